Source: an optimization exercise on an open RTL-to-GDS flow (aim: small area and a short achievable clock period). Production flows keep margins and buffers that such runs may drop. RTL that was checked went through simulation tests only; none was proved equivalent to the original. Order is by start time. A run may have started before the one above it ended, and the first run may already hold edits. The series may have gaps, and a smaller design here may also do less where the tests do not look. Only the layout flow was run in runs 5 to 18, 22, 24, 25, 28, 31 to 35, 40, 41, 57 and 61; the RTL was not checked for function there.

==> design/flow/run.sh <==
#!/bin/bash
# synth_recipe.tcl (not shown) runs the flow's synth.tcl, then flattens the netlist and writes it again
# the make line also repeats each setting of config.mk as NAME=value (left out here)
make -C /OpenROAD-flow-scripts/flow DESIGN_CONFIG=/design/flow/config.mk WORK_HOME=/design/flow/orfs CLKGATE_MAP_FILE= SYNTH_SCRIPT=/design/flow/synth_recipe.tcl finish
==> design/flow/config.mk <==
export PLATFORM = sky130hd
export DESIGN_NAME = invaders_top
export DESIGN_NICKNAME = invaders_top
export VERILOG_FILES = /design/flow/design.v
export SDC_FILE = /design/flow/constraint.sdc
export NUM_CORES = 4
export LEC_CHECK = 0
export CAP_MARGIN = 20
export CORE_MARGIN = 2
export CORE_UTILIZATION = 40
export SLEW_MARGIN = 20
==> design/flow/constraint.sdc <==
create_clock -name core_clock -period 6.0 [get_ports {clk}]
set_input_delay 1.2000 -clock core_clock [delete_from_list [all_inputs] [get_ports {clk}]]
set_output_delay 1.2000 -clock core_clock [all_outputs]
set_load 0.01 [all_outputs]
==> design/flow/design.v <==
`default_nettype none
package invaders_pkg;
    typedef logic [9:0] coord_t;
    typedef struct packed {
        coord_t x;
        coord_t y;
    } pos_t;
    typedef struct packed {
        logic       game_over;
        logic       game_win;
        logic [1:0] lives;
    } status_t;
    localparam int SCREEN_WIDTH  = 640;
    localparam int SCREEN_HEIGHT = 480;
    localparam int   ALIEN_W         = 16;
    localparam int   ALIEN_H         = 16;
    localparam int   ALIEN_H_SPACING = 60;
    localparam int   ALIEN_V_SPACING = 45;
    localparam pos_t ALIEN_START     = {10'd50, 10'd50};
    localparam int   ALIEN_STEP      = 2;
    localparam int   ALIEN_DROP      = 20;
    localparam int     SHIP_W       = 16;
    localparam int     SHIP_H       = 30;
    localparam coord_t SHIP_Y       = 10'd440;
    localparam coord_t SHIP_START_X = 10'd320;
    localparam int     ROCKET_W     = 7;
    localparam int     ROCKET_H     = 3;
    localparam int     ROCKET_SPEED = 2;
    localparam int     LASER_W      = 7;
    localparam int     LASER_H      = 3;
    localparam int     LASER_SPEED  = 1;
    localparam logic [5:0]  EXPLOSION_TICKS = 6'd35;
    localparam logic [1:0]  START_LIVES     = 2'd3;
    localparam logic [7:0]  POINTS_PER_KILL = 8'd10;
    localparam logic [7:0]  START_PERIOD    = 8'd8;
    localparam logic [15:0] LFSR_SEED       = 16'hACE1;
    localparam logic [2:0] REG_CONTROL    = 3'd0;
    localparam logic [2:0] REG_STATUS     = 3'd1;
    localparam logic [2:0] REG_SCORE      = 3'd2;
    localparam logic [2:0] REG_HIGH_SCORE = 3'd3;
    localparam logic [2:0] REG_SHIP_X     = 3'd4;
    localparam logic [2:0] REG_ALIVE      = 3'd5;
endpackage
`default_nettype wire
`timescale 1ns/1ps
`default_nettype none
import invaders_pkg::*;
module alien_fleet #(
    parameter int ALIEN_COLS = 6,
    parameter int ALIEN_ROWS = 3
) (
    input  wire logic                             clk,
    input  wire logic                             reset,
    input  wire logic                             step,
    input  wire logic                             restart,
    input  wire logic                             kill,
    input  wire logic [4:0]                       kill_index,
    input  wire logic                             period_dec,
    output invaders_pkg::pos_t                    fleet_origin,
    output logic [ALIEN_COLS*ALIEN_ROWS-1:0]      alive,
    output logic                                  bottom_reached
);
    logic                  dir_right;
    logic [7:0]            period;
    logic [7:0]            count;
    logic [ALIEN_COLS-1:0] col_live;
    logic [ALIEN_ROWS-1:0] row_live;
    int                    left_col;
    int                    right_col;
    int                    low_row;
    invaders_pkg::coord_t                left_edge;
    invaders_pkg::coord_t                right_edge;
    invaders_pkg::coord_t                bottom_edge;
    logic                  hit_edge;
    always_comb begin
        col_live = '0;
        row_live = '0;
        for (int r = 0; r < ALIEN_ROWS; r++) begin
            for (int c = 0; c < ALIEN_COLS; c++) begin
                if (alive[r*ALIEN_COLS + c]) begin
                    col_live[c] = 1'b1;
                    row_live[r] = 1'b1;
                end
            end
        end
    end
    always_comb begin
        left_col  = 0;
        right_col = 0;
        low_row   = 0;
        for (int c = ALIEN_COLS - 1; c >= 0; c--) begin
            if (col_live[c]) left_col = c;
        end
        for (int c = 0; c < ALIEN_COLS; c++) begin
            if (col_live[c]) right_col = c;
        end
        for (int r = 0; r < ALIEN_ROWS; r++) begin
            if (row_live[r]) low_row = r;
        end
    end
    assign left_edge   = fleet_origin.x + invaders_pkg::coord_t'(left_col * ALIEN_H_SPACING);
    assign right_edge  = fleet_origin.x + invaders_pkg::coord_t'(right_col * ALIEN_H_SPACING + ALIEN_W);
    assign bottom_edge = fleet_origin.y + invaders_pkg::coord_t'(low_row * ALIEN_V_SPACING + ALIEN_H);
    assign hit_edge = dir_right ? (right_edge + ALIEN_STEP > SCREEN_WIDTH)
                                : (left_edge < ALIEN_STEP);
    assign bottom_reached = (|alive) && (bottom_edge >= SHIP_Y - 50);
    always_ff @(posedge clk or posedge reset) begin
        if (reset) begin
            fleet_origin <= ALIEN_START;
            dir_right    <= 1'b1;
            period       <= START_PERIOD;
            count        <= '0;
            alive        <= '1;
        end else if (restart) begin
            fleet_origin <= ALIEN_START;
            dir_right    <= 1'b1;
            period       <= START_PERIOD;
            count        <= '0;
            alive        <= '1;
        end else if (step) begin
            if (kill) begin
                alive[kill_index] <= 1'b0;
            end
            if (period_dec && period > 8'd1) begin
                period <= period - 8'd1;
            end
            if (count + 8'd1 >= period) begin
                count <= '0;
                if (hit_edge) begin
                    dir_right      <= !dir_right;
                    fleet_origin.y <= fleet_origin.y + invaders_pkg::coord_t'(ALIEN_DROP);
                end else if (dir_right) begin
                    fleet_origin.x <= fleet_origin.x + invaders_pkg::coord_t'(ALIEN_STEP);
                end else begin
                    fleet_origin.x <= fleet_origin.x - invaders_pkg::coord_t'(ALIEN_STEP);
                end
            end else begin
                count <= count + 8'd1;
            end
        end
    end
endmodule
`default_nettype wire
`timescale 1ns/1ps
`default_nettype none
import invaders_pkg::*;
module rocket_unit #(
    parameter int ALIEN_COLS = 6,
    parameter int ALIEN_ROWS = 3
) (
    input  wire logic                             clk,
    input  wire logic                             reset,
    input  wire logic                             step,
    input  wire logic                             restart,
    input  wire logic                             fire,
    input  wire logic                             left,
    input  wire logic                             right,
    input  wire logic                             ship_hit,
    input  wire invaders_pkg::pos_t               fleet_origin,
    input  wire logic [ALIEN_COLS*ALIEN_ROWS-1:0] alive,
    output invaders_pkg::pos_t                    ship_pos,
    output logic                                  kill,
    output logic [4:0]                            kill_index
);
    invaders_pkg::coord_t     ship_x;
    logic [5:0] explode_timer;
    logic       rocket_active;
    invaders_pkg::pos_t       rocket;
    logic       hit;
    assign ship_pos = {ship_x, SHIP_Y};
    always_comb begin
        invaders_pkg::coord_t ax;
        invaders_pkg::coord_t ay;
        hit        = 1'b0;
        kill_index = '0;
        for (int i = ALIEN_COLS*ALIEN_ROWS - 1; i >= 0; i--) begin
            ax = fleet_origin.x + invaders_pkg::coord_t'((i % ALIEN_COLS) * ALIEN_H_SPACING);
            ay = fleet_origin.y + invaders_pkg::coord_t'((i / ALIEN_COLS) * ALIEN_V_SPACING);
            if (alive[i] && rocket.x < ax + ALIEN_W && rocket.x + ROCKET_W > ax
                    && rocket.y < ay + ALIEN_H && rocket.y + ROCKET_H > ay) begin
                hit        = 1'b1;
                kill_index = 5'(i);
            end
        end
    end
    assign kill = step && rocket_active && hit;
    always_ff @(posedge clk or posedge reset) begin
        if (reset) begin
            ship_x        <= SHIP_START_X;
            explode_timer <= '0;
            rocket_active <= 1'b0;
            rocket        <= '0;
        end else if (restart) begin
            ship_x        <= SHIP_START_X;
            explode_timer <= '0;
            rocket_active <= 1'b0;
            rocket        <= '0;
        end else if (step) begin
            if (right) begin
                if (ship_x < SCREEN_WIDTH - SHIP_W - 1) ship_x <= ship_x + 1'b1;
            end else if (left && ship_x > 1) begin
                ship_x <= ship_x - 1'b1;
            end
            if (ship_hit) begin
                explode_timer <= EXPLOSION_TICKS;
            end else if (explode_timer != '0) begin
                explode_timer <= explode_timer - 1'b1;
            end
            if (kill) begin
                rocket_active <= 1'b0;
            end else if (rocket_active) begin
                if (rocket.y < ROCKET_SPEED) begin
                    rocket_active <= 1'b0;
                end else begin
                    rocket.y <= rocket.y - invaders_pkg::coord_t'(ROCKET_SPEED);
                end
            end else if (fire && explode_timer == '0) begin
                rocket_active <= 1'b1;
                rocket.x      <= ship_x + invaders_pkg::coord_t'((SHIP_W - ROCKET_W) / 2);
                rocket.y      <= SHIP_Y - invaders_pkg::coord_t'(ROCKET_H);
            end
        end
    end
endmodule
`default_nettype wire
`timescale 1ns/1ps
`default_nettype none
import invaders_pkg::*;
module alien_laser #(
    parameter int ALIEN_COLS = 6,
    parameter int ALIEN_ROWS = 3
) (
    input  wire logic                             clk,
    input  wire logic                             reset,
    input  wire logic                             step,
    input  wire logic                             restart,
    input  wire invaders_pkg::pos_t               fleet_origin,
    input  wire logic [ALIEN_COLS*ALIEN_ROWS-1:0] alive,
    input  wire invaders_pkg::pos_t               ship_pos,
    output logic                                  ship_hit
);
    localparam int CW = $clog2(ALIEN_COLS + 1);
    localparam int RW = $clog2(ALIEN_ROWS + 1);
    logic [15:0]   lfsr;
    logic          laser_active;
    invaders_pkg::pos_t          laser;
    logic [CW-1:0] scan_col;
    logic [RW-1:0] scan_row;
    logic          can_shoot;
    invaders_pkg::coord_t        shoot_x;
    invaders_pkg::coord_t        shoot_y;
    logic          overlap;
    always_ff @(posedge clk or posedge reset) begin
        if (reset) begin
            lfsr <= LFSR_SEED;
        end else if (restart) begin
            lfsr <= LFSR_SEED;
        end else begin
            lfsr <= {lfsr[14:0], lfsr[15] ^ lfsr[13] ^ lfsr[12] ^ lfsr[10]};
        end
    end
    always_comb begin
        can_shoot = alive[int'(scan_row) * ALIEN_COLS + int'(scan_col)];
        for (int r = 0; r < ALIEN_ROWS; r++) begin
            if (r > int'(scan_row) && alive[r*ALIEN_COLS + int'(scan_col)]) begin
                can_shoot = 1'b0;
            end
        end
    end
    assign shoot_x = fleet_origin.x
                   + invaders_pkg::coord_t'(int'(scan_col) * ALIEN_H_SPACING + (ALIEN_W - LASER_W) / 2);
    assign shoot_y = fleet_origin.y + invaders_pkg::coord_t'(int'(scan_row) * ALIEN_V_SPACING + ALIEN_H);
    assign overlap = laser.x < ship_pos.x + SHIP_W && laser.x + LASER_W > ship_pos.x
                  && laser.y < ship_pos.y + SHIP_H && laser.y + LASER_H > ship_pos.y;
    assign ship_hit = step && laser_active && overlap;
    always_ff @(posedge clk or posedge reset) begin
        if (reset) begin
            laser_active <= 1'b0;
            laser        <= '0;
            scan_col     <= '0;
            scan_row     <= '0;
        end else if (restart) begin
            laser_active <= 1'b0;
            laser        <= '0;
            scan_col     <= '0;
            scan_row     <= '0;
        end else if (step) begin
            if (ship_hit) begin
                laser_active <= 1'b0;
            end else if (laser_active) begin
                if (laser.y + LASER_H >= SCREEN_HEIGHT) begin
                    laser_active <= 1'b0;
                end else begin
                    laser.y <= laser.y + invaders_pkg::coord_t'(LASER_SPEED);
                end
            end else begin
                if (can_shoot && lfsr[0]) begin
                    laser_active <= 1'b1;
                    laser        <= {shoot_x, shoot_y};
                end
                if (scan_col == CW'(ALIEN_COLS - 1)) begin
                    scan_col <= '0;
                    scan_row <= (scan_row == RW'(ALIEN_ROWS - 1)) ? '0 : scan_row + 1'b1;
                end else begin
                    scan_col <= scan_col + 1'b1;
                end
            end
        end
    end
endmodule
`default_nettype wire
`timescale 1ns/1ps
`default_nettype none
import invaders_pkg::*;
module game_status #(
    parameter int ALIEN_COLS = 6,
    parameter int ALIEN_ROWS = 3
) (
    input  wire logic                             clk,
    input  wire logic                             reset,
    input  wire logic                             step,
    input  wire logic                             restart,
    input  wire logic                             kill,
    input  wire logic                             ship_hit,
    input  wire logic                             bottom_reached,
    input  wire logic [ALIEN_COLS*ALIEN_ROWS-1:0] alive,
    output invaders_pkg::status_t                 status,
    output logic [7:0]                            score,
    output logic [7:0]                            high_score,
    output logic                                  period_dec
);
    logic [1:0] kill_count;
    assign period_dec = step && kill && kill_count == 2'd2;
    always_ff @(posedge clk or posedge reset) begin
        if (reset) begin
            status     <= {1'b0, 1'b0, START_LIVES};
            score      <= '0;
            high_score <= '0;
            kill_count <= '0;
        end else begin
            if (score > high_score) high_score <= score;
            if (restart) begin
                status     <= {1'b0, 1'b0, START_LIVES};
                score      <= '0;
                kill_count <= '0;
            end else begin
                if (step && kill) begin
                    score      <= score + POINTS_PER_KILL;
                    kill_count <= (kill_count == 2'd2) ? 2'd0 : kill_count + 2'd1;
                end
                if (step && ship_hit && status.lives != 2'd0) begin
                    status.lives <= status.lives - 2'd1;
                end
                if (status.lives == 2'd0 || bottom_reached) status.game_over <= 1'b1;
                if (alive == '0) status.game_win <= 1'b1;
            end
        end
    end
endmodule
`default_nettype wire
`timescale 1ns/1ps
`default_nettype none
import invaders_pkg::*;
module invaders_regs #(
    parameter int ALIEN_COLS = 6,
    parameter int ALIEN_ROWS = 3
) (
    input  wire logic                             clk,
    input  wire logic                             reset,
    input  wire logic                             frame_tick,
    input  wire logic                             wb_cyc,
    input  wire logic                             wb_stb,
    input  wire logic                             wb_we,
    input  wire logic [2:0]                       wb_adr,
    input  wire logic [31:0]                      wb_dat_w,
    output logic [31:0]                           wb_dat_r,
    output logic                                  wb_ack,
    input  wire invaders_pkg::status_t            status,
    input  wire logic [7:0]                       score,
    input  wire logic [7:0]                       high_score,
    input  wire invaders_pkg::pos_t               ship_pos,
    input  wire logic [ALIEN_COLS*ALIEN_ROWS-1:0] alive,
    output logic                                  step,
    output logic                                  restart
);
    logic        run;
    logic        req;
    logic [31:0] read_data;
    assign req  = wb_cyc && wb_stb && !wb_ack;
    assign step = frame_tick && run && !status.game_over && !status.game_win;
    always_comb begin
        case (wb_adr)
            REG_CONTROL:    read_data = {31'b0, run};
            REG_STATUS:     read_data = 32'(status);
            REG_SCORE:      read_data = 32'(score);
            REG_HIGH_SCORE: read_data = 32'(high_score);
            REG_SHIP_X:     read_data = 32'(ship_pos.x);
            REG_ALIVE:      read_data = 32'(alive);
            default:        read_data = '0;
        endcase
    end
    always_ff @(posedge clk or posedge reset) begin
        if (reset) begin
            run     <= 1'b0;
            wb_ack  <= 1'b0;
            restart <= 1'b0;
        end else begin
            wb_ack  <= req;
            restart <= 1'b0;
            if (req && wb_we && wb_adr == REG_CONTROL) begin
                run     <= wb_dat_w[0];
                restart <= wb_dat_w[1];
            end
        end
    end
    always_ff @(posedge clk) begin
        if (req) wb_dat_r <= read_data;
    end
endmodule
`default_nettype wire
`timescale 1ns/1ps
`default_nettype none
import invaders_pkg::*;
module invaders_top #(
    parameter int ALIEN_COLS = 6,
    parameter int ALIEN_ROWS = 3
) (
    input  wire logic        clk,
    input  wire logic        reset,
    input  wire logic        frame_tick,
    input  wire logic        fire,
    input  wire logic        left,
    input  wire logic        right,
    input  wire logic        wb_cyc,
    input  wire logic        wb_stb,
    input  wire logic        wb_we,
    input  wire logic [2:0]  wb_adr,
    input  wire logic [31:0] wb_dat_w,
    output logic [31:0]      wb_dat_r,
    output logic             wb_ack
);
    logic                             step;
    logic                             restart;
    invaders_pkg::pos_t                             fleet_origin;
    invaders_pkg::pos_t                             ship_pos;
    logic [ALIEN_COLS*ALIEN_ROWS-1:0] alive;
    logic                             bottom_reached;
    logic                             kill;
    logic [4:0]                       kill_index;
    logic                             ship_hit;
    logic                             fleet_period_dec;
    invaders_pkg::status_t                          status;
    logic [7:0]                       score;
    logic [7:0]                       high_score;
    invaders_regs #(.ALIEN_COLS(ALIEN_COLS), .ALIEN_ROWS(ALIEN_ROWS)) u_regs (
        .clk        (clk),
        .reset      (reset),
        .frame_tick (frame_tick),
        .wb_cyc     (wb_cyc),
        .wb_stb     (wb_stb),
        .wb_we      (wb_we),
        .wb_adr     (wb_adr),
        .wb_dat_w   (wb_dat_w),
        .wb_dat_r   (wb_dat_r),
        .wb_ack     (wb_ack),
        .status     (status),
        .score      (score),
        .high_score (high_score),
        .ship_pos   (ship_pos),
        .alive      (alive),
        .step       (step),
        .restart    (restart)
    );
    alien_fleet #(.ALIEN_COLS(ALIEN_COLS), .ALIEN_ROWS(ALIEN_ROWS)) u_fleet (
        .clk            (clk),
        .reset          (reset),
        .step           (step),
        .restart        (restart),
        .kill           (kill),
        .kill_index     (kill_index),
        .period_dec     (fleet_period_dec),
        .fleet_origin   (fleet_origin),
        .alive          (alive),
        .bottom_reached (bottom_reached)
    );
    rocket_unit #(.ALIEN_COLS(ALIEN_COLS), .ALIEN_ROWS(ALIEN_ROWS)) u_rocket (
        .clk          (clk),
        .reset        (reset),
        .step         (step),
        .restart      (restart),
        .fire         (fire),
        .left         (left),
        .right        (right),
        .ship_hit     (ship_hit),
        .fleet_origin (fleet_origin),
        .alive        (alive),
        .ship_pos     (ship_pos),
        .kill         (kill),
        .kill_index   (kill_index)
    );
    alien_laser #(.ALIEN_COLS(ALIEN_COLS), .ALIEN_ROWS(ALIEN_ROWS)) u_laser (
        .clk          (clk),
        .reset        (reset),
        .step         (step),
        .restart      (restart),
        .fleet_origin (fleet_origin),
        .alive        (alive),
        .ship_pos     (ship_pos),
        .ship_hit     (ship_hit)
    );
    game_status #(.ALIEN_COLS(ALIEN_COLS), .ALIEN_ROWS(ALIEN_ROWS)) u_status (
        .clk            (clk),
        .reset          (reset),
        .step           (step),
        .restart        (restart),
        .kill           (kill),
        .ship_hit       (ship_hit),
        .bottom_reached (bottom_reached),
        .alive          (alive),
        .status         (status),
        .score          (score),
        .high_score     (high_score),
        .period_dec     (fleet_period_dec)
    );
endmodule
`default_nettype wire
==> run_results.csv, run 1 <==
group,metric,value,unit
status,status,"no timing/DRC/antenna violations",
cells_and_area,area_growth,9.81,%
synth,synth_comb_area_leader,"adder cells",
detailed_routing,dr.pass1.iters,18,
sta,drv_slew,0,
placed_design,dpl.hpwl,40900,um
synth,async_reset_ff_share,89.6,%
die,io_pins,77,
cells_and_area,drive_gt1_share,10.2,%
cells_and_area,multiInputGateArea,13600,um2
global_routing,grt.busiest_layer,"met2",
synth,post-synth-top-area-fraction,21.4,%
global_routing,grt_usage,21.7,%
setup_path,cp-end-kind,"flip-flop",
sta,hold_viol_final,0,
synth,ys_top_cells_by_area,"ha_1, dfrtp_1, xnor2_1",
synth,syn_area,19000,um2
cells_and_area,seqCellArea,4470,um2
detailed_routing,drt-initial-drc-count,1205,
synth,synth_top_cell_by_area,"ha_1",
synth,synthAdderAreaFrac,23.3,%
cells_and_area,nFillCells,4571,
synth,ys_seq_area_share,23.6,%
sta,post-route-min-period,5.59,ns
die,fp.dieH,222,um
synth,synth_edf_count,18,
min_path,min_path_type,"flip-flop to flip-flop",
sta,fin_crit_sh,93.2,%
cts,cts-root-buf,"clkbuf_16",
sta,fin_worst_skew,0.0114,ns
die,die_w,222,um
global_routing,met1_usage,29.9,%
setup_path,path_max_fanout,6,
synth,yosys_warnings,5,
global_routing,use_met3,2.16,%
cts,cts_htree_levels,4,
synth,synthFlopType,"dfrtp_1",
cts,clock-sinks,173,
detailed_routing,drcViolationCount,0,
synth,synth_cells,2152,
cts,insertion_delay,0.46,ns
cells_and_area,final_cell_mix,"ha_1, inv_1, nor2_1",
detailed_routing,post_drt_wl_per_cell,19.0,um
cts,cts_tree,"built",
sta,fmax,179,MHz
detailed_routing,viasPerCell,5.76,
sta,finalSetupViolCount,0,
global_routing,grt_pass1_vias,15886,
global_routing,antenna_found_initial,0,
run,maxCapViolCount,0,
cells_and_area,diodes,0,
sta,worstMarginPinSlew,1.07,ns
die,rows,79,
placed_design,place_inst,2783,
setup_path,worstPathArrival,5.94,ns
cts,cts_buffers,17,
cts,clkSlewWorstSetupHoldPaths,0.07,ns
die,die-area,49200,um2
synth,synth-xor-area-share,8.17,%
setup_path,cp-start-kind,"flip-flop",
synth,synth_mux_area_share,3.25,%
die,start_util,40.6,%
synth,synth_area_per_cell,8.81,um2
global_routing,grt_start_max_net_pins,77,
placed_design,io_buffers,32,
global_routing,grt_pass1_wl,86300,um
die,coreArea,46700,um2
detailed_routing,via_count,16224,
global_routing,overflow,0,
setup_path,worstPathRequired,6.35,ns
placed_design,place_congestion,0.928,
cells_and_area,final_common_cell,"ha_1",
detailed_routing,totalWireLength,53500,um
global_routing,met2_usage,36.0,%
cts,cts_buffer_depth,2,
cells_and_area,fin_nets,2584,
setup_path,path_class,"flip-flop to flip-flop",
sta,rsz0062_at_grt,"true",
cells_and_area,fin_cells,2818,
synth,synth_compound_area_share,18.3,%
synth,ys_types,114,
detailed_routing,postRouteAntennaNets,0,
synth,ys_seq_elements,173,
sta,relSlewSlack,28.5,%
synth,synth-simple-area-share,17.7,%
## kinds of logic (layout without fill, tap and decap cells)
group / count (synthesis) / count (layout)
AOI/OAI and AO/OA: 507 / 507
xor gates and xnor gates: 176 / 176
adders and majority gates: 343 / 343
buffers and inverters: 252 / 296
DFF: 173 / 173
muxes: 49 / 49
other: 2 / 17
and+or+nand+nor: 650 / 650
## worst max-delay path, cell delays in order, from the launching register on
cell and delay, ns:
dfrtp_1 0.40, clkinvlp_4 0.23, buf_4 0.23, ha_1 0.19, a21bo_2 0.26, xnor2_2 0.20
ha_1 0.22, nand2_1 0.09, nor2_1 0.14, xor2_1 0.09, ha_1 0.30, o21ai_0 0.08
nand2b_1 0.08, a21oi_1 0.07, a211o_1 0.33, o211ai_1 0.30, o21ai_1 0.15, o21a_1 0.23
a311oi_4 0.35, nor2_1 0.11, inv_1 0.07, ha_1 0.16, nor3_1 0.06, and4_1 0.24
a2111o_1 0.44, and3b_1 0.34, a31oi_1 0.12
## synth_stat cells (all sizes together) (6+ instances only)
cell and number:
o22ai 12, mux2 11, a21oi 119, ha 324
nor2 160, xor2 40, a31oi 41, fa 18
nand2 118, dfstp 38, nor2b 33, o31ai 11
nor3 60, nand4 31, inv 166, xnor2 136
and4 8, o21bai 16, mux4 9, a21o 35
o21a 29, nor4 20, or2 13, dfrtp 117
nor3b 15, a2111oi 6, and2 9, a221oi 7
and3 31, mux2i 29, buf 30, nand3 66
clkbuf 52, o211ai 20, nand3b 6, a21boi 6
or3 31, a211oi 34, nand2b 29, edfxtp 18
a211o 8, o21ai 99
## metal layers
layer | wire [um] | part of all wire [%] | up-vias
li1 | - | - | 7862
met1 | 25100 | 47 | 7898
met2 | 25100 | 47 | 391
met3 | 2050 | 3.8 | 73
met4 | 1240 | 2.3 | 0
met5 | 0 | 0 | -
## stage by stage
stage,hold WS (ns),setup TNS [ns],utilization [%],cell area (um2),setup slack [ns]
floorplan,0.410,0,-,19000,0.414
global placement,0.414,-0.0500,43.2,20100,-0.0500
detailed placement,0.415,-0.0966,43.2,20100,-0.0879
CTS,0.447,0,44.4,20700,0.0205
global route,0.454,0,44.6,20800,0.00502
finish,0.439,0,44.6,20800,0.406
## state kept, by name, indices dropped and copies added, names as in the netlist, 4 cells and up
name                    count
u_fleet.alive              18
u_fleet.count               8
u_fleet.fleet_origin       18
u_fleet.period              8
u_laser.laser              20
u_laser.lfsr               16
u_regs.wb_dat_r            18
u_rocket.explode_timer      6
u_rocket.rocket            20
u_rocket.ship_x            10
u_status.high_score         7
u_status.score              7
u_status.status             4
## area by class of cell
type                    instances  share of cell area, %
inverters                     167                   3.05
flip-flops and latches        173                   21.5
clock buffers                  17                   2.04
multi-input cells            1742                   65.2
repair buffers                 97                   3.88
well taps                     607                   3.65
clock inverters                15                  0.715
## path summary, 6_finish.rpt
check                                          from                   to  slack [ns]  cells after the start
setup / recovery           u_fleet.fleet_origin[13]     u_fleet.alive[2]        0.41                     26
hold / removal                      u_laser.lfsr[9]     u_laser.lfsr[10]        0.44                      1
setup reg to reg           u_fleet.fleet_origin[13]     u_fleet.alive[2]        0.41                     26
hold reg to reg                     u_laser.lfsr[9]     u_laser.lfsr[10]        0.44                      1
max in group asynchronous                     reset  u_rocket.rocket[11]        3.68                      3
min in group asynchronous                     reset    u_fleet.period[5]        1.24                      2
## what timing repair did
action | in CTS | in global routing
setup buffers | 0 | 3
pin swaps | 0 | 2
setup endpoints to repair | 2 | 30
cloned | 0 | 0
hold buffers | 0 | 0
resized for setup | 2 | 14
Power of run 1 is not shown: the default activity estimate is doubtful for this run.
==> run 2, diff against run 1 <==
==> design/flow/design.v (replaced) <==
`default_nettype none
package invaders_pkg;
    typedef logic [9:0] coord_t;
    typedef struct packed {
        coord_t x;
        coord_t y;
    } pos_t;
    typedef struct packed {
        logic       game_over;
        logic       game_win;
        logic [1:0] lives;
    } status_t;
    localparam int SCREEN_WIDTH  = 640;
    localparam int SCREEN_HEIGHT = 480;
    localparam int   ALIEN_W         = 16;
    localparam int   ALIEN_H         = 16;
    localparam int   ALIEN_H_SPACING = 60;
    localparam int   ALIEN_V_SPACING = 45;
    localparam pos_t ALIEN_START     = {10'd50, 10'd50};
    localparam int   ALIEN_STEP      = 2;
    localparam int   ALIEN_DROP      = 20;
    localparam int     SHIP_W       = 16;
    localparam int     SHIP_H       = 30;
    localparam coord_t SHIP_Y       = 10'd440;
    localparam coord_t SHIP_START_X = 10'd320;
    localparam int     ROCKET_W     = 7;
    localparam int     ROCKET_H     = 3;
    localparam int     ROCKET_SPEED = 2;
    localparam int     LASER_W      = 7;
    localparam int     LASER_H      = 3;
    localparam int     LASER_SPEED  = 1;
    localparam logic [5:0]  EXPLOSION_TICKS = 6'd35;
    localparam logic [1:0]  START_LIVES     = 2'd3;
    localparam logic [7:0]  POINTS_PER_KILL = 8'd10;
    localparam logic [7:0]  START_PERIOD    = 8'd8;
    localparam logic [15:0] LFSR_SEED       = 16'hACE1;
    localparam logic [2:0] REG_CONTROL    = 3'd0;
    localparam logic [2:0] REG_STATUS     = 3'd1;
    localparam logic [2:0] REG_SCORE      = 3'd2;
    localparam logic [2:0] REG_HIGH_SCORE = 3'd3;
    localparam logic [2:0] REG_SHIP_X     = 3'd4;
    localparam logic [2:0] REG_ALIVE      = 3'd5;
endpackage
`default_nettype wire
`timescale 1ns/1ps
`default_nettype none
module invaders_top #(
    parameter int ALIEN_COLS = 6,
    parameter int ALIEN_ROWS = 3
) (
    input  wire logic        clk,
    input  wire logic        reset,
    input  wire logic        frame_tick,
    input  wire logic        fire,
    input  wire logic        left,
    input  wire logic        right,
    input  wire logic        wb_cyc,
    input  wire logic        wb_stb,
    input  wire logic        wb_we,
    input  wire logic [2:0]  wb_adr,
    input  wire logic [31:0] wb_dat_w,
    output logic [31:0]      wb_dat_r,
    output logic             wb_ack
);
    logic        run, restart;
    logic [17:0] dat;
    logic        game_over, game_win;
    logic [1:0]  lives;
    logic [2:0]  kq, hq;         
    logic [1:0]  kr, hr;         
    logic        dir_right;
    logic [2:0]  count;
    logic [8:0]  fx;             
    logic [6:0]  fy;             
    logic [17:0] alive;
    logic [9:0]  ship_x;
    logic [5:0]  explode;
    logic        ra;             
    logic [9:0]  rx;
    logic [7:0]  ry;             
    logic        la;             
    logic [8:0]  lx;             
    logic [8:0]  ly;
    logic [15:0] lfsr;
    logic [2:0]  scol;
    logic [1:0]  srow;
    logic req, step;
    assign req  = wb_cyc && wb_stb && !wb_ack;
    assign step = frame_tick && run && !game_over && !game_win;
    function automatic logic [7:0] score_of(input logic [2:0] q, input logic [1:0] r);
        score_of = 8'd0;
        for (int i = 0; i < 32; i++)
            if ({q, r} == 5'(i)) score_of = 8'((i / 4) * 30 + (i % 4) * 10);
    endfunction
    function automatic logic ge_c(input logic [9:0] a, input logic [9:0] k);
        ge_c = 1'b1;
        for (int i = 0; i < 10; i++)
            ge_c = k[i] ? (a[i] && ge_c) : (a[i] || ge_c);
    endfunction
    function automatic logic le_c(input logic [9:0] a, input logic [9:0] k);
        le_c = 1'b1;
        for (int i = 0; i < 10; i++)
            le_c = k[i] ? (!a[i] || le_c) : (!a[i] && le_c);
    endfunction
    logic [2:0]  sel_q;
    logic [1:0]  sel_r;
    logic [17:0] read_data;
    assign sel_q = wb_adr[0] ? hq : kq;
    assign sel_r = wb_adr[0] ? hr : kr;
    always_comb begin
        case (wb_adr)
            3'd0:    read_data = {17'b0, run};
            3'd1:    read_data = {14'b0, game_over, game_win, lives};
            3'd2,
            3'd3:    read_data = {10'b0, score_of(sel_q, sel_r)};
            3'd4:    read_data = {8'b0, ship_x};
            3'd5:    read_data = alive;
            default: read_data = '0;
        endcase
    end
    always_ff @(posedge clk) dat <= read_data;
    assign wb_dat_r = {14'b0, dat};
    always_ff @(posedge clk or posedge reset) begin
        if (reset) begin
            run     <= 1'b0;
            wb_ack  <= 1'b0;
            restart <= 1'b0;
        end else begin
            wb_ack  <= req;
            restart <= 1'b0;
            if (req && wb_we && wb_adr == 3'd0) begin
                run     <= wb_dat_w[0];
                restart <= wb_dat_w[1];
            end
        end
    end
    logic [5:0] col_live;
    logic [2:0] row_live;
    always_comb begin
        for (int c = 0; c < 6; c++)
            col_live[c] = alive[c] | alive[6+c] | alive[12+c];
        for (int r = 0; r < 3; r++)
            row_live[r] = |alive[r*6 +: 6];
    end
    logic hit_right, hit_left, hit_edge;
    always_comb begin
        hit_right = 1'b0;
        hit_left  = 1'b0;
        for (int c = 0; c < 6; c++) begin
            if (col_live[c] && fx == 9'(312 - 30*c)) hit_right = 1'b1;
            if (col_live[c] && fx == 9'(512 - 30*c)) hit_left  = 1'b1;
        end
    end
    assign hit_edge = dir_right ? hit_right : hit_left;
    logic bottom_reached;
    assign bottom_reached = (row_live[2] && ge_c(10'(fy), 10'd71))
                         || (row_live[1] && ge_c(10'(fy), 10'd82))
                         || (row_live[0] && ge_c(10'(fy), 10'd93));
    logic move;
    assign move = ({1'b0, count} + {1'b0, kq}) >= 4'd7;
    logic [9:0] dxr;
    logic [8:0] dyr;
    logic [5:0] col_hit;
    logic [2:0] row_hit;
    logic [17:0] hit_vec;
    logic        kill;
    assign dxr = rx - {fx, 1'b0};
    assign dyr = {1'b0, ry} - {1'b0, fy, 1'b0};
    always_comb begin
        for (int c = 0; c < 6; c++)
            col_hit[c] = (c == 0) ? (ge_c(dxr, 10'd1018) || le_c(dxr, 10'd15))
                                  : (ge_c(dxr, 10'(60*c - 6)) && le_c(dxr, 10'(60*c + 15)));
        row_hit[0] = le_c({1'b0, dyr}, 10'd8);
        row_hit[1] = ge_c({1'b0, dyr}, 10'd22) && le_c({1'b0, dyr}, 10'd30);
        row_hit[2] = ge_c({1'b0, dyr}, 10'd45) && le_c({1'b0, dyr}, 10'd53);
        for (int r = 0; r < 3; r++)
            for (int c = 0; c < 6; c++)
                hit_vec[r*6+c] = alive[r*6+c] && col_hit[c] && row_hit[r];
    end
    assign kill = step && ra && (|hit_vec);
    logic       can_shoot;
    logic [2:0] col_alive;
    always_comb begin
        for (int r = 0; r < 3; r++) col_alive[r] = alive[r*6 + int'(scol)];
        case (srow)
            2'd0:    can_shoot = col_alive[0] && !col_alive[1] && !col_alive[2];
            2'd1:    can_shoot = col_alive[1] && !col_alive[2];
            default: can_shoot = col_alive[2];
        endcase
    end
    logic [8:0] shoot_x;         
    logic [8:0] shoot_y;
    assign shoot_x = fx + 9'(30 * int'(scol) + 2);
    assign shoot_y = {fy, 2'b10} + 9'(45 * int'(srow) + 16);
    logic [9:0] dxl;
    logic       overlap, ship_hit;
    assign dxl      = {lx, 1'b0} - ship_x;
    assign overlap  = (ge_c(dxl, 10'd1018) || le_c(dxl, 10'd15))
                   && ge_c({1'b0, ly}, 10'd438) && le_c({1'b0, ly}, 10'd469);
    assign ship_hit = step && la && overlap;
    always_ff @(posedge clk or posedge reset) begin
        if (reset) begin
            lfsr <= 16'hACE1;
        end else if (restart) begin
            lfsr <= 16'hACE1;
        end else begin
            lfsr <= {lfsr[14:0], lfsr[15] ^ lfsr[13] ^ lfsr[12] ^ lfsr[10]};
        end
    end
    always_ff @(posedge clk or posedge reset) begin
        if (reset) begin
            hq <= '0;
            hr <= '0;
        end else if ({kq, kr} > {hq, hr}) begin
            hq <= kq;
            hr <= kr;
        end
    end
    always_ff @(posedge clk or posedge reset) begin
        if (reset) begin
            game_over <= 1'b0;
            game_win  <= 1'b0;
            lives     <= 2'd3;
            kq        <= '0;
            kr        <= '0;
        end else if (restart) begin
            game_over <= 1'b0;
            game_win  <= 1'b0;
            lives     <= 2'd3;
            kq        <= '0;
            kr        <= '0;
        end else begin
            if (kill) begin
                if (kr == 2'd2) begin
                    kr <= 2'd0;
                    kq <= kq + 3'd1;
                end else begin
                    kr <= kr + 2'd1;
                end
            end
            if (ship_hit && lives != 2'd0) lives <= lives - 2'd1;
            if (lives == 2'd0 || bottom_reached) game_over <= 1'b1;
            if (alive == '0) game_win <= 1'b1;
        end
    end
    always_ff @(posedge clk or posedge reset) begin
        if (reset) begin
            fx        <= 9'd25;
            fy        <= 7'd12;
            dir_right <= 1'b1;
            count     <= '0;
            alive     <= '1;
        end else if (restart) begin
            fx        <= 9'd25;
            fy        <= 7'd12;
            dir_right <= 1'b1;
            count     <= '0;
            alive     <= '1;
        end else if (step) begin
            if (ra) alive <= alive & ~hit_vec;
            if (move) begin
                count <= '0;
                if (hit_edge) begin
                    dir_right <= !dir_right;
                    fy        <= fy + 7'd5;
                end else if (dir_right) begin
                    fx <= fx + 9'd1;
                end else begin
                    fx <= fx - 9'd1;
                end
            end else begin
                count <= count + 3'd1;
            end
        end
    end
    always_ff @(posedge clk or posedge reset) begin
        if (reset) begin
            ship_x  <= 10'd320;
            explode <= '0;
            ra      <= 1'b0;
        end else if (restart) begin
            ship_x  <= 10'd320;
            explode <= '0;
            ra      <= 1'b0;
        end else if (step) begin
            if (right) begin
                if (!ge_c(ship_x, 10'd623)) ship_x <= ship_x + 10'd1;
            end else if (left && ge_c(ship_x, 10'd2)) begin
                ship_x <= ship_x - 10'd1;
            end
            if (ship_hit) explode <= 6'd35;
            else if (explode != '0) explode <= explode - 6'd1;
            if (kill) ra <= 1'b0;
            else if (ra) begin
                if (ry == 8'd0) ra <= 1'b0;
            end else if (fire && explode == '0) ra <= 1'b1;
        end
    end
    always_ff @(posedge clk) begin
        if (step) begin
            if (ra) ry <= ry - 8'd1;
            else begin
                rx <= ship_x + 10'd4;
                ry <= 8'd218;
            end
        end
    end
    always_ff @(posedge clk or posedge reset) begin
        if (reset) begin
            la   <= 1'b0;
            scol <= '0;
            srow <= '0;
        end else if (restart) begin
            la   <= 1'b0;
            scol <= '0;
            srow <= '0;
        end else if (step) begin
            if (ship_hit) la <= 1'b0;
            else if (la) begin
                if (ge_c({1'b0, ly}, 10'd477)) la <= 1'b0;
            end else begin
                if (can_shoot && lfsr[0]) la <= 1'b1;
                if (scol == 3'd5) begin
                    scol <= '0;
                    srow <= (srow == 2'd2) ? 2'd0 : srow + 2'd1;
                end else begin
                    scol <= scol + 3'd1;
                end
            end
        end
    end
    always_ff @(posedge clk) begin
        if (step) begin
            if (la) ly <= ly + 9'd1;
            else begin
                lx <= shoot_x;
                ly <= shoot_y;
            end
        end
    end
endmodule
`default_nettype wire
==> run 2 against run 1 <==
Utilization grew 0.37 points. Clock-buffer cell count rose by 4. Synthesized cell count down 46%. Die area decreased by 42%. Non-clock buffer count is 57 lower. First-iteration DRC count decreased by 46%. Area after synthesis down 43%. Global-route usage decreased by 2.5 points. Sequential cell count shrank 26. Fmax up 34%. Worst setup slack better by 1.4 ns. Worst hold slack worse by 0.010 ns. Highest routed layer unchanged.
==> run_results.csv, run 2 <==
group,metric,value,unit
sta,relSlewSlack,37.9,%
cells_and_area,area_growth,11.4,%
synth,syn_area,10800,um2
setup_path,path_cells,"ha_1, inv_1, fa_1, a211oi_2, nor2_2, nor2_2, nand3_1, nor4_1, a22oi_1, o32ai_4, a2111oi_4, a2111oi_4, mux2_4",
synth,yosys_warnings,1,
cts,holdBufCountCts,0,
detailed_routing,post_drt_wl_per_cell,17.1,um
global_routing,grt_pass1_vias,8378,
detailed_routing,postRouteAntennaNets,0,
global_routing,antenna_found_initial,0,
die,start_util,40.4,%
cts,cts-root-buf,"clkbuf_16",
setup_path,worstPathArrival,4.50,ns
setup_path,path_class,"flip-flop to flip-flop",
cells_and_area,drive_gt1_share,10.2,%
placed_design,dpl.hpwl,19300,um
cts,post_cts_buffers,0,
global_routing,grt_start_max_net_pins,70,
detailed_routing,dr.pass1.iters,5,
sta,finalSetupViolCount,0,
detailed_routing,drt-initial-drc-count,650,
die,io_pins,77,
cts,clkSlewWorstSetupHoldPaths,0.07,ns
sta,rsz0062_at_grt,"false",
cts,cts_tree,"built",
setup_path,worst-path-buf-inv,1,
cells_and_area,final_core_util,45.0,%
cells_and_area,final_cell_mix,"nor2_1, ha_1, nand2_1",
synth,ys_seq_area_share,35.3,%
sta,post-route-min-period,4.18,ns
detailed_routing,viasPerCell,5.56,
synth,async_reset_ff_share,63.9,%
sta,hold_viol_final,0,
status,status,"no timing/DRC/antenna violations",
cts,clock-sinks,147,
global_routing,overflow,0,
die,rows,60,
die,coreArea,26700,um2
cells_and_area,diodes,0,
cts,insertion_delay,0.44,ns
cells_and_area,fin_nets,1344,
synth,synth_most_common_cell,"nor2_1",
setup_path,cp_top_family,"compound AO/OA/AOI/OAI gates",
placed_design,place_congestion,0.875,
min_path,min_path_type,"flip-flop to flip-flop",
sta,worstMarginPinSlew,0.924,ns
setup_path,max_stage_delay,0.61,ns
sta,fmax,239,MHz
placed_design,pre_cts_ws,1.42,ns
cts,cts_htree_levels,4,
synth,synthFlopType,"dfrtp_1",
synth,synth_area_per_cell,9.26,um2
synth,ys_types,90,
setup_path,crit_slowest_cell,"dfstp_2",
setup_path,cp-end-kind,"flip-flop",
synth,synth_edf_count,35,
detailed_routing,drcViolationCount,0,
cts,cts_resized,0,
synth,post-synth-top-area-fraction,13.4,%
cts,cts_buffer_depth,2,
sta,fin_setup_tns,0,ns
synth,ys_top_cells_by_area,"dfrtp_1, ha_1, edfxtp_1",
synth,synth_top_cell_by_area,"dfrtp_1",
cells_and_area,final_common_cell,"nor2_1",
setup_path,path_max_fanout,8,
cells_and_area,design_area,12000,um2
sta,fin_crit_sh,69.7,%
sta,fin_worst_skew,0.0104,ns
synth,synth_common_cells,"nor2_1, ha_1, nand2_1",
setup_path,worstPathRequired,6.32,ns
die,die_w,168,um
placed_design,io_buffers,32,
detailed_routing,totalWireLength,26400,um
die,die-area,28300,um2
setup_path,cp-start-kind,"flip-flop",
cts,cts_buffers,17,
detailed_routing,via_count,8609,
synth,synth_cells,1166,
global_routing,grt_pass1_wl,43400,um
placed_design,placed_area,11400,um2
synth,ys_seq_elements,147,
run,maxCapViolCount,0,
cells_and_area,top_regs,"alive (18), dat (18), lfsr (16)",
sta,finalWorstSetupSlack,1.82,ns
sta,drv_slew,0,
die,fp.dieH,168,um
global_routing,grt_usage,19.2,%
[run 2: worst paths after layout]
check / startpoint / endpoint / slack [ns] / cells past startpoint
worst max-delay path: fx[0] / kq[0] / 1.82 / 13
worst min-delay path: lfsr[14] / lfsr[15] / 0.43 / 1
worst max register to register: fx[0] / kq[0] / 1.82 / 13
worst min register to register: lfsr[14] / lfsr[15] / 0.43 / 1
max in group asynchronous: reset / alive[7] / 3.72 / 3
min in group asynchronous: reset / lfsr[12] / 1.21 / 2
[run 2: final cells by class]
class,instances,area [um2]
Clock buffer,21,482
Sequential cell,147,3810
Tap cell,341,427
Multi-Input combinational cell,906,6510
Inverter,82,310
Timing Repair Buffer,40,380
Fill cell,2527,14700
Clock inverter,11,111
[run 2: per-layer routing]
metal  share of wire, %  vias to the layer above  wire (um)  GRT usage (%)
met5                  0                        -          0              0
met4                2.3                        0        597           6.60
met3                4.4                       41       1160           3.22
met2                 46                      197      12200           31.5
met1                 47                     4100      12400           25.7
li1                   -                     4271          -              -
[run 2: through the flow]
stage                     hold WS (ns)  std cells
final                            0.428       1548
after global routing             0.440       1548
after CTS                        0.431       1548
after detailed placement         0.416       1516
after global placement           0.415       1516
after floorplan                  0.410       1179
[run 2: cell families after synthesis]
logic type                 Yosys count  synth area share, %
and+or+nand+nor                    392                 18.3
AOI/OAI and AO/OA                  294                 18.7
DFF                                147                 35.3
buffers and inverters              126                 4.90
adders and majority gates          106                 13.2
xor gates and xnor gates            59                 4.86
muxes                               41                 4.68
other                                1               0.0347
Power of run 2 is not shown: the default activity estimate is doubtful for this run.
==> run 3, diff against run 2 <==
--- a/design/flow/config.mk
+++ b/design/flow/config.mk
@@ -9,3 +9,4 @@
 export CORE_MARGIN = 2
 export CORE_UTILIZATION = 40
+export SETUP_SLACK_MARGIN = 3
 export SLEW_MARGIN = 20
==> run 3 against run 2 <==
Still clean. Clock skew increased by 0.0035 ns. Worst hold slack worse by 0.0050 ns. Non-clock buffer count is 59 higher. Wire length increased by 8.1%. First-iteration DRC count up 5.4%. Sequential cell count unchanged. Area after synthesis stayed put. Global-route usage grew 0.82 points. Clock-buffer cell count fell by 4. Synthesized cell count unchanged. Critical endpoint is now kq[2].
==> run_results.csv, run 3 <==
group,metric,value,unit
synth,synth_area_per_cell,9.26,um2
die,fp.dieH,168,um
die,die_w,168,um
die,start_util,40.4,%
cells_and_area,final_cell_mix,"nor2_1, nand2_1, ha_1",
die,rows,60,
setup_path,cp-end-kind,"flip-flop",
cells_and_area,final_core_util,49.6,%
cells_and_area,multiInputGateArea,7220,um2
die,die-area,28300,um2
detailed_routing,post_drt_wl_per_cell,17.8,um
min_path,min_path_type,"flip-flop to flip-flop",
synth,ys_seq_area_share,35.3,%
setup_path,worst-path-buf-inv,4,
sta,fin_crit_sh,64.1,%
global_routing,grt_pass1_vias,8576,
setup_path,max_stage_delay,0.55,ns
global_routing,grt_start_max_net_pins,77,
synth,synth_most_common_cell,"nor2_1",
cts,cts_htree_levels,4,
setup_path,cp-start-kind,"flip-flop",
global_routing,overflow,0,
synth,async_reset_ff_share,63.9,%
sta,finalWorstSetupSlack,2.15,ns
detailed_routing,met3_wirelength,1170,um
cts,cts-root-buf,"clkbuf_16",
cts,clock-sinks,147,
die,coreArea,26700,um2
synth,synthFlopType,"dfrtp_1",
synth,post-synth-top-area-fraction,13.4,%
setup_path,crit_slowest_cell,"dfstp_2",
cells_and_area,area_growth,22.7,%
cts,insertion_delay,0.43,ns
cells_and_area,drive_gt1_share,23.6,%
sta,fmax,260,MHz
cells_and_area,fin_nets,1403,
synth,syn_area,10800,um2
setup_path,path_max_fanout,5,
sta,post-route-min-period,3.85,ns
synth,ys_top_cells_by_area,"dfrtp_1, ha_1, edfxtp_1",
cells_and_area,seqCellArea,3830,um2
status,status,"no timing/DRC/antenna violations",
cts,holdBufCountCts,0,
synth,yosys_warnings,1,
synth,synth_cells,1166,
synth,ys_seq_elements,147,
run,maxCapViolCount,0,
cts,clkSlewWorstSetupHoldPaths,0.08,ns
setup_path,path_cells,"ha_4, inv_2, fa_2, a211oi_4, nor2_4, o311ai_4, nand3_4, buf_4, o32ai_4, a22o_1, a2111oi_4, buf_4, buf_6, a211oi_4, mux2_4",
sta,finalSetupViolCount,0,
detailed_routing,dr.pass1.iters,6,
synth,synth_edf_count,35,
cts,cts_buffer_depth,2,
sta,fin_setup_tns,0,ns
setup_path,worstPathArrival,4.17,ns
global_routing,antenna_found_initial,0,
detailed_routing,postRouteAntennaNets,0,
detailed_routing,viasPerCell,5.62,
global_routing,met1_usage,27.1,%
cells_and_area,nFillCells,2434,
cells_and_area,final_common_cell,"nor2_1",
detailed_routing,via_count,9036,
detailed_routing,drcViolationCount,0,
placed_design,dpl.hpwl,19700,um
setup_path,worstPathRequired,6.32,ns
global_routing,grt_pass1_wl,45100,um
global_routing,grt_usage,20.0,%
placed_design,io_buffers,32,
synth,synth_common_cells,"nor2_1, ha_1, nand2_1",
detailed_routing,drt-initial-drc-count,685,
cts,cts_buffers,17,
global_routing,met2_usage,32.9,%
detailed_routing,wl_met1,13200,um
sta,drv_slew,0,
sta,relSlewSlack,38.4,%
detailed_routing,routed.top_layer,"met4",
global_routing,grt.busiest_layer,"met2",
global_routing,use_met3,2.44,%
sta,hold_viol_final,0,
setup_path,cp_top_family,"compound AO/OA/AOI/OAI gates",
placed_design,pre_cts_ws,1.73,ns
synth,ys_types,90,
cells_and_area,diodes,0,
sta,rsz0062_at_grt,"true",
sta,fin_worst_skew,0.0139,ns
die,io_pins,77,
detailed_routing,wl_met2,13600,um
detailed_routing,totalWireLength,28500,um
synth,synth_top_cell_by_area,"dfrtp_1",
placed_design,place_congestion,0.874,
cells_and_area,top_regs,"alive (18), dat (18), lfsr (16)",
cts,cts_tree,"built",
setup_path,path_class,"flip-flop to flip-flop",
sta,worstMarginPinSlew,0.924,ns
-- run 3: cell count changes in the layout (fill, tap and decap cells not counted), sizes merged --
cell	previous run	this run
inv	88	87
clkbuf	21	18
clkinvlp	0	5
clkdlybuf4s50	32	30
buf	8	68
-- run 3: logic make-up after synthesis --
group                      share of synthesized area (%)
muxes                                               4.68
AOI/OAI and AO/OA                                   18.7
xor gates and xnor gates                            4.86
and+or+nand+nor                                     18.3
adders and majority gates                           13.2
buffers and inverters                               4.90
DFF                                                 35.3
other                                             0.0347
-- run 3: cell type report --
class / count / share of cell area [%]
Sequential cell: 147 / 28.9
Clock inverter: 15 / 1.22
Multi-Input combinational cell: 906 / 54.5
Inverter: 82 / 2.44
Clock buffer: 17 / 3.21
Timing Repair Buffer: 99 / 6.46
Tap cell: 341 / 3.22
-- run 3: what timing repair did --
action | in CTS | in global routing
gates resized for setup | 68 | 82
pin swaps | 47 | 49
setup buffers | 31 | 29
endpoints found under the setup margin | 57 | 54
-- run 3: worst paths after layout --
| kind | from | end | slack (ns) | cells after the start |
|---|---|---|---|---|
| setup / recovery | fx[0] | kq[2] | 2.15 | 15 |
| hold / removal | lfsr[9] | lfsr[10] | 0.42 | 1 |
| setup reg to reg | fx[0] | kq[2] | 2.15 | 15 |
| hold reg to reg | lfsr[9] | lfsr[10] | 0.42 | 1 |
| max in group asynchronous | reset | fy[0] | 3.74 | 3 |
| min in group asynchronous | reset | ship_x[7] | 1.16 | 2 |
-- run 3: per-stage QoR --
step           cells  hold slack (ns)  instance area (um2)
3_5_place_dp    1515            0.426                11600
6_report        1607            0.423                13200
3_3_place_gp    1515            0.415                11600
5_1_grt         1607            0.449                13200
4_1_cts         1578            0.431                12700
2_1_floorplan   1179            0.410                11000
Power of run 3 is not shown: the default activity estimate is doubtful for this run.
==> run 4, diff against run 3 <==
--- a/design/flow/config.mk
+++ b/design/flow/config.mk
@@ -9,4 +9,4 @@
 export CORE_MARGIN = 2
 export CORE_UTILIZATION = 40
-export SETUP_SLACK_MARGIN = 3
+export SETUP_SLACK_MARGIN = 2
 export SLEW_MARGIN = 20
==> run 4 against run 3 <==
Critical path depth decreased by 1. Final cell count fell by 3.0%. Register-to-register slack worse by 0.11 ns. Critical endpoint is now kq[0]. Sequential share of layout area is 2.2 points higher. Via count down 4.1%. Critical path type unchanged. Die area unchanged. Clock skew is 0.0040 ns lower. Synthesized cell count unchanged. Highest routed layer unchanged. Clock-buffer cell count up 4.
==> run_results.csv, run 4 <==
group,metric,value,unit
synth,synth_area_per_cell,9.26,um2
cts,cts_buffers,17,
cts,cts_buffer_depth,2,
cells_and_area,final_cell_mix,"nor2_1, ha_1, nand2_1",
synth,synthFlopType,"dfrtp_1",
sta,fin_worst_skew,0.00984,ns
global_routing,overflow,0,
die,io_pins,77,
cells_and_area,fin_nets,1354,
global_routing,grt_pass1_wl,43500,um
synth,ys_seq_elements,147,
global_routing,grt_pass1_vias,8434,
synth,yosys_warnings,1,
setup_path,max_stage_delay,0.56,ns
synth,ys_seq_area_share,35.3,%
setup_path,cp_top_family,"compound AO/OA/AOI/OAI gates",
synth,synth_top_cell_by_area,"dfrtp_1",
global_routing,grt_start_max_net_pins,70,
detailed_routing,drcViolationCount,0,
sta,fmax,252,MHz
sta,drv_slew,0,
setup_path,cp-end-kind,"flip-flop",
cells_and_area,final_core_util,45.9,%
synth,syn_area,10800,um2
cts,holdBufCountCts,0,
min_path,min_path_type,"flip-flop to flip-flop",
sta,worstMarginPinSlew,1.04,ns
cts,cts_tree,"built",
placed_design,io_buffers,32,
detailed_routing,viasPerCell,5.56,
detailed_routing,via_count,8668,
cells_and_area,diodes,0,
die,fp.dieH,168,um
cts,clock-sinks,147,
setup_path,path_cells,"ha_4, inv_1, fa_2, a211oi_4, nor2_4, o311ai_4, nand3_4, buf_6, o32ai_4, a22o_1, a2111oi_4, buf_4, a2111oi_4, mux2_4",
sta,post-route-min-period,3.96,ns
cts,clkSlewWorstSetupHoldPaths,0.07,ns
setup_path,path_max_fanout,5,
global_routing,antenna_found_initial,0,
synth,ys_top_cells_by_area,"dfrtp_1, ha_1, edfxtp_1",
die,start_util,40.4,%
placed_design,dpl.hpwl,19300,um
detailed_routing,post_drt_wl_per_cell,17.0,um
setup_path,cp-start-kind,"flip-flop",
cells_and_area,area_growth,13.6,%
sta,finalSetupViolCount,0,
cts,insertion_delay,0.44,ns
detailed_routing,dr.pass1.iters,5,
cts,cts-root-buf,"clkbuf_16",
die,rows,60,
synth,post-synth-top-area-fraction,13.4,%
cells_and_area,drive_gt1_share,12.2,%
setup_path,path_class,"flip-flop to flip-flop",
sta,rsz0062_at_grt,"true",
detailed_routing,drt-initial-drc-count,608,
setup_path,crit_top_cell,"a2111oi_4",
setup_path,crit_slowest_cell,"dfstp_2",
die,coreArea,26700,um2
detailed_routing,postRouteAntennaNets,0,
setup_path,worstPathArrival,4.28,ns
sta,relSlewSlack,29.8,%
status,status,"no timing/DRC/antenna violations",
synth,synth_cells,1166,
placed_design,place_congestion,0.875,
synth,synth_common_cells,"nor2_1, ha_1, nand2_1",
cells_and_area,nFillCells,2506,
cells_and_area,top_regs,"alive (18), dat (18), lfsr (16)",
sta,fin_setup_tns,0,ns
die,die_w,168,um
sta,fin_crit_sh,66.0,%
cells_and_area,final_common_cell,"nor2_1",
detailed_routing,totalWireLength,26600,um
synth,synth_most_common_cell,"nor2_1",
global_routing,grt_usage,19.3,%
setup_path,worst-path-buf-inv,3,
cts,cts_htree_levels,4,
synth,ys_types,90,
die,die-area,28300,um2
setup_path,worstPathRequired,6.32,ns
synth,synth_edf_count,35,
synth,async_reset_ff_share,63.9,%
sta,hold_viol_final,0,
run,maxCapViolCount,0,
## run 4: changes by cell type in the layout (fill, tap and decap cells not counted), sizes merged
cell	change
inv	+1
clkdlybuf4s50	+2
buf	-50
clkinvlp	-5
clkbuf	+3
## run 4: what timing repair did
action / CTS / global route
pin swaps: 5 / 13
resized for setup: 11 / 17
endpoints found under the setup margin: 5 / 5
setup buffers: 3 / 7
## run 4: final timing paths
path                                from  depth (start not counted)       end  slack [ns]
min in group asynchronous          reset                          2  lfsr[12]        1.21
worst max register to register     fx[0]                         14     kq[0]        2.04
worst min-delay path            lfsr[14]                          1  lfsr[15]        0.43
worst max-delay path               fx[0]                         14     kq[0]        2.04
max in group asynchronous          reset                          3  alive[7]        3.73
worst min register to register  lfsr[14]                          1  lfsr[15]        0.43
## run 4: cell families after synthesis
| kind of cell | synth area share (%) |
|---|---|
| xor+xnor | 4.86 |
| simple gates | 18.3 |
| compound gates | 18.7 |
| flops | 35.3 |
| buf+inv | 4.90 |
| fa+ha+maj | 13.2 |
| mux | 4.68 |
| other cells | 0.0347 |
## run 4: layout make-up
| cell class | count | area, um2 | share of cell area [%] |
|---|---|---|---|
| Multi-Input combinational cell | 906 | 6650 | 54.3 |
| Sequential cell | 147 | 3810 | 31.1 |
| Clock buffer | 21 | 482 | 3.93 |
| Timing Repair Buffer | 50 | 459 | 3.75 |
| Tap cell | 341 | 427 | 3.48 |
| Inverter | 82 | 310 | 2.53 |
| Clock inverter | 11 | 111 | 0.909 |
## run 4: metal layers
layer	GRT usage, %	wire, um
met1	25.5	12500
met2	31.7	12300
met3	3.46	1070
met4	6.86	691
met5	0	0
## run 4: per-stage QoR
stage	area, um2	std cells	setup WS, ns	hold WS, ns
2_1_floorplan	10800	1179	2.34	0.410
5_1_grt	12300	1558	1.91	0.440
4_1_cts	12100	1551	1.99	0.431
3_3_place_gp	11400	1516	1.49	0.415
6_report	12300	1558	2.04	0.428
3_5_place_dp	11400	1516	1.42	0.416
Power of run 4 is not shown: the default activity estimate is doubtful for this run.
==> run 5, diff against run 4 <==
--- a/design/flow/design.v
+++ b/design/flow/design.v
@@ -77,6 +77,6 @@
     logic [5:0]  explode;
     logic        ra;             
-    logic [9:0]  rx;
-    logic [7:0]  ry;             
+    logic [9:0]  drx;            
+    logic [8:0]  dry;            
     logic        la;             
     logic [8:0]  lx;             
@@ -159,19 +159,19 @@
     logic move;
     assign move = ({1'b0, count} + {1'b0, kq}) >= 4'd7;
-    logic [9:0] dxr;
-    logic [8:0] dyr;
+    logic fmove, fdrop, fleft;
+    assign fmove = step && move && !hit_edge;    
+    assign fdrop = step && move && hit_edge;     
+    assign fleft = !dir_right;
     logic [5:0] col_hit;
     logic [2:0] row_hit;
     logic [17:0] hit_vec;
     logic        kill;
-    assign dxr = rx - {fx, 1'b0};
-    assign dyr = {1'b0, ry} - {1'b0, fy, 1'b0};
     always_comb begin
         for (int c = 0; c < 6; c++)
-            col_hit[c] = (c == 0) ? (ge_c(dxr, 10'd1018) || le_c(dxr, 10'd15))
-                                  : (ge_c(dxr, 10'(60*c - 6)) && le_c(dxr, 10'(60*c + 15)));
-        row_hit[0] = le_c({1'b0, dyr}, 10'd8);
-        row_hit[1] = ge_c({1'b0, dyr}, 10'd22) && le_c({1'b0, dyr}, 10'd30);
-        row_hit[2] = ge_c({1'b0, dyr}, 10'd45) && le_c({1'b0, dyr}, 10'd53);
+            col_hit[c] = (c == 0) ? (ge_c(drx, 10'd1014) || le_c(drx, 10'd11))
+                                  : (ge_c(drx, 10'(60*c - 10)) && le_c(drx, 10'(60*c + 11)));
+        row_hit[0] = le_c({1'b0, dry}, 10'd8);
+        row_hit[1] = ge_c({1'b0, dry}, 10'd22) && le_c({1'b0, dry}, 10'd30);
+        row_hit[2] = ge_c({1'b0, dry}, 10'd45) && le_c({1'b0, dry}, 10'd53);
         for (int r = 0; r < 3; r++)
             for (int c = 0; c < 6; c++)
@@ -179,4 +179,12 @@
     end
     assign kill = step && ra && (|hit_vec);
+    logic [8:0] ry;
+    logic       r_top;
+    assign ry    = dry + {1'b0, fy, 1'b0};
+    assign r_top = (ry == 9'd0);
+    logic [9:0] rxb;
+    logic [8:0] ryb;
+    assign rxb = ra ? drx : (ship_x - {fx, 1'b0});
+    assign ryb = ra ? (dry - 9'd1) : (9'd218 - {1'b0, fy, 1'b0});
     logic       can_shoot;
     logic [2:0] col_alive;
@@ -293,5 +301,5 @@
             if (kill) ra <= 1'b0;
             else if (ra) begin
-                if (ry == 8'd0) ra <= 1'b0;
+                if (r_top) ra <= 1'b0;
             end else if (fire && explode == '0) ra <= 1'b1;
         end
@@ -299,9 +307,7 @@
     always_ff @(posedge clk) begin
         if (step) begin
-            if (ra) ry <= ry - 8'd1;
-            else begin
-                rx <= ship_x + 10'd4;
-                ry <= 8'd218;
-            end
+            drx[0]   <= rxb[0];
+            drx[9:1] <= fmove ? (fleft ? rxb[9:1] + 9'd1 : rxb[9:1] - 9'd1) : rxb[9:1];
+            dry      <= fdrop ? ryb - 9'd10 : ryb;
         end
     end
--- a/design/flow/config.mk
+++ b/design/flow/config.mk
@@ -6,7 +6,8 @@
 export NUM_CORES = 4
 export LEC_CHECK = 0
+export ABC_CLOCK_PERIOD_IN_PS = 2500
 export CAP_MARGIN = 20
 export CORE_MARGIN = 2
 export CORE_UTILIZATION = 40
-export SETUP_SLACK_MARGIN = 2
+export SETUP_SLACK_MARGIN = 3
 export SLEW_MARGIN = 20
==> run 5 against run 4 <==
Worst hold slack improved by 0.0016 ns. Final cell count increased by 6.9%. Utilization increased by 1.8 points. Sequential share of layout area decreased by 1.8 points. Sequential cell count increased by 1. Clock skew increased by 0.00064 ns. Critical path type unchanged. Critical endpoint is now drx[7]. Largest cell class unchanged. Highest routed layer unchanged.
==> run_results.csv, run 5 <==
group,metric,value,unit
detailed_routing,post_drt_wl_per_cell,17.0,um
die,coreArea,27600,um2
placed_design,io_buffers,32,
setup_path,worstPathArrival,3.54,ns
die,fp.dieH,171,um
die,die-area,29300,um2
min_path,min_path_type,"flip-flop to flip-flop",
synth,synth_common_cells,"nand2_1, ha_1, nor2_1",
sta,fmax,297,MHz
sta,hold_viol_final,0,
global_routing,overflow,0,
die,die_w,171,um
global_routing,antenna_found_initial,0,
setup_path,worst-path-buf-inv,8,
die,io_pins,77,
sta,finalSetupViolCount,0,
sta,drv_slew,0,
setup_path,max_stage_delay,0.56,ns
cells_and_area,fin_nets,1439,
setup_path,crit_top_cell,"buf_6",
cells_and_area,drive_gt1_share,17.3,%
cts,cts-root-buf,"clkbuf_16",
global_routing,grt_pass1_vias,8498,
synth,ys_top_cells_by_area,"dfrtp_1, ha_1, edfxtp_1",
cells_and_area,seqCellArea,3860,um2
detailed_routing,viasPerCell,5.44,
setup_path,path_class,"flip-flop to flip-flop",
synth,ys_seq_area_share,34.3,%
global_routing,grt_usage,19.5,%
cells_and_area,final_cell_mix,"nand2_1, nor2_1, ha_1",
synth,synth_cells,1223,
synth,synth_most_common_cell,"nand2_1",
sta,fin_crit_sh,56.0,%
cells_and_area,area_growth,17.8,%
placed_design,dpl.hpwl,19800,um
cells_and_area,top_regs,"alive (18), dat (18), lfsr (16)",
setup_path,worstPathRequired,6.18,ns
synth,synth_edf_count,36,
cells_and_area,final_common_cell,"nand2_1",
cts,cts_buffers,17,
setup_path,r2r-start,"fx[0]",
detailed_routing,totalWireLength,28300,um
sta,fin_setup_tns,0,ns
sta,post-route-min-period,3.36,ns
die,start_util,40.5,%
sta,fin_worst_skew,0.0105,ns
run,maxCapViolCount,0,
cells_and_area,diodes,0,
detailed_routing,drcViolationCount,0,
placed_design,place_congestion,0.854,
cts,clock-sinks,148,
synth,syn_area,11200,um2
setup_path,cp_top_family,"buffers and inverters",
sta,relSlewSlack,40.6,%
detailed_routing,drt-initial-drc-count,790,
status,status,"no timing/DRC/antenna violations",
synth,post-synth-top-area-fraction,13.0,%
setup_path,cp-end-kind,"flip-flop",
cts,clkSlewWorstSetupHoldPaths,0.07,ns
global_routing,grt_start_max_net_pins,60,
setup_path,crit_slowest_cell,"dfstp_2",
detailed_routing,via_count,9065,
synth,synth_area_per_cell,9.15,um2
cts,cts_htree_levels,4,
cts,holdBufCountCts,0,
cts,cts_tree,"built",
synth,async_reset_ff_share,63.5,%
cts,cts_buffer_depth,2,
cells_and_area,nFillCells,2596,
cts,insertion_delay,0.43,ns
synth,synthFlopType,"dfrtp_1",
sta,rsz0062_at_grt,"true",
synth,yosys_warnings,1,
setup_path,crit_start,"fx[0]",
global_routing,grt_pass1_wl,44900,um
synth,ys_types,83,
setup_path,path_max_fanout,2,
synth,synth_top_cell_by_area,"dfrtp_1",
cells_and_area,multiInputGateArea,7240,um2
min_path,min_from,"lfsr[9]",
detailed_routing,postRouteAntennaNets,0,
die,rows,61,
setup_path,cp-start-kind,"flip-flop",
setup_path,path_cells,"ha_4, inv_2, fa_2, a21o_1, a21oi_2, nor2b_1, o21a_1, nor2_2, xor2_1, o21ai_2, buf_4, buf_6, buf_6, buf_6, buf_6, buf_6, buf_6, mux2_4",
sta,worstMarginPinSlew,0.884,ns
synth,ys_seq_elements,148,
detailed_routing,dr.pass1.iters,5,
-- run 5: changes by cell type after synthesis, sizes merged, moves of 6 or more --
cell,change
nand2,+29
o21ai,-17
xnor2,+16
ha,+13
xor2,+12
clkbuf,+9
nand3,-7
o22ai,-6
-- run 5: routing by layer --
metal	vias up	track usage, %	part of all wire [%]
met5	-	0	0
met3	42	2.83	3.7
met4	0	6.96	2.4
met2	185	32.1	47
met1	4397	26.2	47
li1	4441	-	-
-- run 5: worst paths after layout --
path,cells after the start,to,slack [ns]
max,18,drx[7],2.64
min reg2reg,1,lfsr[10],0.43
min in group asynchronous,2,lfsr[14],1.26
max reg2reg,18,drx[7],2.64
max in group asynchronous,3,scol[2],3.43
min,1,lfsr[10],0.43
-- run 5: logic make-up after synthesis --
family / share of synthesized area (%)
simple gates: 19.0
compound gates: 15.6
flops: 34.3
buf+inv: 5.12
fa+ha+maj: 14.4
xor+xnor: 6.88
mux: 4.73
other cells: 0.0335
-- run 5: stage by stage --
step                      cell area [um2]  instances  worst slack, ns  util (%)  hold WS [ns]
after floorplan                     11300       1236             2.80         -         0.410
after global placement              11900       1597             1.72      43.2         0.416
after detailed placement            11900       1597             1.69      43.2         0.416
after CTS                           12800       1648             2.65      46.4         0.432
after global routing                13200       1666             2.48      47.7         0.471
final                               13200       1666             2.64      47.7         0.430
-- run 5: layout make-up --
cell class,instances,share of cell area [%]
Tap cell,378,3.59
Multi-Input combinational cell,953,54.9
Clock inverter,10,0.693
Inverter,78,2.34
Sequential cell,148,29.3
Timing Repair Buffer,77,5.34
Clock buffer,22,3.84
-- run 5: repair_timing --
| action | CTS | global route |
|---|---|---|
| setup endpoints to repair | 94 | 40 |
| setup buffers | 19 | 18 |
| pin swaps | 11 | 18 |
| gates resized for setup | 42 | 52 |
Power of run 5 is not shown: the default activity estimate is doubtful for this run.
==> run 6, diff against run 5 <==
--- a/design/flow/config.mk
+++ b/design/flow/config.mk
@@ -6,5 +6,4 @@
 export NUM_CORES = 4
 export LEC_CHECK = 0
-export ABC_CLOCK_PERIOD_IN_PS = 2500
 export CAP_MARGIN = 20
 export CORE_MARGIN = 2
==> run 6 against run 5 <==
Wire length did not move. Clock-buffer cell count did not move. Clock skew did not move. Global-route usage did not move. Sequential cell count did not move. Worst hold slack did not move. Via count did not move. Die area did not move. Final cell count did not move. Critical path depth did not move. Critical endpoint unchanged. Largest cell class unchanged.
==> run_results.csv, run 6 <==
group,metric,value,unit
status,status,"no timing/DRC/antenna violations",
synth,synth_area_per_cell,9.15,um2
synth,async_reset_ff_share,63.5,%
setup_path,worstPathArrival,3.54,ns
global_routing,antenna_found_initial,0,
cells_and_area,top_regs,"alive (18), dat (18), lfsr (16)",
cells_and_area,fin_nets,1439,
sta,fin_crit_sh,56.0,%
synth,synthFlopType,"dfrtp_1",
min_path,min_path_type,"flip-flop to flip-flop",
cells_and_area,area_growth,17.8,%
cells_and_area,nFillCells,2596,
cts,cts_buffer_depth,2,
cts,clock-sinks,148,
placed_design,pre_cts_ws,1.69,ns
synth,ys_seq_area_share,34.3,%
cells_and_area,final_cell_mix,"nand2_1, nor2_1, ha_1",
synth,yosys_warnings,1,
die,die_w,171,um
setup_path,worstPathRequired,6.18,ns
cells_and_area,final_core_util,47.7,%
cts,clkSlewWorstSetupHoldPaths,0.07,ns
cts,cts-root-buf,"clkbuf_16",
cells_and_area,multiInputGateArea,7240,um2
global_routing,met1_usage,26.2,%
setup_path,path_max_fanout,2,
synth,syn_area,11200,um2
setup_path,cp-end-kind,"flip-flop",
synth,synth_common_cells,"nand2_1, ha_1, nor2_1",
global_routing,use_met3,2.83,%
cells_and_area,drive_gt1_share,17.3,%
synth,post-synth-top-area-fraction,13.0,%
sta,fmax,297,MHz
global_routing,grt_pass1_wl,44900,um
global_routing,grt_pass1_vias,8498,
die,fp.dieH,171,um
sta,hold_viol_final,0,
placed_design,place_congestion,0.854,
cells_and_area,fin_cells,1666,
cells_and_area,diodes,0,
detailed_routing,postRouteAntennaNets,0,
setup_path,path_class,"flip-flop to flip-flop",
synth,synth_top_cell_by_area,"dfrtp_1",
global_routing,grt_start_max_net_pins,60,
die,coreArea,27600,um2
die,io_pins,77,
die,start_util,40.5,%
detailed_routing,via_count,9065,
synth,ys_types,83,
sta,fin_worst_skew,0.0105,ns
sta,post-route-min-period,3.36,ns
cells_and_area,final_common_cell,"nand2_1",
sta,finalSetupViolCount,0,
cts,holdBufCountCts,0,
detailed_routing,post_drt_wl_per_cell,17.0,um
global_routing,grt.busiest_layer,"met2",
run,maxCapViolCount,0,
global_routing,grt_usage,19.5,%
placed_design,dpl.hpwl,19800,um
detailed_routing,dr.pass1.iters,5,
synth,synth_most_common_cell,"nand2_1",
cells_and_area,design_area,13200,um2
synth,ys_seq_elements,148,
cts,cts_tree,"built",
sta,drv_slew,0,
setup_path,cp-start-kind,"flip-flop",
detailed_routing,viasPerCell,5.44,
die,rows,61,
detailed_routing,drt-initial-drc-count,790,
synth,synth_edf_count,36,
sta,rsz0062_at_grt,"true",
synth,synth_cells,1223,
placed_design,place_inst,1597,
cts,cts_htree_levels,4,
die,die-area,29300,um2
global_routing,overflow,0,
placed_design,io_buffers,32,
sta,timing.hold.ws,0.430,ns
cts,cts_resized,42,
sta,fin_setup_tns,0,ns
cells_and_area,seqCellArea,3860,um2
cts,cts_buffers,17,
sta,finalWorstSetupSlack,2.64,ns
cts,post_cts_buffers,19,
cts,insertion_delay,0.43,ns
sta,relSlewSlack,40.6,%
sta,worstMarginPinSlew,0.884,ns
placed_design,placed_area,11900,um2
synth,ys_top_cells_by_area,"dfrtp_1, ha_1, edfxtp_1",
detailed_routing,drcViolationCount,0,
global_routing,met2_usage,32.1,%
detailed_routing,totalWireLength,28300,um
## run 6: cell counts in the layout (fill, tap and decap cells not counted)
Identical to the previous run, type by type.
## run 6: cell families (layout without fill, tap and decap cells)
kind of cell / count (synthesis) / count (layout) / synth area share [%]
AND/OR/NAND/NOR: 426 / 426 / 19.0
AO/OA/AOI/OAI: 262 / 262 / 15.6
flip-flops: 148 / 148 / 34.3
buffers and inverters: 135 / 187 / 5.12
adder cells (fa/ha/maj): 120 / 120 / 14.4
XOR/XNOR: 87 / 87 / 6.88
multiplexers: 44 / 44 / 4.73
other: 1 / 14 / 0.0335
## run 6: worst paths after layout
check | startpoint | end | slack [ns] | cells after the start
max | fx[0] | drx[7] | 2.64 | 18
min | lfsr[9] | lfsr[10] | 0.43 | 1
max reg2reg | fx[0] | drx[7] | 2.64 | 18
min reg2reg | lfsr[9] | lfsr[10] | 0.43 | 1
max in group asynchronous | reset | scol[2] | 3.43 | 3
min in group asynchronous | reset | lfsr[14] | 1.26 | 2
## run 6: worst max-delay path, cell delays in order, from the launching register on
cell and delay (ns):
dfstp_2 0.56, ha_4 0.14, inv_2 0.03, fa_2 0.34, a21o_1 0.17, a21oi_2 0.15, nor2b_1 0.06, o21a_1 0.19
nor2_2 0.09, xor2_1 0.22, o21ai_2 0.13, buf_4 0.18, buf_6 0.10, buf_6 0.10, buf_6 0.10, buf_6 0.10
buf_6 0.10, buf_6 0.10, mux2_4 0.24
## run 6: area by class of cell
type | instances | share of cell area, %
clock buffers | 22 | 3.84
clock inverters | 10 | 0.693
inverters | 78 | 2.34
multi-input cells | 953 | 54.9
flip-flops and latches | 148 | 29.3
well taps | 378 | 3.59
repair buffers | 77 | 5.34
## run 6: per-layer routing
| layer | up-vias | share of wire, % |
|---|---|---|
| met4 | 0 | 2.4 |
| met5 | - | 0 |
| li1 | 4441 | - |
| met1 | 4397 | 47 |
| met3 | 42 | 3.7 |
| met2 | 185 | 47 |
Power of run 6 is not shown: the default activity estimate is doubtful for this run.
==> run 7, diff against run 6 <==
--- a/design/flow/design.v
+++ b/design/flow/design.v
@@ -63,4 +63,51 @@
     output logic             wb_ack
 );
+    localparam logic [5:0] EXP_START = 6'd1;     
+    localparam logic [5:0] EXP_DONE  = 6'd11;    
+    function automatic logic ge_c(input logic [9:0] a, input logic [9:0] k);
+        ge_c = 1'b1;
+        for (int i = 0; i < 10; i++)
+            ge_c = k[i] ? (a[i] && ge_c) : (a[i] || ge_c);
+    endfunction
+    function automatic logic le_c(input logic [9:0] a, input logic [9:0] k);
+        le_c = 1'b1;
+        for (int i = 0; i < 10; i++)
+            le_c = k[i] ? (!a[i] || le_c) : (!a[i] && le_c);
+    endfunction
+    function automatic logic [9:0] add(input logic [9:0] a, input logic [9:0] b, input logic cin);
+        logic [9:0] g, p, gg, pp, gn, pn;
+        g  = a & b;
+        p  = a ^ b;
+        gg = g;
+        pp = p;
+        gg[0] = g[0] | (p[0] & cin);
+        for (int d = 1; d < 10; d = d * 2) begin
+            gn = gg;
+            pn = pp;
+            for (int i = d; i < 10; i++) begin
+                gn[i] = gg[i] | (pp[i] & gg[i-d]);
+                pn[i] = pp[i] & pp[i-d];
+            end
+            gg = gn;
+            pp = pn;
+        end
+        add[0] = p[0] ^ cin;
+        for (int i = 1; i < 10; i++) add[i] = p[i] ^ gg[i-1];
+    endfunction
+    function automatic logic [9:0] add3(input logic [9:0] a, input logic [9:0] b, input logic [9:0] c);
+        logic [9:0] s, m;
+        s = a ^ b ^ c;
+        m = (a & b) | (a & c) | (b & c);
+        add3 = add(s, {m[8:0], 1'b0}, 1'b0);
+    endfunction
+    function automatic logic [9:0] incdec(input logic [9:0] x, input logic dec);
+        for (int i = 0; i < 10; i++)
+            incdec[i] = x[i] ^ (dec ? ~|(x & ((10'd1 << i) - 10'd1)) : &(x | ~((10'd1 << i) - 10'd1)));
+    endfunction
+    function automatic logic [7:0] score_of(input logic [2:0] q, input logic [1:0] r);
+        score_of = 8'd0;
+        for (int i = 0; i < 32; i++)
+            if ({q, r} == 5'(i)) score_of = 8'((i / 4) * 30 + (i % 4) * 10);
+    endfunction
     logic        run, restart;
     logic [17:0] dat;
@@ -88,19 +135,4 @@
     assign req  = wb_cyc && wb_stb && !wb_ack;
     assign step = frame_tick && run && !game_over && !game_win;
-    function automatic logic [7:0] score_of(input logic [2:0] q, input logic [1:0] r);
-        score_of = 8'd0;
-        for (int i = 0; i < 32; i++)
-            if ({q, r} == 5'(i)) score_of = 8'((i / 4) * 30 + (i % 4) * 10);
-    endfunction
-    function automatic logic ge_c(input logic [9:0] a, input logic [9:0] k);
-        ge_c = 1'b1;
-        for (int i = 0; i < 10; i++)
-            ge_c = k[i] ? (a[i] && ge_c) : (a[i] || ge_c);
-    endfunction
-    function automatic logic le_c(input logic [9:0] a, input logic [9:0] k);
-        le_c = 1'b1;
-        for (int i = 0; i < 10; i++)
-            le_c = k[i] ? (!a[i] || le_c) : (!a[i] && le_c);
-    endfunction
     logic [2:0]  sel_q;
     logic [1:0]  sel_r;
@@ -159,10 +191,9 @@
     logic move;
     assign move = ({1'b0, count} + {1'b0, kq}) >= 4'd7;
-    logic fmove, fdrop, fleft;
+    logic fmove, fdrop;
     assign fmove = step && move && !hit_edge;    
     assign fdrop = step && move && hit_edge;     
-    assign fleft = !dir_right;
-    logic [5:0] col_hit;
-    logic [2:0] row_hit;
+    logic [5:0]  col_hit;
+    logic [2:0]  row_hit;
     logic [17:0] hit_vec;
     logic        kill;
@@ -179,12 +210,26 @@
     end
     assign kill = step && ra && (|hit_vec);
-    logic [8:0] ry;
     logic       r_top;
-    assign ry    = dry + {1'b0, fy, 1'b0};
-    assign r_top = (ry == 9'd0);
-    logic [9:0] rxb;
-    logic [8:0] ryb;
-    assign rxb = ra ? drx : (ship_x - {fx, 1'b0});
-    assign ryb = ra ? (dry - 9'd1) : (9'd218 - {1'b0, fy, 1'b0});
+    always_comb begin
+        logic [8:0] a, b;
+        a = dry;
+        b = {1'b0, fy, 1'b0};
+        r_top = 1'b1;
+        for (int i = 0; i < 9; i++)
+            if ((a[i] ^ b[i]) != ((i == 0) ? 1'b0 : (a[i-1] | b[i-1]))) r_top = 1'b0;
+    end
+    logic [9:0] rx_a, rx_b, rx_k, drx_n;
+    logic [9:0] ry_a, ry_k, dry_n;
+    always_comb begin
+        rx_a = ra ? drx : ship_x;
+        rx_b = ra ? 10'd0 : ~{fx, 1'b0};
+        rx_k = {9'd0, !ra};
+        if (fmove) rx_k = dir_right ? rx_k - 10'd2 : rx_k + 10'd2;
+        drx_n = add3(rx_a, rx_b, rx_k);
+        ry_a = {1'b0, ra ? dry : ~{1'b0, fy, 1'b0}};
+        ry_k = ra ? 10'(-1) : 10'd219;
+        if (fdrop) ry_k = ry_k - 10'd10;
+        dry_n = add(ry_a, ry_k, 1'b0);
+    end
     logic       can_shoot;
     logic [2:0] col_alive;
@@ -197,12 +242,15 @@
         endcase
     end
-    logic [8:0] shoot_x;         
-    logic [8:0] shoot_y;
-    assign shoot_x = fx + 9'(30 * int'(scol) + 2);
-    assign shoot_y = {fy, 2'b10} + 9'(45 * int'(srow) + 16);
+    logic [9:0] sx_k, sy_k, shoot_x, shoot_y;
+    always_comb begin
+        sx_k = 10'(30 * int'(scol));
+        sy_k = 10'(45 * int'(srow) + 18);
+    end
+    assign shoot_x = add({1'b0, fx}, sx_k, 1'b0);
+    assign shoot_y = add({1'b0, fy, 2'b00}, sy_k, 1'b0);
     logic [9:0] dxl;
     logic       overlap, ship_hit;
-    assign dxl      = {lx, 1'b0} - ship_x;
-    assign overlap  = (ge_c(dxl, 10'd1018) || le_c(dxl, 10'd15))
+    assign dxl      = add({lx, 1'b0}, ~ship_x, 1'b1);
+    assign overlap  = (ge_c(dxl, 10'd1014) || le_c(dxl, 10'd11))
                    && ge_c({1'b0, ly}, 10'd438) && le_c({1'b0, ly}, 10'd469);
     assign ship_hit = step && la && overlap;
@@ -271,9 +319,7 @@
                 if (hit_edge) begin
                     dir_right <= !dir_right;
-                    fy        <= fy + 7'd5;
-                end else if (dir_right) begin
-                    fx <= fx + 9'd1;
+                    fy        <= 7'(add(10'(fy), 10'd5, 1'b0));
                 end else begin
-                    fx <= fx - 9'd1;
+                    fx <= 9'(incdec(10'(fx), !dir_right));
                 end
             end else begin
@@ -282,32 +328,30 @@
         end
     end
+    logic       ship_r, ship_l;
+    assign ship_r = right && !ge_c(ship_x, 10'd623);
+    assign ship_l = !right && left && ge_c(ship_x, 10'd2);
     always_ff @(posedge clk or posedge reset) begin
         if (reset) begin
             ship_x  <= 10'd320;
-            explode <= '0;
+            explode <= EXP_DONE;
             ra      <= 1'b0;
         end else if (restart) begin
             ship_x  <= 10'd320;
-            explode <= '0;
+            explode <= EXP_DONE;
             ra      <= 1'b0;
         end else if (step) begin
-            if (right) begin
-                if (!ge_c(ship_x, 10'd623)) ship_x <= ship_x + 10'd1;
-            end else if (left && ge_c(ship_x, 10'd2)) begin
-                ship_x <= ship_x - 10'd1;
-            end
-            if (ship_hit) explode <= 6'd35;
-            else if (explode != '0) explode <= explode - 6'd1;
+            if (ship_r || ship_l) ship_x <= incdec(ship_x, ship_l);
+            if (ship_hit) explode <= EXP_START;
+            else if (explode != EXP_DONE) explode <= {explode[4:0], explode[5] ^ explode[4]};
             if (kill) ra <= 1'b0;
             else if (ra) begin
                 if (r_top) ra <= 1'b0;
-            end else if (fire && explode == '0) ra <= 1'b1;
+            end else if (fire && explode == EXP_DONE) ra <= 1'b1;
         end
     end
     always_ff @(posedge clk) begin
         if (step) begin
-            drx[0]   <= rxb[0];
-            drx[9:1] <= fmove ? (fleft ? rxb[9:1] + 9'd1 : rxb[9:1] - 9'd1) : rxb[9:1];
-            dry      <= fdrop ? ryb - 9'd10 : ryb;
+            drx <= drx_n;
+            dry <= dry_n[8:0];
         end
     end
@@ -338,8 +382,8 @@
     always_ff @(posedge clk) begin
         if (step) begin
-            if (la) ly <= ly + 9'd1;
+            if (la) ly <= 9'(incdec({1'b0, ly}, 1'b0));
             else begin
-                lx <= shoot_x;
-                ly <= shoot_y;
+                lx <= shoot_x[8:0];
+                ly <= shoot_y[8:0];
             end
         end
--- a/design/flow/config.mk
+++ b/design/flow/config.mk
@@ -9,4 +9,4 @@
 export CORE_MARGIN = 2
 export CORE_UTILIZATION = 40
-export SETUP_SLACK_MARGIN = 3
+export SETUP_SLACK_MARGIN = 4
 export SLEW_MARGIN = 20
==> run 7 against run 6 <==
Area after synthesis is 6.0% lower. Non-clock buffer count rose by 117. Final cell count decreased by 0.60%. Sequential share of layout area down 2.4 points. Die area shrank 5.9%. Highest routed layer unchanged.
==> run_results.csv, run 7 <==
group,metric,value,unit
synth,synth_common_cells,"nand2_1, inv_1, nor2_1",
cts,cts_buffers,17,
global_routing,overflow,0,
detailed_routing,wl_met1,13200,um
detailed_routing,dr.pass1.iters,5,
die,start_util,40.6,%
sta,fin_worst_skew,0.0130,ns
synth,ys_types,84,
global_routing,grt_start_max_net_pins,81,
status,status,"no timing/DRC/antenna violations",
die,coreArea,25900,um2
setup_path,r2r-start,"fx[0]",
detailed_routing,totalWireLength,31100,um
die,die-area,27600,um2
cts,clkSlewWorstSetupHoldPaths,0.07,ns
synth,syn_area,10500,um2
sta,finalSetupViolCount,0,
die,fp.dieH,166,um
die,die_w,166,um
cells_and_area,drive_gt1_share,38.8,%
sta,worstMarginPinSlew,0.847,ns
detailed_routing,post_drt_wl_per_cell,18.8,um
sta,hold_viol_final,0,
setup_path,worstPathRequired,6.19,ns
setup_path,cp-end-kind,"flip-flop",
cells_and_area,top_regs,"alive (18), dat (18), lfsr (16)",
sta,post-route-min-period,4.18,ns
setup_path,crit_start,"fx[0]",
min_path,min_path_type,"flip-flop to flip-flop",
setup_path,path_max_fanout,7,
placed_design,place_congestion,0.860,
min_path,whs_endpoint,"lfsr[15]",
global_routing,grt_pass1_wl,48500,um
sta,fin_crit_sh,69.7,%
synth,async_reset_ff_share,63.5,%
min_path,min_from,"lfsr[14]",
global_routing,antenna_found_initial,0,
die,rows,59,
setup_path,worst-r2r-setup-slack,1.82,ns
synth,yosys_warnings,1,
global_routing,grt_usage,22.0,%
setup_path,cp-start-kind,"flip-flop",
sta,relSlewSlack,43.6,%
sta,drv_slew,0,
cells_and_area,fin_nets,1440,
sta,fmax,239,MHz
synth,ys_top_cells_by_area,"dfrtp_1, edfxtp_1, dfstp_2",
cts,insertion_delay,0.44,ns
synth,synth_top_cell_by_area,"dfrtp_1",
setup_path,reg2reg_depth,18,
setup_path,path_class,"flip-flop to flip-flop",
synth,ys_seq_area_share,36.5,%
cells_and_area,area_growth,37.2,%
sta,fin_setup_tns,0,ns
detailed_routing,routed.top_layer,"met4",
synth,synth_cells,1142,
detailed_routing,met3_wirelength,1730,um
detailed_routing,postRouteAntennaNets,0,
cts,cts_buffer_depth,2,
global_routing,grt_pass1_vias,9094,
run,maxCapViolCount,0,
setup_path,worstPathArrival,4.37,ns
detailed_routing,via_count,9324,
detailed_routing,drcViolationCount,0,
cts,cts_htree_levels,4,
sta,rsz0062_at_grt,"true",
cts,cts_tree,"built",
die,io_pins,77,
synth,ys_seq_elements,148,
placed_design,place_inst,1464,
detailed_routing,viasPerCell,5.63,
detailed_routing,drt-initial-drc-count,710,
setup_path,r2r_end,"drx[9]",
cells_and_area,diodes,0,
synth,synth_area_per_cell,9.21,um2
synth,post-synth-top-area-fraction,13.1,%
cts,holdBufCountCts,0,
cts,cts-root-buf,"clkbuf_16",
min_path,hold_depth,1,
cells_and_area,fin_cells,1656,
synth,synthFlopType,"dfrtp_1",
cells_and_area,final_cell_mix,"buf_4, nand2_1, nor2_1",
detailed_routing,wl_met2,15200,um
cells_and_area,final_common_cell,"buf_4",
placed_design,dpl.hpwl,19200,um
synth,synth_edf_count,36,
synth,synth_most_common_cell,"nand2_1",
placed_design,io_buffers,32,
setup_path,worstSetupEndpoint,"drx[9]",
cts,clock-sinks,148,
==> run 7: critical path, stage by stage, from the launching register on <==
cell and delay (ns):
dfstp_4 0.52, nor3b_4 0.30, o31ai_4 0.14, nor4_4 0.32, nor4_2 0.09, mux4_2 0.56
nand3_4 0.14, inv_4 0.04, fa_1 0.51, inv_2 0.05, fa_2 0.39, inv_2 0.05
a21o_1 0.11, a21oi_2 0.06, o21bai_1 0.18, a21oi_2 0.10, o21ai_2 0.13, xnor2_1 0.14
xnor2_1 0.09
==> run 7: kinds of logic (layout without fill, tap and decap cells) <==
| logic type | after synthesis | after routing | synth area share [%] |
|---|---|---|---|
| fa+ha+maj | 88 | 88 | 11.7 |
| flops | 148 | 148 | 36.5 |
| mux | 48 | 48 | 5.52 |
| compound gates | 256 | 257 | 15.8 |
| buf+inv | 153 | 318 | 6.10 |
| simple gates | 376 | 376 | 18.3 |
| other cells | 1 | 14 | 0.0357 |
| xor+xnor | 72 | 72 | 6.00 |
==> run 7: metal layers <==
layer,vias to the layer above,track usage (%)
met5,-,0
met4,0,7.75
met3,64,4.72
met2,296,36.5
met1,4597,28.4
li1,4367,-
==> run 7: final cells by class <==
class	count	area, um2
sequential	148	3880
clock buffer	17	425
clock inverter	15	184
fill	2189	11500
tap	335	419
timing repair inverter	1	8.76
inverter	91	394
timing repair buffer	194	1760
multi-input combinational	855	7360
==> run 7: timing repair <==
action | 4_1_cts | 5_1_grt
endpoints found under the setup margin | 249 | 164
pin swaps | 94 | 80
cloned | 5 | 0
resized for setup | 238 | 108
setup buffers | 105 | 50
==> run 7: metrics by stage <==
step	setup WS (ns)	util (%)	hold WS [ns]	area, um2
after global routing	1.61	55.7	0.443	14400
after floorplan	1.84	-	0.410	11200
final	1.82	55.7	0.434	14400
after global placement	0.949	44.4	0.416	11500
after detailed placement	0.885	44.4	0.414	11500
after CTS	1.90	52.3	0.435	13600
Power of run 7 is not shown: the default activity estimate is doubtful for this run.
==> run 8, diff against run 7 <==
--- a/design/flow/config.mk
+++ b/design/flow/config.mk
@@ -9,4 +9,4 @@
 export CORE_MARGIN = 2
 export CORE_UTILIZATION = 40
-export SETUP_SLACK_MARGIN = 4
+export SETUP_SLACK_MARGIN = 3
 export SLEW_MARGIN = 20
==> run 8 against run 7 <==
Die area did not move. Sequential share of layout area rose by 3.5 points. Area after synthesis did not move. Largest cell class unchanged. Worst hold slack barely moved. Still clean. Critical endpoint unchanged. Clock skew rose by 0.00054 ns. Critical path depth did not move.
==> run_results.csv, run 8 <==
group,metric,value,unit
setup_path,r2r-start,"alive[9]",
detailed_routing,via_count,8701,
setup_path,crit_top_cell,"a21oi_2",
synth,synth_top_cell_by_area,"dfrtp_1",
synth,ys_seq_area_share,36.5,%
min_path,whs_endpoint,"lfsr[10]",
sta,drv_slew,0,
setup_path,path_max_fanout,3,
cells_and_area,design_area,12700,um2
setup_path,cp-start-kind,"flip-flop",
cells_and_area,drive_gt1_share,22.2,%
synth,synthFlopType,"dfrtp_1",
setup_path,cp.depth,18,
sta,fmax,239,MHz
global_routing,antenna_found_initial,0,
cells_and_area,fin_cells,1567,
detailed_routing,postRouteAntennaNets,0,
sta,rsz0062_at_grt,"true",
cts,clkSlewWorstSetupHoldPaths,0.08,ns
sta,fin_crit_sh,69.7,%
sta,fin_setup_tns,0,ns
cts,post_cts_buffers,49,
setup_path,crit_slowest_cell,"mux4_2",
cells_and_area,top_regs,"alive (18), dat (18), lfsr (16)",
setup_path,worstPathRequired,6.18,ns
die,coreArea,25900,um2
setup_path,path_cells,"nor3_1, or4_4, a21oi_2, o211ai_1, mux4_2, nand3_4, inv_4, fa_1, inv_2, fa_2, inv_2, a21o_1, a21oi_2, o21bai_1, a21oi_2, o21ai_1, xnor2_1, xnor2_1",
synth,synth_edf_count,36,
synth,post-synth-top-area-fraction,13.1,%
setup_path,r2r_end,"drx[9]",
cells_and_area,final_cell_mix,"nand2_1, inv_1, nor2_1",
status,status,"no timing/DRC/antenna violations",
die,start_util,40.6,%
synth,syn_area,10500,um2
cells_and_area,seqCellArea,3870,um2
detailed_routing,drt-initial-drc-count,673,
setup_path,cp-end-kind,"flip-flop",
placed_design,dpl.hpwl,19000,um
synth,ys_seq_elements,148,
cts,cts_htree_levels,4,
sta,hold_viol_final,0,
detailed_routing,drcViolationCount,0,
cells_and_area,fin_nets,1351,
setup_path,cp_top_family,"adder cells",
placed_design,pre_cts_ws,1.01,ns
cells_and_area,nFillCells,2393,
placed_design,io_buffers,32,
die,die_w,166,um
global_routing,grt_start_max_net_pins,94,
cts,cts_buffers,17,
cts,clock-sinks,148,
cts,cts_resized,78,
die,rows,59,
setup_path,path_class,"flip-flop to flip-flop",
synth,ys_types,84,
min_path,hold_depth,1,
placed_design,placed_area,11200,um2
cells_and_area,diodes,0,
cts,cts-root-buf,"clkbuf_16",
run,maxCapViolCount,0,
die,fp.dieH,166,um
sta,timing.hold.ws,0.434,ns
placed_design,place_inst,1469,
cells_and_area,final_core_util,49.1,%
sta,post-route-min-period,4.18,ns
sta,fin_worst_skew,0.0135,ns
min_path,min_path_type,"flip-flop to flip-flop",
cells_and_area,final_common_cell,"nand2_1",
placed_design,place_congestion,0.895,
cells_and_area,multiInputGateArea,6490,um2
global_routing,grt_usage,19.9,%
## run 8: changes by cell type in the layout (fill, tap and decap cells not counted), sizes merged
cell / change
buf: -110
clkdlybuf4s15: -1
dlymetal6s2s: +1
bufinv: -2
inv: +1
clkinvlp: +2
clkdlybuf4s50: +23
clkinv: -1
a31oi: -1
dlygate4sd2: -1
## run 8: worst max path at each step
stage / from / endpoint
2_1_floorplan: fx[1] / drx[9]
3_3_place_gp: frame_tick / drx[9]
3_5_place_dp: frame_tick / drx[9]
4_1_cts: fx[0] / drx[9]
5_1_grt: count[0] / drx[9]
6_report: alive[9] / drx[9]
## run 8: cell families (layout without fill, tap and decap cells)
logic type,count (synthesis),after routing,synth area share (%)
AND/OR/NAND/NOR,376,376,18.3
AO/OA/AOI/OAI,256,256,15.8
buffers and inverters,153,230,6.10
flip-flops,148,148,36.5
adder cells (fa/ha/maj),88,88,11.7
XOR/XNOR,72,72,6.00
multiplexers,48,48,5.52
other,1,14,0.0357
## run 8: final cells by class
cell class | instances | share of cell area (%)
repair inverters | 1 | 0.0688
well taps | 335 | 3.29
repair buffers | 106 | 7.87
multi-input cells | 854 | 51.0
clock inverters | 15 | 1.18
flip-flops and latches | 148 | 30.4
inverters | 91 | 2.89
clock buffers | 17 | 3.34
## run 8: per-layer routing
metal | up-vias | wire length, um | GRT usage, %
met2 | 251 | 13000 | 33.3
met4 | 0 | 637 | 6.16
met1 | 4221 | 12300 | 26.7
li1 | 4181 | - | -
met5 | - | 0 | 0
met3 | 48 | 1370 | 2.88
## run 8: worst reg2reg max path, cell delays in order, from the launching register on
cell and delay, ns:
dfstp_2 0.55, nor3_1 0.08, or4_4 0.42, a21oi_2 0.14, o211ai_1 0.10, mux4_2 0.56
nand3_4 0.12, inv_4 0.04, fa_1 0.53, inv_2 0.06, fa_2 0.39, inv_2 0.06
a21o_1 0.13, a21oi_2 0.07, o21bai_1 0.20, a21oi_2 0.09, o21ai_1 0.16, xnor2_1 0.15
xnor2_1 0.08
Power of run 8 is not shown: the default activity estimate is doubtful for this run.
==> run 9, diff against run 8 <==
--- a/design/flow/design.v
+++ b/design/flow/design.v
@@ -135,15 +135,14 @@
     assign req  = wb_cyc && wb_stb && !wb_ack;
     assign step = frame_tick && run && !game_over && !game_win;
-    logic [2:0]  sel_q;
-    logic [1:0]  sel_r;
+    logic [7:0]  score, high_score;
     logic [17:0] read_data;
-    assign sel_q = wb_adr[0] ? hq : kq;
-    assign sel_r = wb_adr[0] ? hr : kr;
+    assign score      = score_of(kq, kr);
+    assign high_score = score_of(hq, hr);
     always_comb begin
         case (wb_adr)
             3'd0:    read_data = {17'b0, run};
             3'd1:    read_data = {14'b0, game_over, game_win, lives};
-            3'd2,
-            3'd3:    read_data = {10'b0, score_of(sel_q, sel_r)};
+            3'd2:    read_data = {10'b0, score};
+            3'd3:    read_data = {10'b0, high_score};
             3'd4:    read_data = {8'b0, ship_x};
             3'd5:    read_data = alive;
@@ -192,6 +191,6 @@
     assign move = ({1'b0, count} + {1'b0, kq}) >= 4'd7;
     logic fmove, fdrop;
-    assign fmove = step && move && !hit_edge;    
-    assign fdrop = step && move && hit_edge;     
+    assign fmove = move && !hit_edge;            
+    assign fdrop = move && hit_edge;             
     logic [5:0]  col_hit;
     logic [2:0]  row_hit;
@@ -209,5 +208,5 @@
                 hit_vec[r*6+c] = alive[r*6+c] && col_hit[c] && row_hit[r];
     end
-    assign kill = step && ra && (|hit_vec);
+    assign kill = ra && (|hit_vec);              
     logic       r_top;
     always_comb begin
@@ -254,5 +253,5 @@
     assign overlap  = (ge_c(dxl, 10'd1014) || le_c(dxl, 10'd11))
                    && ge_c({1'b0, ly}, 10'd438) && le_c({1'b0, ly}, 10'd469);
-    assign ship_hit = step && la && overlap;
+    assign ship_hit = la && overlap;             
     always_ff @(posedge clk or posedge reset) begin
         if (reset) begin
@@ -287,5 +286,5 @@
             kr        <= '0;
         end else begin
-            if (kill) begin
+            if (step && kill) begin
                 if (kr == 2'd2) begin
                     kr <= 2'd0;
@@ -295,5 +294,5 @@
                 end
             end
-            if (ship_hit && lives != 2'd0) lives <= lives - 2'd1;
+            if (step && ship_hit && lives != 2'd0) lives <= lives - 2'd1;
             if (lives == 2'd0 || bottom_reached) game_over <= 1'b1;
             if (alive == '0) game_win <= 1'b1;
==> run 9 against run 8 <==
First-iteration DRC count increased by 28%. Wire length up 7.0%. Worst setup slack improved by 0.16 ns. Design area is 2.1% higher. Clock-buffer cell count grew 2. Utilization decreased by 0.91 points. Critical path type unchanged. Critical endpoint unchanged.
==> run_results.csv, run 9 <==
group,metric,value,unit
cells_and_area,seqCellArea,3860,um2
cells_and_area,multi_input_area_share,52.9,%
die,coreArea,27000,um2
cells_and_area,multiInputGateArea,6880,um2
setup_path,crit_start,"fx[1]",
cells_and_area,nNonClkInverters,98,
synth,synth_edf_count,36,
die,rows,60,
cells_and_area,final-nonclk-buf-share,6.77,%
cts,clock-sinks,148,
synth,synth_most_common_cell,"inv_1",
sta,drv_slew,0,
cells_and_area,drive_gt1_share,20.8,%
setup_path,cp.depth,19,
sta,fin_crit_sh,67.0,%
setup_path,path_cells,"buf_4, or4_4, a2111oi_4, o31ai_1, o21bai_4, nand2_2, fa_1, inv_1, ha_2, inv_2, fa_2, inv_2, a21oi_2, o21ai_2, a21o_1, nand2_2, a21oi_4, xnor2_2, xnor2_1",
die,die_w,170,um
synth,synth_top_cell_by_area,"dfrtp_1",
cells_and_area,fin_cells,1632,
setup_path,crit_slowest_cell,"or4_4",
cells_and_area,top_regs,"alive (18), dat (18), lfsr (16)",
setup_path,cp-start-kind,"flip-flop",
sta,hold_viol_final,0,
placed_design,place_congestion,0.891,
setup_path,r2r-start,"fx[1]",
setup_path,cp-end-kind,"flip-flop",
cells_and_area,final_cell_mix,"inv_1, nand2_1, nor2_1",
cells_and_area,seq_share,29.7,%
cts,clkSlewWorstSetupHoldPaths,0.07,ns
synth,post-synth-top-area-fraction,12.5,%
sta,finalSetupViolCount,0,
synth,ys_types,84,
sta,fin_setup_tns,0,ns
detailed_routing,postRouteAntennaNets,0,
detailed_routing,drcViolationCount,0,
global_routing,antenna_found_initial,0,
setup_path,path_max_fanout,4,
cts,cts_htree_levels,4,
detailed_routing,via_count,9134,
global_routing,overflow,0,
cells_and_area,nonClockBufferCount,101,
setup_path,worstSetupEndpoint,"drx[9]",
cells_and_area,nFillCells,2525,
cells_and_area,largest_class,"multi-input gates",
setup_path,r2r_end,"drx[9]",
sta,fmax,249,MHz
synth,syn_area,11000,um2
synth,synthFlopType,"dfrtp_1",
global_routing,grt_start_max_net_pins,76,
run,maxCapViolCount,0,
placed_design,io_buffers,32,
detailed_routing,viasPerCell,5.60,
cells_and_area,diodes,0,
cts,cts_tree,"built",
die,tapCellCount,341,
die,start_util,40.7,%
setup_path,path_class,"flip-flop to flip-flop",
min_path,min_path_type,"flip-flop to flip-flop",
status,status,"no timing/DRC/antenna violations",
global_routing,grt_usage,20.5,%
sta,fin_worst_skew,0.0130,ns
cells_and_area,clockNetworkAreaShare,4.33,%
placed_design,dpl.hpwl,19600,um
cells_and_area,multi_input_gates,912,
placed_design,place_inst,1538,
synth,ys_seq_elements,148,
cells_and_area,seq_cell_count,148,
synth,ys_seq_area_share,35.0,%
sta,rsz0062_at_grt,"true",
detailed_routing,drt-initial-drc-count,860,
setup_path,cp_top_family,"compound AO/OA/AOI/OAI gates",
[run 9: cell types whose count changed in the layout (fill, tap and decap cells not counted), moves of 6 or more]
| cell | change |
|---|---|
| o21ai_0 | +11 |
| a21oi_1 | +6 |
| xor2_1 | +9 |
| nand3_1 | +9 |
| inv_1 | +6 |
| a21o_1 | +7 |
| o211ai_1 | +8 |
[run 9: cells by family (layout without fill, tap and decap cells)]
family,Yosys count,count (layout),synth area share (%)
other cells,1,14,0.0342
compound gates,278,279,16.5
xor+xnor,82,82,6.54
mux,38,38,4.18
flops,148,148,35.0
simple gates,407,407,19.6
fa+ha+maj,92,92,11.6
buf+inv,170,231,6.52
[run 9: through the flow]
| step | util [%] | hold WS, ns | cell area [um2] | worst slack (ns) |
|---|---|---|---|---|
| 3_5_place_dp | 42.8 | 0.418 | 11500 | 1.44 |
| 3_3_place_gp | 42.8 | 0.419 | 11500 | 1.47 |
| 4_1_cts | 46.5 | 0.433 | 12500 | 1.98 |
| 6_report | 48.2 | 0.429 | 13000 | 1.98 |
| 5_1_grt | 48.2 | 0.442 | 13000 | 1.82 |
| 2_1_floorplan | - | 0.410 | 11100 | 1.86 |
[run 9: repair_timing]
action,CTS,global route
endpoints found under the setup margin,73,49
setup buffers,39,21
pin swaps,28,36
gates resized for setup,42,54
cloned,1,1
[run 9: worst min path at each step]
stage	start	endpoint	slack, ns	cells after the start
after floorplan	lfsr[9]	lfsr[10]	0.41	1
after global placement	lfsr[14]	lfsr[15]	0.42	1
after detailed placement	lfsr[14]	lfsr[15]	0.42	1
after CTS	lfsr[14]	lfsr[15]	0.43	1
after global routing	lfsr[14]	lfsr[15]	0.44	1
final	lfsr[14]	lfsr[15]	0.43	1
[run 9: layer usage]
metal | vias to the layer above | GRT usage, % | wire length [um]
li1 | 4424 | - | -
met5 | - | 0 | 0
met2 | 244 | 32.8 | 13800
met3 | 48 | 4.17 | 1460
met1 | 4418 | 27.5 | 13200
met4 | 0 | 7.58 | 775
Power of run 9 is not shown: the default activity estimate is doubtful for this run.
==> run 10, diff against run 9 <==
--- a/design/flow/config.mk
+++ b/design/flow/config.mk
@@ -9,4 +9,4 @@
 export CORE_MARGIN = 2
 export CORE_UTILIZATION = 40
-export SETUP_SLACK_MARGIN = 3
+export SETUP_SLACK_MARGIN = 4
 export SLEW_MARGIN = 20
==> run 10 against run 9 <==
Fmax down 1.7%. Largest cell class unchanged. Via count is 8.4% higher. Sequential share of layout area fell by 4.3 points. Non-clock buffer count rose by 118. Area after synthesis is the same. Worst hold slack better by 0.0061 ns. Still clean on timing, DRC and antenna.
==> run_results.csv, run 10 <==
group,metric,value,unit
cells_and_area,diodes,0,
cts,cts_buffer_depth,2,
setup_path,path_cells,"or3_4, or4b_1, a21boi_1, o31ai_1, o21bai_4, nand3_4, buf_4, buf_8, fa_1, inv_2, ha_4, a21oi_2, o21ai_2, buf_4, buf_4, buf_4, buf_4, buf_4, xor2_1",
placed_design,dpl.hpwl,19900,um
setup_path,crit_slowest_cell,"or4b_1",
cells_and_area,top_regs,"alive (18), dat (18), lfsr (16)",
sta,post-route-min-period,4.09,ns
min_path,min_path_type,"flip-flop to flip-flop",
synth,synth_edf_count,36,
setup_path,path_class,"flip-flop to flip-flop",
die,rows,60,
cells_and_area,final_common_cell,"buf_4",
die,fp.dieH,170,um
detailed_routing,dr.pass1.iters,5,
cts,cts_tree,"built",
setup_path,cp-end-kind,"flip-flop",
cells_and_area,area_growth,39.0,%
setup_path,cp-start-kind,"flip-flop",
setup_path,r2r-start,"fx[1]",
cells_and_area,drive_gt1_share,41.0,%
cts,cts_buffers,17,
cts,insertion_delay,0.44,ns
sta,fin_setup_tns,0,ns
detailed_routing,postRouteAntennaNets,0,
synth,post-synth-top-area-fraction,12.5,%
synth,async_reset_ff_share,63.5,%
detailed_routing,drcViolationCount,0,
sta,drv_slew,0,
setup_path,max_stage_delay,0.50,ns
global_routing,grt_pass1_wl,51200,um
die,coreArea,27000,um2
setup_path,worstPathArrival,4.27,ns
setup_path,crit_top_cell,"buf_4",
global_routing,grt_usage,22.5,%
synth,synth_area_per_cell,9.03,um2
detailed_routing,totalWireLength,32700,um
synth,synth_top_cell_by_area,"dfrtp_1",
cts,holdBufCountCts,0,
synth,ys_types,84,
die,die-area,28800,um2
sta,relSlewSlack,34.7,%
synth,syn_area,11000,um2
detailed_routing,viasPerCell,5.65,
setup_path,crit_start,"fx[1]",
global_routing,grt_pass1_vias,9615,
placed_design,io_buffers,32,
sta,worstMarginPinSlew,0.980,ns
cts,cts-root-buf,"clkbuf_16",
cells_and_area,multiInputGateArea,7950,um2
cells_and_area,seqCellArea,3890,um2
placed_design,place_congestion,0.828,
cts,cts_htree_levels,4,
cts,clkSlewWorstSetupHoldPaths,0.07,ns
status,status,"no timing/DRC/antenna violations",
cells_and_area,final_cell_mix,"buf_4, nand2_1, nor2_1",
synth,yosys_warnings,1,
cells_and_area,fin_nets,1533,
synth,ys_seq_area_share,35.0,%
synth,synth_common_cells,"inv_1, nand2_1, nor2_1",
sta,hold_viol_final,0,
sta,fin_worst_skew,0.0116,ns
sta,rsz0062_at_grt,"true",
cts,clock-sinks,148,
global_routing,antenna_found_initial,0,
sta,fin_crit_sh,68.2,%
die,start_util,40.7,%
run,maxCapViolCount,0,
global_routing,overflow,0,
die,die_w,170,um
synth,synthFlopType,"dfrtp_1",
setup_path,worstPathRequired,6.18,ns
synth,ys_seq_elements,148,
sta,fmax,245,MHz
min_path,min_from,"lfsr[4]",
synth,ys_top_cells_by_area,"dfrtp_1, edfxtp_1, dfstp_2",
sta,finalSetupViolCount,0,
detailed_routing,post_drt_wl_per_cell,18.7,um
detailed_routing,drt-initial-drc-count,807,
cells_and_area,nFillCells,2263,
synth,synth_cells,1216,
die,io_pins,77,
global_routing,grt_start_max_net_pins,91,
synth,synth_most_common_cell,"inv_1",
setup_path,path_max_fanout,4,
detailed_routing,via_count,9897,
[run 10: final cells by class]
class                   instances  area share [%]
multi-input cells             913            52.1
flip-flops and latches        148            25.5
repair buffers                219            12.7
clock buffers                  19            3.12
well taps                     341            2.80
inverters                      97            2.70
clock inverters                13           0.984
repair inverters                2           0.115
[run 10: cells by family after synthesis]
family / Yosys count / share of synthesized area (%)
AND/OR/NAND/NOR: 407 / 19.6
flip-flops: 148 / 35.0
AO/OA/AOI/OAI: 278 / 16.5
adder cells (fa/ha/maj): 92 / 11.6
multiplexers: 38 / 4.18
XOR/XNOR: 82 / 6.54
other: 1 / 0.0342
buffers and inverters: 170 / 6.52
[run 10: worst max-delay path, delay by kind of cell, from the launching register on]
kind / cells / cell delay [ns]
adders and majority gates: 2 / 0.61
and+or+nand+nor: 3 / 1.01
xor gates and xnor gates: 1 / 0.13
DFF: 1 / 0.43
buffers and inverters: 8 / 0.95
AOI/OAI and AO/OA: 5 / 0.72
[run 10: layer usage]
layer	global-route usage [%]	part of all wire, %
met1	29.9	45
met2	37.1	48
met3	3.68	4.3
met4	7.73	2.9
met5	0	0
[run 10: worst paths after layout]
kind	to	slack, ns	depth (start not counted)
min in group asynchronous	explode[2]	1.12	2
worst max-delay path	drx[5]	1.91	19
worst min register to register	lfsr[5]	0.44	1
worst min-delay path	lfsr[5]	0.44	1
worst max register to register	drx[5]	1.91	19
max in group asynchronous	ship_x[6]	4.12	3
[run 10: through the flow]
stage	std cells	hold slack, ns	utilization, %	setup WS, ns	cell area [um2]
finish	1752	0.435	56.6	1.91	15300
global route	1752	0.465	56.6	1.82	15300
global placement	1536	0.415	44.7	1.49	12100
detailed placement	1536	0.418	44.7	1.44	12100
CTS	1719	0.440	53.8	2.03	14500
floorplan	1229	0.410	-	1.86	11800
[run 10: what timing repair did]
action,CTS,global route
cloned,5,1
pin swaps,98,68
resized for setup,278,116
setup endpoints to repair,217,122
setup buffers,146,32
Power of run 10 is not shown: the default activity estimate is doubtful for this run.
==> run 11, diff against run 10 <==
--- a/design/flow/design.v
+++ b/design/flow/design.v
@@ -106,7 +106,5 @@
     endfunction
     function automatic logic [7:0] score_of(input logic [2:0] q, input logic [1:0] r);
-        score_of = 8'd0;
-        for (int i = 0; i < 32; i++)
-            if ({q, r} == 5'(i)) score_of = 8'((i / 4) * 30 + (i % 4) * 10);
+        score_of = {q, 5'b0} - {4'b0, q, 1'b0} + {3'b0, r, 3'b0} + {5'b0, r, 1'b0};
     endfunction
     logic        run, restart;
@@ -121,4 +119,6 @@
     logic [6:0]  fy;             
     logic [17:0] alive;
+    logic [8:0]  fx_n;
+    logic        dir_n;
     logic [9:0]  ship_x;
     logic [5:0]  explode;
@@ -127,5 +127,5 @@
     logic [8:0]  dry;            
     logic        la;             
-    logic [8:0]  lx;             
+    logic [9:0]  lo;             
     logic [8:0]  ly;
     logic [15:0] lfsr;
@@ -135,14 +135,13 @@
     assign req  = wb_cyc && wb_stb && !wb_ack;
     assign step = frame_tick && run && !game_over && !game_win;
-    logic [7:0]  score, high_score;
+    logic [7:0]  score;
     logic [17:0] read_data;
-    assign score      = score_of(kq, kr);
-    assign high_score = score_of(hq, hr);
+    assign score = score_of(wb_adr[0] ? hq : kq, wb_adr[0] ? hr : kr);
     always_comb begin
         case (wb_adr)
             3'd0:    read_data = {17'b0, run};
             3'd1:    read_data = {14'b0, game_over, game_win, lives};
-            3'd2:    read_data = {10'b0, score};
-            3'd3:    read_data = {10'b0, high_score};
+            3'd2,
+            3'd3:    read_data = {10'b0, score};
             3'd4:    read_data = {8'b0, ship_x};
             3'd5:    read_data = alive;
@@ -174,14 +173,7 @@
             row_live[r] = |alive[r*6 +: 6];
     end
-    logic hit_right, hit_left, hit_edge;
-    always_comb begin
-        hit_right = 1'b0;
-        hit_left  = 1'b0;
-        for (int c = 0; c < 6; c++) begin
-            if (col_live[c] && fx == 9'(312 - 30*c)) hit_right = 1'b1;
-            if (col_live[c] && fx == 9'(512 - 30*c)) hit_left  = 1'b1;
-        end
-    end
-    assign hit_edge = dir_right ? hit_right : hit_left;
+    logic [5:0] at_edge, at_edge_n;
+    logic       hit_edge;
+    assign hit_edge = |(col_live & at_edge);
     logic bottom_reached;
     assign bottom_reached = (row_live[2] && ge_c(10'(fy), 10'd71))
@@ -193,4 +185,13 @@
     assign fmove = move && !hit_edge;            
     assign fdrop = move && hit_edge;             
+    logic [8:0] fx_inc, fx_dec;
+    assign fx_inc = 9'(incdec(10'(fx), 1'b0));
+    assign fx_dec = 9'(incdec(10'(fx), 1'b1));
+    always_comb begin
+        fx_n  = fmove ? (dir_right ? fx_inc : fx_dec) : fx;
+        dir_n = dir_right ^ fdrop;
+        for (int c = 0; c < 6; c++)
+            at_edge_n[c] = dir_n ? (fx_n == 9'(312 - 30*c)) : (fx_n == 9'(512 - 30*c));
+    end
     logic [5:0]  col_hit;
     logic [2:0]  row_hit;
@@ -243,13 +244,13 @@
     logic [9:0] sx_k, sy_k, shoot_x, shoot_y;
     always_comb begin
-        sx_k = 10'(30 * int'(scol));
+        sx_k = 10'(60 * int'(scol) - 11);
         sy_k = 10'(45 * int'(srow) + 18);
     end
-    assign shoot_x = add({1'b0, fx}, sx_k, 1'b0);
+    assign shoot_x = add({fx, 1'b0}, sx_k, 1'b0);
     assign shoot_y = add({1'b0, fy, 2'b00}, sy_k, 1'b0);
     logic [9:0] dxl;
     logic       overlap, ship_hit;
-    assign dxl      = add({lx, 1'b0}, ~ship_x, 1'b1);
-    assign overlap  = (ge_c(dxl, 10'd1014) || le_c(dxl, 10'd11))
+    assign dxl      = add(ship_x, ~lo, 1'b1);
+    assign overlap  = le_c(dxl, 10'd21)
                    && ge_c({1'b0, ly}, 10'd438) && le_c({1'b0, ly}, 10'd469);
     assign ship_hit = la && overlap;             
@@ -304,4 +305,5 @@
             fy        <= 7'd12;
             dir_right <= 1'b1;
+            at_edge   <= '0;
             count     <= '0;
             alive     <= '1;
@@ -310,16 +312,15 @@
             fy        <= 7'd12;
             dir_right <= 1'b1;
+            at_edge   <= '0;
             count     <= '0;
             alive     <= '1;
         end else if (step) begin
             if (ra) alive <= alive & ~hit_vec;
+            fx        <= fx_n;
+            dir_right <= dir_n;
+            at_edge   <= at_edge_n;
             if (move) begin
                 count <= '0;
-                if (hit_edge) begin
-                    dir_right <= !dir_right;
-                    fy        <= 7'(add(10'(fy), 10'd5, 1'b0));
-                end else begin
-                    fx <= 9'(incdec(10'(fx), !dir_right));
-                end
+                if (hit_edge) fy <= 7'(add(10'(fy), 10'd5, 1'b0));
             end else begin
                 count <= count + 3'd1;
@@ -383,5 +384,5 @@
             if (la) ly <= 9'(incdec({1'b0, ly}, 1'b0));
             else begin
-                lx <= shoot_x[8:0];
+                lo <= shoot_x;
                 ly <= shoot_y[8:0];
             end
--- a/design/flow/config.mk
+++ b/design/flow/config.mk
@@ -9,4 +9,4 @@
 export CORE_MARGIN = 2
 export CORE_UTILIZATION = 40
-export SETUP_SLACK_MARGIN = 4
+export SETUP_SLACK_MARGIN = 3
 export SLEW_MARGIN = 20
==> run 11 against run 10 <==
Via count decreased by 13%. Design area is 15% lower. Global-route usage decreased by 2.7 points. Largest cell class unchanged. Highest routed layer unchanged.
==> run_results.csv, run 11 <==
group,metric,value,unit
status,status,"no timing/DRC/antenna violations",
sta,finalSetupViolCount,0,
synth,async_reset_ff_share,64.9,%
placed_design,placed_area,11600,um2
sta,drv_slew,0,
synth,synth_cells,1172,
setup_path,worst-path-buf-inv,3,
placed_design,pre_cts_ws,1.70,ns
sta,hold_viol_final,0,
synth,synth_common_cells,"nand2_1, nor2_1, inv_1",
cts,cts_tree,"built",
detailed_routing,postRouteAntennaNets,0,
die,coreArea,26900,um2
synth,synth_edf_count,36,
detailed_routing,dr.pass1.iters,7,
synth,syn_area,10900,um2
setup_path,r2r_end,"drx[9]",
setup_path,path_cells,"ha_4, fa_2, a31oi_4, a211oi_4, inv_2, fa_2, inv_2, ha_4, inv_2, fa_2, nor2b_2, o21ai_2, a21boi_2, o21a_1, o21ai_1, nand2b_1, a21oi_2, xnor2_1",
setup_path,path_class,"flip-flop to flip-flop",
cts,cts_buffers,17,
cells_and_area,nFillCells,2493,
synth,synth_top_cell_by_area,"dfrtp_1",
setup_path,reg2reg_depth,18,
cts,insertion_delay,0.43,ns
cells_and_area,final_common_cell,"nand2_1",
synth,ys_top_cells_by_area,"dfrtp_1, edfxtp_1, dfstp_2",
min_path,min_path_type,"flip-flop to flip-flop",
sta,fmax,252,MHz
detailed_routing,viasPerCell,5.46,
cts,clkSlewWorstSetupHoldPaths,0.07,ns
cells_and_area,top_regs,"alive (18), dat (18), lfsr (16)",
synth,ys_types,84,
sta,worstMarginPinSlew,0.925,ns
global_routing,grt_start_max_net_pins,51,
die,die_w,169,um
global_routing,antenna_found_initial,0,
cts,cts-root-buf,"clkbuf_16",
sta,fin_worst_skew,0.00813,ns
die,rows,60,
global_routing,grt_usage,19.8,%
die,die-area,28700,um2
detailed_routing,drt-initial-drc-count,628,
cts,cts_htree_levels,4,
min_path,hold_depth,1,
synth,ys_seq_elements,154,
run,maxCapViolCount,0,
cells_and_area,area_growth,18.7,%
die,start_util,40.7,%
sta,fin_crit_sh,66.1,%
cells_and_area,diodes,0,
setup_path,max_stage_delay,0.56,ns
synth,yosys_warnings,1,
cts,cts_buffer_depth,2,
cells_and_area,design_area,13000,um2
sta,relSlewSlack,37.8,%
cells_and_area,final_cell_mix,"nand2_1, nor2_1, inv_1",
synth,synth_area_per_cell,9.33,um2
setup_path,worstPathArrival,4.15,ns
global_routing,overflow,0,
setup_path,path_max_fanout,4,
detailed_routing,post_drt_wl_per_cell,17.9,um
min_path,whs_endpoint,"lfsr[15]",
sta,post-route-min-period,3.97,ns
die,fp.dieH,169,um
synth,synth_most_common_cell,"nand2_1",
setup_path,worstPathRequired,6.18,ns
setup_path,crit_slowest_cell,"fa_2",
placed_design,place_congestion,0.880,
synth,ys_seq_area_share,36.5,%
setup_path,cp-end-kind,"flip-flop",
cells_and_area,drive_gt1_share,20.9,%
cts,holdBufCountCts,0,
synth,synthFlopType,"dfrtp_1",
cells_and_area,fin_nets,1366,
detailed_routing,drcViolationCount,0,
die,io_pins,77,
setup_path,worst-r2r-setup-slack,2.03,ns
setup_path,cp_top_family,"adder cells",
min_path,min_from,"lfsr[14]",
setup_path,cp-start-kind,"flip-flop",
global_routing,grt_pass1_wl,44700,um
setup_path,r2r-start,"kq[0]",
placed_design,io_buffers,32,
detailed_routing,via_count,8645,
detailed_routing,totalWireLength,28400,um
sta,finalWorstSetupSlack,2.03,ns
sta,rsz0062_at_grt,"true",
placed_design,dpl.hpwl,19900,um
sta,fin_setup_tns,0,ns
global_routing,grt_pass1_vias,8327,
synth,post-synth-top-area-fraction,14.0,%
cts,clock-sinks,154,
-- run 11: cell types whose count changed after synthesis, sizes merged, moves of 8 or more --
cell,change
a21oi,-25
inv,-9
mux2,+9
nand2,+15
nand3,-18
nor4,-10
o21ai,-10
o31ai,+9
xnor2,+11
xor2,+8
-- run 11: what timing repair did --
action,in CTS,in global routing
endpoints found under the setup margin,73,41
gates cloned,0,0
setup buffers,20,30
pin swaps,24,31
gates resized for setup,62,48
-- run 11: area by class of cell --
cell class	instances	area [um2]	area share (%)
repair buffers	91	807	6.21
inverters	90	358	2.75
clock inverters	12	108	0.828
flip-flops and latches	154	4010	30.8
clock buffers	20	479	3.69
well taps	341	427	3.28
multi-input cells	875	6810	52.4
-- run 11: kinds of logic after synthesis --
family / count (synthesis) / synth area share, %
AO/OA/AOI/OAI: 248 / 15.7
adder cells (fa/ha/maj): 93 / 11.6
multiplexers: 44 / 4.85
AND/OR/NAND/NOR: 375 / 17.3
flip-flops: 154 / 36.5
other: 1 / 0.0343
XOR/XNOR: 101 / 8.09
buffers and inverters: 156 / 5.90
-- run 11: metrics by stage --
stage	hold WS, ns	instances	util [%]
after floorplan	0.410	1185	-
after global placement	0.413	1501	43.0
after detailed placement	0.417	1501	43.0
after CTS	0.430	1553	46.7
after global routing	0.452	1583	48.3
final	0.427	1583	48.3
-- run 11: layer usage --
metal | global-route usage (%) | vias up | wire [um]
li1 | - | 4214 | -
met3 | 3.03 | 40 | 1340
met4 | 7.02 | 0 | 775
met2 | 31.9 | 240 | 13300
met5 | 0 | - | 0
met1 | 27.2 | 4151 | 12900
-- run 11: worst max-delay path by stage --
stage	slack (ns)	cells past startpoint	end	from
after floorplan	2.13	18	drx[9]	kq[0]
after detailed placement	1.70	15	drx[9]	kq[0]
after global routing	1.85	19	drx[9]	kq[0]
after global placement	1.73	18	drx[9]	kq[0]
final	2.03	18	drx[9]	kq[0]
after CTS	2.08	18	drx[9]	kq[0]
Power of run 11 is not shown: the default activity estimate is doubtful for this run.
==> run 12, diff against run 11 <==
--- a/design/flow/config.mk
+++ b/design/flow/config.mk
@@ -9,4 +9,4 @@
 export CORE_MARGIN = 2
 export CORE_UTILIZATION = 40
-export SETUP_SLACK_MARGIN = 3
+export SETUP_SLACK_MARGIN = 2
 export SLEW_MARGIN = 20
==> run 12 against run 11 <==
Still clean. Design area decreased by 6.3%. Area after synthesis unchanged. Clock skew increased by 0.0074 ns. Sequential share of layout area increased by 2.0 points. Register-to-register slack got worse by 0.07 ns. Largest cell class unchanged.
==> run_results.csv, run 12 <==
group,metric,value,unit
status,status,"no timing/DRC/antenna violations",
synth,ys_seq_elements,154,
synth,synth_top_cell_by_area,"dfrtp_1",
cts,clkSlewWorstSetupHoldPaths,0.07,ns
synth,post-synth-top-area-fraction,14.0,%
setup_path,worstPathArrival,4.21,ns
sta,hold_viol_final,0,
cells_and_area,diodes,0,
cts,cts_htree_levels,4,
synth,syn_area,10900,um2
global_routing,antenna_found_initial,0,
sta,post-route-min-period,4.04,ns
placed_design,io_buffers,32,
detailed_routing,post_drt_wl_per_cell,17.4,um
cells_and_area,fin_cells,1541,
sta,finalSetupViolCount,0,
run,maxCapViolCount,0,
setup_path,max_stage_delay,0.56,ns
synth,async_reset_ff_share,64.9,%
die,rows,60,
setup_path,worstPathRequired,6.17,ns
die,coreArea,26900,um2
die,start_util,40.7,%
detailed_routing,postRouteAntennaNets,0,
synth,synthFlopType,"dfrtp_1",
synth,synth_common_cells,"nand2_1, nor2_1, inv_1",
cells_and_area,fin_nets,1324,
setup_path,path_max_fanout,11,
placed_design,dpl.hpwl,19600,um
cts,cts_tree,"built",
detailed_routing,drt-initial-drc-count,691,
detailed_routing,via_count,8408,
synth,ys_types,84,
die,fp.dieH,169,um
setup_path,r2r-start,"kq[0]",
synth,ys_top_cells_by_area,"dfrtp_1, edfxtp_1, dfstp_2",
cts,insertion_delay,0.43,ns
setup_path,cp-end-kind,"flip-flop",
detailed_routing,drcViolationCount,0,
synth,synth_most_common_cell,"nand2_1",
sta,fin_crit_sh,67.3,%
cells_and_area,final_cell_mix,"nand2_1, nor2_1, inv_1",
sta,drv_slew,0,
placed_design,placed_area,11500,um2
synth,synth_cells,1172,
detailed_routing,viasPerCell,5.46,
die,io_pins,77,
cells_and_area,top_regs,"alive (18), dat (18), lfsr (16)",
synth,synth_area_per_cell,9.33,um2
sta,relSlewSlack,42.4,%
global_routing,grt_start_max_net_pins,59,
sta,worstMarginPinSlew,0.857,ns
synth,synth_edf_count,36,
die,die-area,28700,um2
synth,yosys_warnings,1,
synth,ys_seq_area_share,36.5,%
min_path,min_from,"lfsr[14]",
setup_path,path_class,"flip-flop to flip-flop",
placed_design,place_inst,1503,
cells_and_area,design_area,12200,um2
placed_design,place_congestion,0.884,
sta,fin_worst_skew,0.0155,ns
die,die_w,169,um
cts,cts_buffers,17,
cts,clock-sinks,154,
cells_and_area,final_common_cell,"nand2_1",
setup_path,crit_top_cell,"o21ai_1",
global_routing,overflow,0,
sta,rsz0062_at_grt,"true",
global_routing,grt_pass1_vias,7927,
sta,fmax,248,MHz
setup_path,cp-start-kind,"flip-flop",
global_routing,grt_usage,19.4,%
setup_path,crit_slowest_cell,"fa_1",
detailed_routing,dr.pass1.iters,6,
setup_path,crit_start,"kq[0]",
cts,cts_buffer_depth,2,
cells_and_area,area_growth,11.3,%
cells_and_area,drive_gt1_share,12.5,%
cts,cts-root-buf,"clkbuf_16",
min_path,min_path_type,"flip-flop to flip-flop",
global_routing,grt_pass1_wl,43800,um
sta,fin_setup_tns,0,ns
setup_path,path_cells,"ha_4, fa_2, xor2_1, a31oi_2, a211oi_4, buf_4, nand2_8, fa_1, inv_1, ha_1, o21ai_1, a21boi_1, o21a_1, o21ai_1, nand2b_1, a21oi_2, xnor2_1",
detailed_routing,totalWireLength,26800,um
run 12: worst paths after layout:
check	endpoint	slack (ns)	cells past startpoint
setup / recovery	drx[9]	1.96	17
hold / removal	lfsr[15]	0.43	1
setup reg to reg	drx[9]	1.96	17
hold reg to reg	lfsr[15]	0.43	1
max in group asynchronous	scol[0]	3.65	3
min in group asynchronous	ship_x[7]	1.26	2
run 12: repair_timing:
action,CTS,global route
setup buffers,4,2
pin swaps,6,6
hold buffers,0,0
endpoints found under the setup margin,9,7
resized for setup,9,5
run 12: cell families after synthesis:
| logic type | after synthesis | synth area share, % |
|---|---|---|
| fa+ha+maj | 93 | 11.6 |
| compound gates | 248 | 15.7 |
| other cells | 1 | 0.0343 |
| simple gates | 375 | 17.3 |
| buf+inv | 156 | 5.90 |
| mux | 44 | 4.85 |
| xor+xnor | 101 | 8.09 |
| flops | 154 | 36.5 |
run 12: layer usage:
metal	global-route usage [%]	vias up	part of all wire [%]
li1	-	4120	-
met1	27.8	4045	48
met2	30.2	211	46
met3	2.73	32	4.0
met4	6.73	0	2.4
met5	0	-	0
run 12: final cells by class:
type | count | area [um2]
multi-input cells | 875 | 6410
repair buffers | 49 | 448
inverters | 90 | 340
clock inverters | 15 | 130
clock buffers | 17 | 425
well taps | 341 | 427
flip-flops and latches | 154 | 4000
fillers | 2536 | 14700
run 12: per-stage QoR:
stage / util (%) / hold WS, ns / setup slack, ns
final: 45.3 / 0.433 / 1.96
after global routing: 45.3 / 0.452 / 1.81
after CTS: 45.2 / 0.440 / 1.94
after detailed placement: 42.9 / 0.415 / 1.47
after global placement: 42.9 / 0.416 / 1.54
after floorplan: - / 0.410 / 2.00
run 12: worst max-delay path: cells and delay by family (launching register included):
| kind | cells | cell delay [ns] |
|---|---|---|
| flops | 1 | 0.45 |
| buf+inv | 2 | 0.24 |
| fa+ha+maj | 4 | 1.39 |
| xor+xnor | 2 | 0.26 |
| simple gates | 2 | 0.20 |
| compound gates | 7 | 1.22 |
Power of run 12 is not shown: the default activity estimate is doubtful for this run.
==> run 13, diff against run 12 <==
--- a/design/flow/design.v
+++ b/design/flow/design.v
@@ -75,5 +75,5 @@
             le_c = k[i] ? (!a[i] || le_c) : (!a[i] && le_c);
     endfunction
-    function automatic logic [9:0] add(input logic [9:0] a, input logic [9:0] b, input logic cin);
+    function automatic logic [10:0] carries(input logic [9:0] a, input logic [9:0] b, input logic cin);
         logic [9:0] g, p, gg, pp, gn, pn;
         g  = a & b;
@@ -92,12 +92,10 @@
             pp = pn;
         end
-        add[0] = p[0] ^ cin;
-        for (int i = 1; i < 10; i++) add[i] = p[i] ^ gg[i-1];
+        carries = {gg, cin};
     endfunction
-    function automatic logic [9:0] add3(input logic [9:0] a, input logic [9:0] b, input logic [9:0] c);
-        logic [9:0] s, m;
-        s = a ^ b ^ c;
-        m = (a & b) | (a & c) | (b & c);
-        add3 = add(s, {m[8:0], 1'b0}, 1'b0);
+    function automatic logic [9:0] add(input logic [9:0] a, input logic [9:0] b, input logic cin);
+        logic [10:0] c;
+        c   = carries(a, b, cin);
+        add = a ^ b ^ c[9:0];
     endfunction
     function automatic logic [9:0] incdec(input logic [9:0] x, input logic dec);
@@ -108,4 +106,8 @@
         score_of = {q, 5'b0} - {4'b0, q, 1'b0} + {3'b0, r, 3'b0} + {5'b0, r, 1'b0};
     endfunction
+    function automatic logic [63:0] move_table();
+        for (int i = 0; i < 64; i++) move_table[i] = (i % 8) + (i / 8) >= 7;
+    endfunction
+    localparam logic [63:0] MOVE_T = move_table();
     logic        run, restart;
     logic [17:0] dat;
@@ -117,16 +119,17 @@
     logic [2:0]  count;
     logic [8:0]  fx;             
-    logic [6:0]  fy;             
+    logic [4:0]  fn;             
+    logic [5:0]  at_edge;        
     logic [17:0] alive;
-    logic [8:0]  fx_n;
-    logic        dir_n;
     logic [9:0]  ship_x;
     logic [5:0]  explode;
     logic        ra;             
     logic [9:0]  drx;            
-    logic [8:0]  dry;            
+    logic [5:0]  ra_;            
+    logic [3:0]  rb;             
     logic        la;             
     logic [9:0]  lo;             
-    logic [8:0]  ly;
+    logic [4:0]  la_;            
+    logic [4:0]  lb;             
     logic [15:0] lfsr;
     logic [2:0]  scol;
@@ -173,17 +176,18 @@
             row_live[r] = |alive[r*6 +: 6];
     end
-    logic [5:0] at_edge, at_edge_n;
-    logic       hit_edge;
+    logic hit_edge;
     assign hit_edge = |(col_live & at_edge);
     logic bottom_reached;
-    assign bottom_reached = (row_live[2] && ge_c(10'(fy), 10'd71))
-                         || (row_live[1] && ge_c(10'(fy), 10'd82))
-                         || (row_live[0] && ge_c(10'(fy), 10'd93));
+    assign bottom_reached = (row_live[2] && fn >= 5'd12)
+                         || (row_live[1] && fn >= 5'd14)
+                         || (row_live[0] && fn >= 5'd17);
     logic move;
-    assign move = ({1'b0, count} + {1'b0, kq}) >= 4'd7;
+    assign move = MOVE_T[{kq, count}];
     logic fmove, fdrop;
     assign fmove = move && !hit_edge;            
     assign fdrop = move && hit_edge;             
-    logic [8:0] fx_inc, fx_dec;
+    logic [8:0] fx_inc, fx_dec, fx_n;
+    logic       dir_n;
+    logic [5:0] at_edge_n;
     assign fx_inc = 9'(incdec(10'(fx), 1'b0));
     assign fx_dec = 9'(incdec(10'(fx), 1'b1));
@@ -202,7 +206,7 @@
             col_hit[c] = (c == 0) ? (ge_c(drx, 10'd1014) || le_c(drx, 10'd11))
                                   : (ge_c(drx, 10'(60*c - 10)) && le_c(drx, 10'(60*c + 11)));
-        row_hit[0] = le_c({1'b0, dry}, 10'd8);
-        row_hit[1] = ge_c({1'b0, dry}, 10'd22) && le_c({1'b0, dry}, 10'd30);
-        row_hit[2] = ge_c({1'b0, dry}, 10'd45) && le_c({1'b0, dry}, 10'd53);
+        row_hit[0] = (ra_ == 6'd2 && rb >= 4'd4) || (ra_ == 6'd3 && rb <= 4'd2);
+        row_hit[1] = (ra_ == 6'd4 && rb >= 4'd6) || (ra_ == 6'd5 && rb <= 4'd4);
+        row_hit[2] = (ra_ == 6'd6 && rb >= 4'd9) || (ra_ == 6'd7 && rb <= 4'd7);
         for (int r = 0; r < 3; r++)
             for (int c = 0; c < 6; c++)
@@ -210,25 +214,32 @@
     end
     assign kill = ra && (|hit_vec);              
-    logic       r_top;
+    logic r_top;
     always_comb begin
-        logic [8:0] a, b;
-        a = dry;
-        b = {1'b0, fy, 1'b0};
-        r_top = 1'b1;
-        for (int i = 0; i < 9; i++)
+        logic [5:0] a, b;
+        a = ra_;
+        b = {1'b0, fn};
+        r_top = (rb == 4'd0);
+        for (int i = 0; i < 6; i++)
             if ((a[i] ^ b[i]) != ((i == 0) ? 1'b0 : (a[i-1] | b[i-1]))) r_top = 1'b0;
     end
-    logic [9:0] rx_a, rx_b, rx_k, drx_n;
-    logic [9:0] ry_a, ry_k, dry_n;
+    logic [9:0] rs, drx_n;
     always_comb begin
-        rx_a = ra ? drx : ship_x;
-        rx_b = ra ? 10'd0 : ~{fx, 1'b0};
-        rx_k = {9'd0, !ra};
-        if (fmove) rx_k = dir_right ? rx_k - 10'd2 : rx_k + 10'd2;
-        drx_n = add3(rx_a, rx_b, rx_k);
-        ry_a = {1'b0, ra ? dry : ~{1'b0, fy, 1'b0}};
-        ry_k = ra ? 10'(-1) : 10'd219;
-        if (fdrop) ry_k = ry_k - 10'd10;
-        dry_n = add(ry_a, ry_k, 1'b0);
+        rs = ra ? drx : add(ship_x, ~{fx, 1'b0}, 1'b1);
+        drx_n[0] = rs[0];
+        for (int i = 1; i < 10; i++)
+            drx_n[i] = rs[i] ^ ((fmove && !dir_right && &(rs[9:1] | ~((9'd1 << (i-1)) - 9'd1)))
+                             || (fmove &&  dir_right && ~|(rs[9:1] & ((9'd1 << (i-1)) - 9'd1))));
+    end
+    logic [5:0] ra_s, ra_n;
+    logic [3:0] rb_n;
+    always_comb begin
+        if (ra) begin
+            rb_n = (rb == 4'd0) ? 4'd9 : rb - 4'd1;
+            ra_s = (rb == 4'd0) ? ra_ - 6'd1 : ra_;
+        end else begin
+            rb_n = 4'd8;
+            ra_s = 6'd21 - {1'b0, fn};
+        end
+        ra_n = fdrop ? ra_s - 6'd1 : ra_s;
     end
     logic       can_shoot;
@@ -242,17 +253,26 @@
         endcase
     end
-    logic [9:0] sx_k, sy_k, shoot_x, shoot_y;
+    logic [9:0] shoot_lo;
+    logic [4:0] shoot_a, shoot_b;
+    assign shoot_lo = add({fx, 1'b0}, 10'(60 * int'(scol) - 11), 1'b0);
+    assign shoot_a  = fn + 5'(3 + 2 * int'(srow));
+    assign shoot_b  = 5'(6 + 5 * int'(srow));
+    logic [10:0] cl;
+    logic [9:0]  pl, dl;
+    logic        hi_zero, overlap_x, overlap_y, overlap, ship_hit;
     always_comb begin
-        sx_k = 10'(60 * int'(scol) - 11);
-        sy_k = 10'(45 * int'(srow) + 18);
-    end
-    assign shoot_x = add({fx, 1'b0}, sx_k, 1'b0);
-    assign shoot_y = add({1'b0, fy, 2'b00}, sy_k, 1'b0);
-    logic [9:0] dxl;
-    logic       overlap, ship_hit;
-    assign dxl      = add(ship_x, ~lo, 1'b1);
-    assign overlap  = le_c(dxl, 10'd21)
-                   && ge_c({1'b0, ly}, 10'd438) && le_c({1'b0, ly}, 10'd469);
-    assign ship_hit = la && overlap;             
+        cl = carries(ship_x, ~lo, 1'b1);
+        pl = ship_x ^ ~lo;
+        dl = pl ^ cl[9:0];
+        hi_zero = (pl[5] == cl[5]);
+        for (int i = 6; i < 10; i++)
+            if (pl[i] != (ship_x[i-1] | ~lo[i-1])) hi_zero = 1'b0;
+    end
+    assign overlap_x = hi_zero && le_c({5'd0, dl[4:0]}, 10'd21);
+    assign overlap_y = (la_ == 5'd21 && lb >= 5'd18) || la_ == 5'd22 || (la_ == 5'd23 && lb <= 5'd9);
+    assign overlap   = overlap_x && overlap_y;
+    assign ship_hit  = la && overlap;            
+    logic laser_end;                             
+    assign laser_end = la_ >= 5'd24 || (la_ == 5'd23 && lb >= 5'd17);
     always_ff @(posedge clk or posedge reset) begin
         if (reset) begin
@@ -303,5 +323,5 @@
         if (reset) begin
             fx        <= 9'd25;
-            fy        <= 7'd12;
+            fn        <= '0;
             dir_right <= 1'b1;
             at_edge   <= '0;
@@ -310,5 +330,5 @@
         end else if (restart) begin
             fx        <= 9'd25;
-            fy        <= 7'd12;
+            fn        <= '0;
             dir_right <= 1'b1;
             at_edge   <= '0;
@@ -320,13 +340,9 @@
             dir_right <= dir_n;
             at_edge   <= at_edge_n;
-            if (move) begin
-                count <= '0;
-                if (hit_edge) fy <= 7'(add(10'(fy), 10'd5, 1'b0));
-            end else begin
-                count <= count + 3'd1;
-            end
+            if (fdrop) fn <= fn + 5'd1;
+            count     <= move ? 3'd0 : count + 3'd1;
         end
     end
-    logic       ship_r, ship_l;
+    logic ship_r, ship_l;
     assign ship_r = right && !ge_c(ship_x, 10'd623);
     assign ship_l = !right && left && ge_c(ship_x, 10'd2);
@@ -353,5 +369,6 @@
         if (step) begin
             drx <= drx_n;
-            dry <= dry_n[8:0];
+            ra_ <= ra_n;
+            rb  <= rb_n;
         end
     end
@@ -368,5 +385,5 @@
             if (ship_hit) la <= 1'b0;
             else if (la) begin
-                if (ge_c({1'b0, ly}, 10'd477)) la <= 1'b0;
+                if (laser_end) la <= 1'b0;
             end else begin
                 if (can_shoot && lfsr[0]) la <= 1'b1;
@@ -382,8 +399,15 @@
     always_ff @(posedge clk) begin
         if (step) begin
-            if (la) ly <= 9'(incdec({1'b0, ly}, 1'b0));
-            else begin
-                lo <= shoot_x;
-                ly <= shoot_y[8:0];
+            if (la) begin
+                if (lb == 5'd19) begin
+                    lb  <= '0;
+                    la_ <= la_ + 5'd1;
+                end else begin
+                    lb  <= lb + 5'd1;
+                end
+            end else begin
+                lo  <= shoot_lo;
+                la_ <= shoot_a;
+                lb  <= shoot_b;
             end
         end
--- a/design/flow/config.mk
+++ b/design/flow/config.mk
@@ -9,4 +9,4 @@
 export CORE_MARGIN = 2
 export CORE_UTILIZATION = 40
-export SETUP_SLACK_MARGIN = 2
+export SETUP_SLACK_MARGIN = 3
 export SLEW_MARGIN = 20
==> run 13 against run 12 <==
Register-to-register slack gained 0.91 ns. Sequential share of layout area shrank 1.6 points. Critical path depth shrank 6. Worst hold slack gained 0.0011 ns. Global-route usage grew 0.71 points. Design area grew 5.4%. Final cell count grew 1.8%. Die area shrank 1.1%. Fmax grew 29%.
==> run_results.csv, run 13 <==
group,metric,value,unit
cells_and_area,drive_gt1_share,19.2,%
die,coreArea,26700,um2
min_path,min_path_type,"flip-flop to flip-flop",
cells_and_area,area_growth,18.6,%
synth,synth_compound_area_share,15.9,%
synth,synth_most_common_cell,"ha_1",
die,start_util,40.5,%
die,die_w,168,um
status,status,"no timing/DRC/antenna violations",
synth,post-synth-top-area-fraction,14.1,%
synth,ys_top_cells_by_area,"dfrtp_1, edfxtp_1, ha_1",
sta,relSlewSlack,50.9,%
synth,synthFlopType,"dfrtp_1",
detailed_routing,viasPerCell,5.54,
synth,synth_area_per_cell,9.47,um2
setup_path,path_class,"flip-flop to flip-flop",
cts,cts_tree,"built",
global_routing,antenna_found_initial,0,
cts,clkSlewWorstSetupHoldPaths,0.07,ns
synth,synth_edf_count,38,
setup_path,worst-path-buf-inv,1,
setup_path,cp_top_family,"adder cells",
sta,fmax,320,MHz
setup_path,worstPathRequired,6.18,ns
detailed_routing,post_drt_wl_per_cell,18.2,um
setup_path,path_cells,"fa_2, ha_4, fa_2, xor2_1, ha_1, inv_1, o21bai_1, a21oi_2, o21bai_1, a21oi_2, xnor2_1",
synth,ys_seq_area_share,37.0,%
cts,cts_buffers,17,
synth,synth_cells,1142,
cells_and_area,final_common_cell,"ha_1",
detailed_routing,drt-initial-drc-count,674,
detailed_routing,totalWireLength,28600,um
setup_path,worstPathArrival,3.31,ns
cells_and_area,fin_nets,1352,
synth,synthAdderAreaFrac,11.3,%
setup_path,cp-start-kind,"flip-flop",
cells_and_area,top_regs,"alive (18), dat (18), lfsr (16)",
run,maxCapViolCount,0,
detailed_routing,postRouteAntennaNets,0,
global_routing,overflow,0,
detailed_routing,via_count,8683,
synth,async_reset_ff_share,63.6,%
synth,ys_seq_elements,154,
placed_design,place_congestion,0.913,
synth,synth_comb_area_leader,"simple AND/OR/NAND/NOR gates",
synth,ys_types,84,
synth,synth-simple-area-share,17.9,%
die,fp.dieH,168,um
cts,cts_buffer_depth,2,
sta,hold_viol_final,0,
setup_path,path_max_fanout,3,
cells_and_area,diodes,0,
sta,fin_worst_skew,0.0103,ns
global_routing,grt_pass1_wl,45000,um
global_routing,grt_start_max_net_pins,51,
sta,rsz0062_at_grt,"true",
cts,cts_htree_levels,4,
placed_design,io_buffers,32,
sta,worstMarginPinSlew,0.734,ns
setup_path,max_stage_delay,0.62,ns
cts,holdBufCountCts,0,
cts,cts-root-buf,"clkbuf_16",
synth,synth_top_cell_by_area,"dfrtp_1",
detailed_routing,dr.pass1.iters,5,
sta,post-route-min-period,3.12,ns
die,die-area,28400,um2
synth,syn_area,10800,um2
sta,drv_slew,0,
synth,synth_mux_area_share,4.48,%
sta,fin_crit_sh,52.1,%
cts,clock-sinks,154,
cells_and_area,final_cell_mix,"ha_1, inv_1, nand2_1",
global_routing,grt_pass1_vias,8123,
cts,insertion_delay,0.43,ns
global_routing,grt_usage,20.2,%
sta,finalSetupViolCount,0,
synth,synth_common_cells,"ha_1, inv_1, nand2_1",
setup_path,cp-end-kind,"flip-flop",
setup_path,crit_slowest_cell,"fa_2",
synth,yosys_warnings,1,
detailed_routing,drcViolationCount,0,
die,io_pins,77,
synth,synth-xor-area-share,7.99,%
placed_design,dpl.hpwl,19700,um
die,rows,60,
sta,fin_setup_tns,0,ns
run 13: cell count changes after synthesis, sizes merged, moves of 8 or more:
cell,previous run,this run
nand2b,20,28
a21o,29,16
nor2,89,70
o21ai,50,62
ha,79,88
nand2,102,72
fa,14,6
xor2,33,25
and2,2,10
inv,87,77
nor3,26,37
run 13: cell type report:
cell class              instances  area [um2]
inverters                      78         327
clock buffers                  19         464
clock inverters                13         104
multi-input cells             863        6600
flip-flops and latches        154        4010
well taps                     341         427
repair buffers                100         900
fillers                      2501       13900
run 13: logic make-up after synthesis:
group,after synthesis
AO/OA/AOI/OAI,259
XOR/XNOR,94
adder cells (fa/ha/maj),94
buffers and inverters,138
flip-flops,154
multiplexers,40
other,1
AND/OR/NAND/NOR,362
run 13: metal layers:
metal / GRT usage (%) / routed length (um)
met3: 3.11 / 1390
met5: 0 / 0
met1: 27.9 / 13300
met2: 31.9 / 13100
met4: 7.83 / 746
run 13: final timing paths:
check	startpoint	endpoint	slack [ns]	cells past startpoint
max in group asynchronous	reset	fx[1]	3.65	3
worst min-delay path	lfsr[14]	lfsr[15]	0.43	1
worst max register to register	scol[0]	lo[9]	2.88	11
worst min register to register	lfsr[14]	lfsr[15]	0.43	1
worst max-delay path	scol[0]	lo[9]	2.88	11
min in group asynchronous	reset	hq[0]	1.23	2
run 13: per-stage QoR:
step / util, % / worst slack [ns] / cell area [um2] / cells / hold slack [ns]
final: 48.0 / 2.88 / 12800 / 1568 / 0.434
after global routing: 48.0 / 2.77 / 12800 / 1568 / 0.459
after CTS: 46.2 / 2.84 / 12400 / 1532 / 0.437
after detailed placement: 42.8 / 1.89 / 11400 / 1478 / 0.420
after global placement: 42.8 / 1.91 / 11400 / 1478 / 0.415
after floorplan: - / 3.02 / 10900 / 1155 / 0.410
run 13: what timing repair did:
item / 4_1_cts / 5_1_grt
endpoints found under the setup margin: 61 / 26
resized for setup: 38 / 43
setup buffers: 21 / 36
pin swaps: 10 / 24
gates cloned: 1 / 0
Power of run 13 is not shown: the default activity estimate is doubtful for this run.
==> run 14, diff against run 13 <==
--- a/design/flow/config.mk
+++ b/design/flow/config.mk
@@ -9,4 +9,4 @@
 export CORE_MARGIN = 2
 export CORE_UTILIZATION = 40
-export SETUP_SLACK_MARGIN = 3
+export SETUP_SLACK_MARGIN = 2
 export SLEW_MARGIN = 20
==> run 14 against run 13 <==
Still clean on timing, DRC and antenna. Via count down 2.2%. Clock skew about the same. Worst setup slack worse by 0.52 ns. Wire length down 4.7%. First-iteration DRC count unchanged. Synthesized cell count unchanged. Largest cell class unchanged.
==> run_results.csv, run 14 <==
group,metric,value,unit
status,status,"no timing/DRC/antenna violations",
sta,rsz0062_at_grt,"false",
synth,async_reset_ff_share,63.6,%
setup_path,crit_start,"scol[0]",
cts,cts_buffer_depth,2,
detailed_routing,post_drt_wl_per_cell,18.0,um
setup_path,r2r-start,"scol[0]",
synth,ys_seq_area_share,37.0,%
cts,cts-root-buf,"clkbuf_16",
cells_and_area,nFillCells,2572,
cts,post_cts_buffers,0,
sta,hold_viol_final,0,
synth,synth_area_per_cell,9.47,um2
cts,cts_resized,0,
detailed_routing,postRouteAntennaNets,0,
synth,synth_cells,1142,
placed_design,dpl.hpwl,20000,um
global_routing,grt_usage,19.6,%
sta,relSlewSlack,37.7,%
cells_and_area,diodes,0,
cells_and_area,fin_cells,1511,
sta,fin_worst_skew,0.0101,ns
cells_and_area,final_core_util,44.8,%
cells_and_area,drive_gt1_share,10.3,%
sta,fin_setup_tns,0,ns
setup_path,path_class,"flip-flop to flip-flop",
cts,cts_tree,"built",
setup_path,worstPathArrival,3.82,ns
min_path,min_from,"lfsr[14]",
synth,synth_edf_count,38,
die,die_w,168,um
cells_and_area,final_common_cell,"ha_1",
detailed_routing,drt-initial-drc-count,674,
min_path,min_path_type,"flip-flop to flip-flop",
synth,ys_seq_elements,154,
global_routing,grt_pass1_vias,8102,
sta,worstMarginPinSlew,0.922,ns
placed_design,pre_cts_ws,1.67,ns
global_routing,grt_start_max_net_pins,54,
cells_and_area,design_area,12000,um2
setup_path,worst-r2r-setup-slack,2.36,ns
sta,fmax,275,MHz
detailed_routing,totalWireLength,27200,um
cts,cts_buffers,17,
cts,insertion_delay,0.43,ns
setup_path,path_max_fanout,14,
synth,syn_area,10800,um2
setup_path,cp-start-kind,"flip-flop",
synth,yosys_warnings,1,
cells_and_area,final_cell_mix,"ha_1, inv_1, nand2_1",
die,die-area,28400,um2
cells_and_area,area_growth,10.7,%
detailed_routing,viasPerCell,5.62,
setup_path,worstPathRequired,6.18,ns
sta,fin_crit_sh,60.7,%
placed_design,placed_area,11400,um2
sta,finalWorstSetupSlack,2.36,ns
die,fp.dieH,168,um
sta,drv_slew,0,
cts,holdBufCountCts,0,
synth,synth_most_common_cell,"ha_1",
global_routing,overflow,0,
placed_design,place_inst,1479,
synth,ys_types,84,
synth,synth_common_cells,"ha_1, inv_1, nand2_1",
cells_and_area,fin_nets,1295,
placed_design,place_congestion,0.863,
sta,timing.hold.ws,0.430,ns
synth,post-synth-top-area-fraction,14.1,%
run,maxCapViolCount,0,
die,io_pins,77,
die,rows,60,
sta,post-route-min-period,3.64,ns
setup_path,cp-end-kind,"flip-flop",
cts,cts_htree_levels,4,
detailed_routing,dr.pass1.iters,5,
cts,clock-sinks,154,
synth,synth_top_cell_by_area,"dfrtp_1",
detailed_routing,drcViolationCount,0,
synth,synthFlopType,"dfrtp_1",
synth,ys_top_cells_by_area,"dfrtp_1, edfxtp_1, ha_1",
cts,clkSlewWorstSetupHoldPaths,0.07,ns
cells_and_area,top_regs,"alive (18), dat (18), lfsr (16)",
global_routing,antenna_found_initial,0,
detailed_routing,via_count,8494,
die,coreArea,26700,um2
sta,finalSetupViolCount,0,
placed_design,io_buffers,32,
global_routing,grt_pass1_wl,44000,um
die,start_util,40.5,%
==> run 14: cell counts after synthesis <==
No cell type changed its count.
==> run 14: cell families (layout without fill, tap and decap cells) <==
| kind of cell | after synthesis | after routing | share of synthesized area (%) |
|---|---|---|---|
| AO/OA/AOI/OAI | 259 | 259 | 15.9 |
| XOR/XNOR | 94 | 94 | 7.99 |
| adder cells (fa/ha/maj) | 94 | 94 | 11.3 |
| buffers and inverters | 138 | 153 | 5.38 |
| flip-flops | 154 | 154 | 37.0 |
| multiplexers | 40 | 40 | 4.48 |
| other | 1 | 14 | 0.0347 |
| AND/OR/NAND/NOR | 362 | 362 | 17.9 |
==> run 14: critical path, cell delays in order (launching register included) <==
cell      delay, ns
dfrtp_1        0.75
fa_1           0.57
ha_1           0.26
fa_1           0.51
nor3_1         0.26
xnor2_1        0.17
ha_1           0.29
a21oi_1        0.21
o21bai_1       0.10
a21oi_1        0.19
xnor2_1        0.08
==> run 14: routing by layer <==
| layer | up-vias | share of wire (%) | global-route usage, % |
|---|---|---|---|
| li1 | 4095 | - | - |
| met1 | 4118 | 47 | 27.6 |
| met2 | 248 | 46 | 31.5 |
| met3 | 33 | 5.2 | 2.53 |
| met4 | 0 | 2.0 | 6.30 |
| met5 | - | 0 | 0 |
==> run 14: worst paths after layout <==
kind | to | cells after the start
setup / recovery | lo[9] | 10
hold / removal | lfsr[15] | 1
setup reg to reg | lo[9] | 10
hold reg to reg | lfsr[15] | 1
max in group asynchronous | scol[2] | 3
min in group asynchronous | ship_x[3] | 2
==> run 14: final cells by class <==
cell class / instances / area, um2 / area share [%]
Clock buffer: 17 / 425 / 3.55
Timing Repair Buffer: 43 / 405 / 3.38
Multi-Input combinational cell: 863 / 6290 / 52.5
Tap cell: 341 / 427 / 3.56
Clock inverter: 15 / 140 / 1.17
Inverter: 78 / 295 / 2.46
Sequential cell: 154 / 4000 / 33.4
Power of run 14 is not shown: the default activity estimate is doubtful for this run.
==> run 15, diff against run 14 <==
--- a/design/flow/config.mk
+++ b/design/flow/config.mk
@@ -9,4 +9,4 @@
 export CORE_MARGIN = 2
 export CORE_UTILIZATION = 40
-export SETUP_SLACK_MARGIN = 2
+export SETUP_SLACK_MARGIN = 3.5
 export SLEW_MARGIN = 20
==> run 15 against run 14 <==
Area after synthesis is the same. Worst setup slack improved by 0.47 ns. Via count is 9.0% higher. Design area grew 22%. Largest cell class unchanged.
==> run_results.csv, run 15 <==
group,metric,value,unit
cells_and_area,final_cell_mix,"buf_4, ha_1, nand2_1",
setup_path,cp-end-kind,"flip-flop",
synth,synth-simple-area-share,17.9,%
placed_design,io_buffers,32,
global_routing,overflow,0,
detailed_routing,wl_met1,13700,um
cells_and_area,diodes,0,
cts,holdBufCountCts,0,
sta,relSlewSlack,39.0,%
synth,ys_top_cells_by_area,"dfrtp_1, edfxtp_1, ha_1",
synth,synth_mux_area_share,4.48,%
global_routing,grt_pass1_vias,8869,
synth,synth_top_cell_by_area,"dfrtp_1",
setup_path,max_stage_delay,0.64,ns
synth,synth_compound_area_share,15.9,%
sta,hold_viol_final,0,
cells_and_area,fin_nets,1458,
cts,cts_buffer_depth,2,
sta,drv_slew,0,
setup_path,path_class,"flip-flop to flip-flop",
setup_path,cp-start-kind,"flip-flop",
cts,cts-root-buf,"clkbuf_16",
synth,synth_most_common_cell,"ha_1",
die,die_w,168,um
global_routing,use_met3,6.34,%
detailed_routing,met3_wirelength,2050,um
run,maxCapViolCount,0,
sta,finalSetupViolCount,0,
synth,synth_area_per_cell,9.47,um2
cts,clock-sinks,154,
global_routing,antenna_found_initial,0,
sta,worstMarginPinSlew,0.902,ns
synth,synth_common_cells,"ha_1, inv_1, nand2_1",
cells_and_area,area_growth,35.6,%
detailed_routing,routed.top_layer,"met4",
synth,syn_area,10800,um2
status,status,"no timing/DRC/antenna violations",
placed_design,dpl.hpwl,20100,um
cts,insertion_delay,0.43,ns
die,io_pins,77,
setup_path,worstPathRequired,6.19,ns
setup_path,path_max_fanout,3,
synth,synth_edf_count,38,
sta,fin_crit_sh,52.8,%
die,start_util,40.5,%
global_routing,grt_start_max_net_pins,60,
detailed_routing,via_count,9260,
synth,ys_types,84,
min_path,min_path_type,"flip-flop to flip-flop",
sta,fin_setup_tns,0,ns
detailed_routing,dr.pass1.iters,5,
setup_path,cp_top_family,"adder cells",
global_routing,grt_pass1_wl,49200,um
detailed_routing,drcViolationCount,0,
cts,cts_tree,"built",
cells_and_area,drive_gt1_share,34.4,%
synth,ys_seq_area_share,37.0,%
cells_and_area,top_regs,"alive (18), dat (18), lfsr (16)",
sta,rsz0062_at_grt,"true",
synth,yosys_warnings,1,
detailed_routing,totalWireLength,32200,um
synth,synthFlopType,"dfrtp_1",
setup_path,worst-path-buf-inv,1,
setup_path,crit_slowest_cell,"fa_2",
sta,fmax,316,MHz
synth,ys_seq_elements,154,
sta,post-route-min-period,3.17,ns
detailed_routing,post_drt_wl_per_cell,19.2,um
global_routing,met1_usage,28.2,%
cells_and_area,final_common_cell,"buf_4",
global_routing,grt_usage,22.2,%
setup_path,path_cells,"fa_2, ha_4, fa_2, xor2_1, ha_1, inv_1, o21bai_1, a21oi_2, o21bai_1, a21oi_1, xnor2_1",
detailed_routing,wl_met2,15400,um
synth,synth_comb_area_leader,"simple AND/OR/NAND/NOR gates",
die,coreArea,26700,um2
die,die-area,28400,um2
synth,synthAdderAreaFrac,11.3,%
detailed_routing,postRouteAntennaNets,0,
synth,synth-xor-area-share,7.99,%
detailed_routing,viasPerCell,5.53,
detailed_routing,drt-initial-drc-count,779,
sta,fin_worst_skew,0.0137,ns
die,fp.dieH,168,um
global_routing,met2_usage,36.3,%
cts,cts_buffers,17,
placed_design,place_congestion,0.906,
synth,post-synth-top-area-fraction,14.1,%
die,rows,60,
synth,async_reset_ff_share,63.6,%
global_routing,grt.busiest_layer,"met2",
setup_path,worstPathArrival,3.36,ns
cts,clkSlewWorstSetupHoldPaths,0.08,ns
cts,cts_htree_levels,4,
synth,synth_cells,1142,
[run 15: area by class of cell]
type                    instances  area, um2
clock buffers                  17        425
clock inverters                15        181
fillers                      2288      12100
inverters                      78        345
multi-input cells             864       7390
flip-flops and latches        154       4020
well taps                     341        427
repair buffers                204       1860
repair inverters                1       16.3
[run 15: cell families (layout without fill, tap and decap cells)]
kind of cell | after synthesis | in the layout
buffers and inverters | 138 | 315
flip-flops | 154 | 154
AO/OA/AOI/OAI | 259 | 260
other | 1 | 14
AND/OR/NAND/NOR | 362 | 362
multiplexers | 40 | 40
XOR/XNOR | 94 | 94
adder cells (fa/ha/maj) | 94 | 94
[run 15: final timing paths]
path / from / endpoint / slack, ns / cells past startpoint
max in group asynchronous: reset / scol[0] / 3.80 / 3
worst max register to register: scol[0] / lo[9] / 2.83 / 11
min in group asynchronous: reset / ship_x[1] / 1.06 / 2
worst min register to register: lfsr[9] / lfsr[10] / 0.43 / 1
worst max-delay path: scol[0] / lo[9] / 2.83 / 11
worst min-delay path: lfsr[9] / lfsr[10] / 0.43 / 1
[run 15: repair_timing]
item | 4_1_cts | 5_1_grt
pin swaps | 84 | 60
gates resized for setup | 149 | 91
gates cloned | 3 | 0
setup buffers | 123 | 39
endpoints found under the setup margin | 97 | 61
[run 15: through the flow]
stage	area [um2]	cells	utilization, %	setup slack, ns	hold slack [ns]
after global routing	14700	1674	54.9	2.72	0.444
after floorplan	11200	1155	-	3.02	0.410
final	14700	1674	54.9	2.83	0.434
after global placement	11700	1477	43.6	2.18	0.415
after detailed placement	11700	1477	43.6	2.18	0.421
after CTS	14000	1635	52.2	2.85	0.439
[run 15: worst reg2reg max path: cells and delay by family, from the launching register on]
kind / cells / cell delay (ns)
compound gates: 4 / 0.47
xor+xnor: 2 / 0.29
fa+ha+maj: 4 / 1.59
buf+inv: 1 / 0.05
flops: 1 / 0.53
Power of run 15 is not shown: the default activity estimate is doubtful for this run.
==> run 16, diff against run 15 <==
--- a/design/flow/config.mk
+++ b/design/flow/config.mk
@@ -9,4 +9,4 @@
 export CORE_MARGIN = 2
 export CORE_UTILIZATION = 40
-export SETUP_SLACK_MARGIN = 3.5
+export SETUP_SLACK_MARGIN = 4
 export SLEW_MARGIN = 20
==> run 16 against run 15 <==
Die area did not move. Worst hold slack improved by 0.0049 ns. Wire length rose by 5.6%. Clock-buffer cell count did not move. Critical path type unchanged. Largest cell class unchanged. Highest routed layer unchanged.
==> run_results.csv, run 16 <==
group,metric,value,unit
status,status,"no timing/DRC/antenna violations",
setup_path,path_class,"flip-flop to flip-flop",
synth,async_reset_ff_share,63.6,%
global_routing,grt_pass1_vias,9464,
global_routing,grt_start_max_net_pins,43,
cts,cts_buffer_depth,2,
detailed_routing,totalWireLength,34000,um
cts,insertion_delay,0.44,ns
cts,cts_htree_levels,4,
sta,hold_viol_final,0,
detailed_routing,drcViolationCount,0,
cts,clkSlewWorstSetupHoldPaths,0.07,ns
synth,synth_most_common_cell,"ha_1",
sta,relSlewSlack,39.2,%
cells_and_area,seqCellArea,4050,um2
setup_path,worst-path-buf-inv,1,
placed_design,place_congestion,0.870,
synth,post-synth-top-area-fraction,14.1,%
synth,syn_area,10800,um2
detailed_routing,routed.top_layer,"met4",
sta,post-route-min-period,3.13,ns
synth,synth_common_cells,"ha_1, inv_1, nand2_1",
detailed_routing,via_count,9759,
sta,fin_worst_skew,0.0123,ns
sta,fin_setup_tns,0,ns
setup_path,crit_slowest_cell,"fa_2",
sta,fmax,320,MHz
setup_path,max_stage_delay,0.64,ns
setup_path,cp-start-kind,"flip-flop",
detailed_routing,viasPerCell,5.71,
detailed_routing,drt-initial-drc-count,1033,
global_routing,overflow,0,
global_routing,antenna_found_initial,0,
cts,cts_tree,"built",
synth,yosys_warnings,1,
cells_and_area,area_growth,41.2,%
placed_design,dpl.hpwl,20200,um
min_path,min_path_type,"flip-flop to flip-flop",
synth,ys_types,84,
placed_design,io_buffers,32,
synth,synthFlopType,"dfrtp_1",
synth,synth_top_cell_by_area,"dfrtp_1",
sta,drv_slew,0,
cells_and_area,diodes,0,
cells_and_area,nFillCells,2182,
synth,synth_area_per_cell,9.47,um2
cells_and_area,top_regs,"alive (18), dat (18), lfsr (16)",
sta,finalSetupViolCount,0,
synth,ys_seq_elements,154,
detailed_routing,postRouteAntennaNets,0,
setup_path,path_max_fanout,3,
die,die_w,168,um
global_routing,grt_pass1_wl,52000,um
sta,rsz0062_at_grt,"true",
cts,clock-sinks,154,
setup_path,cp-end-kind,"flip-flop",
cells_and_area,fin_nets,1492,
cts,cts-root-buf,"clkbuf_16",
die,coreArea,26700,um2
setup_path,cp_top_family,"adder cells",
synth,ys_top_cells_by_area,"dfrtp_1, edfxtp_1, ha_1",
detailed_routing,wl_met2,16600,um
detailed_routing,wl_met1,14600,um
cells_and_area,final_cell_mix,"buf_4, nand2_1, ha_1",
cells_and_area,final_common_cell,"buf_4",
setup_path,worstPathArrival,3.31,ns
die,io_pins,77,
die,fp.dieH,168,um
global_routing,grt_usage,23.3,%
detailed_routing,post_drt_wl_per_cell,19.9,um
synth,synth_cells,1142,
die,die-area,28400,um2
die,rows,60,
setup_path,worstPathRequired,6.19,ns
synth,ys_seq_area_share,37.0,%
cts,cts_buffers,17,
sta,fin_crit_sh,52.2,%
cells_and_area,drive_gt1_share,42.3,%
run,maxCapViolCount,0,
detailed_routing,met3_wirelength,1760,um
cells_and_area,multiInputGateArea,7760,um2
setup_path,path_cells,"fa_2, ha_4, fa_2, xor2_1, ha_1, inv_2, o21bai_4, a21oi_2, o21bai_1, a21oi_2, xnor2_1",
synth,synth_edf_count,38,
cts,holdBufCountCts,0,
detailed_routing,dr.pass1.iters,5,
sta,worstMarginPinSlew,0.899,ns
die,start_util,40.5,%
[run 16: path summary, 6_finish.rpt]
kind / from / cells after the start / end / slack (ns)
min: lfsr[14] / 1 / lfsr[15] / 0.44
max reg2reg: scol[0] / 11 / lo[9] / 2.87
min reg2reg: lfsr[14] / 1 / lfsr[15] / 0.44
max in group asynchronous: reset / 3 / explode[1] / 4.16
max: scol[0] / 11 / lo[9] / 2.87
min in group asynchronous: reset / 2 / restart / 1.17
[run 16: metrics by stage]
stage | hold WS (ns) | worst slack, ns | cells | cell area (um2) | utilization, %
after floorplan | 0.410 | 3.02 | 1155 | 11500 | -
after global placement | 0.416 | 1.86 | 1477 | 11900 | 44.4
after detailed placement | 0.423 | 1.81 | 1477 | 11900 | 44.4
after CTS | 0.447 | 2.83 | 1647 | 14200 | 53.3
after global routing | 0.470 | 2.75 | 1708 | 15300 | 57.1
final | 0.439 | 2.87 | 1708 | 15300 | 57.1
[run 16: layout make-up]
| cell class | count | share of cell area, % |
|---|---|---|
| well taps | 341 | 2.79 |
| clock inverters | 15 | 1.13 |
| multi-input cells | 865 | 50.8 |
| flip-flops and latches | 154 | 26.5 |
| repair inverters | 2 | 0.0655 |
| clock buffers | 17 | 2.79 |
| inverters | 78 | 2.17 |
| repair buffers | 236 | 13.7 |
[run 16: timing repair]
action | in CTS | in global routing
cloned | 4 | 0
endpoints found under the setup margin | 251 | 165
pin swaps | 84 | 83
setup buffers | 134 | 61
gates resized for setup | 279 | 135
[run 16: layer usage]
metal,global-route usage (%),vias up
li1,-,4510
met1,31.0,4806
met2,38.9,368
met3,2.97,75
met4,8.85,0
met5,0,-
[run 16: kinds of logic after synthesis]
logic type               synth area share (%)
XOR/XNOR                                 7.99
other                                  0.0347
adder cells (fa/ha/maj)                  11.3
multiplexers                             4.48
AO/OA/AOI/OAI                            15.9
buffers and inverters                    5.38
AND/OR/NAND/NOR                          17.9
flip-flops                               37.0
Power of run 16 is not shown: the default activity estimate is doubtful for this run.
==> run 17, diff against run 16 <==
--- a/design/flow/config.mk
+++ b/design/flow/config.mk
@@ -8,5 +8,5 @@
 export CAP_MARGIN = 20
 export CORE_MARGIN = 2
-export CORE_UTILIZATION = 40
-export SETUP_SLACK_MARGIN = 4
+export CORE_UTILIZATION = 65
+export SETUP_SLACK_MARGIN = 3
 export SLEW_MARGIN = 20
==> run 17 against run 16 <==
Design area fell by 18%. Clock skew rose by 0.0013 ns. First-iteration DRC count fell by 7.6%. Synthesized cell count unchanged. Sequential cell count did not move. Global-route usage is 8.3 points higher. Non-clock buffer count is 152 lower. Via count shrank 9.6%. Fmax decreased by 0.46%. Utilization grew 19 points.
==> run_results.csv, run 17 <==
group,metric,value,unit
setup_path,worstPathArrival,3.33,ns
cts,holdBufCountCts,0,
sta,hold_viol_final,0,
die,io_pins,77,
cells_and_area,final_common_cell,"ha_1",
global_routing,grt_start_max_net_pins,62,
global_routing,grt.busiest_layer,"met2",
synth,synth_cells,1142,
detailed_routing,totalWireLength,27700,um
cells_and_area,design_area,12500,um2
detailed_routing,drcViolationCount,0,
detailed_routing,drt-initial-drc-count,955,
synth,ys_seq_area_share,37.0,%
synth,synth_top_cell_by_area,"dfrtp_1",
setup_path,reg2reg_depth,11,
sta,fin_setup_tns,0,ns
cells_and_area,fin_nets,1337,
placed_design,pre_cts_ws,1.74,ns
setup_path,r2r_end,"lo[9]",
placed_design,io_buffers,32,
die,die_w,133,um
detailed_routing,viasPerCell,6.16,
global_routing,grt_pass1_wl,43500,um
global_routing,grt_pass1_vias,8360,
global_routing,met2_usage,50.4,%
cells_and_area,final_core_util,76.1,%
die,start_util,65.9,%
setup_path,path_max_fanout,3,
synth,post-synth-top-area-fraction,14.1,%
sta,rsz0062_at_grt,"true",
setup_path,cp-start-kind,"flip-flop",
sta,finalWorstSetupSlack,2.86,ns
synth,synth_most_common_cell,"ha_1",
synth,synth_area_per_cell,9.47,um2
cts,cts_buffer_depth,2,
sta,fmax,318,MHz
die,rows,47,
min_path,min_path_type,"flip-flop to flip-flop",
cts,cts_buffers,17,
status,status,"no timing/DRC/antenna violations",
setup_path,r2r-start,"scol[0]",
cts,clkSlewWorstSetupHoldPaths,0.07,ns
synth,synth_common_cells,"ha_1, inv_1, nand2_1",
cts,insertion_delay,0.44,ns
detailed_routing,dr.pass1.iters,6,
cts,clock-sinks,154,
placed_design,dpl.hpwl,18800,um
sta,finalSetupViolCount,0,
setup_path,crit_slowest_cell,"fa_2",
cts,cts-root-buf,"clkbuf_16",
die,coreArea,16400,um2
synth,syn_area,10800,um2
cells_and_area,final_cell_mix,"ha_1, inv_1, nand2_1",
sta,worstMarginPinSlew,1.04,ns
min_path,hold_depth,1,
cts,cts_htree_levels,4,
placed_design,place_congestion,0.928,
placed_design,placed_area,11300,um2
synth,ys_seq_elements,154,
setup_path,worst-path-buf-inv,1,
synth,async_reset_ff_share,63.6,%
global_routing,overflow,0,
setup_path,cp_top_family,"adder cells",
setup_path,cp-end-kind,"flip-flop",
cells_and_area,top_regs,"alive (18), dat (18), lfsr (16)",
setup_path,max_stage_delay,0.57,ns
synth,synthFlopType,"dfrtp_1",
sta,relSlewSlack,29.9,%
setup_path,path_class,"flip-flop to flip-flop",
cells_and_area,diodes,0,
cts,cts_tree,"built",
[run 17: cell counts after synthesis]
Identical to the previous run, type by type.
[run 17: how the worst max path moves through the flow]
stage / start / to / slack (ns) / cells past startpoint
2_1_floorplan: fx[1] / at_edge[2] / 3.02 / 9
3_3_place_gp: wb_adr[0] / dat[7] / 1.71 / 9
3_5_place_dp: wb_adr[0] / dat[7] / 1.74 / 9
4_1_cts: scol[0] / lo[9] / 2.85 / 11
5_1_grt: scol[0] / lo[9] / 2.71 / 11
6_report: scol[0] / lo[9] / 2.86 / 11
[run 17: cell type report]
| cell class | instances | area, um2 |
|---|---|---|
| clock buffers | 19 | 433 |
| repair buffers | 84 | 737 |
| fillers | 1169 | 3920 |
| clock inverters | 13 | 109 |
| inverters | 78 | 317 |
| repair inverters | 1 | 8.76 |
| well taps | 220 | 275 |
| multi-input cells | 863 | 6600 |
| flip-flops and latches | 154 | 4010 |
[run 17: cells by family (layout without fill, tap and decap cells)]
group | Yosys count | in the layout | share of synthesized area (%)
simple gates | 362 | 362 | 17.9
fa+ha+maj | 94 | 94 | 11.3
compound gates | 259 | 259 | 15.9
flops | 154 | 154 | 37.0
buf+inv | 138 | 195 | 5.38
xor+xnor | 94 | 94 | 7.99
mux | 40 | 40 | 4.48
other cells | 1 | 14 | 0.0347
[run 17: repair_timing]
item / 4_1_cts / 5_1_grt
endpoints found under the setup margin: 40 / 30
pin swaps: 19 / 14
cloned: 0 / 1
setup buffers: 29 / 16
gates resized for setup: 27 / 50
[run 17: metrics by stage]
stage,hold WS (ns),cells
2_1_floorplan,0.410,1155
3_3_place_gp,0.415,1354
3_5_place_dp,0.423,1354
4_1_cts,0.439,1415
5_1_grt,0.449,1432
6_report,0.436,1432
[run 17: layer usage]
| metal | up-vias | routed length [um] |
|---|---|---|
| met5 | - | 0 |
| met4 | 0 | 939 |
| met3 | 70 | 2280 |
| met2 | 365 | 12900 |
| met1 | 4205 | 11600 |
| li1 | 4183 | - |
Power of run 17 is not shown: the default activity estimate is doubtful for this run.
==> run 18, diff against run 17 <==
--- a/design/flow/config.mk
+++ b/design/flow/config.mk
@@ -6,7 +6,8 @@
 export NUM_CORES = 4
 export LEC_CHECK = 0
+export ABC_AREA = 1
 export CAP_MARGIN = 20
 export CORE_MARGIN = 2
-export CORE_UTILIZATION = 65
+export CORE_UTILIZATION = 40
 export SETUP_SLACK_MARGIN = 3
 export SLEW_MARGIN = 20
==> run 18 against run 17 <==
Sequential cell count stayed put. Sequential share of layout area is 0.37 points lower. Design area is 0.96% higher. Utilization decreased by 30 points. Critical endpoint unchanged. Die area rose by 66%. Wire length is 7.0% higher. Non-clock buffer count fell by 36. Largest cell class unchanged. Via count grew 13%. Still clean. Highest routed layer unchanged.
==> run_results.csv, run 18 <==
group,metric,value,unit
status,status,"no timing/DRC/antenna violations",
die,rows,61,
cts,cts_tree,"built",
cts,insertion_delay,0.45,ns
synth,ys_seq_area_share,35.8,%
setup_path,path_class,"flip-flop to flip-flop",
cells_and_area,largest_class,"multi-input gates",
synth,async_reset_ff_share,63.6,%
sta,rsz0062_at_grt,"true",
cells_and_area,seq_share,31.8,%
synth,synth_top_cell_by_area,"dfrtp_1",
sta,worstMarginPinSlew,0.665,ns
synth,syn_area,11200,um2
detailed_routing,drcViolationCount,0,
cells_and_area,nonClockBufferCount,48,
cells_and_area,nNonClkInverters,204,
cts,clock-sinks,154,
cells_and_area,final-nonclk-buf-share,3.51,%
global_routing,grt_pass1_vias,9269,
cts,cts_buffers,17,
synth,synth_most_common_cell,"nand2_1",
cts,clkSlewWorstSetupHoldPaths,0.07,ns
setup_path,max_stage_delay,0.59,ns
cells_and_area,design_area,12600,um2
setup_path,cp-start-kind,"flip-flop",
setup_path,path_max_fanout,3,
synth,synth_area_per_cell,7.50,um2
cells_and_area,clockNetworkAreaShare,4.75,%
cts,holdBufCountCts,0,
die,start_util,40.5,%
setup_path,crit_slowest_cell,"fa_2",
cells_and_area,nFillCells,2795,
cells_and_area,seqCellArea,4010,um2
placed_design,placed_area,11800,um2
cells_and_area,fin_cells,1922,
synth,ys_seq_elements,154,
cells_and_area,final_cell_mix,"nand2_1, inv_1, nor2_1",
global_routing,grt_pass1_wl,47600,um
sta,relSlewSlack,55.6,%
detailed_routing,drt-initial-drc-count,770,
placed_design,place_inst,1879,
cells_and_area,seq_cell_count,154,
cells_and_area,nClkBuffers,17,
setup_path,cp-end-kind,"flip-flop",
sta,fmax,323,MHz
cts,cts-root-buf,"clkbuf_16",
cells_and_area,fin_nets,1669,
die,coreArea,27600,um2
cts,cts_buffer_depth,2,
cells_and_area,diodes,0,
die,io_pins,77,
cells_and_area,final_common_cell,"nand2_1",
min_path,min_path_type,"flip-flop to flip-flop",
synth,synth_cells,1491,
setup_path,worstPathArrival,3.29,ns
cells_and_area,multi_input_gates,1106,
sta,timing.hold.ws,0.431,ns
placed_design,dpl.hpwl,22000,um
cells_and_area,top_regs,"alive (18), dat (18), lfsr (16)",
cells_and_area,multi_input_area_share,50.0,%
cells_and_area,final_core_util,45.6,%
detailed_routing,totalWireLength,29700,um
synth,post-synth-top-area-fraction,13.6,%
sta,fin_setup_tns,0,ns
sta,finalWorstSetupSlack,2.90,ns
detailed_routing,dr.pass1.iters,6,
synth,synthFlopType,"dfrtp_1",
die,die_w,171,um
cts,cts_htree_levels,4,
global_routing,overflow,0,
sta,finalSetupViolCount,0,
==> run 18: changes by cell type in the layout (fill, tap and decap cells not counted), sizes merged, moves of 15 or more <==
cell | before | now
nand2 | 72 | 357
mux2i | 27 | 0
inv | 86 | 206
nand2b | 28 | 0
and3 | 20 | 2
nor2 | 70 | 149
nand4 | 8 | 25
nand3 | 25 | 126
xnor2 | 69 | 13
buf | 53 | 16
nor2b | 19 | 0
o21ai | 62 | 124
xor2 | 25 | 40
==> run 18: final timing paths <==
path / endpoint / startpoint / depth (start not counted)
min: lfsr[5] / lfsr[4] / 1
min in group asynchronous: hq[1] / reset / 2
max: lo[9] / scol[2] / 12
max in group asynchronous: at_edge[5] / reset / 3
min reg2reg: lfsr[5] / lfsr[4] / 1
max reg2reg: lo[9] / scol[2] / 12
==> run 18: metal layers <==
| metal | GRT usage, % | wire [um] |
|---|---|---|
| met1 | 28.0 | 13700 |
| met4 | 7.96 | 799 |
| met2 | 34.3 | 13800 |
| met3 | 2.49 | 1330 |
| met5 | 0 | 0 |
==> run 18: worst max-delay path: cells and delay by family (launching register included) <==
| kind | cells | cell delay [ns] |
|---|---|---|
| compound gates | 2 | 0.22 |
| fa+ha+maj | 4 | 1.65 |
| buf+inv | 1 | 0.06 |
| simple gates | 3 | 0.19 |
| xor+xnor | 2 | 0.30 |
| flops | 1 | 0.44 |
==> run 18: cell families after synthesis <==
| group | synth area share, % |
|---|---|
| other | 0.0335 |
| flip-flops | 35.8 |
| AO/OA/AOI/OAI | 11.6 |
| AND/OR/NAND/NOR | 28.4 |
| adder cells (fa/ha/maj) | 10.9 |
| multiplexers | 0.101 |
| XOR/XNOR | 4.15 |
| buffers and inverters | 8.98 |
==> run 18: timing repair <==
action | 4_1_cts | 5_1_grt
cloned | 0 | 1
resized for setup | 10 | 16
setup endpoints to repair | 13 | 41
setup buffers | 8 | 2
pin swaps | 6 | 4
Power of run 18 is not shown: the default activity estimate is doubtful for this run.
==> run 19, diff against run 18 <==
--- a/design/flow/design.v
+++ b/design/flow/design.v
@@ -189,5 +189,5 @@
     logic [8:0] fx_inc, fx_dec, fx_n;
     logic       dir_n;
-    logic [5:0] at_edge_n;
+    logic [5:0] edge_move, edge_drop, at_edge_n;
     assign fx_inc = 9'(incdec(10'(fx), 1'b0));
     assign fx_dec = 9'(incdec(10'(fx), 1'b1));
@@ -195,6 +195,9 @@
         fx_n  = fmove ? (dir_right ? fx_inc : fx_dec) : fx;
         dir_n = dir_right ^ fdrop;
-        for (int c = 0; c < 6; c++)
-            at_edge_n[c] = dir_n ? (fx_n == 9'(312 - 30*c)) : (fx_n == 9'(512 - 30*c));
+        for (int c = 0; c < 6; c++) begin
+            edge_move[c] = dir_right ? (fx == 9'(312 - 30*c - 1)) : (fx == 9'(512 - 30*c + 1));
+            edge_drop[c] = dir_right ? (fx == 9'(512 - 30*c))     : (fx == 9'(312 - 30*c));
+        end
+        at_edge_n = !move ? at_edge : (hit_edge ? edge_drop : edge_move);
     end
     logic [5:0]  col_hit;
@@ -255,5 +258,16 @@
     logic [9:0] shoot_lo;
     logic [4:0] shoot_a, shoot_b;
-    assign shoot_lo = add({fx, 1'b0}, 10'(60 * int'(scol) - 11), 1'b0);
+    logic [9:0] shoot_k;
+    always_comb begin
+        case (scol)
+            3'd0:    shoot_k = 10'(-11);
+            3'd1:    shoot_k = 10'd49;
+            3'd2:    shoot_k = 10'd109;
+            3'd3:    shoot_k = 10'd169;
+            3'd4:    shoot_k = 10'd229;
+            default: shoot_k = 10'd289;
+        endcase
+    end
+    assign shoot_lo = add({fx, 1'b0}, shoot_k, 1'b0);
     assign shoot_a  = fn + 5'(3 + 2 * int'(srow));
     assign shoot_b  = 5'(6 + 5 * int'(srow));
==> run 19 against run 18 <==
Still clean on timing, DRC and antenna. Die area down 1.7%. Worst hold slack better by 0.0038 ns. Fmax up 5.2%. Wire length down 1.9%. Final cell count down 5.6%. Area after synthesis down 1.8%. Global-route usage up 0.16 points. Sequential share of layout area up 0.92 points. Synthesized cell count down 4.0%. Utilization down 0.21 points. Sequential cell count unchanged. Critical path type is now input pin to flip-flop. Largest cell class unchanged. Highest routed layer unchanged.
==> run_results.csv, run 19 <==
group,metric,value,unit
global_routing,use_met3,3.71,%
cells_and_area,diodes,0,
global_routing,antenna_found_initial,0,
die,coreArea,27000,um2
placed_design,dpl.hpwl,21800,um
cts,holdBufCountCts,0,
cells_and_area,design_area,12200,um2
die,die_w,170,um
cells_and_area,final_common_cell,"nand2_1",
detailed_routing,drt-initial-drc-count,768,
detailed_routing,viasPerCell,5.21,
sta,fin_setup_tns,0,ns
global_routing,overflow,0,
cts,insertion_delay,0.44,ns
cells_and_area,fin_nets,1587,
sta,worstMarginPinSlew,0.818,ns
placed_design,placed_area,11600,um2
setup_path,worstSetupEndpoint,"ra",
synth,synth_top_cell_by_area,"dfrtp_1",
cts,cts_buffers,17,
setup_path,r2r_end,"drx[9]",
cells_and_area,top_regs,"alive (18), dat (18), lfsr (16)",
die,start_util,40.8,%
cts,cts-root-buf,"clkbuf_16",
setup_path,cp-end-kind,"flip-flop",
setup_path,crit_start,"frame_tick",
detailed_routing,wl_met1,13600,um
detailed_routing,routed.top_layer,"met4",
synth,yosys_warnings,1,
detailed_routing,met3_wirelength,1500,um
sta,relSlewSlack,45.2,%
setup_path,r2r-start,"fx[4]",
detailed_routing,totalWireLength,29100,um
cts,cts_htree_levels,4,
global_routing,grt.busiest_layer,"met2",
sta,fin_crit_sh,49.1,%
cts,cts_tree,"built",
die,rows,60,
synth,syn_area,11000,um2
synth,post-synth-top-area-fraction,13.9,%
min_path,hold_depth,1,
setup_path,worst-path-buf-inv,1,
sta,fmax,340,MHz
detailed_routing,drcViolationCount,0,
synth,synth_most_common_cell,"nand2_1",
setup_path,worstPathArrival,3.30,ns
sta,rsz0062_at_grt,"true",
setup_path,cp-start-kind,"input pin",
synth,synth_area_per_cell,7.67,um2
cts,cts_buffer_depth,2,
cts,clock-sinks,154,
setup_path,cp.depth,7,
synth,synthFlopType,"dfrtp_1",
synth,ys_seq_area_share,36.4,%
synth,synth_cells,1432,
setup_path,path_class,"input pin to flip-flop",
min_path,min_path_type,"flip-flop to flip-flop",
detailed_routing,dr.pass1.iters,5,
global_routing,met2_usage,34.3,%
status,status,"no timing/DRC/antenna violations",
synth,async_reset_ff_share,63.6,%
setup_path,cp_top_family,"simple AND/OR/NAND/NOR gates",
sta,finalSetupViolCount,0,
die,io_pins,77,
synth,ys_top_cells_by_area,"dfrtp_1, edfxtp_1, nand2_1",
setup_path,reg2reg_depth,14,
detailed_routing,wl_met2,13300,um
setup_path,crit_slowest_cell,"nor2_1",
cells_and_area,final_core_util,45.4,%
global_routing,grt_pass1_wl,47600,um
global_routing,grt_pass1_vias,9137,
-- run 19: worst reg2reg max path: stages (launching register included) --
cell	delay, ns
dfstp_2	0.63
inv_1	0.19
ha_1	0.40
a21oi_1	0.29
nor2_1	0.08
nor2_1	0.12
nand2_1	0.06
nand2_1	0.05
nand3_1	0.17
o21ai_2	0.17
nand2_1	0.07
nor2_1	0.10
nand3_1	0.11
nand3b_1	0.11
nand2_1	0.06
-- run 19: final cells by class --
type                    count  area, um2
clock buffers              17        425
clock inverters            15        198
fillers                  2675      14700
inverters                 210        795
multi-input cells        1037       6020
flip-flops and latches    154       4000
well taps                 341        427
repair buffers             40        379
-- run 19: cell families (layout without fill, tap and decap cells) --
kind of cell / count (synthesis) / in the layout / synth area share (%)
other: 1 / 14 / 0.0341
muxes: 2 / 2 / 0.194
buffers and inverters: 254 / 282 / 9.43
xor gates and xnor gates: 54 / 54 / 4.31
adders and majority gates: 83 / 83 / 9.66
DFF: 154 / 154 / 36.4
and+or+nand+nor: 656 / 656 / 27.9
AOI/OAI and AO/OA: 228 / 228 / 12.0
-- run 19: per-stage QoR --
| step | setup slack (ns) | std cells | hold slack (ns) |
|---|---|---|---|
| after floorplan | 3.01 | 1445 | 0.410 |
| after global placement | 2.23 | 1779 | 0.414 |
| after detailed placement | 2.12 | 1779 | 0.418 |
| after CTS | 3.00 | 1811 | 0.437 |
| after global routing | 2.94 | 1814 | 0.450 |
| final | 3.06 | 1814 | 0.435 |
-- run 19: how the worst min path moves through the flow --
stage                   from  slack [ns]        to
global route         lfsr[9]        0.45  lfsr[10]
global placement    lfsr[14]        0.41  lfsr[15]
floorplan            lfsr[9]        0.41  lfsr[10]
finish              lfsr[14]        0.43  lfsr[15]
CTS                 lfsr[14]        0.44  lfsr[15]
detailed placement  lfsr[14]        0.42  lfsr[15]
-- run 19: what timing repair did --
item                                    CTS  global route
endpoints found under the hold margin     0             0
endpoints found under the setup margin   19            16
gates resized for setup                   7             8
pin swaps                                 1             1
setup buffers                             0             3
Power of run 19 is not shown: the default activity estimate is doubtful for this run.
==> run 20, diff against run 19 <==
==> design/flow/flow/run.sh (new file) <==
#!/bin/bash
# The standard layout (standard.sh), with buf_4 cells as the port
# buffers instead of the delay cells buffer_ports picks by default.
set -euo pipefail
export BUFFER_PORTS_ARGS="-buffer_cell sky130_fd_sc_hd__buf_4"
bash standard.sh > standard.log 2>&1
==> design/flow/standard.sh (new file) <==
#!/bin/bash
# synth_recipe.tcl (not shown) runs the flow's synth.tcl, then flattens the netlist and writes it again
# the make line also repeats each setting of config.mk as NAME=value (left out here)
make -C /OpenROAD-flow-scripts/flow DESIGN_CONFIG=/design/flow/config.mk WORK_HOME=/design/flow/orfs CLKGATE_MAP_FILE= SYNTH_SCRIPT=/design/flow/synth_recipe.tcl "${@:-finish}"
--- a/design/flow/config.mk
+++ b/design/flow/config.mk
@@ -10,4 +10,5 @@
 export CORE_MARGIN = 2
 export CORE_UTILIZATION = 40
+export CTS_BUF_LIST = sky130_fd_sc_hd__clkbuf_4 sky130_fd_sc_hd__clkbuf_8
 export SETUP_SLACK_MARGIN = 3
 export SLEW_MARGIN = 20
removed: design/flow/run.sh
==> run 20 against run 19 <==
Still clean on timing, DRC and antenna. Wire length hardly changed. Sequential cell count stayed put. Design area is 2.7% lower. Worst setup slack better by 0.11 ns.
==> run_results.csv, run 20 <==
group,metric,value,unit
cts,cts_buffers,17,
setup_path,r2r-start,"fx[3]",
cts,clock-sinks,154,
detailed_routing,post_drt_wl_per_cell,16.1,um
sta,timing.hold.ws,0.440,ns
synth,syn_area,11000,um2
detailed_routing,wl_met1,13500,um
placed_design,place_congestion,0.925,
status,status,"no timing/DRC/antenna violations",
sta,relSlewSlack,50.5,%
global_routing,grt.busiest_layer,"met2",
sta,fmax,353,MHz
detailed_routing,via_count,9556,
synth,ys_seq_area_share,36.4,%
sta,fin_crit_sh,47.2,%
setup_path,worstPathRequired,6.31,ns
placed_design,io_buffers,32,
cts,cts_htree_levels,4,
setup_path,cp-end-kind,"flip-flop",
cells_and_area,final_common_cell,"nand2_1",
detailed_routing,wl_met2,13100,um
sta,rsz0062_at_grt,"false",
placed_design,dpl.hpwl,22000,um
setup_path,worstPathArrival,3.14,ns
detailed_routing,met3_wirelength,1470,um
die,die_w,170,um
setup_path,cp-start-kind,"flip-flop",
detailed_routing,viasPerCell,5.27,
die,coreArea,27000,um2
global_routing,antenna_found_initial,0,
synth,ys_types,63,
die,rows,60,
sta,fin_setup_tns,0,ns
sta,hold_viol_final,0,
cells_and_area,area_growth,8.47,%
sta,post-route-min-period,2.83,ns
synth,synth_edf_count,38,
synth,ys_top_cells_by_area,"dfrtp_1, edfxtp_1, nand2_1",
sta,finalSetupViolCount,0,
placed_design,pre_cts_ws,2.80,ns
cts,cts_buffer_depth,2,
synth,synth_top_cell_by_area,"dfrtp_1",
die,io_pins,77,
synth,synthFlopType,"dfrtp_1",
die,fp.dieH,170,um
min_path,min_path_type,"flip-flop to flip-flop",
cts,clkSlewWorstSetupHoldPaths,0.11,ns
cts,post_cts_buffers,0,
setup_path,crit_start,"fx[3]",
sta,drv_slew,0,
synth,synth_most_common_cell,"nand2_1",
detailed_routing,drt-initial-drc-count,859,
detailed_routing,dr.pass1.iters,5,
global_routing,grt_start_max_net_pins,44,
global_routing,grt_pass1_vias,9130,
die,die-area,28800,um2
detailed_routing,totalWireLength,29100,um
cts,insertion_delay,0.48,ns
synth,synth_common_cells,"nand2_1, inv_1, nor2_1",
synth,async_reset_ff_share,63.6,%
synth,ys_seq_elements,154,
global_routing,use_met3,3.87,%
run,maxCapViolCount,0,
global_routing,met1_usage,27.8,%
sta,finalWorstSetupSlack,3.17,ns
synth,yosys_warnings,1,
cells_and_area,final_cell_mix,"nand2_1, inv_1, nor2_1",
detailed_routing,routed.top_layer,"met4",
global_routing,grt_usage,20.9,%
die,start_util,40.8,%
synth,synth_area_per_cell,7.67,um2
detailed_routing,drcViolationCount,0,
cells_and_area,drive_gt1_share,13.5,%
cts,cts_tree,"built",
cts,cts-root-buf,"clkbuf_8",
synth,post-synth-top-area-fraction,13.9,%
sta,fin_worst_skew,0.0223,ns
setup_path,path_class,"flip-flop to flip-flop",
global_routing,grt_pass1_wl,47100,um
cells_and_area,diodes,0,
cells_and_area,top_regs,"alive (18), dat (18), lfsr (16)",
cells_and_area,fin_nets,1585,
min_path,min_from,"lfsr[14]",
synth,synth_cells,1432,
detailed_routing,postRouteAntennaNets,0,
global_routing,met2_usage,33.3,%
global_routing,overflow,0,
sta,worstMarginPinSlew,0.738,ns
setup_path,path_max_fanout,6,
run 20: cell types whose count changed in the layout (fill, tap and decap cells not counted), sizes merged:
| cell | before | now |
|---|---|---|
| buf | 9 | 38 |
| bufinv | 1 | 0 |
| clkdlybuf4s50 | 31 | 0 |
| clkinvlp | 1 | 2 |
run 20: timing repair:
item / in CTS / in global routing
hold buffers: 0 / 0
resized for setup: 0 / 2
setup endpoints to repair: 0 / 5
run 20: final cells by class:
class / instances / area, um2
Clock buffer: 17 / 234
Clock inverter: 15 / 175
Fill cell: 2687 / 15000
Inverter: 210 / 792
Multi-Input combinational cell: 1037 / 6000
Sequential cell: 154 / 4000
Tap cell: 341 / 427
Timing Repair Buffer: 38 / 285
run 20: worst paths after layout:
kind	to	slack (ns)	cells after the start
worst max-delay path	drx[7]	3.17	12
worst min-delay path	lfsr[15]	0.44	1
worst max register to register	drx[7]	3.17	12
worst min register to register	lfsr[15]	0.44	1
max in group asynchronous	fx[2]	4.44	3
min in group asynchronous	lfsr[4]	0.66	2
run 20: logic make-up (layout without fill, tap and decap cells):
family	count (synthesis)	after routing	synth area share, %
fa+ha+maj	83	83	9.66
flops	154	154	36.4
mux	2	2	0.194
buf+inv	254	280	9.43
simple gates	656	656	27.9
compound gates	228	228	12.0
other cells	1	14	0.0341
xor+xnor	54	54	4.31
run 20: metrics by stage:
stage	cell area [um2]	util [%]	std cells
CTS	11900	44.2	1812
detailed placement	11500	42.7	1780
global placement	11500	42.7	1780
finish	11900	44.2	1812
global route	11900	44.2	1812
floorplan	11000	-	1445
run 20: worst max-delay path, cell delays in order, from the launching register on:
cell and delay, ns:
dfstp_2 0.62, inv_1 0.16, ha_1 0.40, a21oi_1 0.28, nand2_1 0.11, o21bai_1 0.14, nand3_1 0.17, nand2_1 0.24
nand2_1 0.11, inv_1 0.08, nand3_1 0.06, nand2_1 0.08, xor2_1 0.21
Power of run 20 is not shown: the default activity estimate is doubtful for this run.
==> run 21, diff against run 20 <==
==> design/flow/run.sh (new file) <==
#!/bin/bash
# synth_recipe.tcl (not shown) runs the flow's synth.tcl, then flattens the netlist and writes it again
# the make line also repeats each setting of config.mk as NAME=value (left out here)
make -C /OpenROAD-flow-scripts/flow DESIGN_CONFIG=/design/flow/config.mk WORK_HOME=/design/flow/orfs CLKGATE_MAP_FILE= SYNTH_SCRIPT=/design/flow/synth_recipe.tcl finish
removed: design/flow/flow/run.sh
removed: design/flow/standard.sh
==> run 21 against run 20 <==
Sequential cell count is the same. Die area is the same. Wire length shrank 0.66%. Final cell count is essentially flat. Largest cell class unchanged. Highest routed layer unchanged.
==> run_results.csv, run 21 <==
group,metric,value,unit
die,die_w,170,um
sta,fin_setup_tns,0,ns
cts,holdBufCountCts,0,
setup_path,cp-end-kind,"flip-flop",
setup_path,worstPathRequired,6.39,ns
global_routing,grt_start_max_net_pins,55,
detailed_routing,drt-initial-drc-count,845,
setup_path,worstPathArrival,3.37,ns
sta,finalSetupViolCount,0,
cells_and_area,nFillCells,2708,
die,coreArea,27000,um2
cts,cts_resized,4,
placed_design,place_congestion,0.934,
setup_path,worstSetupEndpoint,"alive[3]",
synth,synth_top_cell_by_area,"dfrtp_1",
die,fp.dieH,170,um
synth,ys_seq_area_share,36.4,%
die,rows,60,
synth,ys_types,63,
cts,post_cts_buffers,0,
synth,syn_area,11000,um2
sta,rsz0062_at_grt,"true",
die,io_pins,77,
global_routing,grt_pass1_vias,9103,
sta,hold_viol_final,0,
sta,worstMarginPinSlew,0.768,ns
cts,cts-root-buf,"clkbuf_8",
setup_path,cp-start-kind,"input pin",
detailed_routing,post_drt_wl_per_cell,16.0,um
detailed_routing,via_count,9437,
cts,cts_buffers,17,
synth,synth_area_per_cell,7.67,um2
synth,synth_cells,1432,
cells_and_area,final_common_cell,"nand2_1",
global_routing,grt_usage,21.0,%
cts,cts_buffer_depth,2,
cells_and_area,fin_cells,1813,
sta,fin_worst_skew,0.0250,ns
cells_and_area,drive_gt1_share,11.5,%
setup_path,path_max_fanout,18,
die,start_util,40.8,%
detailed_routing,drcViolationCount,0,
placed_design,dpl.hpwl,21800,um
sta,post-route-min-period,2.99,ns
cells_and_area,fin_nets,1586,
cells_and_area,diodes,0,
sta,drv_slew,0,
detailed_routing,postRouteAntennaNets,0,
sta,relSlewSlack,48.6,%
synth,synth_edf_count,38,
run,maxCapViolCount,0,
global_routing,overflow,0,
min_path,min_path_type,"flip-flop to flip-flop",
sta,fmax,335,MHz
synth,synth_most_common_cell,"nand2_1",
cts,cts_htree_levels,4,
synth,async_reset_ff_share,63.6,%
synth,yosys_warnings,1,
setup_path,worst-r2r-setup-slack,3.10,ns
placed_design,io_buffers,32,
sta,fin_crit_sh,49.8,%
detailed_routing,dr.pass1.iters,6,
cells_and_area,final_core_util,44.7,%
cells_and_area,area_growth,9.61,%
cells_and_area,top_regs,"alive (18), dat (18), lfsr (16)",
synth,synthFlopType,"dfrtp_1",
cts,cts_tree,"built",
cts,clock-sinks,154,
global_routing,grt_pass1_wl,47300,um
setup_path,path_class,"input pin to flip-flop",
cts,insertion_delay,0.49,ns
die,die-area,28800,um2
placed_design,place_inst,1779,
synth,ys_top_cells_by_area,"dfrtp_1, edfxtp_1, nand2_1",
setup_path,r2r_end,"drx[9]",
detailed_routing,totalWireLength,28900,um
sta,timing.hold.ws,0.443,ns
setup_path,reg2reg_depth,14,
cts,clkSlewWorstSetupHoldPaths,0.10,ns
detailed_routing,viasPerCell,5.21,
synth,synth_common_cells,"nand2_1, inv_1, nor2_1",
synth,post-synth-top-area-fraction,13.9,%
status,status,"no timing/DRC/antenna violations",
setup_path,crit_start,"frame_tick",
setup_path,r2r-start,"fx[4]",
cells_and_area,final_cell_mix,"nand2_1, inv_1, nor2_1",
global_routing,antenna_found_initial,0,
synth,ys_seq_elements,154,
run 21: changes by cell type in the layout (fill, tap and decap cells not counted), sizes merged:
cell,previous run,this run
buf,38,7
bufinv,0,1
clkdlybuf4s50,0,31
clkbuf,17,18
clkinvlp,2,1
run 21: worst min-delay path by stage:
stage,from,end,slack [ns],cells after the start
after CTS,wb_ack,wb_ack,0.45,1
after global placement,lfsr[14],lfsr[15],0.41,1
after global routing,lfsr[9],lfsr[10],0.46,1
after floorplan,lfsr[9],lfsr[10],0.41,1
final,wb_ack,wb_ack,0.44,1
after detailed placement,lfsr[14],lfsr[15],0.42,1
run 21: per-layer routing:
metal,track usage [%],vias to the layer above,part of all wire [%]
met1,28.5,4402,47
met2,33.7,236,46
met4,7.17,0,2.5
li1,-,4760,-
met3,3.68,39,5.4
met5,0,-,0
run 21: cell families (layout without fill, tap and decap cells):
kind of cell    count (synthesis)  after routing  share of synthesized area (%)
flops                         154            154                           36.4
simple gates                  656            656                           27.9
xor+xnor                       54             54                           4.31
compound gates                228            228                           12.0
fa+ha+maj                      83             83                           9.66
other cells                     1             14                         0.0341
mux                             2              2                          0.194
buf+inv                       254            281                           9.43
run 21: area by class of cell:
cell class,count,area (um2),share of cell area (%)
multi-input combinational,1037,6010,49.9
sequential,154,4000,33.2
inverter,210,792,6.58
tap,341,427,3.54
timing repair buffer,39,384,3.19
clock buffer,17,234,1.94
clock inverter,15,198,1.64
run 21: worst max-delay path, stage by stage:
cell             delay (ns)
clkdlybuf4s50_1        0.47
nand4_2                0.30
nor2_1                 0.66
inv_2                  0.29
nor3_1                 0.33
o21ai_0                0.12
run 21: through the flow:
step	setup slack (ns)	area, um2
2_1_floorplan	3.01	11000
3_3_place_gp	2.23	11600
3_5_place_dp	2.12	11600
4_1_cts	2.93	12000
5_1_grt	2.85	12000
6_report	3.01	12000
Power of run 21 is not shown: the default activity estimate is doubtful for this run.
==> run 22, diff against run 21 <==
--- a/design/flow/design.v
+++ b/design/flow/design.v
@@ -75,4 +75,7 @@
             le_c = k[i] ? (!a[i] || le_c) : (!a[i] && le_c);
     endfunction
+    function automatic logic win(input logic [9:0] a, input logic [9:0] lo, input logic [9:0] hi);
+        win = (lo <= hi) ? (ge_c(a, lo) && le_c(a, hi)) : (ge_c(a, lo) || le_c(a, hi));
+    endfunction
     function automatic logic [10:0] carries(input logic [9:0] a, input logic [9:0] b, input logic cin);
         logic [9:0] g, p, gg, pp, gn, pn;
@@ -126,8 +129,10 @@
     logic        ra;             
     logic [9:0]  drx;            
+    logic [5:0]  col_hit;        
     logic [5:0]  ra_;            
     logic [3:0]  rb;             
     logic        la;             
     logic [9:0]  lo;             
+    logic        ovl_x;          
     logic [4:0]  la_;            
     logic [4:0]  lb;             
@@ -138,13 +143,14 @@
     assign req  = wb_cyc && wb_stb && !wb_ack;
     assign step = frame_tick && run && !game_over && !game_win;
-    logic [7:0]  score;
+    logic [7:0]  score, high_score;
     logic [17:0] read_data;
-    assign score = score_of(wb_adr[0] ? hq : kq, wb_adr[0] ? hr : kr);
+    assign score      = score_of(kq, kr);
+    assign high_score = score_of(hq, hr);
     always_comb begin
         case (wb_adr)
             3'd0:    read_data = {17'b0, run};
             3'd1:    read_data = {14'b0, game_over, game_win, lives};
-            3'd2,
-            3'd3:    read_data = {10'b0, score};
+            3'd2:    read_data = {10'b0, score};
+            3'd3:    read_data = {10'b0, high_score};
             3'd4:    read_data = {8'b0, ship_x};
             3'd5:    read_data = alive;
@@ -201,12 +207,8 @@
         at_edge_n = !move ? at_edge : (hit_edge ? edge_drop : edge_move);
     end
-    logic [5:0]  col_hit;
     logic [2:0]  row_hit;
     logic [17:0] hit_vec;
     logic        kill;
     always_comb begin
-        for (int c = 0; c < 6; c++)
-            col_hit[c] = (c == 0) ? (ge_c(drx, 10'd1014) || le_c(drx, 10'd11))
-                                  : (ge_c(drx, 10'(60*c - 10)) && le_c(drx, 10'(60*c + 11)));
         row_hit[0] = (ra_ == 6'd2 && rb >= 4'd4) || (ra_ == 6'd3 && rb <= 4'd2);
         row_hit[1] = (ra_ == 6'd4 && rb >= 4'd6) || (ra_ == 6'd5 && rb <= 4'd4);
@@ -226,11 +228,19 @@
             if ((a[i] ^ b[i]) != ((i == 0) ? 1'b0 : (a[i-1] | b[i-1]))) r_top = 1'b0;
     end
+    logic       f_right, f_left;
     logic [9:0] rs, drx_n;
+    logic [5:0] col_hit_n;
+    assign f_right = step && fmove && dir_right;
+    assign f_left  = step && fmove && !dir_right;
     always_comb begin
         rs = ra ? drx : add(ship_x, ~{fx, 1'b0}, 1'b1);
         drx_n[0] = rs[0];
         for (int i = 1; i < 10; i++)
-            drx_n[i] = rs[i] ^ ((fmove && !dir_right && &(rs[9:1] | ~((9'd1 << (i-1)) - 9'd1)))
-                             || (fmove &&  dir_right && ~|(rs[9:1] & ((9'd1 << (i-1)) - 9'd1))));
+            drx_n[i] = rs[i] ^ ((f_left  && &(rs[9:1] | ~((9'd1 << (i-1)) - 9'd1)))
+                             || (f_right && ~|(rs[9:1] & ((9'd1 << (i-1)) - 9'd1))));
+        for (int c = 0; c < 6; c++)
+            col_hit_n[c] = f_right ? win(drx, 10'(60*c - 8),  10'(60*c + 13))
+                         : f_left  ? win(drx, 10'(60*c - 12), 10'(60*c + 9))
+                         :           win(drx, 10'(60*c - 10), 10'(60*c + 11));
     end
     logic [5:0] ra_s, ra_n;
@@ -272,19 +282,17 @@
     assign shoot_a  = fn + 5'(3 + 2 * int'(srow));
     assign shoot_b  = 5'(6 + 5 * int'(srow));
-    logic [10:0] cl;
-    logic [9:0]  pl, dl;
-    logic        hi_zero, overlap_x, overlap_y, overlap, ship_hit;
-    always_comb begin
-        cl = carries(ship_x, ~lo, 1'b1);
-        pl = ship_x ^ ~lo;
-        dl = pl ^ cl[9:0];
-        hi_zero = (pl[5] == cl[5]);
-        for (int i = 6; i < 10; i++)
-            if (pl[i] != (ship_x[i-1] | ~lo[i-1])) hi_zero = 1'b0;
-    end
-    assign overlap_x = hi_zero && le_c({5'd0, dl[4:0]}, 10'd21);
+    logic       ship_r, ship_l, s_right, s_left;
+    logic [9:0] dl;
+    logic       ovl_x_n, overlap_y, ship_hit;
+    assign ship_r  = right && !ge_c(ship_x, 10'd623);
+    assign ship_l  = !right && left && ge_c(ship_x, 10'd2);
+    assign s_right = step && ship_r;
+    assign s_left  = step && ship_l;
+    assign dl      = add(ship_x, ~lo, 1'b1);
+    assign ovl_x_n = s_right ? win(dl, 10'(-1), 10'd20)
+                   : s_left  ? win(dl, 10'd1, 10'd22)
+                   :           win(dl, 10'd0, 10'd21);
     assign overlap_y = (la_ == 5'd21 && lb >= 5'd18) || la_ == 5'd22 || (la_ == 5'd23 && lb <= 5'd9);
-    assign overlap   = overlap_x && overlap_y;
-    assign ship_hit  = la && overlap;            
+    assign ship_hit  = la && ovl_x && overlap_y;   
     logic laser_end;                             
     assign laser_end = la_ >= 5'd24 || (la_ == 5'd23 && lb >= 5'd17);
@@ -358,7 +366,4 @@
         end
     end
-    logic ship_r, ship_l;
-    assign ship_r = right && !ge_c(ship_x, 10'd623);
-    assign ship_l = !right && left && ge_c(ship_x, 10'd2);
     always_ff @(posedge clk or posedge reset) begin
         if (reset) begin
@@ -381,6 +386,8 @@
     end
     always_ff @(posedge clk) begin
+        drx     <= drx_n;
+        col_hit <= col_hit_n;
+        ovl_x   <= ovl_x_n;
         if (step) begin
-            drx <= drx_n;
             ra_ <= ra_n;
             rb  <= rb_n;
==> design/flow/flow/run.sh (new file) <==
#!/bin/bash
# The standard layout (standard.sh), with buf_4 cells as the port
# buffers instead of the delay cells buffer_ports picks by default.
set -euo pipefail
export BUFFER_PORTS_ARGS="-buffer_cell sky130_fd_sc_hd__buf_4"
bash standard.sh > standard.log 2>&1
==> design/flow/standard.sh (new file) <==
#!/bin/bash
# synth_recipe.tcl (not shown) runs the flow's synth.tcl, then flattens the netlist and writes it again
# the make line also repeats each setting of config.mk as NAME=value (left out here)
make -C /OpenROAD-flow-scripts/flow DESIGN_CONFIG=/design/flow/config.mk WORK_HOME=/design/flow/orfs CLKGATE_MAP_FILE= SYNTH_SCRIPT=/design/flow/synth_recipe.tcl "${@:-finish}"
removed: design/flow/run.sh
==> run 22 against run 21 <==
Largest cell class unchanged. Synthesized cell count rose by 15%. Area after synthesis rose by 6.5%. Still clean on timing, DRC and antenna. Register-to-register slack improved by 0.09 ns. Critical path depth rose by 9.
==> run_results.csv, run 22 <==
group,metric,value,unit
detailed_routing,viasPerCell,5.08,
detailed_routing,via_count,10454,
cells_and_area,top_regs,"alive (18), dat (18), lfsr (16)",
synth,synth_area_per_cell,7.14,um2
sta,fin_setup_tns,0,ns
sta,worstMarginPinSlew,0.909,ns
detailed_routing,drt-initial-drc-count,640,
placed_design,place_congestion,0.896,
global_routing,grt_usage,20.5,%
global_routing,grt_start_max_net_pins,57,
cells_and_area,fin_nets,1796,
cells_and_area,multiInputGateArea,6480,um2
cells_and_area,final_cell_mix,"nand2_1, inv_1, nand3_1",
setup_path,reg2reg_depth,15,
synth,synthAdderAreaFrac,9.92,%
setup_path,crit_top_cell,"nand2_1",
detailed_routing,dr.pass1.iters,6,
cells_and_area,final_common_cell,"nand2_1",
sta,hold_viol_final,0,
placed_design,placed_area,12300,um2
die,io_pins,77,
synth,synth_comb_area_leader,"simple AND/OR/NAND/NOR gates",
min_path,min_from,"lfsr[4]",
setup_path,worstPathRequired,6.23,ns
cells_and_area,nFillCells,2950,
detailed_routing,post_drt_wl_per_cell,14.9,um
run,maxCapViolCount,0,
cts,cts_buffer_depth,2,
setup_path,crit_slowest_cell,"dfrtp_2",
status,status,"no timing/DRC/antenna violations",
die,die-area,30600,um2
setup_path,worst-r2r-setup-slack,3.19,ns
setup_path,r2r_end,"lo[9]",
synth,synth_compound_area_share,12.0,%
cells_and_area,final_core_util,44.1,%
synth,ys_types,56,
die,coreArea,28800,um2
placed_design,io_buffers,32,
cells_and_area,area_growth,8.42,%
cts,clkSlewWorstSetupHoldPaths,0.10,ns
cells_and_area,design_area,12700,um2
global_routing,overflow,0,
synth,synth_cells,1640,
synth,synth_common_cells,"nand2_1, inv_1, nand3_1",
setup_path,cp-end-kind,"flip-flop",
sta,fin_crit_sh,46.9,%
synth,ys_seq_area_share,34.6,%
cts,cts_resized,3,
setup_path,max_stage_delay,0.51,ns
cts,cts_tree,"built",
synth,ys_top_cells_by_area,"dfrtp_1, nand2_1, ha_1",
die,rows,62,
setup_path,cp-start-kind,"flip-flop",
cts,insertion_delay,0.48,ns
detailed_routing,totalWireLength,30600,um
synth,async_reset_ff_share,60.9,%
min_path,min_path_type,"flip-flop to flip-flop",
cts,post_cts_buffers,0,
cts,clock-sinks,161,
sta,timing.hold.ws,0.437,ns
synth,yosys_warnings,1,
sta,drv_slew,0,
sta,fin_worst_skew,0.0152,ns
placed_design,dpl.hpwl,23200,um
setup_path,path_max_fanout,11,
min_path,hold_depth,1,
synth,synth_mux_area_share,0.0962,%
synth,synth-xor-area-share,3.59,%
cts,cts_htree_levels,4,
cells_and_area,drive_gt1_share,9.62,%
cts,holdBufCountCts,0,
synth,synth-simple-area-share,29.2,%
detailed_routing,drcViolationCount,0,
setup_path,worstPathArrival,3.04,ns
synth,post-synth-top-area-fraction,13.0,%
die,fp.dieH,175,um
die,start_util,40.7,%
cells_and_area,seqCellArea,4050,um2
sta,rsz0062_at_grt,"false",
sta,fmax,355,MHz
cts,cts_buffers,17,
global_routing,antenna_found_initial,0,
synth,synthFlopType,"dfrtp_1",
synth,synth_edf_count,29,
synth,ys_seq_elements,161,
setup_path,path_cells,"nand2_1, inv_1, ha_1, o22ai_2, inv_1, ha_1, a21oi_1, o21ai_0, or2_2, nand2_1, a21oi_1, o21ai_1, nand2_1, nand2_1, nand2_1",
setup_path,cp_top_family,"compound AO/OA/AOI/OAI gates",
sta,finalSetupViolCount,0,
synth,synth_most_common_cell,"nand2_1",
global_routing,grt_pass1_wl,50400,um
cells_and_area,diodes,0,
global_routing,grt_pass1_vias,9950,
setup_path,r2r-start,"scol[0]",
cts,cts-root-buf,"clkbuf_8",
sta,post-route-min-period,2.81,ns
min_path,whs_endpoint,"lfsr[5]",
setup_path,worst-path-buf-inv,2,
die,die_w,175,um
synth,syn_area,11700,um2
detailed_routing,postRouteAntennaNets,0,
synth,synth_top_cell_by_area,"dfrtp_1",
setup_path,path_class,"flip-flop to flip-flop",
sta,relSlewSlack,38.9,%
==> run 22: worst max path at each step <==
stage,from,endpoint,depth (start not counted)
after floorplan,frame_tick,srow[0],10
after global placement,scol[2],lo[9],14
after detailed placement,scol[2],lo[9],14
after CTS,scol[0],lo[9],13
after global routing,scol[0],lo[9],15
final,scol[0],lo[9],15
==> run 22: routing by layer <==
layer  share of wire [%]  up-vias  track usage, %
li1                    -     5356               -
met1                  48     4804            28.1
met2                  45      247            32.9
met3                 4.9       47            3.15
met4                 2.4        0            7.47
met5                   0        -               0
==> run 22: cells by family after synthesis <==
logic type	Yosys count
flip-flops	161
other	1
buffers and inverters	310
XOR/XNOR	48
adder cells (fa/ha/maj)	91
AND/OR/NAND/NOR	786
AO/OA/AOI/OAI	242
multiplexers	1
==> run 22: cell type report <==
cell class                      count  share of cell area (%)
Clock buffer                       23                    2.25
Clock inverter                      9                   0.848
Inverter                          260                    7.73
Multi-Input combinational cell   1182                    51.1
Sequential cell                   161                    31.9
Tap cell                          384                    3.79
Timing Repair Buffer               39                    2.41
==> run 22: through the flow <==
step	std cells	worst slack, ns
finish	2058	3.19
CTS	2057	3.02
global placement	2025	2.78
detailed placement	2025	2.83
global route	2058	3.02
floorplan	1653	3.11
Power of run 22 is not shown: the default activity estimate is doubtful for this run.
==> run 23, diff against run 22 <==
==> design/flow/design.v: back to that of run 19 <==
--- a/design/flow/config.mk
+++ b/design/flow/config.mk
@@ -11,4 +11,4 @@
 export CORE_UTILIZATION = 40
 export CTS_BUF_LIST = sky130_fd_sc_hd__clkbuf_4 sky130_fd_sc_hd__clkbuf_8
-export SETUP_SLACK_MARGIN = 3
+export SETUP_SLACK_MARGIN = 3.8
 export SLEW_MARGIN = 20
==> run 23 against run 22 <==
Still clean on timing, DRC and antenna. Global-route usage grew 1.3 points. Clock skew grew 0.0065 ns. Fmax up 18%. Largest cell class unchanged.
==> run_results.csv, run 23 <==
group,metric,value,unit
die,fp.dieH,170,um
sta,fin_crit_sh,39.7,%
placed_design,pre_cts_ws,2.74,ns
min_path,min_path_type,"flip-flop to flip-flop",
sta,hold_viol_final,0,
sta,drv_slew,0,
global_routing,grt_pass1_wl,49800,um
status,status,"no timing/DRC/antenna violations",
cells_and_area,fin_nets,1699,
synth,ys_top_cells_by_area,"dfrtp_1, edfxtp_1, nand2_1",
sta,relSlewSlack,38.1,%
setup_path,reg2reg_depth,14,
detailed_routing,postRouteAntennaNets,0,
setup_path,worst-path-buf-inv,4,
synth,ys_types,63,
die,coreArea,27000,um2
global_routing,grt_usage,21.8,%
cts,clkSlewWorstSetupHoldPaths,0.11,ns
cts,insertion_delay,0.48,ns
sta,fin_setup_tns,0,ns
sta,rsz0062_at_grt,"true",
cts,cts-root-buf,"clkbuf_8",
global_routing,antenna_found_initial,0,
min_path,hold_depth,1,
synth,synth_edf_count,38,
die,io_pins,77,
setup_path,cp.depth,14,
setup_path,crit_slowest_cell,"dfstp_2",
synth,synth_common_cells,"nand2_1, inv_1, nor2_1",
die,die-area,28800,um2
synth,syn_area,11000,um2
cts,clock-sinks,154,
sta,fmax,419,MHz
detailed_routing,drcViolationCount,0,
setup_path,path_class,"flip-flop to flip-flop",
cts,cts_buffers,17,
synth,ys_seq_elements,154,
setup_path,path_cells,"clkinvlp_4, ha_4, nand2_2, inv_2, nand2_2, nand2_2, o21bai_1, nand3_1, nand2_4, buf_4, buf_6, nand3_2, nand2_1, xor2_1",
sta,fin_worst_skew,0.0217,ns
cells_and_area,top_regs,"alive (18), dat (18), lfsr (16)",
setup_path,cp_top_family,"flip-flops",
sta,worstMarginPinSlew,0.929,ns
detailed_routing,via_count,10181,
synth,async_reset_ff_share,63.6,%
synth,post-synth-top-area-fraction,13.9,%
global_routing,grt_pass1_vias,9612,
global_routing,grt_start_max_net_pins,59,
setup_path,path_max_fanout,5,
die,die_w,170,um
detailed_routing,dr.pass1.iters,5,
placed_design,io_buffers,32,
cells_and_area,diodes,0,
setup_path,crit_top_cell,"nand2_2",
synth,synthFlopType,"dfrtp_1",
cts,cts_tree,"built",
setup_path,cp-start-kind,"flip-flop",
cells_and_area,final_common_cell,"nand2_1",
setup_path,worstPathRequired,6.23,ns
global_routing,overflow,0,
run,maxCapViolCount,0,
placed_design,placed_area,11600,um2
synth,synth_cells,1432,
cts,cts_buffer_depth,2,
detailed_routing,post_drt_wl_per_cell,16.1,um
sta,timing.hold.ws,0.440,ns
placed_design,place_congestion,0.913,
cts,cts_htree_levels,4,
setup_path,worstPathArrival,2.61,ns
sta,finalSetupViolCount,0,
detailed_routing,viasPerCell,5.29,
detailed_routing,totalWireLength,31100,um
cts,holdBufCountCts,0,
placed_design,dpl.hpwl,21400,um
setup_path,cp-end-kind,"flip-flop",
cells_and_area,area_growth,25.2,%
detailed_routing,drt-initial-drc-count,806,
cells_and_area,nFillCells,2600,
die,start_util,40.8,%
cells_and_area,drive_gt1_share,29.7,%
sta,finalWorstSetupSlack,3.62,ns
synth,yosys_warnings,1,
cells_and_area,design_area,13800,um2
sta,post-route-min-period,2.38,ns
die,rows,60,
synth,ys_seq_area_share,36.4,%
setup_path,max_stage_delay,0.58,ns
synth,synth_top_cell_by_area,"dfrtp_1",
synth,synth_area_per_cell,7.67,um2
synth,synth_most_common_cell,"nand2_1",
cells_and_area,final_cell_mix,"nand2_1, inv_1, buf_4",
## run 23: cell types whose count changed after synthesis, sizes merged, moves of 11 or more
cell	before	now
nand4	21	33
nand3	152	113
nand2	406	307
inv	256	210
o21ai	117	128
dfxtp	34	18
## run 23: worst paths after layout
check,end,slack (ns),from
setup / recovery,drx[6],3.62,fx[3]
hold / removal,lfsr[15],0.44,lfsr[14]
setup reg to reg,drx[6],3.62,fx[3]
hold reg to reg,lfsr[15],0.44,lfsr[14]
max in group asynchronous,scol[1],4.07,reset
min in group asynchronous,hq[2],0.87,reset
## run 23: what timing repair did
action,4_1_cts,5_1_grt
setup buffers,77,37
pin swaps,52,60
gates cloned,2,0
endpoints found under the setup margin,123,66
gates resized for setup,116,87
## run 23: cell type report
class	instances	area [um2]	area share, %
flip-flops and latches	154	4020	29.2
clock inverters	15	195	1.42
repair inverters	1	7.51	0.0546
repair buffers	151	1240	9.05
inverters	210	842	6.12
well taps	341	427	3.10
clock buffers	17	234	1.70
multi-input cells	1037	6780	49.3
## run 23: cell families (layout without fill, tap and decap cells)
kind of cell / count (synthesis) / in the layout / share of synthesized area (%)
simple gates: 656 / 656 / 27.9
buf+inv: 254 / 394 / 9.43
compound gates: 228 / 228 / 12.0
flops: 154 / 154 / 36.4
fa+ha+maj: 83 / 83 / 9.66
xor+xnor: 54 / 54 / 4.31
mux: 2 / 2 / 0.194
other cells: 1 / 14 / 0.0341
## run 23: per-stage QoR
step	util, %	instances
after floorplan	-	1445
after global placement	43.1	1778
after global routing	51.0	1926
after detailed placement	43.1	1778
after CTS	48.8	1889
final	51.0	1926
## run 23: per-layer routing
metal  up-vias  share of wire (%)  track usage [%]
li1       4991                  -                -
met1      4855                 45             29.6
met2       275                 48             36.3
met3        60                4.1             3.10
met4         0                2.6             6.58
met5         -                  0                0
Power of run 23 is not shown: the default activity estimate is doubtful for this run.
==> run 24, diff against run 23 <==
==> design/flow/design.v: back to that of run 22 <==
--- a/design/flow/config.mk
+++ b/design/flow/config.mk
@@ -11,4 +11,4 @@
 export CORE_UTILIZATION = 40
 export CTS_BUF_LIST = sky130_fd_sc_hd__clkbuf_4 sky130_fd_sc_hd__clkbuf_8
-export SETUP_SLACK_MARGIN = 3.8
+export SETUP_SLACK_MARGIN = 3.4
 export SLEW_MARGIN = 20
==> run 24 against run 23 <==
Fmax is 5.3% lower. Worst setup slack worse by 0.13 ns. Global-route usage is 1.7 points lower. Area after synthesis is 6.5% higher. Worst hold slack better by 0.0029 ns. Sequential share of layout area is 2.1 points higher. Synthesized cell count is 15% higher.
==> run_results.csv, run 24 <==
group,metric,value,unit
cells_and_area,final_cell_mix,"nand2_1, inv_1, nand3_1",
placed_design,io_buffers,32,
min_path,min_path_type,"flip-flop to flip-flop",
synth,ys_seq_area_share,34.6,%
setup_path,path_max_fanout,10,
setup_path,cp.depth,10,
global_routing,grt_start_max_net_pins,61,
global_routing,grt_pass1_vias,9765,
setup_path,crit_slowest_cell,"dfrtp_2",
sta,fin_crit_sh,42.0,%
sta,finalSetupViolCount,0,
cts,cts-root-buf,"clkbuf_8",
die,die_w,175,um
detailed_routing,postRouteAntennaNets,0,
sta,drv_slew,0,
setup_path,cp_top_family,"compound AO/OA/AOI/OAI gates",
sta,post-route-min-period,2.52,ns
detailed_routing,wl_met1,14700,um
global_routing,antenna_found_initial,0,
synth,syn_area,11700,um2
sta,hold_viol_final,0,
cells_and_area,drive_gt1_share,12.7,%
detailed_routing,drt-initial-drc-count,809,
setup_path,r2r-start,"scol[2]",
detailed_routing,totalWireLength,30600,um
setup_path,path_cells,"buf_4, a21oi_1, ha_1, inv_1, fa_1, o211ai_1, nand2_1, a21oi_1, nor2_1, xnor2_1",
die,die-area,30600,um2
die,rows,62,
cts,clkSlewWorstSetupHoldPaths,0.11,ns
detailed_routing,routed.top_layer,"met4",
cts,cts_resized,11,
placed_design,pre_cts_ws,2.86,ns
synth,synth_area_per_cell,7.14,um2
detailed_routing,met3_wirelength,1580,um
status,status,"no timing/DRC/antenna violations",
setup_path,worstPathArrival,2.75,ns
synth,synth_cells,1640,
synth,ys_top_cells_by_area,"dfrtp_1, nand2_1, ha_1",
setup_path,worstPathRequired,6.23,ns
setup_path,cp-start-kind,"flip-flop",
die,io_pins,77,
synth,ys_types,56,
sta,fin_setup_tns,0,ns
cells_and_area,area_growth,10.8,%
synth,synth_common_cells,"nand2_1, inv_1, nand3_1",
setup_path,cp-end-kind,"flip-flop",
detailed_routing,drcViolationCount,0,
detailed_routing,post_drt_wl_per_cell,14.7,um
setup_path,crit_top_cell,"a21oi_1",
cells_and_area,diodes,0,
cells_and_area,multiInputGateArea,6600,um2
cts,holdBufCountCts,0,
synth,yosys_warnings,1,
die,coreArea,28800,um2
synth,synthFlopType,"dfrtp_1",
sta,relSlewSlack,40.0,%
cts,post_cts_buffers,1,
cells_and_area,fin_nets,1816,
setup_path,worstSetupEndpoint,"lo[8]",
cts,cts_buffer_depth,2,
run,maxCapViolCount,0,
cts,clock-sinks,161,
detailed_routing,wl_met2,13800,um
cells_and_area,final_common_cell,"nand2_1",
synth,synth_edf_count,29,
placed_design,place_inst,2024,
global_routing,overflow,0,
cells_and_area,top_regs,"alive (18), dat (18), lfsr (16)",
global_routing,grt_usage,20.2,%
synth,ys_seq_elements,161,
cells_and_area,seqCellArea,4060,um2
==> run 24: cell types whose count changed in the layout (fill, tap and decap cells not counted), moves of 16 or more <==
cell / delta
nor2_1: +19
inv_1: +79
dfxtp_1: +16
inv_2: -21
ha_1: +24
nand2_1: +129
o21ai_1: -21
o21ai_0: +23
nand3_1: +58
nand2_2: -21
buf_4: -77
a21oi_1: +19
==> run 24: kinds of logic after synthesis <==
group | after synthesis | share of synthesized area, %
other | 1 | 0.0320
adder cells (fa/ha/maj) | 91 | 9.92
flip-flops | 161 | 34.6
AO/OA/AOI/OAI | 242 | 12.0
AND/OR/NAND/NOR | 786 | 29.2
multiplexers | 1 | 0.0962
XOR/XNOR | 48 | 3.59
buffers and inverters | 310 | 10.6
==> run 24: worst min-delay path by stage <==
| stage | from | endpoint | cells past startpoint |
|---|---|---|---|
| 2_1_floorplan | lfsr[9] | lfsr[10] | 1 |
| 3_3_place_gp | lfsr[9] | lfsr[10] | 1 |
| 3_5_place_dp | lfsr[14] | lfsr[15] | 1 |
| 4_1_cts | wb_ack | wb_ack | 1 |
| 5_1_grt | lfsr[9] | lfsr[10] | 1 |
| 6_report | lfsr[9] | lfsr[10] | 1 |
==> run 24: metal layers <==
metal  global-route usage (%)  up-vias
met1                     28.1     4922
met5                        0        -
met4                     6.15        0
met2                     32.1      276
li1                         -     5408
met3                     3.35       39
==> run 24: metrics by stage <==
step                      util, %  area (um2)  hold WS (ns)
after floorplan                 -       11800         0.410
after global placement       42.8       12300         0.411
after detailed placement     42.8       12300         0.427
after CTS                    44.2       12700         0.451
after global routing         45.0       13000         0.451
final                        45.0       13000         0.443
==> run 24: layout make-up <==
type / count / share of cell area [%]
clock buffers: 17 / 1.80
clock inverters: 15 / 1.12
inverters: 260 / 7.69
multi-input cells: 1182 / 50.9
flip-flops and latches: 161 / 31.3
well taps: 384 / 3.71
repair buffers: 59 / 3.45
Power of run 24 is not shown: the default activity estimate is doubtful for this run.
==> run 25, diff against run 24 <==
--- a/design/flow/design.v
+++ b/design/flow/design.v
@@ -130,4 +130,5 @@
     logic [9:0]  drx;            
     logic [5:0]  col_hit;        
+    logic        raw;            
     logic [5:0]  ra_;            
     logic [3:0]  rb;             
@@ -229,14 +230,25 @@
     end
     logic       f_right, f_left;
-    logic [9:0] rs, drx_n;
+    logic [9:0] drx_rel, drx_fly, drx_n;
+    logic       raw_n;
     logic [5:0] col_hit_n;
     assign f_right = step && fmove && dir_right;
     assign f_left  = step && fmove && !dir_right;
+    assign drx_rel = add(drx, ~{fx, 1'b0}, 1'b1);
     always_comb begin
-        rs = ra ? drx : add(ship_x, ~{fx, 1'b0}, 1'b1);
-        drx_n[0] = rs[0];
+        drx_fly[0] = drx[0];
         for (int i = 1; i < 10; i++)
-            drx_n[i] = rs[i] ^ ((f_left  && &(rs[9:1] | ~((9'd1 << (i-1)) - 9'd1)))
-                             || (f_right && ~|(rs[9:1] & ((9'd1 << (i-1)) - 9'd1))));
+            drx_fly[i] = drx[i] ^ ((f_left  && &(drx[9:1] | ~((9'd1 << (i-1)) - 9'd1)))
+                                || (f_right && ~|(drx[9:1] & ((9'd1 << (i-1)) - 9'd1))));
+        if (!ra) begin
+            drx_n = ship_x;
+            raw_n = 1'b1;
+        end else if (raw) begin
+            drx_n = (f_right || f_left) ? drx : drx_rel;
+            raw_n = f_right || f_left;
+        end else begin
+            drx_n = drx_fly;
+            raw_n = 1'b0;
+        end
         for (int c = 0; c < 6; c++)
             col_hit_n[c] = f_right ? win(drx, 10'(60*c - 8),  10'(60*c + 13))
@@ -387,4 +399,5 @@
     always_ff @(posedge clk) begin
         drx     <= drx_n;
+        raw     <= raw_n;
         col_hit <= col_hit_n;
         ovl_x   <= ovl_x_n;
==> run 25 against run 24 <==
Clock skew increased by 0.0033 ns. Non-clock buffer count unchanged. Sequential share of layout area increased by 0.93 points. Still clean on timing, DRC and antenna. First-iteration DRC count increased by 21%. Critical path depth increased by 4. Area after synthesis hardly changed.
==> run_results.csv, run 25 <==
group,metric,value,unit
detailed_routing,totalWireLength,32800,um
setup_path,worstPathRequired,6.22,ns
sta,post-route-min-period,2.58,ns
cells_and_area,area_growth,10.4,%
detailed_routing,postRouteAntennaNets,0,
sta,relSlewSlack,47.1,%
global_routing,grt_usage,21.6,%
cells_and_area,drive_gt1_share,12.1,%
global_routing,grt_start_max_net_pins,55,
synth,synth_area_per_cell,7.37,um2
placed_design,io_buffers,32,
cells_and_area,final_common_cell,"nand2_1",
sta,fin_crit_sh,42.9,%
cells_and_area,diodes,0,
cts,cts_resized,6,
setup_path,path_max_fanout,6,
cells_and_area,design_area,12900,um2
synth,synthAdderAreaFrac,10.0,%
setup_path,cp-end-kind,"flip-flop",
placed_design,placed_area,12300,um2
die,die-area,30700,um2
cts,holdBufCountCts,0,
global_routing,antenna_found_initial,0,
detailed_routing,drt-initial-drc-count,975,
setup_path,cp-start-kind,"flip-flop",
detailed_routing,drcViolationCount,0,
die,rows,62,
setup_path,worstPathArrival,2.80,ns
synth,synth_mux_area_share,0.0961,%
synth,synthFlopType,"dfrtp_1",
global_routing,grt_pass1_vias,9863,
min_path,min_path_type,"flip-flop to flip-flop",
die,die_w,175,um
sta,hold_viol_final,0,
synth,post-synth-top-area-fraction,13.0,%
synth,ys_seq_elements,162,
detailed_routing,via_count,10632,
setup_path,path_cells,"nand2_1, inv_1, ha_1, o22ai_4, inv_1, ha_1, a21oi_1, o21ai_1, o21ai_0, nand2_1, a21oi_1, nor2_1, nor2_1, xor2_1",
die,io_pins,77,
cts,post_cts_buffers,2,
cells_and_area,final_core_util,44.9,%
synth,synth_compound_area_share,13.6,%
cts,cts_tree,"built",
sta,drv_slew,0,
status,status,"no timing/DRC/antenna violations",
synth,ys_top_cells_by_area,"dfrtp_1, nand2_1, edfxtp_1",
synth,synth-xor-area-share,3.96,%
cts,cts-root-buf,"clkbuf_8",
synth,synth_cells,1590,
setup_path,cp_top_family,"compound AO/OA/AOI/OAI gates",
synth,ys_types,58,
min_path,hold_depth,1,
cells_and_area,final_cell_mix,"nand2_1, inv_1, nor2_1",
cells_and_area,top_regs,"alive (18), dat (18), lfsr (16)",
die,coreArea,28800,um2
synth,yosys_warnings,1,
run,maxCapViolCount,0,
cts,clock-sinks,162,
cells_and_area,fin_nets,1766,
sta,fin_setup_tns,0,ns
synth,synth-simple-area-share,26.9,%
synth,synth_comb_area_leader,"simple AND/OR/NAND/NOR gates",
synth,ys_seq_area_share,35.5,%
sta,finalSetupViolCount,0,
die,start_util,40.7,%
min_path,min_from,"lfsr[4]",
synth,synth_edf_count,38,
placed_design,pre_cts_ws,2.54,ns
setup_path,crit_slowest_cell,"dfrtp_2",
setup_path,r2r-start,"scol[0]",
synth,syn_area,11700,um2
## run 25: cell types whose count changed after synthesis, moves of 5 or more
cell / change
nand2_1: -64
nand3_1: -35
inv_1: -28
o21ai_0: +24
nor2_1: +18
a21oi_1: +15
nand4_1: +11
edfxtp_1: +9
dfxtp_1: -8
o211ai_1: -7
nor3_1: +6
o22ai_1: +5
## run 25: worst max-delay path by stage
stage                from   endpoint  slack (ns)
2_1_floorplan  frame_tick     drx[2]        3.13
5_1_grt           scol[0]      lo[9]        3.28
3_3_place_gp   frame_tick  ship_x[9]        2.53
3_5_place_dp   frame_tick  ship_x[9]        2.54
6_report          scol[0]      lo[9]        3.42
4_1_cts           scol[1]      lo[9]        3.23
## run 25: per-stage QoR
step | hold WS, ns | std cells
after floorplan | 0.410 | 1603
after global placement | 0.415 | 1972
after detailed placement | 0.416 | 1972
after CTS | 0.436 | 2006
after global routing | 0.437 | 2027
final | 0.437 | 2027
## run 25: layout make-up
| class | instances | area (um2) | area share (%) |
|---|---|---|---|
| clock buffer | 18 | 248 | 1.92 |
| clock inverter | 14 | 126 | 0.977 |
| inverter | 230 | 886 | 6.85 |
| multi-input combinational | 1159 | 6560 | 50.7 |
| sequential | 162 | 4170 | 32.2 |
| tap | 384 | 480 | 3.72 |
| timing repair buffer | 59 | 455 | 3.52 |
| timing repair inverter | 1 | 5.00 | 0.0387 |
## run 25: routing by layer
| metal | GRT usage (%) | part of all wire [%] |
|---|---|---|
| met5 | 0 | 0 |
| met4 | 5.56 | 1.6 |
| met3 | 2.76 | 4.8 |
| met2 | 35.8 | 47 |
| met1 | 29.8 | 47 |
## run 25: worst reg2reg max path, cell delays in order, from the launching register on
cell	delay, ns
dfrtp_2	0.46
nand2_1	0.13
inv_1	0.09
ha_1	0.21
o22ai_4	0.21
inv_1	0.07
ha_1	0.27
a21oi_1	0.17
o21ai_1	0.11
o21ai_0	0.15
nand2_1	0.09
a21oi_1	0.13
nor2_1	0.06
nor2_1	0.10
xor2_1	0.07
Power of run 25 is not shown: the default activity estimate is doubtful for this run.
==> run 26, diff against run 25 <==
==> design/flow/design.v: back to that of run 19 <==
--- a/design/flow/config.mk
+++ b/design/flow/config.mk
@@ -11,4 +11,4 @@
 export CORE_UTILIZATION = 40
 export CTS_BUF_LIST = sky130_fd_sc_hd__clkbuf_4 sky130_fd_sc_hd__clkbuf_8
-export SETUP_SLACK_MARGIN = 3.4
+export SETUP_SLACK_MARGIN = 3.6
 export SLEW_MARGIN = 20
==> run 26 against run 25 <==
Still clean on timing, DRC and antenna. Final cell count decreased by 7.9%. Clock-buffer cell count increased by 1. Clock skew decreased by 0.0060 ns. Via count decreased by 7.7%. Largest cell class unchanged. Highest routed layer unchanged.
==> run_results.csv, run 26 <==
group,metric,value,unit
setup_path,cp-end-kind,"flip-flop",
die,die-area,28800,um2
detailed_routing,post_drt_wl_per_cell,16.0,um
cells_and_area,final_cell_mix,"nand2_1, inv_1, nor2_1",
setup_path,crit_slowest_cell,"dfstp_2",
synth,synth_cells,1432,
setup_path,path_class,"flip-flop to flip-flop",
placed_design,place_congestion,0.927,
sta,post-route-min-period,2.40,ns
sta,fin_crit_sh,39.9,%
global_routing,grt_pass1_wl,47100,um
synth,synthFlopType,"dfrtp_1",
cells_and_area,fin_nets,1639,
cts,clock-sinks,154,
die,rows,60,
setup_path,cp-start-kind,"flip-flop",
cts,clkSlewWorstSetupHoldPaths,0.09,ns
cts,holdBufCountCts,0,
sta,fmax,417,MHz
setup_path,max_stage_delay,0.57,ns
detailed_routing,viasPerCell,5.26,
sta,finalSetupViolCount,0,
sta,fin_worst_skew,0.0122,ns
die,coreArea,27000,um2
setup_path,worstPathArrival,2.64,ns
cells_and_area,final_common_cell,"nand2_1",
status,status,"no timing/DRC/antenna violations",
global_routing,antenna_found_initial,0,
sta,drv_slew,0,
synth,ys_top_cells_by_area,"dfrtp_1, edfxtp_1, nand2_1",
detailed_routing,dr.pass1.iters,7,
synth,ys_seq_elements,154,
cts,cts_tree,"built",
detailed_routing,totalWireLength,29900,um
setup_path,path_max_fanout,5,
synth,synth_area_per_cell,7.67,um2
cts,insertion_delay,0.48,ns
cells_and_area,design_area,12800,um2
synth,synth_common_cells,"nand2_1, inv_1, nor2_1",
run,maxCapViolCount,0,
placed_design,dpl.hpwl,22000,um
cells_and_area,top_regs,"alive (18), dat (18), lfsr (16)",
detailed_routing,drcViolationCount,0,
cts,cts_buffers,17,
setup_path,worstPathRequired,6.24,ns
sta,timing.hold.ws,0.438,ns
sta,fin_setup_tns,0,ns
min_path,min_path_type,"flip-flop to flip-flop",
global_routing,grt_pass1_vias,9140,
global_routing,grt_usage,21.0,%
sta,worstMarginPinSlew,0.878,ns
cts,cts_htree_levels,4,
sta,hold_viol_final,0,
detailed_routing,drt-initial-drc-count,746,
synth,async_reset_ff_share,63.6,%
synth,synth_top_cell_by_area,"dfrtp_1",
synth,yosys_warnings,1,
detailed_routing,via_count,9816,
synth,post-synth-top-area-fraction,13.9,%
synth,ys_types,63,
setup_path,cp_top_family,"simple AND/OR/NAND/NOR gates",
detailed_routing,postRouteAntennaNets,0,
setup_path,crit_top_cell,"nand2_1",
global_routing,grt_start_max_net_pins,54,
sta,relSlewSlack,41.1,%
die,io_pins,77,
cts,cts-root-buf,"clkbuf_8",
cts,cts_buffer_depth,2,
synth,ys_seq_area_share,36.4,%
synth,syn_area,11000,um2
die,die_w,170,um
global_routing,overflow,0,
cells_and_area,drive_gt1_share,22.7,%
die,fp.dieH,170,um
setup_path,worst-path-buf-inv,1,
die,start_util,40.8,%
sta,rsz0062_at_grt,"true",
placed_design,placed_area,11500,um2
synth,synth_most_common_cell,"nand2_1",
cells_and_area,area_growth,16.8,%
cells_and_area,diodes,0,
placed_design,io_buffers,32,
synth,synth_edf_count,38,
setup_path,path_cells,"clkinvlp_4, ha_4, nand2_1, nor3_2, nand2_1, nand4_1, xor2_2, nand2_1, o21ai_2, nand3b_1, nand2_1",
run 26: cells by family (layout without fill, tap and decap cells):
logic type / Yosys count / after routing / share of synthesized area (%)
AO/OA/AOI/OAI: 228 / 228 / 12.0
XOR/XNOR: 54 / 54 / 4.31
AND/OR/NAND/NOR: 656 / 656 / 27.9
multiplexers: 2 / 2 / 0.194
other: 1 / 14 / 0.0341
flip-flops: 154 / 154 / 36.4
buffers and inverters: 254 / 334 / 9.43
adder cells (fa/ha/maj): 83 / 83 / 9.66
run 26: what timing repair did:
action                     4_1_cts  5_1_grt
gates cloned                     1        1
setup buffers                    7       47
pin swaps                        4       41
gates resized for setup         36       86
setup endpoints to repair       64       38
run 26: layout make-up:
| class | count | area (um2) |
|---|---|---|
| repair inverters | 1 | 5.00 |
| inverters | 210 | 821 |
| fillers | 2655 | 14100 |
| well taps | 341 | 427 |
| multi-input cells | 1037 | 6420 |
| clock inverters | 13 | 134 |
| clock buffers | 19 | 255 |
| repair buffers | 91 | 754 |
| flip-flops and latches | 154 | 4020 |
run 26: layer usage:
metal	track usage (%)	vias up	wire, um
li1	-	4852	-
met4	9.62	0	1080
met2	33.4	257	13500
met3	4.03	54	1520
met1	27.5	4653	13800
met5	0	-	0
run 26: path summary, 6_finish.rpt:
check | start | end | slack (ns) | depth (start not counted)
min | lfsr[4] | lfsr[5] | 0.44 | 1
min reg2reg | lfsr[4] | lfsr[5] | 0.44 | 1
max reg2reg | fx[4] | drx[9] | 3.60 | 11
min in group asynchronous | reset | lfsr[9] | 0.89 | 3
max in group asynchronous | reset | ship_x[0] | 4.55 | 3
max | fx[4] | drx[9] | 3.60 | 11
run 26: per-stage QoR:
stage | setup WS (ns) | instances | utilization (%)
5_1_grt | 3.48 | 1866 | 47.6
3_3_place_gp | 2.84 | 1778 | 42.8
6_report | 3.60 | 1866 | 47.6
4_1_cts | 3.49 | 1818 | 45.0
3_5_place_dp | 2.83 | 1778 | 42.8
2_1_floorplan | 3.20 | 1445 | -
Power of run 26 is not shown: the default activity estimate is doubtful for this run.
==> run 27, diff against run 26 <==
--- a/design/flow/config.mk
+++ b/design/flow/config.mk
@@ -11,4 +11,5 @@
 export CORE_UTILIZATION = 40
 export CTS_BUF_LIST = sky130_fd_sc_hd__clkbuf_4 sky130_fd_sc_hd__clkbuf_8
-export SETUP_SLACK_MARGIN = 3.6
+export SETUP_SLACK_MARGIN = 3.4
 export SLEW_MARGIN = 20
+export TNS_END_PERCENT = 5
==> run 27 against run 26 <==
Critical path type is now input pin to flip-flop. Worst hold slack improved by 0.0020 ns. Area after synthesis did not move. Register-to-register slack got worse by 0.19 ns. Wire length shrank 2.0%. Global-route usage barely moved. Via count is 2.6% lower. Non-clock buffer count shrank 44. Synthesized cell count unchanged. Clock-buffer cell count decreased by 2. Sequential share of layout area increased by 1.8 points. Fmax shrank 9.3%. Final cell count down 2.4%.
==> run_results.csv, run 27 <==
group,metric,value,unit
sta,fmax,378,MHz
global_routing,grt_start_max_net_pins,44,
global_routing,grt_pass1_wl,47100,um
synth,synth-simple-area-share,27.9,%
detailed_routing,totalWireLength,29300,um
min_path,min_from,"lfsr[14]",
setup_path,cp-start-kind,"input pin",
detailed_routing,viasPerCell,5.25,
sta,fin_crit_sh,44.1,%
global_routing,grt_usage,20.9,%
placed_design,place_congestion,0.925,
global_routing,grt_pass1_vias,9142,
cts,cts_htree_levels,4,
synth,synth_top_cell_by_area,"dfrtp_1",
cells_and_area,top_regs,"alive (18), dat (18), lfsr (16)",
setup_path,r2r_end,"explode[4]",
sta,rsz0062_at_grt,"true",
synth,async_reset_ff_share,63.6,%
synth,synth_mux_area_share,0.194,%
synth,ys_types,63,
cells_and_area,seqCellArea,4010,um2
synth,synth_edf_count,38,
synth,ys_seq_area_share,36.4,%
synth,ys_top_cells_by_area,"dfrtp_1, edfxtp_1, nand2_1",
sta,drv_slew,0,
cells_and_area,drive_gt1_share,15.4,%
placed_design,io_buffers,32,
global_routing,antenna_found_initial,0,
cts,clkSlewWorstSetupHoldPaths,0.11,ns
detailed_routing,via_count,9559,
setup_path,worstPathRequired,6.35,ns
detailed_routing,dr.pass1.iters,5,
sta,hold_viol_final,0,
synth,synth-xor-area-share,4.31,%
sta,finalWorstSetupSlack,3.36,ns
cells_and_area,final_cell_mix,"nand2_1, inv_1, nor2_1",
run,maxCapViolCount,0,
min_path,whs_endpoint,"lfsr[15]",
cts,cts-root-buf,"clkbuf_8",
sta,fin_setup_tns,0,ns
placed_design,place_inst,1780,
synth,synthFlopType,"dfrtp_1",
cts,cts_buffer_depth,2,
cells_and_area,area_growth,9.93,%
detailed_routing,drcViolationCount,0,
min_path,hold_depth,1,
die,coreArea,27000,um2
cts,cts_buffers,17,
cts,clock-sinks,154,
cells_and_area,fin_cells,1821,
synth,synth_compound_area_share,12.0,%
die,die-area,28800,um2
setup_path,cp-end-kind,"flip-flop",
synth,synth_cells,1432,
setup_path,worstPathArrival,3.00,ns
detailed_routing,postRouteAntennaNets,0,
die,fp.dieH,170,um
placed_design,pre_cts_ws,2.80,ns
setup_path,r2r-start,"ship_x[6]",
cells_and_area,final_common_cell,"nand2_1",
sta,finalSetupViolCount,0,
synth,synth_most_common_cell,"nand2_1",
setup_path,path_class,"input pin to flip-flop",
sta,worstMarginPinSlew,0.772,ns
synth,synth_comb_area_leader,"simple AND/OR/NAND/NOR gates",
setup_path,reg2reg_depth,14,
synth,yosys_warnings,1,
synth,syn_area,11000,um2
synth,ys_seq_elements,154,
die,start_util,40.8,%
sta,fin_worst_skew,0.0222,ns
synth,synth_area_per_cell,7.67,um2
cts,insertion_delay,0.49,ns
setup_path,worst-r2r-setup-slack,3.41,ns
global_routing,overflow,0,
detailed_routing,post_drt_wl_per_cell,16.1,um
synth,synthAdderAreaFrac,9.66,%
sta,post-route-min-period,2.64,ns
cells_and_area,nFillCells,2681,
placed_design,dpl.hpwl,22000,um
min_path,min_path_type,"flip-flop to flip-flop",
die,rows,60,
die,io_pins,77,
sta,timing.hold.ws,0.440,ns
synth,synth_common_cells,"nand2_1, inv_1, nor2_1",
cells_and_area,multiInputGateArea,6080,um2
cts,cts_tree,"built",
status,status,"no timing/DRC/antenna violations",
synth,post-synth-top-area-fraction,13.9,%
detailed_routing,drt-initial-drc-count,893,
cells_and_area,diodes,0,
setup_path,path_max_fanout,12,
sta,relSlewSlack,48.3,%
die,die_w,170,um
cells_and_area,fin_nets,1594,
run 27: worst max path at each step:
stage            endpoint  startpoint
5_1_grt        at_edge[2]    alive[6]
2_1_floorplan      dat[7]   wb_adr[0]
6_report           dat[7]   wb_adr[0]
4_1_cts        explode[4]   ship_x[6]
3_5_place_dp       dat[7]   wb_adr[0]
3_3_place_gp       dat[7]   wb_adr[0]
run 27: cells by family (layout without fill, tap and decap cells):
logic type | count (synthesis) | in the layout
fa+ha+maj | 83 | 83
other cells | 1 | 14
buf+inv | 254 | 289
mux | 2 | 2
simple gates | 656 | 656
xor+xnor | 54 | 54
flops | 154 | 154
compound gates | 228 | 228
run 27: layout make-up:
cell class,instances,share of cell area [%]
well taps,341,3.53
inverters,210,6.65
multi-input cells,1037,50.3
flip-flops and latches,154,33.2
clock buffers,17,1.94
clock inverters,15,1.45
repair buffers,47,2.92
run 27: per-stage QoR:
step	util, %	area [um2]
after global placement	42.7	11500
after global routing	44.8	12100
after detailed placement	42.7	11500
after floorplan	-	11000
final	44.8	12100
after CTS	44.4	12000
run 27: layer usage:
metal	GRT usage (%)	routed length, um	vias up
li1	-	-	4763
met2	33.3	13200	259
met1	27.8	13500	4486
met4	9.18	1060	0
met5	0	0	-
met3	3.94	1510	51
run 27: what timing repair did:
| item | CTS | global route |
|---|---|---|
| setup buffers | 0 | 9 |
| pin swaps | 0 | 2 |
| hold endpoints to repair | 0 | 0 |
| hold buffers | 0 | 0 |
| endpoints found under the setup margin | 16 | 41 |
| gates resized for setup | 12 | 15 |
run 27: worst max-delay path: stages:
cell and delay, ns:
buf_4 0.15, inv_1 0.09, or2_2 0.27, o21ai_1 0.11, inv_1 0.09, ha_1 0.30, nand2_1 0.07, nand2_1 0.07
nand2_1 0.08, nand2_1 0.09, nor3b_2 0.18, xor2_1 0.16, o221ai_1 0.12
Power of run 27 is not shown: the default activity estimate is doubtful for this run.
==> run 28, diff against run 27 <==
--- a/design/flow/design.v
+++ b/design/flow/design.v
@@ -126,4 +126,5 @@
     logic        ra;             
     logic [9:0]  drx;            
+    logic        raw;            
     logic [5:0]  ra_;            
     logic [3:0]  rb;             
@@ -226,11 +227,25 @@
             if ((a[i] ^ b[i]) != ((i == 0) ? 1'b0 : (a[i-1] | b[i-1]))) r_top = 1'b0;
     end
-    logic [9:0] rs, drx_n;
+    logic       f_right, f_left;
+    logic [9:0] drx_rel, drx_fly, drx_n;
+    logic       raw_n;
+    assign f_right = step && fmove && dir_right;
+    assign f_left  = step && fmove && !dir_right;
+    assign drx_rel = add(drx, ~{fx, 1'b0}, 1'b1);
     always_comb begin
-        rs = ra ? drx : add(ship_x, ~{fx, 1'b0}, 1'b1);
-        drx_n[0] = rs[0];
+        drx_fly[0] = drx[0];
         for (int i = 1; i < 10; i++)
-            drx_n[i] = rs[i] ^ ((fmove && !dir_right && &(rs[9:1] | ~((9'd1 << (i-1)) - 9'd1)))
-                             || (fmove &&  dir_right && ~|(rs[9:1] & ((9'd1 << (i-1)) - 9'd1))));
+            drx_fly[i] = drx[i] ^ ((f_left  && &(drx[9:1] | ~((9'd1 << (i-1)) - 9'd1)))
+                                || (f_right && ~|(drx[9:1] & ((9'd1 << (i-1)) - 9'd1))));
+        if (!ra) begin
+            drx_n = ship_x;
+            raw_n = 1'b1;
+        end else if (raw) begin
+            drx_n = (f_right || f_left) ? drx : drx_rel;
+            raw_n = f_right || f_left;
+        end else begin
+            drx_n = drx_fly;
+            raw_n = 1'b0;
+        end
     end
     logic [5:0] ra_s, ra_n;
@@ -381,6 +396,7 @@
     end
     always_ff @(posedge clk) begin
+        drx <= drx_n;
+        raw <= raw_n;
         if (step) begin
-            drx <= drx_n;
             ra_ <= ra_n;
             rb  <= rb_n;
--- a/design/flow/config.mk
+++ b/design/flow/config.mk
@@ -13,3 +13,2 @@
 export SETUP_SLACK_MARGIN = 3.4
 export SLEW_MARGIN = 20
-export TNS_END_PERCENT = 5
==> run 28 against run 27 <==
Sequential cell count rose by 1. Clock-buffer cell count unchanged. Area after synthesis barely moved. Via count up 2.0%. Global-route usage grew 0.26 points. Wire length increased by 1.3%. Critical path depth is 1 higher. Critical path type unchanged.
==> run_results.csv, run 28 <==
group,metric,value,unit
status,status,"no timing/DRC/antenna violations",
synth,synth_cells,1458,
die,io_pins,77,
synth,ys_types,59,
die,rows,60,
run,maxCapViolCount,0,
setup_path,path_max_fanout,6,
setup_path,cp-start-kind,"input pin",
sta,fin_worst_skew,0.0189,ns
detailed_routing,viasPerCell,5.29,
cts,cts_htree_levels,4,
detailed_routing,totalWireLength,29600,um
setup_path,worstPathRequired,6.35,ns
min_path,min_path_type,"flip-flop to flip-flop",
detailed_routing,via_count,9750,
cells_and_area,nFillCells,2706,
cells_and_area,final_cell_mix,"nand2_1, inv_1, nor2_1",
cells_and_area,drive_gt1_share,15.0,%
die,die_w,170,um
cts,cts-root-buf,"clkbuf_8",
sta,fin_setup_tns,0,ns
cts,cts_buffer_depth,2,
placed_design,io_buffers,32,
sta,fmax,378,MHz
die,coreArea,27000,um2
sta,worstMarginPinSlew,0.855,ns
synth,synthFlopType,"dfrtp_1",
cells_and_area,diodes,0,
cells_and_area,final_common_cell,"nand2_1",
setup_path,worstPathArrival,2.99,ns
synth,synth_mux_area_share,0.103,%
synth,synth_top_cell_by_area,"dfrtp_1",
die,start_util,40.7,%
synth,post-synth-top-area-fraction,13.9,%
cts,cts_tree,"built",
synth,syn_area,11000,um2
placed_design,dpl.hpwl,22100,um
sta,drv_slew,0,
global_routing,overflow,0,
cells_and_area,top_regs,"alive (18), dat (18), lfsr (16)",
sta,rsz0062_at_grt,"true",
cells_and_area,fin_cells,1843,
synth,synth_common_cells,"nand2_1, inv_1, nor2_1",
synth,synthAdderAreaFrac,9.78,%
synth,ys_seq_elements,155,
sta,finalSetupViolCount,0,
cells_and_area,fin_nets,1617,
synth,synth-simple-area-share,27.6,%
global_routing,antenna_found_initial,0,
detailed_routing,postRouteAntennaNets,0,
detailed_routing,drt-initial-drc-count,935,
cells_and_area,area_growth,10.6,%
setup_path,cp-end-kind,"flip-flop",
die,fp.dieH,170,um
cells_and_area,design_area,12100,um2
cts,clkSlewWorstSetupHoldPaths,0.11,ns
synth,ys_top_cells_by_area,"dfrtp_1, edfxtp_1, nand2_1",
detailed_routing,post_drt_wl_per_cell,16.1,um
placed_design,placed_area,11500,um2
synth,ys_seq_area_share,36.6,%
synth,synth_compound_area_share,13.0,%
global_routing,grt_usage,21.2,%
synth,synth_most_common_cell,"nand2_1",
synth,synth_comb_area_leader,"simple AND/OR/NAND/NOR gates",
detailed_routing,drcViolationCount,0,
cts,holdBufCountCts,0,
synth,synth_edf_count,38,
cts,insertion_delay,0.47,ns
sta,relSlewSlack,42.8,%
cts,clock-sinks,155,
global_routing,grt_pass1_wl,48400,um
sta,fin_crit_sh,44.0,%
synth,async_reset_ff_share,63.2,%
placed_design,place_congestion,0.905,
sta,post-route-min-period,2.64,ns
global_routing,grt_pass1_vias,9243,
global_routing,grt_start_max_net_pins,40,
placed_design,place_inst,1798,
die,die-area,28800,um2
synth,synth-xor-area-share,3.51,%
sta,hold_viol_final,0,
setup_path,path_class,"input pin to flip-flop",
synth,synth_area_per_cell,7.53,um2
cts,cts_buffers,17,
detailed_routing,dr.pass1.iters,5,
synth,yosys_warnings,1,
-- run 28: cell count changes after synthesis, sizes merged, moves of 9 or more --
cell	before	now
nand4	33	21
nand2	307	298
xor2	38	29
nor2	141	173
a21oi	50	63
nor3	29	40
inv	210	188
-- run 28: per-stage QoR --
stage               setup slack (ns)  util, %  hold WS [ns]
CTS                             3.31     44.3         0.443
global route                    3.24     45.1         0.473
floorplan                       2.86        -         0.410
finish                          3.36     45.1         0.438
global placement                2.66     42.6         0.413
detailed placement              2.61     42.6         0.415
-- run 28: cell type report --
class	instances	area (um2)	area share, %
clock inverters	15	161	1.33
inverters	193	738	6.08
clock buffers	17	234	1.93
well taps	341	427	3.51
flip-flops and latches	155	4030	33.1
multi-input cells	1071	6130	50.5
repair buffers	51	429	3.53
-- run 28: layer usage --
metal  vias to the layer above  part of all wire (%)  GRT usage, %
met4                         0                   2.3          6.95
met1                      4575                    47          29.3
met3                        32                   5.4          3.50
li1                       4873                     -             -
met2                       270                    45          33.8
met5                         -                     0             0
-- run 28: worst max-delay path, cell delays in order --
cell and delay (ns):
buf_12 0.09, inv_4 0.03, or2_4 0.23, o21ai_4 0.06
inv_2 0.07, ha_4 0.22, o21ai_2 0.11, nand2_1 0.09
a211o_1 0.32, nor2_1 0.10, nand2_1 0.07, or2_4 0.23
nand3_2 0.07, o221ai_2 0.08
-- run 28: worst paths after layout --
path | startpoint | end | slack, ns | depth (start not counted)
max in group asynchronous | reset | alive[3] | 4.10 | 3
max | wb_adr[0] | dat[7] | 3.36 | 14
min in group asynchronous | reset | at_edge[2] | 0.90 | 2
max reg2reg | scol[1] | lo[9] | 3.46 | 14
min reg2reg | lfsr[4] | lfsr[5] | 0.44 | 1
min | lfsr[4] | lfsr[5] | 0.44 | 1
-- run 28: repair_timing --
item                                   in CTS  in global routing
endpoints found under the hold margin       0                  0
resized for setup                          15                 24
gates cloned                                0                  2
setup endpoints to repair                  16                 31
pin swaps                                   4                  8
setup buffers                               1                 10
Power of run 28 is not shown: the default activity estimate is doubtful for this run.
==> run 29, diff against run 28 <==
--- a/design/flow/design.v
+++ b/design/flow/design.v
@@ -126,5 +126,4 @@
     logic        ra;             
     logic [9:0]  drx;            
-    logic        raw;            
     logic [5:0]  ra_;            
     logic [3:0]  rb;             
@@ -227,25 +226,11 @@
             if ((a[i] ^ b[i]) != ((i == 0) ? 1'b0 : (a[i-1] | b[i-1]))) r_top = 1'b0;
     end
-    logic       f_right, f_left;
-    logic [9:0] drx_rel, drx_fly, drx_n;
-    logic       raw_n;
-    assign f_right = step && fmove && dir_right;
-    assign f_left  = step && fmove && !dir_right;
-    assign drx_rel = add(drx, ~{fx, 1'b0}, 1'b1);
+    logic [9:0] rs, drx_n;
     always_comb begin
-        drx_fly[0] = drx[0];
+        rs = ra ? drx : add(ship_x, ~{fx, 1'b0}, 1'b1);
+        drx_n[0] = rs[0];
         for (int i = 1; i < 10; i++)
-            drx_fly[i] = drx[i] ^ ((f_left  && &(drx[9:1] | ~((9'd1 << (i-1)) - 9'd1)))
-                                || (f_right && ~|(drx[9:1] & ((9'd1 << (i-1)) - 9'd1))));
-        if (!ra) begin
-            drx_n = ship_x;
-            raw_n = 1'b1;
-        end else if (raw) begin
-            drx_n = (f_right || f_left) ? drx : drx_rel;
-            raw_n = f_right || f_left;
-        end else begin
-            drx_n = drx_fly;
-            raw_n = 1'b0;
-        end
+            drx_n[i] = rs[i] ^ ((fmove && !dir_right && &(rs[9:1] | ~((9'd1 << (i-1)) - 9'd1)))
+                             || (fmove &&  dir_right && ~|(rs[9:1] & ((9'd1 << (i-1)) - 9'd1))));
     end
     logic [5:0] ra_s, ra_n;
@@ -396,7 +381,6 @@
     end
     always_ff @(posedge clk) begin
-        drx <= drx_n;
-        raw <= raw_n;
         if (step) begin
+            drx <= drx_n;
             ra_ <= ra_n;
             rb  <= rb_n;
==> run 29 against run 28 <==
Area after synthesis hardly changed. Critical path depth is 1 lower. Design area is 0.81% higher. Register-to-register slack better by 0.03 ns. Wire length is 1.1% lower. Sequential cell count is 1 lower. Clock-buffer cell count stayed put. Critical endpoint is now drx[9].
==> run_results.csv, run 29 <==
group,metric,value,unit
setup_path,worstPathRequired,6.25,ns
status,status,"no timing/DRC/antenna violations",
min_path,min_path_type,"flip-flop to flip-flop",
setup_path,crit_top_cell,"nand2_1",
synth,synth_edf_count,38,
setup_path,cp-end-kind,"flip-flop",
global_routing,overflow,0,
cells_and_area,final_cell_mix,"nand2_1, inv_1, nor2_1",
cts,cts_htree_levels,4,
sta,fin_crit_sh,41.9,%
detailed_routing,post_drt_wl_per_cell,16.0,um
detailed_routing,drt-initial-drc-count,780,
detailed_routing,dr.pass1.iters,5,
cells_and_area,fin_cells,1826,
cts,insertion_delay,0.49,ns
synth,synth_most_common_cell,"nand2_1",
synth,synth_area_per_cell,7.67,um2
cells_and_area,fin_nets,1599,
placed_design,dpl.hpwl,21900,um
die,die-area,28800,um2
synth,yosys_warnings,1,
cts,clkSlewWorstSetupHoldPaths,0.12,ns
detailed_routing,viasPerCell,5.22,
global_routing,grt_pass1_wl,47100,um
synth,synthFlopType,"dfrtp_1",
detailed_routing,postRouteAntennaNets,0,
cts,cts_resized,15,
global_routing,grt_pass1_vias,9179,
placed_design,place_inst,1778,
placed_design,placed_area,11500,um2
synth,async_reset_ff_share,63.6,%
run,maxCapViolCount,0,
sta,fin_worst_skew,0.0253,ns
cells_and_area,multiInputGateArea,6170,um2
detailed_routing,via_count,9528,
synth,synth_top_cell_by_area,"dfrtp_1",
die,rows,60,
setup_path,worst-r2r-setup-slack,3.49,ns
cts,cts-root-buf,"clkbuf_8",
setup_path,path_max_fanout,5,
setup_path,worstPathArrival,2.76,ns
die,io_pins,77,
sta,finalWorstSetupSlack,3.49,ns
die,start_util,40.8,%
cts,post_cts_buffers,2,
setup_path,path_cells,"clkinvlp_4, ha_4, nand2_1, inv_1, nand3_2, inv_1, nand2_1, nand4_1, xor2_2, nand2_1, o21ai_0, nand3b_1, nand2_1",
setup_path,path_class,"flip-flop to flip-flop",
sta,hold_viol_final,0,
placed_design,pre_cts_ws,2.47,ns
sta,post-route-min-period,2.51,ns
cells_and_area,drive_gt1_share,16.8,%
setup_path,crit_slowest_cell,"dfstp_2",
setup_path,max_stage_delay,0.64,ns
sta,relSlewSlack,43.0,%
sta,worstMarginPinSlew,0.855,ns
global_routing,antenna_found_initial,1,
global_routing,grt_start_max_net_pins,62,
cells_and_area,final_common_cell,"nand2_1",
cells_and_area,design_area,12200,um2
sta,drv_slew,0,
synth,synth_cells,1432,
cells_and_area,final_core_util,45.4,%
cells_and_area,area_growth,11.5,%
cts,cts_tree,"built",
synth,ys_types,63,
cts,holdBufCountCts,0,
cts,clock-sinks,154,
sta,rsz0062_at_grt,"true",
global_routing,grt_usage,20.8,%
die,fp.dieH,170,um
cts,cts_buffer_depth,2,
synth,ys_seq_elements,154,
synth,ys_top_cells_by_area,"dfrtp_1, edfxtp_1, nand2_1",
detailed_routing,drcViolationCount,0,
synth,ys_seq_area_share,36.4,%
synth,synth_common_cells,"nand2_1, inv_1, nor2_1",
setup_path,cp_top_family,"flip-flops",
cells_and_area,top_regs,"alive (18), dat (18), lfsr (16)",
sta,finalSetupViolCount,0,
setup_path,cp-start-kind,"flip-flop",
cells_and_area,nFillCells,2708,
die,die_w,170,um
synth,syn_area,11000,um2
detailed_routing,totalWireLength,29300,um
placed_design,place_congestion,0.931,
cts,cts_buffers,17,
placed_design,io_buffers,32,
sta,timing.hold.ws,0.441,ns
cells_and_area,diodes,0,
die,coreArea,27000,um2
cells_and_area,seqCellArea,4010,um2
sta,fin_setup_tns,0,ns
sta,fmax,398,MHz
synth,post-synth-top-area-fraction,13.9,%
setup_path,worst-path-buf-inv,3,
run 29: cell types whose count changed after synthesis, moves of 8 or more:
cell,change
inv_1,+11
inv_2,+11
xor2_1,+9
o21ai_1,+8
nand4_1,+10
o21ai_0,-8
nor2_1,-31
a21oi_1,-12
nor3_1,-11
nand3_1,-8
run 29: layout make-up:
| cell class | count | share of cell area [%] |
|---|---|---|
| multi-input combinational | 1037 | 50.4 |
| sequential | 154 | 32.7 |
| inverter | 210 | 6.58 |
| tap | 341 | 3.48 |
| timing repair buffer | 51 | 3.26 |
| clock buffer | 17 | 1.91 |
| clock inverter | 15 | 1.62 |
| timing repair inverter | 1 | 0.0409 |
run 29: kinds of logic (layout without fill, tap and decap cells):
| kind of cell | count (synthesis) | after routing | share of synthesized area (%) |
|---|---|---|---|
| AND/OR/NAND/NOR | 656 | 656 | 27.9 |
| XOR/XNOR | 54 | 54 | 4.31 |
| other | 1 | 14 | 0.0341 |
| flip-flops | 154 | 154 | 36.4 |
| adder cells (fa/ha/maj) | 83 | 83 | 9.66 |
| AO/OA/AOI/OAI | 228 | 228 | 12.0 |
| buffers and inverters | 254 | 294 | 9.43 |
| multiplexers | 2 | 2 | 0.194 |
run 29: per-layer routing:
| metal | share of wire [%] | routed length, um | track usage [%] | vias up |
|---|---|---|---|---|
| met5 | 0 | 0 | 0 | - |
| met4 | 3.3 | 966 | 7.95 | 0 |
| met3 | 5.5 | 1620 | 2.82 | 54 |
| met2 | 46 | 13300 | 33.8 | 244 |
| met1 | 46 | 13400 | 28.3 | 4445 |
| li1 | - | - | - | 4785 |
run 29: path summary, 6_finish.rpt:
check | from | end | cells after the start
min in group asynchronous | reset | lfsr[4] | 3
min reg2reg | lfsr[9] | lfsr[10] | 1
max reg2reg | fx[3] | drx[9] | 13
max | fx[3] | drx[9] | 13
min | lfsr[9] | lfsr[10] | 1
max in group asynchronous | reset | ship_x[1] | 3
Power of run 29 is not shown: the default activity estimate is doubtful for this run.
==> run 30, diff against run 29 <==
--- a/design/flow/config.mk
+++ b/design/flow/config.mk
@@ -9,6 +9,7 @@
 export CAP_MARGIN = 20
 export CORE_MARGIN = 2
-export CORE_UTILIZATION = 40
+export CORE_UTILIZATION = 60
 export CTS_BUF_LIST = sky130_fd_sc_hd__clkbuf_4 sky130_fd_sc_hd__clkbuf_8
+export CTS_CLUSTER_SIZE = 40
 export SETUP_SLACK_MARGIN = 3.4
 export SLEW_MARGIN = 20
==> run 30 against run 29 <==
Synthesized cell count unchanged. First-iteration DRC count decreased by 10%. Worst setup slack got worse by 0.0067 ns. Critical path depth decreased by 7. Critical endpoint is now alive[12]. Die area decreased by 33%. Global-route usage increased by 8.9 points. Sequential share of layout area increased by 0.35 points. Via count increased by 2.7%. Worst hold slack got worse by 0.00062 ns.
==> run_results.csv, run 30 <==
group,metric,value,unit
synth,ys_top_cells_by_area,"dfrtp_1, edfxtp_1, nand2_1",
detailed_routing,post_drt_wl_per_cell,16.8,um
sta,post-route-min-period,2.52,ns
die,rows,49,
die,start_util,61.2,%
detailed_routing,drcViolationCount,0,
synth,syn_area,11000,um2
global_routing,grt_pass1_wl,46000,um
setup_path,worst-r2r-setup-slack,3.49,ns
synth,async_reset_ff_share,63.6,%
min_path,whs_endpoint,"lfsr[5]",
sta,drv_slew,0,
setup_path,path_class,"input pin to flip-flop",
synth,synth_common_cells,"nand2_1, inv_1, nor2_1",
synth,synth_most_common_cell,"nand2_1",
setup_path,cp-end-kind,"flip-flop",
min_path,min_path_type,"flip-flop to flip-flop",
placed_design,dpl.hpwl,21100,um
synth,ys_seq_area_share,36.4,%
detailed_routing,viasPerCell,5.69,
die,die_w,139,um
sta,fin_setup_tns,0,ns
setup_path,path_max_fanout,18,
cells_and_area,design_area,12100,um2
synth,synth_top_cell_by_area,"dfrtp_1",
sta,fin_worst_skew,0.0125,ns
sta,finalSetupViolCount,0,
synth,synthFlopType,"dfrtp_1",
detailed_routing,routed.top_layer,"met4",
global_routing,grt_pass1_vias,8995,
synth,yosys_warnings,1,
setup_path,worstPathArrival,2.89,ns
global_routing,antenna_found_initial,0,
cts,clock-sinks,154,
cells_and_area,final_common_cell,"nand2_1",
synth,ys_seq_elements,154,
detailed_routing,drt-initial-drc-count,700,
sta,fmax,397,MHz
cells_and_area,final_cell_mix,"nand2_1, inv_1, nor2_1",
cts,cts_htree_levels,4,
setup_path,r2r-start,"fx[3]",
cells_and_area,drive_gt1_share,17.0,%
detailed_routing,dr.pass1.iters,5,
setup_path,cp-start-kind,"input pin",
synth,synth_edf_count,38,
cells_and_area,diodes,0,
cts,insertion_delay,0.48,ns
placed_design,io_buffers,32,
cts,cts_tree,"built",
global_routing,grt_usage,29.8,%
cts,cts_buffer_depth,2,
sta,rsz0062_at_grt,"false",
run,maxCapViolCount,0,
sta,relSlewSlack,45.7,%
detailed_routing,wl_met1,12800,um
min_path,min_from,"lfsr[4]",
sta,fin_crit_sh,42.0,%
global_routing,grt_start_max_net_pins,55,
status,status,"no timing/DRC/antenna violations",
die,coreArea,18000,um2
cts,clkSlewWorstSetupHoldPaths,0.09,ns
sta,hold_viol_final,0,
die,io_pins,77,
setup_path,worstPathRequired,6.37,ns
cells_and_area,fin_nets,1606,
sta,timing.hold.ws,0.441,ns
cts,cts_buffers,17,
placed_design,placed_area,11400,um2
synth,synth_area_per_cell,7.67,um2
global_routing,overflow,0,
cts,cts-root-buf,"clkbuf_8",
synth,post-synth-top-area-fraction,13.9,%
die,die-area,19400,um2
cells_and_area,area_growth,10.3,%
sta,worstMarginPinSlew,0.810,ns
synth,ys_types,63,
min_path,hold_depth,1,
setup_path,r2r_end,"drx[9]",
placed_design,place_congestion,0.922,
detailed_routing,via_count,9786,
cells_and_area,top_regs,"alive (18), dat (18), lfsr (16)",
detailed_routing,postRouteAntennaNets,0,
synth,synth_cells,1432,
die,fp.dieH,139,um
detailed_routing,wl_met2,13300,um
detailed_routing,met3_wirelength,1930,um
detailed_routing,totalWireLength,28800,um
setup_path,reg2reg_depth,14,
run 30: cell count changes in the layout (fill, tap and decap cells not counted), moves of 2 or more:
cell	change
nand2_1	+2
inv_6	+3
o21ai_2	+3
clkinv_4	+2
bufinv_16	+2
clkinv_8	-7
buf_4	+7
run 30: per-stage QoR:
step           setup WS, ns  std cells  util (%)
2_1_floorplan          3.20       1445         -
3_3_place_gp           2.55       1667      63.4
3_5_place_dp           2.52       1667      63.4
4_1_cts                3.40       1703      65.9
5_1_grt                3.32       1721      67.4
6_report               3.48       1721      67.4
run 30: metal layers:
metal	vias up	track usage [%]
met4	0	10.2
met5	-	0
met1	4589	40.6
li1	4813	-
met3	56	5.64
met2	328	47.8
run 30: how the worst max path moves through the flow:
stage | end | start | cells after the start
floorplan | dat[7] | wb_adr[0] | 13
finish | alive[12] | frame_tick | 6
global placement | srow[1] | frame_tick | 7
global route | drx[9] | fx[3] | 14
detailed placement | srow[0] | frame_tick | 7
CTS | srow[0] | frame_tick | 7
run 30: worst max-delay path: stages:
cell	delay, ns
buf_4	0.09
nand4_2	0.38
nor2_1	0.55
inv_2	0.26
nor3_1	0.30
o21ai_0	0.11
run 30: cell families after synthesis:
family	share of synthesized area (%)
AO/OA/AOI/OAI	12.0
flip-flops	36.4
adder cells (fa/ha/maj)	9.66
XOR/XNOR	4.31
multiplexers	0.194
other	0.0341
AND/OR/NAND/NOR	27.9
buffers and inverters	9.43
run 30: area by class of cell:
type | count | area, um2
tap | 229 | 287
timing repair buffer | 58 | 452
clock inverter | 15 | 178
multi-input combinational | 1037 | 6150
clock buffer | 17 | 234
sequential | 154 | 4010
inverter | 210 | 806
fill | 1551 | 5850
timing repair inverter | 1 | 5.00
run 30: what timing repair did:
| action | in CTS | in global routing |
|---|---|---|
| pin swaps | 0 | 7 |
| setup buffers | 3 | 18 |
| hold buffers | 0 | 0 |
| endpoints found under the setup margin | 32 | 24 |
| resized for setup | 10 | 31 |
| gates cloned | 1 | 0 |
Power of run 30 is not shown: the default activity estimate is doubtful for this run.
==> run 31, diff against run 30 <==
--- a/design/flow/design.v
+++ b/design/flow/design.v
@@ -75,28 +75,4 @@
             le_c = k[i] ? (!a[i] || le_c) : (!a[i] && le_c);
     endfunction
-    function automatic logic [10:0] carries(input logic [9:0] a, input logic [9:0] b, input logic cin);
-        logic [9:0] g, p, gg, pp, gn, pn;
-        g  = a & b;
-        p  = a ^ b;
-        gg = g;
-        pp = p;
-        gg[0] = g[0] | (p[0] & cin);
-        for (int d = 1; d < 10; d = d * 2) begin
-            gn = gg;
-            pn = pp;
-            for (int i = d; i < 10; i++) begin
-                gn[i] = gg[i] | (pp[i] & gg[i-d]);
-                pn[i] = pp[i] & pp[i-d];
-            end
-            gg = gn;
-            pp = pn;
-        end
-        carries = {gg, cin};
-    endfunction
-    function automatic logic [9:0] add(input logic [9:0] a, input logic [9:0] b, input logic cin);
-        logic [10:0] c;
-        c   = carries(a, b, cin);
-        add = a ^ b ^ c[9:0];
-    endfunction
     function automatic logic [9:0] incdec(input logic [9:0] x, input logic dec);
         for (int i = 0; i < 10; i++)
@@ -118,16 +94,20 @@
     logic        dir_right;
     logic [2:0]  count;
-    logic [8:0]  fx;             
+    logic [4:0]  fa;             
+    logic [4:0]  fb;             
     logic [4:0]  fn;             
-    logic [5:0]  at_edge;        
     logic [17:0] alive;
-    logic [9:0]  ship_x;
+    logic [3:0]  sa;             
+    logic [5:0]  sb;             
     logic [5:0]  explode;
     logic        ra;             
-    logic [9:0]  drx;            
+    logic [4:0]  d1;             
+    logic [5:0]  d0;             
+    logic        raw;            
     logic [5:0]  ra_;            
     logic [3:0]  rb;             
     logic        la;             
-    logic [9:0]  lo;             
+    logic [3:0]  lxa;            
+    logic [5:0]  lxb;            
     logic [4:0]  la_;            
     logic [4:0]  lb;             
@@ -138,4 +118,6 @@
     assign req  = wb_cyc && wb_stb && !wb_ack;
     assign step = frame_tick && run && !game_over && !game_win;
+    logic [9:0]  ship_x;
+    assign ship_x = {sa, 6'b0} - {4'b0, sa, 2'b0} + {4'b0, sb};
     logic [7:0]  score;
     logic [17:0] read_data;
@@ -176,10 +158,18 @@
             row_live[r] = |alive[r*6 +: 6];
     end
-    logic hit_edge;
-    assign hit_edge = |(col_live & at_edge);
+    logic hit_right, hit_left, hit_edge;
+    always_comb begin
+        hit_right = 1'b0;
+        hit_left  = 1'b0;
+        for (int c = 0; c < 6; c++) begin
+            if (col_live[c] && fa == 5'(10 - c)) hit_right = 1'b1;
+            if (col_live[c] && fa == 5'(-c))     hit_left  = 1'b1;
+        end
+        hit_edge = dir_right ? (hit_right && fb == 5'd12) : (hit_left && fb == 5'd0);
+    end
     logic bottom_reached;
-    assign bottom_reached = (row_live[2] && fn >= 5'd12)
-                         || (row_live[1] && fn >= 5'd14)
-                         || (row_live[0] && fn >= 5'd17);
+    assign bottom_reached = (row_live[2] && ge_c(10'(fn), 10'd12))
+                         || (row_live[1] && ge_c(10'(fn), 10'd14))
+                         || (row_live[0] && ge_c(10'(fn), 10'd17));
     logic move;
     assign move = MOVE_T[{kq, count}];
@@ -187,29 +177,39 @@
     assign fmove = move && !hit_edge;            
     assign fdrop = move && hit_edge;             
-    logic [8:0] fx_inc, fx_dec, fx_n;
-    logic       dir_n;
-    logic [5:0] edge_move, edge_drop, at_edge_n;
-    assign fx_inc = 9'(incdec(10'(fx), 1'b0));
-    assign fx_dec = 9'(incdec(10'(fx), 1'b1));
+    logic [4:0] fa_n, fb_n;
     always_comb begin
-        fx_n  = fmove ? (dir_right ? fx_inc : fx_dec) : fx;
-        dir_n = dir_right ^ fdrop;
-        for (int c = 0; c < 6; c++) begin
-            edge_move[c] = dir_right ? (fx == 9'(312 - 30*c - 1)) : (fx == 9'(512 - 30*c + 1));
-            edge_drop[c] = dir_right ? (fx == 9'(512 - 30*c))     : (fx == 9'(312 - 30*c));
+        fa_n = fa;
+        fb_n = fb;
+        if (fmove) begin
+            if (dir_right) begin
+                if (fb == 5'd29) begin
+                    fb_n = 5'd0;
+                    fa_n = 5'(incdec(10'(fa), 1'b0));
+                end else begin
+                    fb_n = 5'(incdec(10'(fb), 1'b0));
+                end
+            end else begin
+                if (fb == 5'd0) begin
+                    fb_n = 5'd29;
+                    fa_n = 5'(incdec(10'(fa), 1'b1));
+                end else begin
+                    fb_n = 5'(incdec(10'(fb), 1'b1));
+                end
+            end
         end
-        at_edge_n = !move ? at_edge : (hit_edge ? edge_drop : edge_move);
     end
+    logic        d0_lo, d0_hi;
     logic [5:0]  col_hit;
     logic [2:0]  row_hit;
     logic [17:0] hit_vec;
     logic        kill;
+    assign d0_lo = le_c(10'(d0), 10'd11);
+    assign d0_hi = ge_c(10'(d0), 10'd50);
     always_comb begin
         for (int c = 0; c < 6; c++)
-            col_hit[c] = (c == 0) ? (ge_c(drx, 10'd1014) || le_c(drx, 10'd11))
-                                  : (ge_c(drx, 10'(60*c - 10)) && le_c(drx, 10'(60*c + 11)));
-        row_hit[0] = (ra_ == 6'd2 && rb >= 4'd4) || (ra_ == 6'd3 && rb <= 4'd2);
-        row_hit[1] = (ra_ == 6'd4 && rb >= 4'd6) || (ra_ == 6'd5 && rb <= 4'd4);
-        row_hit[2] = (ra_ == 6'd6 && rb >= 4'd9) || (ra_ == 6'd7 && rb <= 4'd7);
+            col_hit[c] = (d1 == 5'(c) && d0_lo) || (d1 == 5'(c - 1) && d0_hi);
+        row_hit[0] = (ra_ == 6'd2 && ge_c(10'(rb), 10'd4)) || (ra_ == 6'd3 && le_c(10'(rb), 10'd2));
+        row_hit[1] = (ra_ == 6'd4 && ge_c(10'(rb), 10'd6)) || (ra_ == 6'd5 && le_c(10'(rb), 10'd4));
+        row_hit[2] = (ra_ == 6'd6 && ge_c(10'(rb), 10'd9)) || (ra_ == 6'd7 && le_c(10'(rb), 10'd7));
         for (int r = 0; r < 3; r++)
             for (int c = 0; c < 6; c++)
@@ -226,11 +226,45 @@
             if ((a[i] ^ b[i]) != ((i == 0) ? 1'b0 : (a[i-1] | b[i-1]))) r_top = 1'b0;
     end
-    logic [9:0] rs, drx_n;
+    logic       f_right, f_left;
+    logic [6:0] rel0;
+    logic [4:0] d1_n;
+    logic [5:0] d0_n;
+    logic       raw_n;
+    assign f_right = step && fmove && dir_right;
+    assign f_left  = step && fmove && !dir_right;
+    assign rel0    = {1'b0, d0} - {1'b0, fb, 1'b0};
     always_comb begin
-        rs = ra ? drx : add(ship_x, ~{fx, 1'b0}, 1'b1);
-        drx_n[0] = rs[0];
-        for (int i = 1; i < 10; i++)
-            drx_n[i] = rs[i] ^ ((fmove && !dir_right && &(rs[9:1] | ~((9'd1 << (i-1)) - 9'd1)))
-                             || (fmove &&  dir_right && ~|(rs[9:1] & ((9'd1 << (i-1)) - 9'd1))));
+        d1_n  = d1;
+        d0_n  = d0;
+        raw_n = 1'b0;
+        if (!ra) begin
+            d1_n  = {1'b0, sa};
+            d0_n  = sb;
+            raw_n = 1'b1;
+        end else if (raw) begin
+            if (f_right || f_left) begin
+                raw_n = 1'b1;
+            end else if (rel0[6]) begin
+                d0_n = 6'(rel0 + 7'd60);
+                d1_n = d1 - fa - 5'd1;
+            end else begin
+                d0_n = rel0[5:0];
+                d1_n = d1 - fa;
+            end
+        end else if (f_right) begin
+            if (!ge_c(10'(d0), 10'd2)) begin
+                d0_n = {5'd29, d0[0]};
+                d1_n = 5'(incdec(10'(d1), 1'b1));
+            end else begin
+                d0_n = {5'(incdec(10'(d0[5:1]), 1'b1)), d0[0]};
+            end
+        end else if (f_left) begin
+            if (ge_c(10'(d0), 10'd58)) begin
+                d0_n = {5'd0, d0[0]};
+                d1_n = 5'(incdec(10'(d1), 1'b0));
+            end else begin
+                d0_n = {5'(incdec(10'(d0[5:1]), 1'b0)), d0[0]};
+            end
+        end
     end
     logic [5:0] ra_s, ra_n;
@@ -238,11 +272,11 @@
     always_comb begin
         if (ra) begin
-            rb_n = (rb == 4'd0) ? 4'd9 : rb - 4'd1;
-            ra_s = (rb == 4'd0) ? ra_ - 6'd1 : ra_;
+            rb_n = (rb == 4'd0) ? 4'd9 : 4'(incdec(10'(rb), 1'b1));
+            ra_s = (rb == 4'd0) ? 6'(incdec(10'(ra_), 1'b1)) : ra_;
         end else begin
             rb_n = 4'd8;
             ra_s = 6'd21 - {1'b0, fn};
         end
-        ra_n = fdrop ? ra_s - 6'd1 : ra_s;
+        ra_n = fdrop ? 6'(incdec(10'(ra_s), 1'b1)) : ra_s;
     end
     logic       can_shoot;
@@ -256,37 +290,23 @@
         endcase
     end
-    logic [9:0] shoot_lo;
+    logic [3:0] shoot_xa;
+    logic [5:0] shoot_xb;
     logic [4:0] shoot_a, shoot_b;
-    logic [9:0] shoot_k;
-    always_comb begin
-        case (scol)
-            3'd0:    shoot_k = 10'(-11);
-            3'd1:    shoot_k = 10'd49;
-            3'd2:    shoot_k = 10'd109;
-            3'd3:    shoot_k = 10'd169;
-            3'd4:    shoot_k = 10'd229;
-            default: shoot_k = 10'd289;
-        endcase
-    end
-    assign shoot_lo = add({fx, 1'b0}, shoot_k, 1'b0);
+    assign shoot_xb = ge_c(10'(fb), 10'd28) ? 6'({fb, 1'b0} - 6'd56) : 6'({fb, 1'b0} + 6'd4);
+    assign shoot_xa = 4'(fa + 5'(scol) + 5'(ge_c(10'(fb), 10'd28)));
     assign shoot_a  = fn + 5'(3 + 2 * int'(srow));
     assign shoot_b  = 5'(6 + 5 * int'(srow));
-    logic [10:0] cl;
-    logic [9:0]  pl, dl;
-    logic        hi_zero, overlap_x, overlap_y, overlap, ship_hit;
-    always_comb begin
-        cl = carries(ship_x, ~lo, 1'b1);
-        pl = ship_x ^ ~lo;
-        dl = pl ^ cl[9:0];
-        hi_zero = (pl[5] == cl[5]);
-        for (int i = 6; i < 10; i++)
-            if (pl[i] != (ship_x[i-1] | ~lo[i-1])) hi_zero = 1'b0;
-    end
-    assign overlap_x = hi_zero && le_c({5'd0, dl[4:0]}, 10'd21);
-    assign overlap_y = (la_ == 5'd21 && lb >= 5'd18) || la_ == 5'd22 || (la_ == 5'd23 && lb <= 5'd9);
-    assign overlap   = overlap_x && overlap_y;
-    assign ship_hit  = la && overlap;            
+    logic [6:0] e;
+    logic [4:0] ad;
+    logic       overlap_x, overlap_y, ship_hit;
+    assign e  = {1'b0, lxb} - {1'b0, sb};
+    assign ad = {1'b0, lxa} - {1'b0, sa};
+    assign overlap_x = (ad == 5'd0  && (ge_c(10'(e), 10'd122) || le_c(10'(e), 10'd15)))
+                    || (ad == 5'd1  && ge_c(10'(e), 10'd64) && le_c(10'(e), 10'd83))
+                    || (ad == 5'h1f && ge_c(10'(e), 10'd54) && le_c(10'(e), 10'd63));
+    assign overlap_y = (la_ == 5'd21 && ge_c(10'(lb), 10'd18)) || la_ == 5'd22 || (la_ == 5'd23 && le_c(10'(lb), 10'd9));
+    assign ship_hit  = la && overlap_x && overlap_y;     
     logic laser_end;                             
-    assign laser_end = la_ >= 5'd24 || (la_ == 5'd23 && lb >= 5'd17);
+    assign laser_end = ge_c(10'(la_), 10'd24) || (la_ == 5'd23 && ge_c(10'(lb), 10'd17));
     always_ff @(posedge clk or posedge reset) begin
         if (reset) begin
@@ -336,40 +356,56 @@
     always_ff @(posedge clk or posedge reset) begin
         if (reset) begin
-            fx        <= 9'd25;
+            fa        <= 5'd0;
+            fb        <= 5'd25;
             fn        <= '0;
             dir_right <= 1'b1;
-            at_edge   <= '0;
             count     <= '0;
             alive     <= '1;
         end else if (restart) begin
-            fx        <= 9'd25;
+            fa        <= 5'd0;
+            fb        <= 5'd25;
             fn        <= '0;
             dir_right <= 1'b1;
-            at_edge   <= '0;
             count     <= '0;
             alive     <= '1;
         end else if (step) begin
             if (ra) alive <= alive & ~hit_vec;
-            fx        <= fx_n;
-            dir_right <= dir_n;
-            at_edge   <= at_edge_n;
-            if (fdrop) fn <= fn + 5'd1;
+            fa        <= fa_n;
+            fb        <= fb_n;
+            dir_right <= dir_right ^ fdrop;
+            if (fdrop) fn <= 5'(incdec(10'(fn), 1'b0));
             count     <= move ? 3'd0 : count + 3'd1;
         end
     end
     logic ship_r, ship_l;
-    assign ship_r = right && !ge_c(ship_x, 10'd623);
-    assign ship_l = !right && left && ge_c(ship_x, 10'd2);
+    assign ship_r = right && !(sa == 4'd10 && ge_c(10'(sb), 10'd23));
+    assign ship_l = !right && left && (sa != 4'd0 || ge_c(10'(sb), 10'd2));
     always_ff @(posedge clk or posedge reset) begin
         if (reset) begin
-            ship_x  <= 10'd320;
+            sa      <= 4'd5;
+            sb      <= 6'd20;
             explode <= EXP_DONE;
             ra      <= 1'b0;
         end else if (restart) begin
-            ship_x  <= 10'd320;
+            sa      <= 4'd5;
+            sb      <= 6'd20;
             explode <= EXP_DONE;
             ra      <= 1'b0;
         end else if (step) begin
-            if (ship_r || ship_l) ship_x <= incdec(ship_x, ship_l);
+            if (ship_r) begin
+                if (sb == 6'd59) begin
+                    sb <= 6'd0;
+                    sa <= 4'(incdec(10'(sa), 1'b0));
+                end else begin
+                    sb <= 6'(incdec(10'(sb), 1'b0));
+                end
+            end else if (ship_l) begin
+                if (sb == 6'd0) begin
+                    sb <= 6'd59;
+                    sa <= 4'(incdec(10'(sa), 1'b1));
+                end else begin
+                    sb <= 6'(incdec(10'(sb), 1'b1));
+                end
+            end
             if (ship_hit) explode <= EXP_START;
             else if (explode != EXP_DONE) explode <= {explode[4:0], explode[5] ^ explode[4]};
@@ -381,6 +417,8 @@
     end
     always_ff @(posedge clk) begin
+        d1  <= d1_n;
+        d0  <= d0_n;
+        raw <= raw_n;
         if (step) begin
-            drx <= drx_n;
             ra_ <= ra_n;
             rb  <= rb_n;
@@ -416,10 +454,11 @@
                 if (lb == 5'd19) begin
                     lb  <= '0;
-                    la_ <= la_ + 5'd1;
+                    la_ <= 5'(incdec(10'(la_), 1'b0));
                 end else begin
-                    lb  <= lb + 5'd1;
+                    lb  <= 5'(incdec(10'(lb), 1'b0));
                 end
             end else begin
-                lo  <= shoot_lo;
+                lxa <= shoot_xa;
+                lxb <= shoot_xb;
                 la_ <= shoot_a;
                 lb  <= shoot_b;
--- a/design/flow/config.mk
+++ b/design/flow/config.mk
@@ -9,7 +9,6 @@
 export CAP_MARGIN = 20
 export CORE_MARGIN = 2
-export CORE_UTILIZATION = 60
+export CORE_UTILIZATION = 40
 export CTS_BUF_LIST = sky130_fd_sc_hd__clkbuf_4 sky130_fd_sc_hd__clkbuf_8
-export CTS_CLUSTER_SIZE = 40
 export SETUP_SLACK_MARGIN = 3.4
 export SLEW_MARGIN = 20
==> run 31 against run 30 <==
Die area is 50% higher. Critical path depth is 9 higher. Sequential cell count is 3 lower. Area after synthesis is 1.3% higher. Synthesized cell count is 0.77% higher. Design area is 5.7% higher.
==> run_results.csv, run 31 <==
group,metric,value,unit
synth,yosys_warnings,1,
die,rows,61,
cells_and_area,top_regs,"alive (18), dat (18), lfsr (16)",
sta,worstMarginPinSlew,0.855,ns
cts,cts_htree_levels,4,
setup_path,cp-start-kind,"input pin",
sta,finalSetupViolCount,0,
die,fp.dieH,171,um
status,status,"no timing/DRC/antenna violations",
synth,synth_top_cell_by_area,"dfrtp_1",
detailed_routing,routed.top_layer,"met4",
synth,synth_compound_area_share,13.1,%
sta,drv_slew,0,
detailed_routing,wl_met1,13500,um
placed_design,io_buffers,32,
sta,fin_crit_sh,41.2,%
cells_and_area,fin_nets,1672,
synth,synth_edf_count,38,
cts,clkSlewWorstSetupHoldPaths,0.11,ns
cts,insertion_delay,0.49,ns
cts,post_cts_buffers,8,
cts,cts-root-buf,"clkbuf_8",
cts,clock-sinks,151,
setup_path,worstPathRequired,6.35,ns
detailed_routing,totalWireLength,28200,um
cells_and_area,design_area,12800,um2
global_routing,overflow,0,
synth,ys_seq_elements,151,
die,die_w,171,um
die,die-area,29200,um2
cells_and_area,final_common_cell,"nand2_1",
global_routing,grt_pass1_wl,45400,um
synth,ys_top_cells_by_area,"dfrtp_1, ha_1, nand2_1",
sta,fin_worst_skew,0.0218,ns
synth,synth_area_per_cell,7.72,um2
global_routing,met2_usage,32.0,%
synth,async_reset_ff_share,61.6,%
synth,synthFlopType,"dfrtp_1",
detailed_routing,met3_wirelength,1410,um
cells_and_area,final_cell_mix,"nand2_1, inv_1, nor2_1",
sta,rsz0062_at_grt,"true",
sta,post-route-min-period,2.47,ns
synth,synth_most_common_cell,"nand2_1",
die,io_pins,77,
synth,syn_area,11100,um2
die,coreArea,27600,um2
cts,cts_resized,17,
synth,ys_seq_area_share,35.2,%
setup_path,cp-end-kind,"flip-flop",
global_routing,grt_usage,19.8,%
cts,cts_buffer_depth,2,
global_routing,antenna_found_initial,0,
placed_design,dpl.hpwl,21000,um
cells_and_area,drive_gt1_share,19.8,%
detailed_routing,wl_met2,12900,um
synth,synth_mux_area_share,0.191,%
placed_design,placed_area,11800,um2
setup_path,path_class,"input pin to flip-flop",
detailed_routing,drt-initial-drc-count,739,
synth,synth_common_cells,"nand2_1, inv_1, nor2_1",
detailed_routing,drcViolationCount,0,
setup_path,worstPathArrival,2.82,ns
detailed_routing,post_drt_wl_per_cell,14.8,um
detailed_routing,via_count,9622,
global_routing,grt_pass1_vias,8978,
cts,cts_buffers,17,
min_path,min_path_type,"flip-flop to flip-flop",
detailed_routing,dr.pass1.iters,5,
synth,synth-xor-area-share,3.37,%
synth,ys_types,63,
cells_and_area,area_growth,15.0,%
sta,hold_viol_final,0,
synth,post-synth-top-area-fraction,12.1,%
global_routing,met1_usage,27.5,%
die,start_util,40.3,%
global_routing,use_met3,3.26,%
detailed_routing,viasPerCell,5.05,
sta,relSlewSlack,43.0,%
cts,cts_tree,"built",
synth,synth_comb_area_leader,"simple AND/OR/NAND/NOR gates",
global_routing,grt_start_max_net_pins,61,
synth,synthAdderAreaFrac,13.4,%
detailed_routing,postRouteAntennaNets,0,
cells_and_area,nFillCells,2760,
run,maxCapViolCount,0,
synth,synth_cells,1443,
synth,synth-simple-area-share,25.6,%
global_routing,grt.busiest_layer,"met2",
cts,holdBufCountCts,0,
cells_and_area,diodes,0,
sta,fmax,405,MHz
setup_path,path_max_fanout,12,
sta,fin_setup_tns,0,ns
placed_design,place_congestion,0.916,
## run 31: changes by cell type in the layout (fill, tap and decap cells not counted), sizes merged, moves of 8 or more
cell,previous run,this run
buf,58,77
nor2,141,150
xor2,38,23
a21oi,50,59
nand3b,10,1
nand2,307,322
ha,80,108
nand4,33,16
nor3,29,21
nand3,113,100
## run 31: layout make-up
cell class                 instances  area, um2  area share (%)
multi-input combinational       1050       6540            51.1
sequential                       151       3930            30.7
inverter                         215        840            6.56
timing repair buffer              77        602            4.70
tap                              378        473            3.69
clock buffer                      17        234            1.83
clock inverter                    15        183            1.43
timing repair inverter             1       8.76          0.0684
## run 31: worst max-delay path, cell delays in order
cell	delay [ns]
buf_8	0.12
inv_4	0.04
or2_4	0.22
o21ai_2	0.08
inv_2	0.08
ha_4	0.15
a21oi_1	0.12
o21ai_1	0.09
nand2_1	0.07
inv_1	0.05
nor2_2	0.14
inv_2	0.05
nor3_2	0.12
xor2_1	0.16
o221ai_1	0.11
## run 31: path summary, 6_finish.rpt
path,from,endpoint,slack [ns],depth (start not counted)
setup / recovery,wb_adr[0],dat[7],3.53,15
hold / removal,lfsr[14],lfsr[15],0.44,1
setup reg to reg,d0[1],kq[1],3.54,19
hold reg to reg,lfsr[14],lfsr[15],0.44,1
max in group asynchronous,reset,fb[1],3.78,3
min in group asynchronous,reset,lfsr[4],0.84,2
## run 31: per-stage QoR
stage                     hold WS [ns]  util [%]  setup WS [ns]  cells
final                            0.442      46.3           3.53   1904
after CTS                        0.446      44.6           3.40   1871
after floorplan                  0.410         -           3.09   1456
after detailed placement         0.423      42.6           2.73   1831
after global placement           0.411      42.6           2.73   1831
after global routing             0.454      46.3           3.37   1904
## run 31: cell families after synthesis
logic type      after synthesis
flops                       151
fa+ha+maj                   115
xor+xnor                     42
compound gates              249
other cells                   1
simple gates                628
buf+inv                     255
mux                           2
Power of run 31 is not shown: the default activity estimate is doubtful for this run.
==> run 32, diff against run 31 <==
--- a/design/flow/config.mk
+++ b/design/flow/config.mk
@@ -11,4 +11,4 @@
 export CORE_UTILIZATION = 40
 export CTS_BUF_LIST = sky130_fd_sc_hd__clkbuf_4 sky130_fd_sc_hd__clkbuf_8
-export SETUP_SLACK_MARGIN = 3.4
+export SETUP_SLACK_MARGIN = 3.8
 export SLEW_MARGIN = 20
==> run 32 against run 31 <==
Synthesized cell count unchanged. Worst setup slack better by 0.056 ns. Via count up 7.8%. Global-route usage rose by 1.6 points.
==> run_results.csv, run 32 <==
group,metric,value,unit
cells_and_area,design_area,14600,um2
global_routing,antenna_found_initial,0,
cells_and_area,final_core_util,52.7,%
sta,post-route-min-period,2.41,ns
placed_design,dpl.hpwl,21300,um
detailed_routing,viasPerCell,5.18,
global_routing,grt_pass1_wl,49000,um
cells_and_area,top_regs,"alive (18), dat (18), lfsr (16)",
placed_design,io_buffers,32,
sta,finalSetupViolCount,0,
die,start_util,40.3,%
die,coreArea,27600,um2
detailed_routing,via_count,10375,
die,fp.dieH,171,um
die,io_pins,77,
global_routing,grt_start_max_net_pins,45,
detailed_routing,postRouteAntennaNets,0,
synth,synth_area_per_cell,7.72,um2
placed_design,placed_area,11900,um2
sta,timing.hold.ws,0.440,ns
sta,drv_slew,0,
die,die_w,171,um
synth,synth_top_cell_by_area,"dfrtp_1",
cts,cts_tree,"built",
global_routing,overflow,0,
setup_path,worst-r2r-setup-slack,3.59,ns
sta,fin_crit_sh,40.2,%
synth,yosys_warnings,1,
synth,ys_seq_area_share,35.2,%
setup_path,crit_top_cell,"nand2_1",
cts,insertion_delay,0.49,ns
sta,fin_setup_tns,0,ns
synth,ys_seq_elements,151,
setup_path,path_cells,"clkinvlp_4, ha_4, nand2_2, or2_1, nand3_1, nand2_1, nand2_2, inv_2, buf_4, nand2_1, nand3_4, nand3_4, nand2_4, nand2_1, nand2_1",
setup_path,cp-start-kind,"flip-flop",
detailed_routing,drcViolationCount,0,
setup_path,max_stage_delay,0.58,ns
cts,cts_buffers,17,
min_path,min_path_type,"flip-flop to flip-flop",
cts,cts_buffer_depth,2,
setup_path,cp.depth,15,
sta,rsz0062_at_grt,"true",
detailed_routing,drt-initial-drc-count,927,
sta,hold_viol_final,0,
cells_and_area,fin_nets,1769,
synth,post-synth-top-area-fraction,12.1,%
cts,clock-sinks,151,
sta,finalWorstSetupSlack,3.59,ns
setup_path,cp-end-kind,"flip-flop",
cells_and_area,diodes,0,
setup_path,path_class,"flip-flop to flip-flop",
placed_design,place_congestion,0.912,
synth,synthFlopType,"dfrtp_1",
min_path,hold_depth,1,
setup_path,cp_top_family,"simple AND/OR/NAND/NOR gates",
min_path,whs_endpoint,"lfsr[5]",
cts,cts_htree_levels,4,
run,maxCapViolCount,0,
cells_and_area,drive_gt1_share,33.9,%
synth,async_reset_ff_share,61.6,%
placed_design,place_inst,1831,
sta,fmax,414,MHz
cells_and_area,fin_cells,2001,
cts,cts-root-buf,"clkbuf_8",
placed_design,pre_cts_ws,2.80,ns
setup_path,worstPathRequired,6.37,ns
global_routing,grt_pass1_vias,9682,
setup_path,r2r_end,"explode[2]",
detailed_routing,dr.pass1.iters,6,
detailed_routing,post_drt_wl_per_cell,15.7,um
setup_path,path_max_fanout,7,
die,rows,61,
synth,synth_most_common_cell,"nand2_1",
sta,worstMarginPinSlew,0.641,ns
setup_path,worstPathArrival,2.79,ns
synth,ys_top_cells_by_area,"dfrtp_1, ha_1, nand2_1",
detailed_routing,totalWireLength,31400,um
sta,relSlewSlack,56.9,%
setup_path,worst-path-buf-inv,3,
synth,ys_types,63,
cells_and_area,final_cell_mix,"nand2_1, inv_1, buf_4",
synth,synth_cells,1443,
setup_path,r2r-start,"sb[4]",
synth,synth_edf_count,38,
synth,synth_common_cells,"nand2_1, inv_1, nor2_1",
setup_path,reg2reg_depth,15,
synth,syn_area,11100,um2
min_path,min_from,"lfsr[4]",
status,status,"no timing/DRC/antenna violations",
cells_and_area,area_growth,30.9,%
setup_path,crit_slowest_cell,"dfstp_2",
die,die-area,29200,um2
cells_and_area,final_common_cell,"nand2_1",
sta,fin_worst_skew,0.0254,ns
cts,clkSlewWorstSetupHoldPaths,0.11,ns
global_routing,grt_usage,21.4,%
-- run 32: cell counts after synthesis --
Identical to the previous run, type by type.
-- run 32: how the worst max path moves through the flow --
stage / startpoint / to
finish: sb[4] / explode[2]
global route: sb[4] / explode[2]
CTS: sb[4] / explode[2]
detailed placement: wb_adr[0] / dat[7]
global placement: wb_adr[0] / dat[7]
floorplan: wb_adr[0] / dat[7]
-- run 32: layout make-up --
cell class | instances | area (um2)
tap | 378 | 473
timing repair inverter | 1 | 8.76
multi-input combinational | 1050 | 7370
fill | 2581 | 13100
clock buffer | 17 | 234
inverter | 215 | 878
clock inverter | 15 | 169
timing repair buffer | 174 | 1510
sequential | 151 | 3930
-- run 32: worst reg2reg max path: stages, from the launching register on --
cell and delay [ns]:
dfstp_2 0.58, clkinvlp_4 0.13, ha_4 0.31, nand2_2 0.05, or2_1 0.24, nand3_1 0.07
nand2_1 0.06, nand2_2 0.08, inv_2 0.05, buf_4 0.12, nand2_1 0.10, nand3_4 0.16
nand3_4 0.15, nand2_4 0.09, nand2_1 0.06, nand2_1 0.06
-- run 32: cells by family (layout without fill, tap and decap cells) --
kind of cell    after synthesis  count (layout)  synth area share (%)
simple gates                628             628                  25.6
other cells                   1              14                0.0337
xor+xnor                     42              42                  3.37
compound gates              249             249                  13.1
buf+inv                     255             422                  9.18
mux                           2               2                 0.191
fa+ha+maj                   115             115                  13.4
flops                       151             151                  35.2
-- run 32: layer usage --
metal | up-vias | routed length (um) | GRT usage [%]
met1 | 4954 | 14100 | 28.4
li1 | 5089 | - | -
met3 | 52 | 1580 | 3.93
met2 | 280 | 15000 | 35.0
met4 | 0 | 784 | 7.26
met5 | - | 0 | 0
-- run 32: repair_timing --
item,4_1_cts,5_1_grt
pin swaps,91,79
hold buffers,0,0
setup endpoints to repair,82,81
setup buffers,101,34
cloned,2,1
resized for setup,183,159
Power of run 32 is not shown: the default activity estimate is doubtful for this run.
==> run 33, diff against run 32 <==
--- a/design/flow/design.v
+++ b/design/flow/design.v
@@ -102,7 +102,6 @@
     logic [5:0]  explode;
     logic        ra;             
-    logic [4:0]  d1;             
-    logic [5:0]  d0;             
-    logic        raw;            
+    logic [3:0]  rxa;            
+    logic [5:0]  rxb;            
     logic [5:0]  ra_;            
     logic [3:0]  rb;             
@@ -199,14 +198,19 @@
         end
     end
-    logic        d0_lo, d0_hi;
+    logic [6:0]  t;
+    logic [4:0]  k;
+    logic        t_mid, t_hi, t_lo;
     logic [5:0]  col_hit;
     logic [2:0]  row_hit;
     logic [17:0] hit_vec;
     logic        kill;
-    assign d0_lo = le_c(10'(d0), 10'd11);
-    assign d0_hi = ge_c(10'(d0), 10'd50);
+    assign t     = {1'b0, rxb} - {1'b0, fb, 1'b0};
+    assign k     = {1'b0, rxa} - fa;
+    assign t_mid = ge_c(10'(t), 10'd118) || le_c(10'(t), 10'd11);      
+    assign t_hi  = ge_c(10'(t), 10'd50) && le_c(10'(t), 10'd63);       
+    assign t_lo  = ge_c(10'(t), 10'd64) && le_c(10'(t), 10'd79);       
     always_comb begin
         for (int c = 0; c < 6; c++)
-            col_hit[c] = (d1 == 5'(c) && d0_lo) || (d1 == 5'(c - 1) && d0_hi);
+            col_hit[c] = (k == 5'(c) && t_mid) || (k == 5'(c - 1) && t_hi) || (k == 5'(c + 1) && t_lo);
         row_hit[0] = (ra_ == 6'd2 && ge_c(10'(rb), 10'd4)) || (ra_ == 6'd3 && le_c(10'(rb), 10'd2));
         row_hit[1] = (ra_ == 6'd4 && ge_c(10'(rb), 10'd6)) || (ra_ == 6'd5 && le_c(10'(rb), 10'd4));
@@ -226,46 +230,4 @@
             if ((a[i] ^ b[i]) != ((i == 0) ? 1'b0 : (a[i-1] | b[i-1]))) r_top = 1'b0;
     end
-    logic       f_right, f_left;
-    logic [6:0] rel0;
-    logic [4:0] d1_n;
-    logic [5:0] d0_n;
-    logic       raw_n;
-    assign f_right = step && fmove && dir_right;
-    assign f_left  = step && fmove && !dir_right;
-    assign rel0    = {1'b0, d0} - {1'b0, fb, 1'b0};
-    always_comb begin
-        d1_n  = d1;
-        d0_n  = d0;
-        raw_n = 1'b0;
-        if (!ra) begin
-            d1_n  = {1'b0, sa};
-            d0_n  = sb;
-            raw_n = 1'b1;
-        end else if (raw) begin
-            if (f_right || f_left) begin
-                raw_n = 1'b1;
-            end else if (rel0[6]) begin
-                d0_n = 6'(rel0 + 7'd60);
-                d1_n = d1 - fa - 5'd1;
-            end else begin
-                d0_n = rel0[5:0];
-                d1_n = d1 - fa;
-            end
-        end else if (f_right) begin
-            if (!ge_c(10'(d0), 10'd2)) begin
-                d0_n = {5'd29, d0[0]};
-                d1_n = 5'(incdec(10'(d1), 1'b1));
-            end else begin
-                d0_n = {5'(incdec(10'(d0[5:1]), 1'b1)), d0[0]};
-            end
-        end else if (f_left) begin
-            if (ge_c(10'(d0), 10'd58)) begin
-                d0_n = {5'd0, d0[0]};
-                d1_n = 5'(incdec(10'(d1), 1'b0));
-            end else begin
-                d0_n = {5'(incdec(10'(d0[5:1]), 1'b0)), d0[0]};
-            end
-        end
-    end
     logic [5:0] ra_s, ra_n;
     logic [3:0] rb_n;
@@ -417,7 +379,8 @@
     end
     always_ff @(posedge clk) begin
-        d1  <= d1_n;
-        d0  <= d0_n;
-        raw <= raw_n;
+        if (!ra) begin
+            rxa <= sa;
+            rxb <= sb;
+        end
         if (step) begin
             ra_ <= ra_n;
--- a/design/flow/config.mk
+++ b/design/flow/config.mk
@@ -11,4 +11,4 @@
 export CORE_UTILIZATION = 40
 export CTS_BUF_LIST = sky130_fd_sc_hd__clkbuf_4 sky130_fd_sc_hd__clkbuf_8
-export SETUP_SLACK_MARGIN = 3.8
+export SETUP_SLACK_MARGIN = 3.4
 export SLEW_MARGIN = 20
==> run 33 against run 32 <==
Die area is 7.1% lower. Critical path depth is 4 higher. Synthesized cell count is 9.6% lower. Global-route usage is 1.9 points lower. Design area is 18% lower. Wire length is 19% lower. Worst setup slack worse by 0.39 ns. Clock-buffer cell count stayed put. Sequential share of layout area is 5.7 points higher. Utilization is 5.6 points lower.
==> run_results.csv, run 33 <==
group,metric,value,unit
setup_path,crit_start,"rxa[0]",
synth,synthAdderAreaFrac,13.4,%
run,maxCapViolCount,0,
setup_path,reg2reg_depth,19,
cells_and_area,diodes,0,
synth,synth_comb_area_leader,"simple AND/OR/NAND/NOR gates",
cells_and_area,fin_nets,1522,
detailed_routing,post_drt_wl_per_cell,14.9,um
detailed_routing,via_count,8774,
cts,cts_htree_levels,4,
synth,synth_edf_count,38,
global_routing,antenna_found_initial,0,
placed_design,place_congestion,0.878,
synth,synth_area_per_cell,7.91,um2
global_routing,grt_start_max_net_pins,75,
synth,synth_most_common_cell,"nand2_1",
cells_and_area,final_common_cell,"nand2_1",
cts,clock-sinks,149,
synth,synth_top_cell_by_area,"dfrtp_1",
setup_path,path_class,"flip-flop to flip-flop",
die,coreArea,25300,um2
die,rows,58,
global_routing,grt_pass1_wl,41700,um
setup_path,path_max_fanout,5,
cells_and_area,top_regs,"alive (18), dat (18), lfsr (16)",
global_routing,overflow,0,
synth,ys_types,57,
sta,worstMarginPinSlew,1.00,ns
setup_path,crit_top_cell,"nand2_1",
placed_design,pre_cts_ws,2.56,ns
detailed_routing,drt-initial-drc-count,571,
synth,async_reset_ff_share,62.4,%
detailed_routing,dr.pass1.iters,6,
min_path,hold_depth,1,
synth,synth_mux_area_share,0.206,%
sta,rsz0062_at_grt,"true",
die,die-area,27100,um2
cells_and_area,drive_gt1_share,20.7,%
die,start_util,40.9,%
synth,synth_compound_area_share,12.6,%
cts,holdBufCountCts,0,
die,io_pins,77,
cts,cts_tree,"built",
setup_path,r2r_end,"kq[0]",
setup_path,worst-r2r-setup-slack,3.20,ns
synth,synthFlopType,"dfrtp_1",
detailed_routing,drcViolationCount,0,
synth,yosys_warnings,1,
synth,ys_seq_elements,149,
detailed_routing,postRouteAntennaNets,0,
cells_and_area,area_growth,15.3,%
synth,synth_cells,1305,
setup_path,max_stage_delay,0.57,ns
synth,syn_area,10300,um2
cts,cts_buffer_depth,2,
sta,finalWorstSetupSlack,3.20,ns
cts,cts-root-buf,"clkbuf_8",
sta,hold_viol_final,0,
setup_path,cp-start-kind,"flip-flop",
cells_and_area,final_cell_mix,"nand2_1, inv_1, nor2_1",
synth,ys_top_cells_by_area,"dfrtp_1, ha_1, edfxtp_1",
setup_path,worstSetupEndpoint,"kq[0]",
synth,synth-xor-area-share,2.80,%
sta,fmax,357,MHz
setup_path,crit_slowest_cell,"fa_2",
sta,fin_crit_sh,46.7,%
detailed_routing,viasPerCell,5.12,
sta,fin_worst_skew,0.0167,ns
global_routing,grt_pass1_vias,8327,
die,die_w,165,um
sta,finalSetupViolCount,0,
setup_path,worstPathRequired,6.41,ns
status,status,"no timing/DRC/antenna violations",
die,fp.dieH,165,um
global_routing,grt_usage,19.5,%
cts,cts_buffers,17,
cells_and_area,nFillCells,2531,
placed_design,io_buffers,32,
cells_and_area,final_core_util,47.1,%
synth,synth-simple-area-share,24.3,%
sta,post-route-min-period,2.80,ns
min_path,min_path_type,"flip-flop to flip-flop",
detailed_routing,totalWireLength,25600,um
synth,ys_seq_area_share,37.5,%
cts,insertion_delay,0.47,ns
setup_path,worstPathArrival,3.21,ns
cts,clkSlewWorstSetupHoldPaths,0.11,ns
synth,post-synth-top-area-fraction,13.1,%
setup_path,cp-end-kind,"flip-flop",
sta,fin_setup_tns,0,ns
sta,drv_slew,0,
setup_path,r2r-start,"rxa[0]",
placed_design,dpl.hpwl,18800,um
sta,relSlewSlack,33.1,%
synth,synth_common_cells,"nand2_1, inv_1, nor2_1",
setup_path,path_cells,"inv_2, ha_4, inv_4, fa_2, inv_2, or2_4, nor2_1, nand2_2, nor2_1, nor2_2, nand2_2, nand3_1, nand2_1, nor2_2, nand3_4, nand3_4, nand2_4, nand2_1, nand2_1",
## run 33: how the worst min path moves through the flow
| stage | from | endpoint | slack [ns] |
|---|---|---|---|
| 2_1_floorplan | lfsr[9] | lfsr[10] | 0.41 |
| 3_3_place_gp | lfsr[4] | lfsr[5] | 0.41 |
| 3_5_place_dp | lfsr[14] | lfsr[15] | 0.42 |
| 4_1_cts | wb_ack | wb_ack | 0.44 |
| 5_1_grt | wb_ack | wb_ack | 0.46 |
| 6_report | lfsr[14] | lfsr[15] | 0.44 |
## run 33: stage by stage
step	hold slack, ns	cells	area [um2]
finish	0.441	1715	11900
global route	0.461	1715	11900
CTS	0.444	1704	11600
detailed placement	0.418	1649	10900
global placement	0.412	1649	10900
floorplan	0.410	1318	10400
## run 33: logic make-up (layout without fill, tap and decap cells)
logic type,after synthesis,in the layout
AOI/OAI and AO/OA,226,226
muxes,2,2
DFF,149,149
adders and majority gates,106,106
xor gates and xnor gates,33,33
buffers and inverters,236,302
and+or+nand+nor,552,553
other,1,14
## run 33: layer usage
metal	vias to the layer above	wire, um	global-route usage, %
met5	-	0	0
met4	0	624	7.11
met3	37	925	3.62
met2	172	12200	31.9
met1	4140	11800	25.8
li1	4425	-	-
## run 33: repair_timing
item,CTS,global route
pin swaps,17,22
setup endpoints to repair,45,57
setup buffers,22,11
resized for setup,32,65
gates cloned,1,0
## run 33: layout make-up
class                      instances  area [um2]  area share, %
clock inverter                    15         184           1.54
timing repair buffer              68         522           4.38
clock buffer                      17         234           1.97
sequential                       149        3890           32.6
multi-input combinational        934        5880           49.4
inverter                         202         785           6.59
tap                              330         413           3.47
## run 33: critical path, delay by kind of cell, from the launching register on
kind,cells,cell delay [ns]
simple gates,14,1.48
fa+ha+maj,2,0.71
flops,1,0.39
buf+inv,3,0.18
Power of run 33 is not shown: the default activity estimate is doubtful for this run.
==> run 34, diff against run 33 <==
--- a/design/flow/config.mk
+++ b/design/flow/config.mk
@@ -11,4 +11,4 @@
 export CORE_UTILIZATION = 40
 export CTS_BUF_LIST = sky130_fd_sc_hd__clkbuf_4 sky130_fd_sc_hd__clkbuf_8
-export SETUP_SLACK_MARGIN = 3.4
+export SETUP_SLACK_MARGIN = 3.6
 export SLEW_MARGIN = 20
==> run 34 against run 33 <==
Wire length rose by 2.2%. Final cell count rose by 0.93%. Utilization is 1.3 points higher. Via count is 0.10% higher. Design area up 2.8%. Global-route usage grew 0.38 points. Die area is the same. Sequential share of layout area decreased by 0.89 points. Register-to-register slack hardly changed. Worst setup slack improved by 0.0060 ns. Non-clock buffer count grew 16. Largest cell class unchanged. Highest routed layer unchanged.
==> run_results.csv, run 34 <==
group,metric,value,unit
setup_path,cp-start-kind,"flip-flop",
detailed_routing,post_drt_wl_per_cell,15.1,um
synth,ys_types,57,
sta,relSlewSlack,54.2,%
setup_path,worstPathRequired,6.37,ns
setup_path,path_class,"flip-flop to flip-flop",
run,maxCapViolCount,0,
cts,cts_buffer_depth,2,
cts,cts_tree,"built",
die,die-area,27100,um2
die,die_w,165,um
cells_and_area,area_growth,18.5,%
global_routing,grt_usage,19.9,%
die,rows,58,
cts,cts_htree_levels,4,
global_routing,grt_pass1_wl,42500,um
synth,synth_cells,1305,
cells_and_area,final_common_cell,"nand2_1",
placed_design,dpl.hpwl,19000,um
sta,fin_setup_tns,0,ns
synth,syn_area,10300,um2
detailed_routing,drcViolationCount,0,
cts,clkSlewWorstSetupHoldPaths,0.11,ns
synth,synth_edf_count,38,
setup_path,max_stage_delay,0.57,ns
setup_path,worstPathArrival,3.17,ns
sta,fin_crit_sh,46.6,%
detailed_routing,drt-initial-drc-count,531,
cells_and_area,final_cell_mix,"nand2_1, inv_1, nor2_1",
die,coreArea,25300,um2
synth,synth_common_cells,"nand2_1, inv_1, nor2_1",
sta,drv_slew,0,
synth,synth_area_per_cell,7.91,um2
placed_design,io_buffers,32,
detailed_routing,via_count,8783,
synth,async_reset_ff_share,62.4,%
global_routing,grt_pass1_vias,8427,
synth,ys_seq_elements,149,
setup_path,path_max_fanout,6,
global_routing,overflow,0,
die,io_pins,77,
synth,ys_top_cells_by_area,"dfrtp_1, ha_1, edfxtp_1",
status,status,"no timing/DRC/antenna violations",
setup_path,cp-end-kind,"flip-flop",
sta,rsz0062_at_grt,"true",
synth,synth_most_common_cell,"nand2_1",
sta,worstMarginPinSlew,0.686,ns
synth,ys_seq_area_share,37.5,%
sta,fmax,358,MHz
cells_and_area,top_regs,"alive (18), dat (18), lfsr (16)",
setup_path,worst-path-buf-inv,1,
cts,clock-sinks,149,
setup_path,cp_top_family,"simple AND/OR/NAND/NOR gates",
detailed_routing,dr.pass1.iters,5,
sta,post-route-min-period,2.80,ns
synth,synthFlopType,"dfrtp_1",
setup_path,crit_slowest_cell,"dfstp_2",
global_routing,grt_start_max_net_pins,66,
sta,fin_worst_skew,0.0193,ns
synth,synth_top_cell_by_area,"dfrtp_1",
cts,cts_buffers,17,
detailed_routing,totalWireLength,26100,um
min_path,min_path_type,"flip-flop to flip-flop",
global_routing,antenna_found_initial,0,
synth,post-synth-top-area-fraction,13.1,%
setup_path,crit_top_cell,"nand2_2",
setup_path,path_cells,"ha_2, fa_2, or2_1, nand3_2, nand2_2, nand3b_1, nand2_2, nand2_2, nand2_1, inv_2, nand2_2, nor2_4, nand3_4, nand3_4, nand2_4, nand2_1, nand2_1",
die,start_util,40.9,%
sta,hold_viol_final,0,
die,fp.dieH,165,um
cts,insertion_delay,0.47,ns
cells_and_area,fin_nets,1538,
detailed_routing,viasPerCell,5.07,
detailed_routing,postRouteAntennaNets,0,
placed_design,place_congestion,0.872,
cells_and_area,diodes,0,
cts,cts-root-buf,"clkbuf_8",
synth,yosys_warnings,1,
sta,finalSetupViolCount,0,
cells_and_area,drive_gt1_share,24.6,%
[run 34: routing by layer]
metal	vias to the layer above	wire length, um	GRT usage [%]
li1	4452	-	-
met1	4143	12200	26.4
met2	163	12700	34.0
met3	25	870	3.19
met4	0	342	4.86
met5	-	0	0
[run 34: cell type report]
class,count,area (um2)
fill,2472,13000
multi-input combinational,934,6090
sequential,149,3890
inverter,202,778
timing repair buffer,84,662
tap,330,413
clock buffer,17,234
clock inverter,15,174
[run 34: worst paths after layout]
check | end | from | cells past startpoint | slack (ns)
setup / recovery | kq[2] | fb[0] | 17 | 3.20
hold / removal | lfsr[15] | lfsr[14] | 1 | 0.44
setup reg to reg | kq[2] | fb[0] | 17 | 3.20
hold reg to reg | lfsr[15] | lfsr[14] | 1 | 0.44
max in group asynchronous | fb[1] | reset | 3 | 4.14
min in group asynchronous | explode[4] | reset | 2 | 0.80
[run 34: metrics by stage]
| stage | hold WS [ns] | worst slack, ns | instances | util [%] | cell area (um2) |
|---|---|---|---|---|---|
| final | 0.439 | 3.20 | 1731 | 48.5 | 12200 |
| after global routing | 0.462 | 3.03 | 1731 | 48.5 | 12200 |
| after CTS | 0.441 | 3.23 | 1716 | 47.0 | 11900 |
| after detailed placement | 0.414 | 2.59 | 1649 | 43.5 | 11000 |
| after global placement | 0.411 | 2.63 | 1649 | 43.5 | 11000 |
| after floorplan | 0.410 | 3.14 | 1318 | - | 10500 |
[run 34: cell families (layout without fill, tap and decap cells)]
logic type                 count (synthesis)  after routing  synth area share [%]
adders and majority gates                106            106                  13.4
other                                      1             14                0.0363
and+or+nand+nor                          552            553                  24.3
xor gates and xnor gates                  33             33                  2.80
DFF                                      149            149                  37.5
buffers and inverters                    236            318                  9.26
AOI/OAI and AO/OA                        226            226                  12.6
muxes                                      2              2                 0.206
[run 34: repair_timing]
action / CTS / global route
setup buffers: 34 / 15
endpoints found under the setup margin: 66 / 80
cloned: 1 / 0
hold buffers: 0 / 0
pin swaps: 14 / 17
gates resized for setup: 56 / 77
Power of run 34 is not shown: the default activity estimate is doubtful for this run.
==> run 35, diff against run 34 <==
--- a/design/flow/design.v
+++ b/design/flow/design.v
@@ -75,4 +75,23 @@
             le_c = k[i] ? (!a[i] || le_c) : (!a[i] && le_c);
     endfunction
+    function automatic logic [9:0] add(input logic [9:0] a, input logic [9:0] b, input logic cin);
+        logic [9:0] g, p, gg, pp, gn, pn;
+        g  = a & b;
+        p  = a ^ b;
+        gg = g;
+        pp = p;
+        gg[0] = g[0] | (p[0] & cin);
+        for (int d = 1; d < 10; d = d * 2) begin
+            gn = gg;
+            pn = pp;
+            for (int i = d; i < 10; i++) begin
+                gn[i] = gg[i] | (pp[i] & gg[i-d]);
+                pn[i] = pp[i] & pp[i-d];
+            end
+            gg = gn;
+            pp = pn;
+        end
+        add = p ^ {gg[8:0], cin};
+    endfunction
     function automatic logic [9:0] incdec(input logic [9:0] x, input logic dec);
         for (int i = 0; i < 10; i++)
@@ -205,6 +224,9 @@
     logic [17:0] hit_vec;
     logic        kill;
-    assign t     = {1'b0, rxb} - {1'b0, fb, 1'b0};
-    assign k     = {1'b0, rxa} - fa;
+    logic [9:0]  t10, k10;
+    assign t10   = add({4'd0, rxb}, ~{4'd0, fb, 1'b0}, 1'b1);
+    assign k10   = add({6'd0, rxa}, ~{{5{fa[4]}}, fa}, 1'b1);
+    assign t     = t10[6:0];
+    assign k     = k10[4:0];
     assign t_mid = ge_c(10'(t), 10'd118) || le_c(10'(t), 10'd11);      
     assign t_hi  = ge_c(10'(t), 10'd50) && le_c(10'(t), 10'd63);       
@@ -262,6 +284,9 @@
     logic [4:0] ad;
     logic       overlap_x, overlap_y, ship_hit;
-    assign e  = {1'b0, lxb} - {1'b0, sb};
-    assign ad = {1'b0, lxa} - {1'b0, sa};
+    logic [9:0] e10, ad10;
+    assign e10 = add({4'd0, lxb}, ~{4'd0, sb}, 1'b1);
+    assign ad10 = add({6'd0, lxa}, ~{6'd0, sa}, 1'b1);
+    assign e  = e10[6:0];
+    assign ad = ad10[4:0];
     assign overlap_x = (ad == 5'd0  && (ge_c(10'(e), 10'd122) || le_c(10'(e), 10'd15)))
                     || (ad == 5'd1  && ge_c(10'(e), 10'd64) && le_c(10'(e), 10'd83))
--- a/design/flow/config.mk
+++ b/design/flow/config.mk
@@ -11,4 +11,4 @@
 export CORE_UTILIZATION = 40
 export CTS_BUF_LIST = sky130_fd_sc_hd__clkbuf_4 sky130_fd_sc_hd__clkbuf_8
-export SETUP_SLACK_MARGIN = 3.6
+export SETUP_SLACK_MARGIN = 3.4
 export SLEW_MARGIN = 20
==> run 35 against run 34 <==
Critical path depth is 3 higher. Area after synthesis is 0.41% higher. Register-to-register slack hardly changed. Die area is 0.40% higher. Sequential share of layout area is 0.92 points lower. Clock-buffer cell count stayed put. First-iteration DRC count is 21% higher. Still clean on timing, DRC and antenna. Global-route usage is 0.36 points higher. Design area is 3.0% higher. Wire length is 3.2% higher.
==> run_results.csv, run 35 <==
group,metric,value,unit
status,status,"no timing/DRC/antenna violations",
die,die_w,165,um
detailed_routing,viasPerCell,5.12,
cells_and_area,fin_nets,1575,
cts,cts_buffers,17,
synth,synth_top_cell_by_area,"dfrtp_1",
die,rows,58,
synth,ys_seq_elements,149,
synth,yosys_warnings,1,
run,maxCapViolCount,0,
die,io_pins,77,
sta,post-route-min-period,2.80,ns
detailed_routing,totalWireLength,27000,um
sta,fmax,357,MHz
detailed_routing,via_count,9053,
cells_and_area,clockNetworkAreaShare,3.28,%
cts,cts-root-buf,"clkbuf_8",
synth,ys_top_cells_by_area,"dfrtp_1, ha_1, edfxtp_1",
setup_path,worst-path-buf-inv,2,
cells_and_area,nClkBuffers,17,
synth,async_reset_ff_share,62.4,%
cells_and_area,seq_cell_count,149,
cts,cts_tree,"built",
setup_path,max_stage_delay,0.47,ns
global_routing,grt_pass1_vias,8539,
synth,synth_most_common_cell,"nand2_1",
cells_and_area,seqCellArea,3890,um2
synth,synthFlopType,"dfrtp_1",
die,fp.dieH,165,um
synth,ys_seq_area_share,37.4,%
placed_design,io_buffers,32,
die,start_util,40.9,%
cts,cts_buffer_depth,2,
sta,fin_worst_skew,0.0167,ns
detailed_routing,met3_wirelength,890,um
cells_and_area,nonClockBufferCount,88,
sta,fin_crit_sh,46.7,%
cells_and_area,multi_input_area_share,50.7,%
setup_path,worstPathRequired,6.38,ns
setup_path,crit_slowest_cell,"dfrtp_2",
cells_and_area,largest_class,"multi-input gates",
detailed_routing,postRouteAntennaNets,0,
synth,synth_cells,1337,
sta,fin_setup_tns,0,ns
cells_and_area,final_common_cell,"nand2_1",
sta,worstMarginPinSlew,0.815,ns
global_routing,grt_pass1_wl,43300,um
synth,synth_edf_count,38,
setup_path,cp_top_family,"simple AND/OR/NAND/NOR gates",
die,coreArea,25300,um2
global_routing,grt.busiest_layer,"met2",
cells_and_area,nNonClkInverters,213,
global_routing,grt_usage,20.3,%
sta,hold_viol_final,0,
cells_and_area,nFillCells,2453,
detailed_routing,drt-initial-drc-count,645,
synth,ys_types,62,
cts,clock-sinks,149,
placed_design,place_congestion,0.887,
cells_and_area,area_growth,21.5,%
detailed_routing,post_drt_wl_per_cell,15.3,um
setup_path,path_cells,"inv_1, ha_2, a21oi_4, nand2_4, nand2_4, nand2_8, nand2_4, nor2_4, inv_2, nor2_4, nor2_2, nand2_2, nand2_2, nand2_2, nor2_4, nand3_2, o21bai_4, nand2_4, nand2_1, o21ai_1",
placed_design,place_inst,1682,
setup_path,path_class,"flip-flop to flip-flop",
cells_and_area,diodes,0,
setup_path,cp-end-kind,"flip-flop",
global_routing,use_met3,2.89,%
cells_and_area,final-nonclk-buf-share,5.43,%
die,die-area,27200,um2
cells_and_area,multi_input_gates,956,
global_routing,met2_usage,34.2,%
## run 35: cell types whose count changed in the layout (fill, tap and decap cells not counted), moves of 9 or more
cell and change:
a21oi_1 -12, nand2_1 +9, inv_1 +11, o21ai_0 +23, nor2_4 +11, o21ai_1 -9
nor2_1 -11, nand2_2 +10
## run 35: stage by stage
stage | worst slack [ns] | hold WS, ns
5_1_grt | 3.01 | 0.466
3_5_place_dp | 2.66 | 0.419
4_1_cts | 3.29 | 0.444
6_report | 3.20 | 0.444
2_1_floorplan | 3.12 | 0.410
3_3_place_gp | 2.74 | 0.414
## run 35: kinds of logic (layout without fill, tap and decap cells)
logic type	after synthesis	in the layout	share of synthesized area [%]
AND/OR/NAND/NOR	566	567	23.6
other	1	14	0.0362
AO/OA/AOI/OAI	232	232	13.0
adder cells (fa/ha/maj)	106	106	13.2
multiplexers	2	2	0.205
flip-flops	149	149	37.4
buffers and inverters	246	333	9.48
XOR/XNOR	35	35	3.03
## run 35: worst paths after layout
check / start / end / slack, ns / cells past startpoint
worst min register to register: lfsr[4] / lfsr[5] / 0.44 / 1
worst max register to register: fa[3] / kr[0] / 3.20 / 20
max in group asynchronous: reset / fa[1] / 3.95 / 4
min in group asynchronous: reset / la / 0.86 / 3
worst max-delay path: fa[3] / kr[0] / 3.20 / 20
worst min-delay path: lfsr[4] / lfsr[5] / 0.44 / 1
## run 35: worst reg2reg max path: cells and delay by family (launching register included)
| family | cells | cell delay (ns) |
|---|---|---|
| simple gates | 14 | 1.23 |
| flops | 1 | 0.47 |
| buf+inv | 2 | 0.20 |
| compound gates | 3 | 0.47 |
| fa+ha+maj | 1 | 0.33 |
## run 35: timing repair
item	in CTS	in global routing
hold endpoints to repair	0	0
resized for setup	106	106
cloned	2	0
endpoints found under the setup margin	38	54
setup buffers	27	25
pin swaps	32	44
Power of run 35 is not shown: the default activity estimate is doubtful for this run.
==> run 36, diff against run 35 <==
--- a/design/flow/design.v
+++ b/design/flow/design.v
@@ -75,5 +75,5 @@
             le_c = k[i] ? (!a[i] || le_c) : (!a[i] && le_c);
     endfunction
-    function automatic logic [9:0] add(input logic [9:0] a, input logic [9:0] b, input logic cin);
+    function automatic logic [10:0] carries(input logic [9:0] a, input logic [9:0] b, input logic cin);
         logic [9:0] g, p, gg, pp, gn, pn;
         g  = a & b;
@@ -92,5 +92,10 @@
             pp = pn;
         end
-        add = p ^ {gg[8:0], cin};
+        carries = {gg, cin};
+    endfunction
+    function automatic logic [9:0] add(input logic [9:0] a, input logic [9:0] b, input logic cin);
+        logic [10:0] c;
+        c   = carries(a, b, cin);
+        add = a ^ b ^ c[9:0];
     endfunction
     function automatic logic [9:0] incdec(input logic [9:0] x, input logic dec);
@@ -113,19 +118,16 @@
     logic        dir_right;
     logic [2:0]  count;
-    logic [4:0]  fa;             
-    logic [4:0]  fb;             
+    logic [8:0]  fx;             
     logic [4:0]  fn;             
+    logic [5:0]  at_edge;        
     logic [17:0] alive;
-    logic [3:0]  sa;             
-    logic [5:0]  sb;             
+    logic [9:0]  ship_x;
     logic [5:0]  explode;
     logic        ra;             
-    logic [3:0]  rxa;            
-    logic [5:0]  rxb;            
+    logic [9:0]  drx;            
     logic [5:0]  ra_;            
     logic [3:0]  rb;             
     logic        la;             
-    logic [3:0]  lxa;            
-    logic [5:0]  lxb;            
+    logic [9:0]  lo;             
     logic [4:0]  la_;            
     logic [4:0]  lb;             
@@ -136,15 +138,14 @@
     assign req  = wb_cyc && wb_stb && !wb_ack;
     assign step = frame_tick && run && !game_over && !game_win;
-    logic [9:0]  ship_x;
-    assign ship_x = {sa, 6'b0} - {4'b0, sa, 2'b0} + {4'b0, sb};
-    logic [7:0]  score;
+    logic [7:0]  score, high_score;
     logic [17:0] read_data;
-    assign score = score_of(wb_adr[0] ? hq : kq, wb_adr[0] ? hr : kr);
+    assign score      = score_of(kq, kr);
+    assign high_score = score_of(hq, hr);
     always_comb begin
         case (wb_adr)
             3'd0:    read_data = {17'b0, run};
             3'd1:    read_data = {14'b0, game_over, game_win, lives};
-            3'd2,
-            3'd3:    read_data = {10'b0, score};
+            3'd2:    read_data = {10'b0, score};
+            3'd3:    read_data = {10'b0, high_score};
             3'd4:    read_data = {8'b0, ship_x};
             3'd5:    read_data = alive;
@@ -176,18 +177,10 @@
             row_live[r] = |alive[r*6 +: 6];
     end
-    logic hit_right, hit_left, hit_edge;
-    always_comb begin
-        hit_right = 1'b0;
-        hit_left  = 1'b0;
-        for (int c = 0; c < 6; c++) begin
-            if (col_live[c] && fa == 5'(10 - c)) hit_right = 1'b1;
-            if (col_live[c] && fa == 5'(-c))     hit_left  = 1'b1;
-        end
-        hit_edge = dir_right ? (hit_right && fb == 5'd12) : (hit_left && fb == 5'd0);
-    end
+    logic hit_edge;
+    assign hit_edge = |(col_live & at_edge);
     logic bottom_reached;
-    assign bottom_reached = (row_live[2] && ge_c(10'(fn), 10'd12))
-                         || (row_live[1] && ge_c(10'(fn), 10'd14))
-                         || (row_live[0] && ge_c(10'(fn), 10'd17));
+    assign bottom_reached = (row_live[2] && fn >= 5'd12)
+                         || (row_live[1] && fn >= 5'd14)
+                         || (row_live[0] && fn >= 5'd17);
     logic move;
     assign move = MOVE_T[{kq, count}];
@@ -195,47 +188,29 @@
     assign fmove = move && !hit_edge;            
     assign fdrop = move && hit_edge;             
-    logic [4:0] fa_n, fb_n;
+    logic [8:0] fx_inc, fx_dec, fx_n;
+    logic       dir_n;
+    logic [5:0] edge_move, edge_drop, at_edge_n;
+    assign fx_inc = 9'(incdec(10'(fx), 1'b0));
+    assign fx_dec = 9'(incdec(10'(fx), 1'b1));
     always_comb begin
-        fa_n = fa;
-        fb_n = fb;
-        if (fmove) begin
-            if (dir_right) begin
-                if (fb == 5'd29) begin
-                    fb_n = 5'd0;
-                    fa_n = 5'(incdec(10'(fa), 1'b0));
-                end else begin
-                    fb_n = 5'(incdec(10'(fb), 1'b0));
-                end
-            end else begin
-                if (fb == 5'd0) begin
-                    fb_n = 5'd29;
-                    fa_n = 5'(incdec(10'(fa), 1'b1));
-                end else begin
-                    fb_n = 5'(incdec(10'(fb), 1'b1));
-                end
-            end
+        fx_n  = fmove ? (dir_right ? fx_inc : fx_dec) : fx;
+        dir_n = dir_right ^ fdrop;
+        for (int c = 0; c < 6; c++) begin
+            edge_move[c] = dir_right ? (fx == 9'(312 - 30*c - 1)) : (fx == 9'(512 - 30*c + 1));
+            edge_drop[c] = dir_right ? (fx == 9'(512 - 30*c))     : (fx == 9'(312 - 30*c));
         end
+        at_edge_n = !move ? at_edge : (hit_edge ? edge_drop : edge_move);
     end
-    logic [6:0]  t;
-    logic [4:0]  k;
-    logic        t_mid, t_hi, t_lo;
     logic [5:0]  col_hit;
     logic [2:0]  row_hit;
     logic [17:0] hit_vec;
     logic        kill;
-    logic [9:0]  t10, k10;
-    assign t10   = add({4'd0, rxb}, ~{4'd0, fb, 1'b0}, 1'b1);
-    assign k10   = add({6'd0, rxa}, ~{{5{fa[4]}}, fa}, 1'b1);
-    assign t     = t10[6:0];
-    assign k     = k10[4:0];
-    assign t_mid = ge_c(10'(t), 10'd118) || le_c(10'(t), 10'd11);      
-    assign t_hi  = ge_c(10'(t), 10'd50) && le_c(10'(t), 10'd63);       
-    assign t_lo  = ge_c(10'(t), 10'd64) && le_c(10'(t), 10'd79);       
     always_comb begin
         for (int c = 0; c < 6; c++)
-            col_hit[c] = (k == 5'(c) && t_mid) || (k == 5'(c - 1) && t_hi) || (k == 5'(c + 1) && t_lo);
-        row_hit[0] = (ra_ == 6'd2 && ge_c(10'(rb), 10'd4)) || (ra_ == 6'd3 && le_c(10'(rb), 10'd2));
-        row_hit[1] = (ra_ == 6'd4 && ge_c(10'(rb), 10'd6)) || (ra_ == 6'd5 && le_c(10'(rb), 10'd4));
-        row_hit[2] = (ra_ == 6'd6 && ge_c(10'(rb), 10'd9)) || (ra_ == 6'd7 && le_c(10'(rb), 10'd7));
+            col_hit[c] = (c == 0) ? (ge_c(drx, 10'd1014) || le_c(drx, 10'd11))
+                                  : (ge_c(drx, 10'(60*c - 10)) && le_c(drx, 10'(60*c + 11)));
+        row_hit[0] = (ra_ == 6'd2 && rb >= 4'd4) || (ra_ == 6'd3 && rb <= 4'd2);
+        row_hit[1] = (ra_ == 6'd4 && rb >= 4'd6) || (ra_ == 6'd5 && rb <= 4'd4);
+        row_hit[2] = (ra_ == 6'd6 && rb >= 4'd9) || (ra_ == 6'd7 && rb <= 4'd7);
         for (int r = 0; r < 3; r++)
             for (int c = 0; c < 6; c++)
@@ -252,15 +227,23 @@
             if ((a[i] ^ b[i]) != ((i == 0) ? 1'b0 : (a[i-1] | b[i-1]))) r_top = 1'b0;
     end
+    logic [9:0] rs, drx_n;
+    always_comb begin
+        rs = ra ? drx : add(ship_x, ~{fx, 1'b0}, 1'b1);
+        drx_n[0] = rs[0];
+        for (int i = 1; i < 10; i++)
+            drx_n[i] = rs[i] ^ ((fmove && !dir_right && &(rs[9:1] | ~((9'd1 << (i-1)) - 9'd1)))
+                             || (fmove &&  dir_right && ~|(rs[9:1] & ((9'd1 << (i-1)) - 9'd1))));
+    end
     logic [5:0] ra_s, ra_n;
     logic [3:0] rb_n;
     always_comb begin
         if (ra) begin
-            rb_n = (rb == 4'd0) ? 4'd9 : 4'(incdec(10'(rb), 1'b1));
-            ra_s = (rb == 4'd0) ? 6'(incdec(10'(ra_), 1'b1)) : ra_;
+            rb_n = (rb == 4'd0) ? 4'd9 : rb - 4'd1;
+            ra_s = (rb == 4'd0) ? ra_ - 6'd1 : ra_;
         end else begin
             rb_n = 4'd8;
             ra_s = 6'd21 - {1'b0, fn};
         end
-        ra_n = fdrop ? 6'(incdec(10'(ra_s), 1'b1)) : ra_s;
+        ra_n = fdrop ? ra_s - 6'd1 : ra_s;
     end
     logic       can_shoot;
@@ -274,26 +257,37 @@
         endcase
     end
-    logic [3:0] shoot_xa;
-    logic [5:0] shoot_xb;
+    logic [9:0] shoot_lo;
     logic [4:0] shoot_a, shoot_b;
-    assign shoot_xb = ge_c(10'(fb), 10'd28) ? 6'({fb, 1'b0} - 6'd56) : 6'({fb, 1'b0} + 6'd4);
-    assign shoot_xa = 4'(fa + 5'(scol) + 5'(ge_c(10'(fb), 10'd28)));
+    logic [9:0] shoot_k;
+    always_comb begin
+        case (scol)
+            3'd0:    shoot_k = 10'(-11);
+            3'd1:    shoot_k = 10'd49;
+            3'd2:    shoot_k = 10'd109;
+            3'd3:    shoot_k = 10'd169;
+            3'd4:    shoot_k = 10'd229;
+            default: shoot_k = 10'd289;
+        endcase
+    end
+    assign shoot_lo = add({fx, 1'b0}, shoot_k, 1'b0);
     assign shoot_a  = fn + 5'(3 + 2 * int'(srow));
     assign shoot_b  = 5'(6 + 5 * int'(srow));
-    logic [6:0] e;
-    logic [4:0] ad;
-    logic       overlap_x, overlap_y, ship_hit;
-    logic [9:0] e10, ad10;
-    assign e10 = add({4'd0, lxb}, ~{4'd0, sb}, 1'b1);
-    assign ad10 = add({6'd0, lxa}, ~{6'd0, sa}, 1'b1);
-    assign e  = e10[6:0];
-    assign ad = ad10[4:0];
-    assign overlap_x = (ad == 5'd0  && (ge_c(10'(e), 10'd122) || le_c(10'(e), 10'd15)))
-                    || (ad == 5'd1  && ge_c(10'(e), 10'd64) && le_c(10'(e), 10'd83))
-                    || (ad == 5'h1f && ge_c(10'(e), 10'd54) && le_c(10'(e), 10'd63));
-    assign overlap_y = (la_ == 5'd21 && ge_c(10'(lb), 10'd18)) || la_ == 5'd22 || (la_ == 5'd23 && le_c(10'(lb), 10'd9));
-    assign ship_hit  = la && overlap_x && overlap_y;     
+    logic [10:0] cl;
+    logic [9:0]  pl, dl;
+    logic        hi_zero, overlap_x, overlap_y, overlap, ship_hit;
+    always_comb begin
+        cl = carries(ship_x, ~lo, 1'b1);
+        pl = ship_x ^ ~lo;
+        dl = pl ^ cl[9:0];
+        hi_zero = (pl[5] == cl[5]);
+        for (int i = 6; i < 10; i++)
+            if (pl[i] != (ship_x[i-1] | ~lo[i-1])) hi_zero = 1'b0;
+    end
+    assign overlap_x = hi_zero && le_c({5'd0, dl[4:0]}, 10'd21);
+    assign overlap_y = (la_ == 5'd21 && lb >= 5'd18) || la_ == 5'd22 || (la_ == 5'd23 && lb <= 5'd9);
+    assign overlap   = overlap_x && overlap_y;
+    assign ship_hit  = la && overlap;            
     logic laser_end;                             
-    assign laser_end = ge_c(10'(la_), 10'd24) || (la_ == 5'd23 && ge_c(10'(lb), 10'd17));
+    assign laser_end = la_ >= 5'd24 || (la_ == 5'd23 && lb >= 5'd17);
     always_ff @(posedge clk or posedge reset) begin
         if (reset) begin
@@ -343,56 +337,40 @@
     always_ff @(posedge clk or posedge reset) begin
         if (reset) begin
-            fa        <= 5'd0;
-            fb        <= 5'd25;
+            fx        <= 9'd25;
             fn        <= '0;
             dir_right <= 1'b1;
+            at_edge   <= '0;
             count     <= '0;
             alive     <= '1;
         end else if (restart) begin
-            fa        <= 5'd0;
-            fb        <= 5'd25;
+            fx        <= 9'd25;
             fn        <= '0;
             dir_right <= 1'b1;
+            at_edge   <= '0;
             count     <= '0;
             alive     <= '1;
         end else if (step) begin
             if (ra) alive <= alive & ~hit_vec;
-            fa        <= fa_n;
-            fb        <= fb_n;
-            dir_right <= dir_right ^ fdrop;
-            if (fdrop) fn <= 5'(incdec(10'(fn), 1'b0));
+            fx        <= fx_n;
+            dir_right <= dir_n;
+            at_edge   <= at_edge_n;
+            if (fdrop) fn <= fn + 5'd1;
             count     <= move ? 3'd0 : count + 3'd1;
         end
     end
     logic ship_r, ship_l;
-    assign ship_r = right && !(sa == 4'd10 && ge_c(10'(sb), 10'd23));
-    assign ship_l = !right && left && (sa != 4'd0 || ge_c(10'(sb), 10'd2));
+    assign ship_r = right && !ge_c(ship_x, 10'd623);
+    assign ship_l = !right && left && ge_c(ship_x, 10'd2);
     always_ff @(posedge clk or posedge reset) begin
         if (reset) begin
-            sa      <= 4'd5;
-            sb      <= 6'd20;
+            ship_x  <= 10'd320;
             explode <= EXP_DONE;
             ra      <= 1'b0;
         end else if (restart) begin
-            sa      <= 4'd5;
-            sb      <= 6'd20;
+            ship_x  <= 10'd320;
             explode <= EXP_DONE;
             ra      <= 1'b0;
         end else if (step) begin
-            if (ship_r) begin
-                if (sb == 6'd59) begin
-                    sb <= 6'd0;
-                    sa <= 4'(incdec(10'(sa), 1'b0));
-                end else begin
-                    sb <= 6'(incdec(10'(sb), 1'b0));
-                end
-            end else if (ship_l) begin
-                if (sb == 6'd0) begin
-                    sb <= 6'd59;
-                    sa <= 4'(incdec(10'(sa), 1'b1));
-                end else begin
-                    sb <= 6'(incdec(10'(sb), 1'b1));
-                end
-            end
+            if (ship_r || ship_l) ship_x <= incdec(ship_x, ship_l);
             if (ship_hit) explode <= EXP_START;
             else if (explode != EXP_DONE) explode <= {explode[4:0], explode[5] ^ explode[4]};
@@ -404,9 +382,6 @@
     end
     always_ff @(posedge clk) begin
-        if (!ra) begin
-            rxa <= sa;
-            rxb <= sb;
-        end
         if (step) begin
+            drx <= drx_n;
             ra_ <= ra_n;
             rb  <= rb_n;
@@ -442,11 +417,10 @@
                 if (lb == 5'd19) begin
                     lb  <= '0;
-                    la_ <= 5'(incdec(10'(la_), 1'b0));
+                    la_ <= la_ + 5'd1;
                 end else begin
-                    lb  <= 5'(incdec(10'(lb), 1'b0));
+                    lb  <= lb + 5'd1;
                 end
             end else begin
-                lxa <= shoot_xa;
-                lxb <= shoot_xb;
+                lo  <= shoot_lo;
                 la_ <= shoot_a;
                 lb  <= shoot_b;
==> run 36 against run 35 <==
Still clean. Clock-buffer cell count is 2 higher. Clock skew up 0.0080 ns. Wire length increased by 11%. Critical endpoint is now at_edge[4]. Highest routed layer unchanged.
==> run_results.csv, run 36 <==
group,metric,value,unit
setup_path,cp-start-kind,"flip-flop",
sta,fin_setup_tns,0,ns
synth,synth_common_cells,"nand2_1, inv_1, nor2_1",
placed_design,place_inst,1873,
cells_and_area,design_area,12500,um2
placed_design,io_buffers,32,
cts,cts-root-buf,"clkbuf_8",
synth,synth_most_common_cell,"nand2_1",
global_routing,antenna_found_initial,0,
cts,clock-sinks,154,
sta,fin_crit_sh,41.6,%
synth,async_reset_ff_share,63.6,%
cells_and_area,area_growth,11.8,%
cts,cts_buffers,17,
detailed_routing,viasPerCell,5.18,
die,die_w,171,um
synth,synth_area_per_cell,7.52,um2
global_routing,met1_usage,28.7,%
global_routing,use_met3,2.90,%
synth,ys_types,64,
synth,synth_edf_count,38,
cts,insertion_delay,0.47,ns
synth,synthFlopType,"dfrtp_1",
setup_path,max_stage_delay,0.65,ns
setup_path,worstPathArrival,2.87,ns
cells_and_area,final_cell_mix,"nand2_1, inv_1, nor2_1",
detailed_routing,post_drt_wl_per_cell,15.5,um
cts,cts_buffer_depth,2,
cells_and_area,diodes,0,
detailed_routing,drt-initial-drc-count,828,
die,start_util,40.4,%
setup_path,path_cells,"nor3_1, o22ai_1, nor2_1, nand2_2, inv_2, ha_4, xnor2_1, o2111ai_1, a2111oi_2, nand2_1, o22ai_1",
cells_and_area,drive_gt1_share,15.0,%
cts,cts_tree,"built",
setup_path,cp-end-kind,"flip-flop",
sta,timing.hold.ws,0.445,ns
placed_design,placed_area,11800,um2
synth,synth_top_cell_by_area,"dfrtp_1",
sta,finalSetupViolCount,0,
setup_path,cp_top_family,"compound AO/OA/AOI/OAI gates",
cts,cts_htree_levels,4,
synth,ys_top_cells_by_area,"dfrtp_1, edfxtp_1, ha_1",
die,die-area,29400,um2
setup_path,worstPathRequired,6.38,ns
sta,drv_slew,0,
cells_and_area,final_common_cell,"nand2_1",
sta,fin_worst_skew,0.0248,ns
sta,rsz0062_at_grt,"true",
setup_path,path_max_fanout,7,
sta,worstMarginPinSlew,0.808,ns
placed_design,dpl.hpwl,22200,um
global_routing,met2_usage,34.2,%
detailed_routing,postRouteAntennaNets,0,
global_routing,grt_pass1_wl,47700,um
detailed_routing,totalWireLength,29900,um
status,status,"no timing/DRC/antenna violations",
synth,syn_area,11200,um2
global_routing,overflow,0,
detailed_routing,via_count,9990,
die,coreArea,27700,um2
sta,finalWorstSetupSlack,3.50,ns
cells_and_area,fin_nets,1670,
sta,fmax,401,MHz
synth,synth_cells,1489,
sta,post-route-min-period,2.50,ns
synth,yosys_warnings,1,
cts,clkSlewWorstSetupHoldPaths,0.09,ns
placed_design,pre_cts_ws,2.70,ns
min_path,min_path_type,"flip-flop to flip-flop",
global_routing,grt.busiest_layer,"met2",
detailed_routing,dr.pass1.iters,5,
synth,ys_seq_area_share,35.7,%
global_routing,grt_start_max_net_pins,75,
global_routing,grt_usage,20.8,%
cells_and_area,top_regs,"alive (18), dat (18), lfsr (16)",
run,maxCapViolCount,0,
detailed_routing,drcViolationCount,0,
cells_and_area,nFillCells,2772,
setup_path,crit_slowest_cell,"dfstp_2",
die,io_pins,77,
cts,holdBufCountCts,0,
synth,post-synth-top-area-fraction,13.6,%
die,fp.dieH,171,um
setup_path,path_class,"flip-flop to flip-flop",
cells_and_area,fin_cells,1927,
placed_design,place_congestion,0.979,
setup_path,crit_top_cell,"o22ai_1",
global_routing,grt_pass1_vias,9059,
setup_path,worst-path-buf-inv,1,
synth,ys_seq_elements,154,
cells_and_area,final_core_util,45.2,%
sta,hold_viol_final,0,
sta,relSlewSlack,45.7,%
die,rows,61,
[run 36: path summary, 6_finish.rpt]
| check | startpoint | end | slack [ns] | cells after the start |
|---|---|---|---|---|
| max | alive[0] | at_edge[4] | 3.50 | 11 |
| min reg2reg | lfsr[14] | lfsr[15] | 0.45 | 1 |
| min in group asynchronous | reset | wb_ack | 0.76 | 2 |
| max in group asynchronous | reset | fx[2] | 4.07 | 3 |
| min | lfsr[14] | lfsr[15] | 0.45 | 1 |
| max reg2reg | alive[0] | at_edge[4] | 3.50 | 11 |
[run 36: area by class of cell]
cell class                      instances  area, um2  share of cell area, %
Clock buffer                           19        255                   2.04
Clock inverter                         13        156                   1.25
Inverter                              223        868                   6.93
Multi-Input combinational cell       1081       6320                   50.4
Sequential cell                       154       4010                   32.0
Tap cell                              378        473                   3.78
Timing Repair Buffer                   58        443                   3.54
Timing Repair inverter                  1       5.00                 0.0400
[run 36: kinds of logic after synthesis]
family                     count (synthesis)  synth area share (%)
AOI/OAI and AO/OA                        249                  13.1
xor gates and xnor gates                  52                  4.07
adders and majority gates                 90                  10.3
buffers and inverters                    267                  9.75
DFF                                      154                  35.7
muxes                                      1                 0.101
other                                      1                0.0335
and+or+nand+nor                          675                  27.0
[run 36: timing repair]
action | CTS | global route
gates cloned | 1 | 0
hold endpoints to repair | 0 | 0
resized for setup | 14 | 34
pin swaps | 2 | 10
setup buffers | 3 | 18
endpoints found under the setup margin | 44 | 30
[run 36: metal layers]
metal	vias to the layer above	routed length [um]
li1	5009	-
met1	4673	13800
met2	266	14000
met3	42	1410
met4	0	674
met5	-	0
Power of run 36 is not shown: the default activity estimate is doubtful for this run.
==> run 37, diff against run 36 <==
--- a/design/flow/config.mk
+++ b/design/flow/config.mk
@@ -11,4 +11,4 @@
 export CORE_UTILIZATION = 40
 export CTS_BUF_LIST = sky130_fd_sc_hd__clkbuf_4 sky130_fd_sc_hd__clkbuf_8
-export SETUP_SLACK_MARGIN = 3.4
+export SETUP_SLACK_MARGIN = 3.7
 export SLEW_MARGIN = 20
==> run 37 against run 36 <==
Utilization up 3.6 points. Register-to-register slack improved by 0.13 ns. Critical path depth stayed put.
==> run_results.csv, run 37 <==
group,metric,value,unit
sta,fin_crit_sh,39.4,%
min_path,whs_endpoint,"lfsr[15]",
detailed_routing,postRouteAntennaNets,0,
setup_path,worstPathArrival,2.75,ns
setup_path,worstPathRequired,6.39,ns
synth,synth_common_cells,"nand2_1, inv_1, nor2_1",
synth,synth-xor-area-share,4.07,%
synth,synth-simple-area-share,27.0,%
synth,synthAdderAreaFrac,10.3,%
synth,ys_types,64,
cts,insertion_delay,0.47,ns
cts,cts_buffers,17,
cts,cts_htree_levels,4,
synth,syn_area,11200,um2
cells_and_area,area_growth,20.7,%
setup_path,worst-r2r-setup-slack,3.63,ns
die,die_w,171,um
setup_path,reg2reg_depth,11,
sta,finalSetupViolCount,0,
die,start_util,40.4,%
detailed_routing,drt-initial-drc-count,684,
sta,finalWorstSetupSlack,3.63,ns
sta,rsz0062_at_grt,"true",
sta,fin_setup_tns,0,ns
cells_and_area,fin_cells,1987,
global_routing,grt_pass1_wl,49400,um
synth,synthFlopType,"dfrtp_1",
synth,ys_top_cells_by_area,"dfrtp_1, edfxtp_1, ha_1",
die,io_pins,77,
global_routing,grt.busiest_layer,"met2",
cells_and_area,final_common_cell,"nand2_1",
cells_and_area,top_regs,"alive (18), dat (18), lfsr (16)",
cells_and_area,drive_gt1_share,23.3,%
placed_design,place_congestion,0.928,
setup_path,r2r-start,"alive[0]",
setup_path,r2r_end,"at_edge[4]",
placed_design,pre_cts_ws,2.85,ns
global_routing,overflow,0,
placed_design,io_buffers,32,
cts,clock-sinks,154,
run,maxCapViolCount,0,
synth,synth_area_per_cell,7.52,um2
detailed_routing,dr.pass1.iters,5,
setup_path,path_class,"flip-flop to flip-flop",
sta,drv_slew,0,
global_routing,met1_usage,27.8,%
die,coreArea,27700,um2
setup_path,crit_start,"alive[0]",
synth,synth_most_common_cell,"nand2_1",
min_path,hold_depth,1,
cells_and_area,nFillCells,2720,
status,status,"no timing/DRC/antenna violations",
cts,clkSlewWorstSetupHoldPaths,0.10,ns
detailed_routing,post_drt_wl_per_cell,15.8,um
synth,synth_mux_area_share,0.101,%
cts,cts_tree,"built",
cts,holdBufCountCts,0,
synth,synth_edf_count,38,
cts,cts-root-buf,"clkbuf_8",
placed_design,place_inst,1873,
cells_and_area,final_cell_mix,"nand2_1, inv_1, nor2_1",
global_routing,grt_pass1_vias,9647,
detailed_routing,viasPerCell,5.18,
synth,post-synth-top-area-fraction,13.6,%
synth,ys_seq_area_share,35.7,%
synth,yosys_warnings,1,
synth,synth_top_cell_by_area,"dfrtp_1",
global_routing,grt_usage,21.5,%
sta,fmax,423,MHz
placed_design,dpl.hpwl,22200,um
synth,async_reset_ff_share,63.6,%
detailed_routing,totalWireLength,31400,um
setup_path,cp-end-kind,"flip-flop",
cells_and_area,fin_nets,1730,
min_path,min_path_type,"flip-flop to flip-flop",
global_routing,grt_start_max_net_pins,46,
synth,synth_compound_area_share,13.1,%
min_path,min_from,"lfsr[14]",
global_routing,use_met3,4.19,%
cts,cts_buffer_depth,2,
setup_path,worstSetupEndpoint,"at_edge[4]",
synth,synth_comb_area_leader,"simple AND/OR/NAND/NOR gates",
global_routing,met2_usage,34.9,%
sta,worstMarginPinSlew,0.868,ns
detailed_routing,drcViolationCount,0,
die,fp.dieH,171,um
synth,ys_seq_elements,154,
global_routing,antenna_found_initial,0,
synth,synth_cells,1489,
setup_path,path_max_fanout,5,
sta,post-route-min-period,2.37,ns
detailed_routing,via_count,10291,
sta,hold_viol_final,0,
setup_path,cp-start-kind,"flip-flop",
sta,fin_worst_skew,0.0204,ns
cells_and_area,diodes,0,
die,rows,61,
die,die-area,29400,um2
sta,relSlewSlack,42.0,%
==> run 37: cell counts after synthesis <==
No cell type changed its count.
==> run 37: final cells by class <==
class | count | area (um2) | share of cell area (%)
flip-flops and latches | 154 | 4020 | 29.7
repair buffers | 118 | 960 | 7.10
clock buffers | 20 | 269 | 1.99
clock inverters | 12 | 161 | 1.19
well taps | 378 | 473 | 3.50
inverters | 223 | 898 | 6.65
multi-input cells | 1082 | 6740 | 49.8
==> run 37: what timing repair did <==
action	4_1_cts	5_1_grt
pin swaps	24	48
setup buffers	38	43
endpoints found under the setup margin	78	43
resized for setup	61	101
cloned	0	1
==> run 37: layer usage <==
layer / up-vias / part of all wire (%)
met4: 0 / 3.5
met2: 266 / 47
met5: - / 0
met3: 54 / 4.8
met1: 4848 / 45
li1: 5123 / -
==> run 37: through the flow <==
stage	area [um2]	hold slack [ns]	util (%)
after floorplan	11400	0.410	-
after global placement	11900	0.414	42.8
after detailed placement	11900	0.418	42.8
after CTS	12800	0.443	46.1
after global routing	13500	0.461	48.8
final	13500	0.437	48.8
==> run 37: worst max-delay path, stage by stage (launching register included) <==
cell and delay, ns:
dfstp_2 0.61, nor3_1 0.09, o22ai_1 0.20, nor2_2 0.07, nand2_4 0.09, inv_4 0.06, ha_4 0.35, xnor2_2 0.14
o2111ai_1 0.15, a2111oi_2 0.31, nand2_1 0.09, o22ai_1 0.10
==> run 37: logic make-up (layout without fill, tap and decap cells) <==
| logic type | Yosys count | in the layout |
|---|---|---|
| xor+xnor | 52 | 52 |
| compound gates | 249 | 249 |
| buf+inv | 267 | 373 |
| other cells | 1 | 14 |
| mux | 1 | 1 |
| fa+ha+maj | 90 | 90 |
| flops | 154 | 154 |
| simple gates | 675 | 676 |
Power of run 37 is not shown: the default activity estimate is doubtful for this run.
==> run 38, diff against run 37 <==
--- a/design/flow/config.mk
+++ b/design/flow/config.mk
@@ -11,4 +11,4 @@
 export CORE_UTILIZATION = 40
 export CTS_BUF_LIST = sky130_fd_sc_hd__clkbuf_4 sky130_fd_sc_hd__clkbuf_8
-export SETUP_SLACK_MARGIN = 3.7
+export SETUP_SLACK_MARGIN = 3.8
 export SLEW_MARGIN = 20
==> run 38 against run 37 <==
Wire length rose by 2.4%. Clock skew barely moved. Highest routed layer unchanged. Fmax fell by 0.58%. Largest cell class unchanged. Utilization rose by 1.8 points.
==> run_results.csv, run 38 <==
group,metric,value,unit
cts,insertion_delay,0.48,ns
die,fp.dieH,171,um
synth,ys_top_cells_by_area,"dfrtp_1, edfxtp_1, ha_1",
detailed_routing,drt-initial-drc-count,819,
sta,fmax,420,MHz
cts,cts_buffer_depth,2,
global_routing,grt_pass1_vias,9728,
sta,hold_viol_final,0,
cells_and_area,final_cell_mix,"nand2_1, inv_1, nor2_1",
die,io_pins,77,
cells_and_area,final_core_util,50.6,%
min_path,min_path_type,"flip-flop to flip-flop",
global_routing,antenna_found_initial,0,
synth,synth_top_cell_by_area,"dfrtp_1",
sta,fin_worst_skew,0.0209,ns
sta,finalWorstSetupSlack,3.62,ns
global_routing,met1_usage,28.6,%
detailed_routing,viasPerCell,5.21,
setup_path,cp-end-kind,"flip-flop",
detailed_routing,met3_wirelength,1870,um
cells_and_area,top_regs,"alive (18), dat (18), lfsr (16)",
global_routing,overflow,0,
global_routing,grt_pass1_wl,49900,um
global_routing,grt.busiest_layer,"met2",
sta,worstMarginPinSlew,0.814,ns
setup_path,worstPathRequired,6.25,ns
cells_and_area,diodes,0,
synth,synth_most_common_cell,"nand2_1",
cells_and_area,fin_cells,2014,
setup_path,path_max_fanout,5,
detailed_routing,postRouteAntennaNets,0,
placed_design,dpl.hpwl,22300,um
detailed_routing,post_drt_wl_per_cell,16.0,um
detailed_routing,drcViolationCount,0,
synth,yosys_warnings,1,
detailed_routing,totalWireLength,32100,um
synth,async_reset_ff_share,63.6,%
sta,finalSetupViolCount,0,
synth,synth_common_cells,"nand2_1, inv_1, nor2_1",
synth,ys_seq_elements,154,
detailed_routing,wl_met1,13900,um
synth,synth_edf_count,38,
placed_design,pre_cts_ws,2.87,ns
die,coreArea,27700,um2
synth,ys_seq_area_share,35.7,%
cts,cts_buffers,17,
status,status,"no timing/DRC/antenna violations",
synth,syn_area,11200,um2
setup_path,worstPathArrival,2.63,ns
setup_path,cp-start-kind,"flip-flop",
cts,clkSlewWorstSetupHoldPaths,0.09,ns
cells_and_area,drive_gt1_share,27.4,%
cts,cts_tree,"built",
global_routing,met2_usage,36.1,%
sta,relSlewSlack,45.3,%
detailed_routing,wl_met2,15300,um
cells_and_area,area_growth,25.2,%
synth,synth_area_per_cell,7.52,um2
detailed_routing,routed.top_layer,"met4",
cts,cts_htree_levels,4,
cells_and_area,final_common_cell,"nand2_1",
global_routing,use_met3,2.97,%
synth,post-synth-top-area-fraction,13.6,%
cts,cts-root-buf,"clkbuf_8",
global_routing,grt_usage,21.7,%
sta,fin_setup_tns,0,ns
die,rows,61,
synth,ys_types,64,
synth,synth_cells,1489,
placed_design,place_inst,1872,
die,die_w,171,um
cts,clock-sinks,154,
sta,rsz0062_at_grt,"true",
detailed_routing,dr.pass1.iters,5,
placed_design,place_congestion,0.945,
die,start_util,40.4,%
detailed_routing,via_count,10496,
placed_design,io_buffers,32,
synth,synthFlopType,"dfrtp_1",
cts,holdBufCountCts,0,
cells_and_area,fin_nets,1757,
setup_path,path_class,"flip-flop to flip-flop",
run,maxCapViolCount,0,
global_routing,grt_start_max_net_pins,56,
sta,post-route-min-period,2.38,ns
sta,fin_crit_sh,39.7,%
sta,drv_slew,0,
die,die-area,29400,um2
## run 38: cell counts after synthesis
No cell type changed its count.
## run 38: what timing repair did
action                                  4_1_cts  5_1_grt
gates cloned                                  0        1
endpoints found under the setup margin      143       61
setup buffers                                51       57
resized for setup                            64      171
hold endpoints to repair                      0        0
pin swaps                                    16       76
## run 38: layout make-up
type                            count  area (um2)
Clock buffer                       20         269
Clock inverter                     12         126
Fill cell                        2690       13700
Inverter                          223         926
Multi-Input combinational cell   1082        6990
Sequential cell                   154        4020
Tap cell                          378         473
Timing Repair Buffer              145        1210
## run 38: worst max-delay path: stages (launching register included)
cell and delay [ns]:
dfstp_2 0.60, buf_6 0.14, ha_4 0.20, nand2_1 0.05, o21ai_0 0.13, nor2_1 0.29
inv_1 0.15, nor3_4 0.27, nand4_1 0.15, nand3_1 0.11, nand2_1 0.05
## run 38: through the flow
stage,hold WS (ns),cell area [um2]
2_1_floorplan,0.410,11400
3_3_place_gp,0.414,11900
3_5_place_dp,0.423,11900
4_1_cts,0.447,12900
5_1_grt,0.463,14000
6_report,0.442,14000
## run 38: cells by family (layout without fill, tap and decap cells)
logic type | Yosys count | count (layout) | synth area share, %
other | 1 | 14 | 0.0335
multiplexers | 1 | 1 | 0.101
buffers and inverters | 267 | 400 | 9.75
adder cells (fa/ha/maj) | 90 | 90 | 10.3
flip-flops | 154 | 154 | 35.7
XOR/XNOR | 52 | 52 | 4.07
AO/OA/AOI/OAI | 249 | 249 | 13.1
AND/OR/NAND/NOR | 675 | 676 | 27.0
## run 38: worst paths after layout
check / from / endpoint / slack (ns) / cells past startpoint
worst min register to register: lfsr[14] / lfsr[15] / 0.44 / 1
min in group asynchronous: reset / hq[0] / 0.70 / 2
worst max-delay path: fx[0] / drx[8] / 3.62 / 10
max in group asynchronous: reset / fn[1] / 4.43 / 3
worst min-delay path: lfsr[14] / lfsr[15] / 0.44 / 1
worst max register to register: fx[0] / drx[8] / 3.62 / 10
Power of run 38 is not shown: the default activity estimate is doubtful for this run.
==> run 39, diff against run 38 <==
--- a/design/flow/config.mk
+++ b/design/flow/config.mk
@@ -11,4 +11,4 @@
 export CORE_UTILIZATION = 40
 export CTS_BUF_LIST = sky130_fd_sc_hd__clkbuf_4 sky130_fd_sc_hd__clkbuf_8
-export SETUP_SLACK_MARGIN = 3.8
+export SETUP_SLACK_MARGIN = 3.6
 export SLEW_MARGIN = 20
==> run 39 against run 38 <==
Critical path depth increased by 3. Via count is 2.3% lower. Critical path type unchanged. Die area did not move. Final cell count decreased by 2.1%. Utilization fell by 3.3 points. Design area fell by 6.5%. Area after synthesis did not move. Critical endpoint is now at_edge[4]. First-iteration DRC count grew 7.1%.
==> run_results.csv, run 39 <==
group,metric,value,unit
synth,synth_area_per_cell,7.52,um2
detailed_routing,drt-initial-drc-count,877,
global_routing,met2_usage,35.2,%
cells_and_area,fin_nets,1713,
sta,fin_setup_tns,0,ns
detailed_routing,postRouteAntennaNets,0,
cts,cts_buffer_depth,2,
global_routing,grt_pass1_wl,48900,um
sta,rsz0062_at_grt,"true",
synth,ys_types,64,
global_routing,overflow,0,
cts,cts_tree,"built",
sta,finalSetupViolCount,0,
cts,insertion_delay,0.48,ns
synth,synth_common_cells,"nand2_1, inv_1, nor2_1",
setup_path,path_max_fanout,6,
placed_design,io_buffers,32,
global_routing,use_met3,3.11,%
die,coreArea,27700,um2
sta,relSlewSlack,43.6,%
sta,worstMarginPinSlew,0.840,ns
synth,syn_area,11200,um2
sta,fin_worst_skew,0.0258,ns
placed_design,place_congestion,0.915,
synth,async_reset_ff_share,63.6,%
synth,synth_top_cell_by_area,"dfrtp_1",
detailed_routing,drcViolationCount,0,
cells_and_area,final_common_cell,"nand2_1",
global_routing,grt_pass1_vias,9553,
global_routing,grt.busiest_layer,"met2",
cts,clkSlewWorstSetupHoldPaths,0.11,ns
synth,ys_seq_area_share,35.7,%
sta,post-route-min-period,2.33,ns
global_routing,grt_start_max_net_pins,53,
cts,cts-root-buf,"clkbuf_8",
synth,ys_top_cells_by_area,"dfrtp_1, edfxtp_1, ha_1",
cells_and_area,top_regs,"alive (18), dat (18), lfsr (16)",
die,start_util,40.4,%
detailed_routing,via_count,10255,
status,status,"no timing/DRC/antenna violations",
detailed_routing,viasPerCell,5.20,
cells_and_area,area_growth,17.0,%
detailed_routing,post_drt_wl_per_cell,15.6,um
global_routing,antenna_found_initial,0,
cts,cts_resized,35,
detailed_routing,totalWireLength,30700,um
synth,yosys_warnings,1,
setup_path,path_class,"flip-flop to flip-flop",
run,maxCapViolCount,0,
synth,synthFlopType,"dfrtp_1",
synth,ys_seq_elements,154,
cts,post_cts_buffers,17,
sta,fin_crit_sh,38.9,%
sta,hold_viol_final,0,
placed_design,dpl.hpwl,22300,um
synth,post-synth-top-area-fraction,13.6,%
synth,synth_edf_count,38,
cts,cts_buffers,17,
cts,clock-sinks,154,
die,die_w,171,um
setup_path,cp-end-kind,"flip-flop",
cts,holdBufCountCts,0,
synth,synth_cells,1489,
die,fp.dieH,171,um
global_routing,grt_usage,21.3,%
cts,cts_htree_levels,4,
cells_and_area,final_cell_mix,"nand2_1, inv_1, nor2_1",
synth,synth_most_common_cell,"nand2_1",
die,io_pins,77,
setup_path,cp-start-kind,"flip-flop",
sta,drv_slew,0,
setup_path,worstPathArrival,2.73,ns
global_routing,met1_usage,28.5,%
sta,fmax,429,MHz
setup_path,worstPathRequired,6.40,ns
min_path,min_path_type,"flip-flop to flip-flop",
detailed_routing,dr.pass1.iters,6,
cells_and_area,final_core_util,47.3,%
cells_and_area,drive_gt1_share,20.4,%
die,rows,61,
die,die-area,29400,um2
-- run 39: cell type report --
cell class                      count  area, um2
Fill cell                        2765      14600
Clock buffer                       17        234
Timing Repair Buffer              100        774
Inverter                          223        877
Clock inverter                     15        175
Antenna cell                        1       2.50
Multi-Input combinational cell   1083       6550
Tap cell                          378        473
Sequential cell                   154       4020
-- run 39: critical path: stages, from the launching register on --
cell	delay [ns]
dfstp_2	0.61
inv_4	0.06
nand3_2	0.05
nand2_1	0.05
o21ai_1	0.07
nor2_1	0.06
nand2_2	0.13
inv_4	0.06
ha_4	0.33
xnor2_4	0.14
o2111ai_2	0.17
a2111oi_4	0.30
nand2_1	0.11
o22ai_2	0.12
-- run 39: kinds of logic (layout without fill, tap and decap cells) --
family          count (synthesis)  in the layout  share of synthesized area [%]
xor+xnor                       52             52                           4.07
other cells                     1             15                         0.0335
fa+ha+maj                      90             90                           10.3
compound gates                249            249                           13.1
buf+inv                       267            355                           9.75
mux                             1              1                          0.101
simple gates                  675            677                           27.0
flops                         154            154                           35.7
-- run 39: routing by layer --
layer | wire length [um] | vias to the layer above
li1 | - | 5093
met1 | 14000 | 4832
met2 | 14200 | 287
met3 | 1630 | 43
met4 | 904 | 0
met5 | 0 | -
-- run 39: final timing paths --
check	to	slack, ns	from	depth (start not counted)
max	at_edge[4]	3.67	alive[14]	13
min	lfsr[15]	0.44	lfsr[14]	1
max reg2reg	at_edge[4]	3.67	alive[14]	13
min reg2reg	lfsr[15]	0.44	lfsr[14]	1
max in group asynchronous	fx[5]	4.52	reset	3
min in group asynchronous	hr[1]	0.88	reset	3
-- run 39: stage by stage --
step	instance area, um2	worst slack [ns]	instances	hold WS (ns)
floorplan	11300	3.37	1502	0.410
global placement	11800	2.65	1874	0.414
detailed placement	11800	2.62	1874	0.420
CTS	12400	3.58	1923	0.448
global route	13100	3.51	1970	0.457
finish	13100	3.67	1971	0.442
Power of run 39 is not shown: the default activity estimate is doubtful for this run.
==> run 40, diff against run 39 <==
--- a/design/flow/design.v
+++ b/design/flow/design.v
@@ -120,5 +120,4 @@
     logic [8:0]  fx;             
     logic [4:0]  fn;             
-    logic [5:0]  at_edge;        
     logic [17:0] alive;
     logic [9:0]  ship_x;
@@ -177,6 +176,14 @@
             row_live[r] = |alive[r*6 +: 6];
     end
-    logic hit_edge;
-    assign hit_edge = |(col_live & at_edge);
+    logic hit_right, hit_left, hit_edge;
+    always_comb begin
+        hit_right = 1'b0;
+        hit_left  = 1'b0;
+        for (int c = 0; c < 6; c++) begin
+            if (col_live[c] && fx == 9'(312 - 30*c)) hit_right = 1'b1;
+            if (col_live[c] && fx == 9'(512 - 30*c)) hit_left  = 1'b1;
+        end
+    end
+    assign hit_edge = dir_right ? hit_right : hit_left;
     logic bottom_reached;
     assign bottom_reached = (row_live[2] && fn >= 5'd12)
@@ -190,5 +197,4 @@
     logic [8:0] fx_inc, fx_dec, fx_n;
     logic       dir_n;
-    logic [5:0] edge_move, edge_drop, at_edge_n;
     assign fx_inc = 9'(incdec(10'(fx), 1'b0));
     assign fx_dec = 9'(incdec(10'(fx), 1'b1));
@@ -196,9 +202,4 @@
         fx_n  = fmove ? (dir_right ? fx_inc : fx_dec) : fx;
         dir_n = dir_right ^ fdrop;
-        for (int c = 0; c < 6; c++) begin
-            edge_move[c] = dir_right ? (fx == 9'(312 - 30*c - 1)) : (fx == 9'(512 - 30*c + 1));
-            edge_drop[c] = dir_right ? (fx == 9'(512 - 30*c))     : (fx == 9'(312 - 30*c));
-        end
-        at_edge_n = !move ? at_edge : (hit_edge ? edge_drop : edge_move);
     end
     logic [5:0]  col_hit;
@@ -340,5 +341,4 @@
             fn        <= '0;
             dir_right <= 1'b1;
-            at_edge   <= '0;
             count     <= '0;
             alive     <= '1;
@@ -347,5 +347,4 @@
             fn        <= '0;
             dir_right <= 1'b1;
-            at_edge   <= '0;
             count     <= '0;
             alive     <= '1;
@@ -354,5 +353,4 @@
             fx        <= fx_n;
             dir_right <= dir_n;
-            at_edge   <= at_edge_n;
             if (fdrop) fn <= fn + 5'd1;
             count     <= move ? 3'd0 : count + 3'd1;
--- a/design/flow/config.mk
+++ b/design/flow/config.mk
@@ -11,4 +11,4 @@
 export CORE_UTILIZATION = 40
 export CTS_BUF_LIST = sky130_fd_sc_hd__clkbuf_4 sky130_fd_sc_hd__clkbuf_8
-export SETUP_SLACK_MARGIN = 3.6
+export SETUP_SLACK_MARGIN = 3.4
 export SLEW_MARGIN = 20
==> run 40 against run 39 <==
Fmax fell by 7.6%. Worst hold slack got worse by 0.0016 ns. Register-to-register slack got worse by 0.19 ns. Design area shrank 8.3%. Synthesized cell count is 1.3% lower. Worst setup slack got worse by 0.19 ns. Sequential cell count decreased by 6. Final cell count shrank 4.9%. Utilization down 1.5 points. Die area is 4.3% lower. Critical path type is now input pin to flip-flop.
==> run_results.csv, run 40 <==
group,metric,value,unit
synth,synth_top_cell_by_area,"dfrtp_1",
placed_design,io_buffers,32,
placed_design,pre_cts_ws,2.63,ns
sta,finalSetupViolCount,0,
synth,yosys_warnings,1,
synth,synth_area_per_cell,7.29,um2
sta,hold_viol_final,0,
sta,worstMarginPinSlew,0.968,ns
detailed_routing,post_drt_wl_per_cell,16.0,um
synth,async_reset_ff_share,62.2,%
cts,cts_htree_levels,4,
cells_and_area,nFillCells,2650,
setup_path,worstPathRequired,6.32,ns
detailed_routing,drt-initial-drc-count,851,
synth,ys_seq_area_share,35.9,%
cells_and_area,design_area,12000,um2
cts,cts-root-buf,"clkbuf_8",
setup_path,crit_slowest_cell,"nand3_1",
cts,cts_buffers,17,
sta,drv_slew,0,
cts,clkSlewWorstSetupHoldPaths,0.09,ns
detailed_routing,viasPerCell,5.28,
detailed_routing,postRouteAntennaNets,0,
run,maxCapViolCount,0,
setup_path,cp-end-kind,"flip-flop",
synth,ys_seq_elements,148,
sta,finalWorstSetupSlack,3.48,ns
synth,syn_area,10700,um2
detailed_routing,via_count,9890,
synth,synth_common_cells,"nand2_1, inv_1, nor2_1",
sta,fmax,396,MHz
cells_and_area,fin_nets,1656,
die,die-area,28100,um2
global_routing,grt_start_max_net_pins,67,
cells_and_area,diodes,0,
setup_path,path_cells,"buf_4, nand3_1, o21ai_0, a221oi_1, o21ai_0",
synth,synth_cells,1470,
sta,relSlewSlack,35.1,%
cells_and_area,top_regs,"alive (18), dat (18), lfsr (16)",
cts,cts_buffer_depth,2,
setup_path,path_max_fanout,18,
setup_path,max_stage_delay,0.70,ns
sta,fin_setup_tns,0,ns
detailed_routing,dr.pass1.iters,6,
synth,ys_top_cells_by_area,"dfrtp_1, nand2_1, edfxtp_1",
sta,rsz0062_at_grt,"true",
setup_path,path_class,"input pin to flip-flop",
synth,synth_edf_count,38,
detailed_routing,drcViolationCount,0,
die,io_pins,77,
sta,fin_crit_sh,42.1,%
sta,post-route-min-period,2.52,ns
setup_path,crit_top_cell,"o21ai_0",
cells_and_area,final_cell_mix,"nand2_1, inv_1, nor2_1",
global_routing,grt_pass1_wl,47100,um
setup_path,worstPathArrival,2.84,ns
global_routing,overflow,0,
synth,ys_types,55,
cts,clock-sinks,148,
synth,post-synth-top-area-fraction,12.8,%
cts,cts_tree,"built",
status,status,"no timing/DRC/antenna violations",
cells_and_area,area_growth,12.1,%
global_routing,grt_usage,21.3,%
cells_and_area,drive_gt1_share,14.2,%
detailed_routing,totalWireLength,30000,um
sta,fin_worst_skew,0.0215,ns
die,coreArea,26200,um2
die,die_w,168,um
die,start_util,40.9,%
setup_path,cp-start-kind,"input pin",
placed_design,placed_area,11200,um2
die,fp.dieH,168,um
cells_and_area,final_core_util,45.8,%
cells_and_area,fin_cells,1874,
cells_and_area,final_common_cell,"nand2_1",
min_path,min_path_type,"flip-flop to flip-flop",
synth,synthFlopType,"dfrtp_1",
placed_design,dpl.hpwl,21500,um
die,rows,59,
global_routing,grt_pass1_vias,9045,
placed_design,place_inst,1810,
sta,timing.hold.ws,0.440,ns
cts,insertion_delay,0.47,ns
global_routing,antenna_found_initial,0,
placed_design,place_congestion,0.896,
synth,synth_most_common_cell,"nand2_1",
## run 40: worst max-delay path, delay by kind of cell
kind | cells | cell delay, ns
AOI/OAI and AO/OA | 3 | 0.78
buffers and inverters | 1 | 0.16
and+or+nand+nor | 1 | 0.70
## run 40: kinds of logic (layout without fill, tap and decap cells)
family                   Yosys count  count (layout)  synth area share [%]
adder cells (fa/ha/maj)           86              86                  10.3
XOR/XNOR                          44              44                  3.60
flip-flops                       148             148                  35.9
AO/OA/AOI/OAI                    225             225                  11.9
buffers and inverters            254             310                  9.49
AND/OR/NAND/NOR                  711             711                  28.7
other                              1              14                0.0350
multiplexers                       1               1                 0.105
## run 40: path summary, 6_finish.rpt
kind                       slack (ns)  depth (start not counted)       from          to
hold / removal                   0.44                          1     wb_ack      wb_ack
max in group asynchronous        3.88                          3      reset          ra
min in group asynchronous        0.79                          2      reset  explode[4]
hold reg to reg                  0.44                          1     wb_ack      wb_ack
setup / recovery                 3.48                          5  wb_adr[2]      dat[1]
setup reg to reg                 3.48                         11      fx[2]      drx[8]
## run 40: final cells by class
| cell class | count | area (um2) | area share, % |
|---|---|---|---|
| clock buffers | 18 | 241 | 2.01 |
| clock inverters | 14 | 140 | 1.17 |
| inverters | 211 | 822 | 6.84 |
| multi-input cells | 1081 | 6030 | 50.2 |
| flip-flops and latches | 148 | 3860 | 32.1 |
| well taps | 335 | 419 | 3.49 |
| repair buffers | 63 | 473 | 3.94 |
| repair inverters | 4 | 22.5 | 0.187 |
## run 40: repair_timing
item / CTS / global route
resized for setup: 22 / 29
hold buffers: 0 / 0
cloned: 3 / 1
setup buffers: 7 / 21
pin swaps: 1 / 6
setup endpoints to repair: 50 / 30
## run 40: per-layer routing
layer	vias up	GRT usage, %	wire length, um
li1	4925	-	-
met1	4595	29.3	14000
met2	323	33.6	13500
met3	47	3.76	1850
met4	0	7.98	705
met5	-	0	0
Power of run 40 is not shown: the default activity estimate is doubtful for this run.
==> run 41, diff against run 40 <==
--- a/design/flow/config.mk
+++ b/design/flow/config.mk
@@ -11,4 +11,4 @@
 export CORE_UTILIZATION = 40
 export CTS_BUF_LIST = sky130_fd_sc_hd__clkbuf_4 sky130_fd_sc_hd__clkbuf_8
-export SETUP_SLACK_MARGIN = 3.4
+export SETUP_SLACK_MARGIN = 3.6
 export SLEW_MARGIN = 20
==> run 41 against run 40 <==
Design area is 4.9% higher. Sequential cell count is the same. Worst hold slack worse by 0.0023 ns. Non-clock buffer count grew 27. Clock skew about the same. Clock-buffer cell count decreased by 1. Via count up 1.1%. Final cell count grew 1.3%. Worst setup slack gained 0.16 ns. Critical path depth is 9 higher.
==> run_results.csv, run 41 <==
group,metric,value,unit
min_path,hold_depth,1,
synth,ys_seq_area_share,35.9,%
synth,synth_edf_count,38,
cells_and_area,final_cell_mix,"nand2_1, inv_1, nor2_1",
sta,worstMarginPinSlew,0.957,ns
die,die_w,168,um
cells_and_area,area_growth,17.7,%
setup_path,cp-end-kind,"flip-flop",
sta,hold_viol_final,0,
cts,cts_buffer_depth,2,
setup_path,crit_slowest_cell,"dfstp_2",
setup_path,crit_top_cell,"nand2_1",
setup_path,worstPathArrival,2.61,ns
sta,post-route-min-period,2.37,ns
die,io_pins,77,
synth,syn_area,10700,um2
synth,ys_top_cells_by_area,"dfrtp_1, nand2_1, edfxtp_1",
setup_path,path_class,"flip-flop to flip-flop",
sta,fin_setup_tns,0,ns
setup_path,path_max_fanout,5,
run,maxCapViolCount,0,
cells_and_area,fin_nets,1680,
cells_and_area,top_regs,"alive (18), dat (18), lfsr (16)",
placed_design,dpl.hpwl,22100,um
global_routing,overflow,0,
min_path,whs_endpoint,"lfsr[15]",
global_routing,grt_start_max_net_pins,49,
setup_path,worst-r2r-setup-slack,3.63,ns
sta,fin_crit_sh,39.5,%
setup_path,r2r-start,"fx[4]",
synth,synth_top_cell_by_area,"dfrtp_1",
setup_path,path_cells,"clkinv_4, ha_4, nand2_4, or2_4, nand3_2, nand2_1, nand3_2, nand2_4, nor2_4, nand2_1, nor2_1, nand2_2, nand3b_1, nand2_1",
cts,cts-root-buf,"clkbuf_8",
setup_path,cp_top_family,"simple AND/OR/NAND/NOR gates",
die,die-area,28100,um2
placed_design,place_congestion,0.935,
cells_and_area,nFillCells,2554,
sta,drv_slew,0,
setup_path,cp-start-kind,"flip-flop",
cts,insertion_delay,0.49,ns
global_routing,grt_usage,21.5,%
synth,synthFlopType,"dfrtp_1",
setup_path,max_stage_delay,0.59,ns
detailed_routing,post_drt_wl_per_cell,16.1,um
cts,cts_buffers,17,
sta,fin_worst_skew,0.0215,ns
detailed_routing,postRouteAntennaNets,0,
synth,synth_cells,1470,
global_routing,antenna_found_initial,0,
global_routing,grt_pass1_wl,47700,um
synth,synth_common_cells,"nand2_1, inv_1, nor2_1",
sta,rsz0062_at_grt,"true",
synth,ys_types,55,
setup_path,crit_start,"fx[4]",
sta,fmax,422,MHz
die,coreArea,26200,um2
setup_path,r2r_end,"drx[9]",
cts,clock-sinks,148,
cts,clkSlewWorstSetupHoldPaths,0.09,ns
detailed_routing,via_count,9997,
setup_path,cp.depth,14,
status,status,"no timing/DRC/antenna violations",
synth,synth_most_common_cell,"nand2_1",
die,rows,59,
setup_path,worst-path-buf-inv,1,
cells_and_area,drive_gt1_share,20.6,%
cells_and_area,final_common_cell,"nand2_1",
die,fp.dieH,168,um
synth,ys_seq_elements,148,
synth,post-synth-top-area-fraction,12.8,%
setup_path,reg2reg_depth,14,
min_path,min_path_type,"flip-flop to flip-flop",
synth,yosys_warnings,1,
placed_design,io_buffers,32,
cells_and_area,diodes,0,
detailed_routing,viasPerCell,5.27,
min_path,min_from,"lfsr[14]",
detailed_routing,dr.pass1.iters,6,
detailed_routing,totalWireLength,30600,um
cts,cts_tree,"built",
setup_path,worstSetupEndpoint,"drx[9]",
setup_path,worstPathRequired,6.25,ns
cts,holdBufCountCts,0,
synth,synth_area_per_cell,7.29,um2
detailed_routing,drt-initial-drc-count,702,
die,start_util,40.9,%
sta,finalSetupViolCount,0,
sta,relSlewSlack,36.0,%
cts,cts_htree_levels,4,
detailed_routing,drcViolationCount,0,
synth,async_reset_ff_share,62.2,%
global_routing,grt_pass1_vias,8919,
## run 41: final cells by class
type	count	area, um2	area share [%]
multi-input cells	1081	6370	50.6
flip-flops and latches	148	3870	30.7
inverters	211	830	6.58
repair buffers	90	704	5.59
well taps	335	419	3.33
clock buffers	17	234	1.86
clock inverters	15	165	1.31
repair inverters	1	7.51	0.0596
## run 41: metal layers
metal	vias up	share of wire, %	GRT usage, %	wire [um]
met5	-	0	0	0
met4	0	1.5	5.07	467
met3	29	5.6	3.73	1720
met2	279	46	34.7	14000
met1	4705	47	30.0	14400
li1	4984	-	-	-
## run 41: worst reg2reg max path, delay by kind of cell (launching register included)
kind	cells	cell delay (ns)
buffers and inverters	1	0.09
DFF	1	0.59
adders and majority gates	1	0.33
and+or+nand+nor	12	1.15
## run 41: per-stage QoR
stage / area, um2 / cells / setup WS (ns) / utilization, % / hold slack [ns]
global placement: 11300 / 1811 / 3.02 / 43.1 / 0.414
floorplan: 10800 / 1483 / 3.47 / - / 0.410
finish: 12600 / 1898 / 3.63 / 48.1 / 0.438
detailed placement: 11300 / 1811 / 2.96 / 43.1 / 0.414
global route: 12600 / 1898 / 3.50 / 48.1 / 0.456
CTS: 12000 / 1865 / 3.54 / 45.7 / 0.445
## run 41: kinds of logic (layout without fill, tap and decap cells)
logic type / count (synthesis) / count (layout) / synth area share (%)
and+or+nand+nor: 711 / 711 / 28.7
buffers and inverters: 254 / 334 / 9.49
AOI/OAI and AO/OA: 225 / 225 / 11.9
DFF: 148 / 148 / 35.9
adders and majority gates: 86 / 86 / 10.3
xor gates and xnor gates: 44 / 44 / 3.60
other: 1 / 14 / 0.0350
muxes: 1 / 1 / 0.105
## run 41: timing repair
item | 4_1_cts | 5_1_grt
gates resized for setup | 51 | 104
pin swaps | 9 | 41
setup buffers | 21 | 33
gates cloned | 1 | 0
endpoints found under the setup margin | 44 | 48
Power of run 41 is not shown: the default activity estimate is doubtful for this run.
==> run 42, diff against run 41 <==
--- a/design/flow/design.v
+++ b/design/flow/design.v
@@ -195,10 +195,9 @@
     assign fmove = move && !hit_edge;            
     assign fdrop = move && hit_edge;             
-    logic [8:0] fx_inc, fx_dec, fx_n;
+    logic [8:0] fx_step, fx_n;
     logic       dir_n;
-    assign fx_inc = 9'(incdec(10'(fx), 1'b0));
-    assign fx_dec = 9'(incdec(10'(fx), 1'b1));
+    assign fx_step = 9'(incdec(10'(fx), !dir_right));
     always_comb begin
-        fx_n  = fmove ? (dir_right ? fx_inc : fx_dec) : fx;
+        fx_n  = fmove ? fx_step : fx;
         dir_n = dir_right ^ fdrop;
     end
@@ -300,9 +299,18 @@
         end
     end
+    logic kills_gt;
+    always_comb begin
+        logic [4:0] a, b;
+        a = {kq, kr};
+        b = {hq, hr};
+        kills_gt = 1'b0;
+        for (int i = 0; i < 5; i++)
+            kills_gt = (a[i] && !b[i]) || (!(a[i] ^ b[i]) && kills_gt);
+    end
     always_ff @(posedge clk or posedge reset) begin
         if (reset) begin
             hq <= '0;
             hr <= '0;
-        end else if ({kq, kr} > {hq, hr}) begin
+        end else if (kills_gt) begin
             hq <= kq;
             hr <= kr;
--- a/design/flow/config.mk
+++ b/design/flow/config.mk
@@ -11,4 +11,4 @@
 export CORE_UTILIZATION = 40
 export CTS_BUF_LIST = sky130_fd_sc_hd__clkbuf_4 sky130_fd_sc_hd__clkbuf_8
-export SETUP_SLACK_MARGIN = 3.6
+export SETUP_SLACK_MARGIN = 3.7
 export SLEW_MARGIN = 20
==> run 42 against run 41 <==
Global-route usage is 0.54 points lower. Critical path depth is 2 higher. Clock-buffer cell count stayed put. Clock skew is 0.0049 ns lower. Utilization is 1.3 points higher. Final cell count is 0.37% higher. Design area is 2.1% higher. Sequential share of layout area is 0.68 points lower. Critical path type unchanged. Critical endpoint unchanged.
==> run_results.csv, run 42 <==
group,metric,value,unit
synth,async_reset_ff_share,62.2,%
detailed_routing,via_count,9904,
min_path,hold_depth,1,
synth,synthAdderAreaFrac,10.0,%
sta,worstMarginPinSlew,0.876,ns
sta,fmax,421,MHz
global_routing,antenna_found_initial,0,
detailed_routing,postRouteAntennaNets,0,
global_routing,grt_start_max_net_pins,51,
synth,synth_common_cells,"nand2_1, inv_1, nor2_1",
setup_path,path_max_fanout,8,
cts,clkSlewWorstSetupHoldPaths,0.10,ns
status,status,"no timing/DRC/antenna violations",
synth,synth_area_per_cell,7.32,um2
sta,timing.hold.ws,0.442,ns
synth,synth_cells,1451,
synth,ys_seq_elements,148,
cts,cts_buffer_depth,2,
cells_and_area,final_cell_mix,"nand2_1, inv_1, nor2_1",
sta,relSlewSlack,41.4,%
placed_design,place_inst,1795,
synth,synth_mux_area_share,0.106,%
cells_and_area,drive_gt1_share,23.4,%
detailed_routing,dr.pass1.iters,7,
cells_and_area,final_common_cell,"nand2_1",
global_routing,grt_pass1_vias,9196,
setup_path,cp-start-kind,"flip-flop",
cts,insertion_delay,0.46,ns
synth,post-synth-top-area-fraction,13.0,%
synth,synth_most_common_cell,"nand2_1",
detailed_routing,post_drt_wl_per_cell,15.7,um
sta,finalWorstSetupSlack,3.62,ns
cells_and_area,fin_nets,1684,
sta,drv_slew,0,
synth,yosys_warnings,1,
die,coreArea,26100,um2
die,fp.dieH,167,um
synth,synth-simple-area-share,28.5,%
synth,ys_seq_area_share,36.3,%
placed_design,pre_cts_ws,2.71,ns
cells_and_area,top_regs,"alive (18), dat (18), lfsr (16)",
cells_and_area,diodes,0,
cts,cts-root-buf,"clkbuf_8",
detailed_routing,totalWireLength,29900,um
cts,clock-sinks,148,
sta,rsz0062_at_grt,"true",
detailed_routing,drt-initial-drc-count,833,
placed_design,placed_area,11200,um2
sta,fin_crit_sh,39.6,%
synth,synthFlopType,"dfrtp_1",
min_path,min_path_type,"flip-flop to flip-flop",
synth,synth_comb_area_leader,"simple AND/OR/NAND/NOR gates",
placed_design,io_buffers,32,
detailed_routing,drcViolationCount,0,
global_routing,grt_usage,20.9,%
synth,syn_area,10600,um2
die,die-area,27900,um2
synth,synth_top_cell_by_area,"dfrtp_1",
cells_and_area,final_core_util,49.4,%
sta,finalSetupViolCount,0,
detailed_routing,viasPerCell,5.20,
cells_and_area,fin_cells,1905,
die,io_pins,77,
synth,ys_top_cells_by_area,"dfrtp_1, nand2_1, edfxtp_1",
die,rows,59,
cts,cts_htree_levels,4,
die,start_util,40.7,%
sta,fin_setup_tns,0,ns
synth,synth-xor-area-share,3.22,%
cells_and_area,design_area,12900,um2
placed_design,place_congestion,0.907,
synth,ys_types,57,
global_routing,overflow,0,
synth,synth_compound_area_share,12.3,%
sta,hold_viol_final,0,
setup_path,reg2reg_depth,16,
die,die_w,167,um
setup_path,path_class,"flip-flop to flip-flop",
placed_design,dpl.hpwl,21200,um
cts,cts_buffers,17,
sta,fin_worst_skew,0.0166,ns
global_routing,grt_pass1_wl,47200,um
cells_and_area,area_growth,21.3,%
run,maxCapViolCount,0,
synth,synth_edf_count,38,
setup_path,cp-end-kind,"flip-flop",
setup_path,worstPathArrival,2.60,ns
cts,cts_tree,"built",
sta,post-route-min-period,2.38,ns
setup_path,worstPathRequired,6.22,ns
-- run 42: repair_timing --
| action | CTS | global route |
|---|---|---|
| setup buffers | 44 | 30 |
| hold buffers | 0 | 0 |
| endpoints found under the setup margin | 67 | 53 |
| pin swaps | 21 | 48 |
| cloned | 1 | 2 |
| endpoints found under the hold margin | 0 | 0 |
| gates resized for setup | 74 | 98 |
-- run 42: layer usage --
metal	share of wire [%]	track usage, %	up-vias
met4	2.1	6.26	0
met3	4.3	3.59	37
met1	46	28.4	4659
li1	-	-	4960
met5	0	0	-
met2	47	34.2	248
-- run 42: layout make-up --
type | count | area, um2
clock buffers | 17 | 234
repair buffers | 111 | 881
flip-flops and latches | 148 | 3860
clock inverters | 15 | 206
fillers | 2552 | 13200
well taps | 335 | 419
repair inverters | 2 | 10.0
inverters | 214 | 842
multi-input cells | 1063 | 6410
-- run 42: path summary, 6_finish.rpt --
path	slack, ns	start	to
setup / recovery	3.62	fx[4]	drx[9]
hold / removal	0.44	lfsr[14]	lfsr[15]
min in group asynchronous	0.71	reset	lfsr[8]
setup reg to reg	3.62	fx[4]	drx[9]
hold reg to reg	0.44	lfsr[14]	lfsr[15]
max in group asynchronous	4.23	reset	ra
-- run 42: critical path: stages, from the launching register on --
cell and delay (ns):
dfstp_2 0.57, inv_4 0.06, ha_4 0.24, a21oi_2 0.20
nor2_1 0.08, nor2_1 0.13, nand2_1 0.08, nand2_1 0.06
nand2_1 0.09, a21boi_2 0.20, nor2_1 0.07, nand2_1 0.08
nor2_1 0.04, nand2_1 0.08, nand2_1 0.06, nand2_1 0.05
nand2_1 0.05
-- run 42: kinds of logic after synthesis --
kind of cell | after synthesis
AND/OR/NAND/NOR | 696
buffers and inverters | 254
AO/OA/AOI/OAI | 229
flip-flops | 148
adder cells (fa/ha/maj) | 83
XOR/XNOR | 39
other | 1
multiplexers | 1
Power of run 42 is not shown: the default activity estimate is doubtful for this run.
==> run 43, diff against run 42 <==
--- a/design/flow/config.mk
+++ b/design/flow/config.mk
@@ -11,4 +11,5 @@
 export CORE_UTILIZATION = 40
 export CTS_BUF_LIST = sky130_fd_sc_hd__clkbuf_4 sky130_fd_sc_hd__clkbuf_8
-export SETUP_SLACK_MARGIN = 3.7
+export PLACE_DENSITY = 0.8
+export SETUP_SLACK_MARGIN = 3.6
 export SLEW_MARGIN = 20
==> run 43 against run 42 <==
First-iteration DRC count is 69% higher. Critical path depth stayed put. Area after synthesis stayed put. Final cell count is 1.1% lower. Clock-buffer cell count stayed put. Worst hold slack worse by 0.0052 ns. Die area stayed put. Worst setup slack worse by 0.060 ns.
==> run_results.csv, run 43 <==
group,metric,value,unit
cells_and_area,drive_gt1_share,20.3,%
detailed_routing,via_count,10300,
detailed_routing,drt-initial-drc-count,1408,
synth,ys_types,57,
detailed_routing,post_drt_wl_per_cell,15.7,um
cts,clkSlewWorstSetupHoldPaths,0.10,ns
die,io_pins,77,
cts,insertion_delay,0.48,ns
synth,synth_edf_count,38,
cts,cts-root-buf,"clkbuf_8",
placed_design,pre_cts_ws,2.61,ns
global_routing,met1_usage,25.8,%
setup_path,crit_slowest_cell,"dfstp_2",
detailed_routing,postRouteAntennaNets,0,
sta,hold_viol_final,0,
synth,yosys_warnings,1,
synth,ys_seq_area_share,36.3,%
run,maxCapViolCount,0,
placed_design,dpl.hpwl,20200,um
status,status,"no timing/DRC/antenna violations",
placed_design,io_buffers,32,
cells_and_area,area_growth,17.6,%
global_routing,grt_pass1_wl,46400,um
sta,post-route-min-period,2.44,ns
synth,syn_area,10600,um2
global_routing,antenna_found_initial,0,
sta,fin_worst_skew,0.0143,ns
synth,synth_top_cell_by_area,"dfrtp_1",
sta,fmax,410,MHz
die,coreArea,26100,um2
cts,clock-sinks,148,
global_routing,met2_usage,33.2,%
cells_and_area,top_regs,"alive (18), dat (18), lfsr (16)",
synth,synth_most_common_cell,"nand2_1",
min_path,min_path_type,"flip-flop to flip-flop",
sta,relSlewSlack,44.6,%
setup_path,cp_top_family,"simple AND/OR/NAND/NOR gates",
synth,async_reset_ff_share,62.2,%
detailed_routing,drcViolationCount,0,
setup_path,worst-path-buf-inv,1,
die,rows,59,
synth,ys_top_cells_by_area,"dfrtp_1, nand2_1, edfxtp_1",
cells_and_area,nFillCells,2353,
sta,fin_setup_tns,0,ns
sta,drv_slew,0,
setup_path,reg2reg_depth,16,
global_routing,grt.busiest_layer,"met2",
synth,synth_cells,1451,
synth,synth_common_cells,"nand2_1, inv_1, nor2_1",
cts,cts_tree,"built",
setup_path,worstPathRequired,6.24,ns
sta,finalSetupViolCount,0,
sta,finalWorstSetupSlack,3.56,ns
setup_path,path_cells,"clkinv_4, ha_4, a21oi_4, nor2_1, nor2_1, nand2_1, nand2_1, nand2_2, a21boi_4, nor2_1, nand2_1, nor2_1, nand2_1, nand2_1, nand2_1, nand2_1",
synth,synthFlopType,"dfrtp_1",
cells_and_area,final_cell_mix,"nand2_1, inv_1, nor2_1",
setup_path,max_stage_delay,0.57,ns
cts,cts_buffer_depth,2,
global_routing,grt_pass1_vias,9597,
setup_path,crit_top_cell,"nand2_1",
detailed_routing,totalWireLength,29600,um
global_routing,overflow,0,
die,die_w,167,um
detailed_routing,dr.pass1.iters,8,
min_path,hold_depth,1,
cts,cts_buffers,17,
setup_path,path_max_fanout,6,
die,die-area,27900,um2
sta,rsz0062_at_grt,"true",
setup_path,cp.depth,16,
setup_path,path_class,"flip-flop to flip-flop",
sta,fin_crit_sh,40.6,%
setup_path,cp-end-kind,"flip-flop",
cells_and_area,final_common_cell,"nand2_1",
global_routing,grt_usage,20.2,%
synth,post-synth-top-area-fraction,13.0,%
global_routing,use_met3,3.87,%
die,start_util,40.7,%
setup_path,worstPathArrival,2.68,ns
placed_design,place_congestion,0.981,
synth,ys_seq_elements,148,
cells_and_area,diodes,0,
detailed_routing,viasPerCell,5.47,
synth,synth_area_per_cell,7.32,um2
cells_and_area,fin_nets,1663,
sta,worstMarginPinSlew,0.831,ns
global_routing,grt_start_max_net_pins,62,
setup_path,cp-start-kind,"flip-flop",
die,fp.dieH,167,um
cts,cts_htree_levels,4,
[run 43: stage by stage]
step	instances	utilization (%)	area, um2	hold WS (ns)
finish	1884	47.9	12500	0.436
global route	1884	47.9	12500	0.452
detailed placement	1794	43.0	11200	0.418
floorplan	1464	-	10700	0.410
CTS	1838	45.3	11800	0.439
global placement	1794	43.0	11200	0.416
[run 43: final cells by class]
cell class | instances | area, um2 | share of cell area (%)
multi-input cells | 1062 | 6230 | 49.9
clock buffers | 17 | 234 | 1.87
repair buffers | 90 | 701 | 5.61
inverters | 214 | 842 | 6.74
well taps | 335 | 419 | 3.36
clock inverters | 15 | 181 | 1.45
repair inverters | 3 | 17.5 | 0.140
flip-flops and latches | 148 | 3860 | 30.9
[run 43: repair_timing]
action | 4_1_cts | 5_1_grt
setup buffers | 10 | 45
hold buffers | 0 | 0
resized for setup | 31 | 93
pin swaps | 4 | 31
setup endpoints to repair | 61 | 37
cloned | 2 | 1
[run 43: logic make-up (layout without fill, tap and decap cells)]
kind of cell,after synthesis,in the layout,share of synthesized area [%]
AOI/OAI and AO/OA,229,229,12.3
xor gates and xnor gates,39,39,3.22
adders and majority gates,83,83,10.0
buffers and inverters,254,339,9.56
DFF,148,148,36.3
muxes,1,1,0.106
other,1,14,0.0353
and+or+nand+nor,696,696,28.5
[run 43: metal layers]
layer	wire, um	vias up
li1	-	4923
met1	12200	4810
met2	14000	476
met3	2160	91
met4	1190	0
met5	0	-
[run 43: worst paths after layout]
kind / from / slack [ns] / end
setup / recovery: fx[4] / 3.56 / drx[9]
hold / removal: lfsr[9] / 0.44 / lfsr[10]
setup reg to reg: fx[4] / 3.56 / drx[9]
hold reg to reg: lfsr[9] / 0.44 / lfsr[10]
max in group asynchronous: reset / 3.86 / ra
min in group asynchronous: reset / 0.80 / lfsr[9]
Power of run 43 is not shown: the default activity estimate is doubtful for this run.
==> run 44, diff against run 43 <==
==> design/flow/flow/run.sh (replaced) <==
#!/bin/bash
# The standard layout (standard.sh), with buf_4 cells as the port
# buffers instead of the delay cells buffer_ports picks by default.
set -euo pipefail
export BUFFER_PORTS_ARGS="-buffer_cell sky130_fd_sc_hd__buf_2"
bash standard.sh > standard.log 2>&1
--- a/design/flow/config.mk
+++ b/design/flow/config.mk
@@ -11,5 +11,4 @@
 export CORE_UTILIZATION = 40
 export CTS_BUF_LIST = sky130_fd_sc_hd__clkbuf_4 sky130_fd_sc_hd__clkbuf_8
-export PLACE_DENSITY = 0.8
 export SETUP_SLACK_MARGIN = 3.6
 export SLEW_MARGIN = 20
==> run 44 against run 43 <==
Still clean. Worst setup slack better by 0.035 ns. Sequential cell count stayed put. Synthesized cell count stayed put. Clock skew is 0.014 ns higher. Wire length is 0.43% higher. Design area is 0.16% lower. Sequential share of layout area is 0.10 points higher. Area after synthesis stayed put. Non-clock buffer count is 3 lower. Register-to-register slack better by 0.04 ns. Worst hold slack hardly changed. Die area stayed put. Critical path type unchanged.
==> run_results.csv, run 44 <==
group,metric,value,unit
status,status,"no timing/DRC/antenna violations",
cells_and_area,diodes,0,
cells_and_area,fin_nets,1659,
sta,drv_slew,0,
setup_path,reg2reg_depth,13,
setup_path,cp-end-kind,"flip-flop",
synth,syn_area,10600,um2
cts,cts_tree,"built",
sta,relSlewSlack,46.8,%
cells_and_area,nFillCells,2604,
synth,synth_edf_count,38,
setup_path,path_max_fanout,6,
synth,synthFlopType,"dfrtp_1",
cts,holdBufCountCts,0,
cells_and_area,top_regs,"alive (18), dat (18), lfsr (16)",
detailed_routing,drt-initial-drc-count,891,
sta,worstMarginPinSlew,0.794,ns
setup_path,worstPathRequired,6.39,ns
setup_path,worst-r2r-setup-slack,3.60,ns
sta,fmax,416,MHz
synth,ys_seq_area_share,36.3,%
min_path,min_path_type,"flip-flop to flip-flop",
detailed_routing,dr.pass1.iters,6,
detailed_routing,viasPerCell,5.25,
sta,post-route-min-period,2.40,ns
sta,fin_setup_tns,0,ns
cts,cts_resized,37,
global_routing,grt_start_max_net_pins,58,
die,die_w,167,um
sta,rsz0062_at_grt,"true",
min_path,hold_depth,1,
synth,synth_top_cell_by_area,"dfrtp_1",
placed_design,place_congestion,0.919,
setup_path,cp-start-kind,"flip-flop",
placed_design,io_buffers,32,
cts,cts_buffers,17,
detailed_routing,via_count,9864,
setup_path,path_class,"flip-flop to flip-flop",
cts,clock-sinks,148,
cells_and_area,drive_gt1_share,21.2,%
die,die-area,27900,um2
synth,synth_cells,1451,
sta,fin_worst_skew,0.0278,ns
cts,cts_htree_levels,4,
die,io_pins,77,
detailed_routing,totalWireLength,29700,um
global_routing,grt_pass1_wl,47100,um
synth,synth_common_cells,"nand2_1, inv_1, nor2_1",
sta,hold_viol_final,0,
synth,post-synth-top-area-fraction,13.0,%
cells_and_area,final_cell_mix,"nand2_1, inv_1, nor2_1",
synth,synth_area_per_cell,7.32,um2
cts,cts_buffer_depth,2,
run,maxCapViolCount,0,
die,rows,59,
synth,async_reset_ff_share,62.2,%
detailed_routing,post_drt_wl_per_cell,15.8,um
global_routing,grt_usage,21.1,%
sta,fin_crit_sh,40.1,%
synth,ys_seq_elements,148,
die,start_util,40.7,%
cts,cts-root-buf,"clkbuf_8",
global_routing,antenna_found_initial,0,
synth,yosys_warnings,1,
die,coreArea,26100,um2
cells_and_area,area_growth,17.4,%
placed_design,dpl.hpwl,21000,um
cts,post_cts_buffers,21,
cts,clkSlewWorstSetupHoldPaths,0.11,ns
setup_path,worstPathArrival,2.79,ns
global_routing,overflow,0,
cells_and_area,final_common_cell,"nand2_1",
detailed_routing,drcViolationCount,0,
synth,synth_most_common_cell,"nand2_1",
synth,ys_types,57,
detailed_routing,postRouteAntennaNets,0,
cts,insertion_delay,0.49,ns
global_routing,grt_pass1_vias,8955,
synth,ys_top_cells_by_area,"dfrtp_1, nand2_1, edfxtp_1",
die,fp.dieH,167,um
sta,finalSetupViolCount,0,
==> run 44: worst max-delay path: stages, from the launching register on <==
cell and delay (ns):
dfrtp_2 0.43, clkinvlp_4 0.11, buf_4 0.15, fa_2 0.55
nor2_1 0.04, a22oi_1 0.22, o22ai_2 0.13, nor2_4 0.16
buf_4 0.15, nor2_4 0.05, nand2_4 0.13, nand2_4 0.08
nand2_1 0.06, nand2_1 0.06
==> run 44: layout make-up <==
cell class                 count  area (um2)  share of cell area, %
sequential                   148        3870                   31.0
clock buffer                  17         234                   1.88
inverter                     214         833                   6.68
clock inverter                15         184                   1.48
tap                          335         419                   3.36
timing repair inverter         2        12.5                  0.100
timing repair buffer          87         596                   4.78
multi-input combinational   1062        6320                   50.7
==> run 44: routing by layer <==
layer	global-route usage, %	part of all wire (%)	up-vias
met5	0	0	-
met4	6.86	2.2	0
met3	3.54	6.0	51
met2	32.9	45	315
met1	29.9	47	4585
li1	-	-	4913
==> run 44: per-stage QoR <==
stage	hold WS [ns]	setup WS, ns	util [%]	std cells	area, um2
3_3_place_gp	0.413	2.60	42.7	1794	11100
2_1_floorplan	0.410	3.39	-	1464	10700
3_5_place_dp	0.415	2.55	42.7	1794	11100
5_1_grt	0.445	3.47	47.8	1880	12500
6_report	0.436	3.60	47.8	1880	12500
4_1_cts	0.437	3.57	45.4	1849	11800
==> run 44: worst paths after layout <==
path,startpoint,to
min in group asynchronous,reset,explode[4]
max in group asynchronous,reset,fx[1]
setup / recovery,ship_x[1],explode[2]
hold reg to reg,lfsr[9],lfsr[10]
setup reg to reg,ship_x[1],explode[2]
hold / removal,lfsr[9],lfsr[10]
==> run 44: cell families (layout without fill, tap and decap cells) <==
kind of cell	count (synthesis)	in the layout	share of synthesized area [%]
AOI/OAI and AO/OA	229	229	12.3
xor gates and xnor gates	39	39	3.22
adders and majority gates	83	83	10.0
buffers and inverters	254	335	9.56
DFF	148	148	36.3
muxes	1	1	0.106
other	1	14	0.0353
and+or+nand+nor	696	696	28.5
Power of run 44 is not shown: the default activity estimate is doubtful for this run.
==> run 45, diff against run 44 <==
==> design/flow/flow/run.sh (replaced) <==
#!/bin/bash
# The standard layout (standard.sh), with buf_4 cells as the port
# buffers instead of the delay cells buffer_ports picks by default.
set -euo pipefail
export BUFFER_PORTS_ARGS="-buffer_cell sky130_fd_sc_hd__buf_4"
bash standard.sh > standard.log 2>&1
==> run 45 against run 44 <==
Still clean on timing, DRC and antenna. Non-clock buffer count shrank 11. Clock-buffer cell count did not move. Design area down 0.53%. Synthesized cell count unchanged. Clock skew decreased by 0.0077 ns. Worst setup slack improved by 0.035 ns. Register-to-register slack gained 0.03 ns.
==> run_results.csv, run 45 <==
group,metric,value,unit
synth,synth_edf_count,38,
synth,synth_area_per_cell,7.32,um2
synth,synth_most_common_cell,"nand2_1",
synth,synthFlopType,"dfrtp_1",
die,coreArea,26100,um2
setup_path,cp_top_family,"simple AND/OR/NAND/NOR gates",
setup_path,crit_top_cell,"nand2_1",
detailed_routing,drcViolationCount,0,
synth,synth_cells,1451,
cts,cts-root-buf,"clkbuf_8",
synth,async_reset_ff_share,62.2,%
global_routing,overflow,0,
sta,relSlewSlack,50.0,%
setup_path,worstPathRequired,6.22,ns
die,rows,59,
cells_and_area,diodes,0,
synth,ys_seq_area_share,36.3,%
cts,clkSlewWorstSetupHoldPaths,0.11,ns
cts,cts_tree,"built",
cells_and_area,final_common_cell,"nand2_1",
cts,holdBufCountCts,0,
synth,ys_types,57,
synth,syn_area,10600,um2
synth,ys_seq_elements,148,
global_routing,met2_usage,33.1,%
sta,finalWorstSetupSlack,3.63,ns
global_routing,grt_usage,21.0,%
setup_path,cp-end-kind,"flip-flop",
run,maxCapViolCount,0,
sta,timing.hold.ws,0.443,ns
cts,cts_buffer_depth,2,
global_routing,grt.busiest_layer,"met2",
detailed_routing,totalWireLength,29200,um
sta,post-route-min-period,2.37,ns
placed_design,pre_cts_ws,2.54,ns
detailed_routing,via_count,9734,
cells_and_area,final_cell_mix,"nand2_1, inv_1, nor2_1",
global_routing,grt_pass1_wl,47200,um
detailed_routing,dr.pass1.iters,5,
sta,fin_setup_tns,0,ns
detailed_routing,viasPerCell,5.21,
cells_and_area,nFillCells,2598,
global_routing,antenna_found_initial,0,
cts,insertion_delay,0.48,ns
cells_and_area,fin_nets,1647,
placed_design,dpl.hpwl,21200,um
cells_and_area,drive_gt1_share,19.6,%
global_routing,grt_start_max_net_pins,51,
global_routing,grt_pass1_vias,8967,
synth,ys_top_cells_by_area,"dfrtp_1, nand2_1, edfxtp_1",
sta,worstMarginPinSlew,0.747,ns
cells_and_area,fin_cells,1868,
sta,fin_crit_sh,39.5,%
detailed_routing,post_drt_wl_per_cell,15.6,um
setup_path,worstPathArrival,2.59,ns
cells_and_area,area_growth,16.8,%
sta,hold_viol_final,0,
sta,fin_worst_skew,0.0201,ns
cells_and_area,seqCellArea,3870,um2
placed_design,place_congestion,0.902,
synth,yosys_warnings,1,
sta,fmax,422,MHz
cts,cts_buffers,17,
die,fp.dieH,167,um
global_routing,use_met3,2.66,%
die,die_w,167,um
detailed_routing,postRouteAntennaNets,0,
synth,synth_common_cells,"nand2_1, inv_1, nor2_1",
global_routing,met1_usage,30.3,%
sta,rsz0062_at_grt,"true",
placed_design,place_inst,1795,
min_path,min_path_type,"flip-flop to flip-flop",
sta,drv_slew,0,
synth,post-synth-top-area-fraction,13.0,%
setup_path,path_cells,"inv_4, ha_4, nand2_2, inv_2, nand2_1, nand2_1, o21bai_1, nand3_2, nand2_2, buf_6, nor2_4, nand2_1, nor2_1, nand2_1, nand3_1, nand2_1",
sta,finalSetupViolCount,0,
cts,clock-sinks,148,
cells_and_area,multiInputGateArea,6260,um2
die,start_util,40.7,%
detailed_routing,drt-initial-drc-count,746,
placed_design,io_buffers,32,
die,die-area,27900,um2
setup_path,max_stage_delay,0.58,ns
setup_path,cp-start-kind,"flip-flop",
cts,cts_htree_levels,4,
setup_path,path_max_fanout,5,
setup_path,worst-path-buf-inv,3,
setup_path,path_class,"flip-flop to flip-flop",
synth,synth_top_cell_by_area,"dfrtp_1",
status,status,"no timing/DRC/antenna violations",
cells_and_area,top_regs,"alive (18), dat (18), lfsr (16)",
die,io_pins,77,
setup_path,crit_slowest_cell,"dfstp_2",
-- run 45: cell counts after synthesis --
No cell type changed its count.
-- run 45: cells by family after synthesis --
kind of cell             after synthesis  synth area share (%)
multiplexers                           1                 0.106
buffers and inverters                254                  9.56
XOR/XNOR                              39                  3.22
flip-flops                           148                  36.3
AND/OR/NAND/NOR                      696                  28.5
AO/OA/AOI/OAI                        229                  12.3
adder cells (fa/ha/maj)               83                  10.0
other                                  1                0.0353
-- run 45: final cells by class --
class / count / area share, %
Clock buffer: 17 / 1.89
Clock inverter: 15 / 1.48
Inverter: 214 / 6.70
Multi-Input combinational cell: 1062 / 50.5
Sequential cell: 148 / 31.2
Tap cell: 335 / 3.38
Timing Repair Buffer: 76 / 4.82
Timing Repair inverter: 1 / 0.0605
-- run 45: worst paths after layout --
| kind | startpoint | end | slack (ns) | depth (start not counted) |
|---|---|---|---|---|
| worst max-delay path | fx[3] | drx[8] | 3.63 | 16 |
| worst min-delay path | lfsr[9] | lfsr[10] | 0.44 | 1 |
| worst max register to register | fx[3] | drx[8] | 3.63 | 16 |
| worst min register to register | lfsr[9] | lfsr[10] | 0.44 | 1 |
| max in group asynchronous | reset | ra | 4.27 | 3 |
| min in group asynchronous | reset | lfsr[9] | 0.67 | 2 |
-- run 45: routing by layer --
| metal | wire length (um) | vias up |
|---|---|---|
| met4 | 434 | 0 |
| met2 | 13400 | 216 |
| met1 | 14200 | 4588 |
| met3 | 1180 | 36 |
| li1 | - | 4894 |
| met5 | 0 | - |
-- run 45: repair_timing --
action,in CTS,in global routing
setup buffers,18,21
resized for setup,45,86
pin swaps,7,30
setup endpoints to repair,59,55
gates cloned,1,0
-- run 45: stage by stage --
step,cell area [um2],util (%)
floorplan,10700,-
global placement,11200,43.0
detailed placement,11200,43.0
CTS,11900,45.7
global route,12400,47.6
finish,12400,47.6
Power of run 45 is not shown: the default activity estimate is doubtful for this run.
==> run 46, diff against run 45 <==
--- a/design/flow/config.mk
+++ b/design/flow/config.mk
@@ -6,5 +6,4 @@
 export NUM_CORES = 4
 export LEC_CHECK = 0
-export ABC_AREA = 1
 export CAP_MARGIN = 20
 export CORE_MARGIN = 2
==> run 46 against run 45 <==
Worst setup slack lost 0.32 ns. Fmax down 12%. Wire length decreased by 4.8%. Clock-buffer cell count unchanged. Synthesized cell count down 23%. Global-route usage about the same.
==> run_results.csv, run 46 <==
group,metric,value,unit
synth,syn_area,10300,um2
synth,synth_top_cell_by_area,"dfrtp_1",
detailed_routing,dr.pass1.iters,5,
sta,fmax,372,MHz
global_routing,grt_usage,21.0,%
global_routing,overflow,0,
setup_path,worstPathRequired,6.19,ns
cells_and_area,multiInputGateArea,6620,um2
sta,relSlewSlack,38.2,%
detailed_routing,drcViolationCount,0,
synth,ys_seq_area_share,37.4,%
detailed_routing,met3_wirelength,1410,um
cells_and_area,final_cell_mix,"buf_4, nand2_1, nor2_1",
cts,clkSlewWorstSetupHoldPaths,0.09,ns
sta,worstMarginPinSlew,0.928,ns
synth,synth_area_per_cell,9.26,um2
run,maxCapViolCount,0,
detailed_routing,routed.top_layer,"met4",
cells_and_area,drive_gt1_share,29.6,%
detailed_routing,post_drt_wl_per_cell,17.9,um
setup_path,worstPathArrival,2.88,ns
cells_and_area,fin_nets,1342,
sta,rsz0062_at_grt,"true",
detailed_routing,wl_met1,12400,um
synth,async_reset_ff_share,62.2,%
cells_and_area,area_growth,23.3,%
detailed_routing,postRouteAntennaNets,0,
cts,cts_htree_levels,4,
die,die_w,165,um
setup_path,cp-end-kind,"flip-flop",
min_path,min_from,"lfsr[9]",
setup_path,cp-start-kind,"flip-flop",
sta,post-route-min-period,2.69,ns
detailed_routing,viasPerCell,5.51,
synth,ys_types,81,
cells_and_area,fin_cells,1558,
detailed_routing,via_count,8584,
setup_path,worst-path-buf-inv,4,
cts,clock-sinks,148,
sta,drv_slew,0,
cells_and_area,final_common_cell,"buf_4",
detailed_routing,totalWireLength,27800,um
sta,fin_setup_tns,0,ns
die,coreArea,25300,um2
detailed_routing,wl_met2,13300,um
global_routing,grt_pass1_wl,44100,um
synth,yosys_warnings,1,
synth,synth_cells,1113,
placed_design,io_buffers,32,
setup_path,cp_top_family,"simple AND/OR/NAND/NOR gates",
setup_path,crit_start,"fx[1]",
placed_design,place_congestion,0.851,
placed_design,dpl.hpwl,18300,um
setup_path,path_cells,"buf_4, nor4_4, nor3b_2, o211ai_1, a221oi_4, buf_4, nor3_4, buf_12, buf_4, xor2_1",
cts,cts-root-buf,"clkbuf_8",
die,rows,58,
cts,insertion_delay,0.47,ns
min_path,min_path_type,"flip-flop to flip-flop",
setup_path,max_stage_delay,0.43,ns
setup_path,crit_slowest_cell,"dfrtp_2",
cells_and_area,diodes,0,
setup_path,path_class,"flip-flop to flip-flop",
die,die-area,27100,um2
setup_path,path_max_fanout,16,
sta,finalWorstSetupSlack,3.31,ns
cells_and_area,nFillCells,2325,
synth,ys_top_cells_by_area,"dfrtp_1, edfxtp_1, ha_1",
cells_and_area,top_regs,"alive (18), dat (18), lfsr (16)",
global_routing,grt_start_max_net_pins,87,
synth,synthFlopType,"dfrtp_1",
status,status,"no timing/DRC/antenna violations",
placed_design,pre_cts_ws,2.54,ns
setup_path,r2r-start,"fx[1]",
die,io_pins,77,
global_routing,antenna_found_initial,0,
die,fp.dieH,165,um
sta,fin_crit_sh,44.8,%
synth,synth_most_common_cell,"nand2_1",
synth,post-synth-top-area-fraction,13.4,%
global_routing,grt_pass1_vias,8422,
setup_path,crit_top_cell,"buf_4",
sta,hold_viol_final,0,
sta,fin_worst_skew,0.0158,ns
cts,holdBufCountCts,0,
synth,ys_seq_elements,148,
sta,finalSetupViolCount,0,
cts,cts_tree,"built",
detailed_routing,drt-initial-drc-count,673,
synth,synth_edf_count,38,
synth,synth_common_cells,"nand2_1, inv_1, ha_1",
cts,cts_buffer_depth,2,
cells_and_area,seqCellArea,3870,um2
placed_design,place_inst,1429,
cts,cts_buffers,17,
die,start_util,40.8,%
## run 46: cell type report
class                   instances  share of cell area [%]
multi-input cells             832                    52.1
flip-flops and latches        148                    30.5
repair buffers                134                    8.71
well taps                     330                    3.25
inverters                      82                    2.62
clock buffers                  17                    1.84
clock inverters                15                    1.04
## run 46: per-layer routing
metal  vias up  track usage, %
li1       4130               -
met2       254            34.8
met3        47            3.21
met1      4153            27.4
met5         -               0
met4         0            8.62
## run 46: worst register-to-register path, stage by stage, from the launching register on
cell	delay, ns
dfrtp_2	0.43
buf_4	0.16
nor4_4	0.40
nor3b_2	0.23
o211ai_1	0.16
a221oi_4	0.34
buf_4	0.18
nor3_4	0.04
buf_12	0.16
buf_4	0.15
xor2_1	0.15
## run 46: logic make-up (layout without fill, tap and decap cells)
family	after synthesis	after routing	share of synthesized area, %
xor+xnor	90	90	7.65
simple gates	375	375	19.1
compound gates	232	232	15.1
flops	148	148	37.4
mux	38	38	4.49
buf+inv	146	248	5.94
other cells	1	14	0.0364
fa+ha+maj	83	83	10.3
## run 46: repair_timing
item | CTS | global route
setup buffers | 72 | 24
pin swaps | 49 | 17
endpoints found under the setup margin | 74 | 58
resized for setup | 96 | 50
gates cloned | 1 | 0
## run 46: final timing paths
check	end	slack, ns	cells past startpoint
setup / recovery	drx[1]	3.31	10
max in group asynchronous	alive[5]	4.11	3
hold / removal	lfsr[10]	0.44	1
min in group asynchronous	lfsr[2]	0.89	2
hold reg to reg	lfsr[10]	0.44	1
setup reg to reg	drx[1]	3.31	10
## run 46: stage by stage
stage	hold WS [ns]	util, %	area [um2]
final	0.437	50.3	12700
after global routing	0.451	50.3	12700
after CTS	0.441	48.8	12300
after detailed placement	0.418	43.3	10900
after global placement	0.416	43.3	10900
after floorplan	0.410	-	10600
Power of run 46 is not shown: the default activity estimate is doubtful for this run.
==> run 47, diff against run 46 <==
--- a/design/flow/config.mk
+++ b/design/flow/config.mk
@@ -6,8 +6,9 @@
 export NUM_CORES = 4
 export LEC_CHECK = 0
-export CAP_MARGIN = 20
+export ABC_AREA = 1
+export CAP_MARGIN = 5
 export CORE_MARGIN = 2
 export CORE_UTILIZATION = 40
 export CTS_BUF_LIST = sky130_fd_sc_hd__clkbuf_4 sky130_fd_sc_hd__clkbuf_8
 export SETUP_SLACK_MARGIN = 3.6
-export SLEW_MARGIN = 20
+export SLEW_MARGIN = 5
==> run 47 against run 46 <==
Still clean on timing, DRC and antenna. Area after synthesis up 3.0%. Sequential cell count unchanged. Wire length is 5.4% higher. Utilization is 2.8 points lower. First-iteration DRC count increased by 13%. Critical path depth rose by 6. Critical path type unchanged.
==> run_results.csv, run 47 <==
group,metric,value,unit
setup_path,cp-start-kind,"flip-flop",
detailed_routing,drcViolationCount,0,
status,status,"no timing/DRC/antenna violations",
sta,fin_setup_tns,0,ns
global_routing,antenna_found_initial,0,
cts,cts_tree,"built",
die,die_w,167,um
synth,post-synth-top-area-fraction,13.0,%
cts,clock-sinks,148,
synth,async_reset_ff_share,62.2,%
cts,clkSlewWorstSetupHoldPaths,0.11,ns
placed_design,pre_cts_ws,2.54,ns
die,fp.dieH,167,um
setup_path,path_cells,"inv_4, ha_4, nand2_2, inv_2, nand2_1, nand2_1, o21bai_1, nand3_2, nand2_2, buf_6, nor2_4, nand2_1, nor2_1, nand2_1, nand3_1, nand2_1",
cts,cts_htree_levels,4,
setup_path,worstPathArrival,2.59,ns
setup_path,max_stage_delay,0.58,ns
cells_and_area,diodes,0,
global_routing,overflow,0,
cells_and_area,fin_cells,1868,
sta,worstMarginPinSlew,1.03,ns
sta,hold_viol_final,0,
setup_path,reg2reg_depth,16,
die,coreArea,26100,um2
sta,fin_crit_sh,39.5,%
cells_and_area,multiInputGateArea,6260,um2
sta,relSlewSlack,31.0,%
cts,cts-root-buf,"clkbuf_8",
cells_and_area,area_growth,16.7,%
placed_design,place_congestion,0.902,
setup_path,path_max_fanout,5,
synth,syn_area,10600,um2
synth,synth_edf_count,38,
sta,rsz0062_at_grt,"true",
global_routing,grt_pass1_vias,8967,
cells_and_area,final_cell_mix,"nand2_1, inv_1, nor2_1",
detailed_routing,drt-initial-drc-count,759,
detailed_routing,totalWireLength,29300,um
synth,yosys_warnings,1,
cts,insertion_delay,0.48,ns
placed_design,io_buffers,32,
detailed_routing,postRouteAntennaNets,0,
synth,synth_cells,1451,
cells_and_area,seqCellArea,3870,um2
cells_and_area,drive_gt1_share,19.6,%
die,start_util,40.7,%
die,io_pins,77,
synth,synthFlopType,"dfrtp_1",
cells_and_area,fin_nets,1647,
detailed_routing,via_count,9737,
sta,post-route-min-period,2.37,ns
cts,cts_buffer_depth,2,
sta,timing.hold.ws,0.443,ns
setup_path,cp-end-kind,"flip-flop",
cells_and_area,nFillCells,2598,
sta,fin_worst_skew,0.0189,ns
sta,drv_slew,0,
min_path,min_path_type,"flip-flop to flip-flop",
cts,holdBufCountCts,0,
placed_design,place_inst,1795,
global_routing,grt_pass1_wl,47200,um
die,rows,59,
sta,fmax,422,MHz
setup_path,crit_slowest_cell,"dfstp_2",
global_routing,grt_usage,21.0,%
sta,finalSetupViolCount,0,
run,maxCapViolCount,0,
detailed_routing,dr.pass1.iters,5,
detailed_routing,post_drt_wl_per_cell,15.7,um
synth,synth_top_cell_by_area,"dfrtp_1",
synth,ys_types,57,
setup_path,worstPathRequired,6.22,ns
sta,finalWorstSetupSlack,3.63,ns
synth,synth_area_per_cell,7.32,um2
cts,cts_buffers,17,
cells_and_area,final_common_cell,"nand2_1",
global_routing,grt_start_max_net_pins,51,
detailed_routing,viasPerCell,5.21,
placed_design,dpl.hpwl,21200,um
synth,synth_most_common_cell,"nand2_1",
synth,ys_top_cells_by_area,"dfrtp_1, nand2_1, edfxtp_1",
cells_and_area,top_regs,"alive (18), dat (18), lfsr (16)",
synth,ys_seq_area_share,36.3,%
synth,synth_common_cells,"nand2_1, inv_1, nor2_1",
setup_path,crit_top_cell,"nand2_1",
synth,ys_seq_elements,148,
setup_path,path_class,"flip-flop to flip-flop",
min_path,hold_depth,1,
die,die-area,27900,um2
run 47: worst paths after layout:
path | slack (ns) | to | from
min in group asynchronous | 0.79 | run | reset
max reg2reg | 3.63 | drx[8] | fx[3]
max | 3.63 | drx[8] | fx[3]
min | 0.44 | lfsr[10] | lfsr[9]
max in group asynchronous | 4.08 | ra | reset
min reg2reg | 0.44 | lfsr[10] | lfsr[9]
run 47: cell families after synthesis:
| kind of cell | Yosys count | share of synthesized area, % |
|---|---|---|
| xor+xnor | 39 | 3.22 |
| simple gates | 696 | 28.5 |
| mux | 1 | 0.106 |
| compound gates | 229 | 12.3 |
| flops | 148 | 36.3 |
| fa+ha+maj | 83 | 10.0 |
| other cells | 1 | 0.0353 |
| buf+inv | 254 | 9.56 |
run 47: layout make-up:
| cell class | count | share of cell area [%] |
|---|---|---|
| Inverter | 214 | 6.71 |
| Clock buffer | 17 | 1.89 |
| Tap cell | 335 | 3.38 |
| Timing Repair inverter | 2 | 0.101 |
| Multi-Input combinational cell | 1062 | 50.5 |
| Clock inverter | 15 | 1.48 |
| Timing Repair Buffer | 75 | 4.67 |
| Sequential cell | 148 | 31.2 |
run 47: worst max-delay path, delay by kind of cell (launching register included):
kind | cells | cell delay [ns]
compound gates | 1 | 0.09
fa+ha+maj | 1 | 0.30
buf+inv | 3 | 0.26
flops | 1 | 0.58
simple gates | 11 | 0.88
run 47: timing repair:
action	CTS	global route
setup buffers	18	21
pin swaps	7	30
gates cloned	1	1
resized for setup	45	86
endpoints found under the setup margin	59	60
run 47: through the flow:
step,instance area [um2],util (%)
floorplan,10700,-
global placement,11200,43.0
detailed placement,11200,43.0
CTS,11900,45.7
global route,12400,47.5
finish,12400,47.5
run 47: layer usage:
| metal | GRT usage (%) | routed length (um) | part of all wire, % |
|---|---|---|---|
| met1 | 30.3 | 14400 | 49 |
| met2 | 33.1 | 13400 | 46 |
| met3 | 2.66 | 1130 | 3.9 |
| met4 | 6.22 | 435 | 1.5 |
| met5 | 0 | 0 | 0 |
Power of run 47 is not shown: the default activity estimate is doubtful for this run.
==> run 48, diff against run 47 <==
==> design/flow/flow/run.sh (replaced) <==
#!/bin/bash
# The standard layout (standard.sh), with buf_4 cells as the port
# buffers instead of the delay cells buffer_ports picks by default, and a
# clock tree without the dummy loads CTS adds for balancing.
set -euo pipefail
export BUFFER_PORTS_ARGS="-buffer_cell sky130_fd_sc_hd__buf_4"
export CTS_ARGS="-sink_clustering_enable -repair_clock_nets -dont_use_dummy_load -buf_list {sky130_fd_sc_hd__clkbuf_4 sky130_fd_sc_hd__clkbuf_8}"
bash standard.sh > standard.log 2>&1
--- a/design/flow/config.mk
+++ b/design/flow/config.mk
@@ -7,8 +7,8 @@
 export LEC_CHECK = 0
 export ABC_AREA = 1
-export CAP_MARGIN = 5
+export CAP_MARGIN = 20
 export CORE_MARGIN = 2
 export CORE_UTILIZATION = 40
 export CTS_BUF_LIST = sky130_fd_sc_hd__clkbuf_4 sky130_fd_sc_hd__clkbuf_8
 export SETUP_SLACK_MARGIN = 3.6
-export SLEW_MARGIN = 5
+export SLEW_MARGIN = 20
==> run 48 against run 47 <==
Still clean. Register-to-register slack got worse by 0.05 ns. Sequential share of layout area decreased by 0.22 points. Synthesized cell count unchanged. Design area increased by 0.70%. Via count decreased by 0.34%. Critical path type unchanged. Critical endpoint is now drx[9].
==> run_results.csv, run 48 <==
group,metric,value,unit
setup_path,r2r_end,"drx[9]",
detailed_routing,viasPerCell,5.21,
cells_and_area,final_cell_mix,"nand2_1, inv_1, nor2_1",
detailed_routing,postRouteAntennaNets,0,
min_path,whs_endpoint,"lfsr[3]",
cts,clock-sinks,148,
die,die_w,167,um
setup_path,path_class,"flip-flop to flip-flop",
die,die-area,27900,um2
placed_design,dpl.hpwl,21200,um
synth,synth_top_cell_by_area,"dfrtp_1",
setup_path,cp-start-kind,"flip-flop",
status,status,"no timing/DRC/antenna violations",
cts,cts_buffers,17,
cts,insertion_delay,0.48,ns
sta,rsz0062_at_grt,"true",
global_routing,grt_pass1_wl,47000,um
detailed_routing,via_count,9704,
run,maxCapViolCount,0,
die,fp.dieH,167,um
detailed_routing,post_drt_wl_per_cell,15.7,um
global_routing,met1_usage,30.2,%
global_routing,overflow,0,
setup_path,path_cells,"clkinv_4, ha_4, nand2_4, or2_4, nand4_1, nand2_2, nand2_2, nand2_4, nor2_4, nand3_2, nor2_2, nand2_2, nand3_2, nand2_1",
detailed_routing,drt-initial-drc-count,765,
cts,cts_buffer_depth,2,
synth,async_reset_ff_share,62.2,%
min_path,min_path_type,"flip-flop to flip-flop",
die,coreArea,26100,um2
setup_path,worstSetupEndpoint,"drx[9]",
global_routing,grt_start_max_net_pins,51,
setup_path,max_stage_delay,0.57,ns
detailed_routing,dr.pass1.iters,5,
cells_and_area,area_growth,17.5,%
sta,relSlewSlack,50.1,%
cells_and_area,top_regs,"alive (18), dat (18), lfsr (16)",
placed_design,place_congestion,0.902,
global_routing,grt_usage,20.9,%
cells_and_area,fin_nets,1657,
detailed_routing,drcViolationCount,0,
cts,holdBufCountCts,0,
setup_path,worst-r2r-setup-slack,3.58,ns
sta,fin_crit_sh,40.3,%
setup_path,cp-end-kind,"flip-flop",
die,io_pins,77,
setup_path,worstPathArrival,2.62,ns
cells_and_area,final_common_cell,"nand2_1",
synth,yosys_warnings,1,
cells_and_area,diodes,0,
sta,worstMarginPinSlew,0.746,ns
placed_design,io_buffers,32,
synth,synth_area_per_cell,7.32,um2
die,start_util,40.7,%
synth,synth_most_common_cell,"nand2_1",
cts,cts_tree,"built",
synth,ys_top_cells_by_area,"dfrtp_1, nand2_1, edfxtp_1",
synth,synthFlopType,"dfrtp_1",
min_path,hold_depth,2,
sta,drv_slew,0,
sta,fmax,414,MHz
synth,synth_common_cells,"nand2_1, inv_1, nor2_1",
synth,ys_types,57,
setup_path,worstPathRequired,6.20,ns
sta,finalWorstSetupSlack,3.58,ns
global_routing,met2_usage,32.8,%
synth,ys_seq_area_share,36.3,%
synth,synth_cells,1451,
cts,cts_htree_levels,4,
global_routing,antenna_found_initial,0,
synth,post-synth-top-area-fraction,13.0,%
sta,hold_viol_final,0,
min_path,min_from,"lfsr[2]",
setup_path,crit_top_cell,"nand2_2",
cts,clkSlewWorstSetupHoldPaths,0.11,ns
die,rows,59,
sta,finalSetupViolCount,0,
sta,fin_setup_tns,0,ns
setup_path,path_max_fanout,5,
synth,syn_area,10600,um2
global_routing,grt.busiest_layer,"met2",
global_routing,use_met3,2.95,%
placed_design,pre_cts_ws,2.54,ns
sta,fin_worst_skew,0.0366,ns
detailed_routing,totalWireLength,29300,um
setup_path,crit_slowest_cell,"dfstp_2",
synth,synth_edf_count,38,
synth,ys_seq_elements,148,
setup_path,crit_start,"fx[4]",
sta,post-route-min-period,2.42,ns
cts,cts-root-buf,"clkbuf_8",
cells_and_area,drive_gt1_share,21.2,%
setup_path,r2r-start,"fx[4]",
setup_path,reg2reg_depth,14,
global_routing,grt_pass1_vias,8917,
==> run 48: cell counts after synthesis <==
Identical to the previous run, type by type.
==> run 48: timing repair <==
| action | 4_1_cts | 5_1_grt |
|---|---|---|
| setup buffers | 13 | 36 |
| endpoints found under the setup margin | 58 | 59 |
| gates resized for setup | 42 | 126 |
| cloned | 1 | 0 |
| pin swaps | 5 | 52 |
| hold endpoints to repair | 0 | 0 |
==> run 48: cells by family (layout without fill, tap and decap cells) <==
logic type	after synthesis	in the layout	synth area share (%)
and+or+nand+nor	696	696	28.5
muxes	1	1	0.106
adders and majority gates	83	83	10.0
xor gates and xnor gates	39	39	3.22
AOI/OAI and AO/OA	229	229	12.3
buffers and inverters	254	318	9.56
DFF	148	148	36.3
other	1	14	0.0353
==> run 48: cell type report <==
| cell class | count | area (um2) |
|---|---|---|
| multi-input cells | 1062 | 6410 |
| clock buffers | 17 | 234 |
| repair buffers | 86 | 706 |
| well taps | 335 | 419 |
| flip-flops and latches | 148 | 3870 |
| repair inverters | 1 | 7.51 |
| fillers | 2603 | 13600 |
| inverters | 214 | 831 |
==> run 48: worst max-delay path: cells and delay by family, from the launching register on <==
kind          cells  cell delay [ns]
buf+inv           1             0.08
fa+ha+maj         1             0.32
simple gates     12             1.19
flops             1             0.57
==> run 48: per-layer routing <==
layer  share of wire (%)  vias to the layer above
met5                   0                        -
met3                 4.1                       35
met2                  46                      215
met4                 1.6                        0
li1                    -                     4889
met1                  48                     4565
==> run 48: per-stage QoR <==
step	area (um2)	std cells	utilization, %	hold slack (ns)
global placement	11200	1795	43.0	0.413
floorplan	10700	1464	-	0.410
global route	12500	1863	47.9	0.458
detailed placement	11200	1795	43.0	0.420
finish	12500	1863	47.9	0.442
CTS	11700	1826	44.8	0.440
Power of run 48 is not shown: the default activity estimate is doubtful for this run.
==> run 49, diff against run 48 <==
--- a/design/flow/design.v
+++ b/design/flow/design.v
@@ -232,6 +232,6 @@
         drx_n[0] = rs[0];
         for (int i = 1; i < 10; i++)
-            drx_n[i] = rs[i] ^ ((fmove && !dir_right && &(rs[9:1] | ~((9'd1 << (i-1)) - 9'd1)))
-                             || (fmove &&  dir_right && ~|(rs[9:1] & ((9'd1 << (i-1)) - 9'd1))));
+            drx_n[i] = rs[i] ^ ((step && fmove && !dir_right && &(rs[9:1] | ~((9'd1 << (i-1)) - 9'd1)))
+                             || (step && fmove &&  dir_right && ~|(rs[9:1] & ((9'd1 << (i-1)) - 9'd1))));
     end
     logic [5:0] ra_s, ra_n;
@@ -388,6 +388,6 @@
     end
     always_ff @(posedge clk) begin
+        drx <= drx_n;
         if (step) begin
-            drx <= drx_n;
             ra_ <= ra_n;
             rb  <= rb_n;
@@ -419,16 +419,14 @@
     end
     always_ff @(posedge clk) begin
-        if (step) begin
-            if (la) begin
-                if (lb == 5'd19) begin
-                    lb  <= '0;
-                    la_ <= la_ + 5'd1;
-                end else begin
-                    lb  <= lb + 5'd1;
-                end
+        if (!la) begin
+            lo  <= shoot_lo;
+            la_ <= shoot_a;
+            lb  <= shoot_b;
+        end else if (step) begin
+            if (lb == 5'd19) begin
+                lb  <= '0;
+                la_ <= la_ + 5'd1;
             end else begin
-                lo  <= shoot_lo;
-                la_ <= shoot_a;
-                lb  <= shoot_b;
+                lb  <= lb + 5'd1;
             end
         end
==> design/flow/flow/run.sh (replaced) <==
#!/bin/bash
# The standard layout (standard.sh), with buf_4 cells as the port
# buffers instead of the delay cells buffer_ports picks by default.
set -euo pipefail
export BUFFER_PORTS_ARGS="-buffer_cell sky130_fd_sc_hd__buf_4"
bash standard.sh > standard.log 2>&1
==> run 49 against run 48 <==
Still clean on timing, DRC and antenna. Fmax rose by 1.3%. Die area fell by 0.40%. Sequential share of layout area fell by 0.44 points. Sequential cell count did not move. Wire length fell by 0.12%. Global-route usage barely moved. Critical path type unchanged. Largest cell class unchanged.
==> run_results.csv, run 49 <==
group,metric,value,unit
status,status,"no timing/DRC/antenna violations",
placed_design,dpl.hpwl,21300,um
sta,relSlewSlack,39.1,%
detailed_routing,postRouteAntennaNets,0,
global_routing,grt_pass1_wl,46800,um
min_path,whs_endpoint,"lfsr[5]",
cells_and_area,area_growth,16.8,%
setup_path,reg2reg_depth,10,
cts,cts_buffer_depth,2,
sta,fin_crit_sh,39.8,%
min_path,min_from,"lfsr[4]",
synth,post-synth-top-area-fraction,13.0,%
cells_and_area,drive_gt1_share,20.0,%
setup_path,worstPathArrival,2.61,ns
cts,cts_htree_levels,4,
cts,cts-root-buf,"clkbuf_8",
setup_path,crit_slowest_cell,"dfrtp_2",
detailed_routing,drcViolationCount,0,
cells_and_area,multiInputGateArea,6230,um2
detailed_routing,post_drt_wl_per_cell,15.5,um
sta,fin_setup_tns,0,ns
cells_and_area,nFillCells,2645,
synth,synth_cells,1456,
synth,synth-simple-area-share,28.7,%
setup_path,cp-start-kind,"flip-flop",
synth,yosys_warnings,1,
cts,cts_buffers,17,
die,die_w,167,um
setup_path,cp-end-kind,"flip-flop",
synth,synth_common_cells,"nand2_1, inv_1, nor2_1",
cts,clkSlewWorstSetupHoldPaths,0.11,ns
global_routing,antenna_found_initial,0,
detailed_routing,viasPerCell,5.20,
cells_and_area,design_area,12400,um2
setup_path,worst-path-buf-inv,2,
sta,hold_viol_final,0,
sta,drv_slew,0,
setup_path,path_cells,"buf_4, a21oi_4, ha_4, inv_1, fa_1, o211ai_1, nand2_1, a21oi_1, nor2_1, xor2_1",
sta,finalSetupViolCount,0,
setup_path,worst-r2r-setup-slack,3.61,ns
placed_design,place_congestion,0.930,
synth,async_reset_ff_share,62.2,%
die,coreArea,26000,um2
synth,synth_mux_area_share,0.107,%
die,io_pins,77,
cts,insertion_delay,0.48,ns
global_routing,grt_usage,20.9,%
die,rows,59,
synth,syn_area,10600,um2
synth,synth_comb_area_leader,"simple AND/OR/NAND/NOR gates",
synth,synthAdderAreaFrac,10.3,%
cts,cts_tree,"built",
detailed_routing,dr.pass1.iters,7,
synth,synth_top_cell_by_area,"dfrtp_1",
die,fp.dieH,167,um
placed_design,placed_area,11100,um2
synth,synth_most_common_cell,"nand2_1",
sta,worstMarginPinSlew,0.902,ns
sta,rsz0062_at_grt,"true",
die,die-area,27700,um2
detailed_routing,drt-initial-drc-count,683,
global_routing,grt_start_max_net_pins,62,
placed_design,io_buffers,32,
setup_path,path_max_fanout,4,
synth,ys_top_cells_by_area,"dfrtp_1, nand2_1, ha_1",
synth,synth_edf_count,29,
detailed_routing,via_count,9829,
global_routing,overflow,0,
synth,synth_area_per_cell,7.26,um2
sta,fmax,419,MHz
setup_path,path_class,"flip-flop to flip-flop",
## run 49: cell count changes after synthesis, moves of 6 or more
cell,previous run,this run
edfxtp_1,38,29
clkbuf_1,20,13
dfxtp_1,18,27
o21ai_1,8,15
inv_1,200,194
o22ai_1,22,13
a21oi_1,46,56
## run 49: kinds of logic (layout without fill, tap and decap cells)
logic type	Yosys count	after routing
adder cells (fa/ha/maj)	85	85
other	1	14
multiplexers	1	1
flip-flops	148	148
AND/OR/NAND/NOR	699	700
XOR/XNOR	37	37
AO/OA/AOI/OAI	237	237
buffers and inverters	248	334
## run 49: layout make-up
| class | instances | area share [%] |
|---|---|---|
| timing repair buffer | 93 | 5.71 |
| inverter | 209 | 6.63 |
| tap | 335 | 3.39 |
| multi-input combinational | 1074 | 50.4 |
| sequential | 148 | 30.6 |
| clock inverter | 15 | 1.39 |
| clock buffer | 17 | 1.89 |
## run 49: per-layer routing
layer  routed length (um)  up-vias  share of wire (%)  global-route usage, %
met1                13900     4605                 47                   28.5
li1                     -     4938                  -                      -
met2                13100      232                 45                   33.1
met3                 1450       54                4.9                   3.87
met4                  847        0                2.9                   7.68
met5                    0        -                  0                      0
## run 49: worst max path at each step
stage                     startpoint        end  cells after the start
after floorplan           frame_tick  ship_x[8]                      9
after global placement    frame_tick  ship_x[3]                     11
after detailed placement  frame_tick  ship_x[8]                     10
after CTS                  ship_x[4]  ship_x[3]                     12
after global routing         scol[0]      lo[8]                     10
final                        scol[1]      lo[8]                     10
## run 49: per-stage QoR
stage               hold WS (ns)  cells  setup WS, ns
detailed placement         0.415   1803          2.87
floorplan                  0.410   1469          3.62
global placement           0.415   1803          2.89
CTS                        0.442   1858          3.59
global route               0.463   1891          3.48
finish                     0.442   1891          3.61
## run 49: timing repair
item / CTS / global route
pin swaps: 7 / 28
hold buffers: 0 / 0
gates resized for setup: 34 / 92
setup buffers: 23 / 32
cloned: 0 / 1
endpoints found under the setup margin: 55 / 47
Power of run 49 is not shown: the default activity estimate is doubtful for this run.
==> run 50, diff against run 49 <==
--- a/design/flow/config.mk
+++ b/design/flow/config.mk
@@ -11,4 +11,4 @@
 export CORE_UTILIZATION = 40
 export CTS_BUF_LIST = sky130_fd_sc_hd__clkbuf_4 sky130_fd_sc_hd__clkbuf_8
-export SETUP_SLACK_MARGIN = 3.6
+export SETUP_SLACK_MARGIN = 3.65
 export SLEW_MARGIN = 20
==> run 50 against run 49 <==
Clock skew decreased by 0.0034 ns. Die area unchanged. Worst hold slack got worse by 0.0056 ns. Via count decreased by 0.43%. Area after synthesis unchanged. Critical path depth increased by 4. Still clean on timing, DRC and antenna. Utilization increased by 0.56 points. Global-route usage increased by 0.30 points. Worst setup slack got worse by 0.032 ns. Largest cell class unchanged. Fmax decreased by 1.3%.
==> run_results.csv, run 50 <==
group,metric,value,unit
status,status,"no timing/DRC/antenna violations",
synth,synth_top_cell_by_area,"dfrtp_1",
cts,holdBufCountCts,0,
detailed_routing,drt-initial-drc-count,707,
cells_and_area,nFillCells,2551,
setup_path,path_cells,"nand2_4, inv_1, ha_2, o22ai_4, inv_1, ha_4, a21oi_2, o21ai_2, o21ai_1, nand2_1, a21oi_2, nor2_1, nor2_1, xor2_1",
sta,rsz0062_at_grt,"true",
sta,fin_setup_tns,0,ns
cts,clkSlewWorstSetupHoldPaths,0.12,ns
die,rows,59,
die,io_pins,77,
sta,timing.hold.ws,0.436,ns
cells_and_area,fin_nets,1667,
synth,synth_cells,1456,
global_routing,overflow,0,
setup_path,path_class,"flip-flop to flip-flop",
synth,synth_most_common_cell,"nand2_1",
setup_path,worst-r2r-setup-slack,3.58,ns
cells_and_area,largest_class,"multi-input gates",
synth,ys_top_cells_by_area,"dfrtp_1, nand2_1, ha_1",
cells_and_area,design_area,12500,um2
sta,finalSetupViolCount,0,
detailed_routing,viasPerCell,5.19,
sta,relSlewSlack,41.2,%
placed_design,place_congestion,0.907,
setup_path,max_stage_delay,0.48,ns
synth,synth_edf_count,29,
die,die_w,167,um
detailed_routing,dr.pass1.iters,5,
sta,fin_crit_sh,40.3,%
die,coreArea,26000,um2
synth,synth_area_per_cell,7.26,um2
cells_and_area,seq_share,30.3,%
sta,drv_slew,0,
setup_path,crit_slowest_cell,"dfrtp_2",
synth,yosys_warnings,1,
cells_and_area,clockNetworkAreaShare,3.30,%
setup_path,cp-end-kind,"flip-flop",
setup_path,path_max_fanout,6,
detailed_routing,post_drt_wl_per_cell,15.8,um
cells_and_area,multiInputGateArea,6350,um2
cts,insertion_delay,0.48,ns
global_routing,antenna_found_initial,0,
cells_and_area,seq_cell_count,148,
global_routing,grt_pass1_wl,47600,um
placed_design,placed_area,11100,um2
cells_and_area,drive_gt1_share,21.5,%
setup_path,worstPathArrival,2.64,ns
cells_and_area,nClkBuffers,17,
die,tapCellCount,335,
setup_path,worst-path-buf-inv,2,
cells_and_area,final-nonclk-buf-share,5.61,%
global_routing,grt_usage,21.2,%
cells_and_area,nonClockBufferCount,87,
cts,cts_htree_levels,4,
cells_and_area,multi_input_area_share,50.8,%
cts,cts_tree,"built",
placed_design,dpl.hpwl,21200,um
cells_and_area,multi_input_gates,1074,
synth,synth_common_cells,"nand2_1, inv_1, nor2_1",
detailed_routing,postRouteAntennaNets,0,
cells_and_area,nNonClkInverters,210,
die,fp.dieH,167,um
synth,syn_area,10600,um2
detailed_routing,via_count,9787,
cts,cts_buffers,17,
sta,fmax,413,MHz
detailed_routing,drcViolationCount,0,
synth,post-synth-top-area-fraction,13.0,%
sta,worstMarginPinSlew,0.870,ns
die,die-area,27700,um2
[run 50: cell count changes in the layout (fill, tap and decap cells not counted), moves of 3 or more]
cell and change:
dfrtp_1 -4, nand2_2 +13, nor2_2 +4, ha_4 +5, buf_6 +4, dfrtp_2 +3, nor2_1 -5, buf_4 -12
ha_1 -3, nand2_1 -14
[run 50: repair_timing]
item,4_1_cts,5_1_grt
pin swaps,5,38
hold endpoints to repair,0,0
cloned,1,1
setup endpoints to repair,44,75
resized for setup,43,118
setup buffers,32,20
[run 50: metrics by stage]
| step | utilization (%) | setup WS [ns] | std cells |
|---|---|---|---|
| final | 48.1 | 3.58 | 1886 |
| after CTS | 45.9 | 3.61 | 1865 |
| after detailed placement | 42.8 | 3.01 | 1800 |
| after global placement | 42.8 | 3.05 | 1800 |
| after floorplan | - | 3.63 | 1469 |
| after global routing | 48.1 | 3.49 | 1886 |
[run 50: cells by family (layout without fill, tap and decap cells)]
group | count (synthesis) | after routing | synth area share [%]
other | 1 | 14 | 0.0355
AND/OR/NAND/NOR | 699 | 700 | 28.7
adder cells (fa/ha/maj) | 85 | 85 | 10.3
AO/OA/AOI/OAI | 237 | 237 | 12.6
buffers and inverters | 248 | 329 | 9.64
XOR/XNOR | 37 | 37 | 3.07
multiplexers | 1 | 1 | 0.107
flip-flops | 148 | 148 | 35.6
[run 50: worst paths after layout]
| kind | end | startpoint | cells after the start |
|---|---|---|---|
| setup / recovery | lo[9] | scol[1] | 14 |
| hold / removal | lfsr[15] | lfsr[14] | 1 |
| setup reg to reg | lo[9] | scol[1] | 14 |
| hold reg to reg | lfsr[15] | lfsr[14] | 1 |
| max in group asynchronous | fn[1] | reset | 3 |
| min in group asynchronous | ship_x[5] | reset | 2 |
[run 50: routing by layer]
layer,GRT usage (%),vias to the layer above,part of all wire [%]
li1,-,4936,-
met1,29.5,4566,47
met2,33.6,243,46
met3,4.11,42,5.3
met4,5.73,0,1.8
met5,0,-,0
Power of run 50 is not shown: the default activity estimate is doubtful for this run.
==> run 51, diff against run 50 <==
--- a/design/flow/config.mk
+++ b/design/flow/config.mk
@@ -11,4 +11,4 @@
 export CORE_UTILIZATION = 40
 export CTS_BUF_LIST = sky130_fd_sc_hd__clkbuf_4 sky130_fd_sc_hd__clkbuf_8
-export SETUP_SLACK_MARGIN = 3.65
+export SETUP_SLACK_MARGIN = 3.45
 export SLEW_MARGIN = 20
==> run 51 against run 50 <==
Synthesized cell count did not move. Final cell count decreased by 1.2%. Global-route usage fell by 0.81 points. Sequential cell count unchanged. Worst setup slack got worse by 0.016 ns. Highest routed layer unchanged.
==> run_results.csv, run 51 <==
group,metric,value,unit
status,status,"no timing/DRC/antenna violations",
detailed_routing,dr.pass1.iters,5,
die,rows,59,
cells_and_area,nFillCells,2619,
sta,fin_worst_skew,0.0204,ns
min_path,hold_depth,1,
global_routing,grt_pass1_vias,8962,
setup_path,worstPathArrival,2.66,ns
min_path,min_from,"lfsr[14]",
cts,cts_htree_levels,4,
detailed_routing,drt-initial-drc-count,827,
synth,synth_area_per_cell,7.26,um2
cells_and_area,area_growth,12.6,%
placed_design,io_buffers,32,
placed_design,place_congestion,0.937,
sta,relSlewSlack,37.4,%
placed_design,pre_cts_ws,2.74,ns
synth,ys_seq_elements,148,
global_routing,overflow,0,
die,io_pins,77,
cells_and_area,seqCellArea,3770,um2
die,start_util,40.7,%
sta,drv_slew,0,
cts,cts_buffer_depth,2,
cells_and_area,top_regs,"alive (18), dat (18), lfsr (16)",
synth,ys_types,55,
detailed_routing,via_count,9555,
synth,synth_common_cells,"nand2_1, inv_1, nor2_1",
cts,cts_tree,"built",
synth,yosys_warnings,1,
sta,finalSetupViolCount,0,
sta,hold_viol_final,0,
setup_path,cp-end-kind,"flip-flop",
synth,synth_most_common_cell,"nand2_1",
synth,ys_top_cells_by_area,"dfrtp_1, nand2_1, ha_1",
synth,async_reset_ff_share,62.2,%
sta,fin_setup_tns,0,ns
sta,finalWorstSetupSlack,3.56,ns
detailed_routing,post_drt_wl_per_cell,15.2,um
sta,fin_crit_sh,40.6,%
cts,clock-sinks,148,
cts,holdBufCountCts,0,
placed_design,placed_area,11100,um2
min_path,whs_endpoint,"lfsr[15]",
synth,synth_edf_count,29,
die,fp.dieH,167,um
cts,cts_buffers,17,
synth,synth_cells,1456,
min_path,min_path_type,"flip-flop to flip-flop",
cts,cts-root-buf,"clkbuf_8",
synth,synth_top_cell_by_area,"dfrtp_1",
global_routing,grt_pass1_wl,45700,um
detailed_routing,totalWireLength,28300,um
synth,synthFlopType,"dfrtp_1",
synth,syn_area,10600,um2
global_routing,antenna_found_initial,0,
synth,post-synth-top-area-fraction,13.0,%
setup_path,reg2reg_depth,14,
setup_path,cp-start-kind,"flip-flop",
cells_and_area,drive_gt1_share,15.3,%
setup_path,path_cells,"nand2_4, inv_1, ha_2, o22ai_4, inv_1, ha_1, a21oi_2, o21ai_2, o21ai_1, nand2_1, a21oi_2, nor2_1, nor2_1, xor2_1",
cells_and_area,final_common_cell,"nand2_1",
sta,post-route-min-period,2.44,ns
die,coreArea,26000,um2
global_routing,grt_usage,20.4,%
placed_design,dpl.hpwl,21200,um
die,die-area,27700,um2
sta,worstMarginPinSlew,0.927,ns
setup_path,worst-path-buf-inv,2,
setup_path,worstPathRequired,6.23,ns
setup_path,path_class,"flip-flop to flip-flop",
cells_and_area,design_area,11900,um2
sta,rsz0062_at_grt,"true",
setup_path,r2r_end,"lo[9]",
cells_and_area,multiInputGateArea,6000,um2
setup_path,r2r-start,"scol[0]",
cells_and_area,fin_nets,1644,
sta,fmax,411,MHz
cts,insertion_delay,0.49,ns
setup_path,path_max_fanout,8,
detailed_routing,viasPerCell,5.13,
global_routing,grt_start_max_net_pins,48,
setup_path,cp_top_family,"compound AO/OA/AOI/OAI gates",
cells_and_area,diodes,0,
synth,ys_seq_area_share,35.6,%
setup_path,crit_slowest_cell,"dfrtp_2",
cells_and_area,final_cell_mix,"nand2_1, inv_1, nor2_1",
cts,clkSlewWorstSetupHoldPaths,0.10,ns
sta,timing.hold.ws,0.437,ns
run,maxCapViolCount,0,
die,die_w,167,um
detailed_routing,postRouteAntennaNets,0,
detailed_routing,drcViolationCount,0,
setup_path,worst-r2r-setup-slack,3.56,ns
setup_path,max_stage_delay,0.51,ns
[run 51: final cells by class]
| class | instances | area share [%] |
|---|---|---|
| inverters | 209 | 6.79 |
| clock inverters | 15 | 1.50 |
| repair buffers | 65 | 4.18 |
| flip-flops and latches | 148 | 31.7 |
| multi-input cells | 1073 | 50.3 |
| well taps | 335 | 3.52 |
| clock buffers | 17 | 1.96 |
| repair inverters | 1 | 0.0420 |
[run 51: how the worst max path moves through the flow]
| stage | to | slack, ns | start | cells after the start |
|---|---|---|---|---|
| floorplan | ship_x[3] | 3.55 | frame_tick | 9 |
| global placement | ship_x[3] | 2.74 | frame_tick | 11 |
| detailed placement | ship_x[3] | 2.74 | frame_tick | 11 |
| CTS | lo[9] | 3.40 | scol[0] | 12 |
| global route | ship_x[3] | 3.43 | ship_x[5] | 12 |
| finish | lo[9] | 3.56 | scol[0] | 14 |
[run 51: through the flow]
step                std cells  utilization (%)
floorplan                1469                -
global placement         1802             42.7
detailed placement       1802             42.7
CTS                      1835             44.6
global route             1863             45.8
finish                   1863             45.8
[run 51: cells by family (layout without fill, tap and decap cells)]
kind of cell | after synthesis | after routing | synth area share (%)
compound gates | 237 | 237 | 12.6
simple gates | 699 | 699 | 28.7
mux | 1 | 1 | 0.107
fa+ha+maj | 85 | 85 | 10.3
flops | 148 | 148 | 35.6
other cells | 1 | 14 | 0.0355
xor+xnor | 37 | 37 | 3.07
buf+inv | 248 | 307 | 9.64
[run 51: timing repair]
| action | in CTS | in global routing |
|---|---|---|
| pin swaps | 2 | 7 |
| gates cloned | 0 | 1 |
| endpoints found under the setup margin | 35 | 34 |
| resized for setup | 16 | 46 |
| setup buffers | 1 | 27 |
[run 51: routing by layer]
layer	track usage (%)	part of all wire (%)
met4	6.07	1.6
met1	28.2	49
met5	0	0
met3	2.76	3.3
met2	33.3	46
Power of run 51 is not shown: the default activity estimate is doubtful for this run.
==> run 52, diff against run 51 <==
--- a/design/flow/config.mk
+++ b/design/flow/config.mk
@@ -11,4 +11,4 @@
 export CORE_UTILIZATION = 40
 export CTS_BUF_LIST = sky130_fd_sc_hd__clkbuf_4 sky130_fd_sc_hd__clkbuf_8
-export SETUP_SLACK_MARGIN = 3.45
+export SETUP_SLACK_MARGIN = 3.55
 export SLEW_MARGIN = 20
==> run 52 against run 51 <==
Still clean. Clock-buffer cell count stayed put. Synthesized cell count stayed put. Worst hold slack better by 0.0024 ns. Utilization is 0.90 points higher. Highest routed layer unchanged.
==> run_results.csv, run 52 <==
group,metric,value,unit
sta,relSlewSlack,39.0,%
placed_design,dpl.hpwl,21100,um
global_routing,grt_usage,20.1,%
synth,ys_seq_area_share,35.6,%
cts,cts-root-buf,"clkbuf_8",
cells_and_area,top_regs,"alive (18), dat (18), lfsr (16)",
cells_and_area,final_common_cell,"nand2_1",
detailed_routing,drcViolationCount,0,
setup_path,cp-end-kind,"flip-flop",
setup_path,path_max_fanout,6,
detailed_routing,postRouteAntennaNets,0,
die,coreArea,26000,um2
synth,synth_top_cell_by_area,"dfrtp_1",
sta,timing.hold.ws,0.439,ns
sta,fin_worst_skew,0.0215,ns
global_routing,grt_pass1_vias,8834,
placed_design,place_inst,1801,
synth,synth_cells,1456,
min_path,min_path_type,"flip-flop to flip-flop",
synth,synth_edf_count,29,
placed_design,placed_area,11100,um2
setup_path,crit_start,"scol[1]",
synth,async_reset_ff_share,62.2,%
setup_path,worstPathRequired,6.22,ns
status,status,"no timing/DRC/antenna violations",
synth,synth_area_per_cell,7.26,um2
cells_and_area,diodes,0,
cts,cts_buffers,17,
synth,ys_top_cells_by_area,"dfrtp_1, nand2_1, ha_1",
synth,synth_most_common_cell,"nand2_1",
global_routing,antenna_found_initial,0,
synth,post-synth-top-area-fraction,13.0,%
die,io_pins,77,
cts,cts_buffer_depth,2,
cells_and_area,design_area,12100,um2
setup_path,max_stage_delay,0.44,ns
sta,finalWorstSetupSlack,3.55,ns
cells_and_area,final_cell_mix,"nand2_1, inv_1, nor2_1",
die,die_w,167,um
cts,clkSlewWorstSetupHoldPaths,0.11,ns
sta,drv_slew,0,
detailed_routing,drt-initial-drc-count,618,
cts,insertion_delay,0.48,ns
cells_and_area,fin_cells,1874,
cells_and_area,area_growth,14.8,%
cells_and_area,fin_nets,1655,
sta,worstMarginPinSlew,0.903,ns
placed_design,pre_cts_ws,2.83,ns
run,maxCapViolCount,0,
sta,fin_crit_sh,40.9,%
global_routing,overflow,0,
detailed_routing,viasPerCell,5.21,
synth,ys_types,55,
die,die-area,27700,um2
detailed_routing,dr.pass1.iters,5,
synth,synthFlopType,"dfrtp_1",
setup_path,path_cells,"clkinvlp_4, nor2_4, o22ai_4, buf_4, fa_2, o211ai_1, nand2_1, a21oi_2, nor2_1, xor2_1",
setup_path,reg2reg_depth,10,
global_routing,grt_start_max_net_pins,54,
sta,finalSetupViolCount,0,
sta,post-route-min-period,2.45,ns
die,start_util,40.7,%
placed_design,place_congestion,0.927,
cells_and_area,drive_gt1_share,17.9,%
cts,cts_htree_levels,4,
sta,hold_viol_final,0,
die,rows,59,
synth,synth_common_cells,"nand2_1, inv_1, nor2_1",
die,fp.dieH,167,um
synth,ys_seq_elements,148,
setup_path,worstPathArrival,2.68,ns
detailed_routing,totalWireLength,28900,um
sta,rsz0062_at_grt,"true",
cts,cts_tree,"built",
synth,syn_area,10600,um2
detailed_routing,via_count,9759,
detailed_routing,post_drt_wl_per_cell,15.4,um
min_path,hold_depth,1,
cells_and_area,final_core_util,46.7,%
synth,yosys_warnings,1,
min_path,min_from,"lfsr[14]",
sta,fin_setup_tns,0,ns
sta,fmax,408,MHz
setup_path,crit_slowest_cell,"dfrtp_2",
global_routing,grt_pass1_wl,45000,um
setup_path,path_class,"flip-flop to flip-flop",
setup_path,cp-start-kind,"flip-flop",
placed_design,io_buffers,32,
cts,clock-sinks,148,
setup_path,r2r-start,"scol[1]",
[run 52: changes by cell type in the layout (fill, tap and decap cells not counted), sizes merged]
cell      delta
buf         +11
clkbuf       -1
clkinv       -2
clkinvlp     +2
nand2        +1
[run 52: per-layer routing]
metal / vias to the layer above / routed length, um / GRT usage (%)
met5: - / 0 / 0
met4: 0 / 367 / 4.99
met3: 24 / 1120 / 2.33
met2: 232 / 13300 / 33.2
met1: 4598 / 14100 / 28.1
li1: 4905 / - / -
[run 52: critical path, delay by kind of cell (launching register included)]
kind / cells / cell delay [ns]
flip-flops: 1 / 0.44
buffers and inverters: 2 / 0.33
adder cells (fa/ha/maj): 1 / 0.37
AND/OR/NAND/NOR: 3 / 0.42
AO/OA/AOI/OAI: 3 / 0.51
XOR/XNOR: 1 / 0.14
[run 52: repair_timing]
action,4_1_cts,5_1_grt
hold endpoints to repair,0,0
endpoints found under the setup margin,45,44
gates cloned,0,2
setup buffers,14,25
gates resized for setup,27,72
pin swaps,3,23
hold buffers,0,0
[run 52: cell type report]
type	instances	area (um2)
fill	2612	13800
clock buffer	17	234
inverter	209	823
tap	335	419
sequential	148	3770
timing repair buffer	75	571
timing repair inverter	1	5.00
multi-input combinational	1074	6140
clock inverter	15	176
[run 52: cell families after synthesis]
logic type	count (synthesis)	synth area share, %
other	1	0.0355
AOI/OAI and AO/OA	237	12.6
muxes	1	0.107
adders and majority gates	85	10.3
xor gates and xnor gates	37	3.07
and+or+nand+nor	699	28.7
DFF	148	35.6
buffers and inverters	248	9.64
[run 52: path summary, 6_finish.rpt]
path / endpoint / slack, ns
setup / recovery: lo[8] / 3.55
hold / removal: lfsr[15] / 0.44
setup reg to reg: lo[8] / 3.55
hold reg to reg: lfsr[15] / 0.44
max in group asynchronous: scol[0] / 3.83
min in group asynchronous: ship_x[4] / 0.88
Power of run 52 is not shown: the default activity estimate is doubtful for this run.
==> run 53, diff against run 52 <==
--- a/design/flow/config.mk
+++ b/design/flow/config.mk
@@ -11,4 +11,4 @@
 export CORE_UTILIZATION = 40
 export CTS_BUF_LIST = sky130_fd_sc_hd__clkbuf_4 sky130_fd_sc_hd__clkbuf_8
-export SETUP_SLACK_MARGIN = 3.55
+export SETUP_SLACK_MARGIN = 3.5
 export SLEW_MARGIN = 20
==> run 53 against run 52 <==
First-iteration DRC count grew 28%. Utilization shrank 0.28 points. Sequential cell count is the same. Area after synthesis is the same. Clock-buffer cell count is the same. Register-to-register slack gained 0.07 ns. Global-route usage grew 0.33 points. Critical path depth grew 4. Synthesized cell count is the same. Final cell count is the same. Critical path type unchanged. Critical endpoint is now lo[9].
==> run_results.csv, run 53 <==
group,metric,value,unit
status,status,"no timing/DRC/antenna violations",
sta,fin_setup_tns,0,ns
placed_design,dpl.hpwl,21200,um
sta,fin_crit_sh,39.6,%
synth,yosys_warnings,1,
setup_path,path_max_fanout,6,
cts,cts_buffer_depth,2,
setup_path,worstPathArrival,2.60,ns
sta,finalWorstSetupSlack,3.62,ns
synth,synth_common_cells,"nand2_1, inv_1, nor2_1",
global_routing,overflow,0,
setup_path,worstPathRequired,6.22,ns
synth,synth_area_per_cell,7.26,um2
die,io_pins,77,
sta,fin_worst_skew,0.0206,ns
global_routing,grt_pass1_wl,45700,um
synth,synth_most_common_cell,"nand2_1",
sta,fmax,420,MHz
sta,relSlewSlack,39.2,%
die,coreArea,26000,um2
cells_and_area,drive_gt1_share,16.6,%
cts,cts_htree_levels,4,
synth,syn_area,10600,um2
min_path,min_path_type,"flip-flop to flip-flop",
cells_and_area,design_area,12100,um2
detailed_routing,viasPerCell,5.14,
sta,hold_viol_final,0,
setup_path,path_class,"flip-flop to flip-flop",
synth,async_reset_ff_share,62.2,%
run,maxCapViolCount,0,
placed_design,place_congestion,0.937,
synth,synth_cells,1456,
setup_path,max_stage_delay,0.48,ns
placed_design,pre_cts_ws,2.74,ns
synth,ys_types,55,
synth,synthFlopType,"dfrtp_1",
setup_path,worst-r2r-setup-slack,3.62,ns
global_routing,grt_usage,20.4,%
sta,worstMarginPinSlew,0.900,ns
global_routing,grt_pass1_vias,8991,
detailed_routing,totalWireLength,28500,um
die,start_util,40.7,%
setup_path,crit_slowest_cell,"dfrtp_2",
cts,cts_buffers,17,
cts,insertion_delay,0.49,ns
sta,post-route-min-period,2.38,ns
global_routing,grt_start_max_net_pins,48,
cts,clkSlewWorstSetupHoldPaths,0.10,ns
synth,ys_top_cells_by_area,"dfrtp_1, nand2_1, ha_1",
cells_and_area,diodes,0,
sta,finalSetupViolCount,0,
synth,post-synth-top-area-fraction,13.0,%
sta,timing.hold.ws,0.438,ns
setup_path,path_cells,"nand2_4, inv_1, ha_2, o22ai_4, inv_1, ha_4, a21oi_2, o21ai_2, o21ai_1, nand2_1, a21oi_2, nor2_1, nor2_1, xor2_1",
cts,cts_tree,"built",
cells_and_area,final_common_cell,"nand2_1",
global_routing,antenna_found_initial,0,
die,fp.dieH,167,um
placed_design,place_inst,1802,
detailed_routing,via_count,9638,
placed_design,io_buffers,32,
setup_path,cp-start-kind,"flip-flop",
setup_path,cp-end-kind,"flip-flop",
sta,rsz0062_at_grt,"true",
die,rows,59,
detailed_routing,drt-initial-drc-count,789,
cells_and_area,top_regs,"alive (18), dat (18), lfsr (16)",
die,die_w,167,um
die,die-area,27700,um2
cells_and_area,final_core_util,46.4,%
placed_design,placed_area,11100,um2
synth,ys_seq_area_share,35.6,%
synth,ys_seq_elements,148,
detailed_routing,postRouteAntennaNets,0,
synth,synth_edf_count,29,
synth,synth_top_cell_by_area,"dfrtp_1",
cells_and_area,area_growth,14.2,%
detailed_routing,dr.pass1.iters,5,
sta,drv_slew,0,
cts,clock-sinks,148,
cells_and_area,fin_nets,1655,
cells_and_area,fin_cells,1874,
detailed_routing,drcViolationCount,0,
cells_and_area,final_cell_mix,"nand2_1, inv_1, nor2_1",
cts,cts-root-buf,"clkbuf_8",
detailed_routing,post_drt_wl_per_cell,15.2,um
-- run 53: cell count changes in the layout (fill, tap and decap cells not counted), sizes merged --
cell	change
nand2	-1
inv	-2
clkinv	+2
buf	+1
-- run 53: layout make-up --
type / count / area (um2)
Multi-Input combinational cell: 1073 / 6060
Clock inverter: 15 / 179
Tap cell: 335 / 419
Clock buffer: 17 / 234
Sequential cell: 148 / 3770
Timing Repair Buffer: 76 / 583
Inverter: 209 / 818
Fill cell: 2607 / 13900
Timing Repair inverter: 1 / 5.00
-- run 53: kinds of logic (layout without fill, tap and decap cells) --
| group | Yosys count | count (layout) | synth area share [%] |
|---|---|---|---|
| compound gates | 237 | 237 | 12.6 |
| other cells | 1 | 14 | 0.0355 |
| flops | 148 | 148 | 35.6 |
| buf+inv | 248 | 318 | 9.64 |
| simple gates | 699 | 699 | 28.7 |
| xor+xnor | 37 | 37 | 3.07 |
| fa+ha+maj | 85 | 85 | 10.3 |
| mux | 1 | 1 | 0.107 |
-- run 53: worst paths after layout --
check | from | endpoint | cells after the start
worst max-delay path | scol[0] | lo[9] | 14
worst min-delay path | lfsr[14] | lfsr[15] | 1
worst max register to register | scol[0] | lo[9] | 14
worst min register to register | lfsr[14] | lfsr[15] | 1
max in group asynchronous | reset | count[1] | 4
min in group asynchronous | reset | ship_x[1] | 3
-- run 53: worst max-delay path: cells and delay by family (launching register included) --
kind	cells	cell delay, ns
flops	1	0.48
fa+ha+maj	2	0.40
xor+xnor	1	0.08
buf+inv	2	0.14
simple gates	4	0.37
compound gates	5	0.65
-- run 53: metal layers --
metal | GRT usage [%] | routed length, um
met3 | 3.54 | 1300
met1 | 27.9 | 13600
met4 | 6.56 | 620
met2 | 33.0 | 12900
met5 | 0 | 0
-- run 53: repair_timing --
action,in CTS,in global routing
pin swaps,2,13
gates resized for setup,22,56
setup buffers,3,36
hold buffers,0,0
gates cloned,0,1
endpoints found under the setup margin,44,36
Power of run 53 is not shown: the default activity estimate is doubtful for this run.
==> run 54, diff against run 53 <==
--- a/design/flow/config.mk
+++ b/design/flow/config.mk
@@ -13,2 +13,3 @@
 export SETUP_SLACK_MARGIN = 3.5
 export SLEW_MARGIN = 20
+export TNS_END_PERCENT = 50
==> run 54 against run 53 <==
Area after synthesis did not move. Worst setup slack worse by 0.087 ns. Critical path depth unchanged. Fmax shrank 3.5%. Via count fell by 0.82%. Utilization shrank 0.34 points. First-iteration DRC count increased by 0.25%. Register-to-register slack got worse by 0.09 ns. Critical endpoint unchanged. Non-clock buffer count decreased by 5. Largest cell class unchanged. Wire length shrank 0.37%. Sequential share of layout area increased by 0.25 points.
==> run_results.csv, run 54 <==
group,metric,value,unit
synth,synth_common_cells,"nand2_1, inv_1, nor2_1",
synth,yosys_warnings,1,
detailed_routing,wl_met2,13200,um
detailed_routing,drt-initial-drc-count,791,
cells_and_area,final_cell_mix,"nand2_1, inv_1, nor2_1",
die,rows,59,
cells_and_area,top_regs,"alive (18), dat (18), lfsr (16)",
cts,cts_buffers,17,
cts,cts_htree_levels,4,
placed_design,place_congestion,0.917,
cts,cts_buffer_depth,2,
synth,post-synth-top-area-fraction,13.0,%
synth,synthFlopType,"dfrtp_1",
synth,async_reset_ff_share,62.2,%
cts,holdBufCountCts,0,
detailed_routing,drcViolationCount,0,
cts,cts_tree,"built",
setup_path,worstPathArrival,2.69,ns
status,status,"no timing/DRC/antenna violations",
sta,fin_worst_skew,0.0175,ns
setup_path,cp-end-kind,"flip-flop",
sta,fmax,406,MHz
die,coreArea,26000,um2
placed_design,dpl.hpwl,21100,um
detailed_routing,dr.pass1.iters,6,
synth,ys_seq_area_share,35.6,%
synth,syn_area,10600,um2
cells_and_area,fin_cells,1869,
global_routing,overflow,0,
global_routing,grt_usage,20.3,%
die,die_w,167,um
cts,clkSlewWorstSetupHoldPaths,0.11,ns
cells_and_area,final_common_cell,"nand2_1",
setup_path,worstPathRequired,6.23,ns
detailed_routing,post_drt_wl_per_cell,15.2,um
cells_and_area,fin_nets,1650,
setup_path,cp-start-kind,"flip-flop",
die,fp.dieH,167,um
placed_design,io_buffers,32,
synth,synth_most_common_cell,"nand2_1",
sta,fin_setup_tns,0,ns
sta,fin_crit_sh,41.1,%
run,maxCapViolCount,0,
setup_path,worst-r2r-setup-slack,3.53,ns
synth,ys_top_cells_by_area,"dfrtp_1, nand2_1, ha_1",
synth,ys_seq_elements,148,
global_routing,grt_pass1_vias,8891,
synth,synth_area_per_cell,7.26,um2
cells_and_area,drive_gt1_share,16.6,%
sta,rsz0062_at_grt,"true",
placed_design,place_inst,1801,
global_routing,grt_pass1_wl,45800,um
setup_path,crit_start,"scol[0]",
global_routing,antenna_found_initial,0,
sta,hold_viol_final,0,
sta,drv_slew,0,
placed_design,placed_area,11100,um2
cells_and_area,nFillCells,2647,
sta,finalSetupViolCount,0,
die,start_util,40.7,%
cts,insertion_delay,0.48,ns
setup_path,r2r-start,"scol[0]",
detailed_routing,postRouteAntennaNets,0,
detailed_routing,viasPerCell,5.11,
cells_and_area,design_area,12000,um2
setup_path,path_max_fanout,6,
min_path,min_path_type,"flip-flop to flip-flop",
cells_and_area,diodes,0,
sta,relSlewSlack,35.2,%
detailed_routing,totalWireLength,28400,um
synth,ys_types,55,
synth,synth_cells,1456,
sta,post-route-min-period,2.47,ns
die,die-area,27700,um2
detailed_routing,routed.top_layer,"met4",
die,io_pins,77,
cells_and_area,area_growth,13.3,%
cts,cts-root-buf,"clkbuf_8",
global_routing,grt_start_max_net_pins,64,
detailed_routing,via_count,9559,
min_path,min_from,"lfsr[9]",
sta,worstMarginPinSlew,0.959,ns
cts,clock-sinks,148,
synth,synth_top_cell_by_area,"dfrtp_1",
detailed_routing,met3_wirelength,1270,um
synth,synth_edf_count,29,
detailed_routing,wl_met1,13600,um
setup_path,path_class,"flip-flop to flip-flop",
run 54: per-layer routing:
layer,GRT usage [%],vias up
met3,3.16,25
li1,-,4895
met2,33.4,204
met5,0,-
met1,28.4,4435
met4,4.61,0
run 54: stage by stage:
step	setup WS (ns)	hold slack, ns	utilization (%)
2_1_floorplan	3.43	0.410	-
3_3_place_gp	2.57	0.411	42.6
3_5_place_dp	2.56	0.419	42.6
4_1_cts	3.23	0.447	44.5
5_1_grt	3.40	0.457	46.1
6_report	3.53	0.439	46.1
run 54: cells by family (layout without fill, tap and decap cells):
group	Yosys count	in the layout	synth area share (%)
flops	148	148	35.6
compound gates	237	237	12.6
simple gates	699	699	28.7
fa+ha+maj	85	85	10.3
xor+xnor	37	37	3.07
buf+inv	248	313	9.64
other cells	1	14	0.0355
mux	1	1	0.107
run 54: worst paths after layout:
path / to / cells after the start
max: lo[9] / 14
min: lfsr[10] / 1
max reg2reg: lo[9] / 14
min reg2reg: lfsr[10] / 1
max in group asynchronous: kq[2] / 3
min in group asynchronous: ship_x[3] / 2
run 54: what timing repair did:
item	CTS	global route
pin swaps	1	12
resized for setup	8	67
setup endpoints to repair	51	52
cloned	0	1
setup buffers	6	29
run 54: area by class of cell:
class / instances / area, um2 / area share [%]
Timing Repair inverter: 1 / 5.00 / 0.0418
Tap cell: 335 / 419 / 3.50
Clock inverter: 15 / 181 / 1.51
Sequential cell: 148 / 3770 / 31.5
Inverter: 209 / 798 / 6.66
Multi-Input combinational cell: 1073 / 6040 / 50.4
Timing Repair Buffer: 71 / 533 / 4.45
Clock buffer: 17 / 234 / 1.95
run 54: worst max-delay path, cell delays in order (launching register included):
cell	delay (ns)
dfrtp_2	0.49
nand2_4	0.11
inv_1	0.05
ha_2	0.18
o22ai_4	0.15
inv_1	0.07
ha_1	0.28
a21oi_2	0.15
o21ai_2	0.08
o21ai_1	0.15
nand2_1	0.11
a21oi_2	0.15
nor2_1	0.05
nor2_1	0.12
xor2_1	0.08
Power of run 54 is not shown: the default activity estimate is doubtful for this run.
==> run 55, diff against run 54 <==
--- a/design/flow/config.mk
+++ b/design/flow/config.mk
@@ -9,7 +9,6 @@
 export CAP_MARGIN = 20
 export CORE_MARGIN = 2
-export CORE_UTILIZATION = 40
+export CORE_UTILIZATION = 50
 export CTS_BUF_LIST = sky130_fd_sc_hd__clkbuf_4 sky130_fd_sc_hd__clkbuf_8
 export SETUP_SLACK_MARGIN = 3.5
 export SLEW_MARGIN = 20
-export TNS_END_PERCENT = 50
==> run 55 against run 54 <==
Worst setup slack better by 0.051 ns. Via count rose by 1.5%. Area after synthesis is the same. Die area decreased by 20%. Largest cell class unchanged. Highest routed layer unchanged.
==> run_results.csv, run 55 <==
group,metric,value,unit
synth,synth_common_cells,"nand2_1, inv_1, nor2_1",
status,status,"no timing/DRC/antenna violations",
placed_design,placed_area,11000,um2
detailed_routing,drcViolationCount,0,
placed_design,io_buffers,32,
synth,ys_seq_elements,148,
cts,cts_buffers,17,
synth,synth_cells,1456,
global_routing,grt_pass1_vias,8780,
sta,post-route-min-period,2.41,ns
detailed_routing,drt-initial-drc-count,739,
synth,ys_top_cells_by_area,"dfrtp_1, nand2_1, ha_1",
detailed_routing,postRouteAntennaNets,0,
die,fp.dieH,149,um
min_path,min_path_type,"flip-flop to flip-flop",
sta,finalWorstSetupSlack,3.59,ns
cells_and_area,area_growth,13.4,%
detailed_routing,viasPerCell,5.36,
synth,ys_seq_area_share,35.6,%
sta,timing.hold.ws,0.439,ns
sta,fmax,414,MHz
cells_and_area,final_cell_mix,"nand2_1, inv_1, nor2_1",
setup_path,crit_slowest_cell,"dfrtp_2",
setup_path,r2r-start,"scol[0]",
cells_and_area,final_common_cell,"nand2_1",
min_path,whs_endpoint,"lfsr[15]",
synth,syn_area,10600,um2
sta,hold_viol_final,0,
die,die-area,22300,um2
die,coreArea,20900,um2
setup_path,worstPathRequired,6.23,ns
die,rows,53,
cells_and_area,fin_nets,1651,
cells_and_area,top_regs,"alive (18), dat (18), lfsr (16)",
setup_path,crit_start,"scol[0]",
cts,cts-root-buf,"clkbuf_8",
cells_and_area,design_area,12000,um2
sta,fin_worst_skew,0.0150,ns
detailed_routing,post_drt_wl_per_cell,15.8,um
placed_design,pre_cts_ws,2.90,ns
synth,async_reset_ff_share,62.2,%
cts,cts_htree_levels,4,
detailed_routing,dr.pass1.iters,8,
setup_path,reg2reg_depth,10,
cells_and_area,drive_gt1_share,16.6,%
cells_and_area,diodes,0,
synth,synth_area_per_cell,7.26,um2
synth,synth_edf_count,29,
die,io_pins,77,
cts,cts_tree,"built",
cts,insertion_delay,0.48,ns
setup_path,max_stage_delay,0.50,ns
setup_path,path_max_fanout,6,
cts,holdBufCountCts,0,
synth,yosys_warnings,1,
cts,clock-sinks,148,
die,die_w,149,um
sta,drv_slew,0,
cts,clkSlewWorstSetupHoldPaths,0.11,ns
synth,synthFlopType,"dfrtp_1",
sta,rsz0062_at_grt,"true",
synth,ys_types,55,
sta,relSlewSlack,40.7,%
setup_path,worstPathArrival,2.65,ns
sta,finalSetupViolCount,0,
setup_path,path_class,"flip-flop to flip-flop",
global_routing,overflow,0,
min_path,min_from,"lfsr[14]",
sta,fin_crit_sh,40.2,%
global_routing,grt_usage,26.1,%
global_routing,grt_pass1_wl,45700,um
run,maxCapViolCount,0,
synth,post-synth-top-area-fraction,13.0,%
cts,cts_buffer_depth,2,
sta,fin_setup_tns,0,ns
setup_path,worst-r2r-setup-slack,3.59,ns
detailed_routing,via_count,9707,
placed_design,dpl.hpwl,21000,um
setup_path,cp-end-kind,"flip-flop",
min_path,hold_depth,1,
placed_design,place_congestion,0.898,
detailed_routing,totalWireLength,28500,um
synth,synth_most_common_cell,"nand2_1",
setup_path,worstSetupEndpoint,"lo[8]",
setup_path,cp-start-kind,"flip-flop",
global_routing,grt_start_max_net_pins,57,
die,start_util,50.6,%
setup_path,r2r_end,"lo[8]",
setup_path,path_cells,"buf_4, a21oi_4, ha_4, inv_1, fa_1, o211ai_1, nand2_1, a21oi_1, nor2_1, xor2_1",
global_routing,antenna_found_initial,0,
sta,worstMarginPinSlew,0.887,ns
synth,synth_top_cell_by_area,"dfrtp_1",
-- run 55: cells by family (layout without fill, tap and decap cells) --
group,after synthesis,count (layout),share of synthesized area (%)
multiplexers,1,1,0.107
AND/OR/NAND/NOR,699,700,28.7
buffers and inverters,248,313,9.64
other,1,14,0.0355
adder cells (fa/ha/maj),85,85,10.3
AO/OA/AOI/OAI,237,237,12.6
XOR/XNOR,37,37,3.07
flip-flops,148,148,35.6
-- run 55: metal layers --
layer  vias up  share of wire [%]  GRT usage, %
met2       242                 44          40.7
met1      4534                 48          37.0
met4         0                2.4          8.62
met3        36                4.9          3.96
li1       4895                  -             -
met5         -                  0             0
-- run 55: per-stage QoR --
stage / utilization [%] / cells
after floorplan: - / 1469
after global placement: 52.7 / 1740
after detailed placement: 52.7 / 1740
after CTS: 55.0 / 1774
after global routing: 57.4 / 1810
final: 57.4 / 1810
-- run 55: cell type report --
type | count | area [um2]
Clock inverter | 15 | 186
Timing Repair inverter | 1 | 7.51
Multi-Input combinational cell | 1074 | 6090
Clock buffer | 17 | 234
Inverter | 209 | 808
Fill cell | 2044 | 8900
Sequential cell | 148 | 3770
Tap cell | 275 | 344
Timing Repair Buffer | 71 | 546
-- run 55: timing repair --
| action | CTS | global route |
|---|---|---|
| setup endpoints to repair | 22 | 38 |
| resized for setup | 15 | 65 |
| gates cloned | 1 | 1 |
| setup buffers | 1 | 35 |
| pin swaps | 0 | 14 |
-- run 55: critical path, delay by kind of cell (launching register included) --
kind	cells	cell delay, ns
buffers and inverters	2	0.21
and+or+nand+nor	2	0.16
adders and majority gates	2	0.57
xor gates and xnor gates	1	0.15
AOI/OAI and AO/OA	3	0.58
DFF	1	0.50
Power of run 55 is not shown: the default activity estimate is doubtful for this run.
==> run 56, diff against run 55 <==
--- a/design/flow/design.v
+++ b/design/flow/design.v
@@ -232,6 +232,6 @@
         drx_n[0] = rs[0];
         for (int i = 1; i < 10; i++)
-            drx_n[i] = rs[i] ^ ((step && fmove && !dir_right && &(rs[9:1] | ~((9'd1 << (i-1)) - 9'd1)))
-                             || (step && fmove &&  dir_right && ~|(rs[9:1] & ((9'd1 << (i-1)) - 9'd1))));
+            drx_n[i] = rs[i] ^ ((fmove && !dir_right && &(rs[9:1] | ~((9'd1 << (i-1)) - 9'd1)))
+                             || (fmove &&  dir_right && ~|(rs[9:1] & ((9'd1 << (i-1)) - 9'd1))));
     end
     logic [5:0] ra_s, ra_n;
@@ -388,6 +388,6 @@
     end
     always_ff @(posedge clk) begin
-        drx <= drx_n;
         if (step) begin
+            drx <= drx_n;
             ra_ <= ra_n;
             rb  <= rb_n;
@@ -419,14 +419,16 @@
     end
     always_ff @(posedge clk) begin
-        if (!la) begin
-            lo  <= shoot_lo;
-            la_ <= shoot_a;
-            lb  <= shoot_b;
-        end else if (step) begin
-            if (lb == 5'd19) begin
-                lb  <= '0;
-                la_ <= la_ + 5'd1;
+        if (step) begin
+            if (la) begin
+                if (lb == 5'd19) begin
+                    lb  <= '0;
+                    la_ <= la_ + 5'd1;
+                end else begin
+                    lb  <= lb + 5'd1;
+                end
             end else begin
-                lb  <= lb + 5'd1;
+                lo  <= shoot_lo;
+                la_ <= shoot_a;
+                lb  <= shoot_b;
             end
         end
--- a/design/flow/config.mk
+++ b/design/flow/config.mk
@@ -9,5 +9,5 @@
 export CAP_MARGIN = 20
 export CORE_MARGIN = 2
-export CORE_UTILIZATION = 50
+export CORE_UTILIZATION = 40
 export CTS_BUF_LIST = sky130_fd_sc_hd__clkbuf_4 sky130_fd_sc_hd__clkbuf_8
 export SETUP_SLACK_MARGIN = 3.5
==> run 56 against run 55 <==
Wire length increased by 0.52%. Non-clock buffer count decreased by 5. Sequential cell count unchanged. Final cell count increased by 2.7%. Register-to-register slack got worse by 0.04 ns. First-iteration DRC count decreased by 8.3%. Design area increased by 0.92%. Via count increased by 0.39%. Worst setup slack got worse by 0.068 ns. Critical path depth decreased by 3.
==> run_results.csv, run 56 <==
group,metric,value,unit
sta,timing.hold.ws,0.432,ns
placed_design,placed_area,11200,um2
placed_design,place_congestion,0.876,
min_path,hold_depth,1,
synth,synth_area_per_cell,7.32,um2
synth,post-synth-top-area-fraction,13.0,%
cts,cts_buffer_depth,2,
sta,hold_viol_final,0,
setup_path,cp-end-kind,"flip-flop",
min_path,whs_endpoint,"lfsr[15]",
die,die-area,27900,um2
cells_and_area,final_common_cell,"nand2_1",
synth,synth_cells,1451,
setup_path,worst-r2r-setup-slack,3.55,ns
sta,fmax,403,MHz
sta,relSlewSlack,47.1,%
die,coreArea,26100,um2
synth,synth_most_common_cell,"nand2_1",
global_routing,antenna_found_initial,0,
placed_design,place_inst,1796,
detailed_routing,postRouteAntennaNets,0,
cells_and_area,final_core_util,46.4,%
die,rows,59,
min_path,min_path_type,"flip-flop to flip-flop",
cells_and_area,multiInputGateArea,6070,um2
die,die_w,167,um
sta,finalWorstSetupSlack,3.52,ns
cts,cts_tree,"built",
cts,clock-sinks,148,
global_routing,grt_pass1_wl,46300,um
cells_and_area,seqCellArea,3860,um2
synth,ys_types,57,
setup_path,crit_slowest_cell,"o31ai_1",
placed_design,dpl.hpwl,21100,um
placed_design,io_buffers,32,
cells_and_area,diodes,0,
die,io_pins,77,
cts,insertion_delay,0.47,ns
setup_path,path_max_fanout,28,
sta,worstMarginPinSlew,0.789,ns
cells_and_area,fin_cells,1859,
synth,synthFlopType,"dfrtp_1",
sta,drv_slew,0,
setup_path,reg2reg_depth,16,
sta,finalSetupViolCount,0,
synth,yosys_warnings,1,
cells_and_area,area_growth,14.0,%
setup_path,worstPathRequired,6.38,ns
synth,synth_common_cells,"nand2_1, inv_1, nor2_1",
detailed_routing,via_count,9745,
setup_path,path_class,"input pin to flip-flop",
placed_design,pre_cts_ws,2.93,ns
sta,fin_worst_skew,0.0168,ns
synth,ys_top_cells_by_area,"dfrtp_1, nand2_1, edfxtp_1",
sta,fin_crit_sh,41.4,%
synth,ys_seq_area_share,36.3,%
detailed_routing,totalWireLength,28700,um
run,maxCapViolCount,0,
synth,synth_top_cell_by_area,"dfrtp_1",
sta,post-route-min-period,2.48,ns
cts,cts_htree_levels,4,
detailed_routing,drt-initial-drc-count,678,
detailed_routing,post_drt_wl_per_cell,15.4,um
synth,synth_edf_count,38,
sta,rsz0062_at_grt,"true",
detailed_routing,drcViolationCount,0,
setup_path,path_cells,"buf_4, nand4_4, clkinvlp_4, buf_6, nand2_2, o31ai_1, nand2_1",
cells_and_area,fin_nets,1638,
global_routing,grt_pass1_vias,8952,
setup_path,max_stage_delay,0.32,ns
cells_and_area,final_cell_mix,"nand2_1, inv_1, nor2_1",
synth,syn_area,10600,um2
global_routing,grt_usage,20.7,%
synth,ys_seq_elements,148,
sta,fin_setup_tns,0,ns
cts,cts_buffers,17,
die,start_util,40.7,%
cells_and_area,design_area,12100,um2
cts,holdBufCountCts,0,
synth,async_reset_ff_share,62.2,%
setup_path,worstPathArrival,2.86,ns
cells_and_area,drive_gt1_share,16.9,%
die,fp.dieH,167,um
global_routing,grt_start_max_net_pins,62,
setup_path,r2r-start,"fx[3]",
setup_path,r2r_end,"drx[8]",
status,status,"no timing/DRC/antenna violations",
cells_and_area,top_regs,"alive (18), dat (18), lfsr (16)",
min_path,min_from,"lfsr[14]",
cts,clkSlewWorstSetupHoldPaths,0.10,ns
global_routing,overflow,0,
detailed_routing,viasPerCell,5.24,
cts,cts-root-buf,"clkbuf_8",
setup_path,cp-start-kind,"input pin",
cells_and_area,nFillCells,2652,
setup_path,crit_start,"frame_tick",
detailed_routing,dr.pass1.iters,5,
run 56: changes by cell type in the layout (fill, tap and decap cells not counted), sizes merged, moves of 5 or more:
cell / delta
a21oi: -11
dfxtp: -9
edfxtp: +9
o22ai: +9
inv: +6
o21ai: -6
buf: -5
clkinv: -5
clkinvlp: +5
nor3: +5
run 56: worst max-delay path by stage:
stage          slack (ns)  depth (start not counted)        end
6_report             3.52                          7   alive[9]
5_1_grt              3.38                         14     drx[8]
4_1_cts              3.41                          9  ship_x[4]
3_5_place_dp         2.93                          7   alive[7]
3_3_place_gp         2.98                          7   alive[7]
2_1_floorplan        3.39                          9  ship_x[4]
run 56: kinds of logic after synthesis:
| family | synth area share, % |
|---|---|
| other | 0.0353 |
| buffers and inverters | 9.56 |
| XOR/XNOR | 3.22 |
| AND/OR/NAND/NOR | 28.5 |
| adder cells (fa/ha/maj) | 10.0 |
| AO/OA/AOI/OAI | 12.3 |
| multiplexers | 0.106 |
| flip-flops | 36.3 |
run 56: critical path, delay by kind of cell:
kind | cells | cell delay [ns]
buffers and inverters | 3 | 0.63
and+or+nand+nor | 3 | 0.67
AOI/OAI and AO/OA | 1 | 0.32
run 56: cell type report:
cell class / instances / area share [%]
Clock buffer: 17 / 1.93
Clock inverter: 15 / 1.29
Inverter: 214 / 6.92
Multi-Input combinational cell: 1062 / 50.2
Sequential cell: 148 / 31.9
Tap cell: 335 / 3.46
Timing Repair Buffer: 66 / 4.26
Timing Repair inverter: 2 / 0.0827
run 56: timing repair:
action | in CTS | in global routing
pin swaps | 2 | 14
setup endpoints to repair | 33 | 47
setup buffers | 3 | 26
cloned | 1 | 1
resized for setup | 23 | 57
run 56: per-layer routing:
layer  share of wire [%]  global-route usage (%)
met1                  47                    29.1
met2                  45                    32.7
met3                 5.6                    3.14
met4                 2.5                    7.01
met5                   0                       0
Power of run 56 is not shown: the default activity estimate is doubtful for this run.
==> run 57, diff against run 56 <==
--- a/design/flow/design.v
+++ b/design/flow/design.v
@@ -195,9 +195,10 @@
     assign fmove = move && !hit_edge;            
     assign fdrop = move && hit_edge;             
-    logic [8:0] fx_step, fx_n;
+    logic [8:0] fx_inc, fx_dec, fx_n;
     logic       dir_n;
-    assign fx_step = 9'(incdec(10'(fx), !dir_right));
+    assign fx_inc = 9'(incdec(10'(fx), 1'b0));
+    assign fx_dec = 9'(incdec(10'(fx), 1'b1));
     always_comb begin
-        fx_n  = fmove ? fx_step : fx;
+        fx_n  = fmove ? (dir_right ? fx_inc : fx_dec) : fx;
         dir_n = dir_right ^ fdrop;
     end
@@ -299,18 +300,9 @@
         end
     end
-    logic kills_gt;
-    always_comb begin
-        logic [4:0] a, b;
-        a = {kq, kr};
-        b = {hq, hr};
-        kills_gt = 1'b0;
-        for (int i = 0; i < 5; i++)
-            kills_gt = (a[i] && !b[i]) || (!(a[i] ^ b[i]) && kills_gt);
-    end
     always_ff @(posedge clk or posedge reset) begin
         if (reset) begin
             hq <= '0;
             hr <= '0;
-        end else if (kills_gt) begin
+        end else if ({kq, kr} > {hq, hr}) begin
             hq <= kq;
             hr <= kr;
==> run 57 against run 56 <==
Synthesized cell count up 1.3%. Still clean on timing, DRC and antenna. Wire length up 4.4%. Clock skew down 0.0026 ns. Register-to-register slack about the same. Final cell count up 1.2%. Sequential share of layout area down 0.45 points. First-iteration DRC count up 22%.
==> run_results.csv, run 57 <==
group,metric,value,unit
die,fp.dieH,168,um
min_path,whs_endpoint,"lfsr[15]",
cts,clock-sinks,148,
detailed_routing,via_count,9873,
cts,clkSlewWorstSetupHoldPaths,0.09,ns
synth,synth_compound_area_share,11.9,%
global_routing,grt_start_max_net_pins,62,
synth,synth_most_common_cell,"nand2_1",
min_path,min_from,"lfsr[14]",
setup_path,max_stage_delay,0.43,ns
placed_design,place_congestion,0.868,
synth,synth_top_cell_by_area,"dfrtp_1",
cells_and_area,seqCellArea,3860,um2
setup_path,cp-end-kind,"flip-flop",
cts,insertion_delay,0.47,ns
setup_path,path_max_fanout,8,
synth,synth_cells,1470,
cts,cts_htree_levels,4,
sta,fmax,407,MHz
cells_and_area,fin_nets,1663,
synth,synthFlopType,"dfrtp_1",
setup_path,crit_slowest_cell,"dfrtp_2",
synth,post-synth-top-area-fraction,12.8,%
detailed_routing,postRouteAntennaNets,0,
run,maxCapViolCount,0,
die,io_pins,77,
synth,ys_types,55,
detailed_routing,drcViolationCount,0,
setup_path,worstPathRequired,6.21,ns
synth,ys_seq_elements,148,
setup_path,path_class,"flip-flop to flip-flop",
die,coreArea,26200,um2
setup_path,path_cells,"buf_4, a21oi_2, ha_1, inv_1, fa_1, o211ai_1, nand2_1, a21oi_1, nor2_1, xor2_1",
sta,fin_setup_tns,0,ns
synth,synth_comb_area_leader,"simple AND/OR/NAND/NOR gates",
detailed_routing,viasPerCell,5.25,
cts,cts_buffer_depth,2,
synth,yosys_warnings,1,
detailed_routing,dr.pass1.iters,6,
detailed_routing,drt-initial-drc-count,827,
setup_path,worst-r2r-setup-slack,3.54,ns
sta,relSlewSlack,38.8,%
cells_and_area,area_growth,14.8,%
synth,synth_edf_count,38,
setup_path,cp_top_family,"adder cells",
cts,post_cts_buffers,12,
sta,drv_slew,0,
sta,hold_viol_final,0,
setup_path,r2r_end,"lo[8]",
global_routing,antenna_found_initial,0,
setup_path,worstPathArrival,2.67,ns
sta,fin_crit_sh,40.9,%
synth,synth-simple-area-share,28.7,%
placed_design,place_inst,1810,
min_path,hold_depth,1,
die,rows,59,
sta,timing.hold.ws,0.440,ns
synth,synth_area_per_cell,7.29,um2
sta,fin_worst_skew,0.0142,ns
cts,cts_resized,33,
placed_design,io_buffers,32,
status,status,"no timing/DRC/antenna violations",
cells_and_area,final_common_cell,"nand2_1",
cells_and_area,diodes,0,
min_path,min_path_type,"flip-flop to flip-flop",
sta,finalSetupViolCount,0,
detailed_routing,totalWireLength,30000,um
die,start_util,40.9,%
cells_and_area,multiInputGateArea,6230,um2
die,die-area,28100,um2
cells_and_area,final_cell_mix,"nand2_1, inv_1, nor2_1",
synth,synth-xor-area-share,3.60,%
cells_and_area,drive_gt1_share,17.7,%
sta,post-route-min-period,2.46,ns
placed_design,dpl.hpwl,21500,um
setup_path,reg2reg_depth,10,
cts,cts_tree,"built",
cells_and_area,nFillCells,2620,
global_routing,overflow,0,
cts,cts-root-buf,"clkbuf_8",
synth,synth_common_cells,"nand2_1, inv_1, nor2_1",
cells_and_area,fin_cells,1881,
global_routing,grt_pass1_wl,47600,um
synth,ys_seq_area_share,35.9,%
global_routing,grt_pass1_vias,9250,
sta,rsz0062_at_grt,"true",
synth,async_reset_ff_share,62.2,%
cts,holdBufCountCts,0,
cts,cts_buffers,17,
sta,worstMarginPinSlew,0.914,ns
cells_and_area,final_core_util,46.9,%
detailed_routing,post_drt_wl_per_cell,15.9,um
synth,synth_mux_area_share,0.105,%
setup_path,cp-start-kind,"flip-flop",
global_routing,grt_usage,21.4,%
cells_and_area,top_regs,"alive (18), dat (18), lfsr (16)",
synth,ys_top_cells_by_area,"dfrtp_1, nand2_1, edfxtp_1",
die,die_w,168,um
setup_path,r2r-start,"scol[2]",
synth,syn_area,10700,um2
synth,synthAdderAreaFrac,10.3,%
setup_path,worst-path-buf-inv,2,
## run 57: logic make-up after synthesis
family / after synthesis
fa+ha+maj: 86
mux: 1
compound gates: 225
other cells: 1
xor+xnor: 44
simple gates: 711
buf+inv: 254
flops: 148
## run 57: routing by layer
layer / up-vias / part of all wire, % / wire (um) / track usage [%]
met3: 42 / 5.5 / 1640 / 3.50
met1: 4612 / 47 / 14200 / 29.7
li1: 4933 / - / - / -
met2: 286 / 45 / 13500 / 33.8
met5: - / 0 / 0 / 0
met4: 0 / 2.3 / 684 / 7.60
## run 57: worst max-delay path by stage
stage	slack, ns	startpoint	cells after the start	to
2_1_floorplan	3.48	frame_tick	10	ship_x[3]
3_3_place_gp	2.68	frame_tick	11	ship_x[3]
3_5_place_dp	2.68	frame_tick	11	ship_x[3]
4_1_cts	3.42	rb[0]	12	ra_[4]
5_1_grt	3.45	ship_x[6]	13	drx[8]
6_report	3.54	scol[2]	10	lo[8]
## run 57: layout make-up
type / instances / area share [%]
clock buffer: 17 / 1.90
sequential: 148 / 31.4
tap: 335 / 3.41
timing repair inverter: 4 / 0.183
timing repair buffer: 70 / 4.38
multi-input combinational: 1081 / 50.7
clock inverter: 15 / 1.27
inverter: 211 / 6.74
## run 57: worst register-to-register path, cell delays in order (launching register included)
cell and delay, ns:
dfrtp_2 0.43, buf_4 0.17, a21oi_2 0.20, ha_1 0.22, inv_1 0.06, fa_1 0.43, o211ai_1 0.27, nand2_1 0.09
a21oi_1 0.14, nor2_1 0.07, xor2_1 0.14
## run 57: through the flow
step | setup slack [ns] | instance area, um2
6_report | 3.54 | 12300
3_3_place_gp | 2.68 | 11300
5_1_grt | 3.45 | 12300
4_1_cts | 3.42 | 11900
3_5_place_dp | 2.68 | 11300
2_1_floorplan | 3.48 | 10800
Power of run 57 is not shown: the default activity estimate is doubtful for this run.
==> run 58, diff against run 57 <==
==> design/flow/design.v: back to that of run 49 <==
--- a/design/flow/config.mk
+++ b/design/flow/config.mk
@@ -11,4 +11,6 @@
 export CORE_UTILIZATION = 40
 export CTS_BUF_LIST = sky130_fd_sc_hd__clkbuf_4 sky130_fd_sc_hd__clkbuf_8
+export CTS_CLUSTER_DIAMETER = 200
+export CTS_CLUSTER_SIZE = 30
 export SETUP_SLACK_MARGIN = 3.5
 export SLEW_MARGIN = 20
==> run 58 against run 57 <==
Area after synthesis fell by 1.3%. Worst hold slack got worse by 0.0022 ns. Critical path type unchanged. Synthesized cell count down 0.95%. Critical path depth grew 4. Register-to-register slack gained 0.08 ns. Die area decreased by 1.3%. Wire length decreased by 5.0%. Sequential cell count unchanged.
==> run_results.csv, run 58 <==
group,metric,value,unit
status,status,"no timing/DRC/antenna violations",
setup_path,path_class,"flip-flop to flip-flop",
synth,post-synth-top-area-fraction,13.0,%
synth,synth_most_common_cell,"nand2_1",
setup_path,crit_slowest_cell,"dfrtp_2",
synth,synth_mux_area_share,0.107,%
synth,synthFlopType,"dfrtp_1",
detailed_routing,postRouteAntennaNets,0,
synth,synth_edf_count,29,
sta,drv_slew,0,
synth,synthAdderAreaFrac,10.3,%
setup_path,path_max_fanout,6,
cells_and_area,top_regs,"alive (18), dat (18), lfsr (16)",
cells_and_area,design_area,12100,um2
sta,worstMarginPinSlew,0.900,ns
global_routing,grt_usage,20.4,%
cells_and_area,largest_class,"multi-input gates",
die,rows,59,
die,io_pins,77,
cts,holdBufCountCts,0,
die,die-area,27700,um2
synth,synth_compound_area_share,12.6,%
global_routing,grt_pass1_wl,45700,um
cells_and_area,nFillCells,2607,
sta,fmax,420,MHz
synth,async_reset_ff_share,62.2,%
global_routing,grt_pass1_vias,8991,
placed_design,place_congestion,0.937,
sta,relSlewSlack,39.2,%
sta,fin_setup_tns,0,ns
cells_and_area,nNonClkInverters,210,
sta,rsz0062_at_grt,"true",
die,fp.dieH,167,um
cells_and_area,multi_input_gates,1073,
setup_path,worst-path-buf-inv,2,
cts,cts_buffers,17,
setup_path,worstPathRequired,6.22,ns
cells_and_area,drive_gt1_share,16.6,%
placed_design,dpl.hpwl,21200,um
cells_and_area,fin_nets,1655,
synth,synth_comb_area_leader,"simple AND/OR/NAND/NOR gates",
die,die_w,167,um
cts,cts_htree_levels,4,
cts,clkSlewWorstSetupHoldPaths,0.10,ns
min_path,min_path_type,"flip-flop to flip-flop",
cells_and_area,multiInputGateArea,6060,um2
synth,synth_cells,1456,
cells_and_area,diodes,0,
setup_path,cp_top_family,"compound AO/OA/AOI/OAI gates",
synth,synth-simple-area-share,28.7,%
die,start_util,40.7,%
cells_and_area,seq_share,31.2,%
cells_and_area,final_cell_mix,"nand2_1, inv_1, nor2_1",
detailed_routing,totalWireLength,28500,um
synth,synth-xor-area-share,3.07,%
sta,hold_viol_final,0,
cells_and_area,clockNetworkAreaShare,3.42,%
cells_and_area,area_growth,14.2,%
setup_path,cp-end-kind,"flip-flop",
cells_and_area,seqCellArea,3770,um2
sta,fin_worst_skew,0.0206,ns
cells_and_area,final_core_util,46.4,%
synth,ys_types,55,
cts,cts-root-buf,"clkbuf_8",
cts,clock-sinks,148,
synth,synth_common_cells,"nand2_1, inv_1, nor2_1",
setup_path,worstPathArrival,2.60,ns
sta,fin_crit_sh,39.6,%
synth,ys_top_cells_by_area,"dfrtp_1, nand2_1, ha_1",
detailed_routing,post_drt_wl_per_cell,15.2,um
cts,cts_tree,"built",
## run 58: cell count changes after synthesis, moves of 8 or more
cell,delta
edfxtp_1,-9
nand2_1,+8
nor2_1,-19
dfxtp_1,+9
a21oi_1,+9
nor3_1,-8
## run 58: metal layers
metal  vias to the layer above  GRT usage, %  wire, um
met4                         0          6.56       620
met3                        49          3.54      1300
met2                       247          33.0     12900
met1                      4434          27.9     13600
met5                         -             0         0
li1                       4908             -         -
## run 58: path summary, 6_finish.rpt
| kind | start | end | slack [ns] | cells after the start |
|---|---|---|---|---|
| min in group asynchronous | reset | ship_x[1] | 0.89 | 3 |
| setup / recovery | scol[0] | lo[9] | 3.62 | 14 |
| hold reg to reg | lfsr[14] | lfsr[15] | 0.44 | 1 |
| max in group asynchronous | reset | count[1] | 4.04 | 4 |
| setup reg to reg | scol[0] | lo[9] | 3.62 | 14 |
| hold / removal | lfsr[14] | lfsr[15] | 0.44 | 1 |
## run 58: logic make-up (layout without fill, tap and decap cells)
| logic type | count (synthesis) | count (layout) |
|---|---|---|
| and+or+nand+nor | 699 | 699 |
| buffers and inverters | 248 | 318 |
| AOI/OAI and AO/OA | 237 | 237 |
| DFF | 148 | 148 |
| adders and majority gates | 85 | 85 |
| xor gates and xnor gates | 37 | 37 |
| other | 1 | 14 |
| muxes | 1 | 1 |
## run 58: worst register-to-register path, stage by stage (launching register included)
cell and delay [ns]:
dfrtp_2 0.48, nand2_4 0.10, inv_1 0.04, ha_2 0.18, o22ai_4 0.17, inv_1 0.10, ha_4 0.22, a21oi_2 0.13
o21ai_2 0.08, o21ai_1 0.13, nand2_1 0.10, a21oi_2 0.14, nor2_1 0.05, nor2_1 0.12, xor2_1 0.08
## run 58: metrics by stage
stage                     setup slack (ns)  cells  hold WS, ns
after floorplan                       3.55   1469        0.410
after global placement                2.74   1802        0.415
after detailed placement              2.74   1802        0.416
after CTS                             3.45   1837        0.442
after global routing                  3.46   1874        0.457
final                                 3.62   1874        0.438
Power of run 58 is not shown: the default activity estimate is doubtful for this run.
==> run 59, diff against run 58 <==
--- a/design/flow/config.mk
+++ b/design/flow/config.mk
@@ -10,6 +10,6 @@
 export CORE_MARGIN = 2
 export CORE_UTILIZATION = 40
-export CTS_BUF_LIST = sky130_fd_sc_hd__clkbuf_4 sky130_fd_sc_hd__clkbuf_8
-export CTS_CLUSTER_DIAMETER = 200
+export CTS_BUF_LIST = sky130_fd_sc_hd__clkbuf_8 sky130_fd_sc_hd__clkbuf_16
+export CTS_CLUSTER_DIAMETER = 150
 export CTS_CLUSTER_SIZE = 30
 export SETUP_SLACK_MARGIN = 3.5
==> run 59 against run 58 <==
Sequential cell count unchanged. Worst hold slack worse by 0.0059 ns. Register-to-register slack got worse by 0.05 ns. Final cell count decreased by 0.48%. Clock-buffer cell count did not move. Area after synthesis stayed put. Via count decreased by 0.25%. Worst setup slack worse by 0.054 ns. Fmax is 2.2% lower. Critical path type unchanged. Largest cell class unchanged.
==> run_results.csv, run 59 <==
group,metric,value,unit
setup_path,worstPathArrival,2.62,ns
cts,cts_tree,"built",
sta,fin_crit_sh,40.5,%
cts,cts-root-buf,"clkbuf_16",
synth,synth_top_cell_by_area,"dfrtp_1",
setup_path,max_stage_delay,0.50,ns
die,coreArea,26000,um2
run,maxCapViolCount,0,
detailed_routing,via_count,9614,
cells_and_area,top_regs,"alive (18), dat (18), lfsr (16)",
setup_path,path_max_fanout,7,
synth,synth_mux_area_share,0.107,%
detailed_routing,drcViolationCount,0,
synth,synth_area_per_cell,7.26,um2
synth,synthFlopType,"dfrtp_1",
synth,synth_comb_area_leader,"simple AND/OR/NAND/NOR gates",
detailed_routing,post_drt_wl_per_cell,15.2,um
global_routing,grt_pass1_vias,8994,
die,fp.dieH,167,um
min_path,min_path_type,"flip-flop to flip-flop",
setup_path,path_class,"flip-flop to flip-flop",
sta,finalWorstSetupSlack,3.57,ns
sta,finalSetupViolCount,0,
synth,post-synth-top-area-fraction,13.0,%
cells_and_area,area_growth,14.8,%
cts,insertion_delay,0.45,ns
setup_path,worstPathRequired,6.19,ns
setup_path,path_cells,"nand2_4, inv_1, ha_2, o22ai_4, inv_1, ha_1, a21oi_2, o21ai_2, o21ai_1, nand2_1, a21oi_2, nor2_1, nor2_1, xor2_1",
cells_and_area,fin_nets,1646,
detailed_routing,postRouteAntennaNets,0,
global_routing,grt_start_max_net_pins,48,
status,status,"no timing/DRC/antenna violations",
detailed_routing,viasPerCell,5.15,
cells_and_area,final_common_cell,"nand2_1",
die,die-area,27700,um2
cells_and_area,diodes,0,
synth,synthAdderAreaFrac,10.3,%
synth,ys_types,55,
cts,cts_buffer_depth,2,
synth,async_reset_ff_share,62.2,%
detailed_routing,totalWireLength,28400,um
global_routing,grt_pass1_wl,45800,um
cts,holdBufCountCts,0,
synth,synth_compound_area_share,12.6,%
die,io_pins,77,
placed_design,pre_cts_ws,2.74,ns
sta,fmax,411,MHz
sta,relSlewSlack,41.0,%
die,die_w,167,um
global_routing,grt_usage,20.4,%
detailed_routing,drt-initial-drc-count,898,
sta,fin_worst_skew,0.0101,ns
setup_path,crit_slowest_cell,"dfrtp_2",
sta,rsz0062_at_grt,"true",
detailed_routing,dr.pass1.iters,5,
synth,synth_cells,1456,
cells_and_area,nFillCells,2593,
synth,synth_common_cells,"nand2_1, inv_1, nor2_1",
synth,ys_top_cells_by_area,"dfrtp_1, nand2_1, ha_1",
cells_and_area,drive_gt1_share,15.9,%
cells_and_area,final_cell_mix,"nand2_1, inv_1, nor2_1",
placed_design,dpl.hpwl,21200,um
cts,cts_buffers,17,
sta,post-route-min-period,2.43,ns
sta,fin_setup_tns,0,ns
setup_path,cp-start-kind,"flip-flop",
sta,worstMarginPinSlew,0.874,ns
placed_design,io_buffers,32,
synth,synth-xor-area-share,3.07,%
cts,cts_htree_levels,4,
global_routing,overflow,0,
cts,clock-sinks,148,
synth,synth-simple-area-share,28.7,%
synth,yosys_warnings,1,
die,rows,59,
synth,syn_area,10600,um2
synth,synth_edf_count,29,
synth,ys_seq_area_share,35.6,%
global_routing,antenna_found_initial,0,
placed_design,place_congestion,0.937,
setup_path,cp-end-kind,"flip-flop",
synth,ys_seq_elements,148,
sta,drv_slew,0,
cts,clkSlewWorstSetupHoldPaths,0.07,ns
sta,hold_viol_final,0,
die,start_util,40.7,%
synth,synth_most_common_cell,"nand2_1",
[run 59: path summary, 6_finish.rpt]
| check | from | to | slack, ns | cells past startpoint |
|---|---|---|---|---|
| setup / recovery | scol[0] | lo[9] | 3.57 | 14 |
| hold / removal | lfsr[14] | lfsr[15] | 0.43 | 1 |
| setup reg to reg | scol[0] | lo[9] | 3.57 | 14 |
| hold reg to reg | lfsr[14] | lfsr[15] | 0.43 | 1 |
| max in group asynchronous | reset | srow[1] | 4.00 | 4 |
| min in group asynchronous | reset | ship_x[1] | 0.93 | 3 |
[run 59: cell type report]
type / instances / area, um2 / share of cell area, %
repair inverters: 1 / 5.00 / 0.0412
clock buffers: 17 / 425 / 3.51
well taps: 335 / 419 / 3.45
flip-flops and latches: 148 / 3770 / 31.1
inverters: 209 / 812 / 6.69
multi-input cells: 1073 / 6020 / 49.6
repair buffers: 67 / 500 / 4.12
clock inverters: 15 / 179 / 1.47
[run 59: stage by stage]
step | hold slack, ns | instance area [um2] | utilization, % | instances
2_1_floorplan | 0.410 | 10600 | - | 1469
3_3_place_gp | 0.415 | 11100 | 42.7 | 1802
3_5_place_dp | 0.416 | 11100 | 42.7 | 1802
4_1_cts | 0.435 | 11800 | 45.5 | 1839
5_1_grt | 0.449 | 12100 | 46.7 | 1865
6_report | 0.432 | 12100 | 46.7 | 1865
[run 59: critical path: cells and delay by family, from the launching register on]
family | cells | cell delay (ns)
simple gates | 4 | 0.36
compound gates | 5 | 0.68
flops | 1 | 0.50
xor+xnor | 1 | 0.08
buf+inv | 2 | 0.11
fa+ha+maj | 2 | 0.46
[run 59: metal layers]
layer,vias to the layer above,share of wire (%),track usage [%]
met5,-,0,0
met4,0,2.3,6.41
met3,52,4.2,3.61
met2,213,45,33.0
met1,4452,48,27.9
li1,4897,-,-
[run 59: timing repair]
action,in CTS,in global routing
setup endpoints to repair,44,35
cloned,0,1
gates resized for setup,24,47
setup buffers,5,25
pin swaps,2,7
Power of run 59 is not shown: the default activity estimate is doubtful for this run.
==> run 60, diff against run 59 <==
--- a/design/flow/config.mk
+++ b/design/flow/config.mk
@@ -10,7 +10,6 @@
 export CORE_MARGIN = 2
 export CORE_UTILIZATION = 40
-export CTS_BUF_LIST = sky130_fd_sc_hd__clkbuf_8 sky130_fd_sc_hd__clkbuf_16
-export CTS_CLUSTER_DIAMETER = 150
-export CTS_CLUSTER_SIZE = 30
+export CTS_BUF_LIST = sky130_fd_sc_hd__clkbuf_4 sky130_fd_sc_hd__clkbuf_8
+export GPL_ROUTABILITY_DRIVEN = 0
 export SETUP_SLACK_MARGIN = 3.5
 export SLEW_MARGIN = 20
==> run 60 against run 59 <==
First-iteration DRC count decreased by 12%. Register-to-register slack improved by 0.04 ns. Fmax rose by 1.6%. Via count up 0.58%. Die area unchanged. Utilization shrank 0.43 points. Critical path depth unchanged. Worst hold slack gained 0.0095 ns. Design area down 0.92%. Critical endpoint unchanged.
==> run_results.csv, run 60 <==
group,metric,value,unit
synth,synth_area_per_cell,7.26,um2
cells_and_area,fin_cells,1871,
cts,cts_tree,"built",
cts,insertion_delay,0.49,ns
synth,yosys_warnings,1,
setup_path,crit_slowest_cell,"dfrtp_2",
setup_path,r2r-start,"scol[0]",
cells_and_area,nNonClkInverters,209,
detailed_routing,post_drt_wl_per_cell,15.1,um
synth,ys_seq_area_share,35.6,%
setup_path,path_cells,"nand2_4, inv_1, ha_1, o22ai_4, inv_1, ha_1, a21oi_2, o21ai_2, o21ai_1, nand2_1, a21oi_2, nor2_1, nor2_1, xor2_1",
cts,clkSlewWorstSetupHoldPaths,0.10,ns
cells_and_area,drive_gt1_share,16.3,%
die,die-area,27700,um2
global_routing,grt_pass1_vias,8790,
cells_and_area,nFillCells,2622,
placed_design,dpl.hpwl,21100,um
die,rows,59,
cells_and_area,diodes,0,
cells_and_area,seq_cell_count,148,
setup_path,worstPathArrival,2.63,ns
global_routing,grt_pass1_wl,45200,um
setup_path,max_stage_delay,0.47,ns
min_path,whs_endpoint,"lfsr[15]",
setup_path,cp-end-kind,"flip-flop",
sta,relSlewSlack,37.6,%
die,tapCellCount,335,
global_routing,grt_usage,20.2,%
cts,cts_htree_levels,4,
placed_design,io_buffers,32,
run,maxCapViolCount,0,
cells_and_area,nClkBuffers,17,
detailed_routing,totalWireLength,28200,um
status,status,"no timing/DRC/antenna violations",
synth,synth_cells,1456,
die,start_util,40.7,%
synth,async_reset_ff_share,62.2,%
cells_and_area,area_growth,13.7,%
cells_and_area,fin_nets,1652,
global_routing,overflow,0,
setup_path,worstPathRequired,6.23,ns
placed_design,place_inst,1801,
cells_and_area,multi_input_area_share,50.1,%
cells_and_area,final-nonclk-buf-share,4.76,%
detailed_routing,postRouteAntennaNets,0,
setup_path,worst-r2r-setup-slack,3.61,ns
die,die_w,167,um
cells_and_area,clockNetworkAreaShare,3.46,%
synth,synthFlopType,"dfrtp_1",
setup_path,path_max_fanout,6,
sta,hold_viol_final,0,
sta,fin_worst_skew,0.0245,ns
sta,worstMarginPinSlew,0.923,ns
synth,synth_common_cells,"nand2_1, inv_1, nor2_1",
cts,holdBufCountCts,0,
detailed_routing,via_count,9670,
setup_path,path_class,"flip-flop to flip-flop",
min_path,hold_depth,1,
synth,post-synth-top-area-fraction,13.0,%
die,coreArea,26000,um2
sta,rsz0062_at_grt,"true",
sta,fin_crit_sh,39.9,%
cts,cts-root-buf,"clkbuf_8",
cells_and_area,nonClockBufferCount,74,
setup_path,cp-start-kind,"flip-flop",
cells_and_area,seqCellArea,3780,um2
setup_path,r2r_end,"lo[9]",
sta,fin_setup_tns,0,ns
cells_and_area,final_common_cell,"nand2_1",
global_routing,antenna_found_initial,0,
synth,synth_top_cell_by_area,"dfrtp_1",
run 60: cell counts after synthesis:
No cell type changed its count.
run 60: worst max path at each step:
stage          cells after the start  slack (ns)  startpoint        end
2_1_floorplan                      9        3.55  frame_tick  ship_x[3]
3_3_place_gp                      11        2.76  frame_tick  ship_x[3]
3_5_place_dp                      11        2.74  frame_tick  ship_x[3]
4_1_cts                           14        3.38     scol[0]      lo[9]
5_1_grt                           13        3.49       rb[0]     ra_[5]
6_report                          14        3.61     scol[0]      lo[9]
run 60: routing by layer:
metal,wire length (um),GRT usage [%],vias to the layer above
met5,0,0,-
met4,581,6.30,0
met3,1370,3.04,38
met2,12700,31.9,238
met1,13600,28.6,4496
li1,-,-,4898
run 60: metrics by stage:
stage / util (%) / setup slack [ns] / area, um2 / hold WS (ns)
floorplan: - / 3.55 / 10600 / 0.410
global placement: 42.6 / 2.76 / 11100 / 0.414
detailed placement: 42.6 / 2.74 / 11100 / 0.417
CTS: 44.6 / 3.38 / 11600 / 0.445
global route: 46.3 / 3.49 / 12000 / 0.466
finish: 46.3 / 3.61 / 12000 / 0.442
run 60: timing repair:
item | in CTS | in global routing
setup buffers | 3 | 34
setup endpoints to repair | 52 | 43
pin swaps | 1 | 9
resized for setup | 19 | 54
run 60: kinds of logic (layout without fill, tap and decap cells):
kind of cell | after synthesis | after routing | share of synthesized area [%]
AND/OR/NAND/NOR | 699 | 699 | 28.7
buffers and inverters | 248 | 315 | 9.64
AO/OA/AOI/OAI | 237 | 237 | 12.6
flip-flops | 148 | 148 | 35.6
adder cells (fa/ha/maj) | 85 | 85 | 10.3
XOR/XNOR | 37 | 37 | 3.07
other | 1 | 14 | 0.0355
multiplexers | 1 | 1 | 0.107
run 60: worst max-delay path: cells and delay by family (launching register included):
kind            cells  cell delay [ns]
xor+xnor            1             0.07
buf+inv             2             0.12
flops               1             0.47
compound gates      5             0.65
simple gates        4             0.36
fa+ha+maj           2             0.49
Power of run 60 is not shown: the default activity estimate is doubtful for this run.
==> run 61, diff against run 60 <==
--- a/design/flow/design.v
+++ b/design/flow/design.v
@@ -176,14 +176,10 @@
             row_live[r] = |alive[r*6 +: 6];
     end
-    logic hit_right, hit_left, hit_edge;
+    logic hit_edge;
     always_comb begin
-        hit_right = 1'b0;
-        hit_left  = 1'b0;
-        for (int c = 0; c < 6; c++) begin
-            if (col_live[c] && fx == 9'(312 - 30*c)) hit_right = 1'b1;
-            if (col_live[c] && fx == 9'(512 - 30*c)) hit_left  = 1'b1;
-        end
+        hit_edge = 1'b0;
+        for (int c = 0; c < 6; c++)
+            if (col_live[c] && fx == (dir_right ? 9'(312 - 30*c) : 9'(512 - 30*c))) hit_edge = 1'b1;
     end
-    assign hit_edge = dir_right ? hit_right : hit_left;
     logic bottom_reached;
     assign bottom_reached = (row_live[2] && fn >= 5'd12)
--- a/design/flow/config.mk
+++ b/design/flow/config.mk
@@ -11,5 +11,4 @@
 export CORE_UTILIZATION = 40
 export CTS_BUF_LIST = sky130_fd_sc_hd__clkbuf_4 sky130_fd_sc_hd__clkbuf_8
-export GPL_ROUTABILITY_DRIVEN = 0
 export SETUP_SLACK_MARGIN = 3.5
 export SLEW_MARGIN = 20
==> run 61 against run 60 <==
Still clean on timing, DRC and antenna. Design area fell by 0.96%. Fmax down 0.75%. Utilization is 0.44 points lower. Sequential cell count unchanged. Sequential share of layout area rose by 0.27 points. Register-to-register slack worse by 0.02 ns. Wire length shrank 0.31%. Area after synthesis is 0.22% lower. Clock-buffer cell count did not move. Worst setup slack got worse by 0.018 ns. Via count decreased by 1.2%. Largest cell class unchanged. Highest routed layer unchanged.
==> run_results.csv, run 61 <==
group,metric,value,unit
cts,clock-sinks,148,
run,maxCapViolCount,0,
die,die_w,166,um
cts,clkSlewWorstSetupHoldPaths,0.11,ns
setup_path,path_cells,"clkinvlp_4, ha_4, nand2_2, or2_2, nand3_1, nand2_1, nand3_1, nand2_2, nor2_2, nand2_1, nor2_1, nand2_1, nand3b_1, nand2_1",
sta,fin_worst_skew,0.0264,ns
detailed_routing,totalWireLength,28200,um
synth,synth_area_per_cell,7.35,um2
sta,hold_viol_final,0,
synth,synth_comb_area_leader,"simple AND/OR/NAND/NOR gates",
die,die-area,27700,um2
detailed_routing,postRouteAntennaNets,0,
synth,synthFlopType,"dfrtp_1",
setup_path,path_class,"flip-flop to flip-flop",
cells_and_area,fin_nets,1617,
synth,async_reset_ff_share,62.2,%
setup_path,max_stage_delay,0.65,ns
cts,holdBufCountCts,0,
cells_and_area,fin_cells,1836,
cells_and_area,diodes,0,
sta,relSlewSlack,43.3,%
synth,synth_mux_area_share,0.107,%
synth,synth-simple-area-share,28.1,%
setup_path,r2r_end,"drx[9]",
synth,synth-xor-area-share,3.65,%
die,coreArea,26000,um2
global_routing,grt_pass1_vias,8741,
die,start_util,40.6,%
setup_path,worstPathArrival,2.80,ns
setup_path,cp-start-kind,"flip-flop",
setup_path,crit_start,"fx[4]",
cts,cts_htree_levels,4,
setup_path,worstPathRequired,6.39,ns
cells_and_area,area_growth,12.9,%
setup_path,cp-end-kind,"flip-flop",
synth,synth_common_cells,"nand2_1, inv_1, nor2_1",
setup_path,cp_top_family,"simple AND/OR/NAND/NOR gates",
synth,synth_top_cell_by_area,"dfrtp_1",
synth,yosys_warnings,1,
placed_design,place_inst,1778,
cells_and_area,design_area,11900,um2
setup_path,crit_slowest_cell,"dfstp_2",
status,status,"no timing/DRC/antenna violations",
global_routing,grt_pass1_wl,45500,um
sta,finalSetupViolCount,0,
synth,ys_types,61,
setup_path,r2r-start,"fx[4]",
synth,synthAdderAreaFrac,10.3,%
cells_and_area,final_common_cell,"nand2_1",
synth,synth_compound_area_share,12.7,%
setup_path,cp.depth,14,
cts,cts-root-buf,"clkbuf_8",
cts,insertion_delay,0.48,ns
global_routing,grt_usage,20.4,%
detailed_routing,post_drt_wl_per_cell,15.3,um
synth,post-synth-top-area-fraction,13.0,%
cells_and_area,drive_gt1_share,15.9,%
placed_design,io_buffers,32,
placed_design,dpl.hpwl,20700,um
sta,worstMarginPinSlew,0.844,ns
setup_path,worst-r2r-setup-slack,3.59,ns
sta,fin_setup_tns,0,ns
synth,synth_cells,1436,
cts,cts_tree,"built",
global_routing,antenna_found_initial,0,
global_routing,overflow,0,
setup_path,worst-path-buf-inv,1,
detailed_routing,via_count,9551,
die,rows,59,
setup_path,worstSetupEndpoint,"drx[9]",
cells_and_area,nFillCells,2662,
==> run 61: cell count changes after synthesis, sizes merged, moves of 6 or more <==
cell,previous run,this run
a21oi,57,48
inv,208,198
nand4,23,33
nand3,129,106
nand2,331,325
==> run 61: area by class of cell <==
cell class                      count  area (um2)  share of cell area (%)
Multi-Input combinational cell   1058        6030                    50.7
Inverter                          199         771                    6.47
Sequential cell                   148        3770                    31.7
Clock buffer                       17         234                    1.96
Clock inverter                     15         178                    1.49
Timing Repair Buffer               64         500                    4.20
Tap cell                          335         419                    3.52
==> run 61: timing repair <==
action	4_1_cts	5_1_grt
setup buffers	5	21
pin swaps	1	11
endpoints found under the setup margin	22	38
resized for setup	14	59
hold endpoints to repair	0	0
==> run 61: kinds of logic after synthesis <==
family	Yosys count
other	1
AND/OR/NAND/NOR	680
XOR/XNOR	44
AO/OA/AOI/OAI	234
adder cells (fa/ha/maj)	85
flip-flops	148
buffers and inverters	243
multiplexers	1
==> run 61: metrics by stage <==
stage	util, %	setup slack (ns)	hold WS [ns]
CTS	44.5	3.50	0.444
finish	45.8	3.59	0.441
detailed placement	42.5	2.70	0.420
global route	45.8	3.42	0.466
floorplan	-	3.53	0.410
global placement	42.5	2.71	0.420
==> run 61: worst min path at each step <==
stage	from	end	slack, ns	cells past startpoint
after floorplan	lfsr[9]	lfsr[10]	0.41	1
after global placement	lfsr[14]	lfsr[15]	0.42	1
after detailed placement	lfsr[14]	lfsr[15]	0.42	1
after CTS	lfsr[14]	lfsr[15]	0.44	1
after global routing	lfsr[14]	lfsr[15]	0.47	1
final	lfsr[14]	lfsr[15]	0.44	1
==> run 61: layer usage <==
layer | GRT usage (%) | up-vias | wire (um)
met5 | 0 | - | 0
met4 | 8.06 | 0 | 822
met3 | 2.69 | 54 | 1140
met2 | 32.2 | 234 | 12800
met1 | 28.4 | 4458 | 13400
li1 | - | 4805 | -
Power of run 61 is not shown: the default activity estimate is doubtful for this run.

## static timing again, ports no longer ideal
Ports are ideal in the flow. The routed layouts listed here were re-timed in OpenROAD. Step 1: set_driving_cell puts a clkbuf_16 on clk and a buf_2 on each other input, an assumption about the parent block. Step 2 adds t to the input delays and takes it off the output delays; t is the mean of the earliest and latest rising clock arrival at the registers after step 1. Input paths then give back, and output paths get back, about the clock's delay inside the block. Slacks: no drivers / after step 1 / after step 2; pairs: no drivers / after step 1.
| run | t, ns | slack for setup (ns) | slew at the worst register clock pin (ns) |
|---|---|---|---|
| run 1 | 0.504 | 0.406 / 0.406 / 0.406 | 0.08 / 0.08 |
| run 2 | 0.484 | 1.819 / 1.819 / 1.454 | 0.07 / 0.07 |
| run 3 | 0.476 | 2.151 / 2.151 / 2.151 | 0.08 / 0.08 |
| run 4 | 0.482 | 2.039 / 2.039 / 1.814 | 0.07 / 0.07 |
| run 5 | 0.470 | 2.639 / 2.639 / 2.611 | 0.07 / 0.07 |
| run 6 | 0.470 | 2.639 / 2.639 / 2.611 | 0.07 / 0.07 |
| run 7 | 0.487 | 1.820 / 1.820 / 1.820 | 0.07 / 0.07 |
| run 8 | 0.477 | 1.815 / 1.815 / 1.815 | 0.08 / 0.08 |
| run 9 | 0.478 | 1.980 / 1.980 / 1.980 | 0.07 / 0.07 |
| run 10 | 0.485 | 1.910 / 1.910 / 1.910 | 0.07 / 0.07 |
| run 11 | 0.480 | 2.032 / 2.032 / 2.032 | 0.07 / 0.07 |
| run 12 | 0.474 | 1.964 / 1.964 / 1.964 | 0.07 / 0.07 |
| run 13 | 0.477 | 2.877 / 2.877 / 2.549 | 0.07 / 0.07 |
| run 14 | 0.477 | 2.360 / 2.360 / 2.038 | 0.07 / 0.07 |
| run 15 | 0.471 | 2.833 / 2.833 / 2.833 | 0.08 / 0.08 |
| run 16 | 0.480 | 2.871 / 2.871 / 2.871 | 0.08 / 0.08 |
| run 17 | 0.479 | 2.856 / 2.856 / 2.654 | 0.07 / 0.07 |
| run 18 | 0.485 | 2.901 / 2.901 / 2.738 | 0.08 / 0.08 |
| run 19 | 0.486 | 3.055 / 3.071 / 2.585 | 0.08 / 0.08 |
| run 20 | 0.512 | 3.167 / 3.167 / 2.773 | 0.11 / 0.11 |
| run 21 | 0.523 | 3.014 / 3.021 / 2.498 | 0.12 / 0.12 |
| run 22 | 0.519 | 3.186 / 3.186 / 2.976 | 0.10 / 0.10 |
| run 23 | 0.516 | 3.615 / 3.519 / 3.003 | 0.11 / 0.11 |
| run 24 | 0.510 | 3.481 / 3.481 / 3.049 | 0.11 / 0.11 |
| run 25 | 0.513 | 3.424 / 3.424 / 3.037 | 0.10 / 0.10 |
| run 26 | 0.521 | 3.604 / 3.579 / 3.058 | 0.09 / 0.09 |
| run 27 | 0.520 | 3.357 / 3.370 / 2.851 | 0.11 / 0.11 |
| run 28 | 0.506 | 3.357 / 3.257 / 2.750 | 0.11 / 0.11 |
| run 29 | 0.517 | 3.489 / 3.489 / 2.988 | 0.12 / 0.12 |
| run 30 | 0.520 | 3.482 / 3.495 / 2.980 | 0.10 / 0.10 |
| run 31 | 0.526 | 3.530 / 3.522 / 2.996 | 0.11 / 0.11 |
| run 32 | 0.527 | 3.586 / 3.539 / 3.012 | 0.12 / 0.12 |
| run 33 | 0.503 | 3.197 / 3.197 / 2.902 | 0.11 / 0.11 |
| run 34 | 0.508 | 3.203 / 3.203 / 2.980 | 0.11 / 0.11 |
| run 35 | 0.518 | 3.197 / 3.197 / 2.904 | 0.11 / 0.11 |
| run 36 | 0.508 | 3.504 / 3.504 / 3.209 | 0.11 / 0.11 |
| run 37 | 0.500 | 3.635 / 3.635 / 3.290 | 0.10 / 0.10 |
| run 38 | 0.520 | 3.621 / 3.621 / 3.399 | 0.10 / 0.10 |
| run 39 | 0.516 | 3.668 / 3.668 / 3.249 | 0.11 / 0.11 |
| run 40 | 0.506 | 3.475 / 3.484 / 2.990 | 0.10 / 0.10 |
| run 41 | 0.524 | 3.632 / 3.632 / 3.179 | 0.11 / 0.11 |
| run 42 | 0.498 | 3.622 / 3.622 / 3.214 | 0.10 / 0.10 |
| run 43 | 0.518 | 3.562 / 3.562 / 3.190 | 0.10 / 0.10 |
| run 44 | 0.525 | 3.597 / 3.597 / 3.292 | 0.12 / 0.12 |
| run 45 | 0.510 | 3.632 / 3.632 / 3.134 | 0.11 / 0.11 |
| run 46 | 0.508 | 3.310 / 3.310 / 3.129 | 0.10 / 0.10 |
| run 47 | 0.512 | 3.633 / 3.633 / 3.137 | 0.11 / 0.11 |
| run 48 | 0.499 | 3.583 / 3.583 / 3.240 | 0.11 / 0.11 |
| run 49 | 0.510 | 3.613 / 3.613 / 3.238 | 0.11 / 0.11 |
| run 50 | 0.514 | 3.581 / 3.581 / 3.310 | 0.12 / 0.12 |
| run 51 | 0.516 | 3.565 / 3.565 / 3.223 | 0.11 / 0.11 |
| run 52 | 0.510 | 3.547 / 3.547 / 3.150 | 0.11 / 0.11 |
| run 53 | 0.519 | 3.622 / 3.622 / 3.224 | 0.12 / 0.12 |
| run 54 | 0.520 | 3.534 / 3.534 / 3.260 | 0.11 / 0.11 |
| run 55 | 0.520 | 3.586 / 3.586 / 3.207 | 0.11 / 0.11 |
| run 56 | 0.502 | 3.518 / 3.537 / 3.034 | 0.10 / 0.10 |
| run 57 | 0.507 | 3.545 / 3.545 / 3.119 | 0.10 / 0.10 |
| run 58 | 0.519 | 3.622 / 3.622 / 3.224 | 0.12 / 0.12 |
| run 59 | 0.489 | 3.568 / 3.568 / 3.216 | 0.08 / 0.08 |
| run 60 | 0.514 | 3.607 / 3.607 / 3.180 | 0.11 / 0.11 |
| run 61 | 0.514 | 3.589 / 3.589 / 3.153 | 0.11 / 0.11 |
After both steps setup and hold are still met in every run listed. The setup slack of run 23, which loses most, moves by -0.096 ns with the drivers and by -0.612 ns with both steps.
